This design comes from an exercise in tuning for small area and a short achievable clock period on the open sky130 flow, not from production work.
RTL that was checked went through simulation tests only; none was proved equivalent to the original.
Order is by start time. A run may have started before the one above it ended, and the first run may already hold edits.
Some runs may be left out. An edit can pass the tests and still lose a function that they never use.
No functional check of the RTL was part of runs 4, 6, 11, 15, 17 and 18.

==> design.v <==
module groove_sample_scheduler #(
    parameter int DEPTH = 4
) (
    input  logic        clk,
    input  logic        reset,
    input  logic        sync_start,
    input  logic [31:0] sig_time,
    input  logic        dir,
    input  logic [31:0] afll_ltr,
    input  logic [31:0] afll_rtl,
    input  logic        pos_valid,
    output logic        pos_ready,
    input  logic [15:0] pos_in,
    output logic        fire,
    output logic [31:0] fire_time,
    output logic        missed,
    output logic        busy
);
    localparam int AW = $clog2(DEPTH);
    localparam logic [AW:0] FULL = (AW+1)'(DEPTH);
    typedef enum logic [2:0] {IDLE, READY, MUL1, MUL2, WAIT, FIRE} state_t;
    state_t             state;
    logic [15:0]        mem [DEPTH];
    logic [AW-1:0]      wr_ptr, rd_ptr;
    logic [AW:0]        count;
    logic [31:0]        base, dur, dur_m, target, offset;
    logic [15:0]        pos;
    logic [16:0]        u;
    logic               first;
    logic               push, pop;
    logic signed [31:0] d;
    assign pos_ready = (state != IDLE) && (count != FULL) && !sync_start;
    assign push      = pos_valid && pos_ready;
    assign pop       = (state == READY) && (count != 0) && !sync_start;
    assign busy      = (count != 0) || (state == MUL1) || (state == MUL2) || (state == WAIT) || (state == FIRE);
    assign offset    = 32'((49'(u) * 49'(dur_m)) >> 16);
    assign d         = sig_time - target;
    always_ff @(posedge clk)
        if (push) mem[wr_ptr] <= pos_in;
    always_ff @(posedge clk or posedge reset) begin
        if (reset) begin
            state     <= IDLE;
            wr_ptr    <= '0;
            rd_ptr    <= '0;
            count     <= '0;
            base      <= '0;
            dur       <= '0;
            dur_m     <= '0;
            target    <= '0;
            pos       <= '0;
            u         <= '0;
            first     <= 1'b0;
            fire      <= 1'b0;
            fire_time <= '0;
            missed    <= 1'b0;
        end else begin
            fire   <= 1'b0;
            missed <= 1'b0;
            if (push) wr_ptr <= wr_ptr + 1'b1;
            if (pop) rd_ptr <= rd_ptr + 1'b1;
            count <= count + (AW+1)'(push) - (AW+1)'(pop);
            if (sync_start) begin
                state  <= READY;
                wr_ptr <= '0;
                rd_ptr <= '0;
                count  <= '0;
                base   <= sig_time;
                dur    <= dir ? afll_rtl : afll_ltr;
            end else begin
                case (state)
                    READY: if (pop) begin
                        pos   <= mem[rd_ptr];
                        state <= MUL1;
                    end
                    MUL1: begin
                        u     <= {1'b0, ~pos[15], pos[14:0]};
                        dur_m <= dur;
                        state <= MUL2;
                    end
                    MUL2: begin
                        target <= base + offset;
                        first  <= 1'b1;
                        state  <= WAIT;
                    end
                    WAIT: begin
                        first <= 1'b0;
                        if (!d[31]) begin
                            missed <= first && (d != 0);
                            fire      <= 1'b1;
                            fire_time <= target;
                            state     <= FIRE;
                        end
                    end
                    FIRE:    state <= READY;
                    default: state <= state;
                endcase
            end
        end
    end
endmodule
==> run.sh <==
#!/bin/bash
# synth_recipe.tcl (not shown) runs the flow's synth.tcl, then flattens the netlist and writes it again
# the make line also repeats each setting of config.mk as NAME=value (left out here)
make -C /OpenROAD-flow-scripts/flow DESIGN_CONFIG=/design/flow/config.mk WORK_HOME=/design/flow/orfs CLKGATE_MAP_FILE= SYNTH_SCRIPT=/design/flow/synth_recipe.tcl finish
==> config.mk <==
export PLATFORM = sky130hd
export DESIGN_NAME = groove_sample_scheduler
export DESIGN_NICKNAME = groove_sample_scheduler
export VERILOG_FILES = /design/flow/design.v
export SDC_FILE = /design/flow/constraint.sdc
export NUM_CORES = 4
export LEC_CHECK = 0
export CAP_MARGIN = 20
export CORE_MARGIN = 2
export CORE_UTILIZATION = 40
export SLEW_MARGIN = 20
==> constraint.sdc <==
create_clock -name core_clock -period 9.0 [get_ports {clk}]
set_input_delay 1.8000 -clock core_clock [delete_from_list [all_inputs] [get_ports {clk}]]
set_output_delay 1.8000 -clock core_clock [all_outputs]
set_load 0.01 [all_outputs]
==> reports/metrics.cfg, run 1 <==
[run_status]
outcome=no timing/DRC/antenna violations

[drt]
drc=0
drt_wl_total_mm=75.0
vias=20805
viasPerCell=5.06
drtIter0Drc=1293
firstDrtPassIters=7
wl_per_cell_microns=18.2
detail-route-antenna-nets=0

[synth]
yosysWarnings=1
yosysSeqAreaShare_pct=23.9
yosys-top-cells-count=531 x inv_1, 423 x nand2_1, 420 x fa_1
syn_area_sq_um=29500
synth_ff_type=dfrtp_1
synth-simple-area-share_pct=13.3
synth_area_leader_cell=fa_1
async_flop_share_pct=76.2
synth_fa_ha_area_share_pct=36.6
synthTopCellsByArea=fa_1 29%, dfrtp_1 17%, ha_1 8.1%
synth_compound_area_share_pct=7.72
synth-xor-area-share_pct=2.13
syn_nets=3705
synth_area_per_cell_sq_um=9.89
postSynthCellCount=2978
synth_comb_area_leader=adder cells
synth.area.mux_share_pct=7.74
synth_edf_count=64
synth_seq_cells=269
ys_types=85
netlist.area_leader.share_pct=28.5
synth.most_common_cell=inv_1

[final_layout]
area_delta_synth_final_pct=13.9
drive_gt1_share_pct=10.8
diodes=0
finalNetCount=3857
final_util_pct=46.0
finalInstanceArea_sq_um=33500
fillerInstances=6854
finalNonFillerCells=4112

[grt]
grt_start_max_net_pins=148
grt_pass1_vias=21777
track_usage_pct=20.2
globalRoute.totalOverflow=0
grt_first_pass_wirelength_mm=120
antenna_found_initial=0

[hold_path]
hold_end=u[15]
whs_path_depth=1
min_from=pos[15]
min_path_type=register to register

[floorplanning]
coreArea_sq_um=73000
die_y_microns=275
die_w_microns=275
initial_core_util_pct=40.4
die_area_sq_um=75800
io_pins=153
num_rows=99

[cts]
cts_tree=done
numCtsBuffers=30
hold_buffers=0
clockRootBuffer=clkbuf_16
worstSkewPairLatency_ns=0.59
htree_levels=1
cts.path.max_buffers=3
clk_pin_slew_worst_paths_ns=0.06
cts.sinks=269

[worst_setup_path]
crit_path_end_kind=register
cp.arrival_ns=9.06
crit_fanout=11
r2r_slack_ns=0.41
path_class=register to register
reg2reg_to=target[31]
crit_slowest_cell=fa_1
crit_path_frequent_cell=fa_1
crit_required_ns=9.47
r2r_cells=36
reg2reg_from=u[4]
start_kind=register
max_stage_delay_ns=0.52

[timing]
slew_headroom_pct=30.5
min_period_ns=8.59
clock.fmax_mhz=116
hold_violations=0
finalMaxSlewViolations=0
setup_viol_count_final=0
setup_tns_ns=0
finClkSkew_ns=0.0211
tightest_slew_ns=1.04
fin_crit_sh_pct=95.5

[run]
cap_violations=0

[place]
portBuffers=152
place_hpwl_mm=58.8
placed_cells=4051
gp_congestion=0.882
dpl_cell_area_sq_um=32400

==> worst max path at each step <==
| stage | startpoint | endpoint | slack [ns] | cells after the start |
|---|---|---|---|---|
| global route | u[4] | target[31] | -0.009 | 36 |
| global placement | u[1] | target[31] | 0.25 | 35 |
| CTS | u[1] | target[31] | 0.02 | 34 |
| floorplan | dur_m[21] | target[31] | 0.58 | 36 |
| detailed placement | u[1] | target[31] | 0.02 | 36 |
| finish | u[4] | target[31] | 0.41 | 36 |
==> registers in the layout (all words and copies together), names as in the netlist, 3 cells and up <==
signal,flops
base,32
count,3
dur,32
dur_m,32
fire_time,32
mem,64
pos,16
state,3
target,32
u,16
==> worst max-delay path, delay by kind of cell, from the launching register on <==
| family | cells | cell delay (ns) |
|---|---|---|
| AO/OA/AOI/OAI | 14 | 2.59 |
| AND/OR/NAND/NOR | 6 | 0.79 |
| multiplexers | 1 | 0.27 |
| flip-flops | 1 | 0.44 |
| XOR/XNOR | 2 | 0.53 |
| buffers and inverters | 5 | 0.38 |
| adder cells (fa/ha/maj) | 8 | 3.50 |
==> per-stage QoR <==
step,hold slack [ns],worst slack [ns]
after CTS,0.443,0.0199
final,0.444,0.408
after detailed placement,0.435,0.0213
after floorplan,0.413,0.576
after global routing,0.462,-0.00913
after global placement,0.434,0.255
==> metal layers <==
metal	GRT usage [%]	vias up	share of wire, %
met1	26.5	10582	42
met3	1.75	93	3.9
met4	4.89	0	2.5
li1	-	9741	-
met5	0	-	0
met2	36.0	389	51
==> placed cells by master, fill, tap and decap left out, types with 8 or more instances in the layout <==
cell / count
nand4_1: 10
fa_1: 419
and3_1: 16
mux4_2: 16
nor3_1: 20
nand2_1: 423
a21oi_1: 115
edfxtp_1: 64
dfrtp_1: 185
dfrtp_2: 20
mux2i_1: 37
nand2b_1: 9
inv_1: 530
xor2_1: 29
xnor2_1: 40
nor2b_1: 20
ha_1: 190
a211oi_1: 8
nand3_1: 20
clkbuf_16: 31
o21ai_0: 77
mux2_2: 99
mux2_4: 29
nor2_1: 97
o21a_1: 15
o21bai_1: 12
buf_4: 91
a21o_1: 39
clkdlybuf4s50_1: 150
and2_1: 177
==> cell type report <==
| type | count | area [sq um] | share of cell area, % |
|---|---|---|---|
| Inverter | 531 | 2000 | 5.97 |
| Sequential cell | 269 | 7080 | 21.1 |
| Tap cell | 959 | 1200 | 3.58 |
| Clock inverter | 15 | 115 | 0.343 |
| Multi-Input combinational cell | 2046 | 20000 | 59.5 |
| Clock buffer | 40 | 840 | 2.50 |
| Timing Repair Buffer | 252 | 2360 | 7.02 |
==> cell families (layout without fill, tap and decap cells) <==
group | count (synthesis) | count (layout)
muxes | 181 | 181
DFF | 269 | 269
AOI/OAI and AO/OA | 349 | 349
adders and majority gates | 610 | 610
xor gates and xnor gates | 70 | 70
and+or+nand+nor | 836 | 836
buffers and inverters | 663 | 838
==> timing repair <==
action / in CTS / in global routing
setup endpoints to repair: 0 / 7
setup buffers: 0 / 5
gates resized for setup: 0 / 35
Power of run 1 is left out: the tool's default activity adds up to more than one toggle a clock period on the data nets, which glitch-free logic cannot reach.
==> inputs of run 2 (changes only) <==
==> design.v (replaced) <==
module groove_sample_scheduler #(
    parameter int DEPTH = 4
) (
    input  logic        clk,
    input  logic        reset,
    input  logic        sync_start,
    input  logic [31:0] sig_time,
    input  logic        dir,
    input  logic [31:0] afll_ltr,
    input  logic [31:0] afll_rtl,
    input  logic        pos_valid,
    output logic        pos_ready,
    input  logic [15:0] pos_in,
    output logic        fire,
    output logic [31:0] fire_time,
    output logic        missed,
    output logic        busy
);
    localparam int AW = $clog2(DEPTH);
    localparam logic [AW:0] FULL = (AW+1)'(DEPTH);
    logic               started, st_m1, st_m2, st_wait, st_fire;
    logic               first, can_push;
    logic [15:0]        mem [DEPTH];
    logic [AW-1:0]      wr_ptr, rd_ptr;
    logic [AW:0]        count, count_nx;
    logic [31:0]        base, dur, target;
    logic [5:0]         dg_nx;
    logic [2:0]         b_one, b_two, b_neg;
    logic               c5;
    logic               xg, yg;      
    logic [31:0]        cr;
    logic               push, pop, st_ready, hit, m1_nx, m2_nx, wait_nx, fire_nx;
    logic [15:0]        head;
    logic [3:0]         head_nx;
    logic [31:0]        x, y;
    logic [37:0]        r;
    logic signed [31:0] d;
    assign st_ready  = started && !(st_m1 || st_m2 || st_wait || st_fire);
    assign pos_ready = can_push && !sync_start;
    assign push      = pos_valid && pos_ready;
    assign pop       = st_ready && (count != 0) && !sync_start;
    assign fire      = st_fire;
    assign fire_time = target;
    assign head    = mem[rd_ptr];
    assign head_nx = (push && wr_ptr == rd_ptr) ? pos_in[3:0] : head[3:0];
    assign dg_nx   = st_m1 ? {~head[15], head[14:10]} : pop ? head[9:4] : {head_nx, 2'b00};
    assign x = xg ? target : 32'd0;
    assign y = yg ? base : 32'd0;
    assign cr = c5 ? dur : 32'd0;
    wire pp1 = (((b_one[0] & dur[0])) ^ b_neg[0]);
    wire pp2 = (((b_one[0] & dur[1]) | (b_two[0] & dur[0])) ^ b_neg[0]);
    wire pp3 = (((b_one[0] & dur[2]) | (b_two[0] & dur[1])) ^ b_neg[0]);
    wire pp4 = (((b_one[0] & dur[3]) | (b_two[0] & dur[2])) ^ b_neg[0]);
    wire pp5 = (((b_one[0] & dur[4]) | (b_two[0] & dur[3])) ^ b_neg[0]);
    wire pp6 = (((b_one[0] & dur[5]) | (b_two[0] & dur[4])) ^ b_neg[0]);
    wire pp7 = (((b_one[0] & dur[6]) | (b_two[0] & dur[5])) ^ b_neg[0]);
    wire pp8 = (((b_one[0] & dur[7]) | (b_two[0] & dur[6])) ^ b_neg[0]);
    wire pp9 = (((b_one[0] & dur[8]) | (b_two[0] & dur[7])) ^ b_neg[0]);
    wire pp10 = (((b_one[0] & dur[9]) | (b_two[0] & dur[8])) ^ b_neg[0]);
    wire pp11 = (((b_one[0] & dur[10]) | (b_two[0] & dur[9])) ^ b_neg[0]);
    wire pp12 = (((b_one[0] & dur[11]) | (b_two[0] & dur[10])) ^ b_neg[0]);
    wire pp13 = (((b_one[0] & dur[12]) | (b_two[0] & dur[11])) ^ b_neg[0]);
    wire pp14 = (((b_one[0] & dur[13]) | (b_two[0] & dur[12])) ^ b_neg[0]);
    wire pp15 = (((b_one[0] & dur[14]) | (b_two[0] & dur[13])) ^ b_neg[0]);
    wire pp16 = (((b_one[0] & dur[15]) | (b_two[0] & dur[14])) ^ b_neg[0]);
    wire pp17 = (((b_one[0] & dur[16]) | (b_two[0] & dur[15])) ^ b_neg[0]);
    wire pp18 = (((b_one[0] & dur[17]) | (b_two[0] & dur[16])) ^ b_neg[0]);
    wire pp19 = (((b_one[0] & dur[18]) | (b_two[0] & dur[17])) ^ b_neg[0]);
    wire pp20 = (((b_one[0] & dur[19]) | (b_two[0] & dur[18])) ^ b_neg[0]);
    wire pp21 = (((b_one[0] & dur[20]) | (b_two[0] & dur[19])) ^ b_neg[0]);
    wire pp22 = (((b_one[0] & dur[21]) | (b_two[0] & dur[20])) ^ b_neg[0]);
    wire pp23 = (((b_one[0] & dur[22]) | (b_two[0] & dur[21])) ^ b_neg[0]);
    wire pp24 = (((b_one[0] & dur[23]) | (b_two[0] & dur[22])) ^ b_neg[0]);
    wire pp25 = (((b_one[0] & dur[24]) | (b_two[0] & dur[23])) ^ b_neg[0]);
    wire pp26 = (((b_one[0] & dur[25]) | (b_two[0] & dur[24])) ^ b_neg[0]);
    wire pp27 = (((b_one[0] & dur[26]) | (b_two[0] & dur[25])) ^ b_neg[0]);
    wire pp28 = (((b_one[0] & dur[27]) | (b_two[0] & dur[26])) ^ b_neg[0]);
    wire pp29 = (((b_one[0] & dur[28]) | (b_two[0] & dur[27])) ^ b_neg[0]);
    wire pp30 = (((b_one[0] & dur[29]) | (b_two[0] & dur[28])) ^ b_neg[0]);
    wire pp31 = (((b_one[0] & dur[30]) | (b_two[0] & dur[29])) ^ b_neg[0]);
    wire pp32 = (((b_one[0] & dur[31]) | (b_two[0] & dur[30])) ^ b_neg[0]);
    wire pp33 = (((b_two[0] & dur[31])) ^ b_neg[0]);
    wire pp34 = (((b_one[1] & dur[0])) ^ b_neg[1]);
    wire pp35 = (((b_one[1] & dur[1]) | (b_two[1] & dur[0])) ^ b_neg[1]);
    wire pp36 = (((b_one[1] & dur[2]) | (b_two[1] & dur[1])) ^ b_neg[1]);
    wire pp37 = (((b_one[1] & dur[3]) | (b_two[1] & dur[2])) ^ b_neg[1]);
    wire pp38 = (((b_one[1] & dur[4]) | (b_two[1] & dur[3])) ^ b_neg[1]);
    wire pp39 = (((b_one[1] & dur[5]) | (b_two[1] & dur[4])) ^ b_neg[1]);
    wire pp40 = (((b_one[1] & dur[6]) | (b_two[1] & dur[5])) ^ b_neg[1]);
    wire pp41 = (((b_one[1] & dur[7]) | (b_two[1] & dur[6])) ^ b_neg[1]);
    wire pp42 = (((b_one[1] & dur[8]) | (b_two[1] & dur[7])) ^ b_neg[1]);
    wire pp43 = (((b_one[1] & dur[9]) | (b_two[1] & dur[8])) ^ b_neg[1]);
    wire pp44 = (((b_one[1] & dur[10]) | (b_two[1] & dur[9])) ^ b_neg[1]);
    wire pp45 = (((b_one[1] & dur[11]) | (b_two[1] & dur[10])) ^ b_neg[1]);
    wire pp46 = (((b_one[1] & dur[12]) | (b_two[1] & dur[11])) ^ b_neg[1]);
    wire pp47 = (((b_one[1] & dur[13]) | (b_two[1] & dur[12])) ^ b_neg[1]);
    wire pp48 = (((b_one[1] & dur[14]) | (b_two[1] & dur[13])) ^ b_neg[1]);
    wire pp49 = (((b_one[1] & dur[15]) | (b_two[1] & dur[14])) ^ b_neg[1]);
    wire pp50 = (((b_one[1] & dur[16]) | (b_two[1] & dur[15])) ^ b_neg[1]);
    wire pp51 = (((b_one[1] & dur[17]) | (b_two[1] & dur[16])) ^ b_neg[1]);
    wire pp52 = (((b_one[1] & dur[18]) | (b_two[1] & dur[17])) ^ b_neg[1]);
    wire pp53 = (((b_one[1] & dur[19]) | (b_two[1] & dur[18])) ^ b_neg[1]);
    wire pp54 = (((b_one[1] & dur[20]) | (b_two[1] & dur[19])) ^ b_neg[1]);
    wire pp55 = (((b_one[1] & dur[21]) | (b_two[1] & dur[20])) ^ b_neg[1]);
    wire pp56 = (((b_one[1] & dur[22]) | (b_two[1] & dur[21])) ^ b_neg[1]);
    wire pp57 = (((b_one[1] & dur[23]) | (b_two[1] & dur[22])) ^ b_neg[1]);
    wire pp58 = (((b_one[1] & dur[24]) | (b_two[1] & dur[23])) ^ b_neg[1]);
    wire pp59 = (((b_one[1] & dur[25]) | (b_two[1] & dur[24])) ^ b_neg[1]);
    wire pp60 = (((b_one[1] & dur[26]) | (b_two[1] & dur[25])) ^ b_neg[1]);
    wire pp61 = (((b_one[1] & dur[27]) | (b_two[1] & dur[26])) ^ b_neg[1]);
    wire pp62 = (((b_one[1] & dur[28]) | (b_two[1] & dur[27])) ^ b_neg[1]);
    wire pp63 = (((b_one[1] & dur[29]) | (b_two[1] & dur[28])) ^ b_neg[1]);
    wire pp64 = (((b_one[1] & dur[30]) | (b_two[1] & dur[29])) ^ b_neg[1]);
    wire pp65 = (((b_one[1] & dur[31]) | (b_two[1] & dur[30])) ^ b_neg[1]);
    wire pp66 = (((b_two[1] & dur[31])) ^ b_neg[1]);
    wire pp67 = (((b_one[2] & dur[0])) ^ b_neg[2]);
    wire pp68 = (((b_one[2] & dur[1]) | (b_two[2] & dur[0])) ^ b_neg[2]);
    wire pp69 = (((b_one[2] & dur[2]) | (b_two[2] & dur[1])) ^ b_neg[2]);
    wire pp70 = (((b_one[2] & dur[3]) | (b_two[2] & dur[2])) ^ b_neg[2]);
    wire pp71 = (((b_one[2] & dur[4]) | (b_two[2] & dur[3])) ^ b_neg[2]);
    wire pp72 = (((b_one[2] & dur[5]) | (b_two[2] & dur[4])) ^ b_neg[2]);
    wire pp73 = (((b_one[2] & dur[6]) | (b_two[2] & dur[5])) ^ b_neg[2]);
    wire pp74 = (((b_one[2] & dur[7]) | (b_two[2] & dur[6])) ^ b_neg[2]);
    wire pp75 = (((b_one[2] & dur[8]) | (b_two[2] & dur[7])) ^ b_neg[2]);
    wire pp76 = (((b_one[2] & dur[9]) | (b_two[2] & dur[8])) ^ b_neg[2]);
    wire pp77 = (((b_one[2] & dur[10]) | (b_two[2] & dur[9])) ^ b_neg[2]);
    wire pp78 = (((b_one[2] & dur[11]) | (b_two[2] & dur[10])) ^ b_neg[2]);
    wire pp79 = (((b_one[2] & dur[12]) | (b_two[2] & dur[11])) ^ b_neg[2]);
    wire pp80 = (((b_one[2] & dur[13]) | (b_two[2] & dur[12])) ^ b_neg[2]);
    wire pp81 = (((b_one[2] & dur[14]) | (b_two[2] & dur[13])) ^ b_neg[2]);
    wire pp82 = (((b_one[2] & dur[15]) | (b_two[2] & dur[14])) ^ b_neg[2]);
    wire pp83 = (((b_one[2] & dur[16]) | (b_two[2] & dur[15])) ^ b_neg[2]);
    wire pp84 = (((b_one[2] & dur[17]) | (b_two[2] & dur[16])) ^ b_neg[2]);
    wire pp85 = (((b_one[2] & dur[18]) | (b_two[2] & dur[17])) ^ b_neg[2]);
    wire pp86 = (((b_one[2] & dur[19]) | (b_two[2] & dur[18])) ^ b_neg[2]);
    wire pp87 = (((b_one[2] & dur[20]) | (b_two[2] & dur[19])) ^ b_neg[2]);
    wire pp88 = (((b_one[2] & dur[21]) | (b_two[2] & dur[20])) ^ b_neg[2]);
    wire pp89 = (((b_one[2] & dur[22]) | (b_two[2] & dur[21])) ^ b_neg[2]);
    wire pp90 = (((b_one[2] & dur[23]) | (b_two[2] & dur[22])) ^ b_neg[2]);
    wire pp91 = (((b_one[2] & dur[24]) | (b_two[2] & dur[23])) ^ b_neg[2]);
    wire pp92 = (((b_one[2] & dur[25]) | (b_two[2] & dur[24])) ^ b_neg[2]);
    wire pp93 = (((b_one[2] & dur[26]) | (b_two[2] & dur[25])) ^ b_neg[2]);
    wire pp94 = (((b_one[2] & dur[27]) | (b_two[2] & dur[26])) ^ b_neg[2]);
    wire pp95 = (((b_one[2] & dur[28]) | (b_two[2] & dur[27])) ^ b_neg[2]);
    wire pp96 = (((b_one[2] & dur[29]) | (b_two[2] & dur[28])) ^ b_neg[2]);
    wire pp97 = (((b_one[2] & dur[30]) | (b_two[2] & dur[29])) ^ b_neg[2]);
    wire pp98 = (((b_one[2] & dur[31]) | (b_two[2] & dur[30])) ^ b_neg[2]);
    wire pp99 = (((b_two[2] & dur[31])) ^ b_neg[2]);
    wire s100 = b_neg[0] ^ x[0] ^ pp1;
    wire c101 = (b_neg[0] & x[0]) | (b_neg[0] & pp1) | (x[0] & pp1);
    wire s102 = x[1] ^ pp2 ^ c101;
    wire c103 = (x[1] & pp2) | (x[1] & c101) | (pp2 & c101);
    wire s104 = b_neg[1] ^ x[2] ^ pp3;
    wire c105 = (b_neg[1] & x[2]) | (b_neg[1] & pp3) | (x[2] & pp3);
    wire s106 = pp34 ^ s104 ^ c103;
    wire c107 = (pp34 & s104) | (pp34 & c103) | (s104 & c103);
    wire s108 = x[3] ^ pp4 ^ pp35;
    wire c109 = (x[3] & pp4) | (x[3] & pp35) | (pp4 & pp35);
    wire s110 = c105 ^ s108 ^ c107;
    wire c111 = (c105 & s108) | (c105 & c107) | (s108 & c107);
    wire s112 = b_neg[2] ^ x[4] ^ pp5;
    wire c113 = (b_neg[2] & x[4]) | (b_neg[2] & pp5) | (x[4] & pp5);
    wire s114 = pp36 ^ pp67 ^ c109;
    wire c115 = (pp36 & pp67) | (pp36 & c109) | (pp67 & c109);
    wire s116 = s112 ^ s114 ^ c111;
    wire c117 = (s112 & s114) | (s112 & c111) | (s114 & c111);
    wire s118 = x[5] ^ pp6 ^ pp37;
    wire c119 = (x[5] & pp6) | (x[5] & pp37) | (pp6 & pp37);
    wire s120 = pp68 ^ c113 ^ s118;
    wire c121 = (pp68 & c113) | (pp68 & s118) | (c113 & s118);
    wire s122 = c115 ^ s120 ^ c117;
    wire c123 = (c115 & s120) | (c115 & c117) | (s120 & c117);
    wire s124 = x[6] ^ y[0] ^ cr[0];
    wire c125 = (x[6] & y[0]) | (x[6] & cr[0]) | (y[0] & cr[0]);
    wire s126 = pp7 ^ pp38 ^ pp69;
    wire c127 = (pp7 & pp38) | (pp7 & pp69) | (pp38 & pp69);
    wire s128 = s124 ^ c119 ^ s126;
    wire c129 = (s124 & c119) | (s124 & s126) | (c119 & s126);
    wire s130 = c121 ^ s128 ^ c123;
    wire c131 = (c121 & s128) | (c121 & c123) | (s128 & c123);
    wire s132 = x[7] ^ y[1] ^ cr[1];
    wire c133 = (x[7] & y[1]) | (x[7] & cr[1]) | (y[1] & cr[1]);
    wire s134 = pp8 ^ pp39 ^ pp70;
    wire c135 = (pp8 & pp39) | (pp8 & pp70) | (pp39 & pp70);
    wire s136 = c125 ^ s132 ^ c127;
    wire c137 = (c125 & s132) | (c125 & c127) | (s132 & c127);
    wire s138 = s134 ^ s136 ^ c129;
    wire c139 = (s134 & s136) | (s134 & c129) | (s136 & c129);
    wire s140 = x[8] ^ y[2] ^ cr[2];
    wire c141 = (x[8] & y[2]) | (x[8] & cr[2]) | (y[2] & cr[2]);
    wire s142 = pp9 ^ pp40 ^ pp71;
    wire c143 = (pp9 & pp40) | (pp9 & pp71) | (pp40 & pp71);
    wire s144 = c133 ^ s140 ^ c135;
    wire c145 = (c133 & s140) | (c133 & c135) | (s140 & c135);
    wire s146 = s142 ^ c137 ^ s144;
    wire c147 = (s142 & c137) | (s142 & s144) | (c137 & s144);
    wire s148 = x[9] ^ y[3] ^ cr[3];
    wire c149 = (x[9] & y[3]) | (x[9] & cr[3]) | (y[3] & cr[3]);
    wire s150 = pp10 ^ pp41 ^ pp72;
    wire c151 = (pp10 & pp41) | (pp10 & pp72) | (pp41 & pp72);
    wire s152 = c141 ^ s148 ^ c143;
    wire c153 = (c141 & s148) | (c141 & c143) | (s148 & c143);
    wire s154 = s150 ^ c145 ^ s152;
    wire c155 = (s150 & c145) | (s150 & s152) | (c145 & s152);
    wire s156 = x[10] ^ y[4] ^ cr[4];
    wire c157 = (x[10] & y[4]) | (x[10] & cr[4]) | (y[4] & cr[4]);
    wire s158 = pp11 ^ pp42 ^ pp73;
    wire c159 = (pp11 & pp42) | (pp11 & pp73) | (pp42 & pp73);
    wire s160 = c149 ^ s156 ^ c151;
    wire c161 = (c149 & s156) | (c149 & c151) | (s156 & c151);
    wire s162 = s158 ^ c153 ^ s160;
    wire c163 = (s158 & c153) | (s158 & s160) | (c153 & s160);
    wire s164 = x[11] ^ y[5] ^ cr[5];
    wire c165 = (x[11] & y[5]) | (x[11] & cr[5]) | (y[5] & cr[5]);
    wire s166 = pp12 ^ pp43 ^ pp74;
    wire c167 = (pp12 & pp43) | (pp12 & pp74) | (pp43 & pp74);
    wire s168 = c157 ^ s164 ^ c159;
    wire c169 = (c157 & s164) | (c157 & c159) | (s164 & c159);
    wire s170 = s166 ^ c161 ^ s168;
    wire c171 = (s166 & c161) | (s166 & s168) | (c161 & s168);
    wire s172 = x[12] ^ y[6] ^ cr[6];
    wire c173 = (x[12] & y[6]) | (x[12] & cr[6]) | (y[6] & cr[6]);
    wire s174 = pp13 ^ pp44 ^ pp75;
    wire c175 = (pp13 & pp44) | (pp13 & pp75) | (pp44 & pp75);
    wire s176 = c165 ^ s172 ^ c167;
    wire c177 = (c165 & s172) | (c165 & c167) | (s172 & c167);
    wire s178 = s174 ^ c169 ^ s176;
    wire c179 = (s174 & c169) | (s174 & s176) | (c169 & s176);
    wire s180 = x[13] ^ y[7] ^ cr[7];
    wire c181 = (x[13] & y[7]) | (x[13] & cr[7]) | (y[7] & cr[7]);
    wire s182 = pp14 ^ pp45 ^ pp76;
    wire c183 = (pp14 & pp45) | (pp14 & pp76) | (pp45 & pp76);
    wire s184 = c173 ^ s180 ^ c175;
    wire c185 = (c173 & s180) | (c173 & c175) | (s180 & c175);
    wire s186 = s182 ^ c177 ^ s184;
    wire c187 = (s182 & c177) | (s182 & s184) | (c177 & s184);
    wire s188 = x[14] ^ y[8] ^ cr[8];
    wire c189 = (x[14] & y[8]) | (x[14] & cr[8]) | (y[8] & cr[8]);
    wire s190 = pp15 ^ pp46 ^ pp77;
    wire c191 = (pp15 & pp46) | (pp15 & pp77) | (pp46 & pp77);
    wire s192 = c181 ^ s188 ^ c183;
    wire c193 = (c181 & s188) | (c181 & c183) | (s188 & c183);
    wire s194 = s190 ^ c185 ^ s192;
    wire c195 = (s190 & c185) | (s190 & s192) | (c185 & s192);
    wire s196 = x[15] ^ y[9] ^ cr[9];
    wire c197 = (x[15] & y[9]) | (x[15] & cr[9]) | (y[9] & cr[9]);
    wire s198 = pp16 ^ pp47 ^ pp78;
    wire c199 = (pp16 & pp47) | (pp16 & pp78) | (pp47 & pp78);
    wire s200 = c189 ^ s196 ^ c191;
    wire c201 = (c189 & s196) | (c189 & c191) | (s196 & c191);
    wire s202 = s198 ^ c193 ^ s200;
    wire c203 = (s198 & c193) | (s198 & s200) | (c193 & s200);
    wire s204 = x[16] ^ y[10] ^ cr[10];
    wire c205 = (x[16] & y[10]) | (x[16] & cr[10]) | (y[10] & cr[10]);
    wire s206 = pp17 ^ pp48 ^ pp79;
    wire c207 = (pp17 & pp48) | (pp17 & pp79) | (pp48 & pp79);
    wire s208 = c197 ^ s204 ^ c199;
    wire c209 = (c197 & s204) | (c197 & c199) | (s204 & c199);
    wire s210 = s206 ^ c201 ^ s208;
    wire c211 = (s206 & c201) | (s206 & s208) | (c201 & s208);
    wire s212 = x[17] ^ y[11] ^ cr[11];
    wire c213 = (x[17] & y[11]) | (x[17] & cr[11]) | (y[11] & cr[11]);
    wire s214 = pp18 ^ pp49 ^ pp80;
    wire c215 = (pp18 & pp49) | (pp18 & pp80) | (pp49 & pp80);
    wire s216 = c205 ^ s212 ^ c207;
    wire c217 = (c205 & s212) | (c205 & c207) | (s212 & c207);
    wire s218 = s214 ^ c209 ^ s216;
    wire c219 = (s214 & c209) | (s214 & s216) | (c209 & s216);
    wire s220 = x[18] ^ y[12] ^ cr[12];
    wire c221 = (x[18] & y[12]) | (x[18] & cr[12]) | (y[12] & cr[12]);
    wire s222 = pp19 ^ pp50 ^ pp81;
    wire c223 = (pp19 & pp50) | (pp19 & pp81) | (pp50 & pp81);
    wire s224 = c213 ^ s220 ^ c215;
    wire c225 = (c213 & s220) | (c213 & c215) | (s220 & c215);
    wire s226 = s222 ^ c217 ^ s224;
    wire c227 = (s222 & c217) | (s222 & s224) | (c217 & s224);
    wire s228 = x[19] ^ y[13] ^ cr[13];
    wire c229 = (x[19] & y[13]) | (x[19] & cr[13]) | (y[13] & cr[13]);
    wire s230 = pp20 ^ pp51 ^ pp82;
    wire c231 = (pp20 & pp51) | (pp20 & pp82) | (pp51 & pp82);
    wire s232 = c221 ^ s228 ^ c223;
    wire c233 = (c221 & s228) | (c221 & c223) | (s228 & c223);
    wire s234 = s230 ^ c225 ^ s232;
    wire c235 = (s230 & c225) | (s230 & s232) | (c225 & s232);
    wire s236 = x[20] ^ y[14] ^ cr[14];
    wire c237 = (x[20] & y[14]) | (x[20] & cr[14]) | (y[14] & cr[14]);
    wire s238 = pp21 ^ pp52 ^ pp83;
    wire c239 = (pp21 & pp52) | (pp21 & pp83) | (pp52 & pp83);
    wire s240 = c229 ^ s236 ^ c231;
    wire c241 = (c229 & s236) | (c229 & c231) | (s236 & c231);
    wire s242 = s238 ^ c233 ^ s240;
    wire c243 = (s238 & c233) | (s238 & s240) | (c233 & s240);
    wire s244 = x[21] ^ y[15] ^ cr[15];
    wire c245 = (x[21] & y[15]) | (x[21] & cr[15]) | (y[15] & cr[15]);
    wire s246 = pp22 ^ pp53 ^ pp84;
    wire c247 = (pp22 & pp53) | (pp22 & pp84) | (pp53 & pp84);
    wire s248 = c237 ^ s244 ^ c239;
    wire c249 = (c237 & s244) | (c237 & c239) | (s244 & c239);
    wire s250 = s246 ^ c241 ^ s248;
    wire c251 = (s246 & c241) | (s246 & s248) | (c241 & s248);
    wire s252 = x[22] ^ y[16] ^ cr[16];
    wire c253 = (x[22] & y[16]) | (x[22] & cr[16]) | (y[16] & cr[16]);
    wire s254 = pp23 ^ pp54 ^ pp85;
    wire c255 = (pp23 & pp54) | (pp23 & pp85) | (pp54 & pp85);
    wire s256 = c245 ^ s252 ^ c247;
    wire c257 = (c245 & s252) | (c245 & c247) | (s252 & c247);
    wire s258 = s254 ^ c249 ^ s256;
    wire c259 = (s254 & c249) | (s254 & s256) | (c249 & s256);
    wire s260 = x[23] ^ y[17] ^ cr[17];
    wire c261 = (x[23] & y[17]) | (x[23] & cr[17]) | (y[17] & cr[17]);
    wire s262 = pp24 ^ pp55 ^ pp86;
    wire c263 = (pp24 & pp55) | (pp24 & pp86) | (pp55 & pp86);
    wire s264 = c253 ^ s260 ^ c255;
    wire c265 = (c253 & s260) | (c253 & c255) | (s260 & c255);
    wire s266 = s262 ^ c257 ^ s264;
    wire c267 = (s262 & c257) | (s262 & s264) | (c257 & s264);
    wire s268 = x[24] ^ y[18] ^ cr[18];
    wire c269 = (x[24] & y[18]) | (x[24] & cr[18]) | (y[18] & cr[18]);
    wire s270 = pp25 ^ pp56 ^ pp87;
    wire c271 = (pp25 & pp56) | (pp25 & pp87) | (pp56 & pp87);
    wire s272 = c261 ^ s268 ^ c263;
    wire c273 = (c261 & s268) | (c261 & c263) | (s268 & c263);
    wire s274 = s270 ^ c265 ^ s272;
    wire c275 = (s270 & c265) | (s270 & s272) | (c265 & s272);
    wire s276 = x[25] ^ y[19] ^ cr[19];
    wire c277 = (x[25] & y[19]) | (x[25] & cr[19]) | (y[19] & cr[19]);
    wire s278 = pp26 ^ pp57 ^ pp88;
    wire c279 = (pp26 & pp57) | (pp26 & pp88) | (pp57 & pp88);
    wire s280 = c269 ^ s276 ^ c271;
    wire c281 = (c269 & s276) | (c269 & c271) | (s276 & c271);
    wire s282 = s278 ^ c273 ^ s280;
    wire c283 = (s278 & c273) | (s278 & s280) | (c273 & s280);
    wire s284 = x[26] ^ y[20] ^ cr[20];
    wire c285 = (x[26] & y[20]) | (x[26] & cr[20]) | (y[20] & cr[20]);
    wire s286 = pp27 ^ pp58 ^ pp89;
    wire c287 = (pp27 & pp58) | (pp27 & pp89) | (pp58 & pp89);
    wire s288 = c277 ^ s284 ^ c279;
    wire c289 = (c277 & s284) | (c277 & c279) | (s284 & c279);
    wire s290 = s286 ^ c281 ^ s288;
    wire c291 = (s286 & c281) | (s286 & s288) | (c281 & s288);
    wire s292 = x[27] ^ y[21] ^ cr[21];
    wire c293 = (x[27] & y[21]) | (x[27] & cr[21]) | (y[21] & cr[21]);
    wire s294 = pp28 ^ pp59 ^ pp90;
    wire c295 = (pp28 & pp59) | (pp28 & pp90) | (pp59 & pp90);
    wire s296 = c285 ^ s292 ^ c287;
    wire c297 = (c285 & s292) | (c285 & c287) | (s292 & c287);
    wire s298 = s294 ^ c289 ^ s296;
    wire c299 = (s294 & c289) | (s294 & s296) | (c289 & s296);
    wire s300 = x[28] ^ y[22] ^ cr[22];
    wire c301 = (x[28] & y[22]) | (x[28] & cr[22]) | (y[22] & cr[22]);
    wire s302 = pp29 ^ pp60 ^ pp91;
    wire c303 = (pp29 & pp60) | (pp29 & pp91) | (pp60 & pp91);
    wire s304 = c293 ^ s300 ^ c295;
    wire c305 = (c293 & s300) | (c293 & c295) | (s300 & c295);
    wire s306 = s302 ^ c297 ^ s304;
    wire c307 = (s302 & c297) | (s302 & s304) | (c297 & s304);
    wire s308 = x[29] ^ y[23] ^ cr[23];
    wire c309 = (x[29] & y[23]) | (x[29] & cr[23]) | (y[23] & cr[23]);
    wire s310 = pp30 ^ pp61 ^ pp92;
    wire c311 = (pp30 & pp61) | (pp30 & pp92) | (pp61 & pp92);
    wire s312 = c301 ^ s308 ^ c303;
    wire c313 = (c301 & s308) | (c301 & c303) | (s308 & c303);
    wire s314 = s310 ^ c305 ^ s312;
    wire c315 = (s310 & c305) | (s310 & s312) | (c305 & s312);
    wire s316 = x[30] ^ y[24] ^ cr[24];
    wire c317 = (x[30] & y[24]) | (x[30] & cr[24]) | (y[24] & cr[24]);
    wire s318 = pp31 ^ pp62 ^ pp93;
    wire c319 = (pp31 & pp62) | (pp31 & pp93) | (pp62 & pp93);
    wire s320 = c309 ^ s316 ^ c311;
    wire c321 = (c309 & s316) | (c309 & c311) | (s316 & c311);
    wire s322 = s318 ^ c313 ^ s320;
    wire c323 = (s318 & c313) | (s318 & s320) | (c313 & s320);
    wire s324 = x[31] ^ y[25] ^ cr[25];
    wire c325 = (x[31] & y[25]) | (x[31] & cr[25]) | (y[25] & cr[25]);
    wire s326 = pp32 ^ pp63 ^ pp94;
    wire c327 = (pp32 & pp63) | (pp32 & pp94) | (pp63 & pp94);
    wire s328 = c317 ^ s324 ^ c319;
    wire c329 = (c317 & s324) | (c317 & c319) | (s324 & c319);
    wire s330 = s326 ^ c321 ^ s328;
    wire c331 = (s326 & c321) | (s326 & s328) | (c321 & s328);
    wire s332 = y[26] ^ cr[26] ^ pp33;
    wire c333 = (y[26] & cr[26]) | (y[26] & pp33) | (cr[26] & pp33);
    wire s334 = pp64 ^ pp95 ^ c325;
    wire c335 = (pp64 & pp95) | (pp64 & c325) | (pp95 & c325);
    wire s336 = c327 ^ s332 ^ s334;
    wire c337 = (c327 & s332) | (c327 & s334) | (s332 & s334);
    wire s338 = c329 ^ s336 ^ c331;
    wire c339 = (c329 & s336) | (c329 & c331) | (s336 & c331);
    wire s340 = 1'b1 ^ ~b_neg[0] ^ y[27];
    wire c341 = (1'b1 & ~b_neg[0]) | (1'b1 & y[27]) | (~b_neg[0] & y[27]);
    wire s342 = cr[27] ^ pp65 ^ pp96;
    wire c343 = (cr[27] & pp65) | (cr[27] & pp96) | (pp65 & pp96);
    wire s344 = s340 ^ c333 ^ c335;
    wire c345 = (s340 & c333) | (s340 & c335) | (c333 & c335);
    wire s346 = s342 ^ s344 ^ c337;
    wire c347 = (s342 & s344) | (s342 & c337) | (s344 & c337);
    wire s348 = 1'b1 ^ y[28] ^ cr[28];
    wire c349 = (1'b1 & y[28]) | (1'b1 & cr[28]) | (y[28] & cr[28]);
    wire s350 = pp66 ^ pp97 ^ c341;
    wire c351 = (pp66 & pp97) | (pp66 & c341) | (pp97 & c341);
    wire s352 = s348 ^ c343 ^ s350;
    wire c353 = (s348 & c343) | (s348 & s350) | (c343 & s350);
    wire s354 = c345 ^ s352 ^ c347;
    wire c355 = (c345 & s352) | (c345 & c347) | (s352 & c347);
    wire s356 = ~b_neg[1] ^ y[29] ^ cr[29];
    wire c357 = (~b_neg[1] & y[29]) | (~b_neg[1] & cr[29]) | (y[29] & cr[29]);
    wire s358 = pp98 ^ c349 ^ s356;
    wire c359 = (pp98 & c349) | (pp98 & s356) | (c349 & s356);
    wire s360 = c351 ^ s358 ^ c353;
    wire c361 = (c351 & s358) | (c351 & c353) | (s358 & c353);
    wire s362 = 1'b1 ^ y[30] ^ cr[30];
    wire c363 = (1'b1 & y[30]) | (1'b1 & cr[30]) | (y[30] & cr[30]);
    wire s364 = pp99 ^ c357 ^ s362;
    wire c365 = (pp99 & c357) | (pp99 & s362) | (c357 & s362);
    wire s366 = c359 ^ s364 ^ c361;
    wire c367 = (c359 & s364) | (c359 & c361) | (s364 & c361);
    wire s368 = ~b_neg[2] ^ y[31] ^ cr[31];
    wire s369 = c363 ^ s368 ^ c365;
    wire g370 = s100 & 1'b0;
    wire g371 = s102 & 1'b0;
    wire g372 = s106 & 1'b0;
    wire g373 = s110 & 1'b0;
    wire g374 = s116 & 1'b0;
    wire g375 = s122 & 1'b0;
    wire g376 = s130 & 1'b0;
    wire g377 = c131 & s138;
    wire g378 = c139 & s146;
    wire g379 = c147 & s154;
    wire g380 = c155 & s162;
    wire g381 = c163 & s170;
    wire g382 = c171 & s178;
    wire g383 = c179 & s186;
    wire g384 = c187 & s194;
    wire g385 = c195 & s202;
    wire g386 = c203 & s210;
    wire g387 = c211 & s218;
    wire g388 = c219 & s226;
    wire g389 = c227 & s234;
    wire g390 = c235 & s242;
    wire g391 = c243 & s250;
    wire g392 = c251 & s258;
    wire g393 = c259 & s266;
    wire g394 = c267 & s274;
    wire g395 = c275 & s282;
    wire g396 = c283 & s290;
    wire g397 = c291 & s298;
    wire g398 = c299 & s306;
    wire g399 = c307 & s314;
    wire g400 = c315 & s322;
    wire g401 = c323 & s330;
    wire g402 = s338 & 1'b0;
    wire g403 = c339 & s346;
    wire g404 = s354 & 1'b0;
    wire g405 = c355 & s360;
    wire g406 = s366 & 1'b0;
    wire g407 = c367 & s369;
    wire p408 = s100 ^ 1'b0;
    wire p409 = s102 ^ 1'b0;
    wire p410 = s106 ^ 1'b0;
    wire p411 = s110 ^ 1'b0;
    wire p412 = s116 ^ 1'b0;
    wire p413 = s122 ^ 1'b0;
    wire p414 = s130 ^ 1'b0;
    wire p415 = c131 ^ s138;
    wire p416 = c139 ^ s146;
    wire p417 = c147 ^ s154;
    wire p418 = c155 ^ s162;
    wire p419 = c163 ^ s170;
    wire p420 = c171 ^ s178;
    wire p421 = c179 ^ s186;
    wire p422 = c187 ^ s194;
    wire p423 = c195 ^ s202;
    wire p424 = c203 ^ s210;
    wire p425 = c211 ^ s218;
    wire p426 = c219 ^ s226;
    wire p427 = c227 ^ s234;
    wire p428 = c235 ^ s242;
    wire p429 = c243 ^ s250;
    wire p430 = c251 ^ s258;
    wire p431 = c259 ^ s266;
    wire p432 = c267 ^ s274;
    wire p433 = c275 ^ s282;
    wire p434 = c283 ^ s290;
    wire p435 = c291 ^ s298;
    wire p436 = c299 ^ s306;
    wire p437 = c307 ^ s314;
    wire p438 = c315 ^ s322;
    wire p439 = c323 ^ s330;
    wire p440 = s338 ^ 1'b0;
    wire p441 = c339 ^ s346;
    wire p442 = s354 ^ 1'b0;
    wire p443 = c355 ^ s360;
    wire p444 = s366 ^ 1'b0;
    wire p445 = c367 ^ s369;
    wire g446 = g371 | (p409 & g370);
    wire g447 = g372 | (p410 & g371);
    wire p448 = p410 & p409;
    wire g449 = g373 | (p411 & g372);
    wire p450 = p411 & p410;
    wire g451 = g374 | (p412 & g373);
    wire p452 = p412 & p411;
    wire g453 = g375 | (p413 & g374);
    wire p454 = p413 & p412;
    wire g455 = g376 | (p414 & g375);
    wire p456 = p414 & p413;
    wire g457 = g377 | (p415 & g376);
    wire p458 = p415 & p414;
    wire g459 = g378 | (p416 & g377);
    wire p460 = p416 & p415;
    wire g461 = g379 | (p417 & g378);
    wire p462 = p417 & p416;
    wire g463 = g380 | (p418 & g379);
    wire p464 = p418 & p417;
    wire g465 = g381 | (p419 & g380);
    wire p466 = p419 & p418;
    wire g467 = g382 | (p420 & g381);
    wire p468 = p420 & p419;
    wire g469 = g383 | (p421 & g382);
    wire p470 = p421 & p420;
    wire g471 = g384 | (p422 & g383);
    wire p472 = p422 & p421;
    wire g473 = g385 | (p423 & g384);
    wire p474 = p423 & p422;
    wire g475 = g386 | (p424 & g385);
    wire p476 = p424 & p423;
    wire g477 = g387 | (p425 & g386);
    wire p478 = p425 & p424;
    wire g479 = g388 | (p426 & g387);
    wire p480 = p426 & p425;
    wire g481 = g389 | (p427 & g388);
    wire p482 = p427 & p426;
    wire g483 = g390 | (p428 & g389);
    wire p484 = p428 & p427;
    wire g485 = g391 | (p429 & g390);
    wire p486 = p429 & p428;
    wire g487 = g392 | (p430 & g391);
    wire p488 = p430 & p429;
    wire g489 = g393 | (p431 & g392);
    wire p490 = p431 & p430;
    wire g491 = g394 | (p432 & g393);
    wire p492 = p432 & p431;
    wire g493 = g395 | (p433 & g394);
    wire p494 = p433 & p432;
    wire g495 = g396 | (p434 & g395);
    wire p496 = p434 & p433;
    wire g497 = g397 | (p435 & g396);
    wire p498 = p435 & p434;
    wire g499 = g398 | (p436 & g397);
    wire p500 = p436 & p435;
    wire g501 = g399 | (p437 & g398);
    wire p502 = p437 & p436;
    wire g503 = g400 | (p438 & g399);
    wire p504 = p438 & p437;
    wire g505 = g401 | (p439 & g400);
    wire p506 = p439 & p438;
    wire g507 = g402 | (p440 & g401);
    wire p508 = p440 & p439;
    wire g509 = g403 | (p441 & g402);
    wire p510 = p441 & p440;
    wire g511 = g404 | (p442 & g403);
    wire p512 = p442 & p441;
    wire g513 = g405 | (p443 & g404);
    wire p514 = p443 & p442;
    wire g515 = g406 | (p444 & g405);
    wire p516 = p444 & p443;
    wire g517 = g407 | (p445 & g406);
    wire p518 = p445 & p444;
    wire g519 = g447 | (p448 & g370);
    wire g520 = g449 | (p450 & g446);
    wire g521 = g451 | (p452 & g447);
    wire p522 = p452 & p448;
    wire g523 = g453 | (p454 & g449);
    wire p524 = p454 & p450;
    wire g525 = g455 | (p456 & g451);
    wire p526 = p456 & p452;
    wire g527 = g457 | (p458 & g453);
    wire p528 = p458 & p454;
    wire g529 = g459 | (p460 & g455);
    wire p530 = p460 & p456;
    wire g531 = g461 | (p462 & g457);
    wire p532 = p462 & p458;
    wire g533 = g463 | (p464 & g459);
    wire p534 = p464 & p460;
    wire g535 = g465 | (p466 & g461);
    wire p536 = p466 & p462;
    wire g537 = g467 | (p468 & g463);
    wire p538 = p468 & p464;
    wire g539 = g469 | (p470 & g465);
    wire p540 = p470 & p466;
    wire g541 = g471 | (p472 & g467);
    wire p542 = p472 & p468;
    wire g543 = g473 | (p474 & g469);
    wire p544 = p474 & p470;
    wire g545 = g475 | (p476 & g471);
    wire p546 = p476 & p472;
    wire g547 = g477 | (p478 & g473);
    wire p548 = p478 & p474;
    wire g549 = g479 | (p480 & g475);
    wire p550 = p480 & p476;
    wire g551 = g481 | (p482 & g477);
    wire p552 = p482 & p478;
    wire g553 = g483 | (p484 & g479);
    wire p554 = p484 & p480;
    wire g555 = g485 | (p486 & g481);
    wire p556 = p486 & p482;
    wire g557 = g487 | (p488 & g483);
    wire p558 = p488 & p484;
    wire g559 = g489 | (p490 & g485);
    wire p560 = p490 & p486;
    wire g561 = g491 | (p492 & g487);
    wire p562 = p492 & p488;
    wire g563 = g493 | (p494 & g489);
    wire p564 = p494 & p490;
    wire g565 = g495 | (p496 & g491);
    wire p566 = p496 & p492;
    wire g567 = g497 | (p498 & g493);
    wire p568 = p498 & p494;
    wire g569 = g499 | (p500 & g495);
    wire p570 = p500 & p496;
    wire g571 = g501 | (p502 & g497);
    wire p572 = p502 & p498;
    wire g573 = g503 | (p504 & g499);
    wire p574 = p504 & p500;
    wire g575 = g505 | (p506 & g501);
    wire p576 = p506 & p502;
    wire g577 = g507 | (p508 & g503);
    wire p578 = p508 & p504;
    wire g579 = g509 | (p510 & g505);
    wire p580 = p510 & p506;
    wire g581 = g511 | (p512 & g507);
    wire p582 = p512 & p508;
    wire g583 = g513 | (p514 & g509);
    wire p584 = p514 & p510;
    wire g585 = g515 | (p516 & g511);
    wire p586 = p516 & p512;
    wire g587 = g517 | (p518 & g513);
    wire p588 = p518 & p514;
    wire g589 = g521 | (p522 & g370);
    wire g590 = g523 | (p524 & g446);
    wire g591 = g525 | (p526 & g519);
    wire g592 = g527 | (p528 & g520);
    wire g593 = g529 | (p530 & g521);
    wire p594 = p530 & p522;
    wire g595 = g531 | (p532 & g523);
    wire p596 = p532 & p524;
    wire g597 = g533 | (p534 & g525);
    wire p598 = p534 & p526;
    wire g599 = g535 | (p536 & g527);
    wire p600 = p536 & p528;
    wire g601 = g537 | (p538 & g529);
    wire p602 = p538 & p530;
    wire g603 = g539 | (p540 & g531);
    wire p604 = p540 & p532;
    wire g605 = g541 | (p542 & g533);
    wire p606 = p542 & p534;
    wire g607 = g543 | (p544 & g535);
    wire p608 = p544 & p536;
    wire g609 = g545 | (p546 & g537);
    wire p610 = p546 & p538;
    wire g611 = g547 | (p548 & g539);
    wire p612 = p548 & p540;
    wire g613 = g549 | (p550 & g541);
    wire p614 = p550 & p542;
    wire g615 = g551 | (p552 & g543);
    wire p616 = p552 & p544;
    wire g617 = g553 | (p554 & g545);
    wire p618 = p554 & p546;
    wire g619 = g555 | (p556 & g547);
    wire p620 = p556 & p548;
    wire g621 = g557 | (p558 & g549);
    wire p622 = p558 & p550;
    wire g623 = g559 | (p560 & g551);
    wire p624 = p560 & p552;
    wire g625 = g561 | (p562 & g553);
    wire p626 = p562 & p554;
    wire g627 = g563 | (p564 & g555);
    wire p628 = p564 & p556;
    wire g629 = g565 | (p566 & g557);
    wire p630 = p566 & p558;
    wire g631 = g567 | (p568 & g559);
    wire p632 = p568 & p560;
    wire g633 = g569 | (p570 & g561);
    wire p634 = p570 & p562;
    wire g635 = g571 | (p572 & g563);
    wire p636 = p572 & p564;
    wire g637 = g573 | (p574 & g565);
    wire p638 = p574 & p566;
    wire g639 = g575 | (p576 & g567);
    wire p640 = p576 & p568;
    wire g641 = g577 | (p578 & g569);
    wire p642 = p578 & p570;
    wire g643 = g579 | (p580 & g571);
    wire p644 = p580 & p572;
    wire g645 = g581 | (p582 & g573);
    wire p646 = p582 & p574;
    wire g647 = g583 | (p584 & g575);
    wire p648 = p584 & p576;
    wire g649 = g585 | (p586 & g577);
    wire p650 = p586 & p578;
    wire g651 = g587 | (p588 & g579);
    wire p652 = p588 & p580;
    wire g653 = g593 | (p594 & g370);
    wire g654 = g595 | (p596 & g446);
    wire g655 = g597 | (p598 & g519);
    wire g656 = g599 | (p600 & g520);
    wire g657 = g601 | (p602 & g589);
    wire g658 = g603 | (p604 & g590);
    wire g659 = g605 | (p606 & g591);
    wire g660 = g607 | (p608 & g592);
    wire g661 = g609 | (p610 & g593);
    wire p662 = p610 & p594;
    wire g663 = g611 | (p612 & g595);
    wire p664 = p612 & p596;
    wire g665 = g613 | (p614 & g597);
    wire p666 = p614 & p598;
    wire g667 = g615 | (p616 & g599);
    wire p668 = p616 & p600;
    wire g669 = g617 | (p618 & g601);
    wire p670 = p618 & p602;
    wire g671 = g619 | (p620 & g603);
    wire p672 = p620 & p604;
    wire g673 = g621 | (p622 & g605);
    wire p674 = p622 & p606;
    wire g675 = g623 | (p624 & g607);
    wire p676 = p624 & p608;
    wire g677 = g625 | (p626 & g609);
    wire p678 = p626 & p610;
    wire g679 = g627 | (p628 & g611);
    wire p680 = p628 & p612;
    wire g681 = g629 | (p630 & g613);
    wire p682 = p630 & p614;
    wire g683 = g631 | (p632 & g615);
    wire p684 = p632 & p616;
    wire g685 = g633 | (p634 & g617);
    wire p686 = p634 & p618;
    wire g687 = g635 | (p636 & g619);
    wire p688 = p636 & p620;
    wire g689 = g637 | (p638 & g621);
    wire p690 = p638 & p622;
    wire g691 = g639 | (p640 & g623);
    wire p692 = p640 & p624;
    wire g693 = g641 | (p642 & g625);
    wire p694 = p642 & p626;
    wire g695 = g643 | (p644 & g627);
    wire p696 = p644 & p628;
    wire g697 = g645 | (p646 & g629);
    wire p698 = p646 & p630;
    wire g699 = g647 | (p648 & g631);
    wire p700 = p648 & p632;
    wire g701 = g649 | (p650 & g633);
    wire p702 = p650 & p634;
    wire g703 = g651 | (p652 & g635);
    wire p704 = p652 & p636;
    wire g705 = g661 | (p662 & g370);
    wire g706 = g663 | (p664 & g446);
    wire g707 = g665 | (p666 & g519);
    wire g708 = g667 | (p668 & g520);
    wire g709 = g669 | (p670 & g589);
    wire g710 = g671 | (p672 & g590);
    wire g711 = g673 | (p674 & g591);
    wire g712 = g675 | (p676 & g592);
    wire g713 = g677 | (p678 & g653);
    wire g714 = g679 | (p680 & g654);
    wire g715 = g681 | (p682 & g655);
    wire g716 = g683 | (p684 & g656);
    wire g717 = g685 | (p686 & g657);
    wire g718 = g687 | (p688 & g658);
    wire g719 = g689 | (p690 & g659);
    wire g720 = g691 | (p692 & g660);
    wire g721 = g693 | (p694 & g661);
    wire p722 = p694 & p662;
    wire g723 = g695 | (p696 & g663);
    wire p724 = p696 & p664;
    wire g725 = g697 | (p698 & g665);
    wire p726 = p698 & p666;
    wire g727 = g699 | (p700 & g667);
    wire p728 = p700 & p668;
    wire g729 = g701 | (p702 & g669);
    wire p730 = p702 & p670;
    wire g731 = g703 | (p704 & g671);
    wire p732 = p704 & p672;
    wire g733 = g721 | (p722 & g370);
    wire g734 = g723 | (p724 & g446);
    wire g735 = g725 | (p726 & g519);
    wire g736 = g727 | (p728 & g520);
    wire g737 = g729 | (p730 & g589);
    wire g738 = g731 | (p732 & g590);
    assign r[0] = p408;
    assign r[1] = p409 ^ g370;
    assign r[2] = p410 ^ g446;
    assign r[3] = p411 ^ g519;
    assign r[4] = p412 ^ g520;
    assign r[5] = p413 ^ g589;
    assign r[6] = p414 ^ g590;
    assign r[7] = p415 ^ g591;
    assign r[8] = p416 ^ g592;
    assign r[9] = p417 ^ g653;
    assign r[10] = p418 ^ g654;
    assign r[11] = p419 ^ g655;
    assign r[12] = p420 ^ g656;
    assign r[13] = p421 ^ g657;
    assign r[14] = p422 ^ g658;
    assign r[15] = p423 ^ g659;
    assign r[16] = p424 ^ g660;
    assign r[17] = p425 ^ g705;
    assign r[18] = p426 ^ g706;
    assign r[19] = p427 ^ g707;
    assign r[20] = p428 ^ g708;
    assign r[21] = p429 ^ g709;
    assign r[22] = p430 ^ g710;
    assign r[23] = p431 ^ g711;
    assign r[24] = p432 ^ g712;
    assign r[25] = p433 ^ g713;
    assign r[26] = p434 ^ g714;
    assign r[27] = p435 ^ g715;
    assign r[28] = p436 ^ g716;
    assign r[29] = p437 ^ g717;
    assign r[30] = p438 ^ g718;
    assign r[31] = p439 ^ g719;
    assign r[32] = p440 ^ g720;
    assign r[33] = p441 ^ g733;
    assign r[34] = p442 ^ g734;
    assign r[35] = p443 ^ g735;
    assign r[36] = p444 ^ g736;
    assign r[37] = p445 ^ g737;
    assign d   = sig_time - target;
    assign hit = !d[31];
    assign count_nx = sync_start ? '0 : count + (AW+1)'(push) - (AW+1)'(pop);
    assign m1_nx    = pop;
    assign m2_nx    = st_m1 && !sync_start;
    assign wait_nx  = (st_m2 || (st_wait && !hit)) && !sync_start;
    assign fire_nx  = st_wait && hit && !sync_start;
    always_ff @(posedge clk)
        if (push) mem[wr_ptr] <= pos_in;
    always_ff @(posedge clk) begin
        if (sync_start) begin
            base <= sig_time;
            dur  <= dir ? afll_rtl : afll_ltr;
        end
        if (!(st_wait || st_fire)) target <= r[37:6];
        for (int j = 0; j < 3; j++) begin
            b_neg[j] <= dg_nx[2*j+1];
            b_one[j] <= dg_nx[2*j] ^ (j == 0 ? 1'b0 : dg_nx[2*j-1]);
            b_two[j] <= dg_nx[2*j+1] ? !(dg_nx[2*j] || (j == 0 ? 1'b0 : dg_nx[2*j-1]))
                                     : (dg_nx[2*j] && (j == 0 ? 1'b0 : dg_nx[2*j-1]));
        end
        c5 <= dg_nx[5];
        first <= st_m2;
    end
    always_ff @(posedge clk or posedge reset) begin
        if (reset) begin
            started  <= 1'b0;
            can_push <= 1'b0;
            st_m1    <= 1'b0;
            st_m2    <= 1'b0;
            st_wait  <= 1'b0;
            st_fire  <= 1'b0;
            xg       <= 1'b0;
            yg       <= 1'b0;
            missed   <= 1'b0;
            busy     <= 1'b0;
            wr_ptr   <= '0;
            rd_ptr   <= '0;
            count    <= '0;
        end else begin
            started  <= started || sync_start;
            can_push <= (started || sync_start) && count_nx != FULL;
            count    <= count_nx;
            st_m1    <= m1_nx;
            st_m2    <= m2_nx;
            st_wait  <= wait_nx;
            st_fire  <= fire_nx;
            xg       <= m1_nx || m2_nx;
            yg       <= m2_nx;
            busy     <= count_nx != 0 || m1_nx || m2_nx || wait_nx || fire_nx;
            missed   <= st_wait && hit && !sync_start && first && (sig_time != target);
            if (sync_start) begin
                wr_ptr <= '0;
                rd_ptr <= '0;
            end else begin
                if (push) wr_ptr <= wr_ptr + 1'b1;
                if (st_m1) rd_ptr <= rd_ptr + 1'b1;
            end
        end
    end
endmodule
==> flow/run.sh (new file) <==
#!/bin/bash
# The standard layout (standard.sh: ORFS synthesis, floorplan, power grid,
# placement, CTS and routing) with two changes:
#  - synthesis skips the generic ABC pass that Yosys's synth runs before the adder
#    extraction (SYNTH_ARGS=-noabc), so the full adders are extracted from the RTL's own
#    adder tree without inverters between them; the liberty-mapped ABC pass still runs,
#    and the registers are the same as the standard synthesis's;
#  - the port buffers are inserted as buf_1 cells rather than the larger cell the
#    resizer picks by default; timing repair still resizes them as needed.
set -euo pipefail
export SYNTH_ARGS="-noabc"
export BUFFER_PORTS_ARGS="-buffer_cell sky130_fd_sc_hd__buf_1"
bash standard.sh > standard.log 2>&1
==> standard.sh (new file) <==
#!/bin/bash
# synth_recipe.tcl (not shown) runs the flow's synth.tcl, then flattens the netlist and writes it again
# the make line also repeats each setting of config.mk as NAME=value (left out here)
make -C /OpenROAD-flow-scripts/flow DESIGN_CONFIG=/design/flow/config.mk WORK_HOME=/design/flow/orfs CLKGATE_MAP_FILE= SYNTH_SCRIPT=/design/flow/synth_recipe.tcl "${@:-finish}"
--- a/config.mk
+++ b/config.mk
@@ -8,4 +8,6 @@
 export CAP_MARGIN = 20
 export CORE_MARGIN = 2
 export CORE_UTILIZATION = 40
+export SETUP_SLACK_MARGIN = 5
 export SLEW_MARGIN = 20
+export TNS_END_PERCENT = 100
removed: run.sh
==> run 2 against run 1 <==
Compared with the run above:
- synthesized cell count down 63%
- critical path depth shrank 14
- worst setup slack better by 3.8 ns
- clock skew down 0.0056 ns
- first-iteration DRC count fell by 57%
- maximum frequency rose by 79%
- non-clock buffer count is 51 lower
- cell area is 51% lower
- synthesized area is 53% lower
- highest routed layer unchanged
- still clean on timing, DRC and antenna
- clock-buffer cell count down 23
- hold slack better by 0.045 ns
- cell count shrank 58%
==> reports/metrics.cfg, run 2 <==
[synth]
synth_ff_type=edfxtp_1  ; was dfrtp_1
synth_seq_cells=186  ; was 269
yosysWarnings=1  ; unchanged
yosys-top-cells-count=160 x edfxtp_1, 127 x fa_1, 124 x xnor2_1  ; was 531 x inv_1, 423 x nand2_1, 420 x fa_1
syn_nets=1409  ; was 3705
ys_types=67  ; was 85
postSynthCellCount=1093  ; was 2978
synth_edf_count=160  ; was 64
synthTopCellsByArea=edfxtp_1 35%, fa_1 18%, xnor2_1 7.8%  ; was fa_1 29%, dfrtp_1 17%, ha_1 8.1%
synth_area_per_cell_sq_um=12.7  ; was 9.89 sq um
netlist.area_leader.share_pct=34.6  ; was 28.5%
yosysSeqAreaShare_pct=38.9  ; was 23.9%
synth.most_common_cell=edfxtp_1  ; was inv_1
synth_area_leader_cell=edfxtp_1  ; was fa_1
syn_area_sq_um=13900  ; was 29500 sq um
async_flop_share_pct=8.60  ; was 76.2%

[floorplanning]
die_area_sq_um=36300  ; was 75800 sq um
die_y_microns=190  ; was 275 microns
initial_core_util_pct=40.5  ; was 40.4%
coreArea_sq_um=34400  ; was 73000 sq um
io_pins=153  ; unchanged
num_rows=68  ; was 99
die_w_microns=190  ; was 275 microns

[grt]
grt_pass1_vias=9685  ; was 21777
grt_start_max_net_pins=58  ; was 148
globalRoute.totalOverflow=0  ; unchanged
grt_first_pass_wirelength_mm=56.3  ; was 120 mm
track_usage_pct=20.8  ; was 20.2%
antenna_found_initial=0  ; unchanged

[worst_setup_path]
crit_slowest_cell=edfxtp_1  ; was fa_1
crit_path_end_kind=register  ; unchanged
path_class=register to register  ; unchanged
max_stage_delay_ns=0.45  ; was 0.52 ns
cp.arrival_ns=5.03  ; was 9.06 ns
startpoint=dur[0]  ; was u[4]
crit_required_ns=9.22  ; was 9.47 ns
path_cells=buf_4 > nand2_1 > ha_1 > nand2b_1 > a21o_1 > a21oi_2 > nor3_1 > maj3_2 > maj3_2 > a21oi_2 > o21ai_2 > fa_2 > ha_4 > fa_2 > a21o_4 > a221oi_4 > a2111oi_4 > nor2_4 > o311ai_4 > a31oi_2 > nand2b_1 > xnor2_1
crit_fanout=3  ; was 11
start_kind=register  ; unchanged
reg2reg_from=dur[0]  ; was u[4]
r2r_cells=22  ; was 36

[drt]
drt_wl_total_mm=36.1  ; was 75.0 mm
firstDrtPassIters=6  ; was 7
vias=9288  ; was 20805
drtIter0Drc=556  ; was 1293
drc=0  ; unchanged
viasPerCell=5.37  ; was 5.06
detail-route-antenna-nets=0  ; unchanged
wl_per_cell_microns=20.8  ; was 18.2 microns

[timing]
slew_headroom_pct=34.0  ; was 30.5%
fin_crit_sh_pct=53.5  ; was 95.5%
setup_viol_count_final=0  ; unchanged
hold_violations=0  ; unchanged
finalMaxSlewViolations=0  ; unchanged
min_period_ns=4.81  ; was 8.59 ns
tightest_slew_ns=0.991  ; was 1.04 ns
rsz0062_at_grt=true
finClkSkew_ns=0.0156  ; was 0.0211 ns
clock.fmax_mhz=208  ; was 116 MHz
setup_tns_ns=0  ; unchanged

[place]
gp_congestion=0.844  ; was 0.882
portBuffers=152  ; unchanged
place_hpwl_mm=25.4  ; was 58.8 mm
dpl_cell_area_sq_um=15000  ; was 32400 sq um

[hold_path]
min_path_type=register to register  ; unchanged
min_from=started  ; was pos[15]
whs_path_depth=1  ; unchanged

[cts]
cts.sinks=186  ; was 269
clk_pin_slew_worst_paths_ns=0.09  ; was 0.06 ns
htree_levels=4  ; was 1
clockRootBuffer=clkbuf_16  ; unchanged
cts_tree=done  ; unchanged
worstSkewPairLatency_ns=0.46  ; was 0.59 ns
numCtsBuffers=17  ; was 30
cts.path.max_buffers=2  ; was 3

[final_layout]
largest_reg_flops=64  ; unchanged
drive_gt1_share_pct=16.1  ; was 10.8%
finalNetCount=1579  ; was 3857
diodes=0  ; unchanged
fillerInstances=3123  ; was 6854
final_util_pct=47.6  ; was 46.0%
layout_commonest_cell=edfxtp_1  ; was inv_1
finalInstanceArea_sq_um=16300  ; was 33500 sq um
area_delta_synth_final_pct=17.6  ; was 13.9%
mostFrequentLayoutCells=160 x edfxtp_1, 149 x buf_1, 122 x fa_1  ; was 530 x inv_1, 423 x nand2_1, 419 x fa_1
top_register=mem  ; unchanged

[run_status]
outcome=no timing/DRC/antenna violations  ; unchanged

[run]
cap_violations=0  ; unchanged

## run 2: cell families after synthesis
| kind of cell | count (synthesis) | synth area share [%] |
|---|---|---|
| muxes | 54 | 5.63 |
| adders and majority gates | 201 | 24.9 |
| DFF | 186 | 38.9 |
| AOI/OAI and AO/OA | 205 | 10.8 |
| xor gates and xnor gates | 139 | 8.75 |
| buffers and inverters | 107 | 2.92 |
| and+or+nand+nor | 201 | 8.12 |
## run 2: worst max-delay path: cells and delay by family, from the launching register on
kind / cells / cell delay (ns)
XOR/XNOR: 1 / 0.07
buffers and inverters: 1 / 0.15
AO/OA/AOI/OAI: 9 / 1.55
flip-flops: 1 / 0.45
AND/OR/NAND/NOR: 5 / 0.52
adder cells (fa/ha/maj): 6 / 1.85
## run 2: final cells by class
cell class	instances	area, sq um	share of cell area (%)
inverters	57	214	1.31
clock buffers	17	425	2.60
multi-input cells	800	8400	51.4
clock inverters	15	193	1.18
well taps	455	569	3.48
flip-flops and latches	186	5430	33.2
repair buffers	201	1120	6.83
## run 2: worst paths after layout
| kind | end | slack [ns] |
|---|---|---|
| min in group asynchronous | rd_ptr[1] | 1.43 |
| max | target[27] | 4.19 |
| max reg2reg | target[27] | 4.19 |
| min reg2reg | started | 0.49 |
| max in group asynchronous | can_push | 7.13 |
| min | started | 0.49 |
## run 2: timing repair
action                                  CTS  global route
setup buffers                            30             9
endpoints found under the setup margin   34            30
resized for setup                        51            16
cloned                                    2             0
pin swaps                                20            18
hold buffers                              0             0
## run 2: stage by stage
step	std cells	setup WS, ns	hold slack (ns)
after global placement	1658	3.56	0.467
after global routing	1731	4.00	0.513
final	1731	4.19	0.489
after floorplan	1093	4.53	0.440
after detailed placement	1658	3.53	0.472
after CTS	1722	4.23	0.492
## run 2: routing by layer
metal	vias up	global-route usage (%)	wire [microns]
met2	252	33.9	17300
met5	-	0	0
met3	30	4.58	1990
li1	4255	-	-
met1	4751	28.0	16100
met4	0	5.66	667
Power of run 2 is left out for the same reason.
==> inputs of run 3 (changes only) <==
--- a/config.mk
+++ b/config.mk
@@ -8,6 +8,7 @@
 export CAP_MARGIN = 20
 export CORE_MARGIN = 2
 export CORE_UTILIZATION = 40
+export CTS_BUF_LIST = sky130_fd_sc_hd__clkbuf_8
 export SETUP_SLACK_MARGIN = 5
 export SLEW_MARGIN = 20
 export TNS_END_PERCENT = 100
==> run 3 against run 2 <==
Compared with the run above:
- register-to-register slack worse by 0.05 ns
- flip-flop and latch count stayed put
- hold slack better by 0.011 ns
- cell area is 0.46% lower
- wire length is 0.53% higher
- cell count is 0.58% higher
- non-clock buffer count is 10 higher
- via count is 0.71% higher
- die area stayed put
- still clean on timing, DRC and antenna
==> reports/metrics.cfg, run 3 <==
[worst_setup_path]
crit_fanout=6  ; was 3
r2r_cells=17  ; was 22
path_class=register to register  ; unchanged
crit_path_end_kind=register  ; unchanged
max_stage_delay_ns=0.52  ; was 0.45 ns
crit_slowest_cell=edfxtp_1  ; unchanged
r2r_slack_ns=4.14  ; was 4.19 ns
crit_required_ns=9.28  ; was 9.22 ns
reg2reg_to=target[27]  ; unchanged
path_cells=a22oi_2 > xnor2_1 > fa_1 > fa_1 > o22ai_2 > o21ai_2 > fa_2 > ha_4 > fa_2 > a21o_4 > a221oi_4 > a2111oi_4 > nor2_4 > o311ai_4 > a31oi_2 > nand2b_4 > xnor2_1  ; was buf_4 > nand2_1 > ha_1 > nand2b_1 > a21o_1 > a21oi_2 > nor3_1 > maj3_2 > maj3_2 > a21oi_2 > o21ai_2 > fa_2 > ha_4 > fa_2 > a21o_4 > a221oi_4 > a2111oi_4 > nor2_4 > o311ai_4 > a31oi_2 > nand2b_1 > xnor2_1
reg2reg_from=dur[3]  ; was dur[0]
cp.arrival_ns=5.14  ; was 5.03 ns
startpoint=dur[3]  ; was dur[0]
start_kind=register  ; unchanged

[cts]
htree_levels=4  ; unchanged
clockRootBuffer=clkbuf_8  ; was clkbuf_16
worstSkewPairLatency_ns=0.51  ; was 0.46 ns
clk_pin_slew_worst_paths_ns=0.12  ; was 0.09 ns
cts.sinks=186  ; unchanged
cts.path.max_buffers=2  ; unchanged
hold_buffers=0  ; unchanged
numCtsBuffers=17  ; unchanged
cts_tree=done  ; unchanged

[final_layout]
finalNetCount=1589  ; was 1579
diodes=0  ; unchanged
mostFrequentLayoutCells=160 x edfxtp_1, 149 x buf_1, 122 x fa_1  ; unchanged
fillerInstances=3139  ; was 3123
multiInputGateArea_sq_um=8440  ; was 8400 sq um
largest_reg_flops=64  ; unchanged
top_register=mem  ; unchanged
seq_area_sq_um=5430  ; unchanged
drive_gt1_share_pct=17.6  ; was 16.1%
finalInstanceArea_sq_um=16300  ; about the same
layout_commonest_cell=edfxtp_1  ; unchanged
area_delta_synth_final_pct=17.0  ; was 17.6%

[timing]
tightest_slew_ns=1.00  ; was 0.991 ns
min_period_ns=4.86  ; was 4.81 ns
slew_headroom_pct=33.3  ; was 34.0%
hold_violations=0  ; unchanged
clock.fmax_mhz=206  ; was 208 MHz
fin_crit_sh_pct=54.0  ; was 53.5%
finClkSkew_ns=0.0187  ; was 0.0156 ns
setup_tns_ns=0  ; unchanged
rsz0062_at_grt=true  ; unchanged
finalMaxSlewViolations=0  ; unchanged
setup_viol_count_final=0  ; unchanged

[synth]
netlist.area_leader.share_pct=34.6  ; unchanged
yosysSeqAreaShare_pct=38.9  ; unchanged
synth_comb_area_leader=adder cells  ; unchanged
synth_area_per_cell_sq_um=12.7  ; unchanged
postSynthCellCount=1093  ; unchanged
ys_types=67  ; unchanged
synth-simple-area-share_pct=8.12  ; unchanged
synth.most_common_cell=edfxtp_1  ; unchanged
async_flop_share_pct=8.60  ; unchanged
syn_area_sq_um=13900  ; unchanged
synth_seq_cells=186  ; unchanged
synth_ff_type=edfxtp_1  ; unchanged
synth_fa_ha_area_share_pct=24.9  ; unchanged
yosys-top-cells-count=160 x edfxtp_1, 127 x fa_1, 124 x xnor2_1  ; unchanged
synthTopCellsByArea=edfxtp_1 35%, fa_1 18%, xnor2_1 7.8%  ; unchanged
synth_area_leader_cell=edfxtp_1  ; unchanged
synth_compound_area_share_pct=10.8  ; unchanged
synth-xor-area-share_pct=8.75  ; unchanged
yosysWarnings=1  ; unchanged
syn_nets=1409  ; unchanged
synth.area.mux_share_pct=5.63  ; unchanged
synth_edf_count=160  ; unchanged

[drt]
detail-route-antenna-nets=0  ; unchanged
viasPerCell=5.37  ; about the same
drc=0  ; unchanged
drt_wl_total_mm=36.3  ; was 36.1 mm
wl_per_cell_microns=20.8  ; about the same
drtIter0Drc=538  ; was 556
vias=9354  ; was 9288
firstDrtPassIters=7  ; was 6

[hold_path]
min_from=started  ; unchanged
hold_end=started  ; unchanged
whs_path_depth=1  ; unchanged
min_path_type=register to register  ; unchanged

[place]
portBuffers=152  ; unchanged
dpl_cell_area_sq_um=15000  ; unchanged
gp_congestion=0.844  ; unchanged
place_hpwl_mm=25.4  ; unchanged

[floorplanning]
coreArea_sq_um=34400  ; unchanged
die_area_sq_um=36300  ; unchanged
die_w_microns=190  ; unchanged
initial_core_util_pct=40.5  ; unchanged
num_rows=68  ; unchanged
io_pins=153  ; unchanged
die_y_microns=190  ; unchanged

[grt]
grt_start_max_net_pins=58  ; unchanged
grt_pass1_vias=9640  ; was 9685
track_usage_pct=20.7  ; was 20.8%
grt_first_pass_wirelength_mm=56.0  ; was 56.3 mm
globalRoute.totalOverflow=0  ; unchanged
antenna_found_initial=0  ; unchanged

[run]
cap_violations=0  ; unchanged

[run_status]
outcome=no timing/DRC/antenna violations  ; unchanged

[run 3: cell counts after synthesis]
No cell type changed its count.
[run 3: worst max-delay path by stage]
| stage | endpoint | slack (ns) | cells after the start |
|---|---|---|---|
| final | target[27] | 4.14 | 17 |
| after global routing | target[27] | 3.96 | 22 |
| after CTS | target[29] | 4.23 | 18 |
| after detailed placement | target[29] | 3.53 | 17 |
| after global placement | target[29] | 3.56 | 17 |
| after floorplan | target[29] | 4.53 | 18 |
[run 3: final cells by class]
cell class,count,share of cell area (%)
Clock buffer,17,1.44
Inverter,57,1.31
Tap cell,455,3.50
Clock inverter,15,1.18
Sequential cell,186,33.4
Timing Repair Buffer,211,7.30
Multi-Input combinational cell,800,51.9
[run 3: worst max-delay path: cells and delay by family (launching register included)]
family          cells  cell delay, ns
fa+ha+maj           5            1.91
compound gates      8            1.58
simple gates        2            0.37
flops               1            0.52
xor+xnor            2            0.24
[run 3: timing repair]
| action | in CTS | in global routing |
|---|---|---|
| setup buffers | 29 | 20 |
| pin swaps | 20 | 23 |
| gates cloned | 2 | 0 |
| endpoints found under the setup margin | 32 | 29 |
| resized for setup | 48 | 27 |
[run 3: logic make-up (layout without fill, tap and decap cells)]
family / Yosys count / in the layout
XOR/XNOR: 139 / 139
AND/OR/NAND/NOR: 201 / 201
adder cells (fa/ha/maj): 201 / 201
AO/OA/AOI/OAI: 205 / 205
multiplexers: 54 / 54
buffers and inverters: 107 / 300
flip-flops: 186 / 186
[run 3: stage by stage]
stage	cells	setup slack (ns)	util (%)	hold slack [ns]
after floorplan	1093	4.53	-	0.440
after global placement	1658	3.56	43.8	0.467
after detailed placement	1658	3.53	43.8	0.472
after CTS	1721	4.23	46.5	0.499
after global routing	1741	3.96	47.3	0.530
final	1741	4.14	47.3	0.500
[run 3: layer usage]
layer | part of all wire [%] | GRT usage (%) | vias up
met5 | 0 | 0 | -
met4 | 1.9 | 5.07 | 0
met3 | 5.9 | 4.73 | 33
met2 | 48 | 33.8 | 267
met1 | 44 | 27.9 | 4776
li1 | - | - | 4278
Power of run 3 is left out for the same reason.
==> inputs of run 4 (changes only) <==
--- a/design.v
+++ b/design.v
@@ -146,38 +146,38 @@
     wire pp97 = (((b_one[2] & dur[30]) | (b_two[2] & dur[29])) ^ b_neg[2]);
     wire pp98 = (((b_one[2] & dur[31]) | (b_two[2] & dur[30])) ^ b_neg[2]);
     wire pp99 = (((b_two[2] & dur[31])) ^ b_neg[2]);
-    wire s100 = b_neg[0] ^ x[0] ^ pp1;
-    wire c101 = (b_neg[0] & x[0]) | (b_neg[0] & pp1) | (x[0] & pp1);
-    wire s102 = x[1] ^ pp2 ^ c101;
-    wire c103 = (x[1] & pp2) | (x[1] & c101) | (pp2 & c101);
+    wire s100 = b_neg[0] ^ x[0];
+    wire c101 = b_neg[0] & x[0];
+    wire s102 = x[1] ^ c101 ^ pp2;
+    wire c103 = (x[1] & c101) | (x[1] & pp2) | (c101 & pp2);
     wire s104 = b_neg[1] ^ x[2] ^ pp3;
     wire c105 = (b_neg[1] & x[2]) | (b_neg[1] & pp3) | (x[2] & pp3);
-    wire s106 = pp34 ^ s104 ^ c103;
-    wire c107 = (pp34 & s104) | (pp34 & c103) | (s104 & c103);
+    wire s106 = pp34 ^ c103 ^ s104;
+    wire c107 = (pp34 & c103) | (pp34 & s104) | (c103 & s104);
     wire s108 = x[3] ^ pp4 ^ pp35;
     wire c109 = (x[3] & pp4) | (x[3] & pp35) | (pp4 & pp35);
-    wire s110 = c105 ^ s108 ^ c107;
-    wire c111 = (c105 & s108) | (c105 & c107) | (s108 & c107);
+    wire s110 = c105 ^ s108;
+    wire c111 = c105 & s108;
     wire s112 = b_neg[2] ^ x[4] ^ pp5;
     wire c113 = (b_neg[2] & x[4]) | (b_neg[2] & pp5) | (x[4] & pp5);
     wire s114 = pp36 ^ pp67 ^ c109;
     wire c115 = (pp36 & pp67) | (pp36 & c109) | (pp67 & c109);
-    wire s116 = s112 ^ s114 ^ c111;
-    wire c117 = (s112 & s114) | (s112 & c111) | (s114 & c111);
+    wire s116 = s112 ^ c111 ^ s114;
+    wire c117 = (s112 & c111) | (s112 & s114) | (c111 & s114);
     wire s118 = x[5] ^ pp6 ^ pp37;
     wire c119 = (x[5] & pp6) | (x[5] & pp37) | (pp6 & pp37);
     wire s120 = pp68 ^ c113 ^ s118;
     wire c121 = (pp68 & c113) | (pp68 & s118) | (c113 & s118);
-    wire s122 = c115 ^ s120 ^ c117;
-    wire c123 = (c115 & s120) | (c115 & c117) | (s120 & c117);
+    wire s122 = c115 ^ s120;
+    wire c123 = c115 & s120;
     wire s124 = x[6] ^ y[0] ^ cr[0];
     wire c125 = (x[6] & y[0]) | (x[6] & cr[0]) | (y[0] & cr[0]);
     wire s126 = pp7 ^ pp38 ^ pp69;
     wire c127 = (pp7 & pp38) | (pp7 & pp69) | (pp38 & pp69);
     wire s128 = s124 ^ c119 ^ s126;
     wire c129 = (s124 & c119) | (s124 & s126) | (c119 & s126);
-    wire s130 = c121 ^ s128 ^ c123;
-    wire c131 = (c121 & s128) | (c121 & c123) | (s128 & c123);
+    wire s130 = c121 ^ s128;
+    wire c131 = c121 & s128;
     wire s132 = x[7] ^ y[1] ^ cr[1];
     wire c133 = (x[7] & y[1]) | (x[7] & cr[1]) | (y[1] & cr[1]);
     wire s134 = pp8 ^ pp39 ^ pp70;
@@ -384,8 +384,8 @@
     wire c335 = (pp64 & pp95) | (pp64 & c325) | (pp95 & c325);
     wire s336 = c327 ^ s332 ^ s334;
     wire c337 = (c327 & s332) | (c327 & s334) | (s332 & s334);
-    wire s338 = c329 ^ s336 ^ c331;
-    wire c339 = (c329 & s336) | (c329 & c331) | (s336 & c331);
+    wire s338 = c329 ^ s336;
+    wire c339 = c329 & s336;
     wire s340 = 1'b1 ^ ~b_neg[0] ^ y[27];
     wire c341 = (1'b1 & ~b_neg[0]) | (1'b1 & y[27]) | (~b_neg[0] & y[27]);
     wire s342 = cr[27] ^ pp65 ^ pp96;
@@ -400,8 +400,8 @@
     wire c351 = (pp66 & pp97) | (pp66 & c341) | (pp97 & c341);
     wire s352 = s348 ^ c343 ^ s350;
     wire c353 = (s348 & c343) | (s348 & s350) | (c343 & s350);
-    wire s354 = c345 ^ s352 ^ c347;
-    wire c355 = (c345 & s352) | (c345 & c347) | (s352 & c347);
+    wire s354 = c345 ^ s352;
+    wire c355 = c345 & s352;
     wire s356 = ~b_neg[1] ^ y[29] ^ cr[29];
     wire c357 = (~b_neg[1] & y[29]) | (~b_neg[1] & cr[29]) | (y[29] & cr[29]);
     wire s358 = pp98 ^ c349 ^ s356;
@@ -412,17 +412,17 @@
     wire c363 = (1'b1 & y[30]) | (1'b1 & cr[30]) | (y[30] & cr[30]);
     wire s364 = pp99 ^ c357 ^ s362;
     wire c365 = (pp99 & c357) | (pp99 & s362) | (c357 & s362);
-    wire s366 = c359 ^ s364 ^ c361;
-    wire c367 = (c359 & s364) | (c359 & c361) | (s364 & c361);
+    wire s366 = c359 ^ s364;
+    wire c367 = c359 & s364;
     wire s368 = ~b_neg[2] ^ y[31] ^ cr[31];
     wire s369 = c363 ^ s368 ^ c365;
-    wire g370 = s100 & 1'b0;
+    wire g370 = pp1 & s100;
     wire g371 = s102 & 1'b0;
     wire g372 = s106 & 1'b0;
-    wire g373 = s110 & 1'b0;
+    wire g373 = c107 & s110;
     wire g374 = s116 & 1'b0;
-    wire g375 = s122 & 1'b0;
-    wire g376 = s130 & 1'b0;
+    wire g375 = c117 & s122;
+    wire g376 = c123 & s130;
     wire g377 = c131 & s138;
     wire g378 = c139 & s146;
     wire g379 = c147 & s154;
@@ -448,19 +448,19 @@
     wire g399 = c307 & s314;
     wire g400 = c315 & s322;
     wire g401 = c323 & s330;
-    wire g402 = s338 & 1'b0;
+    wire g402 = c331 & s338;
     wire g403 = c339 & s346;
-    wire g404 = s354 & 1'b0;
+    wire g404 = c347 & s354;
     wire g405 = c355 & s360;
-    wire g406 = s366 & 1'b0;
+    wire g406 = c361 & s366;
     wire g407 = c367 & s369;
-    wire p408 = s100 ^ 1'b0;
+    wire p408 = pp1 ^ s100;
     wire p409 = s102 ^ 1'b0;
     wire p410 = s106 ^ 1'b0;
-    wire p411 = s110 ^ 1'b0;
+    wire p411 = c107 ^ s110;
     wire p412 = s116 ^ 1'b0;
-    wire p413 = s122 ^ 1'b0;
-    wire p414 = s130 ^ 1'b0;
+    wire p413 = c117 ^ s122;
+    wire p414 = c123 ^ s130;
     wire p415 = c131 ^ s138;
     wire p416 = c139 ^ s146;
     wire p417 = c147 ^ s154;
@@ -486,11 +486,11 @@
     wire p437 = c307 ^ s314;
     wire p438 = c315 ^ s322;
     wire p439 = c323 ^ s330;
-    wire p440 = s338 ^ 1'b0;
+    wire p440 = c331 ^ s338;
     wire p441 = c339 ^ s346;
-    wire p442 = s354 ^ 1'b0;
+    wire p442 = c347 ^ s354;
     wire p443 = c355 ^ s360;
-    wire p444 = s366 ^ 1'b0;
+    wire p444 = c361 ^ s366;
     wire p445 = c367 ^ s369;
     wire g446 = g371 | (p409 & g370);
     wire g447 = g372 | (p410 & g371);
--- a/config.mk
+++ b/config.mk
@@ -5,10 +5,10 @@
 export SDC_FILE = /design/flow/constraint.sdc
 export NUM_CORES = 4
 export LEC_CHECK = 0
+export ABC_AREA = 1
 export CAP_MARGIN = 20
 export CORE_MARGIN = 2
 export CORE_UTILIZATION = 40
-export CTS_BUF_LIST = sky130_fd_sc_hd__clkbuf_8
 export SETUP_SLACK_MARGIN = 5
 export SLEW_MARGIN = 20
 export TNS_END_PERCENT = 100
==> run 4 against run 3 <==
Compared with the run above:
- global-route usage up 3.9 points
- cell area up 17%
- synthesized area up 11%
- maximum frequency up 19%
- die area up 11%
- largest cell class unchanged
- worst setup slack better by 0.76 ns
- non-clock buffer count up 4
- flip-flop and latch count unchanged
- still clean on timing, DRC and antenna
- critical path depth down 13
- core utilization up 2.4 points
- sequential share of layout area down 4.9 points
==> reports/metrics.cfg, run 4 <==
[synth]
yosysSeqAreaShare_pct=35.0  ; was 38.9%
netlist.area_leader.share_pct=31.1  ; was 34.6%
synth.most_common_cell=nand2_1  ; was edfxtp_1
ys_types=39  ; was 67
postSynthCellCount=1701  ; was 1093
synth_seq_cells=186  ; unchanged
synth_ff_type=edfxtp_1  ; unchanged
syn_nets=2027  ; was 1409
syn_area_sq_um=15500  ; was 13900 sq um
synth_area_per_cell_sq_um=9.09  ; was 12.7 sq um
yosysWarnings=1  ; unchanged
yosys-top-cells-count=347 x nand2_1, 272 x inv_1, 160 x edfxtp_1  ; was 160 x edfxtp_1, 127 x fa_1, 124 x xnor2_1
synth_area_leader_cell=edfxtp_1  ; unchanged
synth_edf_count=160  ; unchanged
synthTopCellsByArea=edfxtp_1 31%, fa_1 16%, nand2_1 8.4%  ; was edfxtp_1 35%, fa_1 18%, xnor2_1 7.8%
async_flop_share_pct=8.60  ; unchanged

[run]
cap_violations=0  ; unchanged

[drt]
detail-route-antenna-nets=0  ; unchanged
drtIter0Drc=896  ; was 538
drc=0  ; unchanged
drt_wl_total_mm=49.5  ; was 36.3 mm
viasPerCell=5.22  ; was 5.37
vias=12613  ; was 9354
firstDrtPassIters=5  ; was 7
wl_per_cell_microns=20.5  ; was 20.8 microns

[timing]
rsz0062_at_grt=true  ; unchanged
slew_headroom_pct=35.8  ; was 33.3%
min_period_ns=4.10  ; was 4.86 ns
setup_viol_count_final=0  ; unchanged
finalMaxSlewViolations=0  ; unchanged
hold_violations=0  ; unchanged
finClkSkew_ns=0.0157  ; was 0.0187 ns
setup_tns_ns=0  ; unchanged
tightest_slew_ns=0.961  ; was 1.00 ns
clock.fmax_mhz=244  ; was 206 MHz
fin_crit_sh_pct=45.5  ; was 54.0%

[cts]
numCtsBuffers=17  ; unchanged
cts_tree=done  ; unchanged
worstSkewPairLatency_ns=0.48  ; was 0.51 ns
htree_levels=4  ; unchanged
clk_pin_slew_worst_paths_ns=0.07  ; was 0.12 ns
clockRootBuffer=clkbuf_16  ; was clkbuf_8
cts.sinks=186  ; unchanged
hold_buffers=0  ; unchanged
cts.path.max_buffers=2  ; unchanged

[worst_setup_path]
reg2reg_from=b_two[2]  ; was dur[3]
crit_fanout=3  ; was 6
r2r_cells=18  ; was 17
crit_required_ns=7.20  ; was 9.28 ns
cp.arrival_ns=2.30  ; was 5.14 ns
start_kind=input pin  ; was register
r2r_slack_ns=4.97  ; was 4.14 ns
crit_path_end_kind=primary output  ; was register
reg2reg_to=target[29]  ; was target[27]
path_class=input pin to primary output  ; was register to register

[floorplanning]
die_y_microns=201  ; was 190 microns
die_area_sq_um=40200  ; was 36300 sq um
initial_core_util_pct=40.3  ; was 40.5%
num_rows=72  ; was 68
coreArea_sq_um=38400  ; was 34400 sq um
io_pins=153  ; unchanged
die_w_microns=201  ; was 190 microns

[grt]
track_usage_pct=24.6  ; was 20.7%
globalRoute.totalOverflow=0  ; unchanged
antenna_found_initial=0  ; unchanged
grt_pass1_vias=12745  ; was 9640
grt_first_pass_wirelength_mm=73.7  ; was 56.0 mm
grt_start_max_net_pins=65  ; was 58

[final_layout]
fillerInstances=3654  ; was 3139
top_register=mem  ; unchanged
seq_area_sq_um=5440  ; was 5430 sq um
largest_reg_flops=64  ; unchanged
mostFrequentLayoutCells=310 x nand2_1, 262 x inv_1, 160 x edfxtp_1  ; was 160 x edfxtp_1, 149 x buf_1, 122 x fa_1
diodes=0  ; unchanged
layout_commonest_cell=nand2_1  ; was edfxtp_1
finalNetCount=2213  ; was 1589
drive_gt1_share_pct=21.2  ; was 17.6%
multiInputGateArea_sq_um=9980  ; was 8440 sq um
area_delta_synth_final_pct=23.6  ; was 17.0%

[hold_path]
hold_end=missed  ; was started
min_from=first  ; was started
min_path_type=register to register  ; unchanged
whs_path_depth=2  ; was 1

[place]
portBuffers=152  ; unchanged
gp_congestion=0.972  ; was 0.844
place_hpwl_mm=36.0  ; was 25.4 mm

[run_status]
outcome=no timing/DRC/antenna violations  ; unchanged

run 4: changes by cell type in the layout (fill, tap and decap cells not counted), sizes merged, moves of 44 or more:
cell / delta
a22oi: -94
nand3: +44
nor2: +107
inv: +215
nand2: +320
xnor2: -119
xor2: +101
o22ai: +102
o21ai: +48
and2: -90
run 4: routing by layer:
metal / vias up / part of all wire, % / GRT usage (%)
li1: 5925 / - / -
met1: 6070 / 39 / 29.3
met2: 491 / 50 / 42.3
met3: 127 / 6.2 / 4.82
met4: 0 / 4.8 / 12.6
met5: - / 0 / 0
run 4: worst max-delay path: stages:
cell and delay [ns]:
clkbuf_16 0.14, buf_16 0.13, nor2_8 0.10, buf_6 0.11
run 4: cell type report:
type	count	area share, %
Multi-Input combinational cell	1180	52.2
Inverter	279	5.60
Timing Repair Buffer	215	6.75
Sequential cell	186	28.5
Clock buffer	18	2.25
Clock inverter	14	0.989
Tap cell	518	3.39
Timing Repair inverter	8	0.314
run 4: kinds of logic (layout without fill, tap and decap cells):
logic type / after synthesis / count (layout) / synth area share, %
AOI/OAI and AO/OA: 251 / 251 / 9.32
adders and majority gates: 209 / 209 / 23.0
xor gates and xnor gates: 121 / 121 / 6.86
muxes: 32 / 32 / 2.33
DFF: 186 / 186 / 35.0
and+or+nand+nor: 567 / 567 / 15.1
buffers and inverters: 335 / 534 / 8.47
run 4: repair_timing:
item	CTS	global route
setup buffers	34	20
pin swaps	33	60
endpoints found under the setup margin	34	31
gates resized for setup	151	190
gates cloned	11	1
run 4: through the flow:
step                hold slack (ns)  util [%]  worst slack, ns  instance area [sq um]  cells
finish                        0.442      49.8             4.90                  19100   2418
global route                  0.483      49.8             4.87                  19100   2418
CTS                           0.443      47.3             4.90                  18100   2397
detailed placement            0.428      42.9             4.12                  16500   2320
global placement              0.433      42.9             4.10                  16500   2320
floorplan                     0.368         -             5.15                  15500   1701
run 4: worst max path at each step:
stage	from	endpoint	slack [ns]	depth (start not counted)
2_1_floorplan	sync_start	pos_ready	5.15	2
3_3_place_gp	st_m2	target[31]	4.10	14
3_5_place_dp	sync_start	pos_ready	4.12	4
4_1_cts	sync_start	pos_ready	4.90	4
5_1_grt	b_one[0]	target[29]	4.87	14
6_report	sync_start	pos_ready	4.90	4
Power of run 4 is left out for the same reason.
==> inputs of run 5 (changes only) <==
==> design.v: back to that of run 2 <==
==> run 5 against run 4 <==
Compared with the run above:
- register-to-register slack got worse by 0.24 ns
- sequential share of layout area rose by 2.1 points
- synthesized cell count fell by 9.2%
- first-iteration DRC count rose by 6.5%
- still clean
- cell area fell by 7.2%
==> reports/metrics.cfg, run 5 <==
[floorplanning]
die_area_sq_um=38600  ; was 40200 sq um
die_y_microns=196  ; was 201 microns
num_rows=70  ; was 72
coreArea_sq_um=36500  ; was 38400 sq um
io_pins=153  ; unchanged
initial_core_util_pct=40.6  ; was 40.3%
die_w_microns=196  ; was 201 microns

[timing]
setup_tns_ns=0  ; unchanged
clock.fmax_mhz=234  ; was 244 MHz
setup_viol_count_final=0  ; unchanged
hold_violations=0  ; unchanged
slew_headroom_pct=33.6  ; was 35.8%
rsz0062_at_grt=true  ; unchanged
min_period_ns=4.27  ; was 4.10 ns
fin_crit_sh_pct=47.5  ; was 45.5%
finClkSkew_ns=0.0163  ; was 0.0157 ns
tightest_slew_ns=0.995  ; was 0.961 ns
finalMaxSlewViolations=0  ; unchanged

[worst_setup_path]
crit_slowest_cell=fa_1  ; was clkbuf_16
reg2reg_to=target[19]  ; was target[29]
max_stage_delay_ns=0.59  ; was 0.14 ns
path_cells=inv_4 > o22ai_2 > xor2_1 > fa_1 > fa_1 > o22a_1 > nand2_1 > nand2_1 > fa_2 > ha_4 > fa_2 > nand2_2 > nand2_2 > o21ai_4 > nor2_4 > nor2_4 > o21bai_4 > nand2_1 > nand2_1 > xor2_1  ; was clkbuf_16 > buf_16 > nor2_8 > buf_6
crit_family=adder cells  ; was buffers and inverters
crit_fanout=5  ; was 3
cp.arrival_ns=4.50  ; was 2.30 ns
reg2reg_from=dur[3]  ; was b_two[2]
path_class=register to register  ; was input pin to primary output
start_kind=register  ; was input pin
crit_required_ns=9.23  ; was 7.20 ns
cp.buffers_inverters=1  ; was 3
r2r_slack_ns=4.73  ; was 4.97 ns
crit_path_end_kind=register  ; was primary output
r2r_cells=20  ; was 18
crit_path_frequent_cell=nand2_1

[final_layout]
top_register=mem  ; unchanged
largest_reg_flops=64  ; unchanged
multiInputGateArea_sq_um=8840  ; was 9980 sq um
area_delta_synth_final_pct=19.7  ; was 23.6%
diodes=0  ; unchanged
finalNetCount=2039  ; was 2213
mostFrequentLayoutCells=271 x nand2_1, 238 x inv_1, 160 x edfxtp_1  ; was 310 x nand2_1, 262 x inv_1, 160 x edfxtp_1
layout_commonest_cell=nand2_1  ; unchanged
drive_gt1_share_pct=16.5  ; was 21.2%
fillerInstances=3398  ; was 3654
seq_area_sq_um=5430  ; was 5440 sq um

[drt]
drt_wl_total_mm=43.8  ; was 49.5 mm
vias=11663  ; was 12613
drtIter0Drc=954  ; was 896
drc=0  ; unchanged
met1_length_mm=19.4  ; about the same
wl_met3_mm=3.13  ; was 3.08 mm
wl_per_cell_microns=19.9  ; was 20.5 microns
viasPerCell=5.29  ; was 5.22
firstDrtPassIters=5  ; unchanged
wl_met2_mm=20.5  ; was 24.7 mm
detail-route-antenna-nets=0  ; unchanged
routed.top_layer=met4  ; unchanged

[grt]
antenna_found_initial=0  ; unchanged
track_usage_pct=23.1  ; was 24.6%
globalRoute.totalOverflow=0  ; unchanged
grt_start_max_net_pins=66  ; was 65
grt_first_pass_wirelength_mm=67.0  ; was 73.7 mm
grt_pass1_vias=11714  ; was 12745

[cts]
cts.sinks=186  ; unchanged
clk_pin_slew_worst_paths_ns=0.09  ; was 0.07 ns
worstSkewPairLatency_ns=0.47  ; was 0.48 ns
numCtsBuffers=17  ; unchanged
cts.path.max_buffers=2  ; unchanged
htree_levels=4  ; unchanged
clockRootBuffer=clkbuf_16  ; unchanged
cts_tree=done  ; unchanged

[synth]
yosysWarnings=1  ; unchanged
postSynthCellCount=1544  ; was 1701
netlist.area_leader.share_pct=32.4  ; was 31.1%
synth_ff_type=edfxtp_1  ; unchanged
synth_area_per_cell_sq_um=9.59  ; was 9.09 sq um
syn_nets=1860  ; was 2027
yosys-top-cells-count=283 x nand2_1, 252 x inv_1, 160 x edfxtp_1  ; was 347 x nand2_1, 272 x inv_1, 160 x edfxtp_1
yosysSeqAreaShare_pct=36.5  ; was 35.0%
async_flop_share_pct=8.60  ; unchanged
ys_types=52  ; was 39
synth.most_common_cell=nand2_1  ; unchanged
synth_seq_cells=186  ; unchanged
syn_area_sq_um=14800  ; was 15500 sq um
synthTopCellsByArea=edfxtp_1 32%, fa_1 17%, nand2_1 7.2%  ; was edfxtp_1 31%, fa_1 16%, nand2_1 8.4%
synth_area_leader_cell=edfxtp_1  ; unchanged
synth_edf_count=160  ; unchanged

[place]
portBuffers=152  ; unchanged
place_hpwl_mm=31.3  ; was 36.0 mm
gp_congestion=0.929  ; was 0.972

[hold_path]
hold_end=missed  ; unchanged
min_from=first  ; unchanged
whs_path_depth=2  ; unchanged
min_path_type=register to register  ; unchanged

[run]
cap_violations=0  ; unchanged

[run_status]
outcome=no timing/DRC/antenna violations  ; unchanged

==> run 5: changes by cell type in the layout (fill, tap and decap cells not counted), moves of 16 or more <==
cell	before	now
ha_4	30	14
nand2_1	310	271
o22ai_2	22	5
a21oi_2	24	8
nand2_2	41	13
o22ai_1	79	99
inv_1	262	238
nor2_2	33	10
nand3_1	47	28
==> run 5: what timing repair did <==
action,in CTS,in global routing
gates cloned,4,0
setup buffers,36,14
resized for setup,101,84
endpoints found under the setup margin,32,28
hold buffers,0,0
pin swaps,15,21
==> run 5: metrics by stage <==
step / cells / utilization, % / hold WS, ns / instance area (sq um) / worst slack [ns]
floorplan: 1544 / - / 0.342 / 14900 / 5.00
global placement: 2118 / 43.4 / 0.493 / 15900 / 4.10
detailed placement: 2118 / 43.4 / 0.503 / 15900 / 4.01
CTS: 2190 / 47.3 / 0.521 / 17300 / 4.78
global route: 2204 / 48.6 / 0.520 / 17700 / 4.57
finish: 2204 / 48.6 / 0.520 / 17700 / 4.73
==> run 5: how the worst max path moves through the flow <==
stage              from    endpoint  slack (ns)  cells after the start
4_1_cts          dur[3]  target[29]        4.78                     22
5_1_grt          dur[3]  target[27]        4.57                     23
2_1_floorplan  b_one[0]  target[19]        5.00                     21
6_report         dur[3]  target[19]        4.73                     20
3_3_place_gp   b_two[1]  target[19]        4.10                     20
3_5_place_dp   b_two[1]  target[27]        4.01                     23
==> run 5: cell type report <==
class | instances | share of cell area [%]
repair inverters | 3 | 0.148
multi-input cells | 1040 | 49.9
clock buffers | 17 | 2.40
well taps | 468 | 3.30
inverters | 263 | 5.78
clock inverters | 15 | 1.09
flip-flops and latches | 186 | 30.6
repair buffers | 212 | 6.78
==> run 5: cell families after synthesis <==
family | after synthesis | synth area share (%)
and+or+nand+nor | 453 | 12.5
AOI/OAI and AO/OA | 226 | 9.29
xor gates and xnor gates | 130 | 7.69
DFF | 186 | 36.5
adders and majority gates | 199 | 23.2
buffers and inverters | 318 | 8.38
muxes | 32 | 2.43
==> run 5: worst reg2reg max path: stages (launching register included) <==
cell      delay (ns)
edfxtp_1        0.46
inv_4           0.13
o22ai_2         0.08
xor2_1          0.18
fa_1            0.59
fa_1            0.44
o22a_1          0.22
nand2_1         0.07
nand2_1         0.07
fa_2            0.36
ha_4            0.19
fa_2            0.38
nand2_2         0.07
nand2_2         0.06
o21ai_4         0.10
nor2_4          0.07
nor2_4          0.15
o21bai_4        0.13
nand2_1         0.08
nand2_1         0.06
xor2_1          0.15
==> run 5: per-layer routing <==
| metal | up-vias | GRT usage [%] |
|---|---|---|
| li1 | 5420 | - |
| met1 | 5754 | 32.6 |
| met2 | 449 | 36.7 |
| met3 | 40 | 4.07 |
| met4 | 0 | 6.57 |
| met5 | - | 0 |
Power of run 5 is left out for the same reason.
==> inputs of run 6 (changes only) <==
--- a/design.v
+++ b/design.v
@@ -864,7 +864,8 @@
             count    <= '0;
         end else begin
             started  <= started || sync_start;
-            can_push <= (started || sync_start) && count_nx != FULL;
+            can_push <= sync_start || (started && !(!pop && (count == FULL
+                                                             || (count == FULL - 1 && push))));
             count    <= count_nx;
             st_m1    <= m1_nx;
             st_m2    <= m2_nx;
@@ -872,7 +873,7 @@
             st_fire  <= fire_nx;
             xg       <= m1_nx || m2_nx;
             yg       <= m2_nx;
-            busy     <= count_nx != 0 || m1_nx || m2_nx || wait_nx || fire_nx;
+            busy     <= !sync_start && (push || count != 0 || st_m1 || st_m2 || st_wait);
             missed   <= st_wait && hit && !sync_start && first && (sig_time != target);
             if (sync_start) begin
                 wr_ptr <= '0;
==> run 6 against run 5 <==
Compared with the run above:
- non-clock buffer count increased by 6
- die area increased by 1.3%
- highest routed layer unchanged
- cell count is 2.2% higher
- critical endpoint is now target[25]
==> reports/metrics.cfg, run 6 <==
[synth]
async_flop_share_pct=8.60  ; unchanged
yosysSeqAreaShare_pct=36.0  ; was 36.5%
syn_area_sq_um=15000  ; was 14800 sq um
ys_types=56  ; was 52
synth_edf_count=160  ; unchanged
netlist.area_leader.share_pct=32.0  ; was 32.4%
synth.most_common_cell=nand2_1  ; unchanged
synth_seq_cells=186  ; unchanged
synth_ff_type=edfxtp_1  ; unchanged
synthTopCellsByArea=edfxtp_1 32%, fa_1 17%, nand2_1 7.6%  ; was edfxtp_1 32%, fa_1 17%, nand2_1 7.2%
yosys-top-cells-count=303 x nand2_1, 256 x inv_1, 160 x edfxtp_1  ; was 283 x nand2_1, 252 x inv_1, 160 x edfxtp_1
syn_nets=1902  ; was 1860
postSynthCellCount=1586  ; was 1544
synth_area_per_cell_sq_um=9.46  ; was 9.59 sq um
yosysWarnings=1  ; unchanged
synth_area_leader_cell=edfxtp_1  ; unchanged

[cts]
cts.sinks=186  ; unchanged
clockRootBuffer=clkbuf_16  ; unchanged
clk_pin_slew_worst_paths_ns=0.08  ; was 0.09 ns
hold_buffers=0  ; unchanged
cts_tree=done  ; unchanged
numCtsBuffers=17  ; unchanged
cts.path.max_buffers=2  ; unchanged
worstSkewPairLatency_ns=0.46  ; was 0.47 ns
htree_levels=4  ; unchanged

[timing]
rsz0062_at_grt=true  ; unchanged
setup_tns_ns=0  ; unchanged
fin_crit_sh_pct=47.3  ; was 47.5%
slew_headroom_pct=29.7  ; was 33.6%
hold_violations=0  ; unchanged
min_period_ns=4.26  ; was 4.27 ns
finClkSkew_ns=0.0157  ; was 0.0163 ns
setup_viol_count_final=0  ; unchanged
clock.fmax_mhz=235  ; was 234 MHz
finalMaxSlewViolations=0  ; unchanged
tightest_slew_ns=1.05  ; was 0.995 ns

[final_layout]
diodes=0  ; unchanged
finalNonFillerCells=2253  ; was 2204
mostFrequentLayoutCells=293 x nand2_1, 246 x inv_1, 160 x edfxtp_1  ; was 271 x nand2_1, 238 x inv_1, 160 x edfxtp_1
fillerInstances=3359  ; was 3398
largest_reg_flops=64  ; unchanged
finalNetCount=2088  ; was 2039
finalInstanceArea_sq_um=18300  ; was 17700 sq um
area_delta_synth_final_pct=21.9  ; was 19.7%
top_register=mem  ; unchanged
layout_commonest_cell=nand2_1  ; unchanged
drive_gt1_share_pct=18.9  ; was 16.5%

[drt]
firstDrtPassIters=6  ; was 5
drt_wl_total_mm=44.1  ; was 43.8 mm
vias=11791  ; was 11663
viasPerCell=5.23  ; was 5.29
drc=0  ; unchanged
wl_per_cell_microns=19.6  ; was 19.9 microns
detail-route-antenna-nets=0  ; unchanged
drtIter0Drc=811  ; was 954

[worst_setup_path]
r2r_slack_ns=4.74  ; was 4.73 ns
max_stage_delay_ns=0.54  ; was 0.59 ns
reg2reg_to=target[25]  ; was target[19]
path_class=register to register  ; unchanged
startpoint=b_one[1]  ; was dur[3]
cp.buffers_inverters=4  ; was 1
reg2reg_from=b_one[1]  ; was dur[3]
crit_family=adder cells  ; unchanged
cp_num_cells=18  ; was 20
crit_slowest_cell=fa_1  ; unchanged
crit_path_end=target[25]  ; was target[19]
cp.arrival_ns=4.49  ; was 4.50 ns
r2r_cells=18  ; was 20
crit_path_frequent_cell=nand2_1  ; unchanged
path_cells=clkinvlp_4 > buf_4 > buf_4 > o22ai_1 > xor2_1 > fa_2 > fa_1 > fa_1 > ha_4 > nand2_1 > nand2_1 > a21oi_1 > o21ai_0 > nand2_1 > nand3_2 > nand2_1 > inv_1 > nor2_1  ; was inv_4 > o22ai_2 > xor2_1 > fa_1 > fa_1 > o22a_1 > nand2_1 > nand2_1 > fa_2 > ha_4 > fa_2 > nand2_2 > nand2_2 > o21ai_4 > nor2_4 > nor2_4 > o21bai_4 > nand2_1 > nand2_1 > xor2_1
crit_path_end_kind=register  ; unchanged
start_kind=register  ; unchanged
crit_required_ns=9.22  ; was 9.23 ns
crit_fanout=8  ; was 5

[place]
place_hpwl_mm=32.4  ; was 31.3 mm
placed_cells=2158  ; was 2118
gp_congestion=0.990  ; was 0.929
portBuffers=152  ; unchanged
dpl_cell_area_sq_um=16000  ; was 15900 sq um

[floorplanning]
coreArea_sq_um=36800  ; was 36500 sq um
num_rows=70  ; unchanged
initial_core_util_pct=40.8  ; was 40.6%
die_w_microns=198  ; was 196 microns
die_y_microns=198  ; was 196 microns
die_area_sq_um=39100  ; was 38600 sq um
io_pins=153  ; unchanged

[hold_path]
min_path_type=register to register  ; unchanged

[grt]
grt_pass1_vias=11972  ; was 11714
grt_start_max_net_pins=46  ; was 66
track_usage_pct=22.7  ; was 23.1%
globalRoute.totalOverflow=0  ; unchanged
grt_first_pass_wirelength_mm=66.2  ; was 67.0 mm
antenna_found_initial=0  ; unchanged

[run_status]
outcome=no timing/DRC/antenna violations  ; unchanged

[run]
cap_violations=0  ; unchanged

[run 6: cells by family (layout without fill, tap and decap cells)]
family                   after synthesis  in the layout  share of synthesized area [%]
AND/OR/NAND/NOR                      498            498                           14.0
buffers and inverters                321            520                           8.32
AO/OA/AOI/OAI                        224            224                           8.88
adder cells (fa/ha/maj)              199            199                           22.9
flip-flops                           186            186                           36.0
XOR/XNOR                             126            126                           7.40
multiplexers                          32             32                           2.40
[run 6: metrics by stage]
| stage | hold slack, ns | utilization (%) | setup slack [ns] |
|---|---|---|---|
| final | 0.462 | 49.7 | 4.74 |
| after global routing | 0.492 | 49.7 | 4.54 |
| after CTS | 0.473 | 48.2 | 4.80 |
| after detailed placement | 0.461 | 43.6 | 4.01 |
| after global placement | 0.455 | 43.6 | 4.09 |
| after floorplan | 0.368 | - | 4.99 |
[run 6: worst min-delay path by stage]
stage | cells past startpoint | start | endpoint
after floorplan | 0 | st_m2 | first
after global placement | 2 | first | missed
after detailed placement | 2 | first | missed
after CTS | 2 | first | missed
after global routing | 2 | first | missed
final | 2 | first | missed
[run 6: final cells by class]
type / count / area (sq um) / area share [%]
Inverter: 265 / 1010 / 5.55
Tap cell: 468 / 586 / 3.20
Multi-Input combinational cell: 1079 / 9290 / 50.8
Clock buffer: 17 / 425 / 2.33
Sequential cell: 186 / 5430 / 29.7
Timing Repair Buffer: 218 / 1290 / 7.03
Timing Repair inverter: 5 / 37.5 / 0.205
Clock inverter: 15 / 219 / 1.20
[run 6: worst min-delay path, cell delays in order, from the launching register on]
cell	delay, ns
dfxtp_1	0.31
nand2_1	0.07
nor2_1	0.05
[run 6: timing repair]
action	in CTS	in global routing
endpoints found under the setup margin	31	26
cloned	9	0
pin swaps	19	22
gates resized for setup	146	88
setup buffers	38	16
[run 6: routing by layer]
metal  global-route usage, %  wire, microns
met5                       0              0
met4                    8.80           1670
met3                    5.57           2900
met2                    39.9          22600
met1                    26.8          16900
Power of run 6 is left out for the same reason.
==> inputs of run 7 (changes only) <==
--- a/design.v
+++ b/design.v
@@ -146,38 +146,38 @@
     wire pp97 = (((b_one[2] & dur[30]) | (b_two[2] & dur[29])) ^ b_neg[2]);
     wire pp98 = (((b_one[2] & dur[31]) | (b_two[2] & dur[30])) ^ b_neg[2]);
     wire pp99 = (((b_two[2] & dur[31])) ^ b_neg[2]);
-    wire s100 = b_neg[0] ^ x[0] ^ pp1;
-    wire c101 = (b_neg[0] & x[0]) | (b_neg[0] & pp1) | (x[0] & pp1);
-    wire s102 = x[1] ^ pp2 ^ c101;
-    wire c103 = (x[1] & pp2) | (x[1] & c101) | (pp2 & c101);
+    wire s100 = b_neg[0] ^ x[0];
+    wire c101 = b_neg[0] & x[0];
+    wire s102 = x[1] ^ c101 ^ pp2;
+    wire c103 = (x[1] & c101) | (x[1] & pp2) | (c101 & pp2);
     wire s104 = b_neg[1] ^ x[2] ^ pp3;
     wire c105 = (b_neg[1] & x[2]) | (b_neg[1] & pp3) | (x[2] & pp3);
-    wire s106 = pp34 ^ s104 ^ c103;
-    wire c107 = (pp34 & s104) | (pp34 & c103) | (s104 & c103);
+    wire s106 = pp34 ^ c103 ^ s104;
+    wire c107 = (pp34 & c103) | (pp34 & s104) | (c103 & s104);
     wire s108 = x[3] ^ pp4 ^ pp35;
     wire c109 = (x[3] & pp4) | (x[3] & pp35) | (pp4 & pp35);
-    wire s110 = c105 ^ s108 ^ c107;
-    wire c111 = (c105 & s108) | (c105 & c107) | (s108 & c107);
+    wire s110 = c105 ^ s108;
+    wire c111 = c105 & s108;
     wire s112 = b_neg[2] ^ x[4] ^ pp5;
     wire c113 = (b_neg[2] & x[4]) | (b_neg[2] & pp5) | (x[4] & pp5);
     wire s114 = pp36 ^ pp67 ^ c109;
     wire c115 = (pp36 & pp67) | (pp36 & c109) | (pp67 & c109);
-    wire s116 = s112 ^ s114 ^ c111;
-    wire c117 = (s112 & s114) | (s112 & c111) | (s114 & c111);
+    wire s116 = s112 ^ c111 ^ s114;
+    wire c117 = (s112 & c111) | (s112 & s114) | (c111 & s114);
     wire s118 = x[5] ^ pp6 ^ pp37;
     wire c119 = (x[5] & pp6) | (x[5] & pp37) | (pp6 & pp37);
     wire s120 = pp68 ^ c113 ^ s118;
     wire c121 = (pp68 & c113) | (pp68 & s118) | (c113 & s118);
-    wire s122 = c115 ^ s120 ^ c117;
-    wire c123 = (c115 & s120) | (c115 & c117) | (s120 & c117);
+    wire s122 = c115 ^ s120;
+    wire c123 = c115 & s120;
     wire s124 = x[6] ^ y[0] ^ cr[0];
     wire c125 = (x[6] & y[0]) | (x[6] & cr[0]) | (y[0] & cr[0]);
     wire s126 = pp7 ^ pp38 ^ pp69;
     wire c127 = (pp7 & pp38) | (pp7 & pp69) | (pp38 & pp69);
     wire s128 = s124 ^ c119 ^ s126;
     wire c129 = (s124 & c119) | (s124 & s126) | (c119 & s126);
-    wire s130 = c121 ^ s128 ^ c123;
-    wire c131 = (c121 & s128) | (c121 & c123) | (s128 & c123);
+    wire s130 = c121 ^ s128;
+    wire c131 = c121 & s128;
     wire s132 = x[7] ^ y[1] ^ cr[1];
     wire c133 = (x[7] & y[1]) | (x[7] & cr[1]) | (y[1] & cr[1]);
     wire s134 = pp8 ^ pp39 ^ pp70;
@@ -384,8 +384,8 @@
     wire c335 = (pp64 & pp95) | (pp64 & c325) | (pp95 & c325);
     wire s336 = c327 ^ s332 ^ s334;
     wire c337 = (c327 & s332) | (c327 & s334) | (s332 & s334);
-    wire s338 = c329 ^ s336 ^ c331;
-    wire c339 = (c329 & s336) | (c329 & c331) | (s336 & c331);
+    wire s338 = c329 ^ s336;
+    wire c339 = c329 & s336;
     wire s340 = 1'b1 ^ ~b_neg[0] ^ y[27];
     wire c341 = (1'b1 & ~b_neg[0]) | (1'b1 & y[27]) | (~b_neg[0] & y[27]);
     wire s342 = cr[27] ^ pp65 ^ pp96;
@@ -400,8 +400,8 @@
     wire c351 = (pp66 & pp97) | (pp66 & c341) | (pp97 & c341);
     wire s352 = s348 ^ c343 ^ s350;
     wire c353 = (s348 & c343) | (s348 & s350) | (c343 & s350);
-    wire s354 = c345 ^ s352 ^ c347;
-    wire c355 = (c345 & s352) | (c345 & c347) | (s352 & c347);
+    wire s354 = c345 ^ s352;
+    wire c355 = c345 & s352;
     wire s356 = ~b_neg[1] ^ y[29] ^ cr[29];
     wire c357 = (~b_neg[1] & y[29]) | (~b_neg[1] & cr[29]) | (y[29] & cr[29]);
     wire s358 = pp98 ^ c349 ^ s356;
@@ -412,17 +412,17 @@
     wire c363 = (1'b1 & y[30]) | (1'b1 & cr[30]) | (y[30] & cr[30]);
     wire s364 = pp99 ^ c357 ^ s362;
     wire c365 = (pp99 & c357) | (pp99 & s362) | (c357 & s362);
-    wire s366 = c359 ^ s364 ^ c361;
-    wire c367 = (c359 & s364) | (c359 & c361) | (s364 & c361);
+    wire s366 = c359 ^ s364;
+    wire c367 = c359 & s364;
     wire s368 = ~b_neg[2] ^ y[31] ^ cr[31];
     wire s369 = c363 ^ s368 ^ c365;
-    wire g370 = s100 & 1'b0;
+    wire g370 = pp1 & s100;
     wire g371 = s102 & 1'b0;
     wire g372 = s106 & 1'b0;
-    wire g373 = s110 & 1'b0;
+    wire g373 = c107 & s110;
     wire g374 = s116 & 1'b0;
-    wire g375 = s122 & 1'b0;
-    wire g376 = s130 & 1'b0;
+    wire g375 = c117 & s122;
+    wire g376 = c123 & s130;
     wire g377 = c131 & s138;
     wire g378 = c139 & s146;
     wire g379 = c147 & s154;
@@ -448,19 +448,19 @@
     wire g399 = c307 & s314;
     wire g400 = c315 & s322;
     wire g401 = c323 & s330;
-    wire g402 = s338 & 1'b0;
+    wire g402 = c331 & s338;
     wire g403 = c339 & s346;
-    wire g404 = s354 & 1'b0;
+    wire g404 = c347 & s354;
     wire g405 = c355 & s360;
-    wire g406 = s366 & 1'b0;
+    wire g406 = c361 & s366;
     wire g407 = c367 & s369;
-    wire p408 = s100 ^ 1'b0;
+    wire p408 = pp1 ^ s100;
     wire p409 = s102 ^ 1'b0;
     wire p410 = s106 ^ 1'b0;
-    wire p411 = s110 ^ 1'b0;
+    wire p411 = c107 ^ s110;
     wire p412 = s116 ^ 1'b0;
-    wire p413 = s122 ^ 1'b0;
-    wire p414 = s130 ^ 1'b0;
+    wire p413 = c117 ^ s122;
+    wire p414 = c123 ^ s130;
     wire p415 = c131 ^ s138;
     wire p416 = c139 ^ s146;
     wire p417 = c147 ^ s154;
@@ -486,11 +486,11 @@
     wire p437 = c307 ^ s314;
     wire p438 = c315 ^ s322;
     wire p439 = c323 ^ s330;
-    wire p440 = s338 ^ 1'b0;
+    wire p440 = c331 ^ s338;
     wire p441 = c339 ^ s346;
-    wire p442 = s354 ^ 1'b0;
+    wire p442 = c347 ^ s354;
     wire p443 = c355 ^ s360;
-    wire p444 = s366 ^ 1'b0;
+    wire p444 = c361 ^ s366;
     wire p445 = c367 ^ s369;
     wire g446 = g371 | (p409 & g370);
     wire g447 = g372 | (p410 & g371);
--- a/config.mk
+++ b/config.mk
@@ -9,6 +9,6 @@
 export CAP_MARGIN = 20
 export CORE_MARGIN = 2
 export CORE_UTILIZATION = 40
-export SETUP_SLACK_MARGIN = 5
+export SETUP_SLACK_MARGIN = 4.8
 export SLEW_MARGIN = 20
 export TNS_END_PERCENT = 100
==> run 7 against run 6 <==
Compared with the run above:
- core utilization decreased by 2.0 points
- sequential share of layout area down 0.082 points
- highest routed layer unchanged
- worst setup slack better by 0.094 ns
- clock skew is 0.0023 ns higher
- maximum frequency increased by 2.3%
- hold slack got worse by 0.0061 ns
- largest cell class unchanged
- register-to-register slack better by 0.18 ns
- cell count up 5.1%
- cell area rose by 0.14%
==> reports/metrics.cfg, run 7 <==
[run_status]
outcome=no timing/DRC/antenna violations  ; unchanged

[synth]
ys_types=49  ; was 56
synth.most_common_cell=nand2_1  ; unchanged
synth_area_per_cell_sq_um=9.17  ; was 9.46 sq um
yosysSeqAreaShare_pct=34.9  ; was 36.0%
yosys-top-cells-count=349 x nand2_1, 262 x inv_1, 160 x edfxtp_1  ; was 303 x nand2_1, 256 x inv_1, 160 x edfxtp_1
synth_seq_cells=186  ; unchanged
synth_edf_count=160  ; unchanged
netlist.area_leader.share_pct=31.0  ; was 32.0%
yosysWarnings=1  ; unchanged
syn_area_sq_um=15500  ; was 15000 sq um
synthTopCellsByArea=edfxtp_1 31%, fa_1 16%, nand2_1 8.5%  ; was edfxtp_1 32%, fa_1 17%, nand2_1 7.6%
synth_area_leader_cell=edfxtp_1  ; unchanged
postSynthCellCount=1688  ; was 1586
async_flop_share_pct=8.60  ; unchanged
syn_nets=2014  ; was 1902
synth_ff_type=edfxtp_1  ; unchanged

[timing]
slew_headroom_pct=31.5  ; was 29.7%
fin_crit_sh_pct=46.3  ; was 47.3%
clock.fmax_mhz=240  ; was 235 MHz
tightest_slew_ns=1.03  ; was 1.05 ns
finClkSkew_ns=0.0180  ; was 0.0157 ns
rsz0062_at_grt=false  ; was true
hold_violations=0  ; unchanged
setup_viol_count_final=0  ; unchanged
min_period_ns=4.17  ; was 4.26 ns
setup_tns_ns=0  ; unchanged
finalMaxSlewViolations=0  ; unchanged

[run]
cap_violations=0  ; unchanged

[cts]
cts_tree=done  ; unchanged
clk_pin_slew_worst_paths_ns=0.08  ; about the same
clockRootBuffer=clkbuf_16  ; unchanged
worstSkewPairLatency_ns=0.48  ; was 0.46 ns
htree_levels=4  ; unchanged
cts.path.max_buffers=2  ; unchanged
hold_buffers=0  ; unchanged
cts.sinks=186  ; unchanged
numCtsBuffers=17  ; unchanged

[grt]
track_usage_pct=21.8  ; was 22.7%
grt_pass1_vias=12288  ; was 11972
grt_start_max_net_pins=40  ; was 46
antenna_found_initial=0  ; unchanged
globalRoute.totalOverflow=0  ; unchanged
grt_first_pass_wirelength_mm=67.7  ; was 66.2 mm

[drt]
wl_met2_mm=20.9  ; was 22.6 mm
drc=0  ; unchanged
routed.top_layer=met4  ; unchanged
drtIter0Drc=728  ; was 811
wl_per_cell_microns=18.5  ; was 19.6 microns
detail-route-antenna-nets=0  ; unchanged
wl_met3_mm=2.55  ; was 2.90 mm
met1_length_mm=19.5  ; was 16.9 mm
drt_wl_total_mm=43.8  ; was 44.1 mm
firstDrtPassIters=5  ; was 6
viasPerCell=5.14  ; was 5.23
vias=12166  ; was 11791

[final_layout]
largest_reg_flops=64  ; unchanged
multiInputGateArea_sq_um=9520  ; was 9290 sq um
finalNetCount=2164  ; was 2088
drive_gt1_share_pct=15.2  ; was 18.9%
fillerInstances=3706  ; was 3359
seq_area_sq_um=5430  ; about the same
layout_commonest_cell=nand2_1  ; unchanged
area_delta_synth_final_pct=18.4  ; was 21.9%
mostFrequentLayoutCells=328 x nand2_1, 256 x inv_1, 160 x edfxtp_1  ; was 293 x nand2_1, 246 x inv_1, 160 x edfxtp_1
diodes=0  ; unchanged
top_register=mem  ; unchanged

[worst_setup_path]
max_stage_delay_ns=0.19  ; was 0.54 ns
cp.arrival_ns=2.37  ; was 4.49 ns
path_cells=clkbuf_16 > nor2_8 > buf_1  ; was clkinvlp_4 > buf_4 > buf_4 > o22ai_1 > xor2_1 > fa_2 > fa_1 > fa_1 > ha_4 > nand2_1 > nand2_1 > a21oi_1 > o21ai_0 > nand2_1 > nand3_2 > nand2_1 > inv_1 > nor2_1
crit_required_ns=7.20  ; was 9.22 ns
crit_path_end_kind=primary output  ; was register
crit_family=buffers and inverters  ; was adder cells
start_kind=input pin  ; was register
cp.buffers_inverters=2  ; was 4
crit_slowest_cell=clkbuf_16  ; was fa_1
crit_fanout=39  ; was 8
path_class=input pin to primary output  ; was register to register

[floorplanning]
num_rows=72  ; was 70
die_w_microns=201  ; was 198 microns
io_pins=153  ; unchanged
die_y_microns=201  ; was 198 microns
die_area_sq_um=40300  ; was 39100 sq um
initial_core_util_pct=40.3  ; was 40.8%
coreArea_sq_um=38400  ; was 36800 sq um

[place]
portBuffers=152  ; unchanged
place_hpwl_mm=32.2  ; was 32.4 mm
gp_congestion=0.913  ; was 0.990

[hold_path]
min_path_type=register to register  ; unchanged

-- run 7: cell types whose count changed after synthesis, moves of 6 or more --
cell | previous run | this run
nand2_1 | 303 | 349
a21oi_1 | 45 | 65
nor2_1 | 100 | 120
ha_1 | 72 | 84
o21bai_1 | 5 | 12
inv_1 | 256 | 262
-- run 7: worst reg2reg max path, cell delays in order (launching register included) --
cell and delay, ns:
dfxtp_4 0.37, clkinvlp_4 0.09, buf_12 0.15, buf_4 0.16, o22ai_1 0.19, xor2_1 0.12, fa_1 0.48, fa_1 0.54
fa_1 0.48, ha_4 0.33, nand2_2 0.10, nor2_4 0.17, nand2_1 0.13, clkinv_1 0.08, nand2_1 0.05, nand2_1 0.14
a21oi_2 0.07, xor2_1 0.16
-- run 7: kinds of logic (layout without fill, tap and decap cells) --
| family | count (synthesis) | after routing | share of synthesized area (%) |
|---|---|---|---|
| AND/OR/NAND/NOR | 558 | 558 | 14.9 |
| AO/OA/AOI/OAI | 254 | 254 | 9.67 |
| buffers and inverters | 329 | 492 | 8.42 |
| flip-flops | 186 | 186 | 34.9 |
| multiplexers | 32 | 32 | 2.33 |
| XOR/XNOR | 120 | 120 | 6.79 |
| adder cells (fa/ha/maj) | 209 | 209 | 23.0 |
-- run 7: layout make-up --
type | count | share of cell area, %
clock buffer | 17 | 2.32
clock inverter | 15 | 1.09
inverter | 273 | 5.74
multi-input combinational | 1173 | 52.0
sequential | 186 | 29.6
tap | 518 | 3.54
timing repair buffer | 187 | 5.70
-- run 7: repair_timing --
| action | in CTS | in global routing |
|---|---|---|
| pin swaps | 3 | 18 |
| cloned | 0 | 1 |
| endpoints found under the setup margin | 30 | 27 |
| resized for setup | 47 | 163 |
| setup buffers | 12 | 8 |
-- run 7: stage by stage --
stage | utilization (%) | std cells | setup WS, ns | hold slack, ns | instance area [sq um]
after global routing | 47.7 | 2369 | 4.76 | 0.494 | 18300
after CTS | 45.7 | 2359 | 4.75 | 0.463 | 17500
after global placement | 43.1 | 2315 | 4.26 | 0.445 | 16500
final | 47.7 | 2369 | 4.83 | 0.456 | 18300
after floorplan | - | 1688 | 5.15 | 0.342 | 15500
after detailed placement | 43.1 | 2315 | 4.24 | 0.452 | 16500
-- run 7: worst paths after layout --
| check | from | end | slack, ns | cells after the start |
|---|---|---|---|---|
| setup / recovery | sync_start | pos_ready | 4.83 | 3 |
| hold reg to reg | first | missed | 0.46 | 2 |
| max in group asynchronous | reset | st_m2 | 7.17 | 2 |
| min in group asynchronous | reset | missed | 1.36 | 2 |
| setup reg to reg | b_one[0] | target[12] | 4.92 | 17 |
| hold / removal | first | missed | 0.46 | 2 |
-- run 7: metal layers --
layer / global-route usage, % / vias up
li1: - / 5817
met1: 29.1 / 5942
met2: 36.3 / 364
met3: 4.50 / 43
met4: 5.93 / 0
met5: 0 / -
Power of run 7 is left out for the same reason.
==> inputs of run 8 (changes only) <==
--- a/config.mk
+++ b/config.mk
@@ -8,7 +8,8 @@
 export ABC_AREA = 1
 export CAP_MARGIN = 20
 export CORE_MARGIN = 2
-export CORE_UTILIZATION = 40
+export CORE_UTILIZATION = 60
+export PLACE_DENSITY = 0.7
 export SETUP_SLACK_MARGIN = 4.8
 export SLEW_MARGIN = 20
 export TNS_END_PERCENT = 100
==> run 8 against run 7 <==
Compared with the run above:
- still clean
- core utilization grew 23 points
- cell area fell by 2.5%
- sequential share of layout area grew 0.78 points
- highest routed layer unchanged
==> reports/metrics.cfg, run 8 <==
[run_status]
outcome=no timing/DRC/antenna violations  ; unchanged

[synth]
postSynthCellCount=1688  ; unchanged
synth_edf_count=160  ; unchanged
synthTopCellsByArea=edfxtp_1 31%, fa_1 16%, nand2_1 8.5%  ; unchanged
syn_nets=2014  ; unchanged
yosysWarnings=1  ; unchanged
synth_seq_cells=186  ; unchanged
async_flop_share_pct=8.60  ; unchanged
synth.most_common_cell=nand2_1  ; unchanged
syn_area_sq_um=15500  ; unchanged
synth_ff_type=edfxtp_1  ; unchanged
yosys-top-cells-count=349 x nand2_1, 262 x inv_1, 160 x edfxtp_1  ; unchanged
netlist.area_leader.share_pct=31.0  ; unchanged
yosysSeqAreaShare_pct=34.9  ; unchanged
ys_types=49  ; unchanged
synth_area_per_cell_sq_um=9.17  ; unchanged
synth_area_leader_cell=edfxtp_1  ; unchanged

[drt]
routed.top_layer=met4  ; unchanged
firstDrtPassIters=6  ; was 5
drt_wl_total_mm=43.8  ; about the same
wl_met3_mm=3.31  ; was 2.55 mm
drtIter0Drc=1141  ; was 728
wl_met2_mm=20.1  ; was 20.9 mm
wl_per_cell_microns=20.1  ; was 18.5 microns
detail-route-antenna-nets=0  ; unchanged
vias=12684  ; was 12166
drc=0  ; unchanged
met1_length_mm=18.6  ; was 19.5 mm
viasPerCell=5.80  ; was 5.14

[hold_path]
min_path_type=register to register  ; unchanged
whs_path_depth=2  ; unchanged

[final_layout]
finalNetCount=2169  ; was 2164
area_delta_synth_final_pct=15.4  ; was 18.4%
drive_gt1_share_pct=14.4  ; was 15.2%
largest_reg_flops=64  ; unchanged
top_register=mem  ; unchanged
mostFrequentLayoutCells=333 x nand2_1, 256 x inv_1, 160 x edfxtp_1  ; was 328 x nand2_1, 256 x inv_1, 160 x edfxtp_1
layout_commonest_cell=nand2_1  ; unchanged
diodes=0  ; unchanged
seq_area_sq_um=5430  ; about the same
fillerInstances=1999  ; was 3706
multiInputGateArea_sq_um=9310  ; was 9520 sq um

[place]
place_hpwl_mm=30.5  ; was 32.2 mm
portBuffers=152  ; unchanged
gp_congestion=0.920  ; was 0.913

[timing]
setup_tns_ns=0  ; unchanged
hold_violations=0  ; unchanged
hold-worst-slack_ns=0.457  ; was 0.456 ns
clock.fmax_mhz=239  ; was 240 MHz
fin_crit_sh_pct=46.5  ; was 46.3%
finalMaxSlewViolations=0  ; unchanged
finClkSkew_ns=0.0217  ; was 0.0180 ns
slew_headroom_pct=33.2  ; was 31.5%
tightest_slew_ns=1.00  ; was 1.03 ns
min_period_ns=4.18  ; was 4.17 ns
rsz0062_at_grt=true  ; was false
setup_viol_count_final=0  ; unchanged

[worst_setup_path]
path_cells=clkbuf_4 > nor2_8 > buf_1  ; was clkbuf_16 > nor2_8 > buf_1
crit_path_end=pos_ready  ; unchanged
crit_fanout=12  ; was 39
r2r_cells=15  ; was 17
reg2reg_to=target[28]  ; was target[12]
start_kind=input pin  ; unchanged
r2r_slack_ns=4.86  ; was 4.92 ns
startpoint=sync_start  ; unchanged
crit_path_end_kind=primary output  ; unchanged
cp.arrival_ns=2.38  ; was 2.37 ns
max_stage_delay_ns=0.23  ; was 0.19 ns
reg2reg_from=b_one[0]  ; unchanged
crit_required_ns=7.20  ; about the same
crit_slowest_cell=clkbuf_4  ; was clkbuf_16
path_class=input pin to primary output  ; unchanged

[grt]
grt_first_pass_wirelength_mm=67.2  ; was 67.7 mm
globalRoute.totalOverflow=0  ; unchanged
grt_start_max_net_pins=65  ; was 40
track_usage_pct=32.9  ; was 21.8%
antenna_found_initial=0  ; unchanged
grt_pass1_vias=12506  ; was 12288

[cts]
worstSkewPairLatency_ns=0.45  ; was 0.48 ns
numCtsBuffers=17  ; unchanged
clockRootBuffer=clkbuf_16  ; unchanged
cts.path.max_buffers=2  ; unchanged
htree_levels=4  ; unchanged
cts.sinks=186  ; unchanged
cts_tree=done  ; unchanged
clk_pin_slew_worst_paths_ns=0.09  ; was 0.08 ns
hold_buffers=0  ; unchanged

[floorplanning]
num_rows=58  ; was 72
die_y_microns=165  ; was 201 microns
die_area_sq_um=27100  ; was 40300 sq um
io_pins=153  ; unchanged
coreArea_sq_um=25300  ; was 38400 sq um
initial_core_util_pct=61.3  ; was 40.3%
die_w_microns=165  ; was 201 microns

[run]
cap_violations=0  ; unchanged

-- run 8: cell counts after synthesis --
Identical to the previous run, type by type.
-- run 8: area by class of cell --
class	count	area share, %
multi-input cells	1173	52.2
clock buffers	17	2.38
well taps	330	2.31
clock inverters	15	1.31
inverters	273	5.89
repair buffers	188	5.38
repair inverters	4	0.168
flip-flops and latches	186	30.4
-- run 8: how the worst min path moves through the flow --
stage	startpoint	endpoint	slack, ns
CTS	first	missed	0.47
finish	first	missed	0.46
detailed placement	first	missed	0.44
floorplan	st_m2	first	0.34
global placement	first	missed	0.44
global route	first	missed	0.49
-- run 8: cells by family (layout without fill, tap and decap cells) --
group / after synthesis / after routing / synth area share (%)
DFF: 186 / 186 / 34.9
muxes: 32 / 32 / 2.33
buffers and inverters: 329 / 497 / 8.42
AOI/OAI and AO/OA: 254 / 254 / 9.67
adders and majority gates: 209 / 209 / 23.0
xor gates and xnor gates: 120 / 120 / 6.79
and+or+nand+nor: 558 / 558 / 14.9
-- run 8: worst max-delay path: cells and delay by family --
family                 cells  cell delay, ns
buffers and inverters      2            0.39
AND/OR/NAND/NOR            1            0.18
-- run 8: per-stage QoR --
stage / cell area [sq um] / instances / setup slack [ns] / util, %
after floorplan: 15500 / 1688 / 5.15 / -
after global placement: 16300 / 2123 / 4.20 / 64.5
after detailed placement: 16300 / 2123 / 4.15 / 64.5
after CTS: 17400 / 2182 / 4.78 / 68.8
after global routing: 17900 / 2186 / 4.74 / 70.7
final: 17900 / 2186 / 4.82 / 70.7
-- run 8: timing repair --
| item | CTS | global route |
|---|---|---|
| resized for setup | 58 | 106 |
| setup buffers | 23 | 3 |
| pin swaps | 1 | 11 |
| setup endpoints to repair | 32 | 29 |
| cloned | 4 | 1 |
-- run 8: layer usage --
metal	track usage [%]	up-vias
met5	0	-
met4	13.2	0
met3	4.67	123
met2	51.9	635
met1	46.3	6096
li1	-	5830
Power of run 8 is left out for the same reason.
==> inputs of run 9 (changes only) <==
--- a/config.mk
+++ b/config.mk
@@ -8,8 +8,8 @@
 export ABC_AREA = 1
 export CAP_MARGIN = 20
 export CORE_MARGIN = 2
-export CORE_UTILIZATION = 60
-export PLACE_DENSITY = 0.7
+export CORE_UTILIZATION = 40
+export PLACE_DENSITY = 0.92
 export SETUP_SLACK_MARGIN = 4.8
 export SLEW_MARGIN = 20
 export TNS_END_PERCENT = 100
==> run 9 against run 8 <==
Compared with the run above:
- still clean on timing, DRC and antenna
- sequential share of layout area fell by 0.20 points
- worst setup slack got worse by 0.0045 ns
- wire length up 2.4%
==> reports/metrics.cfg, run 9 <==
[worst_setup_path]
crit_path_end=pos_ready  ; unchanged
startpoint=sync_start  ; unchanged
reg2reg_from=b_one[0]  ; unchanged
start_kind=input pin  ; unchanged
crit_required_ns=7.20  ; about the same
r2r_slack_ns=4.88  ; was 4.86 ns
r2r_cells=16  ; was 15
path_class=input pin to primary output  ; unchanged
crit_fanout=13  ; was 12
crit_path_end_kind=primary output  ; unchanged
cp.arrival_ns=2.39  ; was 2.38 ns
reg2reg_to=target[27]  ; was target[28]

[synth]
synth_seq_cells=186  ; unchanged
netlist.area_leader.share_pct=31.0  ; unchanged
synthTopCellsByArea=edfxtp_1 31%, fa_1 16%, nand2_1 8.5%  ; unchanged
synth_ff_type=edfxtp_1  ; unchanged
synth_edf_count=160  ; unchanged
postSynthCellCount=1688  ; unchanged
yosysSeqAreaShare_pct=34.9  ; unchanged
yosys-top-cells-count=349 x nand2_1, 262 x inv_1, 160 x edfxtp_1  ; unchanged
yosysWarnings=1  ; unchanged
async_flop_share_pct=8.60  ; unchanged
synth_area_per_cell_sq_um=9.17  ; unchanged
synth.most_common_cell=nand2_1  ; unchanged
syn_area_sq_um=15500  ; unchanged
ys_types=49  ; unchanged
synth_area_leader_cell=edfxtp_1  ; unchanged
syn_nets=2014  ; unchanged

[place]
place_hpwl_mm=31.6  ; was 30.5 mm
portBuffers=152  ; unchanged
gp_congestion=0.906  ; was 0.920

[drt]
drtIter0Drc=1431  ; was 1141
viasPerCell=5.47  ; was 5.80
drc=0  ; unchanged
drt_wl_total_mm=44.9  ; was 43.8 mm
wl_per_cell_microns=18.9  ; was 20.1 microns
firstDrtPassIters=6  ; unchanged
detail-route-antenna-nets=0  ; unchanged
vias=12989  ; was 12684

[final_layout]
mostFrequentLayoutCells=337 x nand2_1, 257 x inv_1, 160 x edfxtp_1  ; was 333 x nand2_1, 256 x inv_1, 160 x edfxtp_1
largest_reg_flops=64  ; unchanged
diodes=0  ; unchanged
top_register=mem  ; unchanged
area_delta_synth_final_pct=16.0  ; was 15.4%
layout_commonest_cell=nand2_1  ; unchanged
fillerInstances=3491  ; was 1999
drive_gt1_share_pct=12.8  ; was 14.4%
finalNetCount=2169  ; unchanged

[timing]
fin_crit_sh_pct=46.5  ; about the same
min_period_ns=4.19  ; was 4.18 ns
finClkSkew_ns=0.0227  ; was 0.0217 ns
setup_viol_count_final=0  ; unchanged
setup_tns_ns=0  ; unchanged
hold_violations=0  ; unchanged
slew_headroom_pct=49.6  ; was 33.2%
rsz0062_at_grt=true  ; unchanged
finalMaxSlewViolations=0  ; unchanged
tightest_slew_ns=0.751  ; was 1.00 ns
clock.fmax_mhz=239  ; about the same

[floorplanning]
die_y_microns=201  ; was 165 microns
io_pins=153  ; unchanged
die_area_sq_um=40300  ; was 27100 sq um
die_w_microns=201  ; was 165 microns
num_rows=72  ; was 58
initial_core_util_pct=40.3  ; was 61.3%
coreArea_sq_um=38400  ; was 25300 sq um

[run_status]
outcome=no timing/DRC/antenna violations  ; unchanged

[grt]
grt_pass1_vias=12938  ; was 12506
grt_first_pass_wirelength_mm=68.6  ; was 67.2 mm
globalRoute.totalOverflow=0  ; unchanged
antenna_found_initial=0  ; unchanged
grt_start_max_net_pins=65  ; unchanged
track_usage_pct=21.8  ; was 32.9%

[run]
cap_violations=0  ; unchanged

[cts]
clk_pin_slew_worst_paths_ns=0.08  ; was 0.09 ns
cts.sinks=186  ; unchanged
htree_levels=4  ; unchanged
numCtsBuffers=17  ; unchanged
cts_tree=done  ; unchanged
clockRootBuffer=clkbuf_16  ; unchanged
worstSkewPairLatency_ns=0.46  ; was 0.45 ns
hold_buffers=0  ; unchanged
cts.path.max_buffers=2  ; unchanged

[hold_path]
min_path_type=register to register  ; unchanged

==> run 9: what timing repair did <==
action	CTS	global route
gates resized for setup	33	119
gates cloned	6	0
endpoints found under the setup margin	32	24
setup buffers	16	3
pin swaps	0	14
==> run 9: layout make-up <==
class                      instances  area (sq um)  share of cell area (%)
multi-input combinational       1173          9220                    51.3
sequential                       186          5420                    30.2
inverter                         273          1050                    5.83
timing repair buffer             189          1030                    5.75
tap                              518           648                    3.61
clock buffer                      19           443                    2.47
clock inverter                    13           119                   0.662
timing repair inverter             3          22.5                   0.125
==> run 9: logic make-up (layout without fill, tap and decap cells) <==
family / count (synthesis) / after routing / share of synthesized area [%]
DFF: 186 / 186 / 34.9
adders and majority gates: 209 / 209 / 23.0
buffers and inverters: 329 / 497 / 8.42
and+or+nand+nor: 558 / 558 / 14.9
muxes: 32 / 32 / 2.33
xor gates and xnor gates: 120 / 120 / 6.79
AOI/OAI and AO/OA: 254 / 254 / 9.67
==> run 9: how the worst min path moves through the flow <==
stage,slack (ns),startpoint,endpoint,cells after the start
2_1_floorplan,0.34,st_m2,first,0
3_3_place_gp,0.44,first,missed,2
3_5_place_dp,0.45,first,missed,2
4_1_cts,0.46,first,missed,2
5_1_grt,0.47,first,missed,2
6_report,0.46,first,missed,2
==> run 9: per-stage QoR <==
stage / cell area, sq um / utilization [%] / cells / worst slack (ns) / hold WS, ns
after global placement: 16500 / 43.1 / 2317 / 4.13 / 0.443
after detailed placement: 16500 / 43.1 / 2317 / 4.06 / 0.448
after CTS: 17500 / 45.6 / 2371 / 4.75 / 0.458
after floorplan: 15500 / - / 1688 / 5.15 / 0.342
after global routing: 18000 / 46.8 / 2374 / 4.75 / 0.466
final: 18000 / 46.8 / 2374 / 4.81 / 0.457
==> run 9: layer usage <==
layer / wire [microns] / track usage, %
met1: 17300 / 27.0
met3: 4180 / 4.85
met2: 21400 / 36.4
met4: 2030 / 10.2
met5: 0 / 0
==> run 9: worst max-delay path, cell delays in order <==
cell	delay [ns]
clkbuf_16	0.16
buf_16	0.16
nor2_8	0.12
buf_6	0.11
Power of run 9 is left out for the same reason.
==> inputs of run 10 (changes only) <==
==> flow/run.sh (replaced) <==
#!/bin/bash
# The standard layout (standard.sh: ORFS synthesis, floorplan, power grid,
# placement, CTS and routing) with three changes:
#  - synthesis skips the generic ABC pass that Yosys's synth runs before the adder
#    extraction (SYNTH_ARGS=-noabc), so the full adders are extracted from the RTL's own
#    adder tree without inverters between them; the liberty-mapped ABC pass still runs,
#    and the registers are the same as the standard synthesis's;
#  - the port buffers are inserted as buf_1 cells rather than the larger cell the
#    resizer picks by default; timing repair still resizes them as needed;
#  - flow/io.tcl keeps the sync_start and pos_ready pins side by side.
set -euo pipefail
export SYNTH_ARGS="-noabc"
export BUFFER_PORTS_ARGS="-buffer_cell sky130_fd_sc_hd__buf_1"
export IO_CONSTRAINTS="$PWD/flow/io.tcl"
bash standard.sh > standard.log 2>&1
==> flow/io.tcl (new file) <==
# Keep the sync_start input and the pos_ready output, which sync_start drives through
# one gate, next to each other on the die's edge.
set_io_pin_constraint -group -order -pin_names {sync_start pos_ready}
--- a/config.mk
+++ b/config.mk
@@ -9,7 +9,7 @@
 export CAP_MARGIN = 20
 export CORE_MARGIN = 2
 export CORE_UTILIZATION = 40
-export PLACE_DENSITY = 0.92
+export PLACE_DENSITY = 0.8
 export SETUP_SLACK_MARGIN = 4.8
 export SLEW_MARGIN = 20
 export TNS_END_PERCENT = 100
==> run 10 against run 9 <==
Compared with the run above:
- non-clock buffer count is 8 lower
- sequential share of layout area is 0.16 points higher
- wire length is 1.5% lower
- clock skew is 0.0033 ns lower
- flip-flop and latch count stayed put
- hold slack worse by 0.011 ns
- clock-buffer cell count is 2 lower
- critical path depth is 1 lower
- global-route usage is 0.055 points lower
- critical endpoint unchanged
==> reports/metrics.cfg, run 10 <==
[synth]
synth_area_leader_cell=edfxtp_1  ; unchanged
synthTopCellsByArea=edfxtp_1 31%, fa_1 16%, nand2_1 8.5%  ; unchanged
syn_area_sq_um=15500  ; unchanged
synth_seq_cells=186  ; unchanged
ys_types=49  ; unchanged
async_flop_share_pct=8.60  ; unchanged
synth.most_common_cell=nand2_1  ; unchanged
synth_edf_count=160  ; unchanged
yosysSeqAreaShare_pct=34.9  ; unchanged
yosysWarnings=1  ; unchanged
synth_ff_type=edfxtp_1  ; unchanged
netlist.area_leader.share_pct=31.0  ; unchanged
postSynthCellCount=1688  ; unchanged
yosys-top-cells-count=349 x nand2_1, 262 x inv_1, 160 x edfxtp_1  ; unchanged
syn_nets=2014  ; unchanged
synth_area_per_cell_sq_um=9.17  ; unchanged

[worst_setup_path]
crit_path_end_kind=primary output  ; unchanged
crit_slowest_cell=clkbuf_16  ; unchanged
max_stage_delay_ns=0.21  ; was 0.16 ns
cp.arrival_ns=2.34  ; was 2.39 ns
crit_fanout=37  ; was 13
path_cells=clkbuf_16 > nor2_8 > buf_1  ; was clkbuf_16 > buf_16 > nor2_8 > buf_6
path_class=input pin to primary output  ; unchanged
crit_family=buffers and inverters  ; unchanged
startpoint=sync_start  ; unchanged
cp.buffers_inverters=2  ; was 3
reg2reg_from=b_one[2]  ; was b_one[0]
crit_required_ns=7.20  ; about the same
start_kind=input pin  ; unchanged

[place]
place_hpwl_mm=31.3  ; was 31.6 mm
portBuffers=152  ; unchanged
gp_congestion=0.940  ; was 0.906
dpl_worst_slack_ns=4.17  ; was 4.06 ns
placed_cells=2314  ; was 2317

[timing]
finalMaxSlewViolations=0  ; unchanged
finClkSkew_ns=0.0193  ; was 0.0227 ns
rsz0062_at_grt=true  ; unchanged
tightest_slew_ns=0.983  ; was 0.751 ns
hold_violations=0  ; unchanged
setup_ws_ns=4.86  ; was 4.81 ns
min_period_ns=4.14  ; was 4.19 ns
slew_headroom_pct=34.5  ; was 49.6%
fin_crit_sh_pct=46.0  ; was 46.5%
setup_tns_ns=0  ; unchanged
clock.fmax_mhz=242  ; was 239 MHz
setup_viol_count_final=0  ; unchanged

[floorplanning]
die_area_sq_um=40300  ; unchanged
coreArea_sq_um=38400  ; unchanged
num_rows=72  ; unchanged
io_pins=153  ; unchanged
die_y_microns=201  ; unchanged
die_w_microns=201  ; unchanged
initial_core_util_pct=40.3  ; unchanged

[run]
cap_violations=0  ; unchanged

[grt]
globalRoute.totalOverflow=0  ; unchanged
track_usage_pct=21.8  ; about the same
antenna_found_initial=0  ; unchanged
grt_start_max_net_pins=65  ; unchanged
grt_pass1_vias=12822  ; was 12938
grt_first_pass_wirelength_mm=68.3  ; was 68.6 mm

[drt]
drt_wl_total_mm=44.2  ; was 44.9 mm
vias=12530  ; was 12989
firstDrtPassIters=5  ; was 6
detail-route-antenna-nets=0  ; unchanged
drc=0  ; unchanged
wl_per_cell_microns=18.7  ; was 18.9 microns
drtIter0Drc=1034  ; was 1431
viasPerCell=5.30  ; was 5.47

[final_layout]
mostFrequentLayoutCells=334 x nand2_1, 258 x inv_1, 160 x edfxtp_1  ; was 337 x nand2_1, 257 x inv_1, 160 x edfxtp_1
finalNetCount=2161  ; was 2169
top_register=mem  ; unchanged
area_delta_synth_final_pct=15.5  ; was 16.0%
largest_reg_flops=64  ; unchanged
layout_commonest_cell=nand2_1  ; unchanged
final_util_pct=46.6  ; was 46.8%
finalNonFillerCells=2366  ; was 2374
drive_gt1_share_pct=12.0  ; was 12.8%
diodes=0  ; unchanged

[cts]
clockRootBuffer=clkbuf_16  ; unchanged
clk_pin_slew_worst_paths_ns=0.07  ; was 0.08 ns
htree_levels=4  ; unchanged
cts_tree=done  ; unchanged
worstSkewPairLatency_ns=0.48  ; was 0.46 ns
cts.sinks=186  ; unchanged
numCtsBuffers=17  ; unchanged
cts.path.max_buffers=2  ; unchanged
hold_buffers=0  ; unchanged

[hold_path]
min_path_type=register to register  ; unchanged
min_from=first  ; unchanged

[run_status]
outcome=no timing/DRC/antenna violations  ; unchanged

run 10: cell counts after synthesis:
No cell type changed its count.
run 10: per-layer routing:
layer	global-route usage (%)	part of all wire (%)	vias up
li1	-	-	5804
met3	5.16	8.7	112
met2	35.6	47	607
met1	27.8	41	6007
met5	0	0	-
met4	9.21	3.8	0
run 10: area by class of cell:
cell class | instances | area (sq um)
fill | 3588 | 20500
clock buffer | 17 | 425
timing repair buffer | 181 | 925
timing repair inverter | 3 | 22.5
tap | 518 | 648
clock inverter | 15 | 205
sequential | 186 | 5430
inverter | 273 | 1040
multi-input combinational | 1173 | 9180
run 10: worst reg2reg max path, stage by stage, from the launching register on:
cell,delay (ns)
dfxtp_1,0.40
clkinvlp_4,0.16
buf_4,0.23
o22ai_1,0.21
xor2_1,0.12
fa_1,0.42
fa_1,0.58
fa_1,0.43
ha_1,0.36
nand2_1,0.09
nand2_1,0.07
o21bai_1,0.22
a21oi_2,0.26
o21a_1,0.18
nand2_1,0.06
nand2_1,0.05
nand2_1,0.04
run 10: logic make-up (layout without fill, tap and decap cells):
family / count (synthesis) / count (layout) / synth area share (%)
adder cells (fa/ha/maj): 209 / 209 / 23.0
AND/OR/NAND/NOR: 558 / 558 / 14.9
buffers and inverters: 329 / 489 / 8.42
XOR/XNOR: 120 / 120 / 6.79
flip-flops: 186 / 186 / 34.9
multiplexers: 32 / 32 / 2.33
AO/OA/AOI/OAI: 254 / 254 / 9.67
run 10: stage by stage:
stage | hold WS [ns] | area, sq um
floorplan | 0.342 | 15500
global placement | 0.437 | 16500
detailed placement | 0.445 | 16500
CTS | 0.456 | 17400
global route | 0.470 | 17900
finish | 0.446 | 17900
run 10: repair_timing:
action / CTS / global route
gates cloned: 4 / 0
setup buffers: 14 / 1
gates resized for setup: 22 / 115
endpoints found under the setup margin: 32 / 26
pin swaps: 1 / 11
run 10: path summary, 6_finish.rpt:
path | to | slack, ns | cells past startpoint
setup / recovery | pos_ready | 4.86 | 3
hold / removal | missed | 0.45 | 2
setup reg to reg | target[26] | 4.86 | 16
hold reg to reg | missed | 0.45 | 2
max in group asynchronous | st_m2 | 7.20 | 2
min in group asynchronous | count[0] | 1.36 | 2
Power of run 10 is left out for the same reason.
==> inputs of run 11 (changes only) <==
==> design.v: back to that of run 6 <==
==> flow/run.sh (replaced) <==
#!/bin/bash
# The standard layout (standard.sh: ORFS synthesis, floorplan, power grid,
# placement, CTS and routing) with two changes:
#  - synthesis skips the generic ABC pass that Yosys's synth runs before the adder
#    extraction (SYNTH_ARGS=-noabc), so the full adders are extracted from the RTL's own
#    adder tree without inverters between them; the liberty-mapped ABC pass still runs,
#    and the registers are the same as the standard synthesis's;
#  - the port buffers are inserted as buf_1 cells rather than the larger cell the
#    resizer picks by default; timing repair still resizes them as needed.
set -euo pipefail
export SYNTH_ARGS="-noabc"
export BUFFER_PORTS_ARGS="-buffer_cell sky130_fd_sc_hd__buf_1"
bash standard.sh > standard.log 2>&1
removed: flow/io.tcl
==> run 11 against run 10 <==
Compared with the run above:
- worst setup slack worse by 0.048 ns
- synthesized cell count down 6.0%
- still clean on timing, DRC and antenna
- non-clock buffer count up 22
- register-to-register slack worse by 0.05 ns
- clock-buffer cell count unchanged
- via count down 3.7%
==> reports/metrics.cfg, run 11 <==
[synth]
synth.most_common_cell=nand2_1  ; unchanged
async_flop_share_pct=8.60  ; unchanged
syn_area_sq_um=15000  ; was 15500 sq um
synth_seq_cells=186  ; unchanged
yosys-top-cells-count=303 x nand2_1, 256 x inv_1, 160 x edfxtp_1  ; was 349 x nand2_1, 262 x inv_1, 160 x edfxtp_1
synth_area_per_cell_sq_um=9.46  ; was 9.17 sq um
synth_ff_type=edfxtp_1  ; unchanged
yosysSeqAreaShare_pct=36.0  ; was 34.9%
synth_edf_count=160  ; unchanged
syn_nets=1902  ; was 2014
synth_area_leader_cell=edfxtp_1  ; unchanged
netlist.area_leader.share_pct=32.0  ; was 31.0%
postSynthCellCount=1586  ; was 1688
yosysWarnings=1  ; unchanged
synthTopCellsByArea=edfxtp_1 32%, fa_1 17%, nand2_1 7.6%  ; was edfxtp_1 31%, fa_1 16%, nand2_1 8.5%
ys_types=56  ; was 49

[timing]
min_period_ns=4.19  ; was 4.14 ns
setup_tns_ns=0  ; unchanged
hold_violations=0  ; unchanged
clock.fmax_mhz=239  ; was 242 MHz
fin_crit_sh_pct=46.5  ; was 46.0%
tightest_slew_ns=0.829  ; was 0.983 ns
finClkSkew_ns=0.0113  ; was 0.0193 ns
setup_viol_count_final=0  ; unchanged
slew_headroom_pct=44.8  ; was 34.5%
finalMaxSlewViolations=0  ; unchanged
setup_ws_ns=4.81  ; was 4.86 ns
rsz0062_at_grt=true  ; unchanged

[cts]
htree_levels=4  ; unchanged
numCtsBuffers=17  ; unchanged
cts.sinks=186  ; unchanged
clk_pin_slew_worst_paths_ns=0.09  ; was 0.07 ns
clockRootBuffer=clkbuf_16  ; unchanged
worstSkewPairLatency_ns=0.48  ; about the same
cts.path.max_buffers=2  ; unchanged
cts_tree=done  ; unchanged
hold_buffers=0  ; unchanged

[drt]
drc=0  ; unchanged
drt_wl_total_mm=45.3  ; was 44.2 mm
drtIter0Drc=1063  ; was 1034
vias=12069  ; was 12530
detail-route-antenna-nets=0  ; unchanged
firstDrtPassIters=5  ; unchanged
viasPerCell=5.40  ; was 5.30
wl_per_cell_microns=20.3  ; was 18.7 microns

[grt]
grt_start_max_net_pins=66  ; was 65
track_usage_pct=22.9  ; was 21.8%
grt_first_pass_wirelength_mm=67.1  ; was 68.3 mm
antenna_found_initial=1  ; was 0
grt_pass1_vias=12029  ; was 12822
globalRoute.totalOverflow=0  ; unchanged

[worst_setup_path]
crit_path_frequent_cell=nand2_2
crit_fanout=32  ; was 37
r2r_slack_ns=4.81  ; was 4.86 ns
cp.arrival_ns=4.42  ; was 2.34 ns
path_class=register to register  ; was input pin to primary output
crit_slowest_cell=fa_1  ; was clkbuf_16
path_cells=buf_6 > nand2_1 > inv_1 > fa_1 > fa_1 > nand2_1 > o21ai_2 > a21oi_2 > nor2_2 > fa_2 > ha_4 > fa_2 > nand2_2 > nand2_2 > nand3b_1 > nand2_2 > nand2_2 > nand2_4 > nand2_2 > nand2_2 > nand2_2 > nand2_1 > nand2_1 > nand2_1  ; was clkbuf_16 > nor2_8 > buf_1
crit_required_ns=9.24  ; was 7.20 ns
max_stage_delay_ns=0.48  ; was 0.21 ns
crit_path_end_kind=register  ; was primary output
start_kind=register  ; was input pin

[place]
portBuffers=152  ; unchanged
dpl_worst_slack_ns=4.29  ; was 4.17 ns
gp_congestion=0.947  ; was 0.940
placed_cells=2166  ; was 2314
place_hpwl_mm=33.0  ; was 31.3 mm

[floorplanning]
num_rows=70  ; was 72
io_pins=153  ; unchanged
die_y_microns=198  ; was 201 microns
die_w_microns=198  ; was 201 microns
initial_core_util_pct=40.8  ; was 40.3%
coreArea_sq_um=36800  ; was 38400 sq um
die_area_sq_um=39100  ; was 40300 sq um

[final_layout]
layout_commonest_cell=nand2_1  ; unchanged
finalNonFillerCells=2235  ; was 2366
area_delta_synth_final_pct=18.6  ; was 15.5%
mostFrequentLayoutCells=293 x nand2_1, 246 x inv_1, 160 x edfxtp_1  ; was 334 x nand2_1, 258 x inv_1, 160 x edfxtp_1
top_register=mem  ; unchanged
finalNetCount=2070  ; was 2161
largest_reg_flops=64  ; unchanged
drive_gt1_share_pct=14.8  ; was 12.0%
diodes=0  ; unchanged

[run]
cap_violations=0  ; unchanged

[hold_path]
min_path_type=register to register  ; unchanged

[run_status]
outcome=no timing/DRC/antenna violations  ; unchanged

## run 11: worst max-delay path: cells and delay by family, from the launching register on
| kind | cells | cell delay (ns) |
|---|---|---|
| buffers and inverters | 2 | 0.45 |
| AND/OR/NAND/NOR | 15 | 1.07 |
| adder cells (fa/ha/maj) | 5 | 1.85 |
| flip-flops | 1 | 0.37 |
| AO/OA/AOI/OAI | 2 | 0.17 |
## run 11: area by class of cell
cell class | count | area (sq um)
repair inverters | 2 | 15.0
multi-input cells | 1079 | 8880
flip-flops and latches | 186 | 5420
well taps | 468 | 586
fillers | 3378 | 19000
inverters | 265 | 1010
clock inverters | 15 | 231
clock buffers | 17 | 425
repair buffers | 203 | 1230
## run 11: final timing paths
kind                        from  cells past startpoint         end
setup reg to reg              xg                     24  target[29]
hold reg to reg            first                      2      missed
setup / recovery              xg                     24  target[29]
min in group asynchronous  reset                      2    count[0]
hold / removal             first                      2      missed
max in group asynchronous  reset                      2       st_m2
## run 11: what timing repair did
action,CTS,global route
setup buffers,19,11
pin swaps,9,22
gates cloned,5,2
setup endpoints to repair,27,26
resized for setup,62,112
## run 11: cell families after synthesis
| family | after synthesis | synth area share, % |
|---|---|---|
| multiplexers | 32 | 2.40 |
| AO/OA/AOI/OAI | 224 | 8.88 |
| AND/OR/NAND/NOR | 498 | 14.0 |
| XOR/XNOR | 126 | 7.40 |
| buffers and inverters | 321 | 8.32 |
| adder cells (fa/ha/maj) | 199 | 22.9 |
| flip-flops | 186 | 36.0 |
## run 11: per-layer routing
| metal | part of all wire, % | global-route usage, % |
|---|---|---|
| met3 | 7.5 | 4.03 |
| met2 | 51 | 40.5 |
| met4 | 3.8 | 9.13 |
| met1 | 38 | 27.6 |
| met5 | 0.029 | 0 |
## run 11: through the flow
step	hold slack, ns	cell area [sq um]	util [%]
after floorplan	0.368	15000	-
after global placement	0.417	16000	43.6
after detailed placement	0.430	16000	43.6
after CTS	0.442	17200	46.7
after global routing	0.448	17800	48.4
final	0.435	17800	48.4
Power of run 11 is left out for the same reason.
==> inputs of run 12 (changes only) <==
==> design.v: back to that of run 7 <==
==> flow/run.sh (replaced) <==
#!/bin/bash
# The standard layout (standard.sh: ORFS synthesis, floorplan, power grid,
# placement, CTS and routing) with three changes:
#  - synthesis skips the generic ABC pass that Yosys's synth runs before the adder
#    extraction (SYNTH_ARGS=-noabc), so the full adders are extracted from the RTL's own
#    adder tree without inverters between them; the liberty-mapped ABC pass still runs,
#    and the registers are the same as the standard synthesis's;
#  - the port buffers are inserted as buf_1 cells rather than the larger cell the
#    resizer picks by default; timing repair still resizes them as needed;
#  - clock tree synthesis runs with ORFS's default arguments plus -dont_use_dummy_load.
set -euo pipefail
export SYNTH_ARGS="-noabc"
export BUFFER_PORTS_ARGS="-buffer_cell sky130_fd_sc_hd__buf_1"
export CTS_ARGS="-sink_clustering_enable -repair_clock_nets -dont_use_dummy_load"
bash standard.sh > standard.log 2>&1
==> run 12 against run 11 <==
Compared with the run above:
- maximum frequency is 0.19% higher
- non-clock buffer count is 5 lower
- via count grew 5.0%
- still clean on timing, DRC and antenna
- largest cell class unchanged
- highest routed layer unchanged
- hold slack better by 0.010 ns
- clock skew grew 0.0068 ns
- critical path type unchanged
- synthesized area is 3.1% higher
==> reports/metrics.cfg, run 12 <==
[run_status]
outcome=no timing/DRC/antenna violations  ; unchanged

[drt]
vias=12667  ; was 12069
wl_per_cell_microns=19.1  ; was 20.3 microns
viasPerCell=5.35  ; was 5.40
firstDrtPassIters=5  ; unchanged
drtIter0Drc=1295  ; was 1063
drt_wl_total_mm=45.2  ; was 45.3 mm
drc=0  ; unchanged
detail-route-antenna-nets=0  ; unchanged

[place]
gp_congestion=0.913  ; was 0.947
place_hpwl_mm=31.8  ; was 33.0 mm
portBuffers=152  ; unchanged

[grt]
antenna_found_initial=2  ; was 1
grt_pass1_vias=12898  ; was 12029
track_usage_pct=22.0  ; was 22.9%
grt_first_pass_wirelength_mm=69.1  ; was 67.1 mm
grt_start_max_net_pins=65  ; was 66
globalRoute.totalOverflow=0  ; unchanged

[final_layout]
mostFrequentLayoutCells=335 x nand2_1, 258 x inv_1, 160 x edfxtp_1  ; was 293 x nand2_1, 246 x inv_1, 160 x edfxtp_1
layout_commonest_cell=nand2_1  ; unchanged
drive_gt1_share_pct=13.1  ; was 14.8%
largest_reg_flops=64  ; unchanged
area_delta_synth_final_pct=16.2  ; was 18.6%
fillerInstances=3586  ; was 3378
finalNetCount=2177  ; was 2070
top_register=mem  ; unchanged

[worst_setup_path]
reg2reg_from=b_one[0]  ; was xg
startpoint=b_one[0]  ; was xg
start_kind=register  ; unchanged
cp.arrival_ns=4.38  ; was 4.42 ns
r2r_cells=15  ; was 24
crit_path_end_kind=register  ; unchanged
reg2reg_to=target[28]  ; was target[29]
crit_fanout=16  ; was 32
crit_required_ns=9.20  ; was 9.24 ns
r2r_slack_ns=4.82  ; was 4.81 ns
path_class=register to register  ; unchanged

[synth]
yosys-top-cells-count=349 x nand2_1, 262 x inv_1, 160 x edfxtp_1  ; was 303 x nand2_1, 256 x inv_1, 160 x edfxtp_1
ys_types=49  ; was 56
synth_seq_cells=186  ; unchanged
yosysSeqAreaShare_pct=34.9  ; was 36.0%
synth.most_common_cell=nand2_1  ; unchanged
synth_edf_count=160  ; unchanged
synth_area_leader_cell=edfxtp_1  ; unchanged
syn_nets=2014  ; was 1902
syn_area_sq_um=15500  ; was 15000 sq um
synth_ff_type=edfxtp_1  ; unchanged
synthTopCellsByArea=edfxtp_1 31%, fa_1 16%, nand2_1 8.5%  ; was edfxtp_1 32%, fa_1 17%, nand2_1 7.6%
yosysWarnings=1  ; unchanged
synth_area_per_cell_sq_um=9.17  ; was 9.46 sq um
netlist.area_leader.share_pct=31.0  ; was 32.0%
async_flop_share_pct=8.60  ; unchanged
postSynthCellCount=1688  ; was 1586

[cts]
worstSkewPairLatency_ns=0.46  ; was 0.48 ns
cts_tree=done  ; unchanged
numCtsBuffers=17  ; unchanged
htree_levels=4  ; unchanged
cts.path.max_buffers=2  ; unchanged
clk_pin_slew_worst_paths_ns=0.07  ; was 0.09 ns
clockRootBuffer=clkbuf_16  ; unchanged
hold_buffers=0  ; unchanged
cts.sinks=186  ; unchanged

[timing]
slew_headroom_pct=40.3  ; was 44.8%
min_period_ns=4.18  ; was 4.19 ns
finalMaxSlewViolations=0  ; unchanged
setup_tns_ns=0  ; unchanged
hold_violations=0  ; unchanged
clock.fmax_mhz=239  ; about the same
fin_crit_sh_pct=46.4  ; was 46.5%
finClkSkew_ns=0.0180  ; was 0.0113 ns
rsz0062_at_grt=true  ; unchanged
setup_viol_count_final=0  ; unchanged
tightest_slew_ns=0.895  ; was 0.829 ns

[floorplanning]
num_rows=72  ; was 70
io_pins=153  ; unchanged
die_w_microns=201  ; was 198 microns
initial_core_util_pct=40.3  ; was 40.8%
die_area_sq_um=40300  ; was 39100 sq um
die_y_microns=201  ; was 198 microns
coreArea_sq_um=38400  ; was 36800 sq um

[hold_path]
min_path_type=register to register  ; unchanged
whs_path_depth=2  ; unchanged
hold_end=missed  ; unchanged
min_from=first  ; unchanged

[run]
cap_violations=0  ; unchanged

run 12: changes by cell type after synthesis, moves of 5 or more:
cell      change
inv_1         +6
ha_1         +12
a21oi_1      +20
nand2_1      +46
nor2_1       +20
mux2_1        +5
clkinv_1      +5
o21bai_1      +7
mux2_2        -5
run 12: critical path, cell delays in order, from the launching register on:
cell	delay, ns
dfxtp_4	0.41
clkinvlp_4	0.11
buf_12	0.17
o22ai_1	0.20
xor2_1	0.12
fa_1	0.48
fa_1	0.58
fa_1	0.45
ha_1	0.42
nand2_2	0.13
nor2_4	0.15
nand2_1	0.13
nor3_4	0.20
nand3_1	0.15
nand4_1	0.13
nand2_1	0.08
run 12: worst max path at each step:
stage                     cells past startpoint    endpoint  slack (ns)
after floorplan                               2   pos_ready        5.15
after global placement                       14  target[21]        4.27
after detailed placement                     14  target[28]        4.18
after CTS                                    17  target[21]        4.80
after global routing                         17  target[29]        4.70
final                                        15  target[28]        4.82
run 12: metal layers:
layer	routed length (microns)	track usage, %	part of all wire, %
met2	21600	36.6	48
met4	1560	8.44	3.5
met5	13	0	0.029
met1	18200	28.0	40
met3	3820	5.21	8.5
run 12: cell families after synthesis:
group	share of synthesized area, %
adder cells (fa/ha/maj)	23.0
XOR/XNOR	6.79
AND/OR/NAND/NOR	14.9
buffers and inverters	8.42
multiplexers	2.33
AO/OA/AOI/OAI	9.67
flip-flops	34.9
run 12: cell type report:
type | count | area (sq um) | area share, %
Multi-Input combinational cell | 1173 | 9240 | 51.4
Sequential cell | 186 | 5420 | 30.2
Timing Repair Buffer | 198 | 1180 | 6.56
Inverter | 273 | 1040 | 5.80
Tap cell | 518 | 648 | 3.61
Clock buffer | 17 | 425 | 2.37
Timing Repair inverter | 2 | 15.0 | 0.0835
Antenna cell | 1 | 2.50 | 0.0139
run 12: per-stage QoR:
step	utilization (%)	setup slack (ns)	area, sq um	cells	hold WS [ns]
CTS	45.1	4.80	17300	2354	0.439
global placement	43.1	4.27	16600	2318	0.431
detailed placement	43.1	4.18	16600	2318	0.429
floorplan	-	5.15	15500	1688	0.342
global route	46.8	4.70	18000	2367	0.461
finish	46.8	4.82	18000	2368	0.445
run 12: what timing repair did:
item | 4_1_cts | 5_1_grt
pin swaps | 2 | 10
resized for setup | 29 | 131
setup buffers | 15 | 10
gates cloned | 4 | 2
setup endpoints to repair | 33 | 23
Power of run 12 is left out for the same reason.
==> inputs of run 13 (changes only) <==
==> flow/run.sh (replaced) <==
#!/bin/bash
# The standard layout (standard.sh: ORFS synthesis, floorplan, power grid,
# placement, CTS and routing) with two changes:
#  - synthesis skips the generic ABC pass that Yosys's synth runs before the adder
#    extraction (SYNTH_ARGS=-noabc), so the full adders are extracted from the RTL's own
#    adder tree without inverters between them; the liberty-mapped ABC pass still runs,
#    and the registers are the same as the standard synthesis's;
#  - the port buffers are inserted as buf_1 cells rather than the larger cell the
#    resizer picks by default; timing repair still resizes them as needed.
set -euo pipefail
export SYNTH_ARGS="-noabc"
export BUFFER_PORTS_ARGS="-buffer_cell sky130_fd_sc_hd__buf_1"
bash standard.sh > standard.log 2>&1
--- a/config.mk
+++ b/config.mk
@@ -10,6 +10,6 @@
 export CORE_MARGIN = 2
 export CORE_UTILIZATION = 40
 export PLACE_DENSITY = 0.8
-export SETUP_SLACK_MARGIN = 4.8
+export SETUP_SLACK_MARGIN = 4.6
 export SLEW_MARGIN = 20
 export TNS_END_PERCENT = 100
==> run 13 against run 12 <==
Compared with the run above:
- core utilization down 1.3 points
- via count down 2.2%
- synthesized cell count unchanged
- cell area down 2.9%
- flip-flop and latch count unchanged
- die area unchanged
- worst setup slack worse by 0.16 ns
- register-to-register slack worse by 0.06 ns
- maximum frequency down 3.6%
- largest cell class unchanged
==> reports/metrics.cfg, run 13 <==
[run_status]
outcome=no timing/DRC/antenna violations  ; unchanged

[synth]
postSynthCellCount=1688  ; unchanged
syn_area_sq_um=15500  ; unchanged
yosys-top-cells-count=349 x nand2_1, 262 x inv_1, 160 x edfxtp_1  ; unchanged
synthTopCellsByArea=edfxtp_1 31%, fa_1 16%, nand2_1 8.5%  ; unchanged
synth.most_common_cell=nand2_1  ; unchanged
synth_seq_cells=186  ; unchanged
async_flop_share_pct=8.60  ; unchanged
yosysWarnings=1  ; unchanged
syn_nets=2014  ; unchanged
synth_ff_type=edfxtp_1  ; unchanged
netlist.area_leader.share_pct=31.0  ; unchanged
ys_types=49  ; unchanged
synth_area_per_cell_sq_um=9.17  ; unchanged
synth_area_leader_cell=edfxtp_1  ; unchanged
synth_edf_count=160  ; unchanged
yosysSeqAreaShare_pct=34.9  ; unchanged

[timing]
setup_viol_count_final=0  ; unchanged
hold_violations=0  ; unchanged
fin_crit_sh_pct=48.2  ; was 46.4%
slew_headroom_pct=40.8  ; was 40.3%
clock.fmax_mhz=231  ; was 239 MHz
setup_tns_ns=0  ; unchanged
finalMaxSlewViolations=0  ; unchanged
finClkSkew_ns=0.0196  ; was 0.0180 ns
rsz0062_at_grt=true  ; unchanged
min_period_ns=4.33  ; was 4.18 ns
tightest_slew_ns=0.887  ; was 0.895 ns

[final_layout]
multiInputGateArea_sq_um=8850  ; was 9240 sq um
drive_gt1_share_pct=8.40  ; was 13.1%
mostFrequentLayoutCells=347 x nand2_1, 258 x inv_1, 160 x edfxtp_1  ; was 335 x nand2_1, 258 x inv_1, 160 x edfxtp_1
layout_commonest_cell=nand2_1  ; unchanged
top_register=mem  ; unchanged
finalNetCount=2160  ; was 2177
diodes=0  ; was 1
final_util_pct=45.5  ; was 46.8%
fillerInstances=3674  ; was 3586
seq_area_sq_um=5420  ; about the same
area_delta_synth_final_pct=12.8  ; was 16.2%
finalInstanceArea_sq_um=17500  ; was 18000 sq um
largest_reg_flops=64  ; unchanged

[cts]
cts_tree=done  ; unchanged
clk_pin_slew_worst_paths_ns=0.07  ; about the same
numCtsBuffers=17  ; unchanged
cts.path.max_buffers=2  ; unchanged
cts.sinks=186  ; unchanged
htree_levels=4  ; unchanged
clockRootBuffer=clkbuf_16  ; unchanged
worstSkewPairLatency_ns=0.47  ; was 0.46 ns

[grt]
antenna_found_initial=1  ; was 2
grt_pass1_vias=12864  ; was 12898
globalRoute.totalOverflow=0  ; unchanged
grtUsageMet2_pct=36.1  ; was 36.6%
met1_usage_pct=27.6  ; was 28.0%
track_usage_pct=21.7  ; was 22.0%
use_met3_pct=5.18  ; was 5.21%
grt_first_pass_wirelength_mm=68.4  ; was 69.1 mm
busiest_layer=met2  ; unchanged
grt_start_max_net_pins=65  ; unchanged

[floorplanning]
die_w_microns=201  ; unchanged
die_y_microns=201  ; unchanged
die_area_sq_um=40300  ; unchanged
initial_core_util_pct=40.3  ; unchanged
coreArea_sq_um=38400  ; unchanged
io_pins=153  ; unchanged
num_rows=72  ; unchanged

[worst_setup_path]
max_stage_delay_ns=0.35  ; was 0.58 ns
cp.arrival_ns=2.53  ; was 4.38 ns
crit_path_end_kind=primary output  ; was register
crit_fanout=40  ; was 16
path_class=input pin to primary output  ; was register to register
crit_required_ns=7.20  ; was 9.20 ns
crit_slowest_cell=buf_6  ; was fa_1
path_cells=clkbuf_4 > buf_6 > nor2_8 > buf_1  ; was clkinvlp_4 > buf_12 > o22ai_1 > xor2_1 > fa_1 > fa_1 > fa_1 > ha_1 > nand2_2 > nor2_4 > nand2_1 > nor3_4 > nand3_1 > nand4_1 > nand2_1
start_kind=input pin  ; was register

[drt]
drt_wl_total_mm=43.0  ; was 45.2 mm
vias=12389  ; was 12667
wl_per_cell_microns=18.2  ; was 19.1 microns
drtIter0Drc=1162  ; was 1295
firstDrtPassIters=5  ; unchanged
viasPerCell=5.24  ; was 5.35
drc=0  ; unchanged
detail-route-antenna-nets=0  ; unchanged

[place]
gp_congestion=0.913  ; unchanged
place_hpwl_mm=31.8  ; unchanged
dpl_cell_area_sq_um=16600  ; unchanged
portBuffers=152  ; unchanged

[hold_path]
min_path_type=register to register  ; unchanged

[run]
cap_violations=0  ; unchanged

==> run 13: logic make-up after synthesis <==
family                     count (synthesis)  share of synthesized area [%]
xor gates and xnor gates                 120                           6.79
muxes                                     32                           2.33
and+or+nand+nor                          558                           14.9
buffers and inverters                    329                           8.42
adders and majority gates                209                           23.0
DFF                                      186                           34.9
AOI/OAI and AO/OA                        254                           9.67
==> run 13: metrics by stage <==
step / worst slack, ns / instances / hold slack, ns
after global routing: 4.56 / 2364 / 0.463
after CTS: 4.67 / 2363 / 0.440
final: 4.67 / 2364 / 0.448
after global placement: 4.27 / 2318 / 0.431
after floorplan: 5.15 / 1688 / 0.342
after detailed placement: 4.18 / 2318 / 0.429
==> run 13: critical path: cells and delay by family <==
kind / cells / cell delay [ns]
buffers and inverters: 3 / 0.60
and+or+nand+nor: 1 / 0.08
==> run 13: per-layer routing <==
| layer | vias up | routed length [microns] |
|---|---|---|
| met2 | 571 | 20500 |
| met3 | 93 | 3300 |
| met4 | 2 | 1300 |
| met5 | - | 13 |
| li1 | 5800 | - |
| met1 | 5923 | 17900 |
==> run 13: final timing paths <==
check,startpoint,to,slack [ns],cells after the start
max in group asynchronous,reset,st_m2,7.18,2
max,sync_start,pos_ready,4.67,4
min,first,missed,0.45,2
max reg2reg,b_one[1],target[29],4.76,15
min in group asynchronous,reset,count[2],1.37,2
min reg2reg,first,missed,0.45,2
==> run 13: timing repair <==
item / 4_1_cts / 5_1_grt
hold buffers: 0 / 0
gates cloned: 2 / 0
resized for setup: 12 / 31
setup endpoints to repair: 31 / 18
endpoints found under the hold margin: 0 / 0
setup buffers: 12 / 0
pin swaps: 0 / 0
==> run 13: final cells by class <==
cell class	count	share of cell area, %
Tap cell	518	3.71
Inverter	273	5.98
Clock buffer	18	2.46
Sequential cell	186	31.1
Multi-Input combinational cell	1173	50.7
Timing Repair Buffer	181	5.02
Timing Repair inverter	2	0.0860
Clock inverter	13	0.996
Power of run 13 is left out for the same reason.
==> inputs of run 14 (changes only) <==
--- a/config.mk
+++ b/config.mk
@@ -9,7 +9,8 @@
 export CAP_MARGIN = 20
 export CORE_MARGIN = 2
 export CORE_UTILIZATION = 40
+export GPL_TIMING_DRIVEN = 0
 export PLACE_DENSITY = 0.8
-export SETUP_SLACK_MARGIN = 4.6
+export SETUP_SLACK_MARGIN = 4.8
 export SLEW_MARGIN = 20
 export TNS_END_PERCENT = 100
==> run 14 against run 13 <==
Compared with the run above:
- non-clock buffer count up 44
- synthesized cell count unchanged
- maximum frequency up 3.6%
- register-to-register slack better by 0.07 ns
- critical endpoint unchanged
- critical path type unchanged
==> reports/metrics.cfg, run 14 <==
[run_status]
outcome=no timing/DRC/antenna violations  ; unchanged

[drt]
drc=0  ; unchanged
drtIter0Drc=1099  ; was 1162
drt_wl_total_mm=48.0  ; was 43.0 mm
wl_per_cell_microns=20.0  ; was 18.2 microns
firstDrtPassIters=6  ; was 5
vias=12857  ; was 12389
detail-route-antenna-nets=0  ; unchanged
viasPerCell=5.34  ; was 5.24

[final_layout]
drive_gt1_share_pct=15.6  ; was 8.40%
diodes=0  ; unchanged
finalNetCount=2202  ; was 2160
mostFrequentLayoutCells=329 x nand2_1, 258 x inv_1, 160 x edfxtp_1  ; was 347 x nand2_1, 258 x inv_1, 160 x edfxtp_1
top_register=mem  ; unchanged
largest_reg_flops=64  ; unchanged
area_delta_synth_final_pct=18.9  ; was 12.8%
multiInputGateArea_sq_um=9430  ; was 8850 sq um
fillerInstances=3569  ; was 3674
seq_area_sq_um=5410  ; was 5420 sq um
layout_commonest_cell=nand2_1  ; unchanged
finalNonFillerCells=2407  ; was 2364

[floorplanning]
num_rows=72  ; unchanged
io_pins=153  ; unchanged
die_y_microns=201  ; unchanged
initial_core_util_pct=40.3  ; unchanged
die_area_sq_um=40300  ; unchanged
coreArea_sq_um=38400  ; unchanged
die_w_microns=201  ; unchanged

[cts]
cts.sinks=186  ; unchanged
worstSkewPairLatency_ns=0.48  ; was 0.47 ns
htree_levels=4  ; unchanged
clk_pin_slew_worst_paths_ns=0.07  ; about the same
clockRootBuffer=clkbuf_16  ; unchanged
cts.path.max_buffers=2  ; unchanged
cts_tree=done  ; unchanged
numCtsBuffers=17  ; unchanged

[place]
placed_cells=2364  ; was 2318
gp_congestion=0.947  ; was 0.913
place_hpwl_mm=37.1  ; was 31.8 mm
portBuffers=151  ; was 152
dpl_worst_slack_ns=4.02  ; was 4.18 ns

[hold_path]
min_path_type=register to register  ; unchanged
whs_path_depth=0  ; was 2
min_from=st_m2  ; was first
hold_end=first  ; was missed

[worst_setup_path]
r2r_cells=17  ; was 15
crit_fanout=8  ; was 40
r2r_slack_ns=4.83  ; was 4.76 ns
reg2reg_to=target[26]  ; was target[29]
start_kind=input pin  ; unchanged
crit_required_ns=7.20  ; about the same
cp.arrival_ns=2.38  ; was 2.53 ns
path_class=input pin to primary output  ; unchanged
reg2reg_from=b_one[0]  ; was b_one[1]
crit_path_end_kind=primary output  ; unchanged

[synth]
async_flop_share_pct=8.60  ; unchanged
synth.most_common_cell=nand2_1  ; unchanged
synth-simple-area-share_pct=14.9  ; unchanged
yosysWarnings=1  ; unchanged
synth_area_per_cell_sq_um=9.17  ; unchanged
yosys-top-cells-count=349 x nand2_1, 262 x inv_1, 160 x edfxtp_1  ; unchanged
synth.area.mux_share_pct=2.33  ; unchanged
syn_area_sq_um=15500  ; unchanged
synth-xor-area-share_pct=6.79  ; unchanged
syn_nets=2014  ; unchanged
postSynthCellCount=1688  ; unchanged
synth_edf_count=160  ; unchanged
synth_compound_area_share_pct=9.67  ; unchanged
netlist.area_leader.share_pct=31.0  ; unchanged
synth_seq_cells=186  ; unchanged
synth_comb_area_leader=adder cells  ; unchanged
ys_types=49  ; unchanged
synth_area_leader_cell=edfxtp_1  ; unchanged
synth_fa_ha_area_share_pct=23.0  ; unchanged
yosysSeqAreaShare_pct=34.9  ; unchanged
synth_ff_type=edfxtp_1  ; unchanged
synthTopCellsByArea=edfxtp_1 31%, fa_1 16%, nand2_1 8.5%  ; unchanged

[run]
cap_violations=0  ; unchanged

[timing]
min_period_ns=4.18  ; was 4.33 ns
finalMaxSlewViolations=0  ; unchanged
setup_tns_ns=0  ; unchanged
setup_viol_count_final=0  ; unchanged
fin_crit_sh_pct=46.5  ; was 48.2%
rsz0062_at_grt=true  ; unchanged
hold_violations=0  ; unchanged
finClkSkew_ns=0.0125  ; was 0.0196 ns
clock.fmax_mhz=239  ; was 231 MHz
slew_headroom_pct=47.0  ; was 40.8%
setup_ws_ns=4.82  ; was 4.67 ns
tightest_slew_ns=0.788  ; was 0.887 ns

[grt]
globalRoute.totalOverflow=0  ; unchanged
grt_pass1_vias=13204  ; was 12864
use_met3_pct=5.75  ; was 5.18%
grt_first_pass_wirelength_mm=72.7  ; was 68.4 mm
grt_start_max_net_pins=30  ; was 65
antenna_found_initial=0  ; was 1
met1_usage_pct=29.5  ; was 27.6%
grtUsageMet2_pct=39.1  ; was 36.1%
busiest_layer=met2  ; unchanged
track_usage_pct=23.7  ; was 21.7%

-- run 14: cell counts after synthesis --
Identical to the previous run, type by type.
-- run 14: stage by stage --
| step | hold WS [ns] | utilization [%] | instance area (sq um) |
|---|---|---|---|
| 2_1_floorplan | 0.342 | - | 15500 |
| 3_3_place_gp | 0.348 | 43.5 | 16700 |
| 3_5_place_dp | 0.349 | 43.8 | 16800 |
| 4_1_cts | 0.367 | 46.3 | 17800 |
| 5_1_grt | 0.388 | 48.0 | 18400 |
| 6_report | 0.369 | 48.0 | 18400 |
-- run 14: metal layers --
metal	share of wire, %	wire length (microns)	up-vias
li1	-	-	5894
met5	0	0	-
met1	40	19100	6228
met2	47	22600	604
met4	5.1	2430	0
met3	8.2	3950	131
-- run 14: cell families (layout without fill, tap and decap cells) --
group           count (synthesis)  count (layout)
buf+inv                       329             530
flops                         186             186
compound gates                254             254
fa+ha+maj                     209             209
mux                            32              32
xor+xnor                      120             120
simple gates                  558             558
-- run 14: repair_timing --
action	CTS	global route
gates cloned	1	0
setup buffers	7	3
hold buffers	0	0
resized for setup	109	165
pin swaps	5	20
endpoints found under the setup margin	31	29
-- run 14: layout make-up --
cell class	instances	share of cell area [%]
plain buffers	56	2.65
clock inverters	14	0.836
well taps	518	3.52
inverters	273	5.62
clock buffers	18	2.33
repair buffers	169	4.41
multi-input cells	1173	51.2
flip-flops and latches	186	29.4
-- run 14: worst max path at each step --
| stage | startpoint | end | slack (ns) |
|---|---|---|---|
| final | sync_start | pos_ready | 4.82 |
| after global routing | b_one[1] | target[28] | 4.71 |
| after CTS | b_one[0] | target[23] | 4.78 |
| after detailed placement | b_neg[2] | target[23] | 4.02 |
| after global placement | sync_start | pos_ready | 2.20 |
| after floorplan | sync_start | pos_ready | 5.15 |
-- run 14: worst max-delay path, stage by stage --
cell and delay, ns:
buf_12 0.13, buf_12 0.14, buf_12 0.13, nor2_8 0.08
buf_6 0.10
Power of run 14 is left out for the same reason.
==> inputs of run 15 (changes only) <==
--- a/design.v
+++ b/design.v
@@ -23,7 +23,7 @@
     logic [15:0]        mem [DEPTH];
     logic [AW-1:0]      wr_ptr, rd_ptr;
     logic [AW:0]        count, count_nx;
-    logic [31:0]        base, dur, target;
+    logic [31:0]        base, dur, durn, target;
     logic [5:0]         dg_nx;
     logic [2:0]         b_one, b_two, b_neg;
     logic               c5;
@@ -46,6 +46,7 @@
     assign dg_nx   = st_m1 ? {~head[15], head[14:10]} : pop ? head[9:4] : {head_nx, 2'b00};
     assign x = xg ? target : 32'd0;
     assign y = yg ? base : 32'd0;
+    assign dur = ~durn;    
     assign cr = c5 ? dur : 32'd0;
     wire pp1 = (((b_one[0] & dur[0])) ^ b_neg[0]);
     wire pp2 = (((b_one[0] & dur[1]) | (b_two[0] & dur[0])) ^ b_neg[0]);
@@ -835,7 +836,7 @@
     always_ff @(posedge clk) begin
         if (sync_start) begin
             base <= sig_time;
-            dur  <= dir ? afll_rtl : afll_ltr;
+            durn <= ~(dir ? afll_rtl : afll_ltr);
         end
         if (!(st_wait || st_fire)) target <= r[37:6];
         for (int j = 0; j < 3; j++) begin
--- a/config.mk
+++ b/config.mk
@@ -9,7 +9,6 @@
 export CAP_MARGIN = 20
 export CORE_MARGIN = 2
 export CORE_UTILIZATION = 40
-export GPL_TIMING_DRIVEN = 0
 export PLACE_DENSITY = 0.8
 export SETUP_SLACK_MARGIN = 4.8
 export SLEW_MARGIN = 20
==> run 15 against run 14 <==
Compared with the run above:
- still clean on timing, DRC and antenna
- synthesized cell count decreased by 4.9%
- die area is 1.8% lower
- highest routed layer unchanged
- via count is 0.78% lower
- non-clock buffer count is 6 lower
- clock skew about the same
- critical path type is now register to register
==> reports/metrics.cfg, run 15 <==
[run_status]
outcome=no timing/DRC/antenna violations  ; unchanged

[grt]
grt_first_pass_wirelength_mm=71.9  ; was 72.7 mm
grt_start_max_net_pins=55  ; was 30
track_usage_pct=24.7  ; was 23.7%
globalRoute.totalOverflow=0  ; unchanged
antenna_found_initial=0  ; unchanged
grt_pass1_vias=12647  ; was 13204

[place]
dpl_cell_area_sq_um=16200  ; was 16800 sq um
gp_congestion=1.00  ; was 0.947
place_hpwl_mm=36.1  ; was 37.1 mm
portBuffers=152  ; was 151
placed_cells=2223  ; was 2364

[cts]
clk_pin_slew_worst_paths_ns=0.08  ; was 0.07 ns
worstSkewPairLatency_ns=0.47  ; was 0.48 ns
cts.path.max_buffers=2  ; unchanged
cts_tree=done  ; unchanged
htree_levels=4  ; unchanged
numCtsBuffers=17  ; unchanged
clockRootBuffer=clkbuf_16  ; unchanged
cts.sinks=186  ; unchanged

[final_layout]
mostFrequentLayoutCells=270 x nand2_1, 193 x inv_1, 160 x edfxtp_1  ; was 329 x nand2_1, 258 x inv_1, 160 x edfxtp_1
finalNetCount=2120  ; was 2202
top_register=mem  ; unchanged
multiInputGateArea_sq_um=9450  ; was 9430 sq um
finalInstanceArea_sq_um=18300  ; was 18400 sq um
seq_area_sq_um=5440  ; was 5410 sq um
largest_reg_flops=64  ; unchanged
fillerInstances=3401  ; was 3569
layout_commonest_cell=nand2_1  ; unchanged
area_delta_synth_final_pct=20.3  ; was 18.9%
drive_gt1_share_pct=16.2  ; was 15.6%
diodes=0  ; unchanged
finalNonFillerCells=2318  ; was 2407

[hold_path]
min_path_type=register to register  ; unchanged
whs_path_depth=2  ; was 0

[timing]
fin_crit_sh_pct=46.5  ; about the same
slew_headroom_pct=30.5  ; was 47.0%
hold-worst-slack_ns=0.472  ; was 0.369 ns
min_period_ns=4.19  ; was 4.18 ns
setup_tns_ns=0  ; unchanged
setup_viol_count_final=0  ; unchanged
hold_violations=0  ; unchanged
finalMaxSlewViolations=0  ; unchanged
finClkSkew_ns=0.0123  ; was 0.0125 ns
rsz0062_at_grt=true  ; unchanged
clock.fmax_mhz=239  ; about the same
tightest_slew_ns=1.04  ; was 0.788 ns

[synth]
synth.most_common_cell=nand2_1  ; unchanged
syn_nets=1931  ; was 2014
synthTopCellsByArea=edfxtp_1 32%, fa_1 16%, nand2_1 7.1%  ; was edfxtp_1 31%, fa_1 16%, nand2_1 8.5%
netlist.area_leader.share_pct=31.6  ; was 31.0%
yosys-top-cells-count=287 x nand2_1, 201 x inv_1, 160 x edfxtp_1  ; was 349 x nand2_1, 262 x inv_1, 160 x edfxtp_1
syn_area_sq_um=15200  ; was 15500 sq um
yosysSeqAreaShare_pct=35.6  ; was 34.9%
synth_area_leader_cell=edfxtp_1  ; unchanged
synth_area_per_cell_sq_um=9.47  ; was 9.17 sq um
async_flop_share_pct=8.60  ; unchanged
postSynthCellCount=1605  ; was 1688
synth_seq_cells=186  ; unchanged
yosysWarnings=1  ; unchanged
synth_ff_type=edfxtp_1  ; unchanged
ys_types=50  ; was 49
synth_edf_count=160  ; unchanged

[drt]
drc=0  ; unchanged
viasPerCell=5.50  ; was 5.34
drtIter0Drc=1253  ; was 1099
detail-route-antenna-nets=0  ; unchanged
vias=12757  ; was 12857
drt_wl_total_mm=49.6  ; was 48.0 mm
wl_per_cell_microns=21.4  ; was 20.0 microns
firstDrtPassIters=6  ; unchanged

[worst_setup_path]
cp.arrival_ns=4.41  ; was 2.38 ns
crit_required_ns=9.22  ; was 7.20 ns
crit_path_end_kind=register  ; was primary output
crit_fanout=10  ; was 8
r2r_cells=15  ; was 17
start_kind=register  ; was input pin
path_class=register to register  ; was input pin to primary output

[floorplanning]
io_pins=153  ; unchanged
die_w_microns=199  ; was 201 microns
coreArea_sq_um=37600  ; was 38400 sq um
die_y_microns=199  ; was 201 microns
num_rows=71  ; was 72
initial_core_util_pct=40.4  ; was 40.3%
die_area_sq_um=39600  ; was 40300 sq um

[run]
cap_violations=0  ; unchanged

run 15: layout make-up:
cell class | instances | area share, %
multi-input cells | 1157 | 51.7
flip-flops and latches | 186 | 29.8
repair buffers | 219 | 6.87
inverters | 206 | 4.42
well taps | 511 | 3.50
clock buffers | 17 | 2.33
clock inverters | 15 | 1.12
repair inverters | 7 | 0.288
run 15: routing by layer:
| layer | share of wire (%) | GRT usage, % |
|---|---|---|
| met1 | 37 | 29.0 |
| met2 | 50 | 42.8 |
| met3 | 7.9 | 5.65 |
| met4 | 5.1 | 12.0 |
| met5 | 0 | 0 |
run 15: logic make-up after synthesis:
kind of cell    share of synthesized area, %
compound gates                          10.2
xor+xnor                                7.03
fa+ha+maj                               23.4
buf+inv                                 6.84
flops                                   35.6
mux                                     2.11
simple gates                            14.9
run 15: what timing repair did:
item                       CTS  global route
hold buffers                 0             0
gates cloned                 8             1
pin swaps                    3            38
setup endpoints to repair   33            29
setup buffers               30            24
resized for setup           55           152
run 15: critical path: stages, from the launching register on:
cell and delay [ns]:
dfxtp_4 0.42, clkinvlp_4 0.12, buf_4 0.19, o22ai_1 0.19, xor2_1 0.12, fa_1 0.51
fa_1 0.47, fa_1 0.54, ha_4 0.33, nand2_1 0.12, nor2_2 0.19, nand2_1 0.13
nor2_4 0.14, nand4_1 0.26, nand4_1 0.16, nand2_1 0.06
run 15: path summary, 6_finish.rpt:
kind,from,endpoint,slack (ns)
max in group asynchronous,reset,count[1],7.22
setup reg to reg,b_one[0],target[30],4.81
min in group asynchronous,reset,xg,1.38
setup / recovery,b_one[0],target[30],4.81
hold reg to reg,first,missed,0.47
hold / removal,first,missed,0.47
run 15: metrics by stage:
stage                     util (%)  worst slack [ns]
after floorplan                  -              5.13
after detailed placement      43.2              3.82
after global placement        43.2              3.86
after global routing          48.6              4.75
final                         48.6              4.81
after CTS                     46.3              4.70
Power of run 15 is left out for the same reason.
==> inputs of run 16 (changes only) <==
--- a/design.v
+++ b/design.v
@@ -494,336 +494,229 @@
     wire p444 = c361 ^ s366;
     wire p445 = c367 ^ s369;
     wire g446 = g371 | (p409 & g370);
-    wire g447 = g372 | (p410 & g371);
-    wire p448 = p410 & p409;
-    wire g449 = g373 | (p411 & g372);
-    wire p450 = p411 & p410;
-    wire g451 = g374 | (p412 & g373);
-    wire p452 = p412 & p411;
-    wire g453 = g375 | (p413 & g374);
-    wire p454 = p413 & p412;
-    wire g455 = g376 | (p414 & g375);
-    wire p456 = p414 & p413;
-    wire g457 = g377 | (p415 & g376);
-    wire p458 = p415 & p414;
-    wire g459 = g378 | (p416 & g377);
-    wire p460 = p416 & p415;
-    wire g461 = g379 | (p417 & g378);
-    wire p462 = p417 & p416;
-    wire g463 = g380 | (p418 & g379);
-    wire p464 = p418 & p417;
-    wire g465 = g381 | (p419 & g380);
-    wire p466 = p419 & p418;
-    wire g467 = g382 | (p420 & g381);
-    wire p468 = p420 & p419;
-    wire g469 = g383 | (p421 & g382);
-    wire p470 = p421 & p420;
-    wire g471 = g384 | (p422 & g383);
-    wire p472 = p422 & p421;
-    wire g473 = g385 | (p423 & g384);
-    wire p474 = p423 & p422;
-    wire g475 = g386 | (p424 & g385);
-    wire p476 = p424 & p423;
-    wire g477 = g387 | (p425 & g386);
-    wire p478 = p425 & p424;
-    wire g479 = g388 | (p426 & g387);
-    wire p480 = p426 & p425;
-    wire g481 = g389 | (p427 & g388);
-    wire p482 = p427 & p426;
-    wire g483 = g390 | (p428 & g389);
-    wire p484 = p428 & p427;
-    wire g485 = g391 | (p429 & g390);
-    wire p486 = p429 & p428;
-    wire g487 = g392 | (p430 & g391);
-    wire p488 = p430 & p429;
-    wire g489 = g393 | (p431 & g392);
-    wire p490 = p431 & p430;
-    wire g491 = g394 | (p432 & g393);
-    wire p492 = p432 & p431;
-    wire g493 = g395 | (p433 & g394);
-    wire p494 = p433 & p432;
-    wire g495 = g396 | (p434 & g395);
-    wire p496 = p434 & p433;
-    wire g497 = g397 | (p435 & g396);
-    wire p498 = p435 & p434;
-    wire g499 = g398 | (p436 & g397);
-    wire p500 = p436 & p435;
-    wire g501 = g399 | (p437 & g398);
-    wire p502 = p437 & p436;
-    wire g503 = g400 | (p438 & g399);
-    wire p504 = p438 & p437;
-    wire g505 = g401 | (p439 & g400);
-    wire p506 = p439 & p438;
-    wire g507 = g402 | (p440 & g401);
-    wire p508 = p440 & p439;
-    wire g509 = g403 | (p441 & g402);
-    wire p510 = p441 & p440;
-    wire g511 = g404 | (p442 & g403);
-    wire p512 = p442 & p441;
-    wire g513 = g405 | (p443 & g404);
-    wire p514 = p443 & p442;
-    wire g515 = g406 | (p444 & g405);
-    wire p516 = p444 & p443;
-    wire g517 = g407 | (p445 & g406);
-    wire p518 = p445 & p444;
-    wire g519 = g447 | (p448 & g370);
-    wire g520 = g449 | (p450 & g446);
-    wire g521 = g451 | (p452 & g447);
-    wire p522 = p452 & p448;
-    wire g523 = g453 | (p454 & g449);
-    wire p524 = p454 & p450;
-    wire g525 = g455 | (p456 & g451);
-    wire p526 = p456 & p452;
-    wire g527 = g457 | (p458 & g453);
-    wire p528 = p458 & p454;
-    wire g529 = g459 | (p460 & g455);
-    wire p530 = p460 & p456;
-    wire g531 = g461 | (p462 & g457);
-    wire p532 = p462 & p458;
-    wire g533 = g463 | (p464 & g459);
-    wire p534 = p464 & p460;
-    wire g535 = g465 | (p466 & g461);
-    wire p536 = p466 & p462;
-    wire g537 = g467 | (p468 & g463);
-    wire p538 = p468 & p464;
-    wire g539 = g469 | (p470 & g465);
-    wire p540 = p470 & p466;
-    wire g541 = g471 | (p472 & g467);
-    wire p542 = p472 & p468;
-    wire g543 = g473 | (p474 & g469);
-    wire p544 = p474 & p470;
-    wire g545 = g475 | (p476 & g471);
-    wire p546 = p476 & p472;
-    wire g547 = g477 | (p478 & g473);
-    wire p548 = p478 & p474;
-    wire g549 = g479 | (p480 & g475);
-    wire p550 = p480 & p476;
-    wire g551 = g481 | (p482 & g477);
-    wire p552 = p482 & p478;
-    wire g553 = g483 | (p484 & g479);
-    wire p554 = p484 & p480;
-    wire g555 = g485 | (p486 & g481);
-    wire p556 = p486 & p482;
-    wire g557 = g487 | (p488 & g483);
-    wire p558 = p488 & p484;
-    wire g559 = g489 | (p490 & g485);
-    wire p560 = p490 & p486;
-    wire g561 = g491 | (p492 & g487);
-    wire p562 = p492 & p488;
-    wire g563 = g493 | (p494 & g489);
-    wire p564 = p494 & p490;
-    wire g565 = g495 | (p496 & g491);
-    wire p566 = p496 & p492;
-    wire g567 = g497 | (p498 & g493);
-    wire p568 = p498 & p494;
-    wire g569 = g499 | (p500 & g495);
-    wire p570 = p500 & p496;
-    wire g571 = g501 | (p502 & g497);
-    wire p572 = p502 & p498;
-    wire g573 = g503 | (p504 & g499);
-    wire p574 = p504 & p500;
-    wire g575 = g505 | (p506 & g501);
-    wire p576 = p506 & p502;
-    wire g577 = g507 | (p508 & g503);
-    wire p578 = p508 & p504;
-    wire g579 = g509 | (p510 & g505);
-    wire p580 = p510 & p506;
-    wire g581 = g511 | (p512 & g507);
-    wire p582 = p512 & p508;
-    wire g583 = g513 | (p514 & g509);
-    wire p584 = p514 & p510;
-    wire g585 = g515 | (p516 & g511);
-    wire p586 = p516 & p512;
-    wire g587 = g517 | (p518 & g513);
-    wire p588 = p518 & p514;
-    wire g589 = g521 | (p522 & g370);
-    wire g590 = g523 | (p524 & g446);
-    wire g591 = g525 | (p526 & g519);
-    wire g592 = g527 | (p528 & g520);
-    wire g593 = g529 | (p530 & g521);
-    wire p594 = p530 & p522;
-    wire g595 = g531 | (p532 & g523);
-    wire p596 = p532 & p524;
-    wire g597 = g533 | (p534 & g525);
-    wire p598 = p534 & p526;
-    wire g599 = g535 | (p536 & g527);
-    wire p600 = p536 & p528;
-    wire g601 = g537 | (p538 & g529);
-    wire p602 = p538 & p530;
-    wire g603 = g539 | (p540 & g531);
-    wire p604 = p540 & p532;
-    wire g605 = g541 | (p542 & g533);
-    wire p606 = p542 & p534;
-    wire g607 = g543 | (p544 & g535);
-    wire p608 = p544 & p536;
-    wire g609 = g545 | (p546 & g537);
-    wire p610 = p546 & p538;
-    wire g611 = g547 | (p548 & g539);
-    wire p612 = p548 & p540;
-    wire g613 = g549 | (p550 & g541);
-    wire p614 = p550 & p542;
-    wire g615 = g551 | (p552 & g543);
-    wire p616 = p552 & p544;
-    wire g617 = g553 | (p554 & g545);
-    wire p618 = p554 & p546;
-    wire g619 = g555 | (p556 & g547);
-    wire p620 = p556 & p548;
-    wire g621 = g557 | (p558 & g549);
-    wire p622 = p558 & p550;
-    wire g623 = g559 | (p560 & g551);
-    wire p624 = p560 & p552;
-    wire g625 = g561 | (p562 & g553);
-    wire p626 = p562 & p554;
-    wire g627 = g563 | (p564 & g555);
-    wire p628 = p564 & p556;
-    wire g629 = g565 | (p566 & g557);
-    wire p630 = p566 & p558;
-    wire g631 = g567 | (p568 & g559);
-    wire p632 = p568 & p560;
-    wire g633 = g569 | (p570 & g561);
-    wire p634 = p570 & p562;
-    wire g635 = g571 | (p572 & g563);
-    wire p636 = p572 & p564;
-    wire g637 = g573 | (p574 & g565);
-    wire p638 = p574 & p566;
-    wire g639 = g575 | (p576 & g567);
-    wire p640 = p576 & p568;
-    wire g641 = g577 | (p578 & g569);
-    wire p642 = p578 & p570;
-    wire g643 = g579 | (p580 & g571);
-    wire p644 = p580 & p572;
-    wire g645 = g581 | (p582 & g573);
-    wire p646 = p582 & p574;
-    wire g647 = g583 | (p584 & g575);
-    wire p648 = p584 & p576;
-    wire g649 = g585 | (p586 & g577);
-    wire p650 = p586 & p578;
-    wire g651 = g587 | (p588 & g579);
-    wire p652 = p588 & p580;
-    wire g653 = g593 | (p594 & g370);
-    wire g654 = g595 | (p596 & g446);
-    wire g655 = g597 | (p598 & g519);
-    wire g656 = g599 | (p600 & g520);
-    wire g657 = g601 | (p602 & g589);
-    wire g658 = g603 | (p604 & g590);
-    wire g659 = g605 | (p606 & g591);
-    wire g660 = g607 | (p608 & g592);
-    wire g661 = g609 | (p610 & g593);
-    wire p662 = p610 & p594;
-    wire g663 = g611 | (p612 & g595);
-    wire p664 = p612 & p596;
-    wire g665 = g613 | (p614 & g597);
-    wire p666 = p614 & p598;
-    wire g667 = g615 | (p616 & g599);
-    wire p668 = p616 & p600;
-    wire g669 = g617 | (p618 & g601);
-    wire p670 = p618 & p602;
-    wire g671 = g619 | (p620 & g603);
-    wire p672 = p620 & p604;
-    wire g673 = g621 | (p622 & g605);
-    wire p674 = p622 & p606;
-    wire g675 = g623 | (p624 & g607);
-    wire p676 = p624 & p608;
-    wire g677 = g625 | (p626 & g609);
-    wire p678 = p626 & p610;
-    wire g679 = g627 | (p628 & g611);
-    wire p680 = p628 & p612;
-    wire g681 = g629 | (p630 & g613);
-    wire p682 = p630 & p614;
-    wire g683 = g631 | (p632 & g615);
-    wire p684 = p632 & p616;
-    wire g685 = g633 | (p634 & g617);
-    wire p686 = p634 & p618;
-    wire g687 = g635 | (p636 & g619);
-    wire p688 = p636 & p620;
-    wire g689 = g637 | (p638 & g621);
-    wire p690 = p638 & p622;
-    wire g691 = g639 | (p640 & g623);
-    wire p692 = p640 & p624;
-    wire g693 = g641 | (p642 & g625);
-    wire p694 = p642 & p626;
-    wire g695 = g643 | (p644 & g627);
-    wire p696 = p644 & p628;
-    wire g697 = g645 | (p646 & g629);
-    wire p698 = p646 & p630;
-    wire g699 = g647 | (p648 & g631);
-    wire p700 = p648 & p632;
-    wire g701 = g649 | (p650 & g633);
-    wire p702 = p650 & p634;
-    wire g703 = g651 | (p652 & g635);
-    wire p704 = p652 & p636;
-    wire g705 = g661 | (p662 & g370);
-    wire g706 = g663 | (p664 & g446);
-    wire g707 = g665 | (p666 & g519);
-    wire g708 = g667 | (p668 & g520);
-    wire g709 = g669 | (p670 & g589);
-    wire g710 = g671 | (p672 & g590);
-    wire g711 = g673 | (p674 & g591);
-    wire g712 = g675 | (p676 & g592);
-    wire g713 = g677 | (p678 & g653);
-    wire g714 = g679 | (p680 & g654);
-    wire g715 = g681 | (p682 & g655);
-    wire g716 = g683 | (p684 & g656);
-    wire g717 = g685 | (p686 & g657);
-    wire g718 = g687 | (p688 & g658);
-    wire g719 = g689 | (p690 & g659);
-    wire g720 = g691 | (p692 & g660);
-    wire g721 = g693 | (p694 & g661);
-    wire p722 = p694 & p662;
-    wire g723 = g695 | (p696 & g663);
-    wire p724 = p696 & p664;
-    wire g725 = g697 | (p698 & g665);
-    wire p726 = p698 & p666;
-    wire g727 = g699 | (p700 & g667);
-    wire p728 = p700 & p668;
-    wire g729 = g701 | (p702 & g669);
-    wire p730 = p702 & p670;
-    wire g731 = g703 | (p704 & g671);
-    wire p732 = p704 & p672;
-    wire g733 = g721 | (p722 & g370);
-    wire g734 = g723 | (p724 & g446);
-    wire g735 = g725 | (p726 & g519);
-    wire g736 = g727 | (p728 & g520);
-    wire g737 = g729 | (p730 & g589);
-    wire g738 = g731 | (p732 & g590);
+    wire p447 = p409 & p408;
+    wire g448 = g373 | (p411 & g372);
+    wire p449 = p411 & p410;
+    wire g450 = g375 | (p413 & g374);
+    wire p451 = p413 & p412;
+    wire g452 = g377 | (p415 & g376);
+    wire p453 = p415 & p414;
+    wire g454 = g379 | (p417 & g378);
+    wire p455 = p417 & p416;
+    wire g456 = g381 | (p419 & g380);
+    wire p457 = p419 & p418;
+    wire g458 = g383 | (p421 & g382);
+    wire p459 = p421 & p420;
+    wire g460 = g385 | (p423 & g384);
+    wire p461 = p423 & p422;
+    wire g462 = g387 | (p425 & g386);
+    wire p463 = p425 & p424;
+    wire g464 = g389 | (p427 & g388);
+    wire p465 = p427 & p426;
+    wire g466 = g391 | (p429 & g390);
+    wire p467 = p429 & p428;
+    wire g468 = g393 | (p431 & g392);
+    wire p469 = p431 & p430;
+    wire g470 = g395 | (p433 & g394);
+    wire p471 = p433 & p432;
+    wire g472 = g397 | (p435 & g396);
+    wire p473 = p435 & p434;
+    wire g474 = g399 | (p437 & g398);
+    wire p475 = p437 & p436;
+    wire g476 = g401 | (p439 & g400);
+    wire p477 = p439 & p438;
+    wire g478 = g403 | (p441 & g402);
+    wire p479 = p441 & p440;
+    wire g480 = g405 | (p443 & g404);
+    wire p481 = p443 & p442;
+    wire g482 = g407 | (p445 & g406);
+    wire p483 = p445 & p444;
+    wire g484 = g372 | (p410 & g446);
+    wire p485 = p410 & p447;
+    wire g486 = g448 | (p449 & g446);
+    wire p487 = p449 & p447;
+    wire g488 = g376 | (p414 & g450);
+    wire p489 = p414 & p451;
+    wire g490 = g452 | (p453 & g450);
+    wire p491 = p453 & p451;
+    wire g492 = g380 | (p418 & g454);
+    wire p493 = p418 & p455;
+    wire g494 = g456 | (p457 & g454);
+    wire p495 = p457 & p455;
+    wire g496 = g384 | (p422 & g458);
+    wire p497 = p422 & p459;
+    wire g498 = g460 | (p461 & g458);
+    wire p499 = p461 & p459;
+    wire g500 = g388 | (p426 & g462);
+    wire p501 = p426 & p463;
+    wire g502 = g464 | (p465 & g462);
+    wire p503 = p465 & p463;
+    wire g504 = g392 | (p430 & g466);
+    wire p505 = p430 & p467;
+    wire g506 = g468 | (p469 & g466);
+    wire p507 = p469 & p467;
+    wire g508 = g396 | (p434 & g470);
+    wire p509 = p434 & p471;
+    wire g510 = g472 | (p473 & g470);
+    wire p511 = p473 & p471;
+    wire g512 = g400 | (p438 & g474);
+    wire p513 = p438 & p475;
+    wire g514 = g476 | (p477 & g474);
+    wire p515 = p477 & p475;
+    wire g516 = g404 | (p442 & g478);
+    wire p517 = p442 & p479;
+    wire g518 = g480 | (p481 & g478);
+    wire p519 = p481 & p479;
+    wire g520 = g374 | (p412 & g486);
+    wire p521 = p412 & p487;
+    wire g522 = g450 | (p451 & g486);
+    wire p523 = p451 & p487;
+    wire g524 = g488 | (p489 & g486);
+    wire p525 = p489 & p487;
+    wire g526 = g490 | (p491 & g486);
+    wire p527 = p491 & p487;
+    wire g528 = g382 | (p420 & g494);
+    wire p529 = p420 & p495;
+    wire g530 = g458 | (p459 & g494);
+    wire p531 = p459 & p495;
+    wire g532 = g496 | (p497 & g494);
+    wire p533 = p497 & p495;
+    wire g534 = g498 | (p499 & g494);
+    wire p535 = p499 & p495;
+    wire g536 = g390 | (p428 & g502);
+    wire p537 = p428 & p503;
+    wire g538 = g466 | (p467 & g502);
+    wire p539 = p467 & p503;
+    wire g540 = g504 | (p505 & g502);
+    wire p541 = p505 & p503;
+    wire g542 = g506 | (p507 & g502);
+    wire p543 = p507 & p503;
+    wire g544 = g398 | (p436 & g510);
+    wire p545 = p436 & p511;
+    wire g546 = g474 | (p475 & g510);
+    wire p547 = p475 & p511;
+    wire g548 = g512 | (p513 & g510);
+    wire p549 = p513 & p511;
+    wire g550 = g514 | (p515 & g510);
+    wire p551 = p515 & p511;
+    wire g552 = g406 | (p444 & g518);
+    wire p553 = p444 & p519;
+    wire g554 = g482 | (p483 & g518);
+    wire p555 = p483 & p519;
+    wire g556 = g378 | (p416 & g526);
+    wire p557 = p416 & p527;
+    wire g558 = g454 | (p455 & g526);
+    wire p559 = p455 & p527;
+    wire g560 = g492 | (p493 & g526);
+    wire p561 = p493 & p527;
+    wire g562 = g494 | (p495 & g526);
+    wire p563 = p495 & p527;
+    wire g564 = g528 | (p529 & g526);
+    wire p565 = p529 & p527;
+    wire g566 = g530 | (p531 & g526);
+    wire p567 = p531 & p527;
+    wire g568 = g532 | (p533 & g526);
+    wire p569 = p533 & p527;
+    wire g570 = g534 | (p535 & g526);
+    wire p571 = p535 & p527;
+    wire g572 = g394 | (p432 & g542);
+    wire p573 = p432 & p543;
+    wire g574 = g470 | (p471 & g542);
+    wire p575 = p471 & p543;
+    wire g576 = g508 | (p509 & g542);
+    wire p577 = p509 & p543;
+    wire g578 = g510 | (p511 & g542);
+    wire p579 = p511 & p543;
+    wire g580 = g544 | (p545 & g542);
+    wire p581 = p545 & p543;
+    wire g582 = g546 | (p547 & g542);
+    wire p583 = p547 & p543;
+    wire g584 = g548 | (p549 & g542);
+    wire p585 = p549 & p543;
+    wire g586 = g550 | (p551 & g542);
+    wire p587 = p551 & p543;
+    wire g588 = g386 | (p424 & g570);
+    wire p589 = p424 & p571;
+    wire g590 = g462 | (p463 & g570);
+    wire p591 = p463 & p571;
+    wire g592 = g500 | (p501 & g570);
+    wire p593 = p501 & p571;
+    wire g594 = g502 | (p503 & g570);
+    wire p595 = p503 & p571;
+    wire g596 = g536 | (p537 & g570);
+    wire p597 = p537 & p571;
+    wire g598 = g538 | (p539 & g570);
+    wire p599 = p539 & p571;
+    wire g600 = g540 | (p541 & g570);
+    wire p601 = p541 & p571;
+    wire g602 = g542 | (p543 & g570);
+    wire p603 = p543 & p571;
+    wire g604 = g572 | (p573 & g570);
+    wire p605 = p573 & p571;
+    wire g606 = g574 | (p575 & g570);
+    wire p607 = p575 & p571;
+    wire g608 = g576 | (p577 & g570);
+    wire p609 = p577 & p571;
+    wire g610 = g578 | (p579 & g570);
+    wire p611 = p579 & p571;
+    wire g612 = g580 | (p581 & g570);
+    wire p613 = p581 & p571;
+    wire g614 = g582 | (p583 & g570);
+    wire p615 = p583 & p571;
+    wire g616 = g584 | (p585 & g570);
+    wire p617 = p585 & p571;
+    wire g618 = g586 | (p587 & g570);
+    wire p619 = p587 & p571;
+    wire g620 = g402 | (p440 & g618);
+    wire p621 = p440 & p619;
+    wire g622 = g478 | (p479 & g618);
+    wire p623 = p479 & p619;
+    wire g624 = g516 | (p517 & g618);
+    wire p625 = p517 & p619;
+    wire g626 = g518 | (p519 & g618);
+    wire p627 = p519 & p619;
+    wire g628 = g552 | (p553 & g618);
+    wire p629 = p553 & p619;
+    wire g630 = g554 | (p555 & g618);
+    wire p631 = p555 & p619;
     assign r[0] = p408;
     assign r[1] = p409 ^ g370;
     assign r[2] = p410 ^ g446;
-    assign r[3] = p411 ^ g519;
-    assign r[4] = p412 ^ g520;
-    assign r[5] = p413 ^ g589;
-    assign r[6] = p414 ^ g590;
-    assign r[7] = p415 ^ g591;
-    assign r[8] = p416 ^ g592;
-    assign r[9] = p417 ^ g653;
-    assign r[10] = p418 ^ g654;
-    assign r[11] = p419 ^ g655;
-    assign r[12] = p420 ^ g656;
-    assign r[13] = p421 ^ g657;
-    assign r[14] = p422 ^ g658;
-    assign r[15] = p423 ^ g659;
-    assign r[16] = p424 ^ g660;
-    assign r[17] = p425 ^ g705;
-    assign r[18] = p426 ^ g706;
-    assign r[19] = p427 ^ g707;
-    assign r[20] = p428 ^ g708;
-    assign r[21] = p429 ^ g709;
-    assign r[22] = p430 ^ g710;
-    assign r[23] = p431 ^ g711;
-    assign r[24] = p432 ^ g712;
-    assign r[25] = p433 ^ g713;
-    assign r[26] = p434 ^ g714;
-    assign r[27] = p435 ^ g715;
-    assign r[28] = p436 ^ g716;
-    assign r[29] = p437 ^ g717;
-    assign r[30] = p438 ^ g718;
-    assign r[31] = p439 ^ g719;
-    assign r[32] = p440 ^ g720;
-    assign r[33] = p441 ^ g733;
-    assign r[34] = p442 ^ g734;
-    assign r[35] = p443 ^ g735;
-    assign r[36] = p444 ^ g736;
-    assign r[37] = p445 ^ g737;
+    assign r[3] = p411 ^ g484;
+    assign r[4] = p412 ^ g486;
+    assign r[5] = p413 ^ g520;
+    assign r[6] = p414 ^ g522;
+    assign r[7] = p415 ^ g524;
+    assign r[8] = p416 ^ g526;
+    assign r[9] = p417 ^ g556;
+    assign r[10] = p418 ^ g558;
+    assign r[11] = p419 ^ g560;
+    assign r[12] = p420 ^ g562;
+    assign r[13] = p421 ^ g564;
+    assign r[14] = p422 ^ g566;
+    assign r[15] = p423 ^ g568;
+    assign r[16] = p424 ^ g570;
+    assign r[17] = p425 ^ g588;
+    assign r[18] = p426 ^ g590;
+    assign r[19] = p427 ^ g592;
+    assign r[20] = p428 ^ g594;
+    assign r[21] = p429 ^ g596;
+    assign r[22] = p430 ^ g598;
+    assign r[23] = p431 ^ g600;
+    assign r[24] = p432 ^ g602;
+    assign r[25] = p433 ^ g604;
+    assign r[26] = p434 ^ g606;
+    assign r[27] = p435 ^ g608;
+    assign r[28] = p436 ^ g610;
+    assign r[29] = p437 ^ g612;
+    assign r[30] = p438 ^ g614;
+    assign r[31] = p439 ^ g616;
+    assign r[32] = p440 ^ g618;
+    assign r[33] = p441 ^ g620;
+    assign r[34] = p442 ^ g622;
+    assign r[35] = p443 ^ g624;
+    assign r[36] = p444 ^ g626;
+    assign r[37] = p445 ^ g628;
     assign d   = sig_time - target;
     assign hit = !d[31];
     assign count_nx = sync_start ? '0 : count + (AW+1)'(push) - (AW+1)'(pop);
==> run 16 against run 15 <==
Compared with the run above:
- still clean
- non-clock buffer count fell by 6
- worst setup slack got worse by 0.16 ns
- core utilization shrank 0.48 points
- cell count fell by 11%
- flip-flop and latch count unchanged
- global-route usage down 4.3 points
- die area fell by 5.9%
==> reports/metrics.cfg, run 16 <==
[cts]
clk_pin_slew_worst_paths_ns=0.08  ; about the same
worstSkewPairLatency_ns=0.46  ; was 0.47 ns
htree_levels=4  ; unchanged
clockRootBuffer=clkbuf_16  ; unchanged
hold_buffers=0  ; unchanged
cts_tree=done  ; unchanged
cts.path.max_buffers=2  ; unchanged
cts.sinks=186  ; unchanged
numCtsBuffers=17  ; unchanged

[timing]
setup_ws_ns=4.66  ; was 4.81 ns
slew_headroom_pct=34.2  ; was 30.5%
finClkSkew_ns=0.0176  ; was 0.0123 ns
setup_tns_ns=0  ; unchanged
min_period_ns=4.34  ; was 4.19 ns
fin_crit_sh_pct=48.3  ; was 46.5%
rsz0062_at_grt=true  ; unchanged
finalMaxSlewViolations=0  ; unchanged
clock.fmax_mhz=230  ; was 239 MHz
hold_violations=0  ; unchanged
tightest_slew_ns=0.986  ; was 1.04 ns
setup_viol_count_final=0  ; unchanged

[synth]
synth_ff_type=edfxtp_1  ; unchanged
synth.most_common_cell=nand2_1  ; unchanged
async_flop_share_pct=8.60  ; unchanged
postSynthCellCount=1402  ; was 1605
syn_nets=1731  ; was 1931
synth_area_per_cell_sq_um=10.2  ; was 9.47 sq um
yosysSeqAreaShare_pct=37.8  ; was 35.6%
synth_edf_count=160  ; unchanged
ys_types=44  ; was 50
synth_seq_cells=186  ; unchanged
synthTopCellsByArea=edfxtp_1 34%, fa_1 18%, ha_1 7.4%  ; was edfxtp_1 32%, fa_1 16%, nand2_1 7.1%
netlist.area_leader.share_pct=33.6  ; was 31.6%
yosys-top-cells-count=213 x nand2_1, 181 x inv_1, 160 x edfxtp_1  ; was 287 x nand2_1, 201 x inv_1, 160 x edfxtp_1
synth_area_leader_cell=edfxtp_1  ; unchanged
yosysWarnings=1  ; unchanged
syn_area_sq_um=14300  ; was 15200 sq um

[worst_setup_path]
path_class=register to register  ; unchanged
cp.buffers_inverters=3  ; was 2
crit_fanout=7  ; was 10
crit_path_end_kind=register  ; unchanged
start_kind=register  ; unchanged
cp.arrival_ns=4.55  ; was 4.41 ns
crit_family=adder cells  ; unchanged
crit_slowest_cell=fa_1  ; unchanged
path_cells=clkinvlp_4 > buf_4 > clkbuf_16 > o22ai_2 > xor2_1 > fa_2 > fa_1 > fa_1 > ha_4 > nand2_1 > o21bai_1 > nand2_1 > nand2_2 > nand3_4 > a21oi_4 > nand2_4 > fa_2 > xor2_1  ; was clkinvlp_4 > buf_4 > o22ai_1 > xor2_1 > fa_1 > fa_1 > fa_1 > ha_4 > nand2_1 > nor2_2 > nand2_1 > nor2_4 > nand4_1 > nand4_1 > nand2_1
crit_required_ns=9.20  ; was 9.22 ns
max_stage_delay_ns=0.55  ; was 0.54 ns

[run]
cap_violations=0  ; unchanged

[final_layout]
largest_reg_flops=64  ; unchanged
finalNonFillerCells=2058  ; was 2318
mostFrequentLayoutCells=208 x nand2_1, 173 x inv_1, 160 x edfxtp_1  ; was 270 x nand2_1, 193 x inv_1, 160 x edfxtp_1
drive_gt1_share_pct=14.5  ; was 16.2%
top_register=mem  ; unchanged
layout_commonest_cell=nand2_1  ; unchanged
finalNetCount=1913  ; was 2120
final_util_pct=48.1  ; was 48.6%
diodes=0  ; unchanged
area_delta_synth_final_pct=19.3  ; was 20.3%

[place]
dpl_worst_slack_ns=3.67  ; was 3.82 ns
place_hpwl_mm=26.0  ; was 36.1 mm
portBuffers=152  ; unchanged
gp_congestion=0.886  ; was 1.00
placed_cells=1963  ; was 2223

[hold_path]
min_path_type=register to register  ; unchanged

[drt]
drt_wl_total_mm=39.3  ; was 49.6 mm
firstDrtPassIters=8  ; was 6
vias=11229  ; was 12757
wl_per_cell_microns=19.1  ; was 21.4 microns
drc=0  ; unchanged
drtIter0Drc=918  ; was 1253
viasPerCell=5.46  ; was 5.50
detail-route-antenna-nets=0  ; unchanged

[floorplanning]
io_pins=153  ; unchanged
coreArea_sq_um=35400  ; was 37600 sq um
die_area_sq_um=37200  ; was 39600 sq um
initial_core_util_pct=40.4  ; about the same
die_w_microns=193  ; was 199 microns
num_rows=69  ; was 71
die_y_microns=193  ; was 199 microns

[grt]
track_usage_pct=20.4  ; was 24.7%
antenna_found_initial=1  ; was 0
grt_start_max_net_pins=55  ; unchanged
grt_pass1_vias=11256  ; was 12647
globalRoute.totalOverflow=0  ; unchanged
grt_first_pass_wirelength_mm=58.0  ; was 71.9 mm

[run_status]
outcome=no timing/DRC/antenna violations  ; unchanged

[run 16: changes by cell type in the layout (fill, tap and decap cells not counted), moves of 13 or more]
cell / delta
nand2_2: -18
nand2_1: -62
nor2_1: -16
fa_2: +13
inv_1: -20
nor2_2: -17
[run 16: timing repair]
item | in CTS | in global routing
gates resized for setup | 78 | 48
setup buffers | 36 | 17
endpoints found under the setup margin | 31 | 22
gates cloned | 6 | 3
pin swaps | 15 | 19
[run 16: area by class of cell]
type	count	area [sq um]
fill	3039	18400
multi-input combinational	971	8440
clock inverter	12	116
tap	461	577
clock buffer	20	468
timing repair buffer	213	1220
inverter	187	728
timing repair inverter	8	57.6
sequential	186	5440
[run 16: stage by stage]
step	hold WS (ns)	cell area (sq um)
2_1_floorplan	0.345	14300
3_3_place_gp	0.456	15200
3_5_place_dp	0.453	15200
4_1_cts	0.466	16600
5_1_grt	0.487	17000
6_report	0.468	17000
[run 16: worst register-to-register path: cells and delay by family, from the launching register on]
| kind | cells | cell delay (ns) |
|---|---|---|
| AND/OR/NAND/NOR | 5 | 0.53 |
| buffers and inverters | 3 | 0.44 |
| flip-flops | 1 | 0.40 |
| XOR/XNOR | 2 | 0.26 |
| AO/OA/AOI/OAI | 3 | 0.47 |
| adder cells (fa/ha/maj) | 5 | 1.98 |
[run 16: cell families after synthesis]
logic type	Yosys count	share of synthesized area [%]
flops	186	37.8
simple gates	383	11.2
mux	32	2.24
xor+xnor	124	7.60
compound gates	220	9.17
buf+inv	245	6.70
fa+ha+maj	212	25.3
[run 16: routing by layer]
layer / track usage, % / vias up / share of wire, %
li1: - / 5036 / -
met1: 25.1 / 5428 / 38
met2: 35.1 / 634 / 48
met3: 4.52 / 129 / 9.6
met4: 8.01 / 2 / 4.0
met5: 0 / - / 0.031
[run 16: worst paths after layout]
kind | slack, ns | endpoint | cells past startpoint | start
worst max-delay path | 4.66 | target[27] | 18 | b_two[2]
worst min-delay path | 0.47 | missed | 2 | first
worst max register to register | 4.66 | target[27] | 18 | b_two[2]
worst min register to register | 0.47 | missed | 2 | first
max in group asynchronous | 7.18 | st_m2 | 2 | reset
min in group asynchronous | 1.38 | missed | 2 | reset
Power of run 16 is left out for the same reason.
==> inputs of run 17 (changes only) <==
--- a/design.v
+++ b/design.v
@@ -25,7 +25,7 @@
     logic [AW:0]        count, count_nx;
     logic [31:0]        base, dur, durn, target;
     logic [5:0]         dg_nx;
-    logic [2:0]         b_one, b_two, b_neg;
+    logic [2:0]         b_one, b_two, b_neg, b_one_n, b_two_n, b_neg_n;
     logic               c5;
     logic               xg, yg;      
     logic [31:0]        cr;
@@ -65,22 +65,22 @@
     wire pp15 = (((b_one[0] & dur[14]) | (b_two[0] & dur[13])) ^ b_neg[0]);
     wire pp16 = (((b_one[0] & dur[15]) | (b_two[0] & dur[14])) ^ b_neg[0]);
     wire pp17 = (((b_one[0] & dur[16]) | (b_two[0] & dur[15])) ^ b_neg[0]);
-    wire pp18 = (((b_one[0] & dur[17]) | (b_two[0] & dur[16])) ^ b_neg[0]);
-    wire pp19 = (((b_one[0] & dur[18]) | (b_two[0] & dur[17])) ^ b_neg[0]);
-    wire pp20 = (((b_one[0] & dur[19]) | (b_two[0] & dur[18])) ^ b_neg[0]);
-    wire pp21 = (((b_one[0] & dur[20]) | (b_two[0] & dur[19])) ^ b_neg[0]);
-    wire pp22 = (((b_one[0] & dur[21]) | (b_two[0] & dur[20])) ^ b_neg[0]);
-    wire pp23 = (((b_one[0] & dur[22]) | (b_two[0] & dur[21])) ^ b_neg[0]);
-    wire pp24 = (((b_one[0] & dur[23]) | (b_two[0] & dur[22])) ^ b_neg[0]);
-    wire pp25 = (((b_one[0] & dur[24]) | (b_two[0] & dur[23])) ^ b_neg[0]);
-    wire pp26 = (((b_one[0] & dur[25]) | (b_two[0] & dur[24])) ^ b_neg[0]);
-    wire pp27 = (((b_one[0] & dur[26]) | (b_two[0] & dur[25])) ^ b_neg[0]);
-    wire pp28 = (((b_one[0] & dur[27]) | (b_two[0] & dur[26])) ^ b_neg[0]);
-    wire pp29 = (((b_one[0] & dur[28]) | (b_two[0] & dur[27])) ^ b_neg[0]);
-    wire pp30 = (((b_one[0] & dur[29]) | (b_two[0] & dur[28])) ^ b_neg[0]);
-    wire pp31 = (((b_one[0] & dur[30]) | (b_two[0] & dur[29])) ^ b_neg[0]);
-    wire pp32 = (((b_one[0] & dur[31]) | (b_two[0] & dur[30])) ^ b_neg[0]);
-    wire pp33 = (((b_two[0] & dur[31])) ^ b_neg[0]);
+    wire pp18 = (((~b_one_n[0] & dur[17]) | (~b_two_n[0] & dur[16])) ^ ~b_neg_n[0]);
+    wire pp19 = (((~b_one_n[0] & dur[18]) | (~b_two_n[0] & dur[17])) ^ ~b_neg_n[0]);
+    wire pp20 = (((~b_one_n[0] & dur[19]) | (~b_two_n[0] & dur[18])) ^ ~b_neg_n[0]);
+    wire pp21 = (((~b_one_n[0] & dur[20]) | (~b_two_n[0] & dur[19])) ^ ~b_neg_n[0]);
+    wire pp22 = (((~b_one_n[0] & dur[21]) | (~b_two_n[0] & dur[20])) ^ ~b_neg_n[0]);
+    wire pp23 = (((~b_one_n[0] & dur[22]) | (~b_two_n[0] & dur[21])) ^ ~b_neg_n[0]);
+    wire pp24 = (((~b_one_n[0] & dur[23]) | (~b_two_n[0] & dur[22])) ^ ~b_neg_n[0]);
+    wire pp25 = (((~b_one_n[0] & dur[24]) | (~b_two_n[0] & dur[23])) ^ ~b_neg_n[0]);
+    wire pp26 = (((~b_one_n[0] & dur[25]) | (~b_two_n[0] & dur[24])) ^ ~b_neg_n[0]);
+    wire pp27 = (((~b_one_n[0] & dur[26]) | (~b_two_n[0] & dur[25])) ^ ~b_neg_n[0]);
+    wire pp28 = (((~b_one_n[0] & dur[27]) | (~b_two_n[0] & dur[26])) ^ ~b_neg_n[0]);
+    wire pp29 = (((~b_one_n[0] & dur[28]) | (~b_two_n[0] & dur[27])) ^ ~b_neg_n[0]);
+    wire pp30 = (((~b_one_n[0] & dur[29]) | (~b_two_n[0] & dur[28])) ^ ~b_neg_n[0]);
+    wire pp31 = (((~b_one_n[0] & dur[30]) | (~b_two_n[0] & dur[29])) ^ ~b_neg_n[0]);
+    wire pp32 = (((~b_one_n[0] & dur[31]) | (~b_two_n[0] & dur[30])) ^ ~b_neg_n[0]);
+    wire pp33 = (((~b_two_n[0] & dur[31])) ^ ~b_neg_n[0]);
     wire pp34 = (((b_one[1] & dur[0])) ^ b_neg[1]);
     wire pp35 = (((b_one[1] & dur[1]) | (b_two[1] & dur[0])) ^ b_neg[1]);
     wire pp36 = (((b_one[1] & dur[2]) | (b_two[1] & dur[1])) ^ b_neg[1]);
@@ -98,22 +98,22 @@
     wire pp48 = (((b_one[1] & dur[14]) | (b_two[1] & dur[13])) ^ b_neg[1]);
     wire pp49 = (((b_one[1] & dur[15]) | (b_two[1] & dur[14])) ^ b_neg[1]);
     wire pp50 = (((b_one[1] & dur[16]) | (b_two[1] & dur[15])) ^ b_neg[1]);
-    wire pp51 = (((b_one[1] & dur[17]) | (b_two[1] & dur[16])) ^ b_neg[1]);
-    wire pp52 = (((b_one[1] & dur[18]) | (b_two[1] & dur[17])) ^ b_neg[1]);
-    wire pp53 = (((b_one[1] & dur[19]) | (b_two[1] & dur[18])) ^ b_neg[1]);
-    wire pp54 = (((b_one[1] & dur[20]) | (b_two[1] & dur[19])) ^ b_neg[1]);
-    wire pp55 = (((b_one[1] & dur[21]) | (b_two[1] & dur[20])) ^ b_neg[1]);
-    wire pp56 = (((b_one[1] & dur[22]) | (b_two[1] & dur[21])) ^ b_neg[1]);
-    wire pp57 = (((b_one[1] & dur[23]) | (b_two[1] & dur[22])) ^ b_neg[1]);
-    wire pp58 = (((b_one[1] & dur[24]) | (b_two[1] & dur[23])) ^ b_neg[1]);
-    wire pp59 = (((b_one[1] & dur[25]) | (b_two[1] & dur[24])) ^ b_neg[1]);
-    wire pp60 = (((b_one[1] & dur[26]) | (b_two[1] & dur[25])) ^ b_neg[1]);
-    wire pp61 = (((b_one[1] & dur[27]) | (b_two[1] & dur[26])) ^ b_neg[1]);
-    wire pp62 = (((b_one[1] & dur[28]) | (b_two[1] & dur[27])) ^ b_neg[1]);
-    wire pp63 = (((b_one[1] & dur[29]) | (b_two[1] & dur[28])) ^ b_neg[1]);
-    wire pp64 = (((b_one[1] & dur[30]) | (b_two[1] & dur[29])) ^ b_neg[1]);
-    wire pp65 = (((b_one[1] & dur[31]) | (b_two[1] & dur[30])) ^ b_neg[1]);
-    wire pp66 = (((b_two[1] & dur[31])) ^ b_neg[1]);
+    wire pp51 = (((~b_one_n[1] & dur[17]) | (~b_two_n[1] & dur[16])) ^ ~b_neg_n[1]);
+    wire pp52 = (((~b_one_n[1] & dur[18]) | (~b_two_n[1] & dur[17])) ^ ~b_neg_n[1]);
+    wire pp53 = (((~b_one_n[1] & dur[19]) | (~b_two_n[1] & dur[18])) ^ ~b_neg_n[1]);
+    wire pp54 = (((~b_one_n[1] & dur[20]) | (~b_two_n[1] & dur[19])) ^ ~b_neg_n[1]);
+    wire pp55 = (((~b_one_n[1] & dur[21]) | (~b_two_n[1] & dur[20])) ^ ~b_neg_n[1]);
+    wire pp56 = (((~b_one_n[1] & dur[22]) | (~b_two_n[1] & dur[21])) ^ ~b_neg_n[1]);
+    wire pp57 = (((~b_one_n[1] & dur[23]) | (~b_two_n[1] & dur[22])) ^ ~b_neg_n[1]);
+    wire pp58 = (((~b_one_n[1] & dur[24]) | (~b_two_n[1] & dur[23])) ^ ~b_neg_n[1]);
+    wire pp59 = (((~b_one_n[1] & dur[25]) | (~b_two_n[1] & dur[24])) ^ ~b_neg_n[1]);
+    wire pp60 = (((~b_one_n[1] & dur[26]) | (~b_two_n[1] & dur[25])) ^ ~b_neg_n[1]);
+    wire pp61 = (((~b_one_n[1] & dur[27]) | (~b_two_n[1] & dur[26])) ^ ~b_neg_n[1]);
+    wire pp62 = (((~b_one_n[1] & dur[28]) | (~b_two_n[1] & dur[27])) ^ ~b_neg_n[1]);
+    wire pp63 = (((~b_one_n[1] & dur[29]) | (~b_two_n[1] & dur[28])) ^ ~b_neg_n[1]);
+    wire pp64 = (((~b_one_n[1] & dur[30]) | (~b_two_n[1] & dur[29])) ^ ~b_neg_n[1]);
+    wire pp65 = (((~b_one_n[1] & dur[31]) | (~b_two_n[1] & dur[30])) ^ ~b_neg_n[1]);
+    wire pp66 = (((~b_two_n[1] & dur[31])) ^ ~b_neg_n[1]);
     wire pp67 = (((b_one[2] & dur[0])) ^ b_neg[2]);
     wire pp68 = (((b_one[2] & dur[1]) | (b_two[2] & dur[0])) ^ b_neg[2]);
     wire pp69 = (((b_one[2] & dur[2]) | (b_two[2] & dur[1])) ^ b_neg[2]);
@@ -131,22 +131,22 @@
     wire pp81 = (((b_one[2] & dur[14]) | (b_two[2] & dur[13])) ^ b_neg[2]);
     wire pp82 = (((b_one[2] & dur[15]) | (b_two[2] & dur[14])) ^ b_neg[2]);
     wire pp83 = (((b_one[2] & dur[16]) | (b_two[2] & dur[15])) ^ b_neg[2]);
-    wire pp84 = (((b_one[2] & dur[17]) | (b_two[2] & dur[16])) ^ b_neg[2]);
-    wire pp85 = (((b_one[2] & dur[18]) | (b_two[2] & dur[17])) ^ b_neg[2]);
-    wire pp86 = (((b_one[2] & dur[19]) | (b_two[2] & dur[18])) ^ b_neg[2]);
-    wire pp87 = (((b_one[2] & dur[20]) | (b_two[2] & dur[19])) ^ b_neg[2]);
-    wire pp88 = (((b_one[2] & dur[21]) | (b_two[2] & dur[20])) ^ b_neg[2]);
-    wire pp89 = (((b_one[2] & dur[22]) | (b_two[2] & dur[21])) ^ b_neg[2]);
-    wire pp90 = (((b_one[2] & dur[23]) | (b_two[2] & dur[22])) ^ b_neg[2]);
-    wire pp91 = (((b_one[2] & dur[24]) | (b_two[2] & dur[23])) ^ b_neg[2]);
-    wire pp92 = (((b_one[2] & dur[25]) | (b_two[2] & dur[24])) ^ b_neg[2]);
-    wire pp93 = (((b_one[2] & dur[26]) | (b_two[2] & dur[25])) ^ b_neg[2]);
-    wire pp94 = (((b_one[2] & dur[27]) | (b_two[2] & dur[26])) ^ b_neg[2]);
-    wire pp95 = (((b_one[2] & dur[28]) | (b_two[2] & dur[27])) ^ b_neg[2]);
-    wire pp96 = (((b_one[2] & dur[29]) | (b_two[2] & dur[28])) ^ b_neg[2]);
-    wire pp97 = (((b_one[2] & dur[30]) | (b_two[2] & dur[29])) ^ b_neg[2]);
-    wire pp98 = (((b_one[2] & dur[31]) | (b_two[2] & dur[30])) ^ b_neg[2]);
-    wire pp99 = (((b_two[2] & dur[31])) ^ b_neg[2]);
+    wire pp84 = (((~b_one_n[2] & dur[17]) | (~b_two_n[2] & dur[16])) ^ ~b_neg_n[2]);
+    wire pp85 = (((~b_one_n[2] & dur[18]) | (~b_two_n[2] & dur[17])) ^ ~b_neg_n[2]);
+    wire pp86 = (((~b_one_n[2] & dur[19]) | (~b_two_n[2] & dur[18])) ^ ~b_neg_n[2]);
+    wire pp87 = (((~b_one_n[2] & dur[20]) | (~b_two_n[2] & dur[19])) ^ ~b_neg_n[2]);
+    wire pp88 = (((~b_one_n[2] & dur[21]) | (~b_two_n[2] & dur[20])) ^ ~b_neg_n[2]);
+    wire pp89 = (((~b_one_n[2] & dur[22]) | (~b_two_n[2] & dur[21])) ^ ~b_neg_n[2]);
+    wire pp90 = (((~b_one_n[2] & dur[23]) | (~b_two_n[2] & dur[22])) ^ ~b_neg_n[2]);
+    wire pp91 = (((~b_one_n[2] & dur[24]) | (~b_two_n[2] & dur[23])) ^ ~b_neg_n[2]);
+    wire pp92 = (((~b_one_n[2] & dur[25]) | (~b_two_n[2] & dur[24])) ^ ~b_neg_n[2]);
+    wire pp93 = (((~b_one_n[2] & dur[26]) | (~b_two_n[2] & dur[25])) ^ ~b_neg_n[2]);
+    wire pp94 = (((~b_one_n[2] & dur[27]) | (~b_two_n[2] & dur[26])) ^ ~b_neg_n[2]);
+    wire pp95 = (((~b_one_n[2] & dur[28]) | (~b_two_n[2] & dur[27])) ^ ~b_neg_n[2]);
+    wire pp96 = (((~b_one_n[2] & dur[29]) | (~b_two_n[2] & dur[28])) ^ ~b_neg_n[2]);
+    wire pp97 = (((~b_one_n[2] & dur[30]) | (~b_two_n[2] & dur[29])) ^ ~b_neg_n[2]);
+    wire pp98 = (((~b_one_n[2] & dur[31]) | (~b_two_n[2] & dur[30])) ^ ~b_neg_n[2]);
+    wire pp99 = (((~b_two_n[2] & dur[31])) ^ ~b_neg_n[2]);
     wire s100 = b_neg[0] ^ x[0];
     wire c101 = b_neg[0] & x[0];
     wire s102 = x[1] ^ c101 ^ pp2;
@@ -387,8 +387,8 @@
     wire c337 = (c327 & s332) | (c327 & s334) | (s332 & s334);
     wire s338 = c329 ^ s336;
     wire c339 = c329 & s336;
-    wire s340 = 1'b1 ^ ~b_neg[0] ^ y[27];
-    wire c341 = (1'b1 & ~b_neg[0]) | (1'b1 & y[27]) | (~b_neg[0] & y[27]);
+    wire s340 = 1'b1 ^ b_neg_n[0] ^ y[27];
+    wire c341 = (1'b1 & b_neg_n[0]) | (1'b1 & y[27]) | (b_neg_n[0] & y[27]);
     wire s342 = cr[27] ^ pp65 ^ pp96;
     wire c343 = (cr[27] & pp65) | (cr[27] & pp96) | (pp65 & pp96);
     wire s344 = s340 ^ c333 ^ c335;
@@ -403,8 +403,8 @@
     wire c353 = (s348 & c343) | (s348 & s350) | (c343 & s350);
     wire s354 = c345 ^ s352;
     wire c355 = c345 & s352;
-    wire s356 = ~b_neg[1] ^ y[29] ^ cr[29];
-    wire c357 = (~b_neg[1] & y[29]) | (~b_neg[1] & cr[29]) | (y[29] & cr[29]);
+    wire s356 = b_neg_n[1] ^ y[29] ^ cr[29];
+    wire c357 = (b_neg_n[1] & y[29]) | (b_neg_n[1] & cr[29]) | (y[29] & cr[29]);
     wire s358 = pp98 ^ c349 ^ s356;
     wire c359 = (pp98 & c349) | (pp98 & s356) | (c349 & s356);
     wire s360 = c351 ^ s358 ^ c353;
@@ -415,7 +415,7 @@
     wire c365 = (pp99 & c357) | (pp99 & s362) | (c357 & s362);
     wire s366 = c359 ^ s364;
     wire c367 = c359 & s364;
-    wire s368 = ~b_neg[2] ^ y[31] ^ cr[31];
+    wire s368 = b_neg_n[2] ^ y[31] ^ cr[31];
     wire s369 = c363 ^ s368 ^ c365;
     wire g370 = pp1 & s100;
     wire g371 = s102 & 1'b0;
@@ -737,6 +737,10 @@
             b_one[j] <= dg_nx[2*j] ^ (j == 0 ? 1'b0 : dg_nx[2*j-1]);
             b_two[j] <= dg_nx[2*j+1] ? !(dg_nx[2*j] || (j == 0 ? 1'b0 : dg_nx[2*j-1]))
                                      : (dg_nx[2*j] && (j == 0 ? 1'b0 : dg_nx[2*j-1]));
+            b_neg_n[j] <= !dg_nx[2*j+1];
+            b_one_n[j] <= !(dg_nx[2*j] ^ (j == 0 ? 1'b0 : dg_nx[2*j-1]));
+            b_two_n[j] <= dg_nx[2*j+1] ? (dg_nx[2*j] || (j == 0 ? 1'b0 : dg_nx[2*j-1]))
+                                       : !(dg_nx[2*j] && (j == 0 ? 1'b0 : dg_nx[2*j-1]));
         end
         c5 <= dg_nx[5];
         first <= st_m2;
==> run 17 against run 16 <==
Compared with the run above:
- synthesized area rose by 0.67%
- clock skew fell by 0.0016 ns
- critical path type unchanged
- maximum frequency fell by 1.4%
- synthesized cell count fell by 0.21%
- clock-buffer cell count fell by 3
- die area rose by 0.65%
- core utilization rose by 0.073 points
==> reports/metrics.cfg, run 17 <==
[run_status]
outcome=no timing/DRC/antenna violations  ; unchanged

[synth]
syn_area_sq_um=14400  ; was 14300 sq um
yosys-top-cells-count=207 x nand2_1, 175 x inv_1, 160 x edfxtp_1  ; was 213 x nand2_1, 181 x inv_1, 160 x edfxtp_1
yosysWarnings=1  ; unchanged
synthTopCellsByArea=edfxtp_1 33%, fa_1 18%, ha_1 7.3%  ; was edfxtp_1 34%, fa_1 18%, ha_1 7.4%
syn_nets=1728  ; was 1731
synth.most_common_cell=nand2_1  ; unchanged
ys_types=44  ; unchanged
postSynthCellCount=1399  ; was 1402
synth_area_leader_cell=edfxtp_1  ; unchanged
netlist.area_leader.share_pct=33.4  ; was 33.6%
synth_edf_count=160  ; unchanged
synth_area_per_cell_sq_um=10.3  ; was 10.2 sq um
async_flop_share_pct=8.21  ; was 8.60%
yosysSeqAreaShare_pct=38.8  ; was 37.8%
synth_ff_type=edfxtp_1  ; unchanged
synth_seq_cells=195  ; was 186

[worst_setup_path]
crit_fanout=4  ; was 7
startpoint=b_one[0]  ; was b_two[2]
max_stage_delay_ns=0.56  ; was 0.55 ns
cp.arrival_ns=4.61  ; was 4.55 ns
crit_path_end_kind=register  ; unchanged
crit_slowest_cell=fa_2  ; was fa_1
start_kind=register  ; unchanged
reg2reg_to=target[27]  ; unchanged
reg2reg_from=b_one[0]  ; was b_two[2]
path_class=register to register  ; unchanged
crit_required_ns=9.21  ; was 9.20 ns
r2r_cells=16  ; was 18
crit_path_frequent_cell=fa_2
path_cells=clkinvlp_4 > buf_4 > o22ai_1 > xor2_1 > fa_2 > fa_2 > fa_1 > ha_1 > a21oi_2 > o21ai_2 > a21oi_2 > nand2_4 > nand2_4 > nand2_8 > fa_2 > xor2_1  ; was clkinvlp_4 > buf_4 > clkbuf_16 > o22ai_2 > xor2_1 > fa_2 > fa_1 > fa_1 > ha_4 > nand2_1 > o21bai_1 > nand2_1 > nand2_2 > nand3_4 > a21oi_4 > nand2_4 > fa_2 > xor2_1
crit_path_end=target[27]  ; unchanged
r2r_slack_ns=4.60  ; was 4.66 ns

[drt]
viasPerCell=5.52  ; was 5.46
wl_per_cell_microns=19.6  ; was 19.1 microns
firstDrtPassIters=9  ; was 8
drtIter0Drc=1247  ; was 918
detail-route-antenna-nets=0  ; unchanged
drc=0  ; unchanged
drt_wl_total_mm=40.6  ; was 39.3 mm
vias=11432  ; was 11229

[place]
portBuffers=152  ; unchanged
place_hpwl_mm=27.9  ; was 26.0 mm
gp_congestion=0.914  ; was 0.886

[grt]
antenna_found_initial=3  ; was 1
met1_usage_pct=25.1  ; about the same
grtUsageMet2_pct=36.1  ; was 35.1%
grt_pass1_vias=11407  ; was 11256
busiest_layer=met2  ; unchanged
globalRoute.totalOverflow=0  ; unchanged
use_met3_pct=3.55  ; was 4.52%
grt_start_max_net_pins=51  ; was 55
grt_first_pass_wirelength_mm=60.7  ; was 58.0 mm
track_usage_pct=20.7  ; was 20.4%

[cts]
numCtsBuffers=17  ; unchanged
hold_buffers=0  ; unchanged
clockRootBuffer=clkbuf_16  ; unchanged
clk_pin_slew_worst_paths_ns=0.08  ; about the same
cts.path.max_buffers=2  ; unchanged
worstSkewPairLatency_ns=0.47  ; was 0.46 ns
cts.sinks=195  ; was 186
cts_tree=done  ; unchanged
htree_levels=4  ; unchanged

[final_layout]
seq_area_sq_um=5620  ; was 5440 sq um
multiInputGateArea_sq_um=8340  ; was 8440 sq um
layout_commonest_cell=nand2_1  ; unchanged
area_delta_synth_final_pct=19.0  ; was 19.3%
finalNetCount=1924  ; was 1913
mostFrequentLayoutCells=194 x nand2_1, 167 x inv_1, 160 x edfxtp_1  ; was 208 x nand2_1, 173 x inv_1, 160 x edfxtp_1
drive_gt1_share_pct=15.7  ; was 14.5%
top_register=mem  ; unchanged
fillerInstances=3070  ; was 3039
largest_reg_flops=64  ; unchanged

[timing]
fin_crit_sh_pct=48.9  ; was 48.3%
tightest_slew_ns=1.01  ; was 0.986 ns
finalMaxSlewViolations=0  ; unchanged
slew_headroom_pct=32.4  ; was 34.2%
hold_violations=0  ; unchanged
rsz0062_at_grt=true  ; unchanged
setup_tns_ns=0  ; unchanged
clock.fmax_mhz=227  ; was 230 MHz
min_period_ns=4.40  ; was 4.34 ns
finClkSkew_ns=0.0160  ; was 0.0176 ns
setup_viol_count_final=0  ; unchanged

[floorplanning]
io_pins=153  ; unchanged
die_y_microns=194  ; was 193 microns
die_area_sq_um=37500  ; was 37200 sq um
coreArea_sq_um=35500  ; was 35400 sq um
num_rows=69  ; unchanged
initial_core_util_pct=40.5  ; was 40.4%
die_w_microns=194  ; was 193 microns

[hold_path]
min_from=first  ; unchanged
min_path_type=register to register  ; unchanged

[run]
cap_violations=0  ; unchanged

run 17: cells by family (layout without fill, tap and decap cells):
family / Yosys count / count (layout) / share of synthesized area [%]
compound gates: 220 / 220 / 8.98
xor+xnor: 125 / 125 / 7.61
fa+ha+maj: 212 / 212 / 25.1
buf+inv: 237 / 446 / 6.46
flops: 195 / 195 / 38.8
mux: 32 / 32 / 2.23
other cells: 0 / 3 / 0
simple gates: 378 / 378 / 10.8
run 17: final cells by class:
cell class | instances | share of cell area, %
clock inverters | 15 | 1.24
flip-flops and latches | 195 | 32.9
clock buffers | 17 | 2.49
repair inverters | 6 | 0.249
repair buffers | 222 | 6.71
diodes | 3 | 0.0439
multi-input cells | 967 | 48.8
inverters | 186 | 4.28
well taps | 461 | 3.37
run 17: timing repair:
| action | CTS | global route |
|---|---|---|
| endpoints found under the setup margin | 31 | 25 |
| gates cloned | 6 | 0 |
| pin swaps | 11 | 24 |
| setup buffers | 44 | 21 |
| resized for setup | 70 | 72 |
run 17: critical path, delay by kind of cell, from the launching register on:
family	cells	cell delay (ns)
AO/OA/AOI/OAI	4	0.79
XOR/XNOR	2	0.31
adder cells (fa/ha/maj)	5	2.06
buffers and inverters	2	0.31
flip-flops	1	0.41
AND/OR/NAND/NOR	3	0.27
run 17: worst min path at each step:
stage | cells after the start | endpoint | slack [ns]
CTS | 2 | missed | 0.47
finish | 2 | missed | 0.47
detailed placement | 2 | missed | 0.43
floorplan | 0 | first | 0.37
global route | 2 | missed | 0.51
global placement | 2 | missed | 0.43
run 17: layer usage:
layer	share of wire, %	wire, microns
met1	37	15100
met2	51	20800
met3	7.5	3050
met4	4.0	1610
met5	0	0
run 17: through the flow:
step / hold slack, ns / setup WS (ns) / instances / instance area [sq um] / utilization [%]
floorplan: 0.368 / 4.80 / 1399 / 14400 / -
global route: 0.510 / 4.50 / 2072 / 17100 / 48.2
CTS: 0.468 / 4.80 / 2048 / 16600 / 46.8
global placement: 0.433 / 4.10 / 1966 / 15400 / 43.3
detailed placement: 0.432 / 3.97 / 1966 / 15400 / 43.3
finish: 0.466 / 4.60 / 2072 / 17100 / 48.2
Power of run 17 is left out for the same reason.
==> inputs of run 18 (changes only) <==
--- a/config.mk
+++ b/config.mk
@@ -10,6 +10,6 @@
 export CORE_MARGIN = 2
 export CORE_UTILIZATION = 40
 export PLACE_DENSITY = 0.8
-export SETUP_SLACK_MARGIN = 4.8
+export SETUP_SLACK_MARGIN = 5
 export SLEW_MARGIN = 20
 export TNS_END_PERCENT = 100
==> run 18 against run 17 <==
Compared with the run above:
- still clean on timing, DRC and antenna
- via count grew 1.7%
- synthesized area did not move
- first-iteration DRC count down 3.5%
- die area is the same
- global-route usage up 0.57 points
- critical path depth is 1 lower
- cell area rose by 3.0%
- clock-buffer cell count increased by 1
- largest cell class unchanged
==> reports/metrics.cfg, run 18 <==
[hold_path]
hold_end=missed  ; unchanged
min_from=first  ; unchanged
whs_path_depth=2  ; unchanged
min_path_type=register to register  ; unchanged

[drt]
drc=0  ; unchanged
detail-route-antenna-nets=0  ; unchanged
viasPerCell=5.57  ; was 5.52
drtIter0Drc=1203  ; was 1247
vias=11631  ; was 11432
firstDrtPassIters=5  ; was 9
drt_wl_total_mm=41.9  ; was 40.6 mm
wl_per_cell_microns=20.1  ; was 19.6 microns

[floorplanning]
initial_core_util_pct=40.5  ; unchanged
die_w_microns=194  ; unchanged
io_pins=153  ; unchanged
die_area_sq_um=37500  ; unchanged
num_rows=69  ; unchanged
coreArea_sq_um=35500  ; unchanged
die_y_microns=194  ; unchanged

[final_layout]
layout_commonest_cell=nand2_1  ; unchanged
area_delta_synth_final_pct=22.6  ; was 19.0%
finalNetCount=1942  ; was 1924
diodes=0  ; was 3
mostFrequentLayoutCells=182 x nand2_1, 160 x edfxtp_1, 158 x inv_1  ; was 194 x nand2_1, 167 x inv_1, 160 x edfxtp_1
drive_gt1_share_pct=20.2  ; was 15.7%
largest_reg_flops=64  ; unchanged
top_register=mem  ; unchanged
final_util_pct=49.7  ; was 48.2%

[timing]
min_period_ns=4.33  ; was 4.40 ns
finalMaxSlewViolations=0  ; unchanged
finClkSkew_ns=0.0149  ; was 0.0160 ns
setup_tns_ns=0  ; unchanged
setup_viol_count_final=0  ; unchanged
slew_headroom_pct=32.6  ; was 32.4%
tightest_slew_ns=1.01  ; about the same
rsz0062_at_grt=true  ; unchanged
hold_violations=0  ; unchanged
fin_crit_sh_pct=48.1  ; was 48.9%
clock.fmax_mhz=231  ; was 227 MHz

[worst_setup_path]
crit_path_frequent_cell=fa_2  ; unchanged
max_stage_delay_ns=0.61  ; was 0.56 ns
crit_slowest_cell=fa_2  ; unchanged
reg2reg_to=target[11]  ; was target[27]
r2r_cells=15  ; was 16
crit_path_end_kind=register  ; unchanged
reg2reg_from=b_one[1]  ; was b_one[0]
crit_family=adder cells  ; unchanged
cp.arrival_ns=4.54  ; was 4.61 ns
path_cells=clkinvlp_4 > buf_6 > o22ai_1 > xor2_1 > fa_2 > fa_1 > fa_2 > ha_4 > a21oi_1 > o21ai_2 > a21oi_2 > nand2_4 > buf_6 > fa_2 > xor2_1  ; was clkinvlp_4 > buf_4 > o22ai_1 > xor2_1 > fa_2 > fa_2 > fa_1 > ha_1 > a21oi_2 > o21ai_2 > a21oi_2 > nand2_4 > nand2_4 > nand2_8 > fa_2 > xor2_1
r2r_slack_ns=4.67  ; was 4.60 ns
path_class=register to register  ; unchanged
crit_required_ns=9.21  ; about the same
cp.buffers_inverters=3  ; was 2
crit_fanout=7  ; was 4
start_kind=register  ; unchanged

[synth]
yosysSeqAreaShare_pct=38.8  ; unchanged
synthTopCellsByArea=edfxtp_1 33%, fa_1 18%, ha_1 7.3%  ; unchanged
synth_ff_type=edfxtp_1  ; unchanged
async_flop_share_pct=8.21  ; unchanged
syn_area_sq_um=14400  ; unchanged
synth_area_leader_cell=edfxtp_1  ; unchanged
syn_nets=1728  ; unchanged
synth_seq_cells=195  ; unchanged
yosys-top-cells-count=207 x nand2_1, 175 x inv_1, 160 x edfxtp_1  ; unchanged
synth_area_per_cell_sq_um=10.3  ; unchanged
ys_types=44  ; unchanged
postSynthCellCount=1399  ; unchanged
yosysWarnings=1  ; unchanged
synth_edf_count=160  ; unchanged
netlist.area_leader.share_pct=33.4  ; unchanged
synth.most_common_cell=nand2_1  ; unchanged

[run]
cap_violations=0  ; unchanged

[cts]
cts.path.max_buffers=2  ; unchanged
worstSkewPairLatency_ns=0.45  ; was 0.47 ns
cts.sinks=195  ; unchanged
cts_tree=done  ; unchanged
numCtsBuffers=17  ; unchanged
htree_levels=4  ; unchanged
clk_pin_slew_worst_paths_ns=0.08  ; about the same
clockRootBuffer=clkbuf_16  ; unchanged

[grt]
grt_start_max_net_pins=67  ; was 51
track_usage_pct=21.2  ; was 20.7%
grt_pass1_vias=11713  ; was 11407
grt_first_pass_wirelength_mm=62.5  ; was 60.7 mm
antenna_found_initial=0  ; was 3
globalRoute.totalOverflow=0  ; unchanged

[place]
portBuffers=152  ; unchanged
place_hpwl_mm=27.4  ; was 27.9 mm
gp_congestion=0.903  ; was 0.914

[run_status]
outcome=no timing/DRC/antenna violations  ; unchanged

==> run 18: changes by cell type in the layout (fill, tap and decap cells not counted), sizes merged <==
cell / change
inv: -1
buf: +18
diode: -3
bufinv: +1
clkinvlp: -3
clkbuf: +3
==> run 18: layout make-up <==
cell class,instances,area (sq um)
multi-input cells,967,8600
well taps,461,577
repair inverters,4,27.5
inverters,186,729
clock inverters,14,189
fillers,2955,17900
flip-flops and latches,195,5620
clock buffers,18,429
repair buffers,242,1450
==> run 18: through the flow <==
| step | area [sq um] | hold WS (ns) | worst slack, ns | instances |
|---|---|---|---|---|
| 2_1_floorplan | 14500 | 0.368 | 5.00 | 1399 |
| 3_3_place_gp | 15400 | 0.425 | 3.59 | 1965 |
| 3_5_place_dp | 15400 | 0.431 | 3.40 | 1965 |
| 4_1_cts | 17100 | 0.440 | 4.87 | 2074 |
| 5_1_grt | 17600 | 0.455 | 4.59 | 2087 |
| 6_report | 17600 | 0.440 | 4.67 | 2087 |
==> run 18: routing by layer <==
layer / share of wire, % / GRT usage (%)
met5: 0 / 0
met4: 3.9 / 7.41
met3: 8.0 / 3.77
met2: 52 / 37.5
met1: 37 / 26.1
==> run 18: timing repair <==
item	in CTS	in global routing
endpoints found under the setup margin	33	29
hold buffers	0	0
resized for setup	136	82
cloned	6	2
setup buffers	71	11
pin swaps	47	34
==> run 18: worst reg2reg max path: stages (launching register included) <==
cell and delay, ns:
dfxtp_2 0.37, clkinvlp_4 0.20, buf_6 0.20, o22ai_1 0.21
xor2_1 0.13, fa_2 0.38, fa_1 0.49, fa_2 0.61
ha_4 0.22, a21oi_1 0.24, o21ai_2 0.11, a21oi_2 0.17
nand2_4 0.11, buf_6 0.16, fa_2 0.35, xor2_1 0.15
==> run 18: worst max-delay path by stage <==
stage / start / end / slack, ns / cells past startpoint
6_report: b_one[1] / target[11] / 4.67 / 15
4_1_cts: b_one[1] / target[27] / 4.87 / 17
2_1_floorplan: b_neg[2] / target[27] / 5.00 / 16
5_1_grt: b_one[1] / target[27] / 4.59 / 16
3_5_place_dp: b_neg[2] / target[27] / 3.40 / 14
3_3_place_gp: b_neg[2] / target[27] / 3.59 / 14
==> run 18: logic make-up after synthesis <==
family | Yosys count | synth area share [%]
and+or+nand+nor | 378 | 10.8
AOI/OAI and AO/OA | 220 | 8.98
adders and majority gates | 212 | 25.1
xor gates and xnor gates | 125 | 7.61
muxes | 32 | 2.23
DFF | 195 | 38.8
buffers and inverters | 237 | 6.46
Power of run 18 is left out for the same reason.
==> inputs of run 19 (changes only) <==
==> design.v: back to that of run 7 <==
--- a/config.mk
+++ b/config.mk
@@ -10,6 +10,6 @@
 export CORE_MARGIN = 2
 export CORE_UTILIZATION = 40
 export PLACE_DENSITY = 0.8
-export SETUP_SLACK_MARGIN = 5
+export SETUP_SLACK_MARGIN = 4.8
 export SLEW_MARGIN = 20
 export TNS_END_PERCENT = 100
==> run 19 against run 18 <==
Compared with the run above:
- still clean on timing, DRC and antenna
- core utilization down 2.8 points
- highest routed layer is now met5
- die area up 7.4%
- sequential share of layout area down 1.7 points
- clock skew up 0.0021 ns
- synthesized area up 7.6%
- first-iteration DRC count down 0.83%
- cell count up 14%
- flip-flop and latch count down 9
==> reports/metrics.cfg, run 19 <==
[worst_setup_path]
path_class=input pin to primary output  ; was register to register
crit_path_end_kind=primary output  ; was register
max_stage_delay_ns=0.15  ; was 0.61 ns
start_kind=input pin  ; was register
reg2reg_from=b_neg[0]  ; was b_one[1]
cp.buffers_inverters=3  ; unchanged
crit_fanout=3  ; was 7
cp.arrival_ns=2.37  ; was 4.54 ns
startpoint=sync_start  ; was b_one[1]
crit_slowest_cell=clkbuf_8  ; was fa_2
crit_required_ns=7.20  ; was 9.21 ns
r2r_slack_ns=4.91  ; was 4.67 ns
path_cells=clkbuf_8 > buf_16 > nor2_8 > buf_2  ; was clkinvlp_4 > buf_6 > o22ai_1 > xor2_1 > fa_2 > fa_1 > fa_2 > ha_4 > a21oi_1 > o21ai_2 > a21oi_2 > nand2_4 > buf_6 > fa_2 > xor2_1
crit_family=buffers and inverters  ; was adder cells

[grt]
globalRoute.totalOverflow=0  ; unchanged
grt_first_pass_wirelength_mm=69.2  ; was 62.5 mm
track_usage_pct=22.1  ; was 21.2%
grt_pass1_vias=12949  ; was 11713
antenna_found_initial=2  ; was 0
grt_start_max_net_pins=65  ; was 67

[floorplanning]
die_area_sq_um=40300  ; was 37500 sq um
die_y_microns=201  ; was 194 microns
io_pins=153  ; unchanged
coreArea_sq_um=38400  ; was 35500 sq um
initial_core_util_pct=40.3  ; was 40.5%
die_w_microns=201  ; was 194 microns
num_rows=72  ; was 69

[synth]
synth_area_per_cell_sq_um=9.17  ; was 10.3 sq um
synthTopCellsByArea=edfxtp_1 31%, fa_1 16%, nand2_1 8.5%  ; was edfxtp_1 33%, fa_1 18%, ha_1 7.3%
synth.most_common_cell=nand2_1  ; unchanged
yosysWarnings=1  ; unchanged
async_flop_share_pct=8.60  ; was 8.21%
synth_ff_type=edfxtp_1  ; unchanged
synth_area_leader_cell=edfxtp_1  ; unchanged
yosysSeqAreaShare_pct=34.9  ; was 38.8%
syn_nets=2014  ; was 1728
synth_edf_count=160  ; unchanged
ys_types=49  ; was 44
syn_area_sq_um=15500  ; was 14400 sq um
synth_seq_cells=186  ; was 195
netlist.area_leader.share_pct=31.0  ; was 33.4%
yosys-top-cells-count=349 x nand2_1, 262 x inv_1, 160 x edfxtp_1  ; was 207 x nand2_1, 175 x inv_1, 160 x edfxtp_1
postSynthCellCount=1688  ; was 1399

[timing]
rsz0062_at_grt=true  ; unchanged
min_period_ns=4.17  ; was 4.33 ns
finClkSkew_ns=0.0170  ; was 0.0149 ns
fin_crit_sh_pct=46.3  ; was 48.1%
setup_tns_ns=0  ; unchanged
setup_viol_count_final=0  ; unchanged
finalMaxSlewViolations=0  ; unchanged
clock.fmax_mhz=240  ; was 231 MHz
setup_ws_ns=4.83  ; was 4.67 ns
tightest_slew_ns=0.898  ; was 1.01 ns
hold_violations=0  ; unchanged
slew_headroom_pct=40.1  ; was 32.6%

[drt]
vias=12632  ; was 11631
drtIter0Drc=1193  ; was 1203
viasPerCell=5.31  ; was 5.57
drt_wl_total_mm=44.3  ; was 41.9 mm
firstDrtPassIters=5  ; unchanged
detail-route-antenna-nets=0  ; unchanged
drc=0  ; unchanged
wl_per_cell_microns=18.6  ; was 20.1 microns

[final_layout]
layout_commonest_cell=nand2_1  ; unchanged
area_delta_synth_final_pct=16.3  ; was 22.6%
finalInstanceArea_sq_um=18000  ; was 17600 sq um
largest_reg_flops=64  ; unchanged
finalNonFillerCells=2380  ; was 2087
top_register=mem  ; unchanged
fillerInstances=3580  ; was 2955
drive_gt1_share_pct=13.0  ; was 20.2%
finalNetCount=2175  ; was 1942
mostFrequentLayoutCells=337 x nand2_1, 258 x inv_1, 160 x edfxtp_1  ; was 182 x nand2_1, 160 x edfxtp_1, 158 x inv_1

[place]
dpl_cell_area_sq_um=16600  ; was 15400 sq um
placed_cells=2318  ; was 1965
dpl_worst_slack_ns=4.18  ; was 3.40 ns
portBuffers=152  ; unchanged
gp_congestion=0.913  ; was 0.903
place_hpwl_mm=31.8  ; was 27.4 mm

[cts]
hold_buffers=0  ; unchanged
clk_pin_slew_worst_paths_ns=0.07  ; was 0.08 ns
cts.sinks=186  ; was 195
numCtsBuffers=17  ; unchanged
clockRootBuffer=clkbuf_16  ; unchanged
cts_tree=done  ; unchanged
worstSkewPairLatency_ns=0.47  ; was 0.45 ns
htree_levels=4  ; unchanged
cts.path.max_buffers=2  ; unchanged

[hold_path]
min_path_type=register to register  ; unchanged
min_from=first  ; unchanged

[run]
cap_violations=0  ; unchanged

[run_status]
outcome=no timing/DRC/antenna violations  ; unchanged

## run 19: logic make-up (layout without fill, tap and decap cells)
| logic type | after synthesis | after routing | synth area share, % |
|---|---|---|---|
| AND/OR/NAND/NOR | 558 | 558 | 14.9 |
| buffers and inverters | 329 | 502 | 8.42 |
| AO/OA/AOI/OAI | 254 | 254 | 9.67 |
| adder cells (fa/ha/maj) | 209 | 209 | 23.0 |
| flip-flops | 186 | 186 | 34.9 |
| XOR/XNOR | 120 | 120 | 6.79 |
| multiplexers | 32 | 32 | 2.33 |
| other | 0 | 1 | 0 |
## run 19: tightest hold or removal path, cell delays in order (launching register included)
cell	delay, ns
dfxtp_1	0.30
nand2_1	0.06
nor2_1	0.04
## run 19: stage by stage
stage / util, % / hold WS, ns
finish: 46.9 / 0.442
global route: 46.9 / 0.463
CTS: 45.5 / 0.440
detailed placement: 43.1 / 0.429
global placement: 43.1 / 0.431
floorplan: - / 0.342
## run 19: cell type report
| cell class | count | area (sq um) | share of cell area [%] |
|---|---|---|---|
| antenna | 1 | 2.50 | 0.0139 |
| clock buffer | 18 | 429 | 2.39 |
| tap | 518 | 648 | 3.60 |
| multi-input combinational | 1173 | 9160 | 50.9 |
| sequential | 186 | 5430 | 30.2 |
| timing repair inverter | 2 | 15.0 | 0.0835 |
| timing repair buffer | 196 | 1100 | 6.09 |
| inverter | 273 | 1040 | 5.80 |
| clock inverter | 13 | 174 | 0.967 |
## run 19: final timing paths
check,to,cells after the start
worst max-delay path,pos_ready,4
worst min-delay path,missed,2
worst max register to register,target[28],15
worst min register to register,missed,2
max in group asynchronous,st_m2,2
min in group asynchronous,count[2],2
## run 19: repair_timing
| action | CTS | global route |
|---|---|---|
| gates cloned | 4 | 0 |
| setup buffers | 14 | 11 |
| setup endpoints to repair | 33 | 28 |
| gates resized for setup | 27 | 112 |
| pin swaps | 2 | 9 |
## run 19: routing by layer
| layer | GRT usage [%] | routed length (microns) | vias up |
|---|---|---|---|
| met5 | 0 | 13 | - |
| met4 | 7.78 | 1250 | 2 |
| met3 | 5.52 | 3750 | 93 |
| met2 | 36.9 | 21400 | 624 |
| met1 | 28.0 | 17900 | 6082 |
| li1 | - | - | 5831 |
Power of run 19 is left out for the same reason.
==> inputs of run 20 (changes only) <==
==> design.v: back to that of run 16 <==
--- a/config.mk
+++ b/config.mk
@@ -10,6 +10,6 @@
 export CORE_MARGIN = 2
 export CORE_UTILIZATION = 40
 export PLACE_DENSITY = 0.8
-export SETUP_SLACK_MARGIN = 4.8
+export SETUP_SLACK_MARGIN = 5
 export SLEW_MARGIN = 20
-export TNS_END_PERCENT = 100
+export TNS_END_PERCENT = 10
==> run 20 against run 19 <==
Compared with the run above:
- still clean on timing, DRC and antenna
- wire length shrank 6.1%
- clock-buffer cell count shrank 1
- die area shrank 7.5%
- first-iteration DRC count shrank 3.0%
- global-route usage shrank 0.89 points
- critical path depth grew 12
- register-to-register slack lost 0.21 ns
- core utilization grew 2.0 points
- critical endpoint is now target[26]
==> reports/metrics.cfg, run 20 <==
[cts]
hold_buffers=0  ; unchanged
numCtsBuffers=17  ; unchanged
worstSkewPairLatency_ns=0.46  ; was 0.47 ns
cts.sinks=186  ; unchanged
cts.path.max_buffers=2  ; unchanged
htree_levels=4  ; unchanged
clk_pin_slew_worst_paths_ns=0.09  ; was 0.07 ns
cts_tree=done  ; unchanged
clockRootBuffer=clkbuf_16  ; unchanged

[timing]
fin_crit_sh_pct=47.7  ; was 46.3%
slew_headroom_pct=29.8  ; was 40.1%
finalMaxSlewViolations=0  ; unchanged
hold_violations=0  ; unchanged
min_period_ns=4.30  ; was 4.17 ns
rsz0062_at_grt=true  ; unchanged
setup_ws_ns=4.70  ; was 4.83 ns
finClkSkew_ns=0.0183  ; was 0.0170 ns
setup_tns_ns=0  ; unchanged
setup_viol_count_final=0  ; unchanged
tightest_slew_ns=1.05  ; was 0.898 ns
clock.fmax_mhz=233  ; was 240 MHz

[synth]
synth_seq_cells=186  ; unchanged
synth_area_per_cell_sq_um=10.2  ; was 9.17 sq um
synth_edf_count=160  ; unchanged
syn_nets=1731  ; was 2014
yosysSeqAreaShare_pct=37.8  ; was 34.9%
yosysWarnings=1  ; unchanged
synth.most_common_cell=nand2_1  ; unchanged
netlist.area_leader.share_pct=33.6  ; was 31.0%
postSynthCellCount=1402  ; was 1688
yosys-top-cells-count=213 x nand2_1, 181 x inv_1, 160 x edfxtp_1  ; was 349 x nand2_1, 262 x inv_1, 160 x edfxtp_1
async_flop_share_pct=8.60  ; unchanged
synth_area_leader_cell=edfxtp_1  ; unchanged
syn_area_sq_um=14300  ; was 15500 sq um
synthTopCellsByArea=edfxtp_1 34%, fa_1 18%, ha_1 7.4%  ; was edfxtp_1 31%, fa_1 16%, nand2_1 8.5%
synth_ff_type=edfxtp_1  ; unchanged
ys_types=44  ; was 49

[final_layout]
area_delta_synth_final_pct=21.0  ; was 16.3%
mostFrequentLayoutCells=205 x nand2_1, 172 x inv_1, 160 x edfxtp_1  ; was 337 x nand2_1, 258 x inv_1, 160 x edfxtp_1
final_util_pct=48.8  ; was 46.9%
diodes=0  ; was 1
finalNonFillerCells=2058  ; was 2380
fillerInstances=2994  ; was 3580
drive_gt1_share_pct=16.8  ; was 13.0%
finalNetCount=1913  ; was 2175
layout_commonest_cell=nand2_1  ; unchanged
top_register=mem  ; unchanged
seq_area_sq_um=5440  ; was 5430 sq um
multiInputGateArea_sq_um=8670  ; was 9160 sq um
largest_reg_flops=64  ; unchanged

[worst_setup_path]
crit_fanout=5  ; was 3
r2r_cells=16  ; was 15
cp.arrival_ns=4.50  ; was 2.37 ns
start_kind=register  ; was input pin
path_class=register to register  ; was input pin to primary output
reg2reg_to=target[26]  ; was target[28]
crit_required_ns=9.20  ; was 7.20 ns
reg2reg_from=b_two[2]  ; was b_neg[0]
crit_path_end_kind=register  ; was primary output
r2r_slack_ns=4.70  ; was 4.91 ns

[drt]
drtIter0Drc=1157  ; was 1193
viasPerCell=5.59  ; was 5.31
firstDrtPassIters=6  ; was 5
drc=0  ; unchanged
detail-route-antenna-nets=0  ; unchanged
drt_wl_total_mm=41.6  ; was 44.3 mm
wl_per_cell_microns=20.2  ; was 18.6 microns
vias=11507  ; was 12632

[grt]
track_usage_pct=21.2  ; was 22.1%
antenna_found_initial=2  ; unchanged
globalRoute.totalOverflow=0  ; unchanged
grt_pass1_vias=11288  ; was 12949
grt_first_pass_wirelength_mm=59.8  ; was 69.2 mm
grt_start_max_net_pins=77  ; was 65

[floorplanning]
die_w_microns=193  ; was 201 microns
io_pins=153  ; unchanged
coreArea_sq_um=35400  ; was 38400 sq um
initial_core_util_pct=40.4  ; was 40.3%
die_area_sq_um=37200  ; was 40300 sq um
die_y_microns=193  ; was 201 microns
num_rows=69  ; was 72

[place]
placed_cells=1963  ; was 2318
dpl_worst_slack_ns=3.67  ; was 4.18 ns
portBuffers=152  ; unchanged
gp_congestion=0.913  ; about the same
place_hpwl_mm=26.7  ; was 31.8 mm

[run_status]
outcome=no timing/DRC/antenna violations  ; unchanged

[hold_path]
hold_end=missed  ; unchanged
min_path_type=register to register  ; unchanged
min_from=first  ; unchanged
whs_path_depth=2  ; unchanged

[run]
cap_violations=0  ; unchanged

## run 20: how the worst max path moves through the flow
stage / cells past startpoint / start / slack [ns] / to
final: 16 / b_two[2] / 4.70 / target[26]
after global routing: 18 / b_two[1] / 4.57 / target[31]
after CTS: 18 / b_two[1] / 4.81 / target[27]
after detailed placement: 15 / b_neg[2] / 3.67 / target[27]
after global placement: 15 / b_neg[2] / 3.82 / target[27]
after floorplan: 18 / b_neg[2] / 4.98 / target[27]
## run 20: timing repair
action                     4_1_cts  5_1_grt
resized for setup               89       75
setup buffers                   38       16
gates cloned                     8        0
setup endpoints to repair       32       28
pin swaps                       31       34
## run 20: per-stage QoR
step / cell area (sq um) / hold slack (ns)
3_3_place_gp: 15300 / 0.450
3_5_place_dp: 15300 / 0.478
5_1_grt: 17300 / 0.514
4_1_cts: 16700 / 0.493
2_1_floorplan: 14400 / 0.345
6_report: 17300 / 0.494
## run 20: metal layers
layer | vias up | GRT usage [%] | wire length (microns)
li1 | 5049 | - | -
met4 | 4 | 7.17 | 1800
met5 | - | 0 | 27
met1 | 5609 | 25.6 | 15300
met3 | 164 | 5.21 | 4100
met2 | 681 | 37.1 | 20400
## run 20: layout make-up
cell class                 instances  area share (%)
timing repair buffer             213            7.00
clock inverter                    15           0.963
tap                              461            3.34
sequential                       186            31.5
inverter                         187            4.23
multi-input combinational        971            50.2
clock buffer                      17            2.46
timing repair inverter             8           0.347
## run 20: kinds of logic (layout without fill, tap and decap cells)
logic type	Yosys count	after routing	share of synthesized area, %
AOI/OAI and AO/OA	220	220	9.17
DFF	186	186	37.8
xor gates and xnor gates	124	124	7.60
muxes	32	32	2.24
and+or+nand+nor	383	383	11.2
buffers and inverters	245	440	6.70
adders and majority gates	212	212	25.3
## run 20: worst max-delay path, stage by stage, from the launching register on
cell and delay (ns):
dfxtp_4 0.37, buf_4 0.13, clkinvlp_4 0.11, buf_4 0.18, o22ai_1 0.26, xor2_1 0.16
fa_2 0.38, fa_2 0.55, fa_1 0.46, ha_4 0.32, nand2_1 0.07, nor2_2 0.14
nand2_1 0.12, nor2_1 0.17, nand2_2 0.08, nand2_2 0.09, fa_2 0.44
Power of run 20 is left out for the same reason.
==> inputs of run 21 (changes only) <==
--- a/config.mk
+++ b/config.mk
@@ -5,11 +5,11 @@
 export SDC_FILE = /design/flow/constraint.sdc
 export NUM_CORES = 4
 export LEC_CHECK = 0
-export ABC_AREA = 1
+export ABC_AREA = 0
 export CAP_MARGIN = 20
 export CORE_MARGIN = 2
 export CORE_UTILIZATION = 40
 export PLACE_DENSITY = 0.8
-export SETUP_SLACK_MARGIN = 5
+export SETUP_SLACK_MARGIN = 4.8
 export SLEW_MARGIN = 20
 export TNS_END_PERCENT = 10
==> run 21 against run 20 <==
Compared with the run above:
- non-clock buffer count decreased by 3
- hold slack worse by 0.033 ns
- cell area down 3.7%
- critical endpoint unchanged
==> reports/metrics.cfg, run 21 <==
[worst_setup_path]
cp.arrival_ns=4.81  ; was 4.50 ns
reg2reg_from=durn[6]  ; was b_two[2]
startpoint=durn[6]  ; was b_two[2]
r2r_cells=14  ; was 16
r2r_slack_ns=4.40  ; was 4.70 ns
crit_path_end=target[26]  ; unchanged
crit_required_ns=9.21  ; was 9.20 ns
start_kind=register  ; unchanged
crit_path_end_kind=register  ; unchanged
path_class=register to register  ; unchanged
crit_fanout=4  ; was 5
reg2reg_to=target[26]  ; unchanged

[synth]
synth_seq_cells=186  ; unchanged
yosysSeqAreaShare_pct=39.0  ; was 37.8%
syn_area_sq_um=13900  ; was 14300 sq um
synth.most_common_cell=edfxtp_1  ; was nand2_1
postSynthCellCount=1097  ; was 1402
ys_types=56  ; was 44
synth_area_leader_cell=edfxtp_1  ; unchanged
synth_edf_count=160  ; unchanged
syn_nets=1426  ; was 1731
async_flop_share_pct=8.60  ; unchanged
yosysWarnings=1  ; unchanged
synth_ff_type=edfxtp_1  ; unchanged
netlist.area_leader.share_pct=34.7  ; was 33.6%
yosys-top-cells-count=160 x edfxtp_1, 128 x fa_1, 111 x xor2_1  ; was 213 x nand2_1, 181 x inv_1, 160 x edfxtp_1
synthTopCellsByArea=edfxtp_1 35%, fa_1 18%, ha_1 7.6%  ; was edfxtp_1 34%, fa_1 18%, ha_1 7.4%
synth_area_per_cell_sq_um=12.6  ; was 10.2 sq um

[floorplanning]
die_y_microns=190  ; was 193 microns
die_w_microns=190  ; was 193 microns
io_pins=153  ; unchanged
coreArea_sq_um=34300  ; was 35400 sq um
initial_core_util_pct=40.4  ; about the same
num_rows=68  ; was 69
die_area_sq_um=36100  ; was 37200 sq um

[final_layout]
finalNetCount=1614  ; was 1913
area_delta_synth_final_pct=20.2  ; was 21.0%
top_register=mem  ; unchanged
mostFrequentLayoutCells=160 x edfxtp_1, 150 x buf_1, 114 x fa_1  ; was 205 x nand2_1, 172 x inv_1, 160 x edfxtp_1
diodes=0  ; unchanged
finalNonFillerCells=1753  ; was 2058
layout_commonest_cell=edfxtp_1  ; was nand2_1
fillerInstances=2863  ; was 2994
drive_gt1_share_pct=16.3  ; was 16.8%
final_util_pct=48.6  ; was 48.8%
largest_reg_flops=64  ; unchanged

[timing]
min_period_ns=4.60  ; was 4.30 ns
finClkSkew_ns=0.0142  ; was 0.0183 ns
finalMaxSlewViolations=0  ; unchanged
setup_tns_ns=0  ; unchanged
fin_crit_sh_pct=51.2  ; was 47.7%
hold_violations=0  ; unchanged
setup_viol_count_final=0  ; unchanged
clock.fmax_mhz=217  ; was 233 MHz
rsz0062_at_grt=true  ; unchanged
tightest_slew_ns=0.932  ; was 1.05 ns
slew_headroom_pct=37.9  ; was 29.8%

[cts]
cts_tree=done  ; unchanged
cts.path.max_buffers=2  ; unchanged
clk_pin_slew_worst_paths_ns=0.09  ; about the same
htree_levels=4  ; unchanged
cts.sinks=186  ; unchanged
clockRootBuffer=clkbuf_16  ; unchanged
numCtsBuffers=17  ; unchanged
worstSkewPairLatency_ns=0.46  ; about the same

[drt]
firstDrtPassIters=5  ; was 6
drtIter0Drc=995  ; was 1157
vias=10031  ; was 11507
viasPerCell=5.72  ; was 5.59
wl_per_cell_microns=22.0  ; was 20.2 microns
detail-route-antenna-nets=0  ; unchanged
drc=0  ; unchanged
drt_wl_total_mm=38.6  ; was 41.6 mm

[grt]
globalRoute.totalOverflow=0  ; unchanged
antenna_found_initial=1  ; was 2
track_usage_pct=21.0  ; was 21.2%
grt_pass1_vias=9976  ; was 11288
grt_start_max_net_pins=69  ; was 77
grt_first_pass_wirelength_mm=57.0  ; was 59.8 mm

[place]
gp_congestion=0.883  ; was 0.913
placed_cells=1660  ; was 1963
place_hpwl_mm=25.4  ; was 26.7 mm
portBuffers=152  ; unchanged

[hold_path]
whs_path_depth=1  ; was 2
min_path_type=register to register  ; unchanged

[run_status]
outcome=no timing/DRC/antenna violations  ; unchanged

[run]
cap_violations=0  ; unchanged

## run 21: cell families after synthesis
kind of cell,count (synthesis),synth area share [%]
xor+xnor,139,8.79
flops,186,39.0
compound gates,190,9.25
buf+inv,112,3.07
fa+ha+maj,212,26.1
mux,54,5.36
simple gates,204,8.45
## run 21: worst min path at each step
stage                     start     end  slack, ns
after floorplan           first  missed       0.44
after global placement    first  missed       0.45
after detailed placement  first  missed       0.45
after CTS                 first  missed       0.46
after global routing      first  missed       0.50
final                     first  missed       0.46
## run 21: repair_timing
action / CTS / global route
gates resized for setup: 55 / 26
hold buffers: 0 / 0
pin swaps: 22 / 16
gates cloned: 8 / 2
setup endpoints to repair: 30 / 28
setup buffers: 28 / 22
## run 21: per-stage QoR
stage | cell area [sq um] | hold slack (ns) | setup slack (ns)
after global placement | 15000 | 0.448 | 3.97
after floorplan | 14100 | 0.436 | 4.80
final | 16700 | 0.461 | 4.40
after CTS | 16300 | 0.464 | 4.44
after global routing | 16700 | 0.499 | 4.28
after detailed placement | 15000 | 0.455 | 3.91
## run 21: layout make-up
cell class	instances	area, sq um	area share (%)
tap	455	569	3.42
inverter	63	259	1.56
clock buffer	17	425	2.55
multi-input combinational	799	8400	50.4
timing repair inverter	8	60.1	0.361
timing repair buffer	210	1280	7.67
clock inverter	15	219	1.31
sequential	186	5440	32.7
## run 21: layer usage
| metal | routed length, microns | vias to the layer above | global-route usage [%] |
|---|---|---|---|
| li1 | - | 4290 | - |
| met1 | 15000 | 5014 | 26.9 |
| met2 | 18700 | 604 | 34.2 |
| met3 | 3130 | 121 | 4.61 |
| met4 | 1700 | 2 | 9.57 |
| met5 | 13 | - | 0 |
## run 21: critical path, stage by stage, from the launching register on
cell and delay (ns):
edfxtp_1 0.49, buf_4 0.20, o22ai_4 0.18, xor2_2 0.24
fa_2 0.48, fa_2 0.37, fa_1 0.49, ha_4 0.30
nand4_1 0.14, nor3b_2 0.31, o2111ai_4 0.20, a21oi_4 0.26
nor2_1 0.06, o21bai_1 0.17, fa_2 0.46
Power of run 21 is left out for the same reason.
==> inputs of run 22 (changes only) <==
--- a/config.mk
+++ b/config.mk
@@ -5,11 +5,11 @@
 export SDC_FILE = /design/flow/constraint.sdc
 export NUM_CORES = 4
 export LEC_CHECK = 0
-export ABC_AREA = 0
+export ABC_AREA = 1
 export CAP_MARGIN = 20
 export CORE_MARGIN = 2
 export CORE_UTILIZATION = 40
 export PLACE_DENSITY = 0.8
 export SETUP_SLACK_MARGIN = 4.8
 export SLEW_MARGIN = 20
-export TNS_END_PERCENT = 10
+export TNS_END_PERCENT = 0
==> run 22 against run 21 <==
Compared with the run above:
- synthesized cell count is 28% higher
- core utilization decreased by 1.2 points
- cell area rose by 0.69%
- flip-flop and latch count unchanged
- maximum frequency rose by 6.1%
- global-route usage decreased by 0.75 points
- hold slack improved by 0.0068 ns
- critical path type unchanged
==> reports/metrics.cfg, run 22 <==
[drt]
wl_per_cell_microns=18.6  ; was 22.0 microns
drtIter0Drc=1136  ; was 995
vias=11140  ; was 10031
detail-route-antenna-nets=0  ; unchanged
drt_wl_total_mm=38.1  ; was 38.6 mm
firstDrtPassIters=6  ; was 5
viasPerCell=5.44  ; was 5.72
drc=0  ; unchanged

[worst_setup_path]
cp.arrival_ns=4.54  ; was 4.81 ns
start_kind=register  ; unchanged
crit_path_end_kind=register  ; unchanged
path_class=register to register  ; unchanged
crit_required_ns=9.20  ; was 9.21 ns
crit_fanout=8  ; was 4

[cts]
htree_levels=4  ; unchanged
cts.path.max_buffers=2  ; unchanged
cts.sinks=186  ; unchanged
cts_tree=done  ; unchanged
clk_pin_slew_worst_paths_ns=0.08  ; was 0.09 ns
worstSkewPairLatency_ns=0.45  ; was 0.46 ns
numCtsBuffers=17  ; unchanged
clockRootBuffer=clkbuf_16  ; unchanged

[synth]
netlist.area_leader.share_pct=33.6  ; was 34.7%
syn_area_sq_um=14300  ; was 13900 sq um
yosys-top-cells-count=213 x nand2_1, 181 x inv_1, 160 x edfxtp_1  ; was 160 x edfxtp_1, 128 x fa_1, 111 x xor2_1
synth_area_leader_cell=edfxtp_1  ; unchanged
ys_types=44  ; was 56
synth_compound_area_share_pct=9.17  ; was 9.25%
synth_comb_area_leader=adder cells  ; unchanged
synth_edf_count=160  ; unchanged
synth.area.mux_share_pct=2.24  ; was 5.36%
postSynthCellCount=1402  ; was 1097
synth_seq_cells=186  ; unchanged
synthTopCellsByArea=edfxtp_1 34%, fa_1 18%, ha_1 7.4%  ; was edfxtp_1 35%, fa_1 18%, ha_1 7.6%
synth-simple-area-share_pct=11.2  ; was 8.45%
synth.most_common_cell=nand2_1  ; was edfxtp_1
synth_fa_ha_area_share_pct=25.3  ; was 26.1%
yosysWarnings=1  ; unchanged
synth_ff_type=edfxtp_1  ; unchanged
synth_area_per_cell_sq_um=10.2  ; was 12.6 sq um
async_flop_share_pct=8.60  ; unchanged
synth-xor-area-share_pct=7.60  ; was 8.79%
yosysSeqAreaShare_pct=37.8  ; was 39.0%
syn_nets=1731  ; was 1426

[floorplanning]
die_y_microns=193  ; was 190 microns
num_rows=69  ; was 68
initial_core_util_pct=40.4  ; about the same
die_area_sq_um=37200  ; was 36100 sq um
io_pins=153  ; unchanged
coreArea_sq_um=35400  ; was 34300 sq um
die_w_microns=193  ; was 190 microns

[timing]
tightest_slew_ns=0.984  ; was 0.932 ns
fin_crit_sh_pct=48.2  ; was 51.2%
finalMaxSlewViolations=0  ; unchanged
finClkSkew_ns=0.0147  ; was 0.0142 ns
rsz0062_at_grt=true  ; unchanged
hold_violations=0  ; unchanged
setup_viol_count_final=0  ; unchanged
setup_ws_ns=4.66  ; was 4.40 ns
setup_tns_ns=0  ; unchanged
clock.fmax_mhz=231  ; was 217 MHz
min_period_ns=4.34  ; was 4.60 ns
slew_headroom_pct=34.3  ; was 37.9%

[grt]
grt_pass1_vias=11117  ; was 9976
use_met3_pct=4.56  ; was 4.61%
grt_first_pass_wirelength_mm=57.6  ; was 57.0 mm
grt_start_max_net_pins=55  ; was 69
met1_usage_pct=25.0  ; was 26.9%
track_usage_pct=20.3  ; was 21.0%
busiest_layer=met2  ; unchanged
antenna_found_initial=1  ; unchanged
globalRoute.totalOverflow=0  ; unchanged
grtUsageMet2_pct=35.0  ; was 34.2%

[hold_path]
min_path_type=register to register  ; unchanged

[final_layout]
top_register=mem  ; unchanged
diodes=0  ; unchanged
mostFrequentLayoutCells=211 x nand2_1, 174 x inv_1, 160 x edfxtp_1  ; was 160 x edfxtp_1, 150 x buf_1, 114 x fa_1
finalNetCount=1902  ; was 1614
layout_commonest_cell=nand2_1  ; was edfxtp_1
drive_gt1_share_pct=12.1  ; was 16.3%
finalInstanceArea_sq_um=16800  ; was 16700 sq um
area_delta_synth_final_pct=17.4  ; was 20.2%
largest_reg_flops=64  ; unchanged
final_util_pct=47.4  ; was 48.6%

[place]
dpl_cell_area_sq_um=15200  ; was 15000 sq um
portBuffers=152  ; unchanged
gp_congestion=0.886  ; was 0.883
dpl_worst_slack_ns=3.67  ; was 3.91 ns
place_hpwl_mm=26.0  ; was 25.4 mm

[run]
cap_violations=0  ; unchanged

[run_status]
outcome=no timing/DRC/antenna violations  ; unchanged

## run 22: cell types whose count changed after synthesis, sizes merged, moves of 20 or more
cell | previous run | this run
nand2 | 32 | 222
inv | 63 | 187
nor2 | 22 | 103
and2 | 65 | 0
nor2b | 33 | 0
nand3 | 7 | 35
o21ai | 19 | 45
a21o | 26 | 1
a21oi | 28 | 50
xnor2 | 28 | 8
## run 22: cell families (layout without fill, tap and decap cells)
group / after synthesis / after routing
multiplexers: 32 / 32
flip-flops: 186 / 186
adder cells (fa/ha/maj): 212 / 212
buffers and inverters: 245 / 429
AND/OR/NAND/NOR: 383 / 383
AO/OA/AOI/OAI: 220 / 220
XOR/XNOR: 124 / 124
## run 22: cell type report
class	instances	area, sq um
repair inverters	6	45.0
well taps	461	577
clock buffers	20	468
multi-input cells	971	8270
clock inverters	12	116
fillers	3090	18600
flip-flops and latches	186	5440
repair buffers	204	1120
inverters	187	728
## run 22: path summary, 6_finish.rpt
check / startpoint / to / slack [ns] / cells past startpoint
max: b_two[1] / target[27] / 4.66 / 18
min: first / missed / 0.47 / 2
max reg2reg: b_two[1] / target[27] / 4.66 / 18
min reg2reg: first / missed / 0.47 / 2
max in group asynchronous: reset / st_m2 / 7.19 / 2
min in group asynchronous: reset / missed / 1.38 / 2
## run 22: critical path, cell delays in order, from the launching register on
cell        delay, ns
dfxtp_4          0.39
clkinvlp_4       0.22
buf_6            0.19
o22ai_2          0.16
xor2_1           0.13
fa_2             0.40
fa_1             0.47
fa_1             0.60
ha_4             0.23
nand2_1          0.06
inv_1            0.05
o21bai_1         0.12
nand2_1          0.13
nand2_2          0.12
nand3_4          0.09
a21oi_4          0.18
nand2_4          0.08
fa_2             0.33
xor2_1           0.14
## run 22: repair_timing
item | CTS | global route
pin swaps | 6 | 14
resized for setup | 65 | 31
setup endpoints to repair | 31 | 25
hold buffers | 0 | 0
setup buffers | 25 | 20
gates cloned | 6 | 0
## run 22: routing by layer
metal | share of wire [%] | vias up
li1 | - | 5018
met4 | 3.9 | 2
met3 | 8.6 | 134
met2 | 49 | 579
met5 | 0.042 | -
met1 | 39 | 5407
## run 22: through the flow
step / hold WS, ns / cells
finish: 0.468 / 2047
global route: 0.494 / 2047
CTS: 0.466 / 2026
detailed placement: 0.453 / 1963
global placement: 0.456 / 1963
floorplan: 0.345 / 1402
Power of run 22 is left out for the same reason.
==> inputs of run 23 (changes only) <==
--- a/config.mk
+++ b/config.mk
@@ -9,7 +9,8 @@
 export CAP_MARGIN = 20
 export CORE_MARGIN = 2
 export CORE_UTILIZATION = 40
+export CTS_CLUSTER_SIZE = 30
 export PLACE_DENSITY = 0.8
 export SETUP_SLACK_MARGIN = 4.8
 export SLEW_MARGIN = 20
-export TNS_END_PERCENT = 0
+export TNS_END_PERCENT = 10
==> run 23 against run 22 <==
Compared with the run above:
- still clean on timing, DRC and antenna
- synthesized area stayed put
- wire length is 0.36% higher
- sequential share of layout area is 0.22 points lower
- critical endpoint is now target[26]
- largest cell class unchanged
==> reports/metrics.cfg, run 23 <==
[worst_setup_path]
crit_required_ns=9.21  ; was 9.20 ns
cp.arrival_ns=4.49  ; was 4.54 ns
crit_fanout=8  ; unchanged
start_kind=register  ; unchanged
path_cells=clkinvlp_4 > buf_4 > o22ai_1 > xor2_1 > fa_2 > fa_1 > fa_1 > ha_4 > nand2_1 > nor2_1 > nand2_1 > nor2_1 > nand2_1 > nand2_4 > fa_2  ; was clkinvlp_4 > buf_6 > o22ai_2 > xor2_1 > fa_2 > fa_1 > fa_1 > ha_4 > nand2_1 > inv_1 > o21bai_1 > nand2_1 > nand2_2 > nand3_4 > a21oi_4 > nand2_4 > fa_2 > xor2_1
crit_path_frequent_cell=nand2_1
path_class=register to register  ; unchanged
cp.buffers_inverters=2  ; was 3
cp_num_cells=15  ; was 18
max_stage_delay_ns=0.54  ; was 0.60 ns
crit_slowest_cell=fa_1  ; unchanged
r2r_cells=15  ; was 18
crit_path_end_kind=register  ; unchanged
crit_family=adder cells  ; unchanged

[drt]
drtIter0Drc=1030  ; was 1136
drt_wl_total_mm=38.2  ; was 38.1 mm
detail-route-antenna-nets=0  ; unchanged
vias=11118  ; was 11140
wl_per_cell_microns=18.6  ; about the same
drc=0  ; unchanged
viasPerCell=5.42  ; was 5.44
firstDrtPassIters=5  ; was 6

[synth]
postSynthCellCount=1402  ; unchanged
yosysWarnings=1  ; unchanged
yosys-top-cells-count=213 x nand2_1, 181 x inv_1, 160 x edfxtp_1  ; unchanged
synth_area_per_cell_sq_um=10.2  ; unchanged
synth_comb_area_leader=adder cells  ; unchanged
synth.most_common_cell=nand2_1  ; unchanged
synth_seq_cells=186  ; unchanged
yosysSeqAreaShare_pct=37.8  ; unchanged
synth_area_leader_cell=edfxtp_1  ; unchanged
synth.area.mux_share_pct=2.24  ; unchanged
synth_edf_count=160  ; unchanged
syn_area_sq_um=14300  ; unchanged
synth_compound_area_share_pct=9.17  ; unchanged
synth-xor-area-share_pct=7.60  ; unchanged
netlist.area_leader.share_pct=33.6  ; unchanged
synth_fa_ha_area_share_pct=25.3  ; unchanged
synth-simple-area-share_pct=11.2  ; unchanged
ys_types=44  ; unchanged
async_flop_share_pct=8.60  ; unchanged
synth_ff_type=edfxtp_1  ; unchanged
synthTopCellsByArea=edfxtp_1 34%, fa_1 18%, ha_1 7.4%  ; unchanged
syn_nets=1731  ; unchanged

[timing]
slew_headroom_pct=36.2  ; was 34.3%
clock.fmax_mhz=233  ; was 231 MHz
finalMaxSlewViolations=0  ; unchanged
rsz0062_at_grt=true  ; unchanged
setup_viol_count_final=0  ; unchanged
finClkSkew_ns=0.0180  ; was 0.0147 ns
fin_crit_sh_pct=47.6  ; was 48.2%
min_period_ns=4.28  ; was 4.34 ns
setup_ws_ns=4.72  ; was 4.66 ns
hold_violations=0  ; unchanged
tightest_slew_ns=0.957  ; was 0.984 ns
setup_tns_ns=0  ; unchanged

[grt]
track_usage_pct=20.4  ; was 20.3%
globalRoute.totalOverflow=0  ; unchanged
grt_pass1_vias=11256  ; was 11117
grt_start_max_net_pins=55  ; unchanged
antenna_found_initial=1  ; unchanged
grt_first_pass_wirelength_mm=58.0  ; was 57.6 mm

[final_layout]
diodes=0  ; unchanged
finalNetCount=1907  ; was 1902
area_delta_synth_final_pct=18.2  ; was 17.4%
top_register=mem  ; unchanged
mostFrequentLayoutCells=210 x nand2_1, 174 x inv_1, 160 x edfxtp_1  ; was 211 x nand2_1, 174 x inv_1, 160 x edfxtp_1
drive_gt1_share_pct=13.0  ; was 12.1%
largest_reg_flops=64  ; unchanged
layout_commonest_cell=nand2_1  ; unchanged

[cts]
hold_buffers=0  ; unchanged
cts.sinks=186  ; unchanged
clk_pin_slew_worst_paths_ns=0.08  ; about the same
worstSkewPairLatency_ns=0.46  ; was 0.45 ns
numCtsBuffers=17  ; unchanged
clockRootBuffer=clkbuf_16  ; unchanged
htree_levels=4  ; unchanged
cts_tree=done  ; unchanged
cts.path.max_buffers=2  ; unchanged

[floorplanning]
die_w_microns=193  ; unchanged
die_area_sq_um=37200  ; unchanged
coreArea_sq_um=35400  ; unchanged
die_y_microns=193  ; unchanged
io_pins=153  ; unchanged
initial_core_util_pct=40.4  ; unchanged
num_rows=69  ; unchanged

[place]
place_hpwl_mm=26.0  ; unchanged
dpl_worst_slack_ns=3.67  ; unchanged
portBuffers=152  ; unchanged
gp_congestion=0.886  ; unchanged

[run_status]
outcome=no timing/DRC/antenna violations  ; unchanged

[hold_path]
min_path_type=register to register  ; unchanged
whs_path_depth=2  ; unchanged

[run]
cap_violations=0  ; unchanged

## run 23: area by class of cell
type,instances,area [sq um]
clock inverter,12,116
sequential,186,5440
fill,3077,18500
multi-input combinational,971,8350
timing repair inverter,7,50.0
clock buffer,20,468
tap,461,577
timing repair buffer,208,1150
inverter,187,728
## run 23: cells by family (layout without fill, tap and decap cells)
family	count (synthesis)	after routing
flops	186	186
buf+inv	245	434
compound gates	220	220
simple gates	383	383
mux	32	32
xor+xnor	124	124
fa+ha+maj	212	212
## run 23: repair_timing
| item | CTS | global route |
|---|---|---|
| setup endpoints to repair | 31 | 22 |
| setup buffers | 36 | 13 |
| pin swaps | 15 | 15 |
| cloned | 6 | 1 |
| resized for setup | 78 | 27 |
## run 23: path summary, 6_finish.rpt
check	startpoint	end	slack, ns
worst max-delay path	b_two[1]	target[26]	4.72
worst min-delay path	first	missed	0.47
worst max register to register	b_two[1]	target[26]	4.72
worst min register to register	first	missed	0.47
max in group asynchronous	reset	st_m2	7.18
min in group asynchronous	reset	missed	1.38
## run 23: tightest hold or removal path: cells and delay by family (launching register included)
family	cells	cell delay, ns
flops	1	0.31
simple gates	2	0.13
## run 23: routing by layer
metal / GRT usage (%) / wire (microns) / share of wire (%) / vias to the layer above
li1: - / - / - / 5030
met1: 25.1 / 14900 / 39 / 5410
met2: 35.1 / 18900 / 49 / 575
met3: 4.52 / 3250 / 8.5 / 101
met4: 8.01 / 1240 / 3.2 / 2
met5: 0 / 12 / 0.031 / -
## run 23: metrics by stage
| step | hold WS (ns) | instances | utilization [%] | cell area [sq um] |
|---|---|---|---|---|
| finish | 0.471 | 2052 | 47.7 | 16900 |
| global route | 0.494 | 2052 | 47.7 | 16900 |
| CTS | 0.466 | 2037 | 46.8 | 16600 |
| detailed placement | 0.453 | 1963 | 43.1 | 15200 |
| global placement | 0.456 | 1963 | 43.1 | 15200 |
| floorplan | 0.345 | 1402 | - | 14300 |
Power of run 23 is left out for the same reason.
==> inputs of run 24 (changes only) <==
--- a/config.mk
+++ b/config.mk
@@ -9,7 +9,6 @@
 export CAP_MARGIN = 20
 export CORE_MARGIN = 2
 export CORE_UTILIZATION = 40
-export CTS_CLUSTER_SIZE = 30
 export PLACE_DENSITY = 0.8
 export SETUP_SLACK_MARGIN = 4.8
 export SLEW_MARGIN = 20
==> run 24 against run 23 <==
Compared with the run above:
- synthesized area did not move
- worst setup slack is the same
- hold slack is the same
- flip-flop and latch count stayed put
- clock skew stayed put
- register-to-register slack is essentially flat
- synthesized cell count is the same
- critical endpoint unchanged
- largest cell class unchanged
==> reports/metrics.cfg, run 24 <==
[cts]
worstSkewPairLatency_ns=0.46  ; about the same
clk_pin_slew_worst_paths_ns=0.08  ; about the same
cts.path.max_buffers=2  ; unchanged
hold_buffers=0  ; unchanged
cts_tree=done  ; unchanged
htree_levels=4  ; unchanged
clockRootBuffer=clkbuf_16  ; unchanged
numCtsBuffers=17  ; unchanged
cts.sinks=186  ; unchanged

[timing]
hold-worst-slack_ns=0.471  ; unchanged
clock.fmax_mhz=233  ; unchanged
finClkSkew_ns=0.0180  ; unchanged
hold_violations=0  ; unchanged
fin_crit_sh_pct=47.6  ; unchanged
tightest_slew_ns=0.957  ; unchanged
setup_viol_count_final=0  ; unchanged
finalMaxSlewViolations=0  ; unchanged
rsz0062_at_grt=true  ; unchanged
slew_headroom_pct=36.2  ; unchanged
setup_tns_ns=0  ; unchanged
setup_ws_ns=4.72  ; unchanged
min_period_ns=4.28  ; unchanged

[floorplanning]
die_w_microns=193  ; unchanged
num_rows=69  ; unchanged
io_pins=153  ; unchanged
die_y_microns=193  ; unchanged
coreArea_sq_um=35400  ; unchanged
initial_core_util_pct=40.4  ; unchanged
die_area_sq_um=37200  ; unchanged

[worst_setup_path]
r2r_cells=15  ; unchanged
crit_slowest_cell=fa_1  ; unchanged
reg2reg_from=b_two[1]  ; unchanged
start_kind=register  ; unchanged
crit_path_end_kind=register  ; unchanged
path_class=register to register  ; unchanged
crit_path_frequent_cell=nand2_1  ; unchanged
crit_required_ns=9.21  ; about the same
cp.arrival_ns=4.49  ; about the same
reg2reg_to=target[26]  ; unchanged
startpoint=b_two[1]  ; unchanged
max_stage_delay_ns=0.54  ; about the same
path_cells=clkinvlp_4 > buf_4 > o22ai_1 > xor2_1 > fa_2 > fa_1 > fa_1 > ha_4 > nand2_1 > nor2_1 > nand2_1 > nor2_1 > nand2_1 > nand2_4 > fa_2  ; unchanged
crit_path_end=target[26]  ; unchanged
r2r_slack_ns=4.72  ; about the same
crit_fanout=8  ; unchanged

[grt]
grt_pass1_vias=11256  ; unchanged
grt_first_pass_wirelength_mm=58.0  ; unchanged
globalRoute.totalOverflow=0  ; unchanged
grt_start_max_net_pins=55  ; unchanged
track_usage_pct=20.4  ; unchanged
antenna_found_initial=1  ; unchanged

[run_status]
outcome=no timing/DRC/antenna violations  ; unchanged

[synth]
syn_area_sq_um=14300  ; unchanged
yosysSeqAreaShare_pct=37.8  ; unchanged
postSynthCellCount=1402  ; unchanged
synth_edf_count=160  ; unchanged
synth_seq_cells=186  ; unchanged
synthTopCellsByArea=edfxtp_1 34%, fa_1 18%, ha_1 7.4%  ; unchanged
syn_nets=1731  ; unchanged
synth_area_per_cell_sq_um=10.2  ; unchanged
ys_types=44  ; unchanged
synth_ff_type=edfxtp_1  ; unchanged
netlist.area_leader.share_pct=33.6  ; unchanged
synth.most_common_cell=nand2_1  ; unchanged
yosysWarnings=1  ; unchanged
async_flop_share_pct=8.60  ; unchanged
yosys-top-cells-count=213 x nand2_1, 181 x inv_1, 160 x edfxtp_1  ; unchanged
synth_area_leader_cell=edfxtp_1  ; unchanged

[drt]
firstDrtPassIters=5  ; unchanged
drc=0  ; unchanged
wl_per_cell_microns=18.6  ; unchanged
vias=11118  ; unchanged
viasPerCell=5.42  ; unchanged
drt_wl_total_mm=38.2  ; unchanged
detail-route-antenna-nets=0  ; unchanged
drtIter0Drc=1030  ; unchanged

[place]
gp_congestion=0.886  ; unchanged
dpl_worst_slack_ns=3.67  ; unchanged
portBuffers=152  ; unchanged
place_hpwl_mm=26.0  ; unchanged

[final_layout]
layout_commonest_cell=nand2_1  ; unchanged
area_delta_synth_final_pct=18.2  ; unchanged
final_util_pct=47.7  ; unchanged
diodes=0  ; unchanged
drive_gt1_share_pct=13.0  ; unchanged
fillerInstances=3077  ; unchanged
top_register=mem  ; unchanged
finalNetCount=1907  ; unchanged
mostFrequentLayoutCells=210 x nand2_1, 174 x inv_1, 160 x edfxtp_1  ; unchanged
largest_reg_flops=64  ; unchanged

[run]
cap_violations=0  ; unchanged

[hold_path]
min_path_type=register to register  ; unchanged

## run 24: cell counts after synthesis
Identical to the previous run, type by type.
## run 24: timing repair
item	CTS	global route
pin swaps	15	15
setup endpoints to repair	31	22
setup buffers	36	13
gates resized for setup	78	27
gates cloned	6	1
## run 24: worst min-delay path by stage
stage | from | end | slack [ns] | cells past startpoint
after detailed placement | first | missed | 0.45 | 2
after global placement | first | missed | 0.46 | 2
after floorplan | st_m2 | first | 0.35 | 0
final | first | missed | 0.47 | 2
after CTS | first | missed | 0.47 | 2
after global routing | first | missed | 0.49 | 2
## run 24: kinds of logic after synthesis
| family | after synthesis | share of synthesized area [%] |
|---|---|---|
| simple gates | 383 | 11.2 |
| buf+inv | 245 | 6.70 |
| compound gates | 220 | 9.17 |
| fa+ha+maj | 212 | 25.3 |
| flops | 186 | 37.8 |
| xor+xnor | 124 | 7.60 |
| mux | 32 | 2.24 |
## run 24: critical path, delay by kind of cell, from the launching register on
kind,cells,cell delay [ns]
buffers and inverters,2,0.37
adder cells (fa/ha/maj),5,2.13
XOR/XNOR,1,0.13
flip-flops,1,0.40
AND/OR/NAND/NOR,6,0.84
AO/OA/AOI/OAI,1,0.17
## run 24: stage by stage
step / std cells / instance area, sq um
2_1_floorplan: 1402 / 14300
3_3_place_gp: 1963 / 15200
3_5_place_dp: 1963 / 15200
4_1_cts: 2037 / 16600
5_1_grt: 2052 / 16900
6_report: 2052 / 16900
## run 24: per-layer routing
layer | GRT usage, % | up-vias | part of all wire, %
met4 | 8.01 | 2 | 3.2
met1 | 25.1 | 5410 | 39
met3 | 4.52 | 101 | 8.5
li1 | - | 5030 | -
met5 | 0 | - | 0.031
met2 | 35.1 | 575 | 49
## run 24: cell type report
| class | instances | area [sq um] | area share, % |
|---|---|---|---|
| inverters | 187 | 728 | 4.31 |
| clock buffers | 20 | 468 | 2.77 |
| clock inverters | 12 | 116 | 0.689 |
| repair inverters | 7 | 50.0 | 0.296 |
| flip-flops and latches | 186 | 5440 | 32.2 |
| well taps | 461 | 577 | 3.42 |
| multi-input cells | 971 | 8350 | 49.5 |
| repair buffers | 208 | 1150 | 6.80 |
Power of run 24 is left out for the same reason.
==> inputs of run 25 (changes only) <==
--- a/design.v
+++ b/design.v
@@ -25,7 +25,7 @@
     logic [AW:0]        count, count_nx;
     logic [31:0]        base, dur, durn, target;
     logic [5:0]         dg_nx;
-    logic [2:0]         b_one, b_two, b_neg;
+    logic [2:0]         b_one, b_two, b_neg, b_one_n, b_two_n;
     logic               c5;
     logic               xg, yg;      
     logic [31:0]        cr;
@@ -47,6 +47,8 @@
     assign x = xg ? target : 32'd0;
     assign y = yg ? base : 32'd0;
     assign dur = ~durn;    
+    assign b_one = ~b_one_n;
+    assign b_two = ~b_two_n;
     assign cr = c5 ? dur : 32'd0;
     wire pp1 = (((b_one[0] & dur[0])) ^ b_neg[0]);
     wire pp2 = (((b_one[0] & dur[1]) | (b_two[0] & dur[0])) ^ b_neg[0]);
@@ -733,10 +735,10 @@
         end
         if (!(st_wait || st_fire)) target <= r[37:6];
         for (int j = 0; j < 3; j++) begin
-            b_neg[j] <= dg_nx[2*j+1];
-            b_one[j] <= dg_nx[2*j] ^ (j == 0 ? 1'b0 : dg_nx[2*j-1]);
-            b_two[j] <= dg_nx[2*j+1] ? !(dg_nx[2*j] || (j == 0 ? 1'b0 : dg_nx[2*j-1]))
-                                     : (dg_nx[2*j] && (j == 0 ? 1'b0 : dg_nx[2*j-1]));
+            b_neg[j]   <= dg_nx[2*j+1];
+            b_one_n[j] <= !(dg_nx[2*j] ^ (j == 0 ? 1'b0 : dg_nx[2*j-1]));
+            b_two_n[j] <= !(dg_nx[2*j+1] ? !(dg_nx[2*j] || (j == 0 ? 1'b0 : dg_nx[2*j-1]))
+                                         : (dg_nx[2*j] && (j == 0 ? 1'b0 : dg_nx[2*j-1])));
         end
         c5 <= dg_nx[5];
         first <= st_m2;
==> run 25 against run 24 <==
Compared with the run above:
- critical path depth did not move
- synthesized cell count fell by 1.0%
- first-iteration DRC count fell by 15%
- flip-flop and latch count did not move
- global-route usage rose by 0.41 points
- wire length rose by 2.1%
- largest cell class unchanged
==> reports/metrics.cfg, run 25 <==
[cts]
numCtsBuffers=17  ; unchanged
cts.path.max_buffers=2  ; unchanged
cts_tree=done  ; unchanged
cts.sinks=186  ; unchanged
htree_levels=4  ; unchanged
worstSkewPairLatency_ns=0.47  ; was 0.46 ns
clockRootBuffer=clkbuf_16  ; unchanged
clk_pin_slew_worst_paths_ns=0.08  ; about the same

[final_layout]
layout_commonest_cell=nand2_1  ; unchanged
drive_gt1_share_pct=14.2  ; was 13.0%
largest_reg_flops=64  ; unchanged
finalNetCount=1901  ; was 1907
top_register=mem  ; unchanged
mostFrequentLayoutCells=193 x nand2_1, 164 x inv_1, 160 x edfxtp_1  ; was 210 x nand2_1, 174 x inv_1, 160 x edfxtp_1
diodes=0  ; unchanged
area_delta_synth_final_pct=19.3  ; was 18.2%

[worst_setup_path]
cp.arrival_ns=4.38  ; was 4.49 ns
start_kind=register  ; unchanged
path_class=register to register  ; unchanged
crit_fanout=7  ; was 8
crit_required_ns=9.22  ; was 9.21 ns
r2r_cells=15  ; unchanged
crit_path_end_kind=register  ; unchanged

[synth]
synth-simple-area-share_pct=10.6  ; was 11.2%
netlist.area_leader.share_pct=33.8  ; was 33.6%
synthTopCellsByArea=edfxtp_1 34%, fa_1 18%, ha_1 7.4%  ; unchanged
synth_comb_area_leader=adder cells  ; unchanged
synth_ff_type=edfxtp_1  ; unchanged
postSynthCellCount=1388  ; was 1402
synth.most_common_cell=nand2_1  ; unchanged
yosys-top-cells-count=200 x nand2_1, 166 x inv_1, 160 x edfxtp_1  ; was 213 x nand2_1, 181 x inv_1, 160 x edfxtp_1
ys_types=47  ; was 44
synth_area_per_cell_sq_um=10.2  ; about the same
syn_area_sq_um=14200  ; was 14300 sq um
yosysSeqAreaShare_pct=38.0  ; was 37.8%
synth_area_leader_cell=edfxtp_1  ; unchanged
synth_compound_area_share_pct=9.52  ; was 9.17%
async_flop_share_pct=8.60  ; unchanged
synth_fa_ha_area_share_pct=25.4  ; was 25.3%
synth_edf_count=160  ; unchanged
syn_nets=1717  ; was 1731
synth_seq_cells=186  ; unchanged
yosysWarnings=1  ; unchanged
synth-xor-area-share_pct=7.64  ; was 7.60%
synth.area.mux_share_pct=2.25  ; was 2.24%

[grt]
use_met3_pct=5.13  ; was 4.52%
grt_start_max_net_pins=75  ; was 55
globalRoute.totalOverflow=0  ; unchanged
grtUsageMet2_pct=34.8  ; was 35.1%
grt_first_pass_wirelength_mm=58.0  ; about the same
antenna_found_initial=0  ; was 1
track_usage_pct=20.8  ; was 20.4%
met1_usage_pct=26.2  ; was 25.1%
busiest_layer=met2  ; unchanged
grt_pass1_vias=10838  ; was 11256

[drt]
firstDrtPassIters=6  ; was 5
drtIter0Drc=876  ; was 1030
wl_per_cell_microns=19.1  ; was 18.6 microns
drc=0  ; unchanged
detail-route-antenna-nets=0  ; unchanged
drt_wl_total_mm=39.0  ; was 38.2 mm
viasPerCell=5.43  ; was 5.42
vias=11114  ; was 11118

[place]
portBuffers=152  ; unchanged
dpl_worst_slack_ns=3.29  ; was 3.67 ns
place_hpwl_mm=26.1  ; was 26.0 mm
gp_congestion=0.887  ; was 0.886

[floorplanning]
io_pins=153  ; unchanged
num_rows=69  ; unchanged
die_w_microns=193  ; about the same
die_area_sq_um=37100  ; was 37200 sq um
initial_core_util_pct=40.3  ; was 40.4%
coreArea_sq_um=35300  ; was 35400 sq um
die_y_microns=193  ; about the same

[timing]
min_period_ns=4.16  ; was 4.28 ns
fin_crit_sh_pct=46.2  ; was 47.6%
slew_headroom_pct=34.7  ; was 36.2%
clock.fmax_mhz=240  ; was 233 MHz
hold_violations=0  ; unchanged
setup_ws_ns=4.84  ; was 4.72 ns
setup_tns_ns=0  ; unchanged
tightest_slew_ns=0.978  ; was 0.957 ns
finalMaxSlewViolations=0  ; unchanged
rsz0062_at_grt=true  ; unchanged
setup_viol_count_final=0  ; unchanged
finClkSkew_ns=0.0193  ; was 0.0180 ns

[hold_path]
min_path_type=register to register  ; unchanged
whs_path_depth=2  ; unchanged

[run_status]
outcome=no timing/DRC/antenna violations  ; unchanged

[run]
cap_violations=0  ; unchanged

## run 25: final cells by class
| cell class | count | area [sq um] |
|---|---|---|
| inverters | 174 | 657 |
| multi-input cells | 967 | 8360 |
| well taps | 461 | 577 |
| clock inverters | 12 | 128 |
| repair buffers | 225 | 1360 |
| fillers | 3059 | 18400 |
| flip-flops and latches | 186 | 5430 |
| clock buffers | 20 | 437 |
| repair inverters | 1 | 7.51 |
## run 25: metal layers
metal	routed length, microns	part of all wire (%)	up-vias
met5	0	0	-
met4	1400	3.6	0
met3	3520	9.0	87
met2	18900	48	569
met1	15300	39	5442
li1	-	-	5016
## run 25: worst max-delay path, cell delays in order, from the launching register on
cell,delay (ns)
edfxtp_1,0.54
buf_4,0.21
o22ai_2,0.14
xor2_1,0.14
fa_2,0.42
fa_1,0.51
fa_2,0.58
ha_4,0.22
a21oi_1,0.12
o21ai_1,0.11
a21oi_2,0.17
nand2_4,0.13
nand2_2,0.08
nand2_2,0.06
fa_2,0.34
xor2_1,0.14
## run 25: cells by family after synthesis
kind of cell / after synthesis
multiplexers: 32
AO/OA/AOI/OAI: 228
adder cells (fa/ha/maj): 212
flip-flops: 186
buffers and inverters: 235
XOR/XNOR: 124
AND/OR/NAND/NOR: 371
## run 25: timing repair
action | 4_1_cts | 5_1_grt
hold buffers | 0 | 0
setup endpoints to repair | 32 | 22
endpoints found under the hold margin | 0 | 0
resized for setup | 54 | 72
setup buffers | 39 | 21
gates cloned | 3 | 1
pin swaps | 6 | 28
## run 25: worst paths after layout
kind,startpoint,to,slack (ns)
max,durn[11],target[27],4.84
min,first,missed,0.46
max reg2reg,durn[11],target[27],4.84
min reg2reg,first,missed,0.46
max in group asynchronous,reset,rd_ptr[0],7.23
min in group asynchronous,reset,st_fire,1.37
## run 25: through the flow
| stage | cell area (sq um) | util [%] | hold WS [ns] | instances |
|---|---|---|---|---|
| floorplan | 14200 | - | 0.342 | 1388 |
| global placement | 15200 | 43.0 | 0.437 | 1950 |
| detailed placement | 15200 | 43.0 | 0.443 | 1950 |
| CTS | 16400 | 46.5 | 0.457 | 2024 |
| global route | 17000 | 48.0 | 0.500 | 2046 |
| finish | 17000 | 48.0 | 0.459 | 2046 |
Power of run 25 is left out for the same reason.
==> inputs of run 26 (changes only) <==
--- a/config.mk
+++ b/config.mk
@@ -9,7 +9,7 @@
 export CAP_MARGIN = 20
 export CORE_MARGIN = 2
 export CORE_UTILIZATION = 40
-export PLACE_DENSITY = 0.8
+export PLACE_DENSITY = 0.7
 export SETUP_SLACK_MARGIN = 4.8
 export SLEW_MARGIN = 20
 export TNS_END_PERCENT = 10
==> run 26 against run 25 <==
Compared with the run above:
- still clean on timing, DRC and antenna
- clock skew shrank 0.0049 ns
- die area is the same
- first-iteration DRC count grew 3.9%
- register-to-register slack lost 0.05 ns
- synthesized cell count is the same
- hold slack lost 0.00061 ns
- critical path depth grew 2
- clock-buffer cell count shrank 3
- critical endpoint unchanged
==> reports/metrics.cfg, run 26 <==
[timing]
slew_headroom_pct=32.2  ; was 34.7%
finClkSkew_ns=0.0144  ; was 0.0193 ns
setup_viol_count_final=0  ; unchanged
min_period_ns=4.21  ; was 4.16 ns
setup_tns_ns=0  ; unchanged
finalMaxSlewViolations=0  ; unchanged
rsz0062_at_grt=true  ; unchanged
hold_violations=0  ; unchanged
tightest_slew_ns=1.02  ; was 0.978 ns
fin_crit_sh_pct=46.8  ; was 46.2%
clock.fmax_mhz=238  ; was 240 MHz

[final_layout]
top_register=mem  ; unchanged
layout_commonest_cell=nand2_1  ; unchanged
mostFrequentLayoutCells=191 x nand2_1, 165 x inv_1, 160 x edfxtp_1  ; was 193 x nand2_1, 164 x inv_1, 160 x edfxtp_1
largest_reg_flops=64  ; unchanged
drive_gt1_share_pct=14.4  ; was 14.2%
finalNetCount=1903  ; was 1901
diodes=0  ; unchanged
finalNonFillerCells=2048  ; was 2046
area_delta_synth_final_pct=20.3  ; was 19.3%

[synth]
async_flop_share_pct=8.60  ; unchanged
synthTopCellsByArea=edfxtp_1 34%, fa_1 18%, ha_1 7.4%  ; unchanged
synth.most_common_cell=nand2_1  ; unchanged
yosysWarnings=1  ; unchanged
yosys-top-cells-count=200 x nand2_1, 166 x inv_1, 160 x edfxtp_1  ; unchanged
postSynthCellCount=1388  ; unchanged
syn_nets=1717  ; unchanged
syn_area_sq_um=14200  ; unchanged
synth_area_leader_cell=edfxtp_1  ; unchanged
ys_types=47  ; unchanged
synth_edf_count=160  ; unchanged
yosysSeqAreaShare_pct=38.0  ; unchanged
synth_ff_type=edfxtp_1  ; unchanged
netlist.area_leader.share_pct=33.8  ; unchanged
synth_seq_cells=186  ; unchanged
synth_area_per_cell_sq_um=10.2  ; unchanged

[cts]
cts.path.max_buffers=2  ; unchanged
clk_pin_slew_worst_paths_ns=0.08  ; about the same
clockRootBuffer=clkbuf_16  ; unchanged
cts.sinks=186  ; unchanged
numCtsBuffers=17  ; unchanged
worstSkewPairLatency_ns=0.47  ; about the same
cts_tree=done  ; unchanged
hold_buffers=0  ; unchanged
htree_levels=4  ; unchanged

[floorplanning]
initial_core_util_pct=40.3  ; unchanged
io_pins=153  ; unchanged
die_w_microns=193  ; unchanged
die_y_microns=193  ; unchanged
num_rows=69  ; unchanged
coreArea_sq_um=35300  ; unchanged
die_area_sq_um=37100  ; unchanged

[hold_path]
min_path_type=register to register  ; unchanged
min_from=first  ; unchanged

[worst_setup_path]
reg2reg_from=durn[5]  ; was durn[11]
crit_path_end_kind=register  ; unchanged
cp.arrival_ns=4.42  ; was 4.38 ns
reg2reg_to=target[27]  ; unchanged
path_cells=buf_4 > o22ai_1 > xor2_1 > fa_2 > fa_1 > fa_1 > ha_4 > nand2_4 > nor2_4 > a211oi_4 > nand2_2 > nand2_2 > nand2_4 > nand2_4 > nand2_8 > fa_2 > xor2_1  ; was buf_4 > o22ai_2 > xor2_1 > fa_2 > fa_1 > fa_2 > ha_4 > a21oi_1 > o21ai_1 > a21oi_2 > nand2_4 > nand2_2 > nand2_2 > fa_2 > xor2_1
crit_required_ns=9.22  ; about the same
crit_fanout=4  ; was 7
startpoint=durn[5]  ; was durn[11]
max_stage_delay_ns=0.56  ; was 0.58 ns
crit_family=adder cells  ; unchanged
path_class=register to register  ; unchanged
crit_slowest_cell=fa_1  ; was fa_2
crit_path_frequent_cell=nand2_4  ; was fa_2
r2r_cells=17  ; was 15
start_kind=register  ; unchanged
crit_path_end=target[27]  ; unchanged
r2r_slack_ns=4.79  ; was 4.84 ns
cp_num_cells=17  ; was 15
cp.buffers_inverters=1  ; unchanged

[drt]
firstDrtPassIters=5  ; was 6
drc=0  ; unchanged
wl_per_cell_microns=18.7  ; was 19.1 microns
detail-route-antenna-nets=0  ; unchanged
drt_wl_total_mm=38.4  ; was 39.0 mm
drtIter0Drc=910  ; was 876
viasPerCell=5.27  ; was 5.43
vias=10793  ; was 11114

[run_status]
outcome=no timing/DRC/antenna violations  ; unchanged

[grt]
grt_start_max_net_pins=51  ; was 75
grt_first_pass_wirelength_mm=56.4  ; was 58.0 mm
track_usage_pct=20.0  ; was 20.8%
antenna_found_initial=0  ; unchanged
globalRoute.totalOverflow=0  ; unchanged
grt_pass1_vias=10502  ; was 10838

[place]
portBuffers=152  ; unchanged
placed_cells=1952  ; was 1950
gp_congestion=0.876  ; was 0.887
place_hpwl_mm=25.9  ; was 26.1 mm

[run]
cap_violations=0  ; unchanged

-- run 26: cell counts after synthesis --
Identical to the previous run, type by type.
-- run 26: metrics by stage --
stage / setup slack (ns) / utilization [%] / hold WS (ns) / instance area, sq um
6_report: 4.79 / 48.4 / 0.459 / 17100
2_1_floorplan: 4.80 / - / 0.342 / 14200
3_3_place_gp: 3.94 / 43.1 / 0.437 / 15200
4_1_cts: 4.70 / 45.9 / 0.462 / 16200
3_5_place_dp: 3.79 / 43.1 / 0.451 / 15200
5_1_grt: 4.68 / 48.4 / 0.476 / 17100
-- run 26: cell families (layout without fill, tap and decap cells) --
logic type      after synthesis  count (layout)  synth area share (%)
xor+xnor                    124             124                  7.64
fa+ha+maj                   212             212                  25.4
compound gates              228             228                  9.52
mux                          32              32                  2.25
flops                       186             186                  38.0
buf+inv                     235             434                  6.52
simple gates                371             371                  10.6
-- run 26: layout make-up --
class,instances,area [sq um]
Sequential cell,186,5430
Fill cell,3194,18200
Clock buffer,17,425
Inverter,174,653
Multi-Input combinational cell,967,8390
Tap cell,461,577
Clock inverter,15,199
Timing Repair Buffer,228,1430
-- run 26: layer usage --
metal	global-route usage, %	wire length [microns]	up-vias
met3	4.36	2510	55
met4	6.78	1030	0
met2	33.6	18700	417
met1	25.7	16100	5300
met5	0	0	-
li1	-	-	5021
-- run 26: what timing repair did --
| action | in CTS | in global routing |
|---|---|---|
| endpoints found under the setup margin | 31 | 28 |
| setup buffers | 21 | 38 |
| gates cloned | 0 | 4 |
| gates resized for setup | 41 | 91 |
| pin swaps | 3 | 27 |
-- run 26: how the worst min path moves through the flow --
| stage | to | slack (ns) | cells after the start |
|---|---|---|---|
| finish | missed | 0.46 | 2 |
| global route | missed | 0.48 | 2 |
| CTS | missed | 0.46 | 2 |
| detailed placement | missed | 0.45 | 2 |
| global placement | missed | 0.44 | 2 |
| floorplan | first | 0.34 | 0 |
-- run 26: worst min-delay path: stages, from the launching register on --
cell and delay, ns:
dfxtp_1 0.31, o31ai_1 0.07, nor2_1 0.05
Power of run 26 is left out for the same reason.
==> inputs of run 27 (changes only) <==
--- a/config.mk
+++ b/config.mk
@@ -9,7 +9,7 @@
 export CAP_MARGIN = 20
 export CORE_MARGIN = 2
 export CORE_UTILIZATION = 40
-export PLACE_DENSITY = 0.7
+export PLACE_DENSITY = 0.9
 export SETUP_SLACK_MARGIN = 4.8
 export SLEW_MARGIN = 20
 export TNS_END_PERCENT = 10
==> run 27 against run 26 <==
Compared with the run above:
- cell count rose by 0.29%
- hold slack lost 0.0062 ns
- highest routed layer unchanged
- critical path type unchanged
- non-clock buffer count increased by 4
- still clean
- maximum frequency down 1.1%
==> reports/metrics.cfg, run 27 <==
[floorplanning]
die_w_microns=193  ; unchanged
io_pins=153  ; unchanged
initial_core_util_pct=40.3  ; unchanged
num_rows=69  ; unchanged
die_area_sq_um=37100  ; unchanged
die_y_microns=193  ; unchanged
coreArea_sq_um=35300  ; unchanged

[drt]
drtIter0Drc=1385  ; was 910
detail-route-antenna-nets=0  ; unchanged
vias=11576  ; was 10793
firstDrtPassIters=7  ; was 5
drt_wl_total_mm=41.5  ; was 38.4 mm
wl_per_cell_microns=20.2  ; was 18.7 microns
drc=0  ; unchanged
viasPerCell=5.64  ; was 5.27

[grt]
grt_first_pass_wirelength_mm=59.9  ; was 56.4 mm
grt_pass1_vias=11292  ; was 10502
track_usage_pct=21.4  ; was 20.0%
antenna_found_initial=1  ; was 0
globalRoute.totalOverflow=0  ; unchanged
grt_start_max_net_pins=38  ; was 51

[final_layout]
mostFrequentLayoutCells=196 x nand2_1, 165 x inv_1, 160 x edfxtp_1  ; was 191 x nand2_1, 165 x inv_1, 160 x edfxtp_1
drive_gt1_share_pct=13.7  ; was 14.4%
layout_commonest_cell=nand2_1  ; unchanged
finalNetCount=1908  ; was 1903
largest_reg_flops=64  ; unchanged
finalInstanceArea_sq_um=17000  ; was 17100 sq um
area_delta_synth_final_pct=19.7  ; was 20.3%
top_register=mem  ; unchanged

[worst_setup_path]
cp.arrival_ns=4.48  ; was 4.42 ns
path_class=register to register  ; unchanged
crit_path_end_kind=register  ; unchanged
start_kind=register  ; unchanged
crit_required_ns=9.22  ; about the same
crit_fanout=7  ; was 4

[cts]
numCtsBuffers=17  ; unchanged
worstSkewPairLatency_ns=0.47  ; about the same
cts.sinks=186  ; unchanged
clockRootBuffer=clkbuf_16  ; unchanged
htree_levels=4  ; unchanged
clk_pin_slew_worst_paths_ns=0.10  ; was 0.08 ns
cts.path.max_buffers=2  ; unchanged
hold_buffers=0  ; unchanged
cts_tree=done  ; unchanged

[synth]
synth_area_per_cell_sq_um=10.2  ; unchanged
synth.most_common_cell=nand2_1  ; unchanged
netlist.area_leader.share_pct=33.8  ; unchanged
yosysSeqAreaShare_pct=38.0  ; unchanged
async_flop_share_pct=8.60  ; unchanged
syn_area_sq_um=14200  ; unchanged
yosysWarnings=1  ; unchanged
synth_edf_count=160  ; unchanged
yosys-top-cells-count=200 x nand2_1, 166 x inv_1, 160 x edfxtp_1  ; unchanged
syn_nets=1717  ; unchanged
synth_ff_type=edfxtp_1  ; unchanged
ys_types=47  ; unchanged
synth_seq_cells=186  ; unchanged
synthTopCellsByArea=edfxtp_1 34%, fa_1 18%, ha_1 7.4%  ; unchanged
synth_area_leader_cell=edfxtp_1  ; unchanged
postSynthCellCount=1388  ; unchanged

[place]
place_hpwl_mm=26.4  ; was 25.9 mm
portBuffers=152  ; unchanged
dpl_cell_area_sq_um=15200  ; about the same
gp_congestion=0.892  ; was 0.876

[timing]
setup_tns_ns=0  ; unchanged
tightest_slew_ns=0.958  ; was 1.02 ns
finClkSkew_ns=0.0294  ; was 0.0144 ns
clock.fmax_mhz=235  ; was 238 MHz
hold_violations=0  ; unchanged
slew_headroom_pct=36.1  ; was 32.2%
rsz0062_at_grt=true  ; unchanged
min_period_ns=4.26  ; was 4.21 ns
finalMaxSlewViolations=0  ; unchanged
fin_crit_sh_pct=47.3  ; was 46.8%
setup_viol_count_final=0  ; unchanged

[run_status]
outcome=no timing/DRC/antenna violations  ; unchanged

[run]
cap_violations=0  ; unchanged

[hold_path]
min_path_type=register to register  ; unchanged

[run 27: cell counts after synthesis]
Identical to the previous run, type by type.
[run 27: routing by layer]
layer  track usage (%)  routed length (microns)  part of all wire, %  vias to the layer above
met4              9.13                     1670                  4.0                        0
met2              36.0                    20100                   48                      769
met5                 0                        0                    0                        -
li1                  -                        -                    -                     5037
met1              26.5                    15300                   37                     5636
met3              4.91                     4450                   11                      134
[run 27: critical path, cell delays in order, from the launching register on]
cell and delay, ns:
edfxtp_1 0.54, o22ai_2 0.23, xor2_2 0.22, fa_2 0.51
fa_2 0.57, ha_1 0.25, ha_1 0.33, nand2_1 0.10
nor2_1 0.06, a211oi_2 0.24, nand2_2 0.12, nand2_2 0.09
nand2_4 0.10, nand2_2 0.08, nand2_2 0.07, fa_2 0.34
xor2_1 0.14
[run 27: timing repair]
action / in CTS / in global routing
pin swaps: 7 / 21
setup buffers: 40 / 23
setup endpoints to repair: 33 / 26
resized for setup: 48 / 63
gates cloned: 3 / 2
[run 27: area by class of cell]
cell class	count	area, sq um
Antenna cell	1	2.50
Clock buffer	18	429
Clock inverter	14	169
Fill cell	2983	18300
Inverter	174	657
Multi-Input combinational cell	967	8280
Sequential cell	186	5430
Tap cell	461	577
Timing Repair Buffer	232	1470
Timing Repair inverter	1	7.51
[run 27: per-stage QoR]
step	cells	hold slack, ns	setup slack, ns	util [%]
finish	2054	0.452	4.74	48.2
global route	2053	0.483	4.64	48.2
CTS	2028	0.460	4.80	46.6
detailed placement	1953	0.448	3.30	43.1
global placement	1953	0.438	3.43	43.0
floorplan	1388	0.342	4.80	-
[run 27: worst paths after layout]
check | slack, ns | start | end | cells past startpoint
setup reg to reg | 4.74 | durn[6] | target[27] | 16
max in group asynchronous | 7.19 | reset | rd_ptr[1] | 2
min in group asynchronous | 1.39 | reset | missed | 2
setup / recovery | 4.74 | durn[6] | target[27] | 16
hold / removal | 0.45 | first | missed | 2
hold reg to reg | 0.45 | first | missed | 2
[run 27: kinds of logic after synthesis]
group | share of synthesized area, %
AND/OR/NAND/NOR | 10.6
buffers and inverters | 6.52
AO/OA/AOI/OAI | 9.52
adder cells (fa/ha/maj) | 25.4
flip-flops | 38.0
XOR/XNOR | 7.64
multiplexers | 2.25
Power of run 27 is left out for the same reason.
==> inputs of run 28 (changes only) <==
--- a/config.mk
+++ b/config.mk
@@ -9,7 +9,8 @@
 export CAP_MARGIN = 20
 export CORE_MARGIN = 2
 export CORE_UTILIZATION = 40
-export PLACE_DENSITY = 0.9
+export GPL_ROUTABILITY_DRIVEN = 0
+export PLACE_DENSITY = 0.8
 export SETUP_SLACK_MARGIN = 4.8
 export SLEW_MARGIN = 20
 export TNS_END_PERCENT = 10
==> run 28 against run 27 <==
Compared with the run above:
- global-route usage is 0.69 points lower
- still clean on timing, DRC and antenna
- largest cell class unchanged
- via count is 1.4% lower
- die area unchanged
==> reports/metrics.cfg, run 28 <==
[drt]
drt_wl_total_mm=40.9  ; was 41.5 mm
detail-route-antenna-nets=0  ; unchanged
drc=0  ; unchanged
viasPerCell=5.58  ; was 5.64
wl_met2_mm=19.9  ; was 20.1 mm
wl_per_cell_microns=20.0  ; was 20.2 microns
met1_length_mm=15.3  ; about the same
routed.top_layer=met4  ; unchanged
vias=11414  ; was 11576
wl_met3_mm=3.97  ; was 4.45 mm
firstDrtPassIters=8  ; was 7
drtIter0Drc=1319  ; was 1385

[synth]
async_flop_share_pct=8.60  ; unchanged
yosysWarnings=1  ; unchanged
synth_ff_type=edfxtp_1  ; unchanged
synth.most_common_cell=nand2_1  ; unchanged
yosysSeqAreaShare_pct=38.0  ; unchanged
synth_seq_cells=186  ; unchanged
ys_types=47  ; unchanged
synth_area_leader_cell=edfxtp_1  ; unchanged
netlist.area_leader.share_pct=33.8  ; unchanged
yosys-top-cells-count=200 x nand2_1, 166 x inv_1, 160 x edfxtp_1  ; unchanged
synthTopCellsByArea=edfxtp_1 34%, fa_1 18%, ha_1 7.4%  ; unchanged
syn_area_sq_um=14200  ; unchanged
synth_area_per_cell_sq_um=10.2  ; unchanged
postSynthCellCount=1388  ; unchanged
syn_nets=1717  ; unchanged
synth_edf_count=160  ; unchanged

[worst_setup_path]
max_stage_delay_ns=0.56  ; was 0.57 ns
crit_fanout=5  ; was 7
r2r_slack_ns=4.72  ; was 4.74 ns
r2r_cells=14  ; was 16
path_cells=buf_4 > o22ai_1 > xor2_1 > fa_2 > fa_2 > fa_1 > ha_1 > nand3_2 > nor2_1 > a21oi_2 > nand2_4 > buf_4 > fa_1 > xor2_1  ; was o22ai_2 > xor2_2 > fa_2 > fa_2 > ha_1 > ha_1 > nand2_1 > nor2_1 > a211oi_2 > nand2_2 > nand2_2 > nand2_4 > nand2_2 > nand2_2 > fa_2 > xor2_1
crit_path_end=target[11]  ; was target[27]
crit_path_end_kind=register  ; unchanged
reg2reg_from=durn[11]  ; was durn[6]
path_class=register to register  ; unchanged
crit_slowest_cell=fa_2  ; unchanged
startpoint=durn[11]  ; was durn[6]
start_kind=register  ; unchanged
crit_required_ns=9.20  ; was 9.22 ns
reg2reg_to=target[11]  ; was target[27]
cp.arrival_ns=4.48  ; about the same

[timing]
finalMaxSlewViolations=0  ; unchanged
fin_crit_sh_pct=47.6  ; was 47.3%
hold_violations=0  ; unchanged
slew_headroom_pct=35.9  ; was 36.1%
rsz0062_at_grt=true  ; unchanged
hold-worst-slack_ns=0.466  ; was 0.452 ns
min_period_ns=4.28  ; was 4.26 ns
finClkSkew_ns=0.0145  ; was 0.0294 ns
setup_tns_ns=0  ; unchanged
clock.fmax_mhz=234  ; was 235 MHz
setup_viol_count_final=0  ; unchanged
tightest_slew_ns=0.960  ; was 0.958 ns

[place]
portBuffers=152  ; unchanged
placed_cells=1952  ; was 1953
place_hpwl_mm=25.9  ; was 26.4 mm

[grt]
grt_start_max_net_pins=75  ; was 38
grt_first_pass_wirelength_mm=58.5  ; was 59.9 mm
globalRoute.totalOverflow=0  ; unchanged
grt_pass1_vias=11201  ; was 11292
antenna_found_initial=0  ; was 1
track_usage_pct=20.7  ; was 21.4%

[floorplanning]
die_w_microns=193  ; unchanged
io_pins=153  ; unchanged
num_rows=69  ; unchanged
die_area_sq_um=37100  ; unchanged
initial_core_util_pct=40.3  ; unchanged
die_y_microns=193  ; unchanged
coreArea_sq_um=35300  ; unchanged

[final_layout]
top_register=mem  ; unchanged
mostFrequentLayoutCells=196 x nand2_1, 165 x inv_1, 160 x edfxtp_1  ; unchanged
area_delta_synth_final_pct=20.7  ; was 19.7%
layout_commonest_cell=nand2_1  ; unchanged
fillerInstances=2974  ; was 2983
finalNetCount=1900  ; was 1908
finalNonFillerCells=2045  ; was 2054
largest_reg_flops=64  ; unchanged
drive_gt1_share_pct=15.2  ; was 13.7%
diodes=0  ; was 1
final_util_pct=48.6  ; was 48.2%

[cts]
numCtsBuffers=17  ; unchanged
cts_tree=done  ; unchanged
clk_pin_slew_worst_paths_ns=0.08  ; was 0.10 ns
worstSkewPairLatency_ns=0.46  ; was 0.47 ns
hold_buffers=0  ; unchanged
clockRootBuffer=clkbuf_16  ; unchanged
htree_levels=4  ; unchanged
cts.path.max_buffers=2  ; unchanged
cts.sinks=186  ; unchanged

[run_status]
outcome=no timing/DRC/antenna violations  ; unchanged

[run]
cap_violations=0  ; unchanged

[hold_path]
min_from=first  ; unchanged
min_path_type=register to register  ; unchanged

-- run 28: cell counts after synthesis --
Identical to the previous run, type by type.
-- run 28: kinds of logic (layout without fill, tap and decap cells) --
group	count (synthesis)	after routing	synth area share, %
DFF	186	186	38.0
adders and majority gates	212	212	25.4
AOI/OAI and AO/OA	228	228	9.52
and+or+nand+nor	371	371	10.6
muxes	32	32	2.25
buffers and inverters	235	431	6.52
xor gates and xnor gates	124	124	7.64
-- run 28: how the worst min path moves through the flow --
| stage | endpoint | depth (start not counted) | slack (ns) |
|---|---|---|---|
| finish | missed | 2 | 0.47 |
| global route | missed | 2 | 0.48 |
| CTS | missed | 2 | 0.47 |
| detailed placement | missed | 2 | 0.45 |
| global placement | missed | 2 | 0.44 |
| floorplan | first | 0 | 0.34 |
-- run 28: stage by stage --
stage / worst slack, ns / area (sq um)
after floorplan: 4.80 / 14200
after detailed placement: 3.34 / 15200
after global routing: 4.61 / 17200
after global placement: 3.49 / 15200
final: 4.72 / 17200
after CTS: 4.79 / 16500
-- run 28: final cells by class --
type	count	area, sq um	share of cell area, %
Inverter	174	657	3.83
Multi-Input combinational cell	967	8430	49.2
Sequential cell	186	5430	31.6
Tap cell	461	577	3.36
Timing Repair inverter	2	12.5	0.0729
Clock buffer	17	425	2.48
Clock inverter	15	199	1.16
Timing Repair Buffer	223	1430	8.32
-- run 28: timing repair --
action,in CTS,in global routing
pin swaps,7,24
endpoints found under the setup margin,32,18
setup buffers,39,15
gates resized for setup,59,83
gates cloned,4,3
-- run 28: critical path, delay by kind of cell (launching register included) --
| kind | cells | cell delay, ns |
|---|---|---|
| xor gates and xnor gates | 2 | 0.32 |
| buffers and inverters | 2 | 0.34 |
| adders and majority gates | 5 | 2.17 |
| DFF | 1 | 0.54 |
| and+or+nand+nor | 3 | 0.30 |
| AOI/OAI and AO/OA | 2 | 0.35 |
-- run 28: routing by layer --
layer  track usage [%]  vias up
met5                 0        -
met4              8.37        0
met3              4.07      112
met2              34.9      714
met1              26.2     5568
li1                  -     5020
Power of run 28 is left out for the same reason.
==> inputs of run 29 (changes only) <==
--- a/config.mk
+++ b/config.mk
@@ -9,8 +9,7 @@
 export CAP_MARGIN = 20
 export CORE_MARGIN = 2
 export CORE_UTILIZATION = 40
-export GPL_ROUTABILITY_DRIVEN = 0
 export PLACE_DENSITY = 0.8
-export SETUP_SLACK_MARGIN = 4.8
+export SETUP_SLACK_MARGIN = 4.95
 export SLEW_MARGIN = 20
 export TNS_END_PERCENT = 10
==> run 29 against run 28 <==
Compared with the run above:
- synthesized area unchanged
- first-iteration DRC count shrank 20%
- critical path type unchanged
- die area is the same
- sequential share of layout area grew 0.13 points
- largest cell class unchanged
- worst setup slack gained 0.076 ns
- wire length fell by 1.2%
- cell area fell by 0.33%
- maximum frequency is 1.8% higher
==> reports/metrics.cfg, run 29 <==
[run_status]
outcome=no timing/DRC/antenna violations  ; unchanged

[final_layout]
finalNetCount=1903  ; was 1900
drive_gt1_share_pct=15.2  ; about the same
layout_commonest_cell=nand2_1  ; unchanged
mostFrequentLayoutCells=195 x nand2_1, 165 x inv_1, 160 x edfxtp_1  ; was 196 x nand2_1, 165 x inv_1, 160 x edfxtp_1
diodes=0  ; unchanged
top_register=mem  ; unchanged
fillerInstances=3040  ; was 2974
area_delta_synth_final_pct=20.3  ; was 20.7%
largest_reg_flops=64  ; unchanged

[synth]
synth.area.mux_share_pct=2.25  ; unchanged
yosys-top-cells-count=200 x nand2_1, 166 x inv_1, 160 x edfxtp_1  ; unchanged
ys_types=47  ; unchanged
synth_fa_ha_area_share_pct=25.4  ; unchanged
synth-simple-area-share_pct=10.6  ; unchanged
syn_area_sq_um=14200  ; unchanged
synthTopCellsByArea=edfxtp_1 34%, fa_1 18%, ha_1 7.4%  ; unchanged
synth.most_common_cell=nand2_1  ; unchanged
yosysWarnings=1  ; unchanged
synth_seq_cells=186  ; unchanged
synth_area_leader_cell=edfxtp_1  ; unchanged
synth-xor-area-share_pct=7.64  ; unchanged
yosysSeqAreaShare_pct=38.0  ; unchanged
synth_area_per_cell_sq_um=10.2  ; unchanged
synth_comb_area_leader=adder cells  ; unchanged
netlist.area_leader.share_pct=33.8  ; unchanged
synth_edf_count=160  ; unchanged
postSynthCellCount=1388  ; unchanged
synth_ff_type=edfxtp_1  ; unchanged
syn_nets=1717  ; unchanged
async_flop_share_pct=8.60  ; unchanged
synth_compound_area_share_pct=9.52  ; unchanged

[timing]
setup_viol_count_final=0  ; unchanged
finClkSkew_ns=0.0154  ; was 0.0145 ns
min_period_ns=4.20  ; was 4.28 ns
hold_violations=0  ; unchanged
tightest_slew_ns=0.998  ; was 0.960 ns
finalMaxSlewViolations=0  ; unchanged
setup_tns_ns=0  ; unchanged
fin_crit_sh_pct=46.7  ; was 47.6%
rsz0062_at_grt=true  ; unchanged
setup_ws_ns=4.80  ; was 4.72 ns
clock.fmax_mhz=238  ; was 234 MHz
slew_headroom_pct=33.4  ; was 35.9%

[floorplanning]
num_rows=69  ; unchanged
initial_core_util_pct=40.3  ; unchanged
die_y_microns=193  ; unchanged
die_w_microns=193  ; unchanged
coreArea_sq_um=35300  ; unchanged
io_pins=153  ; unchanged
die_area_sq_um=37100  ; unchanged

[cts]
clk_pin_slew_worst_paths_ns=0.08  ; about the same
worstSkewPairLatency_ns=0.45  ; was 0.46 ns
cts.sinks=186  ; unchanged
numCtsBuffers=17  ; unchanged
cts_tree=done  ; unchanged
htree_levels=4  ; unchanged
clockRootBuffer=clkbuf_16  ; unchanged
cts.path.max_buffers=2  ; unchanged

[worst_setup_path]
start_kind=register  ; unchanged
crit_path_end_kind=register  ; unchanged
crit_required_ns=9.20  ; about the same
crit_fanout=7  ; was 5
cp.arrival_ns=4.41  ; was 4.48 ns
path_class=register to register  ; unchanged
r2r_cells=20  ; was 14

[drt]
drt_wl_total_mm=40.4  ; was 40.9 mm
drc=0  ; unchanged
viasPerCell=5.53  ; was 5.58
detail-route-antenna-nets=0  ; unchanged
vias=11319  ; was 11414
drtIter0Drc=1061  ; was 1319
wl_per_cell_microns=19.7  ; was 20.0 microns
firstDrtPassIters=7  ; was 8

[hold_path]
whs_path_depth=2  ; unchanged
min_path_type=register to register  ; unchanged

[grt]
globalRoute.totalOverflow=0  ; unchanged
antenna_found_initial=0  ; unchanged
grt_first_pass_wirelength_mm=58.7  ; was 58.5 mm
grt_start_max_net_pins=75  ; unchanged
grt_pass1_vias=11066  ; was 11201
track_usage_pct=20.9  ; was 20.7%

[place]
portBuffers=152  ; unchanged
gp_congestion=0.924
place_hpwl_mm=26.4  ; was 25.9 mm
dpl_worst_slack_ns=3.59  ; was 3.34 ns

[run]
cap_violations=0  ; unchanged

run 29: cell types whose count changed in the layout (fill, tap and decap cells not counted), moves of 4 or more:
cell and delta:
nor2_1 -4, buf_4 +8, inv_8 -4, fa_2 -5
fa_1 +5, inv_6 +4, buf_8 +5, nand2_4 +4
run 29: through the flow:
stage,std cells,hold slack (ns),utilization [%],area (sq um)
floorplan,1388,0.342,-,14300
global placement,1950,0.434,43.1,15200
detailed placement,1950,0.438,43.1,15200
CTS,2021,0.451,46.9,16600
global route,2048,0.458,48.4,17100
finish,2048,0.456,48.4,17100
run 29: worst paths after layout:
path / slack (ns) / endpoint / from
max: 4.80 / target[13] / durn[4]
min: 0.46 / missed / first
max reg2reg: 4.80 / target[13] / durn[4]
min reg2reg: 0.46 / missed / first
max in group asynchronous: 7.16 / st_m2 / reset
min in group asynchronous: 1.39 / count[2] / reset
run 29: routing by layer:
metal | vias to the layer above | GRT usage [%] | share of wire (%)
met3 | 110 | 4.06 | 8.9
met5 | - | 0 | 0
met1 | 5539 | 26.3 | 38
met4 | 0 | 6.58 | 3.6
li1 | 5020 | - | -
met2 | 650 | 36.1 | 49
run 29: kinds of logic after synthesis:
kind of cell	after synthesis
simple gates	371
buf+inv	235
mux	32
compound gates	228
flops	186
fa+ha+maj	212
xor+xnor	124
run 29: worst max-delay path, cell delays in order, from the launching register on:
cell and delay, ns:
edfxtp_1 0.58, o22ai_2 0.19, xor2_2 0.18, fa_2 0.39
fa_2 0.47, fa_2 0.61, ha_4 0.22, nand2_4 0.07
nor2_2 0.04, a211oi_2 0.21, nand2_2 0.13, nand2_2 0.09
nand2_4 0.09, buf_8 0.16, buf_6 0.13, nand2_4 0.07
nand2_4 0.05, nand2_2 0.07, nand2_1 0.05, nand2_1 0.06
nand2_1 0.06
run 29: timing repair:
item                       in CTS  in global routing
hold buffers                    0                  0
gates cloned                    1                  1
setup endpoints to repair      33                 30
hold endpoints to repair        0                  0
pin swaps                      17                 23
setup buffers                  38                 25
resized for setup              82                 60
run 29: area by class of cell:
cell class              instances  area [sq um]  area share [%]
clock inverters                14           133           0.776
clock buffers                  18           429            2.51
flip-flops and latches        186          5430            31.8
well taps                     461           577            3.37
repair buffers                228          1390            8.15
multi-input cells             967          8480            49.6
inverters                     174           657            3.84
Power of run 29 is left out for the same reason.

-- what the ideal ports hide --
Ports are ideal in the flow. The routed layouts listed here were re-timed in OpenROAD.
Step 1 assumes that a clkbuf_16 drives the clock port and a buf_2 every other input.
Step 2 times the ports against the registers' clock, not the clock port: input delays grow and output delays shrink by t, the midpoint of the rising clock arrivals with the driver on.
a / b / c = ideal ports / drivers / drivers and shift; a / b = the first two.
run	t, ns	setup slack, ns	worst slew at a driven data input, ns	cell pins on the clock port's net
run 1	0.644	0.408 / 0.408 / 0.408	0.06	1
run 2	0.504	4.187 / 4.187 / 4.187	0.22	1
run 3	0.552	4.140 / 4.140 / 4.140	0.22	1
run 4	0.527	4.904 / 4.803 / 4.803	0.15	1
run 5	0.520	4.727 / 4.727 / 4.727	0.06	1
run 6	0.506	4.740 / 4.740 / 4.740	0.14	1
run 7	0.524	4.833 / 4.793 / 4.793	0.05	1
run 8	0.497	4.816 / 4.763 / 4.763	0.07	1
run 9	0.493	4.811 / 4.676 / 4.630	0.21	1
run 10	0.516	4.863 / 4.755 / 4.755	0.16	1
run 11	0.523	4.815 / 4.794 / 4.794	0.07	1
run 12	0.500	4.823 / 4.801 / 4.801	0.07	1
run 13	0.517	4.666 / 4.642 / 4.642	0.07	1
run 14	0.522	4.816 / 4.769 / 4.769	0.06	1
run 15	0.516	4.813 / 4.802 / 4.802	0.06	1
run 16	0.494	4.655 / 4.655 / 4.655	0.08	1
run 17	0.508	4.595 / 4.595 / 4.595	0.08	1
run 18	0.491	4.672 / 4.672 / 4.672	0.06	1
run 19	0.514	4.830 / 4.800 / 4.800	0.08	1
run 20	0.501	4.703 / 4.703 / 4.289	0.12	1
run 21	0.496	4.396 / 4.396 / 4.396	0.11	1
run 22	0.492	4.662 / 4.662 / 4.662	0.09	1
run 23	0.492	4.716 / 4.716 / 4.716	0.08	1
run 24	0.492	4.716 / 4.716 / 4.716	0.08	1
run 25	0.502	4.841 / 4.803 / 4.471	0.12	1
run 26	0.511	4.791 / 4.786 / 4.786	0.06	1
run 27	0.500	4.744 / 4.744 / 4.639	0.08	1
run 28	0.502	4.719 / 4.719 / 4.422	0.12	1
run 29	0.490	4.795 / 4.787 / 4.456	0.13	1
After both steps every run listed still meets setup and hold. For run 20, which loses most, drivers alone change the setup slack by 0.000 ns; drivers and shift together by -0.414 ns.
